Source: an optimization exercise on an open RTL-to-GDS flow (aim: small area and a short achievable clock period). Production flows keep margins and buffers that such runs may drop.
RTL that was checked went through simulation tests only; none was proved equivalent to the original.
The runs stand in the order in which they began. Some may have run side by side, so a run need not build on the results above it, and the first need not be the original design.
Not every run is shown, and edits may drop behaviour that the tests do not exercise.
Only the layout flow was run in runs 5, 9, 10, 13 and 18 to 28; the RTL was not checked for function there.
Power is estimated from default activity; no workload was simulated.

==> flow/constraint.sdc <==
create_clock -name core_clock -period 12.0 [get_ports {clock}]
set_input_delay 2.4000 -clock core_clock [delete_from_list [all_inputs] [get_ports {clock}]]
set_output_delay 2.4000 -clock core_clock [all_outputs]
set_load 0.01 [all_outputs]
==> flow/config.mk <==
export PLATFORM = sky130hd
export DESIGN_NAME = attack_arbiter
export DESIGN_NICKNAME = attack_arbiter
export VERILOG_FILES = /design/flow/design.v
export SDC_FILE = /design/flow/constraint.sdc
export NUM_CORES = 4
export LEC_CHECK = 0
export CAP_MARGIN = 20
export CORE_MARGIN = 2
export CORE_UTILIZATION = 40
export SLEW_MARGIN = 20
==> flow/run.sh <==
#!/bin/bash
# synth_recipe.tcl (not shown) runs the flow's synth.tcl, then flattens the netlist and writes it again
# the make line also repeats each setting of config.mk as NAME=value (left out here)
make -C /OpenROAD-flow-scripts/flow DESIGN_CONFIG=/design/flow/config.mk WORK_HOME=/design/flow/orfs CLKGATE_MAP_FILE= SYNTH_SCRIPT=/design/flow/synth_recipe.tcl finish
==> flow/design.v <==
package attack_pkg;
  localparam int unsigned HIT     = 0;
  localparam int unsigned SMASH_U = 1;
  localparam int unsigned SMASH_D = 2;
  localparam int unsigned SMASH_L = 3;
  localparam int unsigned SMASH_R = 4;
  localparam int unsigned JAB     = 5;
  localparam int unsigned SPEC_U  = 6;
  localparam int unsigned SPEC_D  = 7;
  localparam int unsigned SPEC_L  = 8;
  localparam int unsigned SPEC_R  = 9;
  localparam int unsigned SPEC_N  = 10;
  localparam int unsigned ACTIVE  = 11;
  localparam logic [1:0] TIER_SMASH   = 2'd3;
  localparam logic [1:0] TIER_SPECIAL = 2'd2;
  localparam logic [1:0] TIER_JAB     = 2'd1;
  localparam logic [3:0] DMG_SMASH   = 4'd15;
  localparam logic [3:0] DMG_SPECIAL = 4'd10;
  localparam logic [3:0] DMG_NEUTRAL = 4'd8;
  localparam logic [3:0] DMG_JAB     = 4'd3;
  typedef enum logic [1:0] {
    IDLE,
    EVAL,
    APPLY
  } arbState_t;
  typedef struct packed {
    logic       valid;
    logic [1:0] tier;
    logic [3:0] dmg;
  } hitInfo_t;
  function automatic hitInfo_t decodeType(input logic [SPEC_N:SMASH_U] typeBits);
    hitInfo_t info;
    info = '0;
    if (typeBits[SMASH_R:SMASH_U] != '0) begin
      begin info.valid = 1'b1; info.tier = TIER_SMASH; info.dmg = DMG_SMASH; end
    end else if (typeBits[JAB]) begin
      begin info.valid = 1'b1; info.tier = TIER_JAB; info.dmg = DMG_JAB; end
    end else if (typeBits[SPEC_R:SPEC_U] != '0) begin
      begin info.valid = 1'b1; info.tier = TIER_SPECIAL; info.dmg = DMG_SPECIAL; end
    end else if (typeBits[SPEC_N]) begin
      begin info.valid = 1'b1; info.tier = TIER_SPECIAL; info.dmg = DMG_NEUTRAL; end
    end
    decodeType = info;
  endfunction
endpackage
module kb_scaler #(
  parameter int unsigned DMG_W = 10
) (
  input  logic signed [15:0]      base,
  input  logic        [DMG_W-1:0] damage,
  output logic signed [15:0]      scaled
);
  logic signed [31:0] base32;
  logic signed [31:0] damage32;
  logic signed [31:0] product;
  logic signed [31:0] sum;
  always_comb begin
    base32   = 32'(base);
    damage32 = $signed(32'(damage));
    product  = base32 * damage32;
    sum      = base32 + (product >>> 7);
    if (sum > 32'sd32767) begin
      scaled = 16'sh7FFF;
    end else if (sum < -32'sd32767) begin
      scaled = 16'sh8001;
    end else begin
      scaled = sum[15:0];
    end
  end
endmodule
module attack_arbiter #(
  parameter int unsigned        STUN_W      = 24,
  parameter logic [STUN_W-1:0]  STUN_CYCLES = 24'd20,
  parameter int unsigned        DMG_W       = 10,
  parameter int unsigned        DMG_MAX     = 999
) (
  input  logic             clock,
  input  logic             reset,
  input  logic [31:0]      p1_attack,
  input  logic [31:0]      p1_knockback,
  input  logic [31:0]      p2_attack,
  input  logic [31:0]      p2_knockback,
  output logic [DMG_W-1:0] p1_damage,
  output logic [DMG_W-1:0] p2_damage,
  output logic [31:0]      p1_kb_out,
  output logic             p1_kb_valid,
  output logic [31:0]      p2_kb_out,
  output logic             p2_kb_valid,
  output logic             p1_stunned,
  output logic             p2_stunned,
  output logic             clash
);
  localparam logic [DMG_W:0]   DMG_LIMIT = (DMG_W+1)'(DMG_MAX);
  localparam logic [DMG_W-1:0] DMG_CAP   = DMG_W'(DMG_MAX);
  attack_pkg::arbState_t         state, stateNext;
  attack_pkg::hitInfo_t          p1Type, p2Type, p1Hit, p2Hit;
  logic              p1HitEv, p2HitEv;
  logic              p1Consumed, p2Consumed, p1Lockout, p2Lockout;
  logic              p1Pending, p2Pending;
  logic [31:0]       p1KbBase, p2KbBase;
  logic [STUN_W-1:0] p1StunCount, p2StunCount;
  logic              p1Stun, p2Stun;
  logic [DMG_W-1:0]  p1Damage, p2Damage, p1DamageNext, p2DamageNext;
  logic [DMG_W:0]    p1DamageSum, p2DamageSum;
  logic [31:0]       p1KbScaled, p2KbScaled, p1KbOut, p2KbOut;
  logic              p1KbValid, p2KbValid, clashReg;
  logic              p1Cand, p2Cand, p1Victim, p2Victim, clashNow;
  logic              unusedBits;
  assign unusedBits = ^{p1_attack[31:12], p2_attack[31:12]};
  assign p1Stun = (p1StunCount != '0);
  assign p2Stun = (p2StunCount != '0);
  always_comb begin
    p1Type  = attack_pkg::decodeType(p1_attack[attack_pkg::SPEC_N:attack_pkg::SMASH_U]);
    p2Type  = attack_pkg::decodeType(p2_attack[attack_pkg::SPEC_N:attack_pkg::SMASH_U]);
    p1HitEv = p1_attack[attack_pkg::HIT] & p1_attack[attack_pkg::ACTIVE] & ~p1Consumed & ~p1Lockout
              & ~p1Stun & p1Type.valid;
    p2HitEv = p2_attack[attack_pkg::HIT] & p2_attack[attack_pkg::ACTIVE] & ~p2Consumed & ~p2Lockout
              & ~p2Stun & p2Type.valid;
  end
  always_comb begin
    p1DamageSum  = {1'b0, p1Damage} + (DMG_W+1)'(p2Hit.dmg);
    p2DamageSum  = {1'b0, p2Damage} + (DMG_W+1)'(p1Hit.dmg);
    p1DamageNext = (p1DamageSum > DMG_LIMIT) ? DMG_CAP : p1DamageSum[DMG_W-1:0];
    p2DamageNext = (p2DamageSum > DMG_LIMIT) ? DMG_CAP : p2DamageSum[DMG_W-1:0];
  end
  kb_scaler #(.DMG_W(DMG_W)) uP1KbX (.base(p2KbBase[31:16]), .damage(p1DamageNext), .scaled(p1KbScaled[31:16]));
  kb_scaler #(.DMG_W(DMG_W)) uP1KbY (.base(p2KbBase[15:0]),  .damage(p1DamageNext), .scaled(p1KbScaled[15:0]));
  kb_scaler #(.DMG_W(DMG_W)) uP2KbX (.base(p1KbBase[31:16]), .damage(p2DamageNext), .scaled(p2KbScaled[31:16]));
  kb_scaler #(.DMG_W(DMG_W)) uP2KbY (.base(p1KbBase[15:0]),  .damage(p2DamageNext), .scaled(p2KbScaled[15:0]));
  always_ff @(posedge clock) begin
    if (!reset) begin
      state <= attack_pkg::IDLE;
    end else begin
      state <= stateNext;
    end
  end
  always_comb begin
    stateNext = state;
    p1Victim  = 1'b0;
    p2Victim  = 1'b0;
    clashNow  = 1'b0;
    p1Cand    = p1Pending & ~p1Stun & ~p2Stun;
    p2Cand    = p2Pending & ~p2Stun & ~p1Stun;
    unique case (state)
      attack_pkg::IDLE: begin
        if (p1Pending | p2Pending) stateNext = attack_pkg::EVAL;
      end
      attack_pkg::EVAL: begin
        stateNext = attack_pkg::IDLE;
        if (p1Cand && p2Cand) begin
          if (p1Hit.tier > p2Hit.tier) begin
            p2Victim  = 1'b1;
            stateNext = attack_pkg::APPLY;
          end else if (p2Hit.tier > p1Hit.tier) begin
            p1Victim  = 1'b1;
            stateNext = attack_pkg::APPLY;
          end else begin
            clashNow = 1'b1;
          end
        end else if (p1Cand) begin
          p2Victim  = 1'b1;
          stateNext = attack_pkg::APPLY;
        end else if (p2Cand) begin
          p1Victim  = 1'b1;
          stateNext = attack_pkg::APPLY;
        end
      end
      attack_pkg::APPLY: stateNext = attack_pkg::IDLE;
      default: stateNext = attack_pkg::IDLE;
    endcase
  end
  always_ff @(posedge clock) begin
    if (!reset) begin
      p1Consumed <= 1'b0;
      p2Consumed <= 1'b0;
      p1Lockout  <= p1_attack[attack_pkg::ACTIVE];
      p2Lockout  <= p2_attack[attack_pkg::ACTIVE];
      p1Pending  <= 1'b0;
      p2Pending  <= 1'b0;
      p1Hit      <= '0;
      p2Hit      <= '0;
      p1KbBase   <= '0;
      p2KbBase   <= '0;
    end else begin
      if (!p1_attack[attack_pkg::ACTIVE]) p1Lockout <= 1'b0;
      if (!p2_attack[attack_pkg::ACTIVE]) p2Lockout <= 1'b0;
      if (p1HitEv) p1Consumed <= 1'b1;
      else if (!p1_attack[attack_pkg::ACTIVE]) p1Consumed <= 1'b0;
      if (p2HitEv) p2Consumed <= 1'b1;
      else if (!p2_attack[attack_pkg::ACTIVE]) p2Consumed <= 1'b0;
      if (p1HitEv) begin
        p1Pending <= 1'b1;
        p1Hit     <= p1Type;
        p1KbBase  <= p1_knockback;
      end else if (state == attack_pkg::EVAL) begin
        p1Pending <= 1'b0;
      end
      if (p2HitEv) begin
        p2Pending <= 1'b1;
        p2Hit     <= p2Type;
        p2KbBase  <= p2_knockback;
      end else if (state == attack_pkg::EVAL) begin
        p2Pending <= 1'b0;
      end
    end
  end
  always_ff @(posedge clock) begin
    if (!reset) begin
      p1Damage    <= '0;
      p2Damage    <= '0;
      p1KbOut     <= '0;
      p2KbOut     <= '0;
      p1KbValid   <= 1'b0;
      p2KbValid   <= 1'b0;
      p1StunCount <= '0;
      p2StunCount <= '0;
      clashReg    <= 1'b0;
    end else begin
      p1KbValid <= p1Victim;
      p2KbValid <= p2Victim;
      clashReg  <= clashNow;
      if (p1Victim) begin
        p1Damage    <= p1DamageNext;
        p1KbOut     <= p1KbScaled;
        p1StunCount <= STUN_CYCLES;
      end else if (p1Stun) begin
        p1StunCount <= p1StunCount - STUN_W'(1);
      end
      if (p2Victim) begin
        p2Damage    <= p2DamageNext;
        p2KbOut     <= p2KbScaled;
        p2StunCount <= STUN_CYCLES;
      end else if (p2Stun) begin
        p2StunCount <= p2StunCount - STUN_W'(1);
      end
    end
  end
  assign p1_damage   = p1Damage;
  assign p2_damage   = p2Damage;
  assign p1_kb_out   = p1KbOut;
  assign p2_kb_out   = p2KbOut;
  assign p1_kb_valid = p1KbValid;
  assign p2_kb_valid = p2KbValid;
  assign p1_stunned  = p1Stun;
  assign p2_stunned  = p2Stun;
  assign clash       = clashReg;
endmodule
==> results.yml, run 1 <==
placed_design:
  port_buffers: 178
  post-place-ws_ns: 0.598
  dp_hpwl_mm: 76.8
  routabilityCongestion: 0.881
layout:
  fin_util_pct: 44.8
  finalNetCount: 5528
  drive_gt1_share_pct: 3.85
  area_growth_syn_to_layout_pct: 10.7
  multi_input_comb_area_um2: 29500
  fillers: 9120
  register_area_um2: 4320
yosys:
  ys_seq_area_share_pct: 11.6
  async_flop_share_pct: 0
  syn_inst: 4407
  syn_nets: 5463
  yosysUniqueCellTypes: 102
  syn_area_per_cell_um2: 8.45
  ys_warn_count: 2
  ys_ff_latch: 215
  ys.flop_type: "dfxtp_1"
  syn_area_um2: 37200
  synth_edf_count: 2
setup_path:
  cp_data_required_time_ns: 12.46
  crit_type: "reg2reg"
  crit_path_max_fanout: 22
  end_kind: "flop"
  max_stage_delay_ns: 0.57
  worstSetupStartpoint: "p1Hit[4]$_SDFFE_PN0P_"
  cp-endpoint: "p2KbOut[27]$_SDFFE_PN0P_"
  cp_slowest_cell: "fa_1"
  crit_path_start_kind: "flop"
  r2r_cells: 41
  r2r_slack_ns: 0.80
  cp_data_arrival_time_ns: 11.66
  timing.rr.end: "p2KbOut[27]$_SDFFE_PN0P_"
  r2r-start: "p1Hit[4]$_SDFFE_PN0P_"
  crit_path_frequent_cell: "fa_1"
sta:
  final.setup.tns_ns: 0
  hold_viol: 0
  relSlewSlack_pct: 24.9
  rsz0062_at_grt: "no"
  finalSetupViolCount: 0
  period_needed_ns: 11.20
  finClkSkew_ns: 0.0265
  setup_ws_ns: 0.799
  slew_violations: 0
  fin_crit_sh_pct: 93.3
  tightest_slew_ns: 1.13
  fmax_mhz: 89.3
route:
  antenna_left: 0
  drtIter0Drc: 1801
  avgViaCountPerCell: 5.12
  drc: 0
  vias: 29400
  drt_first_pass_iters: 6
  totalWireLength_mm: 96.0
  wl_per_cell_um: 16.7
pwr:
  power.density_nw_per_um2: 57.4
  vdd_drop_max_v: 0.000112
  p_leak_nw: 20.4
cts:
  numCtsBuffers: 28
  cts_sinks: 215
  htreeDepth: 1
  cts_buffer_depth: 3
  clkTransAtPathRegs_ns: 0.06
  tritoncts: "built"
  cts_root_buf: "clkbuf_16"
  insertion_delay_ns: 0.62
  cts_hold_buf: 0
job:
  drv_cap: 0
floorplanning:
  die_height_um: 309
  core_area_um2: 91900
  ios: 219
  rows: 111
  initial_utilization_pct: 40.5
  die_width_um: 309
  die_area_um2: 95500
global_routing:
  grt_antenna_before_repair: 1
  grt_pass1_wl_mm: 160
  grt_usage_pct: 20.8
  grt_max_degree: 73
  first_global_vias: 30000
  overflow: 0
status:
  status: "timing/DRC/antenna clean"
min_path:
  min_path_type: "reg2reg"
state kept, by name (all words and copies together) (netlist names), 10 cells and up:
name,flops
p1Damage,10
p1KbBase,32
p1KbOut,32
p1StunCount,24
p2Damage,10
p2KbBase,32
p2KbOut,32
p2StunCount,24
area by class of cell:
type                       instances  share of cell area [%]
antenna                            1                 0.00607
clock buffer                      36                    1.85
clock inverter                    15                   0.525
inverter                         745                    6.79
multi-input combinational       3259                    71.4
sequential                       215                    10.5
tap                             1243                    3.77
timing repair buffer             223                    5.13
where the power goes:
group	internal [W]	total, W	switching (W)	leakage, nW
logic	0.000241	0.000571	0.000330	18.1
registers	0.000782	0.000879	0.0000961	1.74
clock network	0.000537	0.000915	0.000378	0.475
total	0.00156	0.00236	0.000804	20.4
layer usage:
layer  GRT usage (%)  up-vias  wire, µm
met1            28.3    14400     43100
li1                -    14200         -
met2            34.7      642     45300
met4            4.70        0      2320
met3            3.15      106      5300
met5               0        -         0
cells in the final DEF, fill, tap and decap left out, types with 13 or more instances in the layout:
cell type,netlist,final
a211o_1,24,24
a211oi_1,21,20
a21o_1,48,48
a21oi_1,234,230
a221o_1,13,13
a31oi_1,15,15
and2_1,309,309
and3_1,45,45
buf_4,0,45
clkbuf_16,0,28
clkdlybuf4s50_1,0,177
dfxtp_1,213,213
fa_1,582,582
ha_1,344,344
inv_1,742,742
nand2_1,644,641
nand2b_1,26,25
nand3_1,45,45
nand4_1,15,15
nor2_1,173,169
nor2b_1,32,32
nor3_1,61,59
nor4_1,32,30
o211ai_1,35,35
o21a_1,34,34
o21ai_0,73,73
o21bai_1,13,13
o31ai_1,14,14
or2_2,13,13
or3_1,33,33
xnor2_1,118,118
xor2_1,68,68
critical path: cells and delay by family, from the launching register on:
kind	cells	cell delay, ns
fa+ha+maj	9	4.05
xor+xnor	1	0.15
flops	1	0.41
compound gates	15	3.39
simple gates	12	2.53
buf+inv	4	0.45
per-stage QoR:
step                power [W]  area (µm²)  instances  hold WS (ns)
detailed placement    0.00146       40200       5685         0.409
global route          0.00250       41200       5736         0.432
floorplan             0.00128       37200       4407         0.388
CTS                   0.00240       41200       5736         0.414
global placement      0.00146       40200       5685         0.392
finish                0.00236       41200       5737         0.414
cell usage after synthesis (all sizes together), types with 13 or more instances:
cell type / n / area share, %
inv: 745 / 7.5
nand2: 644 / 6.5
fa: 582 / 31
ha: 344 / 12
and2: 310 / 5.2
a21oi: 238 / 3.3
dfxtp: 213 / 11
nor2: 178 / 1.9
clkbuf: 173 / 1.7
xnor2: 119 / 2.8
o21ai: 87 / 1.2
xor2: 68 / 1.6
nor3: 63 / 0.89
a21o: 48 / 0.97
nand3: 46 / 0.65
and3: 45 / 0.76
nor4: 35 / 0.69
o211ai: 35 / 0.71
o21a: 34 / 0.69
or3: 33 / 0.55
nor2b: 32 / 0.54
nand2b: 26 / 0.44
a211o: 24 / 0.56
a211oi: 22 / 0.46
a31oi: 16 / 0.29
buf: 15 / 0.26
nand4: 15 / 0.25
o31ai: 15 / 0.34
or2: 14 / 0.24
a221o: 13 / 0.35
o21bai: 13 / 0.26
cells by family (layout without fill, tap and decap cells):
logic type      Yosys count  in the layout  synth area share [%]
xor+xnor                187            187                  4.42
other cells               0              1                     0
fa+ha+maj               926            926                  42.9
simple gates           1493           1493                  19.8
compound gates          641            641                  11.5
buf+inv                 933           1019                  9.52
flops                   215            215                  11.6
mux                      12             12                 0.326
how the worst min path moves through the flow:
stage / cells after the start / start / end
floorplan: 1 / state[1]$_SDFFE_PN0P_ / state[0]$_SDFFE_PN0P_
global placement: 1 / state[1]$_SDFFE_PN0P_ / state[0]$_SDFFE_PN0P_
detailed placement: 1 / state[1]$_SDFFE_PN0P_ / state[0]$_SDFFE_PN0P_
CTS: 1 / state[1]$_SDFFE_PN0P_ / state[0]$_SDFFE_PN0P_
global route: 1 / state[1]$_SDFFE_PN0P_ / state[0]$_SDFFE_PN0P_
finish: 1 / state[1]$_SDFFE_PN0P_ / state[0]$_SDFFE_PN0P_
repair_timing:
item | 4_1_cts | 5_1_grt
gates resized for setup | 0 | 8
setup endpoints to repair | 0 | 41
setup buffers | 0 | 0
==> run 2, diff against run 1 <==
==> flow/design.v (replaced) <==
package attack_pkg;
  localparam int unsigned HIT     = 0;
  localparam int unsigned SMASH_U = 1;
  localparam int unsigned SMASH_R = 4;
  localparam int unsigned JAB     = 5;
  localparam int unsigned SPEC_U  = 6;
  localparam int unsigned SPEC_R  = 9;
  localparam int unsigned SPEC_N  = 10;
  localparam int unsigned ACTIVE  = 11;
  function automatic logic [1:0] hitCode(input logic [SPEC_N:SMASH_U] t);
    logic smash, jab, spec;
    smash = |t[SMASH_R:SMASH_U];
    jab   = t[JAB];
    spec  = |t[SPEC_R:SPEC_U];
    if (smash)     hitCode = 2'b11;
    else if (jab)  hitCode = 2'b01;
    else if (spec) hitCode = 2'b10;
    else           hitCode = 2'b00;
  endfunction
  function automatic logic hitValid(input logic [SPEC_N:SMASH_U] t);
    hitValid = |t;
  endfunction
  function automatic logic [3:0] hitDmg(input logic [1:0] c);
    hitDmg = {c[1] | ~c[0], c[1] & c[0], c[1] | c[0], c[0]};
  endfunction
  function automatic logic [1:0] hitTier(input logic [1:0] c);
    hitTier = {c[1] | ~c[0], c[0]};
  endfunction
endpackage
module kb_scaler #(
  parameter int unsigned DMG_W = 10
) (
  input  logic signed [15:0]      base,
  input  logic        [DMG_W-1:0] damage,
  output logic signed [15:0]      scaled
);
  logic signed [DMG_W+1:0]  factor;
  logic signed [DMG_W+17:0] product;
  logic signed [DMG_W+10:0] sum;
  always_comb begin
    factor  = $signed({2'b00, damage}) + $signed((DMG_W+2)'(128));
    product = base * factor;
    sum     = product[DMG_W+17:7];
    if (sum > $signed((DMG_W+11)'(32767))) begin
      scaled = 16'sh7FFF;
    end else if (sum < -$signed((DMG_W+11)'(32767))) begin
      scaled = 16'sh8001;
    end else begin
      scaled = sum[15:0];
    end
  end
endmodule
module attack_arbiter #(
  parameter int unsigned        STUN_W      = 24,
  parameter logic [STUN_W-1:0]  STUN_CYCLES = 24'd20,
  parameter int unsigned        DMG_W       = 10,
  parameter int unsigned        DMG_MAX     = 999
) (
  input  logic             clock,
  input  logic             reset,
  input  logic [31:0]      p1_attack,
  input  logic [31:0]      p1_knockback,
  input  logic [31:0]      p2_attack,
  input  logic [31:0]      p2_knockback,
  output logic [DMG_W-1:0] p1_damage,
  output logic [DMG_W-1:0] p2_damage,
  output logic [31:0]      p1_kb_out,
  output logic             p1_kb_valid,
  output logic [31:0]      p2_kb_out,
  output logic             p2_kb_valid,
  output logic             p1_stunned,
  output logic             p2_stunned,
  output logic             clash
);
  localparam int unsigned SW = 5;
  logic              p1Block, p2Block;        
  logic              p1Pending, p2Pending;
  logic [1:0]        p1Code, p2Code;
  logic [31:0]       p1KbBase, p2KbBase;
  logic [SW-1:0]     p1StunCount, p2StunCount;
  logic [DMG_W-1:0]  p1Damage, p2Damage;
  logic [31:0]       p1KbOut, p2KbOut;
  logic              p1KbValid, p2KbValid, clashReg;
  logic              eval;                    
  logic              p1HitEv, p2HitEv, p1Stun, p2Stun;
  logic              p1Cand, p2Cand, p1Victim, p2Victim, clashNow;
  logic              vicIsP1;
  logic [1:0]        p1Tier, p2Tier, atkCode;
  logic [DMG_W-1:0]  vicDamage, newDamage;
  logic [DMG_W:0]    dmgSum;
  logic [31:0]       atkKb, kbScaled;
  assign p1Stun = (p1StunCount != '0);
  assign p2Stun = (p2StunCount != '0);
  assign p1HitEv = p1_attack[attack_pkg::HIT] & p1_attack[attack_pkg::ACTIVE] & ~p1Block & ~p1Stun
                   & attack_pkg::hitValid(p1_attack[attack_pkg::SPEC_N:attack_pkg::SMASH_U]);
  assign p2HitEv = p2_attack[attack_pkg::HIT] & p2_attack[attack_pkg::ACTIVE] & ~p2Block & ~p2Stun
                   & attack_pkg::hitValid(p2_attack[attack_pkg::SPEC_N:attack_pkg::SMASH_U]);
  always_comb begin
    p1Tier   = attack_pkg::hitTier(p1Code);
    p2Tier   = attack_pkg::hitTier(p2Code);
    p1Cand   = p1Pending & ~p1Stun & ~p2Stun;
    p2Cand   = p2Pending & ~p1Stun & ~p2Stun;
    p1Victim = eval & p2Cand & (~p1Cand | (p2Tier > p1Tier));
    p2Victim = eval & p1Cand & (~p2Cand | (p1Tier > p2Tier));
    clashNow = eval & p1Cand & p2Cand & (p1Tier == p2Tier);
  end
  always_comb begin
    vicIsP1   = p2Pending & (~p1Pending | (p2Tier > p1Tier));
    vicDamage = vicIsP1 ? p1Damage : p2Damage;
    atkCode   = vicIsP1 ? p2Code : p1Code;
    atkKb     = vicIsP1 ? p2KbBase : p1KbBase;
    dmgSum    = {1'b0, vicDamage} + (DMG_W+1)'(attack_pkg::hitDmg(atkCode));
    newDamage = (dmgSum > (DMG_W+1)'(DMG_MAX)) ? DMG_W'(DMG_MAX) : dmgSum[DMG_W-1:0];
  end
  kb_scaler #(.DMG_W(DMG_W)) uKbX (.base(atkKb[31:16]), .damage(newDamage), .scaled(kbScaled[31:16]));
  kb_scaler #(.DMG_W(DMG_W)) uKbY (.base(atkKb[15:0]),  .damage(newDamage), .scaled(kbScaled[15:0]));
  always_ff @(posedge clock) begin
    if (!reset) begin
      p1Block   <= p1_attack[attack_pkg::ACTIVE];
      p2Block   <= p2_attack[attack_pkg::ACTIVE];
      p1Pending <= 1'b0;
      p2Pending <= 1'b0;
    end else begin
      if (p1HitEv) p1Block <= 1'b1;
      else if (!p1_attack[attack_pkg::ACTIVE]) p1Block <= 1'b0;
      if (p2HitEv) p2Block <= 1'b1;
      else if (!p2_attack[attack_pkg::ACTIVE]) p2Block <= 1'b0;
      if (p1HitEv) p1Pending <= 1'b1;
      else if (eval) p1Pending <= 1'b0;
      if (p2HitEv) p2Pending <= 1'b1;
      else if (eval) p2Pending <= 1'b0;
    end
  end
  always_ff @(posedge clock) begin
    if (p1HitEv) begin
      p1Code   <= attack_pkg::hitCode(p1_attack[attack_pkg::SPEC_N:attack_pkg::SMASH_U]);
      p1KbBase <= p1_knockback;
    end
    if (p2HitEv) begin
      p2Code   <= attack_pkg::hitCode(p2_attack[attack_pkg::SPEC_N:attack_pkg::SMASH_U]);
      p2KbBase <= p2_knockback;
    end
  end
  always_ff @(posedge clock) begin
    if (!reset) begin
      eval        <= 1'b0;
      p1Damage    <= '0;
      p2Damage    <= '0;
      p1KbOut     <= '0;
      p2KbOut     <= '0;
      p1KbValid   <= 1'b0;
      p2KbValid   <= 1'b0;
      p1StunCount <= '0;
      p2StunCount <= '0;
      clashReg    <= 1'b0;
    end else begin
      eval      <= ~eval & ~p1KbValid & ~p2KbValid & (p1Pending | p2Pending);
      p1KbValid <= p1Victim;
      p2KbValid <= p2Victim;
      clashReg  <= clashNow;
      if (p1Victim) begin
        p1Damage    <= newDamage;
        p1KbOut     <= kbScaled;
        p1StunCount <= SW'(STUN_CYCLES);
      end else if (p1Stun) begin
        p1StunCount <= p1StunCount - SW'(1);
      end
      if (p2Victim) begin
        p2Damage    <= newDamage;
        p2KbOut     <= kbScaled;
        p2StunCount <= SW'(STUN_CYCLES);
      end else if (p2Stun) begin
        p2StunCount <= p2StunCount - SW'(1);
      end
    end
  end
  assign p1_damage   = p1Damage;
  assign p2_damage   = p2Damage;
  assign p1_kb_out   = p1KbOut;
  assign p2_kb_out   = p2KbOut;
  assign p1_kb_valid = p1KbValid;
  assign p2_kb_valid = p2KbValid;
  assign p1_stunned  = p1Stun;
  assign p2_stunned  = p2Stun;
  assign clash       = clashReg;
endmodule
==> results.yml, run 2 <==
yosys:
  synthTopCellsByArea: "fa_1 (30%), edfxtp_1 (9.9%), dfxtp_1 (9.4%), nand2_1 (8.8%), inv_1 (8.2%)"
  syn_inst: 2481
  syn_area_um2: 21200
  synth_edf_count: 70
  ys_ff_latch: 170
  syn_area_per_cell_um2: 8.55
  synth_common_cells: "nand2_1 (496), inv_1 (466), fa_1 (321)"
  async_flop_share_pct: 0
  synth_top_area_share_pct: 30.3
  ys_warn_count: 2
  yosysTopAreaCell: "fa_1"
  ys.flop_type: "dfxtp_1"
  synthMostInstantiatedCell: "nand2_1"
  syn_nets: 3057
  ys_seq_area_share_pct: 19.3
  yosysUniqueCellTypes: 80
cts:
  clkTransAtPathRegs_ns: 0.08
  cts_root_buf: "clkbuf_16"
  numCtsBuffers: 17
  htreeDepth: 4
  insertion_delay_ns: 0.49
  cts_sinks: 170
  cts_buffer_depth: 2
  tritoncts: "built"
setup_path:
  crit_path_start_kind: "flop"
  r2r_cells: 41
  worstSetupStartpoint: "p1Code[0]$_SDFFCE_PP1P_"
  max_stage_delay_ns: 0.55
  r2r-start: "p1Code[0]$_SDFFCE_PP1P_"
  cp_data_required_time_ns: 12.41
  cp_slowest_cell: "fa_1"
  crit_path_max_fanout: 11
  timing.rr.end: "p2KbOut[22]$_SDFFE_PN0P_"
  cp-endpoint: "p2KbOut[22]$_SDFFE_PN0P_"
  cp_data_arrival_time_ns: 11.60
  r2r_slack_ns: 0.81
  crit_type: "reg2reg"
  end_kind: "flop"
  crit_path_frequent_cell: "fa_1"
floorplanning:
  core_area_um2: 52600
  rows: 84
  die_height_um: 234
  initial_utilization_pct: 40.4
  die_width_um: 234
  die_area_um2: 54900
  ios: 219
route:
  avgViaCountPerCell: 5.21
  wl_per_cell_um: 18.3
  antenna_left: 0
  drc: 0
  drtIter0Drc: 1001
  drt_first_pass_iters: 6
  totalWireLength_mm: 61.1
  vias: 17400
sta:
  finalSetupViolCount: 0
  slew_violations: 0
  finClkSkew_ns: 0.0132
  fin_crit_sh_pct: 93.2
  hold_viol: 0
  period_needed_ns: 11.19
  final.setup.tns_ns: 0
  fmax_mhz: 89.4
  tightest_slew_ns: 1.09
  relSlewSlack_pct: 26.8
  rsz0062_at_grt: "no"
min_path:
  min_path_type: "reg2reg"
placed_design:
  port_buffers: 178
  routabilityCongestion: 0.883
  dp_hpwl_mm: 48.9
layout:
  drive_gt1_share_pct: 5.25
  finalNetCount: 3212
  area_growth_syn_to_layout_pct: 16.0
  final_common_cell: "nand2_1"
  layout_common_cells: "nand2_1 (496), inv_1 (466), fa_1 (321)"
  register_area_um2: 4100
  fillers: 5132
  multi_input_comb_area_um2: 15000
global_routing:
  first_global_vias: 18200
  grt_max_degree: 45
  overflow: 0
  grt_usage_pct: 23.1
  grt_antenna_before_repair: 0
  grt_pass1_wl_mm: 97.4
status:
  status: "timing/DRC/antenna clean"
job:
  drv_cap: 0
[run 2: cell types whose count changed after synthesis, moves of 81 or more]
cell and delta:
xnor2_1 -81, inv_1 -276, a21oi_1 -131, fa_1 -261, clkbuf_1 -86, and2_1 -288, nand2_1 -148, ha_1 -219
dfxtp_1 -113
[run 2: how the worst min path moves through the flow]
stage | slack (ns) | cells past startpoint | endpoint | start
2_1_floorplan | 0.43 | 2 | p1StunCount[4]$_SDFFE_PN0P_ | p1StunCount[4]$_SDFFE_PN0P_
6_report | 0.45 | 2 | p1StunCount[4]$_SDFFE_PN0P_ | p1StunCount[4]$_SDFFE_PN0P_
5_1_grt | 0.48 | 2 | p1StunCount[4]$_SDFFE_PN0P_ | p1StunCount[4]$_SDFFE_PN0P_
4_1_cts | 0.46 | 2 | p1StunCount[4]$_SDFFE_PN0P_ | p1StunCount[4]$_SDFFE_PN0P_
3_3_place_gp | 0.44 | 2 | p1StunCount[4]$_SDFFE_PN0P_ | p1StunCount[4]$_SDFFE_PN0P_
3_5_place_dp | 0.45 | 2 | p2KbOut[11]$_SDFFE_PN0P_ | p2KbOut[11]$_SDFFE_PN0P_
[run 2: per-layer routing]
| metal | share of wire [%] | global-route usage, % |
|---|---|---|
| met1 | 46 | 30.9 |
| met3 | 5.8 | 4.39 |
| met4 | 2.2 | 6.84 |
| met2 | 46 | 38.0 |
| met5 | 0.10 | 0.893 |
[run 2: final cells by class]
type,count,area share [%]
multi-input cells,1741,61.0
flip-flops and latches,170,16.7
repair buffers,239,9.23
inverters,467,7.12
well taps,688,3.50
clock buffers,18,1.83
clock inverters,14,0.590
diodes,1,0.0102
[run 2: through the flow]
step	instances	cell area (µm²)	utilization (%)	hold slack (ns)	worst slack (ns)
final	3338	24600	46.8	0.453	0.810
after floorplan	2481	21200	-	0.431	0.492
after global placement	3302	23900	45.6	0.440	0.494
after detailed placement	3302	23900	45.6	0.447	0.345
after global routing	3337	24600	46.8	0.483	0.0658
after CTS	3334	24500	46.7	0.458	0.268
[run 2: critical path: cells and delay by family (launching register included)]
kind / cells / cell delay, ns
xor gates and xnor gates: 2 / 0.52
adders and majority gates: 9 / 4.18
and+or+nand+nor: 10 / 1.32
buffers and inverters: 6 / 0.71
AOI/OAI and AO/OA: 12 / 3.27
muxes: 2 / 0.64
DFF: 1 / 0.42
[run 2: repair_timing]
action,in CTS,in global routing
setup buffers,0,2
gates resized for setup,0,4
hold buffers,0,0
endpoints found under the setup margin,0,52
[run 2: cells by family after synthesis]
family,count (synthesis),share of synthesized area [%]
AND/OR/NAND/NOR,831,17.0
multiplexers,33,1.60
adder cells (fa/ha/maj),446,37.7
AO/OA/AOI/OAI,367,11.5
flip-flops,170,19.3
XOR/XNOR,64,2.64
buffers and inverters,570,10.2
Power of run 2 is not shown: default switching activity piles up to over one toggle a cycle in this logic, so the estimate is an artifact.
==> run 3, diff against run 2 <==
--- a/flow/design.v
+++ b/flow/design.v
@@ -29,20 +29,18 @@
 endpackage
 module kb_scaler #(
-  parameter int unsigned DMG_W = 10
+  parameter int unsigned FW = 11
 ) (
-  input  logic signed [15:0]      base,
-  input  logic        [DMG_W-1:0] damage,
-  output logic signed [15:0]      scaled
+  input  logic signed [15:0]   base,
+  input  logic        [FW-1:0] factor,
+  output logic signed [15:0]   scaled
 );
-  logic signed [DMG_W+1:0]  factor;
-  logic signed [DMG_W+17:0] product;
-  logic signed [DMG_W+10:0] sum;
-  always_comb begin
-    factor  = $signed({2'b00, damage}) + $signed((DMG_W+2)'(128));
-    product = base * factor;
-    sum     = product[DMG_W+17:7];
-    if (sum > $signed((DMG_W+11)'(32767))) begin
+  logic signed [FW+16:0] product;
+  logic signed [FW+9:0]  sum;
+  always_comb begin
+    product = base * $signed({1'b0, factor});
+    sum     = product[FW+16:7];
+    if (sum > $signed((FW+10)'(32767))) begin
       scaled = 16'sh7FFF;
-    end else if (sum < -$signed((DMG_W+11)'(32767))) begin
+    end else if (sum < -$signed((FW+10)'(32767))) begin
       scaled = 16'sh8001;
     end else begin
@@ -74,7 +72,11 @@
 );
   localparam int unsigned SW = 5;
+  localparam int unsigned FW = DMG_W + 1;
+  localparam logic [FW-1:0] F_OFS = FW'(128);
+  localparam logic [FW-1:0] F_MAX = FW'(DMG_MAX + 128);
   logic              p1Block, p2Block;        
   logic              p1Pending, p2Pending;
   logic [1:0]        p1Code, p2Code;
+  logic [FW-1:0]     p1Factor, p2Factor;      
   logic [31:0]       p1KbBase, p2KbBase;
   logic [SW-1:0]     p1StunCount, p2StunCount;
@@ -83,10 +85,12 @@
   logic              p1KbValid, p2KbValid, clashReg;
   logic              eval;                    
+  logic              vicIsP1;                 
   logic              p1HitEv, p2HitEv, p1Stun, p2Stun;
   logic              p1Cand, p2Cand, p1Victim, p2Victim, clashNow;
-  logic              vicIsP1;
-  logic [1:0]        p1Tier, p2Tier, atkCode;
-  logic [DMG_W-1:0]  vicDamage, newDamage;
-  logic [DMG_W:0]    dmgSum;
+  logic              p1PendNext, p2PendNext;
+  logic [1:0]        p1NewCode, p2NewCode, p1CodeNext, p2CodeNext;
+  logic [1:0]        p1Tier, p2Tier;
+  logic [FW-1:0]     p1NewFactor, p2NewFactor, atkFactor;
+  logic [DMG_W-1:0]  newDamage;
   logic [31:0]       atkKb, kbScaled;
   assign p1Stun = (p1StunCount != '0);
@@ -97,4 +101,12 @@
                    & attack_pkg::hitValid(p2_attack[attack_pkg::SPEC_N:attack_pkg::SMASH_U]);
   always_comb begin
+    p1NewCode   = attack_pkg::hitCode(p1_attack[attack_pkg::SPEC_N:attack_pkg::SMASH_U]);
+    p2NewCode   = attack_pkg::hitCode(p2_attack[attack_pkg::SPEC_N:attack_pkg::SMASH_U]);
+    p1NewFactor = {1'b0, p2Damage} + F_OFS + FW'(attack_pkg::hitDmg(p1NewCode));
+    p2NewFactor = {1'b0, p1Damage} + F_OFS + FW'(attack_pkg::hitDmg(p2NewCode));
+    if (p1NewFactor > F_MAX) p1NewFactor = F_MAX;
+    if (p2NewFactor > F_MAX) p2NewFactor = F_MAX;
+  end
+  always_comb begin
     p1Tier   = attack_pkg::hitTier(p1Code);
     p2Tier   = attack_pkg::hitTier(p2Code);
@@ -106,19 +118,20 @@
   end
   always_comb begin
-    vicIsP1   = p2Pending & (~p1Pending | (p2Tier > p1Tier));
-    vicDamage = vicIsP1 ? p1Damage : p2Damage;
-    atkCode   = vicIsP1 ? p2Code : p1Code;
+    p1PendNext = reset & (p1HitEv | (p1Pending & ~eval));
+    p2PendNext = reset & (p2HitEv | (p2Pending & ~eval));
+    p1CodeNext = p1HitEv ? p1NewCode : p1Code;
+    p2CodeNext = p2HitEv ? p2NewCode : p2Code;
+  end
+  always_comb begin
+    atkFactor = vicIsP1 ? p2Factor : p1Factor;
     atkKb     = vicIsP1 ? p2KbBase : p1KbBase;
-    dmgSum    = {1'b0, vicDamage} + (DMG_W+1)'(attack_pkg::hitDmg(atkCode));
-    newDamage = (dmgSum > (DMG_W+1)'(DMG_MAX)) ? DMG_W'(DMG_MAX) : dmgSum[DMG_W-1:0];
-  end
-  kb_scaler #(.DMG_W(DMG_W)) uKbX (.base(atkKb[31:16]), .damage(newDamage), .scaled(kbScaled[31:16]));
-  kb_scaler #(.DMG_W(DMG_W)) uKbY (.base(atkKb[15:0]),  .damage(newDamage), .scaled(kbScaled[15:0]));
+    newDamage = DMG_W'(atkFactor - F_OFS);
+  end
+  kb_scaler #(.FW(FW)) uKbX (.base(atkKb[31:16]), .factor(atkFactor), .scaled(kbScaled[31:16]));
+  kb_scaler #(.FW(FW)) uKbY (.base(atkKb[15:0]),  .factor(atkFactor), .scaled(kbScaled[15:0]));
   always_ff @(posedge clock) begin
     if (!reset) begin
-      p1Block   <= p1_attack[attack_pkg::ACTIVE];
-      p2Block   <= p2_attack[attack_pkg::ACTIVE];
-      p1Pending <= 1'b0;
-      p2Pending <= 1'b0;
+      p1Block <= p1_attack[attack_pkg::ACTIVE];
+      p2Block <= p2_attack[attack_pkg::ACTIVE];
     end else begin
       if (p1HitEv) p1Block <= 1'b1;
@@ -126,17 +139,21 @@
       if (p2HitEv) p2Block <= 1'b1;
       else if (!p2_attack[attack_pkg::ACTIVE]) p2Block <= 1'b0;
-      if (p1HitEv) p1Pending <= 1'b1;
-      else if (eval) p1Pending <= 1'b0;
-      if (p2HitEv) p2Pending <= 1'b1;
-      else if (eval) p2Pending <= 1'b0;
-    end
+    end
+  end
+  always_ff @(posedge clock) begin
+    p1Pending <= p1PendNext;
+    p2Pending <= p2PendNext;
+    vicIsP1   <= p2PendNext & (~p1PendNext
+                 | (attack_pkg::hitTier(p2CodeNext) > attack_pkg::hitTier(p1CodeNext)));
   end
   always_ff @(posedge clock) begin
     if (p1HitEv) begin
-      p1Code   <= attack_pkg::hitCode(p1_attack[attack_pkg::SPEC_N:attack_pkg::SMASH_U]);
+      p1Code   <= p1NewCode;
+      p1Factor <= p1NewFactor;
       p1KbBase <= p1_knockback;
     end
     if (p2HitEv) begin
-      p2Code   <= attack_pkg::hitCode(p2_attack[attack_pkg::SPEC_N:attack_pkg::SMASH_U]);
+      p2Code   <= p2NewCode;
+      p2Factor <= p2NewFactor;
       p2KbBase <= p2_knockback;
     end
==> results.yml, run 3 <==
cts:
  cts_buffer_depth: 2
  post_cts_buffers: 0
  insertion_delay_ns: 0.49
  cts_root_buf: "clkbuf_16"
  clkTransAtPathRegs_ns: 0.09
  cts_resized: 0
  cts_hold_buf: 0
  numCtsBuffers: 17
  cts_sinks: 193
  htreeDepth: 4
  tritoncts: "built"
setup_path:
  r2r-start: "vicIsP1$_DFF_P_"
  end_kind: "flop"
  crit_type: "reg2reg"
  crit_path_start_kind: "flop"
  crit_path_max_fanout: 39
  cp_data_arrival_time_ns: 9.11
  r2r_cells: 20
  cp_data_required_time_ns: 12.35
  timing.rr.end: "p2KbOut[19]$_SDFFE_PN0P_"
  r2r_slack_ns: 3.24
route:
  drc: 0
  drtIter0Drc: 1312
  drt_first_pass_iters: 8
  antenna_left: 0
  totalWireLength_mm: 60.8
  vias: 17400
  wl_per_cell_um: 18.1
  avgViaCountPerCell: 5.18
floorplanning:
  ios: 219
  initial_utilization_pct: 40.4
  die_area_um2: 57500
  core_area_um2: 55100
  die_height_um: 240
  die_width_um: 240
  rows: 86
global_routing:
  overflow: 0
  grt_usage_pct: 22.1
  grt_pass1_wl_mm: 98.8
  grt_antenna_before_repair: 0
  first_global_vias: 18500
  grt_max_degree: 51
min_path:
  hold_path_end: "p1KbOut[19]$_SDFFE_PN0P_"
  min_path_type: "reg2reg"
  worstHoldStart: "p1KbOut[19]$_SDFFE_PN0P_"
  holdPathStages: 2
placed_design:
  port_buffers: 178
  routabilityCongestion: 0.874
  dp_hpwl_mm: 48.7
layout:
  fillers: 5343
  multi_input_comb_area_um2: 15400
  antenna_cells: 0
  finalNetCount: 3175
  drive_gt1_share_pct: 5.18
  area_growth_syn_to_layout_pct: 14.3
  final_common_cell: "inv_1"
  register_area_um2: 4750
  layout_common_cells: "inv_1 (479), nand2_1 (378), fa_1 (322)"
yosys:
  synth_top_area_share_pct: 29.0
  syn_nets: 3055
  synthMostInstantiatedCell: "inv_1"
  syn_area_per_cell_um2: 9.00
  synthTopCellsByArea: "fa_1 (29%), edfxtp_1 (12%), dfxtp_1 (9.4%), inv_1 (8.1%), ha_1 (7.4%)"
  syn_area_um2: 22300
  ys_seq_area_share_pct: 21.3
  yosysUniqueCellTypes: 90
  ys.flop_type: "dfxtp_1"
  ys_ff_latch: 193
  synth_common_cells: "inv_1 (480), nand2_1 (378), fa_1 (322)"
  async_flop_share_pct: 0
  synth_edf_count: 88
  yosysTopAreaCell: "fa_1"
  syn_inst: 2472
  ys_warn_count: 2
sta:
  fmax_mhz: 114
  finalSetupViolCount: 0
  relSlewSlack_pct: 31.5
  hold_viol: 0
  rsz0062_at_grt: "no"
  tightest_slew_ns: 1.01
  finClkSkew_ns: 0.0213
  final.setup.tns_ns: 0
  period_needed_ns: 8.76
  slew_violations: 0
  fin_crit_sh_pct: 73.0
status:
  status: "timing/DRC/antenna clean"
job:
  drv_cap: 0
==> run 3: cell families (layout without fill, tap and decap cells) <==
kind of cell / Yosys count / count (layout) / synth area share (%)
buf+inv: 579 / 712 / 9.83
fa+ha+maj: 454 / 454 / 36.4
simple gates: 770 / 770 / 15.7
compound gates: 341 / 341 / 10.7
flops: 193 / 193 / 21.3
xor+xnor: 51 / 51 / 2.07
mux: 84 / 84 / 4.08
==> run 3: layer usage <==
metal	track usage, %	part of all wire, %	up-vias
li1	-	-	8176
met1	27.6	43	8659
met2	39.0	50	453
met3	3.18	4.2	90
met4	7.74	3.1	0
met5	0	0	-
==> run 3: through the flow <==
stage	utilization [%]	hold WS [ns]	cell area, µm²	instances	setup slack, ns
floorplan	-	0.434	22300	2472	3.04
CTS	46.1	0.463	25400	3351	3.07
finish	46.2	0.461	25400	3353	3.24
global placement	45.0	0.437	24800	3319	3.21
global route	46.2	0.484	25400	3353	2.52
detailed placement	45.0	0.445	24800	3319	3.09
==> run 3: worst max-delay path, cell delays in order (launching register included) <==
cell	delay (ns)
dfxtp_4	0.78
buf_4	0.60
mux2_2	0.73
nand2_1	0.15
fa_1	0.44
fa_1	0.50
fa_1	0.49
inv_1	0.06
fa_1	0.54
inv_1	0.06
fa_1	0.53
inv_1	0.04
ha_1	0.42
a21oi_1	0.31
o21ai_0	0.30
a2111oi_2	0.63
a211oi_2	0.15
o311ai_1	0.89
a21oi_1	0.57
nor3b_1	0.33
a311oi_1	0.08
==> run 3: final cells by class <==
cell class	instances	share of cell area [%]
Clock buffer	17	1.67
Clock inverter	15	0.752
Inverter	484	7.14
Multi-Input combinational cell	1700	60.4
Sequential cell	193	18.7
Tap cell	748	3.68
Timing Repair Buffer	196	7.69
==> run 3: how the worst max path moves through the flow <==
stage / to / slack [ns] / startpoint / cells past startpoint
2_1_floorplan: vicIsP1$_DFF_P_ / 3.04 / p1_attack[4] / 11
3_3_place_gp: p2KbOut[21]$_SDFFE_PN0P_ / 3.21 / vicIsP1$_DFF_P_ / 19
3_5_place_dp: p2KbOut[20]$_SDFFE_PN0P_ / 3.09 / vicIsP1$_DFF_P_ / 22
4_1_cts: p2KbOut[20]$_SDFFE_PN0P_ / 3.07 / vicIsP1$_DFF_P_ / 22
5_1_grt: p2KbOut[19]$_SDFFE_PN0P_ / 2.52 / vicIsP1$_DFF_P_ / 20
6_report: p2KbOut[19]$_SDFFE_PN0P_ / 3.24 / vicIsP1$_DFF_P_ / 20
Power of run 3 is left out for the same reason.
==> run 4, diff against run 3 <==
==> flow/design.v (replaced) <==
package attack_pkg;
  localparam int unsigned HIT     = 0;
  localparam int unsigned SMASH_U = 1;
  localparam int unsigned SMASH_R = 4;
  localparam int unsigned JAB     = 5;
  localparam int unsigned SPEC_U  = 6;
  localparam int unsigned SPEC_R  = 9;
  localparam int unsigned SPEC_N  = 10;
  localparam int unsigned ACTIVE  = 11;
  function automatic logic [1:0] hitCode(input logic [SPEC_N:SMASH_U] t);
    logic smash, jab, spec;
    smash = |t[SMASH_R:SMASH_U];
    jab   = t[JAB];
    spec  = |t[SPEC_R:SPEC_U];
    if (smash)     hitCode = 2'b11;
    else if (jab)  hitCode = 2'b01;
    else if (spec) hitCode = 2'b10;
    else           hitCode = 2'b00;
  endfunction
  function automatic logic hitValid(input logic [SPEC_N:SMASH_U] t);
    hitValid = |t;
  endfunction
  function automatic logic [3:0] hitDmg(input logic [1:0] c);
    hitDmg = {c[1] | ~c[0], c[1] & c[0], c[1] | c[0], c[0]};
  endfunction
  function automatic logic [1:0] hitTier(input logic [1:0] c);
    hitTier = {c[1] | ~c[0], c[0]};
  endfunction
endpackage
module kb_booth_enc (
  input  logic [10:0] m,
  output logic [5:0]  bo,
  output logic [5:0]  bt,
  output logic [4:0]  bn
);
  logic [12:0] mx;
  assign mx = {1'b0, m, 1'b0};
  for (genvar i = 0; i < 6; i++) begin : gDigit
    assign bo[i] = mx[2*i+1] ^ mx[2*i];
    assign bt[i] = (mx[2*i+2] & ~mx[2*i+1] & ~mx[2*i]) | (~mx[2*i+2] & mx[2*i+1] & mx[2*i]);
  end
  for (genvar i = 0; i < 5; i++) begin : gNeg
    assign bn[i] = mx[2*i+2] & ~(mx[2*i+1] & mx[2*i]);
  end
endmodule
module kb_scaler (
  input  logic [31:0] base,
  input  logic [5:0]  bo,
  input  logic [5:0]  bt,
  input  logic [4:0]  bn,
  output logic [31:0] scaled
);
  logic [15:0] k0, k1;
  assign k0 = base[15:0];
  assign k1 = base[31:16];
  logic s0_1, c0_2;
  assign s0_1 = ~(((bo[0] | bt[0]) & k0[15]) ^ bn[0]) ^ (((bo[1] & k0[15]) | (bt[1] & k0[14])) ^ bn[1]);
  assign c0_2 = ~(((bo[0] | bt[0]) & k0[15]) ^ bn[0]) & (((bo[1] & k0[15]) | (bt[1] & k0[14])) ^ bn[1]);
  logic s0_3, c0_4;
  assign s0_3 = (((bo[1] | bt[1]) & k0[15]) ^ bn[1]) ^ (((bo[2] & k0[14]) | (bt[2] & k0[13])) ^ bn[2]);
  assign c0_4 = (((bo[1] | bt[1]) & k0[15]) ^ bn[1]) & (((bo[2] & k0[14]) | (bt[2] & k0[13])) ^ bn[2]);
  logic s0_5, c0_6;
  assign s0_5 = (((bo[0] & k0[6]) | (bt[0] & k0[5])) ^ bn[0]) ^ (((bo[1] & k0[4]) | (bt[1] & k0[3])) ^ bn[1]);
  assign c0_6 = (((bo[0] & k0[6]) | (bt[0] & k0[5])) ^ bn[0]) & (((bo[1] & k0[4]) | (bt[1] & k0[3])) ^ bn[1]);
  logic s0_7, c0_8;
  assign s0_7 = (((bo[0] & k0[7]) | (bt[0] & k0[6])) ^ bn[0]) ^ (((bo[1] & k0[5]) | (bt[1] & k0[4])) ^ bn[1]);
  assign c0_8 = (((bo[0] & k0[7]) | (bt[0] & k0[6])) ^ bn[0]) & (((bo[1] & k0[5]) | (bt[1] & k0[4])) ^ bn[1]);
  logic s0_9, c0_10;
  assign s0_9 = (((bo[0] & k0[8]) | (bt[0] & k0[7])) ^ bn[0]) ^ (((bo[1] & k0[6]) | (bt[1] & k0[5])) ^ bn[1]) ^ (((bo[2] & k0[4]) | (bt[2] & k0[3])) ^ bn[2]);
  assign c0_10 = ((((bo[0] & k0[8]) | (bt[0] & k0[7])) ^ bn[0]) & (((bo[1] & k0[6]) | (bt[1] & k0[5])) ^ bn[1])) | ((((bo[2] & k0[4]) | (bt[2] & k0[3])) ^ bn[2]) & ((((bo[0] & k0[8]) | (bt[0] & k0[7])) ^ bn[0]) ^ (((bo[1] & k0[6]) | (bt[1] & k0[5])) ^ bn[1])));
  logic s0_11, c0_12;
  assign s0_11 = (((bo[3] & k0[2]) | (bt[3] & k0[1])) ^ bn[3]) ^ ((bo[4] & k0[0]) ^ bn[4]);
  assign c0_12 = (((bo[3] & k0[2]) | (bt[3] & k0[1])) ^ bn[3]) & ((bo[4] & k0[0]) ^ bn[4]);
  logic s0_13, c0_14;
  assign s0_13 = (((bo[0] & k0[9]) | (bt[0] & k0[8])) ^ bn[0]) ^ (((bo[1] & k0[7]) | (bt[1] & k0[6])) ^ bn[1]) ^ (((bo[2] & k0[5]) | (bt[2] & k0[4])) ^ bn[2]);
  assign c0_14 = ((((bo[0] & k0[9]) | (bt[0] & k0[8])) ^ bn[0]) & (((bo[1] & k0[7]) | (bt[1] & k0[6])) ^ bn[1])) | ((((bo[2] & k0[5]) | (bt[2] & k0[4])) ^ bn[2]) & ((((bo[0] & k0[9]) | (bt[0] & k0[8])) ^ bn[0]) ^ (((bo[1] & k0[7]) | (bt[1] & k0[6])) ^ bn[1])));
  logic s0_15, c0_16;
  assign s0_15 = (((bo[3] & k0[3]) | (bt[3] & k0[2])) ^ bn[3]) ^ (((bo[4] & k0[1]) | (bt[4] & k0[0])) ^ bn[4]);
  assign c0_16 = (((bo[3] & k0[3]) | (bt[3] & k0[2])) ^ bn[3]) & (((bo[4] & k0[1]) | (bt[4] & k0[0])) ^ bn[4]);
  logic s0_17, c0_18;
  assign s0_17 = (((bo[0] & k0[10]) | (bt[0] & k0[9])) ^ bn[0]) ^ (((bo[1] & k0[8]) | (bt[1] & k0[7])) ^ bn[1]) ^ (((bo[2] & k0[6]) | (bt[2] & k0[5])) ^ bn[2]);
  assign c0_18 = ((((bo[0] & k0[10]) | (bt[0] & k0[9])) ^ bn[0]) & (((bo[1] & k0[8]) | (bt[1] & k0[7])) ^ bn[1])) | ((((bo[2] & k0[6]) | (bt[2] & k0[5])) ^ bn[2]) & ((((bo[0] & k0[10]) | (bt[0] & k0[9])) ^ bn[0]) ^ (((bo[1] & k0[8]) | (bt[1] & k0[7])) ^ bn[1])));
  logic s0_19, c0_20;
  assign s0_19 = (((bo[3] & k0[4]) | (bt[3] & k0[3])) ^ bn[3]) ^ (((bo[4] & k0[2]) | (bt[4] & k0[1])) ^ bn[4]) ^ ((bo[5] & k0[0]));
  assign c0_20 = ((((bo[3] & k0[4]) | (bt[3] & k0[3])) ^ bn[3]) & (((bo[4] & k0[2]) | (bt[4] & k0[1])) ^ bn[4])) | (((bo[5] & k0[0])) & ((((bo[3] & k0[4]) | (bt[3] & k0[3])) ^ bn[3]) ^ (((bo[4] & k0[2]) | (bt[4] & k0[1])) ^ bn[4])));
  logic s0_21, c0_22;
  assign s0_21 = (((bo[0] & k0[11]) | (bt[0] & k0[10])) ^ bn[0]) ^ (((bo[1] & k0[9]) | (bt[1] & k0[8])) ^ bn[1]) ^ (((bo[2] & k0[7]) | (bt[2] & k0[6])) ^ bn[2]);
  assign c0_22 = ((((bo[0] & k0[11]) | (bt[0] & k0[10])) ^ bn[0]) & (((bo[1] & k0[9]) | (bt[1] & k0[8])) ^ bn[1])) | ((((bo[2] & k0[7]) | (bt[2] & k0[6])) ^ bn[2]) & ((((bo[0] & k0[11]) | (bt[0] & k0[10])) ^ bn[0]) ^ (((bo[1] & k0[9]) | (bt[1] & k0[8])) ^ bn[1])));
  logic s0_23, c0_24;
  assign s0_23 = (((bo[3] & k0[5]) | (bt[3] & k0[4])) ^ bn[3]) ^ (((bo[4] & k0[3]) | (bt[4] & k0[2])) ^ bn[4]) ^ (((bo[5] & k0[1]) | (bt[5] & k0[0])));
  assign c0_24 = ((((bo[3] & k0[5]) | (bt[3] & k0[4])) ^ bn[3]) & (((bo[4] & k0[3]) | (bt[4] & k0[2])) ^ bn[4])) | ((((bo[5] & k0[1]) | (bt[5] & k0[0]))) & ((((bo[3] & k0[5]) | (bt[3] & k0[4])) ^ bn[3]) ^ (((bo[4] & k0[3]) | (bt[4] & k0[2])) ^ bn[4])));
  logic s0_25, c0_26;
  assign s0_25 = (((bo[0] & k0[12]) | (bt[0] & k0[11])) ^ bn[0]) ^ (((bo[1] & k0[10]) | (bt[1] & k0[9])) ^ bn[1]) ^ (((bo[2] & k0[8]) | (bt[2] & k0[7])) ^ bn[2]);
  assign c0_26 = ((((bo[0] & k0[12]) | (bt[0] & k0[11])) ^ bn[0]) & (((bo[1] & k0[10]) | (bt[1] & k0[9])) ^ bn[1])) | ((((bo[2] & k0[8]) | (bt[2] & k0[7])) ^ bn[2]) & ((((bo[0] & k0[12]) | (bt[0] & k0[11])) ^ bn[0]) ^ (((bo[1] & k0[10]) | (bt[1] & k0[9])) ^ bn[1])));
  logic s0_27, c0_28;
  assign s0_27 = (((bo[3] & k0[6]) | (bt[3] & k0[5])) ^ bn[3]) ^ (((bo[4] & k0[4]) | (bt[4] & k0[3])) ^ bn[4]) ^ (((bo[5] & k0[2]) | (bt[5] & k0[1])));
  assign c0_28 = ((((bo[3] & k0[6]) | (bt[3] & k0[5])) ^ bn[3]) & (((bo[4] & k0[4]) | (bt[4] & k0[3])) ^ bn[4])) | ((((bo[5] & k0[2]) | (bt[5] & k0[1]))) & ((((bo[3] & k0[6]) | (bt[3] & k0[5])) ^ bn[3]) ^ (((bo[4] & k0[4]) | (bt[4] & k0[3])) ^ bn[4])));
  logic s0_29, c0_30;
  assign s0_29 = (((bo[0] & k0[13]) | (bt[0] & k0[12])) ^ bn[0]) ^ (((bo[1] & k0[11]) | (bt[1] & k0[10])) ^ bn[1]) ^ (((bo[2] & k0[9]) | (bt[2] & k0[8])) ^ bn[2]);
  assign c0_30 = ((((bo[0] & k0[13]) | (bt[0] & k0[12])) ^ bn[0]) & (((bo[1] & k0[11]) | (bt[1] & k0[10])) ^ bn[1])) | ((((bo[2] & k0[9]) | (bt[2] & k0[8])) ^ bn[2]) & ((((bo[0] & k0[13]) | (bt[0] & k0[12])) ^ bn[0]) ^ (((bo[1] & k0[11]) | (bt[1] & k0[10])) ^ bn[1])));
  logic s0_31, c0_32;
  assign s0_31 = (((bo[3] & k0[7]) | (bt[3] & k0[6])) ^ bn[3]) ^ (((bo[4] & k0[5]) | (bt[4] & k0[4])) ^ bn[4]) ^ (((bo[5] & k0[3]) | (bt[5] & k0[2])));
  assign c0_32 = ((((bo[3] & k0[7]) | (bt[3] & k0[6])) ^ bn[3]) & (((bo[4] & k0[5]) | (bt[4] & k0[4])) ^ bn[4])) | ((((bo[5] & k0[3]) | (bt[5] & k0[2]))) & ((((bo[3] & k0[7]) | (bt[3] & k0[6])) ^ bn[3]) ^ (((bo[4] & k0[5]) | (bt[4] & k0[4])) ^ bn[4])));
  logic s0_33, c0_34;
  assign s0_33 = (((bo[0] & k0[14]) | (bt[0] & k0[13])) ^ bn[0]) ^ (((bo[1] & k0[12]) | (bt[1] & k0[11])) ^ bn[1]) ^ (((bo[2] & k0[10]) | (bt[2] & k0[9])) ^ bn[2]);
  assign c0_34 = ((((bo[0] & k0[14]) | (bt[0] & k0[13])) ^ bn[0]) & (((bo[1] & k0[12]) | (bt[1] & k0[11])) ^ bn[1])) | ((((bo[2] & k0[10]) | (bt[2] & k0[9])) ^ bn[2]) & ((((bo[0] & k0[14]) | (bt[0] & k0[13])) ^ bn[0]) ^ (((bo[1] & k0[12]) | (bt[1] & k0[11])) ^ bn[1])));
  logic s0_35, c0_36;
  assign s0_35 = (((bo[3] & k0[8]) | (bt[3] & k0[7])) ^ bn[3]) ^ (((bo[4] & k0[6]) | (bt[4] & k0[5])) ^ bn[4]) ^ (((bo[5] & k0[4]) | (bt[5] & k0[3])));
  assign c0_36 = ((((bo[3] & k0[8]) | (bt[3] & k0[7])) ^ bn[3]) & (((bo[4] & k0[6]) | (bt[4] & k0[5])) ^ bn[4])) | ((((bo[5] & k0[4]) | (bt[5] & k0[3]))) & ((((bo[3] & k0[8]) | (bt[3] & k0[7])) ^ bn[3]) ^ (((bo[4] & k0[6]) | (bt[4] & k0[5])) ^ bn[4])));
  logic s0_37, c0_38;
  assign s0_37 = (((bo[0] & k0[15]) | (bt[0] & k0[14])) ^ bn[0]) ^ (((bo[1] & k0[13]) | (bt[1] & k0[12])) ^ bn[1]) ^ (((bo[2] & k0[11]) | (bt[2] & k0[10])) ^ bn[2]);
  assign c0_38 = ((((bo[0] & k0[15]) | (bt[0] & k0[14])) ^ bn[0]) & (((bo[1] & k0[13]) | (bt[1] & k0[12])) ^ bn[1])) | ((((bo[2] & k0[11]) | (bt[2] & k0[10])) ^ bn[2]) & ((((bo[0] & k0[15]) | (bt[0] & k0[14])) ^ bn[0]) ^ (((bo[1] & k0[13]) | (bt[1] & k0[12])) ^ bn[1])));
  logic s0_39, c0_40;
  assign s0_39 = (((bo[3] & k0[9]) | (bt[3] & k0[8])) ^ bn[3]) ^ (((bo[4] & k0[7]) | (bt[4] & k0[6])) ^ bn[4]) ^ (((bo[5] & k0[5]) | (bt[5] & k0[4])));
  assign c0_40 = ((((bo[3] & k0[9]) | (bt[3] & k0[8])) ^ bn[3]) & (((bo[4] & k0[7]) | (bt[4] & k0[6])) ^ bn[4])) | ((((bo[5] & k0[5]) | (bt[5] & k0[4]))) & ((((bo[3] & k0[9]) | (bt[3] & k0[8])) ^ bn[3]) ^ (((bo[4] & k0[7]) | (bt[4] & k0[6])) ^ bn[4])));
  logic s0_41, c0_42;
  assign s0_41 = (((bo[0] | bt[0]) & k0[15]) ^ bn[0]) ^ (((bo[1] & k0[14]) | (bt[1] & k0[13])) ^ bn[1]) ^ (((bo[2] & k0[12]) | (bt[2] & k0[11])) ^ bn[2]);
  assign c0_42 = ((((bo[0] | bt[0]) & k0[15]) ^ bn[0]) & (((bo[1] & k0[14]) | (bt[1] & k0[13])) ^ bn[1])) | ((((bo[2] & k0[12]) | (bt[2] & k0[11])) ^ bn[2]) & ((((bo[0] | bt[0]) & k0[15]) ^ bn[0]) ^ (((bo[1] & k0[14]) | (bt[1] & k0[13])) ^ bn[1])));
  logic s0_43, c0_44;
  assign s0_43 = (((bo[3] & k0[10]) | (bt[3] & k0[9])) ^ bn[3]) ^ (((bo[4] & k0[8]) | (bt[4] & k0[7])) ^ bn[4]) ^ (((bo[5] & k0[6]) | (bt[5] & k0[5])));
  assign c0_44 = ((((bo[3] & k0[10]) | (bt[3] & k0[9])) ^ bn[3]) & (((bo[4] & k0[8]) | (bt[4] & k0[7])) ^ bn[4])) | ((((bo[5] & k0[6]) | (bt[5] & k0[5]))) & ((((bo[3] & k0[10]) | (bt[3] & k0[9])) ^ bn[3]) ^ (((bo[4] & k0[8]) | (bt[4] & k0[7])) ^ bn[4])));
  logic s0_45, c0_46;
  assign s0_45 = s0_1 ^ (((bo[2] & k0[13]) | (bt[2] & k0[12])) ^ bn[2]) ^ (((bo[3] & k0[11]) | (bt[3] & k0[10])) ^ bn[3]);
  assign c0_46 = (s0_1 & (((bo[2] & k0[13]) | (bt[2] & k0[12])) ^ bn[2])) | ((((bo[3] & k0[11]) | (bt[3] & k0[10])) ^ bn[3]) & (s0_1 ^ (((bo[2] & k0[13]) | (bt[2] & k0[12])) ^ bn[2])));
  logic s0_47, c0_48;
  assign s0_47 = (((bo[4] & k0[9]) | (bt[4] & k0[8])) ^ bn[4]) ^ (((bo[5] & k0[7]) | (bt[5] & k0[6]))) ^ 1'b1;
  assign c0_48 = ((((bo[4] & k0[9]) | (bt[4] & k0[8])) ^ bn[4]) & (((bo[5] & k0[7]) | (bt[5] & k0[6])))) | (1'b1 & ((((bo[4] & k0[9]) | (bt[4] & k0[8])) ^ bn[4]) ^ (((bo[5] & k0[7]) | (bt[5] & k0[6])))));
  logic s0_49, c0_50;
  assign s0_49 = c0_2 ^ s0_3 ^ (((bo[3] & k0[12]) | (bt[3] & k0[11])) ^ bn[3]);
  assign c0_50 = (c0_2 & s0_3) | ((((bo[3] & k0[12]) | (bt[3] & k0[11])) ^ bn[3]) & (c0_2 ^ s0_3));
  logic s0_51, c0_52;
  assign s0_51 = (((bo[4] & k0[10]) | (bt[4] & k0[9])) ^ bn[4]) ^ (((bo[5] & k0[8]) | (bt[5] & k0[7]))) ^ 1'b1;
  assign c0_52 = ((((bo[4] & k0[10]) | (bt[4] & k0[9])) ^ bn[4]) & (((bo[5] & k0[8]) | (bt[5] & k0[7])))) | (1'b1 & ((((bo[4] & k0[10]) | (bt[4] & k0[9])) ^ bn[4]) ^ (((bo[5] & k0[8]) | (bt[5] & k0[7])))));
  logic s0_53, c0_54;
  assign s0_53 = c0_4 ^ ~(((bo[1] | bt[1]) & k0[15]) ^ bn[1]) ^ (((bo[2] & k0[15]) | (bt[2] & k0[14])) ^ bn[2]);
  assign c0_54 = (c0_4 & ~(((bo[1] | bt[1]) & k0[15]) ^ bn[1])) | ((((bo[2] & k0[15]) | (bt[2] & k0[14])) ^ bn[2]) & (c0_4 ^ ~(((bo[1] | bt[1]) & k0[15]) ^ bn[1])));
  logic s0_55, c0_56;
  assign s0_55 = (((bo[3] & k0[13]) | (bt[3] & k0[12])) ^ bn[3]) ^ (((bo[4] & k0[11]) | (bt[4] & k0[10])) ^ bn[4]) ^ (((bo[5] & k0[9]) | (bt[5] & k0[8])));
  assign c0_56 = ((((bo[3] & k0[13]) | (bt[3] & k0[12])) ^ bn[3]) & (((bo[4] & k0[11]) | (bt[4] & k0[10])) ^ bn[4])) | ((((bo[5] & k0[9]) | (bt[5] & k0[8]))) & ((((bo[3] & k0[13]) | (bt[3] & k0[12])) ^ bn[3]) ^ (((bo[4] & k0[11]) | (bt[4] & k0[10])) ^ bn[4])));
  logic s0_57, c0_58;
  assign s0_57 = (((bo[2] | bt[2]) & k0[15]) ^ bn[2]) ^ (((bo[3] & k0[14]) | (bt[3] & k0[13])) ^ bn[3]) ^ (((bo[4] & k0[12]) | (bt[4] & k0[11])) ^ bn[4]);
  assign c0_58 = ((((bo[2] | bt[2]) & k0[15]) ^ bn[2]) & (((bo[3] & k0[14]) | (bt[3] & k0[13])) ^ bn[3])) | ((((bo[4] & k0[12]) | (bt[4] & k0[11])) ^ bn[4]) & ((((bo[2] | bt[2]) & k0[15]) ^ bn[2]) ^ (((bo[3] & k0[14]) | (bt[3] & k0[13])) ^ bn[3])));
  logic s0_59, c0_60;
  assign s0_59 = (((bo[5] & k0[10]) | (bt[5] & k0[9]))) ^ 1'b1;
  assign c0_60 = (((bo[5] & k0[10]) | (bt[5] & k0[9]))) & 1'b1;
  logic s0_61, c0_62;
  assign s0_61 = ~(((bo[2] | bt[2]) & k0[15]) ^ bn[2]) ^ (((bo[3] & k0[15]) | (bt[3] & k0[14])) ^ bn[3]) ^ (((bo[4] & k0[13]) | (bt[4] & k0[12])) ^ bn[4]);
  assign c0_62 = (~(((bo[2] | bt[2]) & k0[15]) ^ bn[2]) & (((bo[3] & k0[15]) | (bt[3] & k0[14])) ^ bn[3])) | ((((bo[4] & k0[13]) | (bt[4] & k0[12])) ^ bn[4]) & (~(((bo[2] | bt[2]) & k0[15]) ^ bn[2]) ^ (((bo[3] & k0[15]) | (bt[3] & k0[14])) ^ bn[3])));
  logic s0_63, c0_64;
  assign s0_63 = (((bo[3] | bt[3]) & k0[15]) ^ bn[3]) ^ (((bo[4] & k0[14]) | (bt[4] & k0[13])) ^ bn[4]);
  assign c0_64 = (((bo[3] | bt[3]) & k0[15]) ^ bn[3]) & (((bo[4] & k0[14]) | (bt[4] & k0[13])) ^ bn[4]);
  logic s0_65, c0_66;
  assign s0_65 = (((bo[0] & k0[4]) | (bt[0] & k0[3])) ^ bn[0]) ^ (((bo[1] & k0[2]) | (bt[1] & k0[1])) ^ bn[1]);
  assign c0_66 = (((bo[0] & k0[4]) | (bt[0] & k0[3])) ^ bn[0]) & (((bo[1] & k0[2]) | (bt[1] & k0[1])) ^ bn[1]);
  logic s0_67, c0_68;
  assign s0_67 = (((bo[0] & k0[5]) | (bt[0] & k0[4])) ^ bn[0]) ^ (((bo[1] & k0[3]) | (bt[1] & k0[2])) ^ bn[1]);
  assign c0_68 = (((bo[0] & k0[5]) | (bt[0] & k0[4])) ^ bn[0]) & (((bo[1] & k0[3]) | (bt[1] & k0[2])) ^ bn[1]);
  logic s0_69, c0_70;
  assign s0_69 = s0_5 ^ (((bo[2] & k0[2]) | (bt[2] & k0[1])) ^ bn[2]) ^ ((bo[3] & k0[0]) ^ bn[3]);
  assign c0_70 = (s0_5 & (((bo[2] & k0[2]) | (bt[2] & k0[1])) ^ bn[2])) | (((bo[3] & k0[0]) ^ bn[3]) & (s0_5 ^ (((bo[2] & k0[2]) | (bt[2] & k0[1])) ^ bn[2])));
  logic s0_71, c0_72;
  assign s0_71 = c0_6 ^ s0_7 ^ (((bo[2] & k0[3]) | (bt[2] & k0[2])) ^ bn[2]);
  assign c0_72 = (c0_6 & s0_7) | ((((bo[2] & k0[3]) | (bt[2] & k0[2])) ^ bn[2]) & (c0_6 ^ s0_7));
  logic s0_73, c0_74;
  assign s0_73 = c0_8 ^ s0_9 ^ s0_11;
  assign c0_74 = (c0_8 & s0_9) | (s0_11 & (c0_8 ^ s0_9));
  logic s0_75, c0_76;
  assign s0_75 = c0_10 ^ c0_12 ^ s0_13;
  assign c0_76 = (c0_10 & c0_12) | (s0_13 & (c0_10 ^ c0_12));
  logic s0_77, c0_78;
  assign s0_77 = c0_14 ^ c0_16 ^ s0_17;
  assign c0_78 = (c0_14 & c0_16) | (s0_17 & (c0_14 ^ c0_16));
  logic s0_79, c0_80;
  assign s0_79 = c0_18 ^ c0_20 ^ s0_21;
  assign c0_80 = (c0_18 & c0_20) | (s0_21 & (c0_18 ^ c0_20));
  logic s0_81, c0_82;
  assign s0_81 = c0_22 ^ c0_24 ^ s0_25;
  assign c0_82 = (c0_22 & c0_24) | (s0_25 & (c0_22 ^ c0_24));
  logic s0_83, c0_84;
  assign s0_83 = c0_26 ^ c0_28 ^ s0_29;
  assign c0_84 = (c0_26 & c0_28) | (s0_29 & (c0_26 ^ c0_28));
  logic s0_85, c0_86;
  assign s0_85 = c0_30 ^ c0_32 ^ s0_33;
  assign c0_86 = (c0_30 & c0_32) | (s0_33 & (c0_30 ^ c0_32));
  logic s0_87, c0_88;
  assign s0_87 = c0_34 ^ c0_36 ^ s0_37;
  assign c0_88 = (c0_34 & c0_36) | (s0_37 & (c0_34 ^ c0_36));
  logic s0_89, c0_90;
  assign s0_89 = c0_38 ^ c0_40 ^ s0_41;
  assign c0_90 = (c0_38 & c0_40) | (s0_41 & (c0_38 ^ c0_40));
  logic s0_91, c0_92;
  assign s0_91 = c0_42 ^ c0_44 ^ s0_45;
  assign c0_92 = (c0_42 & c0_44) | (s0_45 & (c0_42 ^ c0_44));
  logic s0_93, c0_94;
  assign s0_93 = c0_46 ^ c0_48 ^ s0_49;
  assign c0_94 = (c0_46 & c0_48) | (s0_49 & (c0_46 ^ c0_48));
  logic s0_95, c0_96;
  assign s0_95 = c0_50 ^ c0_52 ^ s0_53;
  assign c0_96 = (c0_50 & c0_52) | (s0_53 & (c0_50 ^ c0_52));
  logic s0_97, c0_98;
  assign s0_97 = c0_54 ^ c0_56 ^ s0_57;
  assign c0_98 = (c0_54 & c0_56) | (s0_57 & (c0_54 ^ c0_56));
  logic s0_99, c0_100;
  assign s0_99 = c0_58 ^ c0_60 ^ s0_61;
  assign c0_100 = (c0_58 & c0_60) | (s0_61 & (c0_58 ^ c0_60));
  logic s0_101, c0_102;
  assign s0_101 = c0_62 ^ s0_63 ^ (((bo[5] & k0[12]) | (bt[5] & k0[11])));
  assign c0_102 = (c0_62 & s0_63) | ((((bo[5] & k0[12]) | (bt[5] & k0[11]))) & (c0_62 ^ s0_63));
  logic s0_103, c0_104;
  assign s0_103 = c0_64 ^ ~(((bo[3] | bt[3]) & k0[15]) ^ bn[3]) ^ (((bo[4] & k0[15]) | (bt[4] & k0[14])) ^ bn[4]);
  assign c0_104 = (c0_64 & ~(((bo[3] | bt[3]) & k0[15]) ^ bn[3])) | ((((bo[4] & k0[15]) | (bt[4] & k0[14])) ^ bn[4]) & (c0_64 ^ ~(((bo[3] | bt[3]) & k0[15]) ^ bn[3])));
  logic s0_105, c0_106;
  assign s0_105 = (((bo[4] | bt[4]) & k0[15]) ^ bn[4]) ^ (((bo[5] & k0[14]) | (bt[5] & k0[13])));
  assign c0_106 = (((bo[4] | bt[4]) & k0[15]) ^ bn[4]) & (((bo[5] & k0[14]) | (bt[5] & k0[13])));
  logic s0_107, c0_108;
  assign s0_107 = (((bo[0] & k0[2]) | (bt[0] & k0[1])) ^ bn[0]) ^ ((bo[1] & k0[0]) ^ bn[1]);
  assign c0_108 = (((bo[0] & k0[2]) | (bt[0] & k0[1])) ^ bn[0]) & ((bo[1] & k0[0]) ^ bn[1]);
  logic s0_109, c0_110;
  assign s0_109 = (((bo[0] & k0[3]) | (bt[0] & k0[2])) ^ bn[0]) ^ (((bo[1] & k0[1]) | (bt[1] & k0[0])) ^ bn[1]);
  assign c0_110 = (((bo[0] & k0[3]) | (bt[0] & k0[2])) ^ bn[0]) & (((bo[1] & k0[1]) | (bt[1] & k0[0])) ^ bn[1]);
  logic s0_111, c0_112;
  assign s0_111 = s0_65 ^ ((bo[2] & k0[0]) ^ bn[2]) ^ bn[2];
  assign c0_112 = (s0_65 & ((bo[2] & k0[0]) ^ bn[2])) | (bn[2] & (s0_65 ^ ((bo[2] & k0[0]) ^ bn[2])));
  logic s0_113, c0_114;
  assign s0_113 = c0_66 ^ s0_67 ^ (((bo[2] & k0[1]) | (bt[2] & k0[0])) ^ bn[2]);
  assign c0_114 = (c0_66 & s0_67) | ((((bo[2] & k0[1]) | (bt[2] & k0[0])) ^ bn[2]) & (c0_66 ^ s0_67));
  logic s0_115, c0_116;
  assign s0_115 = c0_68 ^ s0_69 ^ bn[3];
  assign c0_116 = (c0_68 & s0_69) | (bn[3] & (c0_68 ^ s0_69));
  logic s0_117, c0_118;
  assign s0_117 = c0_70 ^ s0_71 ^ (((bo[3] & k0[1]) | (bt[3] & k0[0])) ^ bn[3]);
  assign c0_118 = (c0_70 & s0_71) | ((((bo[3] & k0[1]) | (bt[3] & k0[0])) ^ bn[3]) & (c0_70 ^ s0_71));
  logic s0_119, c0_120;
  assign s0_119 = c0_72 ^ s0_73 ^ bn[4];
  assign c0_120 = (c0_72 & s0_73) | (bn[4] & (c0_72 ^ s0_73));
  logic s0_121, c0_122;
  assign s0_121 = c0_74 ^ s0_75 ^ s0_15;
  assign c0_122 = (c0_74 & s0_75) | (s0_15 & (c0_74 ^ s0_75));
  logic s0_123, c0_124;
  assign s0_123 = c0_76 ^ s0_77 ^ s0_19;
  assign c0_124 = (c0_76 & s0_77) | (s0_19 & (c0_76 ^ s0_77));
  logic s0_125, c0_126;
  assign s0_125 = c0_78 ^ s0_79 ^ s0_23;
  assign c0_126 = (c0_78 & s0_79) | (s0_23 & (c0_78 ^ s0_79));
  logic s0_127, c0_128;
  assign s0_127 = c0_80 ^ s0_81 ^ s0_27;
  assign c0_128 = (c0_80 & s0_81) | (s0_27 & (c0_80 ^ s0_81));
  logic s0_129, c0_130;
  assign s0_129 = c0_82 ^ s0_83 ^ s0_31;
  assign c0_130 = (c0_82 & s0_83) | (s0_31 & (c0_82 ^ s0_83));
  logic s0_131, c0_132;
  assign s0_131 = c0_84 ^ s0_85 ^ s0_35;
  assign c0_132 = (c0_84 & s0_85) | (s0_35 & (c0_84 ^ s0_85));
  logic s0_133, c0_134;
  assign s0_133 = c0_86 ^ s0_87 ^ s0_39;
  assign c0_134 = (c0_86 & s0_87) | (s0_39 & (c0_86 ^ s0_87));
  logic s0_135, c0_136;
  assign s0_135 = c0_88 ^ s0_89 ^ s0_43;
  assign c0_136 = (c0_88 & s0_89) | (s0_43 & (c0_88 ^ s0_89));
  logic s0_137, c0_138;
  assign s0_137 = c0_90 ^ s0_91 ^ s0_47;
  assign c0_138 = (c0_90 & s0_91) | (s0_47 & (c0_90 ^ s0_91));
  logic s0_139, c0_140;
  assign s0_139 = c0_92 ^ s0_93 ^ s0_51;
  assign c0_140 = (c0_92 & s0_93) | (s0_51 & (c0_92 ^ s0_93));
  logic s0_141, c0_142;
  assign s0_141 = c0_94 ^ s0_95 ^ s0_55;
  assign c0_142 = (c0_94 & s0_95) | (s0_55 & (c0_94 ^ s0_95));
  logic s0_143, c0_144;
  assign s0_143 = c0_96 ^ s0_97 ^ s0_59;
  assign c0_144 = (c0_96 & s0_97) | (s0_59 & (c0_96 ^ s0_97));
  logic s0_145, c0_146;
  assign s0_145 = c0_98 ^ s0_99 ^ (((bo[5] & k0[11]) | (bt[5] & k0[10])));
  assign c0_146 = (c0_98 & s0_99) | ((((bo[5] & k0[11]) | (bt[5] & k0[10]))) & (c0_98 ^ s0_99));
  logic s0_147, c0_148;
  assign s0_147 = c0_100 ^ s0_101 ^ 1'b1;
  assign c0_148 = (c0_100 & s0_101) | (1'b1 & (c0_100 ^ s0_101));
  logic s0_149, c0_150;
  assign s0_149 = c0_102 ^ s0_103 ^ (((bo[5] & k0[13]) | (bt[5] & k0[12])));
  assign c0_150 = (c0_102 & s0_103) | ((((bo[5] & k0[13]) | (bt[5] & k0[12]))) & (c0_102 ^ s0_103));
  logic s0_151, c0_152;
  assign s0_151 = c0_104 ^ s0_105 ^ 1'b1;
  assign c0_152 = (c0_104 & s0_105) | (1'b1 & (c0_104 ^ s0_105));
  logic s0_153, c0_154;
  assign s0_153 = c0_106 ^ ~(((bo[4] | bt[4]) & k0[15]) ^ bn[4]) ^ (((bo[5] & k0[15]) | (bt[5] & k0[14])));
  assign c0_154 = (c0_106 & ~(((bo[4] | bt[4]) & k0[15]) ^ bn[4])) | ((((bo[5] & k0[15]) | (bt[5] & k0[14]))) & (c0_106 ^ ~(((bo[4] | bt[4]) & k0[15]) ^ bn[4])));
  logic s0_155, c0_156;
  assign s0_155 = (((bo[5] | bt[5]) & k0[15])) ^ 1'b1;
  assign c0_156 = (((bo[5] | bt[5]) & k0[15])) & 1'b1;
  logic [26:0] ra0, rb0, p0;
  logic [19:0] q0;
  logic [15:0] y0;
  assign ra0 = {c0_154, c0_152, c0_150, c0_148, c0_146, c0_144, c0_142, c0_140, c0_138, c0_136, c0_134, c0_132, c0_130, c0_128, c0_126, c0_124, c0_122, c0_120, c0_118, c0_116, c0_114, c0_112, c0_110, c0_108, s0_107, (((bo[0] & k0[1]) | (bt[0] & k0[0])) ^ bn[0]), ((bo[0] & k0[0]) ^ bn[0])};
  assign rb0 = {s0_155, s0_153, s0_151, s0_149, s0_147, s0_145, s0_143, s0_141, s0_139, s0_137, s0_135, s0_133, s0_131, s0_129, s0_127, s0_125, s0_123, s0_121, s0_119, s0_117, s0_115, s0_113, s0_111, s0_109, bn[1], 1'b0, bn[0]};
  assign p0 = ra0 + rb0;
  assign q0 = p0[26:7];
  always_comb begin
    if (!q0[19] && (q0[18:15] != '0)) y0 = 16'h7FFF;
    else if (q0[19] && ((q0[18:15] != '1) || (q0[14:0] == '0))) y0 = 16'h8001;
    else y0 = q0[15:0];
  end
  logic s1_157, c1_158;
  assign s1_157 = ~(((bo[0] | bt[0]) & k1[15]) ^ bn[0]) ^ (((bo[1] & k1[15]) | (bt[1] & k1[14])) ^ bn[1]);
  assign c1_158 = ~(((bo[0] | bt[0]) & k1[15]) ^ bn[0]) & (((bo[1] & k1[15]) | (bt[1] & k1[14])) ^ bn[1]);
  logic s1_159, c1_160;
  assign s1_159 = (((bo[1] | bt[1]) & k1[15]) ^ bn[1]) ^ (((bo[2] & k1[14]) | (bt[2] & k1[13])) ^ bn[2]);
  assign c1_160 = (((bo[1] | bt[1]) & k1[15]) ^ bn[1]) & (((bo[2] & k1[14]) | (bt[2] & k1[13])) ^ bn[2]);
  logic s1_161, c1_162;
  assign s1_161 = (((bo[0] & k1[6]) | (bt[0] & k1[5])) ^ bn[0]) ^ (((bo[1] & k1[4]) | (bt[1] & k1[3])) ^ bn[1]);
  assign c1_162 = (((bo[0] & k1[6]) | (bt[0] & k1[5])) ^ bn[0]) & (((bo[1] & k1[4]) | (bt[1] & k1[3])) ^ bn[1]);
  logic s1_163, c1_164;
  assign s1_163 = (((bo[0] & k1[7]) | (bt[0] & k1[6])) ^ bn[0]) ^ (((bo[1] & k1[5]) | (bt[1] & k1[4])) ^ bn[1]);
  assign c1_164 = (((bo[0] & k1[7]) | (bt[0] & k1[6])) ^ bn[0]) & (((bo[1] & k1[5]) | (bt[1] & k1[4])) ^ bn[1]);
  logic s1_165, c1_166;
  assign s1_165 = (((bo[0] & k1[8]) | (bt[0] & k1[7])) ^ bn[0]) ^ (((bo[1] & k1[6]) | (bt[1] & k1[5])) ^ bn[1]) ^ (((bo[2] & k1[4]) | (bt[2] & k1[3])) ^ bn[2]);
  assign c1_166 = ((((bo[0] & k1[8]) | (bt[0] & k1[7])) ^ bn[0]) & (((bo[1] & k1[6]) | (bt[1] & k1[5])) ^ bn[1])) | ((((bo[2] & k1[4]) | (bt[2] & k1[3])) ^ bn[2]) & ((((bo[0] & k1[8]) | (bt[0] & k1[7])) ^ bn[0]) ^ (((bo[1] & k1[6]) | (bt[1] & k1[5])) ^ bn[1])));
  logic s1_167, c1_168;
  assign s1_167 = (((bo[3] & k1[2]) | (bt[3] & k1[1])) ^ bn[3]) ^ ((bo[4] & k1[0]) ^ bn[4]);
  assign c1_168 = (((bo[3] & k1[2]) | (bt[3] & k1[1])) ^ bn[3]) & ((bo[4] & k1[0]) ^ bn[4]);
  logic s1_169, c1_170;
  assign s1_169 = (((bo[0] & k1[9]) | (bt[0] & k1[8])) ^ bn[0]) ^ (((bo[1] & k1[7]) | (bt[1] & k1[6])) ^ bn[1]) ^ (((bo[2] & k1[5]) | (bt[2] & k1[4])) ^ bn[2]);
  assign c1_170 = ((((bo[0] & k1[9]) | (bt[0] & k1[8])) ^ bn[0]) & (((bo[1] & k1[7]) | (bt[1] & k1[6])) ^ bn[1])) | ((((bo[2] & k1[5]) | (bt[2] & k1[4])) ^ bn[2]) & ((((bo[0] & k1[9]) | (bt[0] & k1[8])) ^ bn[0]) ^ (((bo[1] & k1[7]) | (bt[1] & k1[6])) ^ bn[1])));
  logic s1_171, c1_172;
  assign s1_171 = (((bo[3] & k1[3]) | (bt[3] & k1[2])) ^ bn[3]) ^ (((bo[4] & k1[1]) | (bt[4] & k1[0])) ^ bn[4]);
  assign c1_172 = (((bo[3] & k1[3]) | (bt[3] & k1[2])) ^ bn[3]) & (((bo[4] & k1[1]) | (bt[4] & k1[0])) ^ bn[4]);
  logic s1_173, c1_174;
  assign s1_173 = (((bo[0] & k1[10]) | (bt[0] & k1[9])) ^ bn[0]) ^ (((bo[1] & k1[8]) | (bt[1] & k1[7])) ^ bn[1]) ^ (((bo[2] & k1[6]) | (bt[2] & k1[5])) ^ bn[2]);
  assign c1_174 = ((((bo[0] & k1[10]) | (bt[0] & k1[9])) ^ bn[0]) & (((bo[1] & k1[8]) | (bt[1] & k1[7])) ^ bn[1])) | ((((bo[2] & k1[6]) | (bt[2] & k1[5])) ^ bn[2]) & ((((bo[0] & k1[10]) | (bt[0] & k1[9])) ^ bn[0]) ^ (((bo[1] & k1[8]) | (bt[1] & k1[7])) ^ bn[1])));
  logic s1_175, c1_176;
  assign s1_175 = (((bo[3] & k1[4]) | (bt[3] & k1[3])) ^ bn[3]) ^ (((bo[4] & k1[2]) | (bt[4] & k1[1])) ^ bn[4]) ^ ((bo[5] & k1[0]));
  assign c1_176 = ((((bo[3] & k1[4]) | (bt[3] & k1[3])) ^ bn[3]) & (((bo[4] & k1[2]) | (bt[4] & k1[1])) ^ bn[4])) | (((bo[5] & k1[0])) & ((((bo[3] & k1[4]) | (bt[3] & k1[3])) ^ bn[3]) ^ (((bo[4] & k1[2]) | (bt[4] & k1[1])) ^ bn[4])));
  logic s1_177, c1_178;
  assign s1_177 = (((bo[0] & k1[11]) | (bt[0] & k1[10])) ^ bn[0]) ^ (((bo[1] & k1[9]) | (bt[1] & k1[8])) ^ bn[1]) ^ (((bo[2] & k1[7]) | (bt[2] & k1[6])) ^ bn[2]);
  assign c1_178 = ((((bo[0] & k1[11]) | (bt[0] & k1[10])) ^ bn[0]) & (((bo[1] & k1[9]) | (bt[1] & k1[8])) ^ bn[1])) | ((((bo[2] & k1[7]) | (bt[2] & k1[6])) ^ bn[2]) & ((((bo[0] & k1[11]) | (bt[0] & k1[10])) ^ bn[0]) ^ (((bo[1] & k1[9]) | (bt[1] & k1[8])) ^ bn[1])));
  logic s1_179, c1_180;
  assign s1_179 = (((bo[3] & k1[5]) | (bt[3] & k1[4])) ^ bn[3]) ^ (((bo[4] & k1[3]) | (bt[4] & k1[2])) ^ bn[4]) ^ (((bo[5] & k1[1]) | (bt[5] & k1[0])));
  assign c1_180 = ((((bo[3] & k1[5]) | (bt[3] & k1[4])) ^ bn[3]) & (((bo[4] & k1[3]) | (bt[4] & k1[2])) ^ bn[4])) | ((((bo[5] & k1[1]) | (bt[5] & k1[0]))) & ((((bo[3] & k1[5]) | (bt[3] & k1[4])) ^ bn[3]) ^ (((bo[4] & k1[3]) | (bt[4] & k1[2])) ^ bn[4])));
  logic s1_181, c1_182;
  assign s1_181 = (((bo[0] & k1[12]) | (bt[0] & k1[11])) ^ bn[0]) ^ (((bo[1] & k1[10]) | (bt[1] & k1[9])) ^ bn[1]) ^ (((bo[2] & k1[8]) | (bt[2] & k1[7])) ^ bn[2]);
  assign c1_182 = ((((bo[0] & k1[12]) | (bt[0] & k1[11])) ^ bn[0]) & (((bo[1] & k1[10]) | (bt[1] & k1[9])) ^ bn[1])) | ((((bo[2] & k1[8]) | (bt[2] & k1[7])) ^ bn[2]) & ((((bo[0] & k1[12]) | (bt[0] & k1[11])) ^ bn[0]) ^ (((bo[1] & k1[10]) | (bt[1] & k1[9])) ^ bn[1])));
  logic s1_183, c1_184;
  assign s1_183 = (((bo[3] & k1[6]) | (bt[3] & k1[5])) ^ bn[3]) ^ (((bo[4] & k1[4]) | (bt[4] & k1[3])) ^ bn[4]) ^ (((bo[5] & k1[2]) | (bt[5] & k1[1])));
  assign c1_184 = ((((bo[3] & k1[6]) | (bt[3] & k1[5])) ^ bn[3]) & (((bo[4] & k1[4]) | (bt[4] & k1[3])) ^ bn[4])) | ((((bo[5] & k1[2]) | (bt[5] & k1[1]))) & ((((bo[3] & k1[6]) | (bt[3] & k1[5])) ^ bn[3]) ^ (((bo[4] & k1[4]) | (bt[4] & k1[3])) ^ bn[4])));
  logic s1_185, c1_186;
  assign s1_185 = (((bo[0] & k1[13]) | (bt[0] & k1[12])) ^ bn[0]) ^ (((bo[1] & k1[11]) | (bt[1] & k1[10])) ^ bn[1]) ^ (((bo[2] & k1[9]) | (bt[2] & k1[8])) ^ bn[2]);
  assign c1_186 = ((((bo[0] & k1[13]) | (bt[0] & k1[12])) ^ bn[0]) & (((bo[1] & k1[11]) | (bt[1] & k1[10])) ^ bn[1])) | ((((bo[2] & k1[9]) | (bt[2] & k1[8])) ^ bn[2]) & ((((bo[0] & k1[13]) | (bt[0] & k1[12])) ^ bn[0]) ^ (((bo[1] & k1[11]) | (bt[1] & k1[10])) ^ bn[1])));
  logic s1_187, c1_188;
  assign s1_187 = (((bo[3] & k1[7]) | (bt[3] & k1[6])) ^ bn[3]) ^ (((bo[4] & k1[5]) | (bt[4] & k1[4])) ^ bn[4]) ^ (((bo[5] & k1[3]) | (bt[5] & k1[2])));
  assign c1_188 = ((((bo[3] & k1[7]) | (bt[3] & k1[6])) ^ bn[3]) & (((bo[4] & k1[5]) | (bt[4] & k1[4])) ^ bn[4])) | ((((bo[5] & k1[3]) | (bt[5] & k1[2]))) & ((((bo[3] & k1[7]) | (bt[3] & k1[6])) ^ bn[3]) ^ (((bo[4] & k1[5]) | (bt[4] & k1[4])) ^ bn[4])));
  logic s1_189, c1_190;
  assign s1_189 = (((bo[0] & k1[14]) | (bt[0] & k1[13])) ^ bn[0]) ^ (((bo[1] & k1[12]) | (bt[1] & k1[11])) ^ bn[1]) ^ (((bo[2] & k1[10]) | (bt[2] & k1[9])) ^ bn[2]);
  assign c1_190 = ((((bo[0] & k1[14]) | (bt[0] & k1[13])) ^ bn[0]) & (((bo[1] & k1[12]) | (bt[1] & k1[11])) ^ bn[1])) | ((((bo[2] & k1[10]) | (bt[2] & k1[9])) ^ bn[2]) & ((((bo[0] & k1[14]) | (bt[0] & k1[13])) ^ bn[0]) ^ (((bo[1] & k1[12]) | (bt[1] & k1[11])) ^ bn[1])));
  logic s1_191, c1_192;
  assign s1_191 = (((bo[3] & k1[8]) | (bt[3] & k1[7])) ^ bn[3]) ^ (((bo[4] & k1[6]) | (bt[4] & k1[5])) ^ bn[4]) ^ (((bo[5] & k1[4]) | (bt[5] & k1[3])));
  assign c1_192 = ((((bo[3] & k1[8]) | (bt[3] & k1[7])) ^ bn[3]) & (((bo[4] & k1[6]) | (bt[4] & k1[5])) ^ bn[4])) | ((((bo[5] & k1[4]) | (bt[5] & k1[3]))) & ((((bo[3] & k1[8]) | (bt[3] & k1[7])) ^ bn[3]) ^ (((bo[4] & k1[6]) | (bt[4] & k1[5])) ^ bn[4])));
  logic s1_193, c1_194;
  assign s1_193 = (((bo[0] & k1[15]) | (bt[0] & k1[14])) ^ bn[0]) ^ (((bo[1] & k1[13]) | (bt[1] & k1[12])) ^ bn[1]) ^ (((bo[2] & k1[11]) | (bt[2] & k1[10])) ^ bn[2]);
  assign c1_194 = ((((bo[0] & k1[15]) | (bt[0] & k1[14])) ^ bn[0]) & (((bo[1] & k1[13]) | (bt[1] & k1[12])) ^ bn[1])) | ((((bo[2] & k1[11]) | (bt[2] & k1[10])) ^ bn[2]) & ((((bo[0] & k1[15]) | (bt[0] & k1[14])) ^ bn[0]) ^ (((bo[1] & k1[13]) | (bt[1] & k1[12])) ^ bn[1])));
  logic s1_195, c1_196;
  assign s1_195 = (((bo[3] & k1[9]) | (bt[3] & k1[8])) ^ bn[3]) ^ (((bo[4] & k1[7]) | (bt[4] & k1[6])) ^ bn[4]) ^ (((bo[5] & k1[5]) | (bt[5] & k1[4])));
  assign c1_196 = ((((bo[3] & k1[9]) | (bt[3] & k1[8])) ^ bn[3]) & (((bo[4] & k1[7]) | (bt[4] & k1[6])) ^ bn[4])) | ((((bo[5] & k1[5]) | (bt[5] & k1[4]))) & ((((bo[3] & k1[9]) | (bt[3] & k1[8])) ^ bn[3]) ^ (((bo[4] & k1[7]) | (bt[4] & k1[6])) ^ bn[4])));
  logic s1_197, c1_198;
  assign s1_197 = (((bo[0] | bt[0]) & k1[15]) ^ bn[0]) ^ (((bo[1] & k1[14]) | (bt[1] & k1[13])) ^ bn[1]) ^ (((bo[2] & k1[12]) | (bt[2] & k1[11])) ^ bn[2]);
  assign c1_198 = ((((bo[0] | bt[0]) & k1[15]) ^ bn[0]) & (((bo[1] & k1[14]) | (bt[1] & k1[13])) ^ bn[1])) | ((((bo[2] & k1[12]) | (bt[2] & k1[11])) ^ bn[2]) & ((((bo[0] | bt[0]) & k1[15]) ^ bn[0]) ^ (((bo[1] & k1[14]) | (bt[1] & k1[13])) ^ bn[1])));
  logic s1_199, c1_200;
  assign s1_199 = (((bo[3] & k1[10]) | (bt[3] & k1[9])) ^ bn[3]) ^ (((bo[4] & k1[8]) | (bt[4] & k1[7])) ^ bn[4]) ^ (((bo[5] & k1[6]) | (bt[5] & k1[5])));
  assign c1_200 = ((((bo[3] & k1[10]) | (bt[3] & k1[9])) ^ bn[3]) & (((bo[4] & k1[8]) | (bt[4] & k1[7])) ^ bn[4])) | ((((bo[5] & k1[6]) | (bt[5] & k1[5]))) & ((((bo[3] & k1[10]) | (bt[3] & k1[9])) ^ bn[3]) ^ (((bo[4] & k1[8]) | (bt[4] & k1[7])) ^ bn[4])));
  logic s1_201, c1_202;
  assign s1_201 = s1_157 ^ (((bo[2] & k1[13]) | (bt[2] & k1[12])) ^ bn[2]) ^ (((bo[3] & k1[11]) | (bt[3] & k1[10])) ^ bn[3]);
  assign c1_202 = (s1_157 & (((bo[2] & k1[13]) | (bt[2] & k1[12])) ^ bn[2])) | ((((bo[3] & k1[11]) | (bt[3] & k1[10])) ^ bn[3]) & (s1_157 ^ (((bo[2] & k1[13]) | (bt[2] & k1[12])) ^ bn[2])));
  logic s1_203, c1_204;
  assign s1_203 = (((bo[4] & k1[9]) | (bt[4] & k1[8])) ^ bn[4]) ^ (((bo[5] & k1[7]) | (bt[5] & k1[6]))) ^ 1'b1;
  assign c1_204 = ((((bo[4] & k1[9]) | (bt[4] & k1[8])) ^ bn[4]) & (((bo[5] & k1[7]) | (bt[5] & k1[6])))) | (1'b1 & ((((bo[4] & k1[9]) | (bt[4] & k1[8])) ^ bn[4]) ^ (((bo[5] & k1[7]) | (bt[5] & k1[6])))));
  logic s1_205, c1_206;
  assign s1_205 = c1_158 ^ s1_159 ^ (((bo[3] & k1[12]) | (bt[3] & k1[11])) ^ bn[3]);
  assign c1_206 = (c1_158 & s1_159) | ((((bo[3] & k1[12]) | (bt[3] & k1[11])) ^ bn[3]) & (c1_158 ^ s1_159));
  logic s1_207, c1_208;
  assign s1_207 = (((bo[4] & k1[10]) | (bt[4] & k1[9])) ^ bn[4]) ^ (((bo[5] & k1[8]) | (bt[5] & k1[7]))) ^ 1'b1;
  assign c1_208 = ((((bo[4] & k1[10]) | (bt[4] & k1[9])) ^ bn[4]) & (((bo[5] & k1[8]) | (bt[5] & k1[7])))) | (1'b1 & ((((bo[4] & k1[10]) | (bt[4] & k1[9])) ^ bn[4]) ^ (((bo[5] & k1[8]) | (bt[5] & k1[7])))));
  logic s1_209, c1_210;
  assign s1_209 = c1_160 ^ ~(((bo[1] | bt[1]) & k1[15]) ^ bn[1]) ^ (((bo[2] & k1[15]) | (bt[2] & k1[14])) ^ bn[2]);
  assign c1_210 = (c1_160 & ~(((bo[1] | bt[1]) & k1[15]) ^ bn[1])) | ((((bo[2] & k1[15]) | (bt[2] & k1[14])) ^ bn[2]) & (c1_160 ^ ~(((bo[1] | bt[1]) & k1[15]) ^ bn[1])));
  logic s1_211, c1_212;
  assign s1_211 = (((bo[3] & k1[13]) | (bt[3] & k1[12])) ^ bn[3]) ^ (((bo[4] & k1[11]) | (bt[4] & k1[10])) ^ bn[4]) ^ (((bo[5] & k1[9]) | (bt[5] & k1[8])));
  assign c1_212 = ((((bo[3] & k1[13]) | (bt[3] & k1[12])) ^ bn[3]) & (((bo[4] & k1[11]) | (bt[4] & k1[10])) ^ bn[4])) | ((((bo[5] & k1[9]) | (bt[5] & k1[8]))) & ((((bo[3] & k1[13]) | (bt[3] & k1[12])) ^ bn[3]) ^ (((bo[4] & k1[11]) | (bt[4] & k1[10])) ^ bn[4])));
  logic s1_213, c1_214;
  assign s1_213 = (((bo[2] | bt[2]) & k1[15]) ^ bn[2]) ^ (((bo[3] & k1[14]) | (bt[3] & k1[13])) ^ bn[3]) ^ (((bo[4] & k1[12]) | (bt[4] & k1[11])) ^ bn[4]);
  assign c1_214 = ((((bo[2] | bt[2]) & k1[15]) ^ bn[2]) & (((bo[3] & k1[14]) | (bt[3] & k1[13])) ^ bn[3])) | ((((bo[4] & k1[12]) | (bt[4] & k1[11])) ^ bn[4]) & ((((bo[2] | bt[2]) & k1[15]) ^ bn[2]) ^ (((bo[3] & k1[14]) | (bt[3] & k1[13])) ^ bn[3])));
  logic s1_215, c1_216;
  assign s1_215 = (((bo[5] & k1[10]) | (bt[5] & k1[9]))) ^ 1'b1;
  assign c1_216 = (((bo[5] & k1[10]) | (bt[5] & k1[9]))) & 1'b1;
  logic s1_217, c1_218;
  assign s1_217 = ~(((bo[2] | bt[2]) & k1[15]) ^ bn[2]) ^ (((bo[3] & k1[15]) | (bt[3] & k1[14])) ^ bn[3]) ^ (((bo[4] & k1[13]) | (bt[4] & k1[12])) ^ bn[4]);
  assign c1_218 = (~(((bo[2] | bt[2]) & k1[15]) ^ bn[2]) & (((bo[3] & k1[15]) | (bt[3] & k1[14])) ^ bn[3])) | ((((bo[4] & k1[13]) | (bt[4] & k1[12])) ^ bn[4]) & (~(((bo[2] | bt[2]) & k1[15]) ^ bn[2]) ^ (((bo[3] & k1[15]) | (bt[3] & k1[14])) ^ bn[3])));
  logic s1_219, c1_220;
  assign s1_219 = (((bo[3] | bt[3]) & k1[15]) ^ bn[3]) ^ (((bo[4] & k1[14]) | (bt[4] & k1[13])) ^ bn[4]);
  assign c1_220 = (((bo[3] | bt[3]) & k1[15]) ^ bn[3]) & (((bo[4] & k1[14]) | (bt[4] & k1[13])) ^ bn[4]);
  logic s1_221, c1_222;
  assign s1_221 = (((bo[0] & k1[4]) | (bt[0] & k1[3])) ^ bn[0]) ^ (((bo[1] & k1[2]) | (bt[1] & k1[1])) ^ bn[1]);
  assign c1_222 = (((bo[0] & k1[4]) | (bt[0] & k1[3])) ^ bn[0]) & (((bo[1] & k1[2]) | (bt[1] & k1[1])) ^ bn[1]);
  logic s1_223, c1_224;
  assign s1_223 = (((bo[0] & k1[5]) | (bt[0] & k1[4])) ^ bn[0]) ^ (((bo[1] & k1[3]) | (bt[1] & k1[2])) ^ bn[1]);
  assign c1_224 = (((bo[0] & k1[5]) | (bt[0] & k1[4])) ^ bn[0]) & (((bo[1] & k1[3]) | (bt[1] & k1[2])) ^ bn[1]);
  logic s1_225, c1_226;
  assign s1_225 = s1_161 ^ (((bo[2] & k1[2]) | (bt[2] & k1[1])) ^ bn[2]) ^ ((bo[3] & k1[0]) ^ bn[3]);
  assign c1_226 = (s1_161 & (((bo[2] & k1[2]) | (bt[2] & k1[1])) ^ bn[2])) | (((bo[3] & k1[0]) ^ bn[3]) & (s1_161 ^ (((bo[2] & k1[2]) | (bt[2] & k1[1])) ^ bn[2])));
  logic s1_227, c1_228;
  assign s1_227 = c1_162 ^ s1_163 ^ (((bo[2] & k1[3]) | (bt[2] & k1[2])) ^ bn[2]);
  assign c1_228 = (c1_162 & s1_163) | ((((bo[2] & k1[3]) | (bt[2] & k1[2])) ^ bn[2]) & (c1_162 ^ s1_163));
  logic s1_229, c1_230;
  assign s1_229 = c1_164 ^ s1_165 ^ s1_167;
  assign c1_230 = (c1_164 & s1_165) | (s1_167 & (c1_164 ^ s1_165));
  logic s1_231, c1_232;
  assign s1_231 = c1_166 ^ c1_168 ^ s1_169;
  assign c1_232 = (c1_166 & c1_168) | (s1_169 & (c1_166 ^ c1_168));
  logic s1_233, c1_234;
  assign s1_233 = c1_170 ^ c1_172 ^ s1_173;
  assign c1_234 = (c1_170 & c1_172) | (s1_173 & (c1_170 ^ c1_172));
  logic s1_235, c1_236;
  assign s1_235 = c1_174 ^ c1_176 ^ s1_177;
  assign c1_236 = (c1_174 & c1_176) | (s1_177 & (c1_174 ^ c1_176));
  logic s1_237, c1_238;
  assign s1_237 = c1_178 ^ c1_180 ^ s1_181;
  assign c1_238 = (c1_178 & c1_180) | (s1_181 & (c1_178 ^ c1_180));
  logic s1_239, c1_240;
  assign s1_239 = c1_182 ^ c1_184 ^ s1_185;
  assign c1_240 = (c1_182 & c1_184) | (s1_185 & (c1_182 ^ c1_184));
  logic s1_241, c1_242;
  assign s1_241 = c1_186 ^ c1_188 ^ s1_189;
  assign c1_242 = (c1_186 & c1_188) | (s1_189 & (c1_186 ^ c1_188));
  logic s1_243, c1_244;
  assign s1_243 = c1_190 ^ c1_192 ^ s1_193;
  assign c1_244 = (c1_190 & c1_192) | (s1_193 & (c1_190 ^ c1_192));
  logic s1_245, c1_246;
  assign s1_245 = c1_194 ^ c1_196 ^ s1_197;
  assign c1_246 = (c1_194 & c1_196) | (s1_197 & (c1_194 ^ c1_196));
  logic s1_247, c1_248;
  assign s1_247 = c1_198 ^ c1_200 ^ s1_201;
  assign c1_248 = (c1_198 & c1_200) | (s1_201 & (c1_198 ^ c1_200));
  logic s1_249, c1_250;
  assign s1_249 = c1_202 ^ c1_204 ^ s1_205;
  assign c1_250 = (c1_202 & c1_204) | (s1_205 & (c1_202 ^ c1_204));
  logic s1_251, c1_252;
  assign s1_251 = c1_206 ^ c1_208 ^ s1_209;
  assign c1_252 = (c1_206 & c1_208) | (s1_209 & (c1_206 ^ c1_208));
  logic s1_253, c1_254;
  assign s1_253 = c1_210 ^ c1_212 ^ s1_213;
  assign c1_254 = (c1_210 & c1_212) | (s1_213 & (c1_210 ^ c1_212));
  logic s1_255, c1_256;
  assign s1_255 = c1_214 ^ c1_216 ^ s1_217;
  assign c1_256 = (c1_214 & c1_216) | (s1_217 & (c1_214 ^ c1_216));
  logic s1_257, c1_258;
  assign s1_257 = c1_218 ^ s1_219 ^ (((bo[5] & k1[12]) | (bt[5] & k1[11])));
  assign c1_258 = (c1_218 & s1_219) | ((((bo[5] & k1[12]) | (bt[5] & k1[11]))) & (c1_218 ^ s1_219));
  logic s1_259, c1_260;
  assign s1_259 = c1_220 ^ ~(((bo[3] | bt[3]) & k1[15]) ^ bn[3]) ^ (((bo[4] & k1[15]) | (bt[4] & k1[14])) ^ bn[4]);
  assign c1_260 = (c1_220 & ~(((bo[3] | bt[3]) & k1[15]) ^ bn[3])) | ((((bo[4] & k1[15]) | (bt[4] & k1[14])) ^ bn[4]) & (c1_220 ^ ~(((bo[3] | bt[3]) & k1[15]) ^ bn[3])));
  logic s1_261, c1_262;
  assign s1_261 = (((bo[4] | bt[4]) & k1[15]) ^ bn[4]) ^ (((bo[5] & k1[14]) | (bt[5] & k1[13])));
  assign c1_262 = (((bo[4] | bt[4]) & k1[15]) ^ bn[4]) & (((bo[5] & k1[14]) | (bt[5] & k1[13])));
  logic s1_263, c1_264;
  assign s1_263 = (((bo[0] & k1[2]) | (bt[0] & k1[1])) ^ bn[0]) ^ ((bo[1] & k1[0]) ^ bn[1]);
  assign c1_264 = (((bo[0] & k1[2]) | (bt[0] & k1[1])) ^ bn[0]) & ((bo[1] & k1[0]) ^ bn[1]);
  logic s1_265, c1_266;
  assign s1_265 = (((bo[0] & k1[3]) | (bt[0] & k1[2])) ^ bn[0]) ^ (((bo[1] & k1[1]) | (bt[1] & k1[0])) ^ bn[1]);
  assign c1_266 = (((bo[0] & k1[3]) | (bt[0] & k1[2])) ^ bn[0]) & (((bo[1] & k1[1]) | (bt[1] & k1[0])) ^ bn[1]);
  logic s1_267, c1_268;
  assign s1_267 = s1_221 ^ ((bo[2] & k1[0]) ^ bn[2]) ^ bn[2];
  assign c1_268 = (s1_221 & ((bo[2] & k1[0]) ^ bn[2])) | (bn[2] & (s1_221 ^ ((bo[2] & k1[0]) ^ bn[2])));
  logic s1_269, c1_270;
  assign s1_269 = c1_222 ^ s1_223 ^ (((bo[2] & k1[1]) | (bt[2] & k1[0])) ^ bn[2]);
  assign c1_270 = (c1_222 & s1_223) | ((((bo[2] & k1[1]) | (bt[2] & k1[0])) ^ bn[2]) & (c1_222 ^ s1_223));
  logic s1_271, c1_272;
  assign s1_271 = c1_224 ^ s1_225 ^ bn[3];
  assign c1_272 = (c1_224 & s1_225) | (bn[3] & (c1_224 ^ s1_225));
  logic s1_273, c1_274;
  assign s1_273 = c1_226 ^ s1_227 ^ (((bo[3] & k1[1]) | (bt[3] & k1[0])) ^ bn[3]);
  assign c1_274 = (c1_226 & s1_227) | ((((bo[3] & k1[1]) | (bt[3] & k1[0])) ^ bn[3]) & (c1_226 ^ s1_227));
  logic s1_275, c1_276;
  assign s1_275 = c1_228 ^ s1_229 ^ bn[4];
  assign c1_276 = (c1_228 & s1_229) | (bn[4] & (c1_228 ^ s1_229));
  logic s1_277, c1_278;
  assign s1_277 = c1_230 ^ s1_231 ^ s1_171;
  assign c1_278 = (c1_230 & s1_231) | (s1_171 & (c1_230 ^ s1_231));
  logic s1_279, c1_280;
  assign s1_279 = c1_232 ^ s1_233 ^ s1_175;
  assign c1_280 = (c1_232 & s1_233) | (s1_175 & (c1_232 ^ s1_233));
  logic s1_281, c1_282;
  assign s1_281 = c1_234 ^ s1_235 ^ s1_179;
  assign c1_282 = (c1_234 & s1_235) | (s1_179 & (c1_234 ^ s1_235));
  logic s1_283, c1_284;
  assign s1_283 = c1_236 ^ s1_237 ^ s1_183;
  assign c1_284 = (c1_236 & s1_237) | (s1_183 & (c1_236 ^ s1_237));
  logic s1_285, c1_286;
  assign s1_285 = c1_238 ^ s1_239 ^ s1_187;
  assign c1_286 = (c1_238 & s1_239) | (s1_187 & (c1_238 ^ s1_239));
  logic s1_287, c1_288;
  assign s1_287 = c1_240 ^ s1_241 ^ s1_191;
  assign c1_288 = (c1_240 & s1_241) | (s1_191 & (c1_240 ^ s1_241));
  logic s1_289, c1_290;
  assign s1_289 = c1_242 ^ s1_243 ^ s1_195;
  assign c1_290 = (c1_242 & s1_243) | (s1_195 & (c1_242 ^ s1_243));
  logic s1_291, c1_292;
  assign s1_291 = c1_244 ^ s1_245 ^ s1_199;
  assign c1_292 = (c1_244 & s1_245) | (s1_199 & (c1_244 ^ s1_245));
  logic s1_293, c1_294;
  assign s1_293 = c1_246 ^ s1_247 ^ s1_203;
  assign c1_294 = (c1_246 & s1_247) | (s1_203 & (c1_246 ^ s1_247));
  logic s1_295, c1_296;
  assign s1_295 = c1_248 ^ s1_249 ^ s1_207;
  assign c1_296 = (c1_248 & s1_249) | (s1_207 & (c1_248 ^ s1_249));
  logic s1_297, c1_298;
  assign s1_297 = c1_250 ^ s1_251 ^ s1_211;
  assign c1_298 = (c1_250 & s1_251) | (s1_211 & (c1_250 ^ s1_251));
  logic s1_299, c1_300;
  assign s1_299 = c1_252 ^ s1_253 ^ s1_215;
  assign c1_300 = (c1_252 & s1_253) | (s1_215 & (c1_252 ^ s1_253));
  logic s1_301, c1_302;
  assign s1_301 = c1_254 ^ s1_255 ^ (((bo[5] & k1[11]) | (bt[5] & k1[10])));
  assign c1_302 = (c1_254 & s1_255) | ((((bo[5] & k1[11]) | (bt[5] & k1[10]))) & (c1_254 ^ s1_255));
  logic s1_303, c1_304;
  assign s1_303 = c1_256 ^ s1_257 ^ 1'b1;
  assign c1_304 = (c1_256 & s1_257) | (1'b1 & (c1_256 ^ s1_257));
  logic s1_305, c1_306;
  assign s1_305 = c1_258 ^ s1_259 ^ (((bo[5] & k1[13]) | (bt[5] & k1[12])));
  assign c1_306 = (c1_258 & s1_259) | ((((bo[5] & k1[13]) | (bt[5] & k1[12]))) & (c1_258 ^ s1_259));
  logic s1_307, c1_308;
  assign s1_307 = c1_260 ^ s1_261 ^ 1'b1;
  assign c1_308 = (c1_260 & s1_261) | (1'b1 & (c1_260 ^ s1_261));
  logic s1_309, c1_310;
  assign s1_309 = c1_262 ^ ~(((bo[4] | bt[4]) & k1[15]) ^ bn[4]) ^ (((bo[5] & k1[15]) | (bt[5] & k1[14])));
  assign c1_310 = (c1_262 & ~(((bo[4] | bt[4]) & k1[15]) ^ bn[4])) | ((((bo[5] & k1[15]) | (bt[5] & k1[14]))) & (c1_262 ^ ~(((bo[4] | bt[4]) & k1[15]) ^ bn[4])));
  logic s1_311, c1_312;
  assign s1_311 = (((bo[5] | bt[5]) & k1[15])) ^ 1'b1;
  assign c1_312 = (((bo[5] | bt[5]) & k1[15])) & 1'b1;
  logic [26:0] ra1, rb1, p1;
  logic [19:0] q1;
  logic [15:0] y1;
  assign ra1 = {c1_310, c1_308, c1_306, c1_304, c1_302, c1_300, c1_298, c1_296, c1_294, c1_292, c1_290, c1_288, c1_286, c1_284, c1_282, c1_280, c1_278, c1_276, c1_274, c1_272, c1_270, c1_268, c1_266, c1_264, s1_263, (((bo[0] & k1[1]) | (bt[0] & k1[0])) ^ bn[0]), ((bo[0] & k1[0]) ^ bn[0])};
  assign rb1 = {s1_311, s1_309, s1_307, s1_305, s1_303, s1_301, s1_299, s1_297, s1_295, s1_293, s1_291, s1_289, s1_287, s1_285, s1_283, s1_281, s1_279, s1_277, s1_275, s1_273, s1_271, s1_269, s1_267, s1_265, bn[1], 1'b0, bn[0]};
  assign p1 = ra1 + rb1;
  assign q1 = p1[26:7];
  always_comb begin
    if (!q1[19] && (q1[18:15] != '0)) y1 = 16'h7FFF;
    else if (q1[19] && ((q1[18:15] != '1) || (q1[14:0] == '0))) y1 = 16'h8001;
    else y1 = q1[15:0];
  end
  assign scaled = {y1, y0};
endmodule
module attack_arbiter #(
  parameter int unsigned        STUN_W      = 24,
  parameter logic [STUN_W-1:0]  STUN_CYCLES = 24'd20,
  parameter int unsigned        DMG_W       = 10,
  parameter int unsigned        DMG_MAX     = 999
) (
  input  logic             clock,
  input  logic             reset,
  input  logic [31:0]      p1_attack,
  input  logic [31:0]      p1_knockback,
  input  logic [31:0]      p2_attack,
  input  logic [31:0]      p2_knockback,
  output logic [DMG_W-1:0] p1_damage,
  output logic [DMG_W-1:0] p2_damage,
  output logic [31:0]      p1_kb_out,
  output logic             p1_kb_valid,
  output logic [31:0]      p2_kb_out,
  output logic             p2_kb_valid,
  output logic             p1_stunned,
  output logic             p2_stunned,
  output logic             clash
);
  localparam int unsigned SW = 5;
  logic              p1Block, p2Block;        
  logic              p1Pending, p2Pending;
  logic [1:0]        p1Code, p2Code;
  logic              vicIsP1;
  logic [31:0]       atkKb, othKb;
  logic [DMG_W-1:0]  opDamage;
  logic [5:0]        opOne, opTwo;
  logic [4:0]        opNeg;
  logic [SW-1:0]     p1StunCount, p2StunCount;
  logic [DMG_W-1:0]  p1Damage, p2Damage;
  logic [31:0]       p1KbOut, p2KbOut;
  logic              p1KbValid, p2KbValid, clashReg;
  logic              eval;                    
  logic              p1HitEv, p2HitEv, p1Stun, p2Stun;
  logic              p1Cand, p2Cand, p1Victim, p2Victim, clashNow;
  logic              p1PendNext, p2PendNext, vicIsP1Next;
  logic [1:0]        p1CodeNext, p2CodeNext, atkCodeNext;
  logic [31:0]       p1KbNext, p2KbNext;
  logic [DMG_W-1:0]  vicDamage, dmgNext;
  logic [DMG_W:0]    dmgSum;
  logic [DMG_W:0]    factorNext;
  logic [5:0]        oneNext, twoNext;
  logic [4:0]        negNext;
  logic [31:0]       kbScaled;
  assign p1Stun = (p1StunCount != '0);
  assign p2Stun = (p2StunCount != '0);
  assign p1HitEv = p1_attack[attack_pkg::HIT] & p1_attack[attack_pkg::ACTIVE] & ~p1Block & ~p1Stun
                   & attack_pkg::hitValid(p1_attack[attack_pkg::SPEC_N:attack_pkg::SMASH_U]);
  assign p2HitEv = p2_attack[attack_pkg::HIT] & p2_attack[attack_pkg::ACTIVE] & ~p2Block & ~p2Stun
                   & attack_pkg::hitValid(p2_attack[attack_pkg::SPEC_N:attack_pkg::SMASH_U]);
  always_comb begin
    p1Cand   = p1Pending & ~p1Stun & ~p2Stun;
    p2Cand   = p2Pending & ~p1Stun & ~p2Stun;
    p1Victim = eval & p2Cand & (~p1Cand
               | (attack_pkg::hitTier(p2Code) > attack_pkg::hitTier(p1Code)));
    p2Victim = eval & p1Cand & (~p2Cand
               | (attack_pkg::hitTier(p1Code) > attack_pkg::hitTier(p2Code)));
    clashNow = eval & p1Cand & p2Cand
               & (attack_pkg::hitTier(p1Code) == attack_pkg::hitTier(p2Code));
  end
  always_comb begin
    p1PendNext  = reset & (p1HitEv | (p1Pending & ~eval));
    p2PendNext  = reset & (p2HitEv | (p2Pending & ~eval));
    p1CodeNext  = p1HitEv ? attack_pkg::hitCode(p1_attack[attack_pkg::SPEC_N:attack_pkg::SMASH_U]) : p1Code;
    p2CodeNext  = p2HitEv ? attack_pkg::hitCode(p2_attack[attack_pkg::SPEC_N:attack_pkg::SMASH_U]) : p2Code;
    vicIsP1Next = (p1HitEv | p2HitEv)
                  ? p2PendNext & (~p1PendNext
                    | (attack_pkg::hitTier(p2CodeNext) > attack_pkg::hitTier(p1CodeNext)))
                  : vicIsP1;
    p1KbNext    = p1HitEv ? p1_knockback : (vicIsP1 ? othKb : atkKb);
    p2KbNext    = p2HitEv ? p2_knockback : (vicIsP1 ? atkKb : othKb);
    atkCodeNext = vicIsP1Next ? p2CodeNext : p1CodeNext;
    vicDamage   = vicIsP1Next ? p1Damage : p2Damage;
    dmgSum      = {1'b0, vicDamage} + (DMG_W+1)'(attack_pkg::hitDmg(atkCodeNext));
    dmgNext     = (dmgSum > (DMG_W+1)'(DMG_MAX)) ? DMG_W'(DMG_MAX) : dmgSum[DMG_W-1:0];
    factorNext  = {1'b0, dmgNext} + (DMG_W+1)'(128);
  end
  kb_booth_enc uEnc (.m(factorNext), .bo(oneNext), .bt(twoNext), .bn(negNext));
  kb_scaler uKb (.base(atkKb), .bo(opOne), .bt(opTwo), .bn(opNeg), .scaled(kbScaled));
  always_ff @(posedge clock) begin
    if (!reset) begin
      p1Block <= p1_attack[attack_pkg::ACTIVE];
      p2Block <= p2_attack[attack_pkg::ACTIVE];
    end else begin
      if (p1HitEv) p1Block <= 1'b1;
      else if (!p1_attack[attack_pkg::ACTIVE]) p1Block <= 1'b0;
      if (p2HitEv) p2Block <= 1'b1;
      else if (!p2_attack[attack_pkg::ACTIVE]) p2Block <= 1'b0;
    end
  end
  always_ff @(posedge clock) begin
    p1Pending <= p1PendNext;
    p2Pending <= p2PendNext;
    p1Code    <= p1CodeNext;
    p2Code    <= p2CodeNext;
    vicIsP1   <= vicIsP1Next;
    atkKb     <= vicIsP1Next ? p2KbNext : p1KbNext;
    othKb     <= vicIsP1Next ? p1KbNext : p2KbNext;
    opDamage  <= dmgNext;
    opOne     <= oneNext;
    opTwo     <= twoNext;
    opNeg     <= negNext;
  end
  always_ff @(posedge clock) begin
    if (!reset) begin
      eval        <= 1'b0;
      p1Damage    <= '0;
      p2Damage    <= '0;
      p1KbOut     <= '0;
      p2KbOut     <= '0;
      p1KbValid   <= 1'b0;
      p2KbValid   <= 1'b0;
      p1StunCount <= '0;
      p2StunCount <= '0;
      clashReg    <= 1'b0;
    end else begin
      eval      <= ~eval & ~p1KbValid & ~p2KbValid & (p1Pending | p2Pending);
      p1KbValid <= p1Victim;
      p2KbValid <= p2Victim;
      clashReg  <= clashNow;
      if (p1Victim) begin
        p1Damage    <= opDamage;
        p1KbOut     <= kbScaled;
        p1StunCount <= SW'(STUN_CYCLES);
      end else if (p1Stun) begin
        p1StunCount <= p1StunCount - SW'(1);
      end
      if (p2Victim) begin
        p2Damage    <= opDamage;
        p2KbOut     <= kbScaled;
        p2StunCount <= SW'(STUN_CYCLES);
      end else if (p2Stun) begin
        p2StunCount <= p2StunCount - SW'(1);
      end
    end
  end
  assign p1_damage   = p1Damage;
  assign p2_damage   = p2Damage;
  assign p1_kb_out   = p1KbOut;
  assign p2_kb_out   = p2KbOut;
  assign p1_kb_valid = p1KbValid;
  assign p2_kb_valid = p2KbValid;
  assign p1_stunned  = p1Stun;
  assign p2_stunned  = p2Stun;
  assign clash       = clashReg;
endmodule
==> results.yml, run 4 <==
floorplanning:
  core_area_um2: 46800
  rows: 79
  initial_utilization_pct: 40.6
  die_area_um2: 49300
  die_height_um: 222
  ios: 219
  die_width_um: 222
yosys:
  yosysUniqueCellTypes: 86
  ys_ff_latch: 196
  async_flop_share_pct: 0
  syn_area_um2: 19000
  ys_warn_count: 2
  synth_common_cells: "inv_1 (219), dfxtp_1 (194), xnor2_1 (178)"
  yosysTopAreaCell: "dfxtp_1"
  syn_inst: 2253
  syn_area_per_cell_um2: 8.43
  ys.flop_type: "dfxtp_1"
  syn_nets: 2606
  ys_seq_area_share_pct: 20.8
  synth_edf_count: 2
  synthMostInstantiatedCell: "inv_1"
  synthTopCellsByArea: "dfxtp_1 (20%), fa_1 (12%), xnor2_1 (8.2%), mux2i_1 (7.6%), ha_1 (7.2%)"
  synth_top_area_share_pct: 20.4
sta:
  fin_hold_ws_ns: 0.452
  fmax_mhz: 112
  setup_ws_ns: 3.05
  period_needed_ns: 8.95
  rsz0062_at_grt: "no"
  finalSetupViolCount: 0
  slew_violations: 0
  hold_viol: 0
  relSlewSlack_pct: 29.2
  final.setup.tns_ns: 0
  finClkSkew_ns: 0.0212
  tightest_slew_ns: 1.06
  fin_crit_sh_pct: 74.6
cts:
  cts_resized: 0
  numCtsBuffers: 17
  cts_sinks: 196
  post_cts_buffers: 0
  htreeDepth: 4
  insertion_delay_ns: 0.48
  cts_buffer_depth: 2
  cts_root_buf: "clkbuf_16"
  cts_hold_buf: 0
  clkTransAtPathRegs_ns: 0.07
  tritoncts: "built"
global_routing:
  grt_pass1_wl_mm: 88.0
  grt_antenna_before_repair: 0
  grt_usage_pct: 21.9
  grt_max_degree: 70
  use_met1_pct: 31.5
  first_global_vias: 16600
  met2_usage_pct: 34.2
  overflow: 0
  grt_use_met3_pct: 2.92
  grt.busiest_layer: "met2"
route:
  antenna_left: 0
  totalWireLength_mm: 54.8
  drtIter0Drc: 1391
  vias: 16900
  wl_per_cell_um: 18.7
  drc: 0
  drt_first_pass_iters: 7
  avgViaCountPerCell: 5.75
placed_design:
  dpl-instance-area_um2: 21200
  port_buffers: 178
  routabilityCongestion: 0.886
  dp_hpwl_mm: 40.4
  post-place-ws_ns: 2.56
layout:
  stdcell_area_um2: 21800
  finalNetCount: 2664
  layout_common_cells: "inv_1 (219), dfxtp_1 (188), xnor2_1 (178), clkdlybuf4s50_1 (178), a22oi_1 (160)"
  antenna_cells: 0
  area_growth_syn_to_layout_pct: 14.5
  drive_gt1_share_pct: 4.65
  multi_input_comb_area_um2: 13600
  fillers: 4590
  final_common_cell: "inv_1"
  register_area_um2: 3950
setup_path:
  r2r-start: "p1StunCount[0]$_SDFFE_PP0P_"
  crit_path_start_kind: "primary input"
  crit_type: "in2reg"
  cp-endpoint: "opOne[5]$_DFF_P_"
  r2r_cells: 30
  worstSetupStartpoint: "p1_attack[8]"
  cp_data_arrival_time_ns: 9.31
  cp_data_required_time_ns: 12.36
  r2r_slack_ns: 4.71
  crit_path_max_fanout: 67
  end_kind: "flop"
  timing.rr.end: "opOne[5]$_DFF_P_"
status:
  status: "timing/DRC/antenna clean"
min_path:
  min_path_type: "reg2reg"
job:
  drv_cap: 0
==> run 4: cell types whose count changed in the layout (fill, tap and decap cells not counted), sizes merged, moves of 35 or more <==
cell,change
nand2,-241
xnor2,+146
dfxtp,+89
a21oi,+74
edfxtp,-86
inv,-262
a22oi,+158
fa,-209
mux2i,+109
nor2,-44
a22o,+35
mux2,-42
==> run 4: kinds of logic (layout without fill, tap and decap cells) <==
logic type               count (synthesis)  in the layout  synth area share [%]
flip-flops                             196            196                  20.8
XOR/XNOR                               205            205                  9.45
adder cells (fa/ha/maj)                223            223                  19.1
buffers and inverters                  393            464                  7.86
AND/OR/NAND/NOR                        453            453                  11.5
multiplexers                           151            151                  8.05
AO/OA/AOI/OAI                          632            632                  23.2
==> run 4: cell type report <==
class                      count  share of cell area (%)
clock inverter                14                   0.684
tap                          607                    3.49
multi-input combinational   1664                    62.6
clock buffer                  18                    1.97
timing repair buffer         209                    9.26
inverter                     223                    3.86
sequential                   196                    18.2
==> run 4: worst min-delay path by stage <==
stage,from,endpoint,cells past startpoint
after floorplan,opDamage[2]$_DFF_P_,p1Damage[2]$_SDFFE_PN0P_,1
after global placement,p1KbOut[9]$_SDFFE_PN0P_,p1KbOut[9]$_SDFFE_PN0P_,2
after detailed placement,p1KbOut[11]$_SDFFE_PN0P_,p1KbOut[11]$_SDFFE_PN0P_,2
after CTS,p1KbOut[11]$_SDFFE_PN0P_,p1KbOut[11]$_SDFFE_PN0P_,2
after global routing,p2KbOut[19]$_SDFFE_PN0P_,p2KbOut[19]$_SDFFE_PN0P_,2
final,p1KbOut[11]$_SDFFE_PN0P_,p1KbOut[11]$_SDFFE_PN0P_,2
==> run 4: critical path, stage by stage <==
cell,delay [ns]
clkdlybuf4s50_1,0.41
or4_4,0.56
nor4_1,0.64
nor2_4,0.05
buf_4,0.35
a21oi_1,0.30
nor2_1,0.08
ha_1,0.29
a21oi_1,0.13
a21oi_1,0.09
o221a_4,0.31
nor2_8,0.17
buf_4,0.57
nand2_1,0.13
nand2_1,0.14
ha_1,0.25
a21o_1,0.19
a21oi_1,0.34
o21bai_1,0.24
nand2_1,0.14
xor2_1,0.24
mux2i_4,0.12
nand2b_1,0.26
ha_1,0.25
xnor2_1,0.29
inv_1,0.08
ha_1,0.27
==> run 4: per-layer routing <==
metal / part of all wire (%) / vias to the layer above
li1: - / 8032
met1: 48 / 8175
met2: 44 / 593
met3: 5.9 / 59
met4: 1.6 / 0
met5: 0 / -
==> run 4: through the flow <==
step                utilization, %  instances
floorplan                        -       2253
global placement              45.3       2898
detailed placement            45.3       2899
CTS                           46.5       2931
global route                  46.5       2931
finish                        46.5       2931
Power of run 4 is left out for the same reason.
==> run 5, diff against run 4 <==
--- a/flow/design.v
+++ b/flow/design.v
@@ -27,4 +27,25 @@
     hitTier = {c[1] | ~c[0], c[0]};
   endfunction
+  function automatic logic [20:0] hitOperands(input logic [9:0] dmg, input logic [1:0] c);
+    logic [4:0] lo;
+    logic [5:0] hi, hiInc, up;
+    logic [3:0] mHi, mHi0, mHi1;
+    logic       sat0, sat1, sat;
+    logic [9:0] dNew;
+    logic [10:0] m;
+    lo    = {1'b0, dmg[3:0]} + {1'b0, hitDmg(c)};
+    hi    = dmg[9:4];
+    hiInc = hi + 6'd1;
+    sat0  = (hi == 6'd63) | ((hi == 6'd62) & lo[3]);
+    sat1  = (hi >= 6'd62) | ((hi == 6'd61) & lo[3]);
+    mHi0  = {1'b0, hi[5:3]} + 4'd1;
+    mHi1  = {1'b0, hiInc[5:3]} + 4'd1;
+    sat   = lo[4] ? sat1 : sat0;
+    up    = lo[4] ? hiInc : hi;
+    mHi   = lo[4] ? mHi1 : mHi0;
+    dNew  = sat ? 10'd999 : {up, lo[3:0]};
+    m     = sat ? 11'd1127 : {mHi, up[2:0], lo[3:0]};
+    hitOperands = {m, dNew};
+  endfunction
 endpackage
 module kb_booth_enc (
@@ -587,8 +608,8 @@
   logic              p1Cand, p2Cand, p1Victim, p2Victim, clashNow;
   logic              p1PendNext, p2PendNext, vicIsP1Next;
-  logic [1:0]        p1CodeNext, p2CodeNext, atkCodeNext;
+  logic [1:0]        p1CodeNext, p2CodeNext;
   logic [31:0]       p1KbNext, p2KbNext;
-  logic [DMG_W-1:0]  vicDamage, dmgNext;
-  logic [DMG_W:0]    dmgSum;
+  logic [DMG_W-1:0]  dmgNext;
+  logic [20:0]       p1VicOps, p2VicOps;      
   logic [DMG_W:0]    factorNext;
   logic [5:0]        oneNext, twoNext;
@@ -622,9 +643,7 @@
     p1KbNext    = p1HitEv ? p1_knockback : (vicIsP1 ? othKb : atkKb);
     p2KbNext    = p2HitEv ? p2_knockback : (vicIsP1 ? atkKb : othKb);
-    atkCodeNext = vicIsP1Next ? p2CodeNext : p1CodeNext;
-    vicDamage   = vicIsP1Next ? p1Damage : p2Damage;
-    dmgSum      = {1'b0, vicDamage} + (DMG_W+1)'(attack_pkg::hitDmg(atkCodeNext));
-    dmgNext     = (dmgSum > (DMG_W+1)'(DMG_MAX)) ? DMG_W'(DMG_MAX) : dmgSum[DMG_W-1:0];
-    factorNext  = {1'b0, dmgNext} + (DMG_W+1)'(128);
+    p1VicOps    = attack_pkg::hitOperands(p1Damage, p2CodeNext);
+    p2VicOps    = attack_pkg::hitOperands(p2Damage, p1CodeNext);
+    {factorNext, dmgNext} = vicIsP1Next ? p1VicOps : p2VicOps;
   end
   kb_booth_enc uEnc (.m(factorNext), .bo(oneNext), .bt(twoNext), .bn(negNext));
--- a/flow/config.mk
+++ b/flow/config.mk
@@ -9,3 +9,4 @@
 export CORE_MARGIN = 2
 export CORE_UTILIZATION = 40
+export SETUP_SLACK_MARGIN = 5
 export SLEW_MARGIN = 20
==> results.yml, run 5 <==
yosys:
  synth_top_area_share_pct: 20.5
  synth_edf_count: 2
  ys_ff_latch: 196
  async_flop_share_pct: 0
  ys_seq_area_share_pct: 20.9
  syn_area_um2: 18900
  synthTopCellsByArea: "dfxtp_1 (21%), fa_1 (12%), xnor2_1 (8.0%), ha_1 (7.9%), mux2i_1 (7.0%)"
  syn_inst: 2278
  yosysUniqueCellTypes: 82
  syn_nets: 2641
  ys_warn_count: 2
  syn_area_per_cell_um2: 8.30
  synthMostInstantiatedCell: "inv_1"
  synth_common_cells: "inv_1 (256), dfxtp_1 (194), a22oi_1 (176)"
  yosysTopAreaCell: "dfxtp_1"
  ys.flop_type: "dfxtp_1"
global_routing:
  grt_usage_pct: 22.3
  overflow: 0
  grt_antenna_before_repair: 0
  grt_max_degree: 73
  first_global_vias: 16400
  grt_pass1_wl_mm: 88.5
sta:
  final.setup.tns_ns: 0
  period_needed_ns: 6.54
  finalSetupViolCount: 0
  hold_viol: 0
  fin_crit_sh_pct: 54.5
  finClkSkew_ns: 0.0204
  tightest_slew_ns: 1.05
  rsz0062_at_grt: "no"
  fmax_mhz: 153
  relSlewSlack_pct: 29.9
  fin_hold_ws_ns: 0.461
  slew_violations: 0
setup_path:
  cp_data_arrival_time_ns: 6.99
  r2r-start: "atkKb[9]$_DFF_P_"
  path_cells: "clkdlybuf4s50_1 > nand4b_1 > a21oi_4 > buf_4 > o22ai_1 > nand2b_1 > fa_1 > a21o_1 > a21o_1 > o31ai_1 > o21ai_0 > a211oi_1 > buf_4 > a22oi_1 > or3_1 > nand2_1"
  cp_data_required_time_ns: 12.45
  r2r_slack_ns: 5.48
  end_kind: "flop"
  timing.rr.end: "p2KbOut[0]$_SDFFE_PN0P_"
  cp_slowest_cell: "buf_4"
  max_stage_delay_ns: 0.60
  crit_type: "in2reg"
  crit_buf_inv: 3
  r2r_cells: 16
  crit_path_start_kind: "primary input"
  crit_path_max_fanout: 71
  cp_top_family: "compound AO/OA/AOI/OAI gates"
min_path:
  holdPathStages: 2
  min_path_type: "reg2reg"
  hold_path_end: "p1KbOut[11]$_SDFFE_PN0P_"
  worstHoldStart: "p1KbOut[11]$_SDFFE_PN0P_"
route:
  wl_per_cell_um: 18.6
  vias: 16700
  drt_first_pass_iters: 17
  avgViaCountPerCell: 5.65
  antenna_left: 0
  drc: 0
  totalWireLength_mm: 55.0
  drtIter0Drc: 1217
placed_design:
  port_buffers: 178
  dp_cells: 2923
  dp_hpwl_mm: 40.1
  routabilityCongestion: 0.903
cts:
  cts_root_buf: "clkbuf_16"
  tritoncts: "built"
  cts_resized: 0
  clkTransAtPathRegs_ns: 0.08
  cts_buffer_depth: 2
  cts_hold_buf: 0
  numCtsBuffers: 17
  htreeDepth: 4
  insertion_delay_ns: 0.50
  post_cts_buffers: 0
  cts_sinks: 196
floorplanning:
  die_height_um: 221
  ios: 219
  core_area_um2: 46700
  die_width_um: 221
  initial_utilization_pct: 40.5
  die_area_um2: 49000
  rows: 79
layout:
  fillers: 4606
  fin_cells: 2956
  finalNetCount: 2699
  final_common_cell: "inv_1"
  layout_common_cells: "inv_1 (256), dfxtp_1 (187), clkdlybuf4s50_1 (177)"
  area_growth_syn_to_layout_pct: 14.8
  drive_gt1_share_pct: 4.09
  antenna_cells: 0
status:
  status: "timing/DRC/antenna clean"
job:
  drv_cap: 0
-- run 5: changes by cell type in the layout (fill, tap and decap cells not counted), sizes merged, moves of 20 or more --
cell / previous run / this run
a22o: 44 / 17
o31ai: 3 / 23
a21o: 34 / 13
inv: 231 / 265
a21oi: 141 / 176
nand3: 42 / 18
-- run 5: layout make-up --
| class | count | area (µm²) | area share, % |
|---|---|---|---|
| Clock buffer | 19 | 453 | 2.09 |
| Clock inverter | 13 | 158 | 0.726 |
| Inverter | 258 | 968 | 4.46 |
| Multi-Input combinational cell | 1656 | 13400 | 61.8 |
| Sequential cell | 196 | 3960 | 18.2 |
| Tap cell | 607 | 759 | 3.50 |
| Timing Repair Buffer | 207 | 1990 | 9.19 |
-- run 5: worst min-delay path: stages (launching register included) --
cell and delay (ns):
dfxtp_1 0.33, nand2_1 0.05, o21ai_0 0.05
-- run 5: through the flow --
| step | setup WS (ns) | instance area, µm² | utilization [%] |
|---|---|---|---|
| floorplan | 5.77 | 18900 | - |
| global placement | 4.78 | 21100 | 45.1 |
| detailed placement | 4.68 | 21100 | 45.1 |
| CTS | 5.23 | 21700 | 46.4 |
| global route | 5.08 | 21700 | 46.5 |
| finish | 5.46 | 21700 | 46.5 |
-- run 5: metal layers --
layer	routed length, µm	share of wire [%]	vias up	global-route usage (%)
li1	-	-	7974	-
met1	26000	47	8121	31.3
met2	24700	45	551	34.9
met3	3470	6.3	43	3.85
met4	806	1.5	0	6.63
met5	0	0	-	0
-- run 5: worst max-delay path by stage --
stage / start / endpoint / slack (ns) / cells past startpoint
after global routing: p1_attack[11] / opOne[5]$_DFF_P_ / 5.08 / 16
after detailed placement: p1_attack[2] / opTwo[3]$_DFF_P_ / 4.68 / 16
after floorplan: p2_attack[4] / opOne[1]$_DFF_P_ / 5.77 / 18
after global placement: p1_attack[11] / opTwo[3]$_DFF_P_ / 4.78 / 16
after CTS: p1_attack[2] / opTwo[3]$_DFF_P_ / 5.23 / 16
final: p1_attack[11] / opTwo[3]$_DFF_P_ / 5.46 / 16
-- run 5: kinds of logic (layout without fill, tap and decap cells) --
| family | count (synthesis) | count (layout) | share of synthesized area [%] |
|---|---|---|---|
| xor gates and xnor gates | 214 | 214 | 9.91 |
| and+or+nand+nor | 430 | 430 | 10.7 |
| adders and majority gates | 233 | 233 | 19.9 |
| AOI/OAI and AO/OA | 642 | 642 | 22.7 |
| muxes | 137 | 137 | 7.28 |
| buffers and inverters | 426 | 497 | 8.56 |
| DFF | 196 | 196 | 20.9 |
Power of run 5 is left out for the same reason.
==> run 6, diff against run 5 <==
--- a/flow/design.v
+++ b/flow/design.v
@@ -596,9 +596,10 @@
   logic [1:0]        p1Code, p2Code;
   logic              vicIsP1;
-  logic [31:0]       atkKb, othKb;
+  logic [31:0]       atkKb;
   logic [DMG_W-1:0]  opDamage;
   logic [5:0]        opOne, opTwo;
   logic [4:0]        opNeg;
-  logic [SW-1:0]     p1StunCount, p2StunCount;
+  logic [SW-1:0]     stunCount;
+  logic              stunIsP2;
   logic [DMG_W-1:0]  p1Damage, p2Damage;
   logic [31:0]       p1KbOut, p2KbOut;
@@ -609,5 +610,4 @@
   logic              p1PendNext, p2PendNext, vicIsP1Next;
   logic [1:0]        p1CodeNext, p2CodeNext;
-  logic [31:0]       p1KbNext, p2KbNext;
   logic [DMG_W-1:0]  dmgNext;
   logic [20:0]       p1VicOps, p2VicOps;      
@@ -616,6 +616,6 @@
   logic [4:0]        negNext;
   logic [31:0]       kbScaled;
-  assign p1Stun = (p1StunCount != '0);
-  assign p2Stun = (p2StunCount != '0);
+  assign p1Stun = (stunCount != '0) & ~stunIsP2;
+  assign p2Stun = (stunCount != '0) & stunIsP2;
   assign p1HitEv = p1_attack[attack_pkg::HIT] & p1_attack[attack_pkg::ACTIVE] & ~p1Block & ~p1Stun
                    & attack_pkg::hitValid(p1_attack[attack_pkg::SPEC_N:attack_pkg::SMASH_U]);
@@ -641,6 +641,4 @@
                     | (attack_pkg::hitTier(p2CodeNext) > attack_pkg::hitTier(p1CodeNext)))
                   : vicIsP1;
-    p1KbNext    = p1HitEv ? p1_knockback : (vicIsP1 ? othKb : atkKb);
-    p2KbNext    = p2HitEv ? p2_knockback : (vicIsP1 ? atkKb : othKb);
     p1VicOps    = attack_pkg::hitOperands(p1Damage, p2CodeNext);
     p2VicOps    = attack_pkg::hitOperands(p2Damage, p1CodeNext);
@@ -666,6 +664,5 @@
     p2Code    <= p2CodeNext;
     vicIsP1   <= vicIsP1Next;
-    atkKb     <= vicIsP1Next ? p2KbNext : p1KbNext;
-    othKb     <= vicIsP1Next ? p1KbNext : p2KbNext;
+    if (vicIsP1Next ? p2HitEv : p1HitEv) atkKb <= vicIsP1Next ? p2_knockback : p1_knockback;
     opDamage  <= dmgNext;
     opOne     <= oneNext;
@@ -682,6 +679,6 @@
       p1KbValid   <= 1'b0;
       p2KbValid   <= 1'b0;
-      p1StunCount <= '0;
-      p2StunCount <= '0;
+      stunCount   <= '0;
+      stunIsP2    <= 1'b0;
       clashReg    <= 1'b0;
     end else begin
@@ -691,16 +688,16 @@
       clashReg  <= clashNow;
       if (p1Victim) begin
-        p1Damage    <= opDamage;
-        p1KbOut     <= kbScaled;
-        p1StunCount <= SW'(STUN_CYCLES);
-      end else if (p1Stun) begin
-        p1StunCount <= p1StunCount - SW'(1);
+        p1Damage <= opDamage;
+        p1KbOut  <= kbScaled;
       end
       if (p2Victim) begin
-        p2Damage    <= opDamage;
-        p2KbOut     <= kbScaled;
-        p2StunCount <= SW'(STUN_CYCLES);
-      end else if (p2Stun) begin
-        p2StunCount <= p2StunCount - SW'(1);
+        p2Damage <= opDamage;
+        p2KbOut  <= kbScaled;
+      end
+      if (p1Victim | p2Victim) begin
+        stunCount <= SW'(STUN_CYCLES);
+        stunIsP2  <= p2Victim;
+      end else if (stunCount != '0) begin
+        stunCount <= stunCount - SW'(1);
       end
     end
--- a/flow/config.mk
+++ b/flow/config.mk
@@ -9,4 +9,3 @@
 export CORE_MARGIN = 2
 export CORE_UTILIZATION = 40
-export SETUP_SLACK_MARGIN = 5
 export SLEW_MARGIN = 20
==> results.yml, run 6 <==
status:
  status: "timing/DRC/antenna clean"
setup_path:
  r2r_slack_ns: 5.14
  r2r_cells: 20
  cp_data_required_time_ns: 12.35
  crit_path_max_fanout: 35
  crit_type: "in2reg"
  cp-endpoint: "opOne[3]$_DFF_P_"
  r2r-start: "opOne[1]$_DFF_P_"
  worstSetupStartpoint: "p2_attack[6]"
  crit_path_start_kind: "primary input"
  cp_data_arrival_time_ns: 7.73
  timing.rr.end: "p1KbOut[2]$_SDFFE_PN0P_"
  end_kind: "flop"
yosys:
  yosysUniqueCellTypes: 75
  syn_nets: 2328
  syn_area_um2: 16800
  synth_edf_count: 34
  async_flop_share_pct: 0
  synth_top_area_share_pct: 15.0
  synth_common_cells: "inv_1 (266), xnor2_1 (179), a22oi_1 (177)"
  syn_inst: 1966
  ys.flop_type: "dfxtp_1"
  ys_ff_latch: 160
  synthTopCellsByArea: "dfxtp_1 (15%), fa_1 (14%), xnor2_1 (9.3%), ha_1 (8.8%), a22oi_1 (7.9%)"
  syn_area_per_cell_um2: 8.54
  ys_seq_area_share_pct: 21.1
  synthMostInstantiatedCell: "inv_1"
  ys_warn_count: 2
  yosysTopAreaCell: "dfxtp_1"
layout:
  area_growth_syn_to_layout_pct: 16.3
  fillers: 4131
  layout_common_cells: "inv_1 (266), xnor2_1 (179), clkdlybuf4s50_1 (178)"
  final_common_cell: "inv_1"
  reg_top3: "atkKb x32, p1KbOut x32, p2KbOut x32"
  drive_gt1_share_pct: 5.82
  antenna_cells: 0
  finalNetCount: 2412
route:
  routed-wl-met3_mm: 3.34
  drt-met1-wl_mm: 23.6
  route.met2.wl_mm: 21.3
  top_layer_used: "met5"
  totalWireLength_mm: 48.9
  drt_first_pass_iters: 6
  drc: 0
  avgViaCountPerCell: 5.60
  vias: 14600
  wl_per_cell_um: 18.8
  drtIter0Drc: 1144
  antenna_left: 0
global_routing:
  grt_usage_pct: 22.6
  grt_max_degree: 37
  grt_pass1_wl_mm: 78.9
  overflow: 0
  first_global_vias: 14100
  grt_antenna_before_repair: 1
sta:
  slew_violations: 0
  period_needed_ns: 7.38
  finClkSkew_ns: 0.0285
  hold_viol: 0
  final.setup.tns_ns: 0
  fmax_mhz: 136
  tightest_slew_ns: 1.03
  fin_crit_sh_pct: 61.5
  finalSetupViolCount: 0
  rsz0062_at_grt: "no"
  relSlewSlack_pct: 30.9
floorplanning:
  ios: 219
  die_area_um2: 43600
  rows: 75
  initial_utilization_pct: 40.3
  core_area_um2: 41700
  die_width_um: 209
  die_height_um: 209
cts:
  tritoncts: "built"
  insertion_delay_ns: 0.48
  numCtsBuffers: 17
  post_cts_buffers: 0
  htreeDepth: 4
  cts_root_buf: "clkbuf_16"
  cts_sinks: 160
  cts_resized: 0
  clkTransAtPathRegs_ns: 0.07
  cts_hold_buf: 0
  cts_buffer_depth: 2
min_path:
  min_path_type: "reg2reg"
  holdPathStages: 1
job:
  drv_cap: 0
placed_design:
  routabilityCongestion: 0.873
  port_buffers: 178
  dp_hpwl_mm: 35.9
==> run 6: cell count changes after synthesis, moves of 23 or more <==
cell      delta
mux2i_1    -130
a21oi_1     -77
dfxtp_1     -68
nor2_1      -67
edfxtp_1    +32
mux2_2      +31
nand2_1     +24
a21boi_0    -23
==> run 6: area by class of cell <==
cell class / instances / area, µm² / share of cell area [%]
Sequential cell: 160 / 3550 / 18.2
Inverter: 269 / 1010 / 5.18
Clock inverter: 11 / 126 / 0.648
Multi-Input combinational cell: 1402 / 11700 / 60.1
Timing Repair Buffer: 200 / 1950 / 9.98
Clock buffer: 21 / 472 / 2.42
Tap cell: 539 / 674 / 3.46
==> run 6: layer usage <==
| layer | global-route usage [%] | vias up |
|---|---|---|
| met5 | 0 | - |
| met4 | 5.52 | 2 |
| met3 | 4.85 | 40 |
| met2 | 34.3 | 507 |
| met1 | 32.7 | 7027 |
| li1 | - | 6986 |
==> run 6: logic make-up after synthesis <==
family | share of synthesized area [%]
AO/OA/AOI/OAI | 22.6
XOR/XNOR | 11.4
adder cells (fa/ha/maj) | 22.4
buffers and inverters | 9.15
flip-flops | 21.1
multiplexers | 2.53
AND/OR/NAND/NOR | 10.8
==> run 6: stage by stage <==
| step | instance area [µm²] | std cells | worst slack, ns | util, % | hold WS [ns] |
|---|---|---|---|---|---|
| floorplan | 16800 | 1966 | 4.52 | - | 0.432 |
| global placement | 18900 | 2570 | 4.35 | 45.4 | 0.438 |
| detailed placement | 18900 | 2570 | 4.17 | 45.4 | 0.449 |
| CTS | 19500 | 2602 | 4.63 | 46.8 | 0.458 |
| global route | 19500 | 2602 | 4.17 | 46.8 | 0.474 |
| finish | 19500 | 2602 | 4.62 | 46.8 | 0.450 |
==> run 6: worst max-delay path: stages <==
cell	delay, ns
clkdlybuf4s50_1	0.39
or4_1	0.56
nor4b_1	0.54
nor4_4	0.13
o21ai_0	0.45
inv_1	0.15
nand2_1	0.15
ha_1	0.25
nor2b_1	0.13
o21ai_0	0.31
nor3_1	0.15
and2_1	0.18
a311o_2	0.41
buf_4	0.33
o21a_4	0.27
a22oi_1	0.55
ha_1	0.35
==> run 6: worst min-delay path by stage <==
| stage | from | to | slack, ns |
|---|---|---|---|
| finish | p1KbValid$_SDFF_PN0_ | eval$_SDFF_PN0_ | 0.45 |
| floorplan | opDamage[2]$_DFF_P_ | p1Damage[2]$_SDFFE_PN0P_ | 0.43 |
| global route | p1KbValid$_SDFF_PN0_ | eval$_SDFF_PN0_ | 0.47 |
| CTS | p1KbValid$_SDFF_PN0_ | eval$_SDFF_PN0_ | 0.46 |
| detailed placement | opDamage[2]$_DFF_P_ | p2Damage[2]$_SDFFE_PN0P_ | 0.45 |
| global placement | opDamage[9]$_DFF_P_ | p2Damage[9]$_SDFFE_PN0P_ | 0.44 |
Power of run 6 is left out for the same reason.
==> run 7, diff against run 6 <==
--- a/flow/design.v
+++ b/flow/design.v
@@ -28,18 +28,29 @@
   endfunction
   function automatic logic [20:0] hitOperands(input logic [9:0] dmg, input logic [1:0] c);
-    logic [4:0] lo;
+    logic [4:0] lo, lo0, lo1, lo2, lo3;
     logic [5:0] hi, hiInc, up;
     logic [3:0] mHi, mHi0, mHi1;
-    logic       sat0, sat1, sat;
+    logic       sat0, sat1, sat0h, sat1h, sat;
     logic [9:0] dNew;
     logic [10:0] m;
-    lo    = {1'b0, dmg[3:0]} + {1'b0, hitDmg(c)};
+    lo0   = {1'b0, dmg[3:0]} + {1'b0, hitDmg(2'd0)};
+    lo1   = {1'b0, dmg[3:0]} + {1'b0, hitDmg(2'd1)};
+    lo2   = {1'b0, dmg[3:0]} + {1'b0, hitDmg(2'd2)};
+    lo3   = {1'b0, dmg[3:0]} + {1'b0, hitDmg(2'd3)};
+    case (c)
+      2'd0:    lo = lo0;
+      2'd1:    lo = lo1;
+      2'd2:    lo = lo2;
+      default: lo = lo3;
+    endcase
     hi    = dmg[9:4];
     hiInc = hi + 6'd1;
-    sat0  = (hi == 6'd63) | ((hi == 6'd62) & lo[3]);
-    sat1  = (hi >= 6'd62) | ((hi == 6'd61) & lo[3]);
+    sat0  = (hi == 6'd63);
+    sat0h = (hi == 6'd62);
+    sat1  = (hi >= 6'd62);
+    sat1h = (hi == 6'd61);
     mHi0  = {1'b0, hi[5:3]} + 4'd1;
     mHi1  = {1'b0, hiInc[5:3]} + 4'd1;
-    sat   = lo[4] ? sat1 : sat0;
+    sat   = lo[4] ? (sat1 | (sat1h & lo[3])) : (sat0 | (sat0h & lo[3]));
     up    = lo[4] ? hiInc : hi;
     mHi   = lo[4] ? mHi1 : mHi0;
--- a/flow/config.mk
+++ b/flow/config.mk
@@ -9,3 +9,4 @@
 export CORE_MARGIN = 2
 export CORE_UTILIZATION = 40
+export SETUP_SLACK_MARGIN = 5
 export SLEW_MARGIN = 20
==> results.yml, run 7 <==
yosys:
  synth_edf_count: 34
  synth_comb_area_leader: "compound AO/OA/AOI/OAI gates"
  syn_area_per_cell_um2: 8.06
  synthSimpleGateAreaFrac_pct: 12.6
  async_flop_share_pct: 0
  syn_area_um2: 17000
  syn_inst: 2115
  ys.flop_type: "dfxtp_1"
  ys_ff_latch: 160
  synthTopCellsByArea: "dfxtp_1 (15%), fa_1 (13%), xnor2_1 (9.4%), ha_1 (8.7%), a22oi_1 (7.5%)"
  synthMostInstantiatedCell: "inv_1"
  syn_nets: 2475
  synth_common_cells: "inv_1 (273), nand2_1 (229), xnor2_1 (183)"
  ys_seq_area_share_pct: 20.8
  yosysUniqueCellTypes: 84
  synthXorXnorAreaFrac_pct: 11.2
  synthMuxAreaShare_pct: 0.749
  synth_top_area_share_pct: 14.8
  ys_warn_count: 2
  yosysTopAreaCell: "dfxtp_1"
  synth_compound_area_share_pct: 23.3
  synthAdderAreaFrac_pct: 21.8
route:
  drc: 0
  routed-wl-met3_mm: 2.26
  avgViaCountPerCell: 5.66
  vias: 15500
  drt-met1-wl_mm: 23.0
  drt_first_pass_iters: 6
  antenna_left: 0
  wl_per_cell_um: 19.1
  totalWireLength_mm: 52.5
  drtIter0Drc: 1194
  top_layer_used: "met4"
  route.met2.wl_mm: 25.9
sta:
  fin_crit_sh_pct: 55.5
  period_needed_ns: 6.66
  hold_viol: 0
  slew_violations: 0
  tightest_slew_ns: 0.907
  finClkSkew_ns: 0.0204
  finalSetupViolCount: 0
  final.setup.tns_ns: 0
  relSlewSlack_pct: 38.0
  fin_hold_ws_ns: 0.450
  rsz0062_at_grt: "yes"
  fmax_mhz: 150
placed_design:
  routabilityCongestion: 0.923
  port_buffers: 178
  dp_hpwl_mm: 38.2
setup_path:
  path_depth: 18
  max_stage_delay_ns: 0.59
  crit_buf_inv: 5
  cp_top_family: "simple AND/OR/NAND/NOR gates"
  crit_path_max_fanout: 33
  cp_slowest_cell: "or4_1"
  end_kind: "flop"
  r2r_cells: 19
  cp_data_arrival_time_ns: 7.00
  cp_data_required_time_ns: 12.34
  crit_path_start_kind: "primary input"
  crit_type: "in2reg"
  path_cells: "clkdlybuf4s50_1 > or4_1 > nor4_2 > a2111o_1 > and2_1 > nand2b_1 > inv_1 > ha_1 > a21oi_1 > a21oi_1 > o211a_1 > o32ai_4 > buf_4 > o311ai_4 > buf_4 > o22ai_1 > inv_1 > ha_1"
status:
  status: "timing/DRC/antenna clean"
global_routing:
  first_global_vias: 15900
  overflow: 0
  grt_usage_pct: 23.9
  grt_antenna_before_repair: 0
  grt_max_degree: 63
  grt_pass1_wl_mm: 84.8
cts:
  cts_sinks: 160
  htreeDepth: 4
  clkTransAtPathRegs_ns: 0.07
  cts_hold_buf: 0
  cts_root_buf: "clkbuf_16"
  insertion_delay_ns: 0.46
  cts_buffer_depth: 2
  numCtsBuffers: 17
  tritoncts: "built"
layout:
  finalNetCount: 2553
  final_common_cell: "inv_1"
  multi_input_comb_area_um2: 12000
  layout_common_cells: "inv_1 (273), nand2_1 (229), xnor2_1 (182)"
  reg_top3: "atkKb x32, p1KbOut x32, p2KbOut x32"
  register_area_um2: 3550
  antenna_cells: 0
  drive_gt1_share_pct: 5.12
  area_growth_syn_to_layout_pct: 16.3
  fillers: 4157
min_path:
  holdPathStages: 2
  min_path_type: "reg2reg"
floorplanning:
  die_width_um: 210
  ios: 219
  die_height_um: 210
  die_area_um2: 44300
  core_area_um2: 42000
  rows: 75
  initial_utilization_pct: 40.5
job:
  drv_cap: 0
## run 7: cell count changes in the layout (fill, tap and decap cells not counted), sizes merged, moves of 11 or more
cell	delta
a221o	-15
a22o	-13
a211oi	-19
mux2	-29
nand4	+11
a21oi	+78
nor2	+30
nand2	+62
o21a	+17
inv	+13
nand2b	+12
## run 7: cell type report
type / count / area share [%]
clock buffers: 20 / 2.41
clock inverters: 12 / 0.562
inverters: 278 / 5.30
multi-input cells: 1528 / 60.3
flip-flops and latches: 160 / 17.9
well taps: 539 / 3.40
repair buffers: 208 / 10.1
## run 7: path summary, 6_finish.rpt
path | slack [ns] | from | to
min | 0.45 | opDamage[9]$_DFF_P_ | p2Damage[9]$_SDFFE_PN0P_
max | 5.34 | p1_attack[6] | opOne[1]$_DFF_P_
min reg2reg | 0.45 | opDamage[9]$_DFF_P_ | p2Damage[9]$_SDFFE_PN0P_
max reg2reg | 5.35 | opOne[0]$_DFF_P_ | p2KbOut[4]$_SDFFE_PN0P_
## run 7: repair_timing
| action | in CTS | in global routing |
|---|---|---|
| pin swaps | 0 | 1 |
| cloned | 0 | 0 |
| setup buffers | 0 | 3 |
| setup endpoints to repair | 20 | 61 |
| gates resized for setup | 4 | 9 |
## run 7: cells by family (layout without fill, tap and decap cells)
kind of cell	Yosys count	in the layout
mux	12	12
buf+inv	427	518
flops	160	160
compound gates	595	595
fa+ha+maj	230	230
simple gates	474	474
xor+xnor	217	217
## run 7: worst register-to-register path, delay by kind of cell (launching register included)
family	cells	cell delay, ns
AOI/OAI and AO/OA	6	2.28
adders and majority gates	4	1.98
and+or+nand+nor	4	0.99
DFF	1	0.56
buffers and inverters	4	0.55
xor gates and xnor gates	1	0.19
## run 7: routing by layer
metal / vias up / GRT usage (%)
li1: 7380 / -
met1: 7597 / 30.3
met2: 470 / 42.0
met3: 93 / 2.74
met4: 0 / 8.47
met5: - / 0
## run 7: per-stage QoR
stage | worst slack [ns] | cell area (µm²) | std cells | util (%)
after CTS | 5.04 | 19800 | 2742 | 47.0
after global placement | 4.09 | 19200 | 2710 | 45.6
after floorplan | 5.25 | 17000 | 2115 | -
final | 5.34 | 19800 | 2745 | 47.2
after global routing | 4.95 | 19800 | 2745 | 47.2
after detailed placement | 4.04 | 19200 | 2710 | 45.6
Power of run 7 is left out for the same reason.
==> run 8, diff against run 7 <==
==> flow/flow/run.sh (new file) <==
#!/bin/bash
set -euo pipefail
MARGIN=$(cat flow/margin.txt)
bash standard.sh synth > synth.log 2>&1
bash standard.sh SETUP_SLACK_MARGIN="$MARGIN" finish > layout.log 2>&1
==> flow/flow/margin.txt (new file) <==
6
==> flow/standard.sh (new file) <==
#!/bin/bash
# synth_recipe.tcl (not shown) runs the flow's synth.tcl, then flattens the netlist and writes it again
# the make line also repeats each setting of config.mk as NAME=value (left out here)
make -C /OpenROAD-flow-scripts/flow DESIGN_CONFIG=/design/flow/config.mk WORK_HOME=/design/flow/orfs CLKGATE_MAP_FILE= SYNTH_SCRIPT=/design/flow/synth_recipe.tcl "${@:-finish}"
--- a/flow/config.mk
+++ b/flow/config.mk
@@ -9,4 +9,3 @@
 export CORE_MARGIN = 2
 export CORE_UTILIZATION = 40
-export SETUP_SLACK_MARGIN = 5
 export SLEW_MARGIN = 20
removed: flow/run.sh
==> results.yml, run 8 <==
sta:
  slew_violations: 0
  period_needed_ns: 5.91
  rsz0062_at_grt: "no"
  final.setup.tns_ns: 0
  finClkSkew_ns: 0.0144
  finalSetupViolCount: 0
  fin_crit_sh_pct: 49.3
  tightest_slew_ns: 0.957
  hold_viol: 0
  fmax_mhz: 169
  relSlewSlack_pct: 35.7
layout:
  area_growth_syn_to_layout_pct: 23.2
  antenna_cells: 0
  drive_gt1_share_pct: 10.6
  finalNetCount: 2623
  layout_common_cells: "inv_1 (271), nand2_1 (227), xnor2_1 (179)"
  reg_top3: "atkKb x32, p1KbOut x32, p2KbOut x32"
  register_area_um2: 3560
  fillers: 4035
  final_common_cell: "inv_1"
  multi_input_comb_area_um2: 12400
route:
  drtIter0Drc: 1184
  drt_first_pass_iters: 6
  drc: 0
  vias: 16000
  avgViaCountPerCell: 5.68
  totalWireLength_mm: 55.1
  antenna_left: 0
  wl_per_cell_um: 19.6
yosys:
  syn_nets: 2475
  ys.flop_type: "dfxtp_1"
  syn_area_um2: 17000
  ys_seq_area_share_pct: 20.8
  yosysTopAreaCell: "dfxtp_1"
  syn_area_per_cell_um2: 8.06
  syn_inst: 2115
  synth_edf_count: 34
  yosysUniqueCellTypes: 84
  ys_ff_latch: 160
  synthTopCellsByArea: "dfxtp_1 (15%), fa_1 (13%), xnor2_1 (9.4%), ha_1 (8.7%), a22oi_1 (7.5%)"
  async_flop_share_pct: 0
  synth_common_cells: "inv_1 (273), nand2_1 (229), xnor2_1 (183)"
  ys_warn_count: 2
  synthMostInstantiatedCell: "inv_1"
  synth_top_area_share_pct: 14.8
floorplanning:
  rows: 75
  die_height_um: 210
  die_width_um: 210
  core_area_um2: 42000
  ios: 219
  initial_utilization_pct: 40.5
  die_area_um2: 44300
setup_path:
  crit_type: "in2reg"
  cp_data_required_time_ns: 12.40
  crit_buf_inv: 4
  crit_path_start_kind: "primary input"
  cp_slowest_cell: "or4_4"
  cp_top_family: "compound AO/OA/AOI/OAI gates"
  crit_path_max_fanout: 6
  end_kind: "flop"
  max_stage_delay_ns: 0.53
  crit_path_frequent_cell: "buf_4"
  path_cells: "clkdlybuf4s50_1 > or4_4 > nor4_4 > buf_4 > o21bai_4 > nand2_2 > nand2_2 > ha_4 > o21a_1 > nor2_2 > xnor2_1 > a21oi_1 > a31oi_2 > a2111oi_4 > buf_4 > o311ai_4 > o22a_2 > buf_4 > mux2i_1"
  cp_data_arrival_time_ns: 6.32
cts:
  htreeDepth: 4
  cts_sinks: 160
  cts_hold_buf: 0
  numCtsBuffers: 17
  clkTransAtPathRegs_ns: 0.07
  tritoncts: "built"
  insertion_delay_ns: 0.47
  cts_buffer_depth: 2
  cts_root_buf: "clkbuf_16"
global_routing:
  overflow: 0
  grt_pass1_wl_mm: 86.6
  grt_antenna_before_repair: 0
  grt_usage_pct: 24.7
  first_global_vias: 16400
  grt_max_degree: 63
job:
  drv_cap: 0
status:
  status: "timing/DRC/antenna clean"
placed_design:
  dp_hpwl_mm: 38.0
  port_buffers: 178
  routabilityCongestion: 0.920
min_path:
  min_path_type: "reg2reg"
[run 8: cell counts after synthesis]
Identical to the previous run, type by type.
[run 8: cells by family (layout without fill, tap and decap cells)]
group	count (synthesis)	after routing	share of synthesized area, %
muxes	12	12	0.749
xor gates and xnor gates	217	217	11.2
DFF	160	160	20.8
adders and majority gates	230	230	21.8
buffers and inverters	427	587	9.54
and+or+nand+nor	474	474	12.6
AOI/OAI and AO/OA	595	596	23.3
[run 8: what timing repair did]
action	CTS	global route
cloned	3	0
endpoints found under the setup margin	117	76
resized for setup	57	85
setup buffers	23	48
pin swaps	16	41
[run 8: worst min-delay path, delay by kind of cell (launching register included)]
kind	cells	cell delay [ns]
AO/OA/AOI/OAI	1	0.05
flip-flops	1	0.31
AND/OR/NAND/NOR	1	0.05
[run 8: worst paths after layout]
check | startpoint | to | slack (ns) | cells past startpoint
setup / recovery | p2_attack[7] | opTwo[3]$_DFF_P_ | 6.09 | 19
hold reg to reg | opDamage[2]$_DFF_P_ | p2Damage[2]$_SDFFE_PN0P_ | 0.45 | 2
hold / removal | opDamage[2]$_DFF_P_ | p2Damage[2]$_SDFFE_PN0P_ | 0.45 | 2
setup reg to reg | atkKb[14]$_DFFE_PP_ | p2KbOut[4]$_SDFFE_PN0P_ | 6.22 | 24
[run 8: final cells by class]
| class | instances | area share (%) |
|---|---|---|
| Clock buffer | 20 | 2.18 |
| Clock inverter | 12 | 0.554 |
| Inverter | 278 | 5.08 |
| Multi-Input combinational cell | 1529 | 59.2 |
| Sequential cell | 160 | 16.9 |
| Tap cell | 539 | 3.21 |
| Timing Repair Buffer | 276 | 12.8 |
| Timing Repair inverter | 1 | 0.0417 |
[run 8: through the flow]
stage / hold WS (ns) / std cells / util [%] / setup WS (ns) / instance area (µm²)
final: 0.450 / 2815 / 49.9 / 6.09 / 21000
after global placement: 0.436 / 2707 / 45.6 / 4.10 / 19200
after detailed placement: 0.442 / 2707 / 45.6 / 3.96 / 19200
after CTS: 0.451 / 2765 / 48.2 / 6.00 / 20300
after global routing: 0.475 / 2815 / 49.9 / 5.94 / 21000
after floorplan: 0.432 / 2115 / - / 6.01 / 17100
[run 8: metal layers]
layer	global-route usage [%]	vias to the layer above	share of wire (%)
met4	10.0	0	2.9
met3	4.05	89	5.7
met5	0	-	0
met2	43.6	535	50
li1	-	7524	-
met1	30.0	7849	41
Power of run 8 is left out for the same reason.
==> run 9, diff against run 8 <==
--- a/flow/design.v
+++ b/flow/design.v
@@ -59,4 +59,9 @@
     hitOperands = {m, dNew};
   endfunction
+  function automatic logic [15:0] kbClamp(input logic [17:0] r);
+    if (r[17])      kbClamp = 16'h7FFF;
+    else if (r[16]) kbClamp = 16'h8001;
+    else            kbClamp = r[15:0];
+  endfunction
 endpackage
 module kb_booth_enc (
@@ -81,5 +86,5 @@
   input  logic [5:0]  bt,
   input  logic [4:0]  bn,
-  output logic [31:0] scaled
+  output logic [35:0] scaled
 );
   logic [15:0] k0, k1;
@@ -321,15 +326,20 @@
   assign c0_156 = (((bo[5] | bt[5]) & k0[15])) & 1'b1;
   logic [26:0] ra0, rb0, p0;
+  logic [7:0] lo0;
+  logic [26:7] zb0;
   logic [19:0] q0;
-  logic [15:0] y0;
+  logic zero0, over0, under0;
   assign ra0 = {c0_154, c0_152, c0_150, c0_148, c0_146, c0_144, c0_142, c0_140, c0_138, c0_136, c0_134, c0_132, c0_130, c0_128, c0_126, c0_124, c0_122, c0_120, c0_118, c0_116, c0_114, c0_112, c0_110, c0_108, s0_107, (((bo[0] & k0[1]) | (bt[0] & k0[0])) ^ bn[0]), ((bo[0] & k0[0]) ^ bn[0])};
   assign rb0 = {s0_155, s0_153, s0_151, s0_149, s0_147, s0_145, s0_143, s0_141, s0_139, s0_137, s0_135, s0_133, s0_131, s0_129, s0_127, s0_125, s0_123, s0_121, s0_119, s0_117, s0_115, s0_113, s0_111, s0_109, bn[1], 1'b0, bn[0]};
   assign p0 = ra0 + rb0;
   assign q0 = p0[26:7];
-  always_comb begin
-    if (!q0[19] && (q0[18:15] != '0)) y0 = 16'h7FFF;
-    else if (q0[19] && ((q0[18:15] != '1) || (q0[14:0] == '0))) y0 = 16'h8001;
-    else y0 = q0[15:0];
+  assign lo0 = {1'b0, ra0[6:0]} + {1'b0, rb0[6:0]};
+  assign zb0[7] = (ra0[7] ^ rb0[7]) == lo0[7];
+  for (genvar i = 8; i < 27; i++) begin : gZero0
+    assign zb0[i] = (ra0[i] ^ rb0[i]) == (ra0[i-1] | rb0[i-1]);
   end
+  assign zero0 = &zb0[21:7];
+  assign over0  = ~q0[19] & (q0[18:15] != '0);
+  assign under0 = q0[19] & ((q0[18:15] != '1) | zero0);
   logic s1_157, c1_158;
   assign s1_157 = ~(((bo[0] | bt[0]) & k1[15]) ^ bn[0]) ^ (((bo[1] & k1[15]) | (bt[1] & k1[14])) ^ bn[1]);
@@ -567,16 +577,21 @@
   assign c1_312 = (((bo[5] | bt[5]) & k1[15])) & 1'b1;
   logic [26:0] ra1, rb1, p1;
+  logic [7:0] lo1;
+  logic [26:7] zb1;
   logic [19:0] q1;
-  logic [15:0] y1;
+  logic zero1, over1, under1;
   assign ra1 = {c1_310, c1_308, c1_306, c1_304, c1_302, c1_300, c1_298, c1_296, c1_294, c1_292, c1_290, c1_288, c1_286, c1_284, c1_282, c1_280, c1_278, c1_276, c1_274, c1_272, c1_270, c1_268, c1_266, c1_264, s1_263, (((bo[0] & k1[1]) | (bt[0] & k1[0])) ^ bn[0]), ((bo[0] & k1[0]) ^ bn[0])};
   assign rb1 = {s1_311, s1_309, s1_307, s1_305, s1_303, s1_301, s1_299, s1_297, s1_295, s1_293, s1_291, s1_289, s1_287, s1_285, s1_283, s1_281, s1_279, s1_277, s1_275, s1_273, s1_271, s1_269, s1_267, s1_265, bn[1], 1'b0, bn[0]};
   assign p1 = ra1 + rb1;
   assign q1 = p1[26:7];
-  always_comb begin
-    if (!q1[19] && (q1[18:15] != '0)) y1 = 16'h7FFF;
-    else if (q1[19] && ((q1[18:15] != '1) || (q1[14:0] == '0))) y1 = 16'h8001;
-    else y1 = q1[15:0];
+  assign lo1 = {1'b0, ra1[6:0]} + {1'b0, rb1[6:0]};
+  assign zb1[7] = (ra1[7] ^ rb1[7]) == lo1[7];
+  for (genvar i = 8; i < 27; i++) begin : gZero1
+    assign zb1[i] = (ra1[i] ^ rb1[i]) == (ra1[i-1] | rb1[i-1]);
   end
-  assign scaled = {y1, y0};
+  assign zero1 = &zb1[21:7];
+  assign over1  = ~q1[19] & (q1[18:15] != '0);
+  assign under1 = q1[19] & ((q1[18:15] != '1) | zero1);
+  assign scaled = {over1, under1, q1[15:0], over0, under0, q0[15:0]};
 endmodule
 module attack_arbiter #(
@@ -614,5 +629,5 @@
   logic              stunIsP2;
   logic [DMG_W-1:0]  p1Damage, p2Damage;
-  logic [31:0]       p1KbOut, p2KbOut;
+  logic [35:0]       p1KbOut, p2KbOut;
   logic              p1KbValid, p2KbValid, clashReg;
   logic              eval;                    
@@ -626,5 +641,5 @@
   logic [5:0]        oneNext, twoNext;
   logic [4:0]        negNext;
-  logic [31:0]       kbScaled;
+  logic [35:0]       kbScaled;
   assign p1Stun = (stunCount != '0) & ~stunIsP2;
   assign p2Stun = (stunCount != '0) & stunIsP2;
@@ -716,6 +731,6 @@
   assign p1_damage   = p1Damage;
   assign p2_damage   = p2Damage;
-  assign p1_kb_out   = p1KbOut;
-  assign p2_kb_out   = p2KbOut;
+  assign p1_kb_out   = {attack_pkg::kbClamp(p1KbOut[35:18]), attack_pkg::kbClamp(p1KbOut[17:0])};
+  assign p2_kb_out   = {attack_pkg::kbClamp(p2KbOut[35:18]), attack_pkg::kbClamp(p2KbOut[17:0])};
   assign p1_kb_valid = p1KbValid;
   assign p2_kb_valid = p2KbValid;
==> results.yml, run 9 <==
sta:
  setup_ws_ns: 6.02
  relSlewSlack_pct: 39.6
  final.setup.tns_ns: 0
  fin_crit_sh_pct: 49.8
  fmax_mhz: 167
  period_needed_ns: 5.98
  hold_viol: 0
  rsz0062_at_grt: "yes"
  finalSetupViolCount: 0
  slew_violations: 0
  tightest_slew_ns: 0.905
  finClkSkew_ns: 0.0179
route:
  avgViaCountPerCell: 5.30
  drt_first_pass_iters: 5
  drc: 0
  totalWireLength_mm: 49.5
  wl_per_cell_um: 17.6
  antenna_left: 0
  vias: 14900
  drtIter0Drc: 997
setup_path:
  crit_path_start_kind: "primary input"
  timing.rr.end: "p2KbOut[35]$_SDFFE_PN0P_"
  path_cells: "clkbuf_2 > or4_4 > or4_4 > a21oi_4 > or2_4 > nand2_4 > buf_6 > ha_4 > or3_1 > and3_1 > mux2_4 > a311oi_2 > a311o_1 > nand2_4 > o22ai_4 > buf_6 > nand2b_4 > mux2i_1"
  cp_slowest_cell: "or4_4"
  crit_path_max_fanout: 5
  end_kind: "flop"
  r2r-start: "opTwo[1]$_DFF_P_"
  max_stage_delay_ns: 0.54
  cp_data_arrival_time_ns: 6.32
  crit_buf_inv: 3
  cp_top_family: "simple AND/OR/NAND/NOR gates"
  crit_type: "in2reg"
  cp_data_required_time_ns: 12.34
  r2r_cells: 20
  r2r_slack_ns: 6.43
yosys:
  syn_area_um2: 17700
  async_flop_share_pct: 0
  synthMostInstantiatedCell: "nand2_1"
  yosysUniqueCellTypes: 82
  syn_area_per_cell_um2: 8.36
  synth_top_area_share_pct: 15.2
  ys_seq_area_share_pct: 20.9
  ys_ff_latch: 168
  ys.flop_type: "dfxtp_1"
  ys_warn_count: 1
  synth_edf_count: 34
  syn_inst: 2116
  synthTopCellsByArea: "dfxtp_1 (15%), fa_1 (13%), ha_1 (10%), xnor2_1 (9.6%), a22oi_1 (6.9%)"
  yosysTopAreaCell: "dfxtp_1"
  syn_nets: 2504
  synth_common_cells: "nand2_1 (256), inv_1 (251), xnor2_1 (193)"
cts:
  tritoncts: "built"
  clkTransAtPathRegs_ns: 0.06
  cts_sinks: 168
  insertion_delay_ns: 0.48
  numCtsBuffers: 17
  cts_buffer_depth: 2
  cts_root_buf: "clkbuf_16"
  cts_hold_buf: 0
  htreeDepth: 4
floorplanning:
  initial_utilization_pct: 40.3
  die_width_um: 214
  die_height_um: 214
  die_area_um2: 45900
  core_area_um2: 43900
  ios: 219
  rows: 77
min_path:
  worstHoldStart: "opDamage[5]$_DFF_P_"
  hold_path_end: "p1Damage[5]$_SDFFE_PN0P_"
  holdPathStages: 2
  min_path_type: "reg2reg"
global_routing:
  first_global_vias: 15000
  grt_max_degree: 105
  grt_usage_pct: 21.5
  grt_pass1_wl_mm: 79.8
  overflow: 0
  grt_antenna_before_repair: 1
layout:
  area_growth_syn_to_layout_pct: 19.0
  drive_gt1_share_pct: 7.89
  fin_util_pct: 47.9
  finalNetCount: 2594
  stdcell_area_um2: 21100
  layout_common_cells: "nand2_1 (254), inv_1 (250), xnor2_1 (192)"
  final_common_cell: "nand2_1"
  antenna_cells: 0
  reg_top3: "p1KbOut x36, p2KbOut x36, atkKb x32"
placed_design:
  dpl-instance-area_um2: 19900
  routabilityCongestion: 0.879
  post-place-ws_ns: 4.55
  dp_hpwl_mm: 35.3
  port_buffers: 178
job:
  drv_cap: 0
status:
  status: "timing/DRC/antenna clean"
-- run 9: changes by cell type after synthesis, sizes merged, moves of 13 or more --
cell	change
a21o	+62
o21a	-16
ha	+28
a21boi	+36
xor2	+24
nand4	-13
nand2	+28
a21oi	-127
nor2	-39
and2	+42
inv	-24
-- run 9: cell type report --
type                            instances  area, µm²
Multi-Input combinational cell       1537      12800
Tap cell                              592        741
Sequential cell                       168       3710
Clock buffer                           19        453
Clock inverter                         13        188
Timing Repair Buffer                  226       2190
Inverter                              256        970
Fill cell                            4301      22900
-- run 9: timing repair --
| item | in CTS | in global routing |
|---|---|---|
| gates cloned | 2 | 1 |
| setup buffers | 15 | 6 |
| endpoints found under the setup margin | 32 | 30 |
| pin swaps | 24 | 16 |
| gates resized for setup | 52 | 29 |
-- run 9: metal layers --
metal	global-route usage, %	wire length, µm	vias up
met2	34.1	22000	450
met4	5.74	573	0
li1	-	-	7257
met3	3.40	3080	34
met5	0	0	-
met1	30.4	23900	7164
-- run 9: per-stage QoR --
stage                     instances  hold slack, ns
final                          2811           0.467
after detailed placement       2755           0.462
after CTS                      2804           0.472
after global routing           2811           0.482
after global placement         2755           0.453
after floorplan                2116           0.441
-- run 9: logic make-up (layout without fill, tap and decap cells) --
logic type               Yosys count  count (layout)  share of synthesized area, %
AO/OA/AOI/OAI                    522             522                          20.9
XOR/XNOR                         252             252                          12.5
adder cells (fa/ha/maj)          258             258                          23.0
buffers and inverters            412             514                          8.89
flip-flops                       168             168                          20.9
multiplexers                      14              14                         0.870
AND/OR/NAND/NOR                  490             491                          12.9
-- run 9: worst min-delay path, cell delays in order, from the launching register on --
cell	delay (ns)
dfxtp_1	0.31
nand2_1	0.05
a21boi_0	0.06
-- run 9: worst max-delay path by stage --
| stage | start | to | slack [ns] | cells past startpoint |
|---|---|---|---|---|
| after floorplan | p1_attack[6] | opOne[3]$_DFF_P_ | 5.76 | 16 |
| after global placement | p1_attack[6] | opOne[1]$_DFF_P_ | 4.66 | 18 |
| after detailed placement | p1_attack[6] | opOne[1]$_DFF_P_ | 4.55 | 19 |
| after CTS | p1_attack[9] | opOne[1]$_DFF_P_ | 5.94 | 16 |
| after global routing | p1_attack[2] | opTwo[3]$_DFF_P_ | 5.83 | 18 |
| final | p1_attack[2] | opTwo[3]$_DFF_P_ | 6.02 | 18 |
Power of run 9 is left out for the same reason.
==> run 10, diff against run 9 <==
==> flow/flow/margin.txt (replaced) <==
6.5
--- a/flow/config.mk
+++ b/flow/config.mk
@@ -6,4 +6,5 @@
 export NUM_CORES = 4
 export LEC_CHECK = 0
+export ABC_AREA = 1
 export CAP_MARGIN = 20
 export CORE_MARGIN = 2
==> results.yml, run 10 <==
status:
  status: "timing/DRC/antenna clean"
yosys:
  ys_warn_count: 1
  yosysTopAreaCell: "dfxtp_1"
  async_flop_share_pct: 0
  syn_area_per_cell_um2: 7.14
  synthTopCellsByArea: "dfxtp_1 (14%), fa_1 (12%), inv_1 (11%), ha_1 (9.7%), xor2_1 (8.9%)"
  ys.flop_type: "dfxtp_1"
  ys_seq_area_share_pct: 19.7
  syn_inst: 2626
  syn_area_um2: 18800
  synth_common_cells: "inv_1 (525), nand2_1 (423), xor2_1 (191)"
  yosysUniqueCellTypes: 53
  ys_ff_latch: 168
  synth_edf_count: 34
  synth_top_area_share_pct: 14.3
  syn_nets: 3014
  synthMostInstantiatedCell: "inv_1"
layout:
  layout_common_cells: "inv_1 (514), nand2_1 (412), xor2_1 (184)"
  area_growth_syn_to_layout_pct: 18.6
  finalNetCount: 3129
  final_common_cell: "inv_1"
  drive_gt1_share_pct: 7.73
  fillers: 4697
  reg_top3: "p1KbOut x36, p2KbOut x36, atkKb x32"
  antenna_cells: 0
cts:
  htreeDepth: 4
  cts_root_buf: "clkbuf_16"
  cts_sinks: 168
  insertion_delay_ns: 0.47
  cts_buffer_depth: 2
  numCtsBuffers: 17
  tritoncts: "built"
  clkTransAtPathRegs_ns: 0.07
setup_path:
  worstSetupStartpoint: "p2_attack[8]"
  cp_data_required_time_ns: 12.36
  crit_path_max_fanout: 7
  timing.rr.end: "p2KbOut[35]$_SDFFE_PN0P_"
  r2r_cells: 24
  r2r_slack_ns: 6.76
  crit_path_start_kind: "primary input"
  end_kind: "flop"
  cp-endpoint: "opOne[5]$_DFF_P_"
  cp_data_arrival_time_ns: 5.69
  r2r-start: "opOne[2]$_DFF_P_"
  crit_type: "in2reg"
global_routing:
  first_global_vias: 16200
  grt_max_degree: 64
  overflow: 0
  grt_pass1_wl_mm: 86.7
  grt_usage_pct: 22.6
  grt_antenna_before_repair: 0
placed_design:
  routabilityCongestion: 0.917
  port_buffers: 178
  dp_hpwl_mm: 42.2
sta:
  period_needed_ns: 5.32
  final.setup.tns_ns: 0
  fin_crit_sh_pct: 44.4
  hold_viol: 0
  finalSetupViolCount: 0
  fmax_mhz: 188
  finClkSkew_ns: 0.0148
  rsz0062_at_grt: "yes"
  slew_violations: 0
  tightest_slew_ns: 0.769
  relSlewSlack_pct: 48.6
floorplanning:
  die_area_um2: 48600
  initial_utilization_pct: 40.4
  die_width_um: 221
  rows: 79
  ios: 219
  die_height_um: 221
  core_area_um2: 46500
route:
  wl_per_cell_um: 16.4
  drc: 0
  antenna_left: 0
  totalWireLength_mm: 55.3
  vias: 17400
  drt_first_pass_iters: 7
  drtIter0Drc: 1263
  avgViaCountPerCell: 5.16
min_path:
  min_path_type: "reg2reg"
job:
  drv_cap: 0
run 10: changes by cell type after synthesis, sizes merged, moves of 86 or more:
cell,change
xnor2,-171
xor2,+133
nand2,+187
nand3,+86
inv,+279
o22ai,+176
a22oi,-161
a21oi,+93
run 10: timing repair:
action	CTS	global route
endpoints found under the setup margin	50	39
cloned	0	2
hold buffers	0	0
pin swaps	6	20
resized for setup	34	72
setup buffers	6	22
run 10: metal layers:
metal	track usage, %	up-vias	part of all wire [%]
met1	32.9	8049	48
met3	4.73	50	7.5
met5	0	-	0
met4	5.76	0	1.6
met2	33.8	622	43
li1	-	8632	-
run 10: final cells by class:
type                            count  area (µm²)  share of cell area [%]
Multi-Input combinational cell   1785       12700                    57.3
Sequential cell                   168        3720                    16.7
Timing Repair Buffer              232        2320                    10.4
Inverter                          537        2060                    9.27
Tap cell                          607         759                    3.42
Clock buffer                       21         462                    2.08
Clock inverter                     11         181                   0.816
run 10: how the worst min path moves through the flow:
stage,from,to,slack [ns],cells past startpoint
after floorplan,stunCount[0]$_SDFFE_PP0P_,stunCount[0]$_SDFFE_PP0P_,0.44,2
after global placement,p2KbValid$_SDFF_PN0_,eval$_SDFF_PN0_,0.43,1
after detailed placement,p2KbValid$_SDFF_PN0_,eval$_SDFF_PN0_,0.43,1
after CTS,p2KbValid$_SDFF_PN0_,eval$_SDFF_PN0_,0.44,1
after global routing,p2KbValid$_SDFF_PN0_,eval$_SDFF_PN0_,0.45,1
final,p2KbValid$_SDFF_PN0_,eval$_SDFF_PN0_,0.44,1
run 10: kinds of logic after synthesis:
| family | synth area share [%] |
|---|---|
| simple gates | 17.5 |
| buf+inv | 13.7 |
| compound gates | 17.3 |
| fa+ha+maj | 21.7 |
| xor+xnor | 9.99 |
| flops | 19.7 |
run 10: per-stage QoR:
step | hold slack (ns) | std cells | instance area, µm² | setup slack [ns] | utilization [%]
detailed placement | 0.430 | 3296 | 20900 | 5.66 | 45.0
global route | 0.455 | 3361 | 22200 | 6.48 | 47.9
global placement | 0.435 | 3296 | 20900 | 5.74 | 45.0
CTS | 0.444 | 3334 | 21700 | 6.49 | 46.7
floorplan | 0.439 | 2626 | 18800 | 6.70 | -
finish | 0.437 | 3361 | 22200 | 6.68 | 47.9
run 10: worst max-delay path, stage by stage:
cell	delay, ns
clkdlybuf4s50_1	0.41
nor2_2	0.13
nand3b_1	0.13
nor2_4	0.16
nor2_4	0.05
nand2_2	0.07
nand2_4	0.09
inv_2	0.07
nand2_2	0.08
ha_4	0.27
inv_1	0.04
or2_2	0.28
nand2_1	0.08
a21oi_2	0.05
nand2_2	0.11
nand2_4	0.10
inv_6	0.09
nand2_1	0.09
o21ai_4	0.09
inv_1	0.08
ha_1	0.19
nand3b_1	0.15
nand2_1	0.09
nand3_1	0.08
nand2_2	0.09
ha_1	0.22
Power of run 10 is left out for the same reason.
==> run 11, diff against run 10 <==
--- a/flow/design.v
+++ b/flow/design.v
@@ -624,4 +624,5 @@
   logic [31:0]       atkKb;
   logic [DMG_W-1:0]  opDamage;
+  logic [DMG_W:0]    opFactor;
   logic [5:0]        opOne, opTwo;
   logic [4:0]        opNeg;
@@ -639,6 +640,4 @@
   logic [20:0]       p1VicOps, p2VicOps;      
   logic [DMG_W:0]    factorNext;
-  logic [5:0]        oneNext, twoNext;
-  logic [4:0]        negNext;
   logic [35:0]       kbScaled;
   assign p1Stun = (stunCount != '0) & ~stunIsP2;
@@ -671,5 +670,5 @@
     {factorNext, dmgNext} = vicIsP1Next ? p1VicOps : p2VicOps;
   end
-  kb_booth_enc uEnc (.m(factorNext), .bo(oneNext), .bt(twoNext), .bn(negNext));
+  kb_booth_enc uEnc (.m(opFactor), .bo(opOne), .bt(opTwo), .bn(opNeg));
   kb_scaler uKb (.base(atkKb), .bo(opOne), .bt(opTwo), .bn(opNeg), .scaled(kbScaled));
   always_ff @(posedge clock) begin
@@ -692,7 +691,5 @@
     if (vicIsP1Next ? p2HitEv : p1HitEv) atkKb <= vicIsP1Next ? p2_knockback : p1_knockback;
     opDamage  <= dmgNext;
-    opOne     <= oneNext;
-    opTwo     <= twoNext;
-    opNeg     <= negNext;
+    opFactor  <= factorNext;
   end
   always_ff @(posedge clock) begin
==> flow/flow/run.sh (replaced) <==
#!/bin/bash
# Layout flow: the standard synthesis and layout, with
# - the port buffers made as the smallest plain buffer instead of the delay
#   buffer buffer_ports picks by default, and
# - a clock tree of smaller buffers without dummy loads.
# Each step's output goes to a log file here.
set -euo pipefail
MARGIN=$(cat flow/margin.txt)
bash standard.sh synth > synth.log 2>&1
bash standard.sh SETUP_SLACK_MARGIN="$MARGIN" \
  "BUFFER_PORTS_ARGS=-buffer_cell sky130_fd_sc_hd__buf_1" \
  "CTS_ARGS=-sink_clustering_enable -repair_clock_nets -dont_use_dummy_load -buf_list {sky130_fd_sc_hd__clkbuf_4 sky130_fd_sc_hd__clkbuf_8}" \
  finish > layout.log 2>&1
==> flow/flow/margin.txt (replaced) <==
7
--- a/flow/config.mk
+++ b/flow/config.mk
@@ -9,4 +9,4 @@
 export CAP_MARGIN = 20
 export CORE_MARGIN = 2
-export CORE_UTILIZATION = 40
+export CORE_UTILIZATION = 55
 export SLEW_MARGIN = 20
==> results.yml, run 11 <==
setup_path:
  end_kind: "flop"
  r2r-start: "opFactor[1]$_DFF_P_"
  r2r_slack_ns: 7.00
  crit_path_max_fanout: 8
  cp_data_arrival_time_ns: 5.33
  max_stage_delay_ns: 0.58
  path_cells: "buf_12 > ha_4 > clkinvlp_4 > buf_12 > o22ai_4 > xor2_1 > ha_1 > fa_2 > fa_1 > inv_2 > fa_2 > inv_2 > ha_4 > nand2_4 > nor2_4 > inv_2 > nor3_4 > nand3_2 > nand4_1 > nand2_2 > nor2_2 > nand2_1 > nand2_2 > a21oi_1"
  crit_path_start_kind: "flop"
  cp_data_required_time_ns: 12.33
  crit_path_frequent_cell: "inv_2"
  timing.rr.end: "p1KbOut[35]$_SDFFE_PN0P_"
  r2r_cells: 24
  cp_slowest_cell: "fa_2"
  crit_type: "reg2reg"
layout:
  area_growth_syn_to_layout_pct: 18.1
  final_common_cell: "inv_1"
  finalNetCount: 3198
  layout_common_cells: "inv_1 (503), nand2_1 (435), buf_1 (177)"
  drive_gt1_share_pct: 14.9
  antenna_cells: 0
  reg_top3: "p1KbOut x36, p2KbOut x36, atkKb x32"
sta:
  hold_viol: 0
  finalSetupViolCount: 0
  final.setup.tns_ns: 0
  fmax_mhz: 200
  tightest_slew_ns: 0.990
  period_needed_ns: 5.00
  rsz0062_at_grt: "yes"
  relSlewSlack_pct: 33.9
  fin_crit_sh_pct: 41.7
  finClkSkew_ns: 0.0236
  slew_violations: 0
yosys:
  synth_edf_count: 34
  ys_ff_latch: 157
  synthAdderAreaFrac_pct: 21.9
  syn_inst: 2648
  syn_nets: 3037
  ys_seq_area_share_pct: 18.7
  ys_warn_count: 1
  syn_area_per_cell_um2: 7.04
  synthMuxAreaShare_pct: 0
  synthSimpleGateAreaFrac_pct: 18.5
  synth_comb_area_leader: "adder cells"
  yosysUniqueCellTypes: 52
  ys.flop_type: "dfxtp_1"
  synth_common_cells: "inv_1 (521), nand2_1 (476), xor2_1 (181)"
  async_flop_share_pct: 0
  synthXorXnorAreaFrac_pct: 10.1
  synth_top_area_share_pct: 13.2
  synthTopCellsByArea: "dfxtp_1 (13%), fa_1 (12%), inv_1 (10%), ha_1 (9.9%), nand2_1 (9.6%)"
  yosysTopAreaCell: "dfxtp_1"
  syn_area_um2: 18600
  synthMostInstantiatedCell: "inv_1"
  synth_compound_area_share_pct: 17.2
floorplanning:
  die_height_um: 188
  die_width_um: 188
  initial_utilization_pct: 55.7
  rows: 67
  core_area_um2: 33400
  ios: 219
  die_area_um2: 35400
placed_design:
  dp_hpwl_mm: 39.1
  routabilityCongestion: 0.916
  port_buffers: 178
cts:
  cts_root_buf: "clkbuf_8"
  htreeDepth: 4
  numCtsBuffers: 17
  cts_hold_buf: 0
  tritoncts: "built"
  cts_sinks: 157
  cts_buffer_depth: 2
  insertion_delay_ns: 0.50
  clkTransAtPathRegs_ns: 0.08
min_path:
  worstHoldStart: "p1KbValid$_SDFF_PN0_"
  hold_path_end: "eval$_SDFF_PN0_"
  holdPathStages: 1
  min_path_type: "reg2reg"
global_routing:
  grt_antenna_before_repair: 1
  first_global_vias: 16600
  grt_pass1_wl_mm: 87.5
  grt_usage_pct: 31.1
  grt_max_degree: 65
  overflow: 0
status:
  status: "timing/DRC/antenna clean"
route:
  antenna_left: 0
  totalWireLength_mm: 55.9
  avgViaCountPerCell: 5.47
  vias: 17800
  drc: 0
  wl_per_cell_um: 17.2
  drt_first_pass_iters: 5
  drtIter0Drc: 1398
job:
  drv_cap: 0
[run 11: changes by cell type after synthesis, sizes merged, moves of 10 or more]
cell,change
nand3,-14
xor2,-10
o211ai,-11
nand2,+54
dfxtp,-11
o21ai,+15
xnor2,+11
[run 11: what timing repair did]
action	CTS	global route
setup buffers	32	40
setup endpoints to repair	146	136
pin swaps	45	92
resized for setup	159	216
gates cloned	8	0
[run 11: metrics by stage]
step	hold WS (ns)	area, µm²	worst slack [ns]	instances	utilization [%]
floorplan	0.438	18700	7.00	2648	-
global placement	0.435	19500	5.77	3158	58.4
detailed placement	0.446	19500	5.73	3158	58.4
CTS	0.458	20800	6.98	3215	62.3
global route	0.496	22000	6.79	3255	65.8
finish	0.450	22000	7.00	3255	65.8
[run 11: final cells by class]
| type | instances | area [µm²] |
|---|---|---|
| fill | 2961 | 11400 |
| timing repair buffer | 275 | 1670 |
| tap | 448 | 561 |
| multi-input combinational | 1827 | 14000 |
| sequential | 157 | 3500 |
| inverter | 530 | 2040 |
| timing repair inverter | 1 | 7.51 |
| clock buffer | 17 | 234 |
[run 11: metal layers]
layer | global-route usage [%] | part of all wire (%)
met5 | 0 | 0.023
met1 | 44.3 | 46
met4 | 11.6 | 3.6
met2 | 47.7 | 43
met3 | 4.51 | 7.8
[run 11: worst max-delay path by stage]
stage                              startpoint                  endpoint  cells after the start
after floorplan                  p2_attack[4]        atkKb[0]$_DFFE_PP_                     17
after global placement    opFactor[4]$_DFF_P_  p1KbOut[17]$_SDFFE_PN0P_                     24
after detailed placement  opFactor[4]$_DFF_P_  p1KbOut[17]$_SDFFE_PN0P_                     24
after CTS                 opFactor[1]$_DFF_P_  p1KbOut[16]$_SDFFE_PN0P_                     25
after global routing      opFactor[5]$_DFF_P_  p1KbOut[34]$_SDFFE_PN0P_                     24
final                     opFactor[1]$_DFF_P_  p1KbOut[35]$_SDFFE_PN0P_                     24
[run 11: critical path, delay by kind of cell (launching register included)]
kind / cells / cell delay, ns
compound gates: 2 / 0.20
xor+xnor: 1 / 0.17
fa+ha+maj: 6 / 2.38
buf+inv: 6 / 0.62
flops: 1 / 0.36
simple gates: 9 / 1.08
[run 11: kinds of logic (layout without fill, tap and decap cells)]
| logic type | Yosys count | after routing |
|---|---|---|
| AND/OR/NAND/NOR | 790 | 790 |
| buffers and inverters | 666 | 823 |
| AO/OA/AOI/OAI | 561 | 563 |
| adder cells (fa/ha/maj) | 259 | 259 |
| XOR/XNOR | 215 | 215 |
| flip-flops | 157 | 157 |
Power of run 11 is left out for the same reason.
==> run 12, diff against run 11 <==
==> flow/flow/run.sh (replaced) <==
#!/bin/bash
# Layout flow: the standard synthesis and layout, with
# - the port buffers made as the smallest plain buffer instead of the delay
#   buffer buffer_ports picks by default.
# Each step's output goes to a log file here.
set -euo pipefail
MARGIN=$(cat flow/margin.txt)
bash standard.sh synth > synth.log 2>&1
bash standard.sh SETUP_SLACK_MARGIN="$MARGIN" \
  "BUFFER_PORTS_ARGS=-buffer_cell sky130_fd_sc_hd__buf_1" finish > layout.log 2>&1
--- a/flow/config.mk
+++ b/flow/config.mk
@@ -9,4 +9,4 @@
 export CAP_MARGIN = 20
 export CORE_MARGIN = 2
-export CORE_UTILIZATION = 55
+export CORE_UTILIZATION = 40
 export SLEW_MARGIN = 20
==> results.yml, run 12 <==
status:
  status: "timing/DRC/antenna clean"
cts:
  numCtsBuffers: 17
  htreeDepth: 4
  cts_sinks: 157
  cts_root_buf: "clkbuf_16"
  tritoncts: "built"
  cts_buffer_depth: 2
  cts_hold_buf: 0
  insertion_delay_ns: 0.47
  clkTransAtPathRegs_ns: 0.07
floorplanning:
  initial_utilization_pct: 40.3
  ios: 219
  die_width_um: 220
  die_height_um: 220
  die_area_um2: 48400
  core_area_um2: 46300
  rows: 79
setup_path:
  crit_path_start_kind: "flop"
  crit_path_max_fanout: 16
  cp_data_required_time_ns: 12.31
  crit_type: "reg2reg"
  r2r_slack_ns: 7.07
  end_kind: "flop"
  cp_data_arrival_time_ns: 5.23
  r2r_cells: 25
min_path:
  holdPathStages: 1
  min_path_type: "reg2reg"
global_routing:
  first_global_vias: 16800
  grt_usage_pct: 23.4
  overflow: 0
  grt_max_degree: 66
  grt_pass1_wl_mm: 89.8
  grt_antenna_before_repair: 0
layout:
  finalNetCount: 3212
  drive_gt1_share_pct: 15.3
  final_common_cell: "inv_1"
  area_growth_syn_to_layout_pct: 21.2
  layout_common_cells: "inv_1 (505), nand2_1 (437), buf_1 (177)"
  antenna_cells: 0
  reg_top3: "p1KbOut x36, p2KbOut x36, atkKb x32"
yosys:
  async_flop_share_pct: 0
  ys_warn_count: 1
  syn_area_per_cell_um2: 7.04
  synth_common_cells: "inv_1 (521), nand2_1 (476), xor2_1 (181)"
  ys_ff_latch: 157
  synth_compound_area_share_pct: 17.2
  syn_inst: 2648
  synthMuxAreaShare_pct: 0
  ys_seq_area_share_pct: 18.7
  synthTopCellsByArea: "dfxtp_1 (13%), fa_1 (12%), inv_1 (10%), ha_1 (9.9%), nand2_1 (9.6%)"
  synthAdderAreaFrac_pct: 21.9
  syn_nets: 3037
  yosysUniqueCellTypes: 52
  synthXorXnorAreaFrac_pct: 10.1
  yosysTopAreaCell: "dfxtp_1"
  synth_edf_count: 34
  syn_area_um2: 18600
  ys.flop_type: "dfxtp_1"
  synthSimpleGateAreaFrac_pct: 18.5
  synth_top_area_share_pct: 13.2
  synthMostInstantiatedCell: "inv_1"
  synth_comb_area_leader: "adder cells"
sta:
  finClkSkew_ns: 0.0185
  rsz0062_at_grt: "yes"
  fmax_mhz: 203
  final.setup.tns_ns: 0
  relSlewSlack_pct: 36.6
  finalSetupViolCount: 0
  fin_crit_sh_pct: 41.1
  hold_viol: 0
  tightest_slew_ns: 0.950
  period_needed_ns: 4.93
  slew_violations: 0
placed_design:
  routabilityCongestion: 0.937
  dp_hpwl_mm: 42.0
  port_buffers: 178
route:
  wl_per_cell_um: 17.2
  totalWireLength_mm: 59.1
  drt_first_pass_iters: 6
  vias: 17900
  antenna_left: 0
  avgViaCountPerCell: 5.20
  drtIter0Drc: 1625
  drc: 0
job:
  drv_cap: 0
-- run 12: kinds of logic after synthesis --
family,after synthesis
buffers and inverters,666
AND/OR/NAND/NOR,790
flip-flops,157
AO/OA/AOI/OAI,561
adder cells (fa/ha/maj),259
XOR/XNOR,215
-- run 12: layout make-up --
cell class                 instances  area (µm²)
fill                            4573       23700
multi-input combinational       1826       13900
sequential                       157        3500
inverter                         530        2040
timing repair buffer             290        1890
tap                              607         759
clock buffer                      21         460
clock inverter                    10        65.1
timing repair inverter             1        7.51
-- run 12: routing by layer --
metal / track usage (%) / wire length, µm / vias up
met3: 3.26 / 3600 / 88
li1: - / - / 8788
met4: 5.26 / 1310 / 0
met5: 0 / 0 / -
met2: 37.5 / 26600 / 675
met1: 33.4 / 27600 / 8356
-- run 12: path summary, 6_finish.rpt --
check / startpoint / endpoint
max: opFactor[3]$_DFF_P_ / p1KbOut[35]$_SDFFE_PN0P_
min: p1KbValid$_SDFF_PN0_ / eval$_SDFF_PN0_
max reg2reg: opFactor[3]$_DFF_P_ / p1KbOut[35]$_SDFFE_PN0P_
min reg2reg: p1KbValid$_SDFF_PN0_ / eval$_SDFF_PN0_
-- run 12: stage by stage --
stage / setup WS (ns) / std cells / cell area, µm² / utilization [%] / hold WS, ns
finish: 7.07 / 3442 / 22600 / 48.8 / 0.453
global route: 6.84 / 3442 / 22600 / 48.8 / 0.470
CTS: 6.99 / 3382 / 21100 / 45.6 / 0.462
detailed placement: 5.61 / 3320 / 19800 / 42.8 / 0.452
global placement: 5.67 / 3319 / 19800 / 42.7 / 0.441
floorplan: 7.00 / 2648 / 18700 / - / 0.438
-- run 12: worst max-delay path, stage by stage, from the launching register on --
cell and delay [ns]:
dfxtp_4 0.37, ha_4 0.28, clkinvlp_4 0.10, buf_12 0.17
o22ai_2 0.17, xor2_1 0.22, inv_1 0.11, ha_4 0.25
fa_2 0.47, fa_1 0.51, inv_1 0.05, fa_1 0.54
inv_2 0.06, ha_4 0.33, nand2_4 0.08, nor2_1 0.09
inv_1 0.06, nor3_2 0.19, nand2_1 0.09, and2_4 0.16
nand3_1 0.07, nand2_1 0.06, nor2_1 0.11, nand2_1 0.07
nand2_2 0.07, a21oi_1 0.06
-- run 12: timing repair --
item                       in CTS  in global routing
setup buffers                  27                 52
pin swaps                      22                121
gates resized for setup       124                226
cloned                          4                  7
setup endpoints to repair      96                119
Power of run 12 is left out for the same reason.
==> run 13, diff against run 12 <==
==> flow/design.v (replaced) <==
package attack_pkg;
  localparam int unsigned HIT     = 0;
  localparam int unsigned SMASH_U = 1;
  localparam int unsigned SMASH_R = 4;
  localparam int unsigned JAB     = 5;
  localparam int unsigned SPEC_U  = 6;
  localparam int unsigned SPEC_R  = 9;
  localparam int unsigned SPEC_N  = 10;
  localparam int unsigned ACTIVE  = 11;
  function automatic logic [1:0] hitCode(input logic [SPEC_N:SMASH_U] t);
    logic smash, jab, spec;
    smash = |t[SMASH_R:SMASH_U];
    jab   = t[JAB];
    spec  = |t[SPEC_R:SPEC_U];
    if (smash)     hitCode = 2'b11;
    else if (jab)  hitCode = 2'b01;
    else if (spec) hitCode = 2'b10;
    else           hitCode = 2'b00;
  endfunction
  function automatic logic hitValid(input logic [SPEC_N:SMASH_U] t);
    hitValid = |t;
  endfunction
  function automatic logic [3:0] hitDmg(input logic [1:0] c);
    hitDmg = {c[1] | ~c[0], c[1] & c[0], c[1] | c[0], c[0]};
  endfunction
  function automatic logic [1:0] hitTier(input logic [1:0] c);
    hitTier = {c[1] | ~c[0], c[0]};
  endfunction
  function automatic logic [20:0] hitOperands(input logic [9:0] dmg, input logic [1:0] c);
    logic [4:0] lo, lo0, lo1, lo2, lo3;
    logic [5:0] hi, hiInc, up;
    logic [3:0] mHi, mHi0, mHi1;
    logic       sat0, sat1, sat0h, sat1h, sat;
    logic [9:0] dNew;
    logic [10:0] m;
    lo0   = {1'b0, dmg[3:0]} + {1'b0, hitDmg(2'd0)};
    lo1   = {1'b0, dmg[3:0]} + {1'b0, hitDmg(2'd1)};
    lo2   = {1'b0, dmg[3:0]} + {1'b0, hitDmg(2'd2)};
    lo3   = {1'b0, dmg[3:0]} + {1'b0, hitDmg(2'd3)};
    case (c)
      2'd0:    lo = lo0;
      2'd1:    lo = lo1;
      2'd2:    lo = lo2;
      default: lo = lo3;
    endcase
    hi    = dmg[9:4];
    hiInc = hi + 6'd1;
    sat0  = (hi == 6'd63);
    sat0h = (hi == 6'd62);
    sat1  = (hi >= 6'd62);
    sat1h = (hi == 6'd61);
    mHi0  = {1'b0, hi[5:3]} + 4'd1;
    mHi1  = {1'b0, hiInc[5:3]} + 4'd1;
    sat   = lo[4] ? (sat1 | (sat1h & lo[3])) : (sat0 | (sat0h & lo[3]));
    up    = lo[4] ? hiInc : hi;
    mHi   = lo[4] ? mHi1 : mHi0;
    dNew  = sat ? 10'd999 : {up, lo[3:0]};
    m     = sat ? 11'd1127 : {mHi, up[2:0], lo[3:0]};
    hitOperands = {m, dNew};
  endfunction
  function automatic logic [15:0] kbClamp(input logic [17:0] r);
    if (r[17])      kbClamp = 16'h7FFF;
    else if (r[16]) kbClamp = 16'h8001;
    else            kbClamp = r[15:0];
  endfunction
endpackage
module kb_booth_enc (
  input  logic [10:0] m,
  output logic [5:0]  bo,
  output logic [5:0]  bt,
  output logic [4:0]  bn
);
  logic [12:0] mx;
  assign mx = {1'b0, m, 1'b0};
  for (genvar i = 0; i < 6; i++) begin : gDigit
    assign bo[i] = mx[2*i+1] ^ mx[2*i];
    assign bt[i] = (mx[2*i+2] & ~mx[2*i+1] & ~mx[2*i]) | (~mx[2*i+2] & mx[2*i+1] & mx[2*i]);
  end
  for (genvar i = 0; i < 5; i++) begin : gNeg
    assign bn[i] = mx[2*i+2] & ~(mx[2*i+1] & mx[2*i]);
  end
endmodule
module kb_scaler (
  input  logic [31:0] base,
  input  logic [5:0]  bo,
  input  logic [5:0]  bt,
  input  logic [4:0]  bn,
  output logic [35:0] scaled
);
  logic [15:0] k0, k1;
  assign k0 = base[15:0];
  assign k1 = base[31:16];
  logic s0_1, c0_2;
  assign s0_1 = (((bo[0] & k0[6]) | (bt[0] & k0[5])) ^ bn[0]) ^ (((bo[1] & k0[4]) | (bt[1] & k0[3])) ^ bn[1]);
  assign c0_2 = (((bo[0] & k0[6]) | (bt[0] & k0[5])) ^ bn[0]) & (((bo[1] & k0[4]) | (bt[1] & k0[3])) ^ bn[1]);
  logic s0_3, c0_4;
  assign s0_3 = (((bo[0] & k0[7]) | (bt[0] & k0[6])) ^ bn[0]) ^ (((bo[1] & k0[5]) | (bt[1] & k0[4])) ^ bn[1]);
  assign c0_4 = (((bo[0] & k0[7]) | (bt[0] & k0[6])) ^ bn[0]) & (((bo[1] & k0[5]) | (bt[1] & k0[4])) ^ bn[1]);
  logic s0_5, c0_6;
  assign s0_5 = (((bo[0] & k0[8]) | (bt[0] & k0[7])) ^ bn[0]) ^ (((bo[1] & k0[6]) | (bt[1] & k0[5])) ^ bn[1]) ^ (((bo[2] & k0[4]) | (bt[2] & k0[3])) ^ bn[2]);
  assign c0_6 = ((((bo[0] & k0[8]) | (bt[0] & k0[7])) ^ bn[0]) & (((bo[1] & k0[6]) | (bt[1] & k0[5])) ^ bn[1])) | ((((bo[2] & k0[4]) | (bt[2] & k0[3])) ^ bn[2]) & ((((bo[0] & k0[8]) | (bt[0] & k0[7])) ^ bn[0]) ^ (((bo[1] & k0[6]) | (bt[1] & k0[5])) ^ bn[1])));
  logic s0_7, c0_8;
  assign s0_7 = (((bo[3] & k0[2]) | (bt[3] & k0[1])) ^ bn[3]) ^ ((bo[4] & k0[0]) ^ bn[4]);
  assign c0_8 = (((bo[3] & k0[2]) | (bt[3] & k0[1])) ^ bn[3]) & ((bo[4] & k0[0]) ^ bn[4]);
  logic s0_9, c0_10;
  assign s0_9 = (((bo[0] & k0[9]) | (bt[0] & k0[8])) ^ bn[0]) ^ (((bo[1] & k0[7]) | (bt[1] & k0[6])) ^ bn[1]) ^ (((bo[2] & k0[5]) | (bt[2] & k0[4])) ^ bn[2]);
  assign c0_10 = ((((bo[0] & k0[9]) | (bt[0] & k0[8])) ^ bn[0]) & (((bo[1] & k0[7]) | (bt[1] & k0[6])) ^ bn[1])) | ((((bo[2] & k0[5]) | (bt[2] & k0[4])) ^ bn[2]) & ((((bo[0] & k0[9]) | (bt[0] & k0[8])) ^ bn[0]) ^ (((bo[1] & k0[7]) | (bt[1] & k0[6])) ^ bn[1])));
  logic s0_11, c0_12;
  assign s0_11 = (((bo[3] & k0[3]) | (bt[3] & k0[2])) ^ bn[3]) ^ (((bo[4] & k0[1]) | (bt[4] & k0[0])) ^ bn[4]);
  assign c0_12 = (((bo[3] & k0[3]) | (bt[3] & k0[2])) ^ bn[3]) & (((bo[4] & k0[1]) | (bt[4] & k0[0])) ^ bn[4]);
  logic s0_13, c0_14;
  assign s0_13 = (((bo[0] & k0[10]) | (bt[0] & k0[9])) ^ bn[0]) ^ (((bo[1] & k0[8]) | (bt[1] & k0[7])) ^ bn[1]) ^ (((bo[2] & k0[6]) | (bt[2] & k0[5])) ^ bn[2]);
  assign c0_14 = ((((bo[0] & k0[10]) | (bt[0] & k0[9])) ^ bn[0]) & (((bo[1] & k0[8]) | (bt[1] & k0[7])) ^ bn[1])) | ((((bo[2] & k0[6]) | (bt[2] & k0[5])) ^ bn[2]) & ((((bo[0] & k0[10]) | (bt[0] & k0[9])) ^ bn[0]) ^ (((bo[1] & k0[8]) | (bt[1] & k0[7])) ^ bn[1])));
  logic s0_15, c0_16;
  assign s0_15 = (((bo[3] & k0[4]) | (bt[3] & k0[3])) ^ bn[3]) ^ (((bo[4] & k0[2]) | (bt[4] & k0[1])) ^ bn[4]) ^ ((bo[5] & k0[0]));
  assign c0_16 = ((((bo[3] & k0[4]) | (bt[3] & k0[3])) ^ bn[3]) & (((bo[4] & k0[2]) | (bt[4] & k0[1])) ^ bn[4])) | (((bo[5] & k0[0])) & ((((bo[3] & k0[4]) | (bt[3] & k0[3])) ^ bn[3]) ^ (((bo[4] & k0[2]) | (bt[4] & k0[1])) ^ bn[4])));
  logic s0_17, c0_18;
  assign s0_17 = (((bo[0] & k0[11]) | (bt[0] & k0[10])) ^ bn[0]) ^ (((bo[1] & k0[9]) | (bt[1] & k0[8])) ^ bn[1]) ^ (((bo[2] & k0[7]) | (bt[2] & k0[6])) ^ bn[2]);
  assign c0_18 = ((((bo[0] & k0[11]) | (bt[0] & k0[10])) ^ bn[0]) & (((bo[1] & k0[9]) | (bt[1] & k0[8])) ^ bn[1])) | ((((bo[2] & k0[7]) | (bt[2] & k0[6])) ^ bn[2]) & ((((bo[0] & k0[11]) | (bt[0] & k0[10])) ^ bn[0]) ^ (((bo[1] & k0[9]) | (bt[1] & k0[8])) ^ bn[1])));
  logic s0_19, c0_20;
  assign s0_19 = (((bo[3] & k0[5]) | (bt[3] & k0[4])) ^ bn[3]) ^ (((bo[4] & k0[3]) | (bt[4] & k0[2])) ^ bn[4]) ^ (((bo[5] & k0[1]) | (bt[5] & k0[0])));
  assign c0_20 = ((((bo[3] & k0[5]) | (bt[3] & k0[4])) ^ bn[3]) & (((bo[4] & k0[3]) | (bt[4] & k0[2])) ^ bn[4])) | ((((bo[5] & k0[1]) | (bt[5] & k0[0]))) & ((((bo[3] & k0[5]) | (bt[3] & k0[4])) ^ bn[3]) ^ (((bo[4] & k0[3]) | (bt[4] & k0[2])) ^ bn[4])));
  logic s0_21, c0_22;
  assign s0_21 = (((bo[0] & k0[12]) | (bt[0] & k0[11])) ^ bn[0]) ^ (((bo[1] & k0[10]) | (bt[1] & k0[9])) ^ bn[1]) ^ (((bo[2] & k0[8]) | (bt[2] & k0[7])) ^ bn[2]);
  assign c0_22 = ((((bo[0] & k0[12]) | (bt[0] & k0[11])) ^ bn[0]) & (((bo[1] & k0[10]) | (bt[1] & k0[9])) ^ bn[1])) | ((((bo[2] & k0[8]) | (bt[2] & k0[7])) ^ bn[2]) & ((((bo[0] & k0[12]) | (bt[0] & k0[11])) ^ bn[0]) ^ (((bo[1] & k0[10]) | (bt[1] & k0[9])) ^ bn[1])));
  logic s0_23, c0_24;
  assign s0_23 = (((bo[3] & k0[6]) | (bt[3] & k0[5])) ^ bn[3]) ^ (((bo[4] & k0[4]) | (bt[4] & k0[3])) ^ bn[4]) ^ (((bo[5] & k0[2]) | (bt[5] & k0[1])));
  assign c0_24 = ((((bo[3] & k0[6]) | (bt[3] & k0[5])) ^ bn[3]) & (((bo[4] & k0[4]) | (bt[4] & k0[3])) ^ bn[4])) | ((((bo[5] & k0[2]) | (bt[5] & k0[1]))) & ((((bo[3] & k0[6]) | (bt[3] & k0[5])) ^ bn[3]) ^ (((bo[4] & k0[4]) | (bt[4] & k0[3])) ^ bn[4])));
  logic s0_25, c0_26;
  assign s0_25 = (((bo[0] & k0[13]) | (bt[0] & k0[12])) ^ bn[0]) ^ (((bo[1] & k0[11]) | (bt[1] & k0[10])) ^ bn[1]) ^ (((bo[2] & k0[9]) | (bt[2] & k0[8])) ^ bn[2]);
  assign c0_26 = ((((bo[0] & k0[13]) | (bt[0] & k0[12])) ^ bn[0]) & (((bo[1] & k0[11]) | (bt[1] & k0[10])) ^ bn[1])) | ((((bo[2] & k0[9]) | (bt[2] & k0[8])) ^ bn[2]) & ((((bo[0] & k0[13]) | (bt[0] & k0[12])) ^ bn[0]) ^ (((bo[1] & k0[11]) | (bt[1] & k0[10])) ^ bn[1])));
  logic s0_27, c0_28;
  assign s0_27 = (((bo[3] & k0[7]) | (bt[3] & k0[6])) ^ bn[3]) ^ (((bo[4] & k0[5]) | (bt[4] & k0[4])) ^ bn[4]) ^ (((bo[5] & k0[3]) | (bt[5] & k0[2])));
  assign c0_28 = ((((bo[3] & k0[7]) | (bt[3] & k0[6])) ^ bn[3]) & (((bo[4] & k0[5]) | (bt[4] & k0[4])) ^ bn[4])) | ((((bo[5] & k0[3]) | (bt[5] & k0[2]))) & ((((bo[3] & k0[7]) | (bt[3] & k0[6])) ^ bn[3]) ^ (((bo[4] & k0[5]) | (bt[4] & k0[4])) ^ bn[4])));
  logic s0_29, c0_30;
  assign s0_29 = (((bo[0] & k0[14]) | (bt[0] & k0[13])) ^ bn[0]) ^ (((bo[1] & k0[12]) | (bt[1] & k0[11])) ^ bn[1]) ^ (((bo[2] & k0[10]) | (bt[2] & k0[9])) ^ bn[2]);
  assign c0_30 = ((((bo[0] & k0[14]) | (bt[0] & k0[13])) ^ bn[0]) & (((bo[1] & k0[12]) | (bt[1] & k0[11])) ^ bn[1])) | ((((bo[2] & k0[10]) | (bt[2] & k0[9])) ^ bn[2]) & ((((bo[0] & k0[14]) | (bt[0] & k0[13])) ^ bn[0]) ^ (((bo[1] & k0[12]) | (bt[1] & k0[11])) ^ bn[1])));
  logic s0_31, c0_32;
  assign s0_31 = (((bo[3] & k0[8]) | (bt[3] & k0[7])) ^ bn[3]) ^ (((bo[4] & k0[6]) | (bt[4] & k0[5])) ^ bn[4]) ^ (((bo[5] & k0[4]) | (bt[5] & k0[3])));
  assign c0_32 = ((((bo[3] & k0[8]) | (bt[3] & k0[7])) ^ bn[3]) & (((bo[4] & k0[6]) | (bt[4] & k0[5])) ^ bn[4])) | ((((bo[5] & k0[4]) | (bt[5] & k0[3]))) & ((((bo[3] & k0[8]) | (bt[3] & k0[7])) ^ bn[3]) ^ (((bo[4] & k0[6]) | (bt[4] & k0[5])) ^ bn[4])));
  logic s0_33, c0_34;
  assign s0_33 = (((bo[0] & k0[15]) | (bt[0] & k0[14])) ^ bn[0]) ^ (((bo[1] & k0[13]) | (bt[1] & k0[12])) ^ bn[1]) ^ (((bo[2] & k0[11]) | (bt[2] & k0[10])) ^ bn[2]);
  assign c0_34 = ((((bo[0] & k0[15]) | (bt[0] & k0[14])) ^ bn[0]) & (((bo[1] & k0[13]) | (bt[1] & k0[12])) ^ bn[1])) | ((((bo[2] & k0[11]) | (bt[2] & k0[10])) ^ bn[2]) & ((((bo[0] & k0[15]) | (bt[0] & k0[14])) ^ bn[0]) ^ (((bo[1] & k0[13]) | (bt[1] & k0[12])) ^ bn[1])));
  logic s0_35, c0_36;
  assign s0_35 = (((bo[3] & k0[9]) | (bt[3] & k0[8])) ^ bn[3]) ^ (((bo[4] & k0[7]) | (bt[4] & k0[6])) ^ bn[4]) ^ (((bo[5] & k0[5]) | (bt[5] & k0[4])));
  assign c0_36 = ((((bo[3] & k0[9]) | (bt[3] & k0[8])) ^ bn[3]) & (((bo[4] & k0[7]) | (bt[4] & k0[6])) ^ bn[4])) | ((((bo[5] & k0[5]) | (bt[5] & k0[4]))) & ((((bo[3] & k0[9]) | (bt[3] & k0[8])) ^ bn[3]) ^ (((bo[4] & k0[7]) | (bt[4] & k0[6])) ^ bn[4])));
  logic s0_37, c0_38;
  assign s0_37 = (((bo[0] | bt[0]) & k0[15]) ^ bn[0]) ^ (((bo[1] & k0[14]) | (bt[1] & k0[13])) ^ bn[1]) ^ (((bo[2] & k0[12]) | (bt[2] & k0[11])) ^ bn[2]);
  assign c0_38 = ((((bo[0] | bt[0]) & k0[15]) ^ bn[0]) & (((bo[1] & k0[14]) | (bt[1] & k0[13])) ^ bn[1])) | ((((bo[2] & k0[12]) | (bt[2] & k0[11])) ^ bn[2]) & ((((bo[0] | bt[0]) & k0[15]) ^ bn[0]) ^ (((bo[1] & k0[14]) | (bt[1] & k0[13])) ^ bn[1])));
  logic s0_39, c0_40;
  assign s0_39 = (((bo[3] & k0[10]) | (bt[3] & k0[9])) ^ bn[3]) ^ (((bo[4] & k0[8]) | (bt[4] & k0[7])) ^ bn[4]) ^ (((bo[5] & k0[6]) | (bt[5] & k0[5])));
  assign c0_40 = ((((bo[3] & k0[10]) | (bt[3] & k0[9])) ^ bn[3]) & (((bo[4] & k0[8]) | (bt[4] & k0[7])) ^ bn[4])) | ((((bo[5] & k0[6]) | (bt[5] & k0[5]))) & ((((bo[3] & k0[10]) | (bt[3] & k0[9])) ^ bn[3]) ^ (((bo[4] & k0[8]) | (bt[4] & k0[7])) ^ bn[4])));
  logic s0_41, c0_42;
  assign s0_41 = (((bo[0] | bt[0]) & k0[15]) ^ bn[0]) ^ (((bo[1] & k0[15]) | (bt[1] & k0[14])) ^ bn[1]) ^ (((bo[2] & k0[13]) | (bt[2] & k0[12])) ^ bn[2]);
  assign c0_42 = ((((bo[0] | bt[0]) & k0[15]) ^ bn[0]) & (((bo[1] & k0[15]) | (bt[1] & k0[14])) ^ bn[1])) | ((((bo[2] & k0[13]) | (bt[2] & k0[12])) ^ bn[2]) & ((((bo[0] | bt[0]) & k0[15]) ^ bn[0]) ^ (((bo[1] & k0[15]) | (bt[1] & k0[14])) ^ bn[1])));
  logic s0_43, c0_44;
  assign s0_43 = (((bo[3] & k0[11]) | (bt[3] & k0[10])) ^ bn[3]) ^ (((bo[4] & k0[9]) | (bt[4] & k0[8])) ^ bn[4]) ^ (((bo[5] & k0[7]) | (bt[5] & k0[6])));
  assign c0_44 = ((((bo[3] & k0[11]) | (bt[3] & k0[10])) ^ bn[3]) & (((bo[4] & k0[9]) | (bt[4] & k0[8])) ^ bn[4])) | ((((bo[5] & k0[7]) | (bt[5] & k0[6]))) & ((((bo[3] & k0[11]) | (bt[3] & k0[10])) ^ bn[3]) ^ (((bo[4] & k0[9]) | (bt[4] & k0[8])) ^ bn[4])));
  logic s0_45, c0_46;
  assign s0_45 = (((bo[1] | bt[1]) & k0[15]) ^ bn[1]) ^ (((bo[2] & k0[14]) | (bt[2] & k0[13])) ^ bn[2]) ^ (((bo[3] & k0[12]) | (bt[3] & k0[11])) ^ bn[3]);
  assign c0_46 = ((((bo[1] | bt[1]) & k0[15]) ^ bn[1]) & (((bo[2] & k0[14]) | (bt[2] & k0[13])) ^ bn[2])) | ((((bo[3] & k0[12]) | (bt[3] & k0[11])) ^ bn[3]) & ((((bo[1] | bt[1]) & k0[15]) ^ bn[1]) ^ (((bo[2] & k0[14]) | (bt[2] & k0[13])) ^ bn[2])));
  logic s0_47, c0_48;
  assign s0_47 = (((bo[4] & k0[10]) | (bt[4] & k0[9])) ^ bn[4]) ^ (((bo[5] & k0[8]) | (bt[5] & k0[7]))) ^ (((bo[0] | bt[0]) & k0[15]) ^ bn[0]);
  assign c0_48 = ((((bo[4] & k0[10]) | (bt[4] & k0[9])) ^ bn[4]) & (((bo[5] & k0[8]) | (bt[5] & k0[7])))) | ((((bo[0] | bt[0]) & k0[15]) ^ bn[0]) & ((((bo[4] & k0[10]) | (bt[4] & k0[9])) ^ bn[4]) ^ (((bo[5] & k0[8]) | (bt[5] & k0[7])))));
  logic s0_49, c0_50;
  assign s0_49 = ~(((bo[1] | bt[1]) & k0[15]) ^ bn[1]) ^ (((bo[2] & k0[15]) | (bt[2] & k0[14])) ^ bn[2]) ^ (((bo[3] & k0[13]) | (bt[3] & k0[12])) ^ bn[3]);
  assign c0_50 = (~(((bo[1] | bt[1]) & k0[15]) ^ bn[1]) & (((bo[2] & k0[15]) | (bt[2] & k0[14])) ^ bn[2])) | ((((bo[3] & k0[13]) | (bt[3] & k0[12])) ^ bn[3]) & (~(((bo[1] | bt[1]) & k0[15]) ^ bn[1]) ^ (((bo[2] & k0[15]) | (bt[2] & k0[14])) ^ bn[2])));
  logic s0_51, c0_52;
  assign s0_51 = (((bo[4] & k0[11]) | (bt[4] & k0[10])) ^ bn[4]) ^ (((bo[5] & k0[9]) | (bt[5] & k0[8]))) ^ ~(((bo[0] | bt[0]) & k0[15]) ^ bn[0]);
  assign c0_52 = ((((bo[4] & k0[11]) | (bt[4] & k0[10])) ^ bn[4]) & (((bo[5] & k0[9]) | (bt[5] & k0[8])))) | (~(((bo[0] | bt[0]) & k0[15]) ^ bn[0]) & ((((bo[4] & k0[11]) | (bt[4] & k0[10])) ^ bn[4]) ^ (((bo[5] & k0[9]) | (bt[5] & k0[8])))));
  logic s0_53, c0_54;
  assign s0_53 = (((bo[2] | bt[2]) & k0[15]) ^ bn[2]) ^ (((bo[3] & k0[14]) | (bt[3] & k0[13])) ^ bn[3]) ^ (((bo[4] & k0[12]) | (bt[4] & k0[11])) ^ bn[4]);
  assign c0_54 = ((((bo[2] | bt[2]) & k0[15]) ^ bn[2]) & (((bo[3] & k0[14]) | (bt[3] & k0[13])) ^ bn[3])) | ((((bo[4] & k0[12]) | (bt[4] & k0[11])) ^ bn[4]) & ((((bo[2] | bt[2]) & k0[15]) ^ bn[2]) ^ (((bo[3] & k0[14]) | (bt[3] & k0[13])) ^ bn[3])));
  logic s0_55, c0_56;
  assign s0_55 = (((bo[5] & k0[10]) | (bt[5] & k0[9]))) ^ 1'b1;
  assign c0_56 = (((bo[5] & k0[10]) | (bt[5] & k0[9]))) & 1'b1;
  logic s0_57, c0_58;
  assign s0_57 = ~(((bo[2] | bt[2]) & k0[15]) ^ bn[2]) ^ (((bo[3] & k0[15]) | (bt[3] & k0[14])) ^ bn[3]) ^ (((bo[4] & k0[13]) | (bt[4] & k0[12])) ^ bn[4]);
  assign c0_58 = (~(((bo[2] | bt[2]) & k0[15]) ^ bn[2]) & (((bo[3] & k0[15]) | (bt[3] & k0[14])) ^ bn[3])) | ((((bo[4] & k0[13]) | (bt[4] & k0[12])) ^ bn[4]) & (~(((bo[2] | bt[2]) & k0[15]) ^ bn[2]) ^ (((bo[3] & k0[15]) | (bt[3] & k0[14])) ^ bn[3])));
  logic s0_59, c0_60;
  assign s0_59 = (((bo[3] | bt[3]) & k0[15]) ^ bn[3]) ^ (((bo[4] & k0[14]) | (bt[4] & k0[13])) ^ bn[4]);
  assign c0_60 = (((bo[3] | bt[3]) & k0[15]) ^ bn[3]) & (((bo[4] & k0[14]) | (bt[4] & k0[13])) ^ bn[4]);
  logic s0_61, c0_62;
  assign s0_61 = (((bo[0] & k0[4]) | (bt[0] & k0[3])) ^ bn[0]) ^ (((bo[1] & k0[2]) | (bt[1] & k0[1])) ^ bn[1]);
  assign c0_62 = (((bo[0] & k0[4]) | (bt[0] & k0[3])) ^ bn[0]) & (((bo[1] & k0[2]) | (bt[1] & k0[1])) ^ bn[1]);
  logic s0_63, c0_64;
  assign s0_63 = (((bo[0] & k0[5]) | (bt[0] & k0[4])) ^ bn[0]) ^ (((bo[1] & k0[3]) | (bt[1] & k0[2])) ^ bn[1]);
  assign c0_64 = (((bo[0] & k0[5]) | (bt[0] & k0[4])) ^ bn[0]) & (((bo[1] & k0[3]) | (bt[1] & k0[2])) ^ bn[1]);
  logic s0_65, c0_66;
  assign s0_65 = (((bo[2] & k0[2]) | (bt[2] & k0[1])) ^ bn[2]) ^ ((bo[3] & k0[0]) ^ bn[3]) ^ bn[3];
  assign c0_66 = ((((bo[2] & k0[2]) | (bt[2] & k0[1])) ^ bn[2]) & ((bo[3] & k0[0]) ^ bn[3])) | (bn[3] & ((((bo[2] & k0[2]) | (bt[2] & k0[1])) ^ bn[2]) ^ ((bo[3] & k0[0]) ^ bn[3])));
  logic s0_67, c0_68;
  assign s0_67 = (((bo[2] & k0[3]) | (bt[2] & k0[2])) ^ bn[2]) ^ (((bo[3] & k0[1]) | (bt[3] & k0[0])) ^ bn[3]) ^ c0_2;
  assign c0_68 = ((((bo[2] & k0[3]) | (bt[2] & k0[2])) ^ bn[2]) & (((bo[3] & k0[1]) | (bt[3] & k0[0])) ^ bn[3])) | (c0_2 & ((((bo[2] & k0[3]) | (bt[2] & k0[2])) ^ bn[2]) ^ (((bo[3] & k0[1]) | (bt[3] & k0[0])) ^ bn[3])));
  logic s0_69, c0_70;
  assign s0_69 = bn[4] ^ c0_4 ^ s0_7;
  assign c0_70 = (bn[4] & c0_4) | (s0_7 & (bn[4] ^ c0_4));
  logic s0_71, c0_72;
  assign s0_71 = c0_8 ^ s0_11 ^ c0_6;
  assign c0_72 = (c0_8 & s0_11) | (c0_6 & (c0_8 ^ s0_11));
  logic s0_73, c0_74;
  assign s0_73 = c0_12 ^ c0_10 ^ s0_13;
  assign c0_74 = (c0_12 & c0_10) | (s0_13 & (c0_12 ^ c0_10));
  logic s0_75, c0_76;
  assign s0_75 = c0_14 ^ c0_16 ^ s0_17;
  assign c0_76 = (c0_14 & c0_16) | (s0_17 & (c0_14 ^ c0_16));
  logic s0_77, c0_78;
  assign s0_77 = c0_18 ^ c0_20 ^ s0_21;
  assign c0_78 = (c0_18 & c0_20) | (s0_21 & (c0_18 ^ c0_20));
  logic s0_79, c0_80;
  assign s0_79 = c0_22 ^ c0_24 ^ s0_25;
  assign c0_80 = (c0_22 & c0_24) | (s0_25 & (c0_22 ^ c0_24));
  logic s0_81, c0_82;
  assign s0_81 = c0_26 ^ c0_28 ^ s0_29;
  assign c0_82 = (c0_26 & c0_28) | (s0_29 & (c0_26 ^ c0_28));
  logic s0_83, c0_84;
  assign s0_83 = c0_30 ^ c0_32 ^ s0_33;
  assign c0_84 = (c0_30 & c0_32) | (s0_33 & (c0_30 ^ c0_32));
  logic s0_85, c0_86;
  assign s0_85 = c0_34 ^ c0_36 ^ s0_37;
  assign c0_86 = (c0_34 & c0_36) | (s0_37 & (c0_34 ^ c0_36));
  logic s0_87, c0_88;
  assign s0_87 = c0_38 ^ c0_40 ^ s0_41;
  assign c0_88 = (c0_38 & c0_40) | (s0_41 & (c0_38 ^ c0_40));
  logic s0_89, c0_90;
  assign s0_89 = c0_42 ^ c0_44 ^ s0_45;
  assign c0_90 = (c0_42 & c0_44) | (s0_45 & (c0_42 ^ c0_44));
  logic s0_91, c0_92;
  assign s0_91 = c0_46 ^ c0_48 ^ s0_49;
  assign c0_92 = (c0_46 & c0_48) | (s0_49 & (c0_46 ^ c0_48));
  logic s0_93, c0_94;
  assign s0_93 = s0_55 ^ c0_50 ^ c0_52;
  assign c0_94 = (s0_55 & c0_50) | (c0_52 & (s0_55 ^ c0_50));
  logic s0_95, c0_96;
  assign s0_95 = (((bo[5] & k0[11]) | (bt[5] & k0[10]))) ^ c0_56 ^ c0_54;
  assign c0_96 = ((((bo[5] & k0[11]) | (bt[5] & k0[10]))) & c0_56) | (c0_54 & ((((bo[5] & k0[11]) | (bt[5] & k0[10]))) ^ c0_56));
  logic s0_97, c0_98;
  assign s0_97 = (((bo[5] & k0[12]) | (bt[5] & k0[11]))) ^ 1'b1 ^ s0_59;
  assign c0_98 = ((((bo[5] & k0[12]) | (bt[5] & k0[11]))) & 1'b1) | (s0_59 & ((((bo[5] & k0[12]) | (bt[5] & k0[11]))) ^ 1'b1));
  logic s0_99, c0_100;
  assign s0_99 = ~(((bo[3] | bt[3]) & k0[15]) ^ bn[3]) ^ (((bo[4] & k0[15]) | (bt[4] & k0[14])) ^ bn[4]) ^ (((bo[5] & k0[13]) | (bt[5] & k0[12])));
  assign c0_100 = (~(((bo[3] | bt[3]) & k0[15]) ^ bn[3]) & (((bo[4] & k0[15]) | (bt[4] & k0[14])) ^ bn[4])) | ((((bo[5] & k0[13]) | (bt[5] & k0[12]))) & (~(((bo[3] | bt[3]) & k0[15]) ^ bn[3]) ^ (((bo[4] & k0[15]) | (bt[4] & k0[14])) ^ bn[4])));
  logic s0_101, c0_102;
  assign s0_101 = (((bo[4] | bt[4]) & k0[15]) ^ bn[4]) ^ (((bo[5] & k0[14]) | (bt[5] & k0[13])));
  assign c0_102 = (((bo[4] | bt[4]) & k0[15]) ^ bn[4]) & (((bo[5] & k0[14]) | (bt[5] & k0[13])));
  logic s0_103, c0_104;
  assign s0_103 = (((bo[0] & k0[2]) | (bt[0] & k0[1])) ^ bn[0]) ^ ((bo[1] & k0[0]) ^ bn[1]);
  assign c0_104 = (((bo[0] & k0[2]) | (bt[0] & k0[1])) ^ bn[0]) & ((bo[1] & k0[0]) ^ bn[1]);
  logic s0_105, c0_106;
  assign s0_105 = (((bo[0] & k0[3]) | (bt[0] & k0[2])) ^ bn[0]) ^ (((bo[1] & k0[1]) | (bt[1] & k0[0])) ^ bn[1]);
  assign c0_106 = (((bo[0] & k0[3]) | (bt[0] & k0[2])) ^ bn[0]) & (((bo[1] & k0[1]) | (bt[1] & k0[0])) ^ bn[1]);
  logic s0_107, c0_108;
  assign s0_107 = ((bo[2] & k0[0]) ^ bn[2]) ^ bn[2] ^ s0_61;
  assign c0_108 = (((bo[2] & k0[0]) ^ bn[2]) & bn[2]) | (s0_61 & (((bo[2] & k0[0]) ^ bn[2]) ^ bn[2]));
  logic s0_109, c0_110;
  assign s0_109 = (((bo[2] & k0[1]) | (bt[2] & k0[0])) ^ bn[2]) ^ c0_62 ^ s0_63;
  assign c0_110 = ((((bo[2] & k0[1]) | (bt[2] & k0[0])) ^ bn[2]) & c0_62) | (s0_63 & ((((bo[2] & k0[1]) | (bt[2] & k0[0])) ^ bn[2]) ^ c0_62));
  logic s0_111, c0_112;
  assign s0_111 = c0_64 ^ s0_1 ^ s0_65;
  assign c0_112 = (c0_64 & s0_1) | (s0_65 & (c0_64 ^ s0_1));
  logic s0_113, c0_114;
  assign s0_113 = s0_3 ^ c0_66 ^ s0_67;
  assign c0_114 = (s0_3 & c0_66) | (s0_67 & (s0_3 ^ c0_66));
  logic s0_115, c0_116;
  assign s0_115 = s0_5 ^ c0_68 ^ s0_69;
  assign c0_116 = (s0_5 & c0_68) | (s0_69 & (s0_5 ^ c0_68));
  logic s0_117, c0_118;
  assign s0_117 = s0_9 ^ c0_70 ^ s0_71;
  assign c0_118 = (s0_9 & c0_70) | (s0_71 & (s0_9 ^ c0_70));
  logic s0_119, c0_120;
  assign s0_119 = s0_15 ^ c0_72 ^ s0_73;
  assign c0_120 = (s0_15 & c0_72) | (s0_73 & (s0_15 ^ c0_72));
  logic s0_121, c0_122;
  assign s0_121 = s0_19 ^ c0_74 ^ s0_75;
  assign c0_122 = (s0_19 & c0_74) | (s0_75 & (s0_19 ^ c0_74));
  logic s0_123, c0_124;
  assign s0_123 = s0_23 ^ c0_76 ^ s0_77;
  assign c0_124 = (s0_23 & c0_76) | (s0_77 & (s0_23 ^ c0_76));
  logic s0_125, c0_126;
  assign s0_125 = s0_27 ^ c0_78 ^ s0_79;
  assign c0_126 = (s0_27 & c0_78) | (s0_79 & (s0_27 ^ c0_78));
  logic s0_127, c0_128;
  assign s0_127 = s0_31 ^ c0_80 ^ s0_81;
  assign c0_128 = (s0_31 & c0_80) | (s0_81 & (s0_31 ^ c0_80));
  logic s0_129, c0_130;
  assign s0_129 = s0_35 ^ c0_82 ^ s0_83;
  assign c0_130 = (s0_35 & c0_82) | (s0_83 & (s0_35 ^ c0_82));
  logic s0_131, c0_132;
  assign s0_131 = s0_39 ^ c0_84 ^ s0_85;
  assign c0_132 = (s0_39 & c0_84) | (s0_85 & (s0_39 ^ c0_84));
  logic s0_133, c0_134;
  assign s0_133 = s0_43 ^ c0_86 ^ s0_87;
  assign c0_134 = (s0_43 & c0_86) | (s0_87 & (s0_43 ^ c0_86));
  logic s0_135, c0_136;
  assign s0_135 = s0_47 ^ c0_88 ^ s0_89;
  assign c0_136 = (s0_47 & c0_88) | (s0_89 & (s0_47 ^ c0_88));
  logic s0_137, c0_138;
  assign s0_137 = s0_51 ^ c0_90 ^ s0_91;
  assign c0_138 = (s0_51 & c0_90) | (s0_91 & (s0_51 ^ c0_90));
  logic s0_139, c0_140;
  assign s0_139 = s0_53 ^ c0_92 ^ s0_93;
  assign c0_140 = (s0_53 & c0_92) | (s0_93 & (s0_53 ^ c0_92));
  logic s0_141, c0_142;
  assign s0_141 = s0_57 ^ c0_94 ^ s0_95;
  assign c0_142 = (s0_57 & c0_94) | (s0_95 & (s0_57 ^ c0_94));
  logic s0_143, c0_144;
  assign s0_143 = c0_58 ^ c0_96 ^ s0_97;
  assign c0_144 = (c0_58 & c0_96) | (s0_97 & (c0_58 ^ c0_96));
  logic s0_145, c0_146;
  assign s0_145 = c0_60 ^ s0_99 ^ c0_98;
  assign c0_146 = (c0_60 & s0_99) | (c0_98 & (c0_60 ^ s0_99));
  logic s0_147, c0_148;
  assign s0_147 = 1'b1 ^ s0_101 ^ c0_100;
  assign c0_148 = (1'b1 & s0_101) | (c0_100 & (1'b1 ^ s0_101));
  logic s0_149, c0_150;
  assign s0_149 = ~(((bo[4] | bt[4]) & k0[15]) ^ bn[4]) ^ (((bo[5] & k0[15]) | (bt[5] & k0[14]))) ^ c0_102;
  assign c0_150 = (~(((bo[4] | bt[4]) & k0[15]) ^ bn[4]) & (((bo[5] & k0[15]) | (bt[5] & k0[14])))) | (c0_102 & (~(((bo[4] | bt[4]) & k0[15]) ^ bn[4]) ^ (((bo[5] & k0[15]) | (bt[5] & k0[14])))));
  logic s0_151, c0_152;
  assign s0_151 = (((bo[5] | bt[5]) & k0[15])) ^ 1'b1;
  assign c0_152 = (((bo[5] | bt[5]) & k0[15])) & 1'b1;
  logic [26:0] ra0, rb0, p0;
  logic [7:0] lo0;
  logic [26:7] zb0;
  logic [19:0] q0;
  logic zero0, over0, under0;
  assign ra0 = {c0_150, c0_148, c0_146, c0_144, c0_142, c0_140, c0_138, c0_136, c0_134, c0_132, c0_130, c0_128, c0_126, c0_124, c0_122, c0_120, c0_118, c0_116, c0_114, c0_112, c0_110, c0_108, c0_106, c0_104, s0_103, (((bo[0] & k0[1]) | (bt[0] & k0[0])) ^ bn[0]), ((bo[0] & k0[0]) ^ bn[0])};
  assign rb0 = {s0_151, s0_149, s0_147, s0_145, s0_143, s0_141, s0_139, s0_137, s0_135, s0_133, s0_131, s0_129, s0_127, s0_125, s0_123, s0_121, s0_119, s0_117, s0_115, s0_113, s0_111, s0_109, s0_107, s0_105, bn[1], 1'b0, bn[0]};
  assign p0 = ra0 + rb0;
  assign q0 = p0[26:7];
  assign lo0 = {1'b0, ra0[6:0]} + {1'b0, rb0[6:0]};
  assign zb0[7] = (ra0[7] ^ rb0[7]) == lo0[7];
  for (genvar i = 8; i < 27; i++) begin : gZero0
    assign zb0[i] = (ra0[i] ^ rb0[i]) == (ra0[i-1] | rb0[i-1]);
  end
  assign zero0 = &zb0[21:7];
  assign over0  = ~q0[19] & (q0[18:15] != '0);
  assign under0 = q0[19] & ((q0[18:15] != '1) | zero0);
  logic s1_153, c1_154;
  assign s1_153 = (((bo[0] & k1[6]) | (bt[0] & k1[5])) ^ bn[0]) ^ (((bo[1] & k1[4]) | (bt[1] & k1[3])) ^ bn[1]);
  assign c1_154 = (((bo[0] & k1[6]) | (bt[0] & k1[5])) ^ bn[0]) & (((bo[1] & k1[4]) | (bt[1] & k1[3])) ^ bn[1]);
  logic s1_155, c1_156;
  assign s1_155 = (((bo[0] & k1[7]) | (bt[0] & k1[6])) ^ bn[0]) ^ (((bo[1] & k1[5]) | (bt[1] & k1[4])) ^ bn[1]);
  assign c1_156 = (((bo[0] & k1[7]) | (bt[0] & k1[6])) ^ bn[0]) & (((bo[1] & k1[5]) | (bt[1] & k1[4])) ^ bn[1]);
  logic s1_157, c1_158;
  assign s1_157 = (((bo[0] & k1[8]) | (bt[0] & k1[7])) ^ bn[0]) ^ (((bo[1] & k1[6]) | (bt[1] & k1[5])) ^ bn[1]) ^ (((bo[2] & k1[4]) | (bt[2] & k1[3])) ^ bn[2]);
  assign c1_158 = ((((bo[0] & k1[8]) | (bt[0] & k1[7])) ^ bn[0]) & (((bo[1] & k1[6]) | (bt[1] & k1[5])) ^ bn[1])) | ((((bo[2] & k1[4]) | (bt[2] & k1[3])) ^ bn[2]) & ((((bo[0] & k1[8]) | (bt[0] & k1[7])) ^ bn[0]) ^ (((bo[1] & k1[6]) | (bt[1] & k1[5])) ^ bn[1])));
  logic s1_159, c1_160;
  assign s1_159 = (((bo[3] & k1[2]) | (bt[3] & k1[1])) ^ bn[3]) ^ ((bo[4] & k1[0]) ^ bn[4]);
  assign c1_160 = (((bo[3] & k1[2]) | (bt[3] & k1[1])) ^ bn[3]) & ((bo[4] & k1[0]) ^ bn[4]);
  logic s1_161, c1_162;
  assign s1_161 = (((bo[0] & k1[9]) | (bt[0] & k1[8])) ^ bn[0]) ^ (((bo[1] & k1[7]) | (bt[1] & k1[6])) ^ bn[1]) ^ (((bo[2] & k1[5]) | (bt[2] & k1[4])) ^ bn[2]);
  assign c1_162 = ((((bo[0] & k1[9]) | (bt[0] & k1[8])) ^ bn[0]) & (((bo[1] & k1[7]) | (bt[1] & k1[6])) ^ bn[1])) | ((((bo[2] & k1[5]) | (bt[2] & k1[4])) ^ bn[2]) & ((((bo[0] & k1[9]) | (bt[0] & k1[8])) ^ bn[0]) ^ (((bo[1] & k1[7]) | (bt[1] & k1[6])) ^ bn[1])));
  logic s1_163, c1_164;
  assign s1_163 = (((bo[3] & k1[3]) | (bt[3] & k1[2])) ^ bn[3]) ^ (((bo[4] & k1[1]) | (bt[4] & k1[0])) ^ bn[4]);
  assign c1_164 = (((bo[3] & k1[3]) | (bt[3] & k1[2])) ^ bn[3]) & (((bo[4] & k1[1]) | (bt[4] & k1[0])) ^ bn[4]);
  logic s1_165, c1_166;
  assign s1_165 = (((bo[0] & k1[10]) | (bt[0] & k1[9])) ^ bn[0]) ^ (((bo[1] & k1[8]) | (bt[1] & k1[7])) ^ bn[1]) ^ (((bo[2] & k1[6]) | (bt[2] & k1[5])) ^ bn[2]);
  assign c1_166 = ((((bo[0] & k1[10]) | (bt[0] & k1[9])) ^ bn[0]) & (((bo[1] & k1[8]) | (bt[1] & k1[7])) ^ bn[1])) | ((((bo[2] & k1[6]) | (bt[2] & k1[5])) ^ bn[2]) & ((((bo[0] & k1[10]) | (bt[0] & k1[9])) ^ bn[0]) ^ (((bo[1] & k1[8]) | (bt[1] & k1[7])) ^ bn[1])));
  logic s1_167, c1_168;
  assign s1_167 = (((bo[3] & k1[4]) | (bt[3] & k1[3])) ^ bn[3]) ^ (((bo[4] & k1[2]) | (bt[4] & k1[1])) ^ bn[4]) ^ ((bo[5] & k1[0]));
  assign c1_168 = ((((bo[3] & k1[4]) | (bt[3] & k1[3])) ^ bn[3]) & (((bo[4] & k1[2]) | (bt[4] & k1[1])) ^ bn[4])) | (((bo[5] & k1[0])) & ((((bo[3] & k1[4]) | (bt[3] & k1[3])) ^ bn[3]) ^ (((bo[4] & k1[2]) | (bt[4] & k1[1])) ^ bn[4])));
  logic s1_169, c1_170;
  assign s1_169 = (((bo[0] & k1[11]) | (bt[0] & k1[10])) ^ bn[0]) ^ (((bo[1] & k1[9]) | (bt[1] & k1[8])) ^ bn[1]) ^ (((bo[2] & k1[7]) | (bt[2] & k1[6])) ^ bn[2]);
  assign c1_170 = ((((bo[0] & k1[11]) | (bt[0] & k1[10])) ^ bn[0]) & (((bo[1] & k1[9]) | (bt[1] & k1[8])) ^ bn[1])) | ((((bo[2] & k1[7]) | (bt[2] & k1[6])) ^ bn[2]) & ((((bo[0] & k1[11]) | (bt[0] & k1[10])) ^ bn[0]) ^ (((bo[1] & k1[9]) | (bt[1] & k1[8])) ^ bn[1])));
  logic s1_171, c1_172;
  assign s1_171 = (((bo[3] & k1[5]) | (bt[3] & k1[4])) ^ bn[3]) ^ (((bo[4] & k1[3]) | (bt[4] & k1[2])) ^ bn[4]) ^ (((bo[5] & k1[1]) | (bt[5] & k1[0])));
  assign c1_172 = ((((bo[3] & k1[5]) | (bt[3] & k1[4])) ^ bn[3]) & (((bo[4] & k1[3]) | (bt[4] & k1[2])) ^ bn[4])) | ((((bo[5] & k1[1]) | (bt[5] & k1[0]))) & ((((bo[3] & k1[5]) | (bt[3] & k1[4])) ^ bn[3]) ^ (((bo[4] & k1[3]) | (bt[4] & k1[2])) ^ bn[4])));
  logic s1_173, c1_174;
  assign s1_173 = (((bo[0] & k1[12]) | (bt[0] & k1[11])) ^ bn[0]) ^ (((bo[1] & k1[10]) | (bt[1] & k1[9])) ^ bn[1]) ^ (((bo[2] & k1[8]) | (bt[2] & k1[7])) ^ bn[2]);
  assign c1_174 = ((((bo[0] & k1[12]) | (bt[0] & k1[11])) ^ bn[0]) & (((bo[1] & k1[10]) | (bt[1] & k1[9])) ^ bn[1])) | ((((bo[2] & k1[8]) | (bt[2] & k1[7])) ^ bn[2]) & ((((bo[0] & k1[12]) | (bt[0] & k1[11])) ^ bn[0]) ^ (((bo[1] & k1[10]) | (bt[1] & k1[9])) ^ bn[1])));
  logic s1_175, c1_176;
  assign s1_175 = (((bo[3] & k1[6]) | (bt[3] & k1[5])) ^ bn[3]) ^ (((bo[4] & k1[4]) | (bt[4] & k1[3])) ^ bn[4]) ^ (((bo[5] & k1[2]) | (bt[5] & k1[1])));
  assign c1_176 = ((((bo[3] & k1[6]) | (bt[3] & k1[5])) ^ bn[3]) & (((bo[4] & k1[4]) | (bt[4] & k1[3])) ^ bn[4])) | ((((bo[5] & k1[2]) | (bt[5] & k1[1]))) & ((((bo[3] & k1[6]) | (bt[3] & k1[5])) ^ bn[3]) ^ (((bo[4] & k1[4]) | (bt[4] & k1[3])) ^ bn[4])));
  logic s1_177, c1_178;
  assign s1_177 = (((bo[0] & k1[13]) | (bt[0] & k1[12])) ^ bn[0]) ^ (((bo[1] & k1[11]) | (bt[1] & k1[10])) ^ bn[1]) ^ (((bo[2] & k1[9]) | (bt[2] & k1[8])) ^ bn[2]);
  assign c1_178 = ((((bo[0] & k1[13]) | (bt[0] & k1[12])) ^ bn[0]) & (((bo[1] & k1[11]) | (bt[1] & k1[10])) ^ bn[1])) | ((((bo[2] & k1[9]) | (bt[2] & k1[8])) ^ bn[2]) & ((((bo[0] & k1[13]) | (bt[0] & k1[12])) ^ bn[0]) ^ (((bo[1] & k1[11]) | (bt[1] & k1[10])) ^ bn[1])));
  logic s1_179, c1_180;
  assign s1_179 = (((bo[3] & k1[7]) | (bt[3] & k1[6])) ^ bn[3]) ^ (((bo[4] & k1[5]) | (bt[4] & k1[4])) ^ bn[4]) ^ (((bo[5] & k1[3]) | (bt[5] & k1[2])));
  assign c1_180 = ((((bo[3] & k1[7]) | (bt[3] & k1[6])) ^ bn[3]) & (((bo[4] & k1[5]) | (bt[4] & k1[4])) ^ bn[4])) | ((((bo[5] & k1[3]) | (bt[5] & k1[2]))) & ((((bo[3] & k1[7]) | (bt[3] & k1[6])) ^ bn[3]) ^ (((bo[4] & k1[5]) | (bt[4] & k1[4])) ^ bn[4])));
  logic s1_181, c1_182;
  assign s1_181 = (((bo[0] & k1[14]) | (bt[0] & k1[13])) ^ bn[0]) ^ (((bo[1] & k1[12]) | (bt[1] & k1[11])) ^ bn[1]) ^ (((bo[2] & k1[10]) | (bt[2] & k1[9])) ^ bn[2]);
  assign c1_182 = ((((bo[0] & k1[14]) | (bt[0] & k1[13])) ^ bn[0]) & (((bo[1] & k1[12]) | (bt[1] & k1[11])) ^ bn[1])) | ((((bo[2] & k1[10]) | (bt[2] & k1[9])) ^ bn[2]) & ((((bo[0] & k1[14]) | (bt[0] & k1[13])) ^ bn[0]) ^ (((bo[1] & k1[12]) | (bt[1] & k1[11])) ^ bn[1])));
  logic s1_183, c1_184;
  assign s1_183 = (((bo[3] & k1[8]) | (bt[3] & k1[7])) ^ bn[3]) ^ (((bo[4] & k1[6]) | (bt[4] & k1[5])) ^ bn[4]) ^ (((bo[5] & k1[4]) | (bt[5] & k1[3])));
  assign c1_184 = ((((bo[3] & k1[8]) | (bt[3] & k1[7])) ^ bn[3]) & (((bo[4] & k1[6]) | (bt[4] & k1[5])) ^ bn[4])) | ((((bo[5] & k1[4]) | (bt[5] & k1[3]))) & ((((bo[3] & k1[8]) | (bt[3] & k1[7])) ^ bn[3]) ^ (((bo[4] & k1[6]) | (bt[4] & k1[5])) ^ bn[4])));
  logic s1_185, c1_186;
  assign s1_185 = (((bo[0] & k1[15]) | (bt[0] & k1[14])) ^ bn[0]) ^ (((bo[1] & k1[13]) | (bt[1] & k1[12])) ^ bn[1]) ^ (((bo[2] & k1[11]) | (bt[2] & k1[10])) ^ bn[2]);
  assign c1_186 = ((((bo[0] & k1[15]) | (bt[0] & k1[14])) ^ bn[0]) & (((bo[1] & k1[13]) | (bt[1] & k1[12])) ^ bn[1])) | ((((bo[2] & k1[11]) | (bt[2] & k1[10])) ^ bn[2]) & ((((bo[0] & k1[15]) | (bt[0] & k1[14])) ^ bn[0]) ^ (((bo[1] & k1[13]) | (bt[1] & k1[12])) ^ bn[1])));
  logic s1_187, c1_188;
  assign s1_187 = (((bo[3] & k1[9]) | (bt[3] & k1[8])) ^ bn[3]) ^ (((bo[4] & k1[7]) | (bt[4] & k1[6])) ^ bn[4]) ^ (((bo[5] & k1[5]) | (bt[5] & k1[4])));
  assign c1_188 = ((((bo[3] & k1[9]) | (bt[3] & k1[8])) ^ bn[3]) & (((bo[4] & k1[7]) | (bt[4] & k1[6])) ^ bn[4])) | ((((bo[5] & k1[5]) | (bt[5] & k1[4]))) & ((((bo[3] & k1[9]) | (bt[3] & k1[8])) ^ bn[3]) ^ (((bo[4] & k1[7]) | (bt[4] & k1[6])) ^ bn[4])));
  logic s1_189, c1_190;
  assign s1_189 = (((bo[0] | bt[0]) & k1[15]) ^ bn[0]) ^ (((bo[1] & k1[14]) | (bt[1] & k1[13])) ^ bn[1]) ^ (((bo[2] & k1[12]) | (bt[2] & k1[11])) ^ bn[2]);
  assign c1_190 = ((((bo[0] | bt[0]) & k1[15]) ^ bn[0]) & (((bo[1] & k1[14]) | (bt[1] & k1[13])) ^ bn[1])) | ((((bo[2] & k1[12]) | (bt[2] & k1[11])) ^ bn[2]) & ((((bo[0] | bt[0]) & k1[15]) ^ bn[0]) ^ (((bo[1] & k1[14]) | (bt[1] & k1[13])) ^ bn[1])));
  logic s1_191, c1_192;
  assign s1_191 = (((bo[3] & k1[10]) | (bt[3] & k1[9])) ^ bn[3]) ^ (((bo[4] & k1[8]) | (bt[4] & k1[7])) ^ bn[4]) ^ (((bo[5] & k1[6]) | (bt[5] & k1[5])));
  assign c1_192 = ((((bo[3] & k1[10]) | (bt[3] & k1[9])) ^ bn[3]) & (((bo[4] & k1[8]) | (bt[4] & k1[7])) ^ bn[4])) | ((((bo[5] & k1[6]) | (bt[5] & k1[5]))) & ((((bo[3] & k1[10]) | (bt[3] & k1[9])) ^ bn[3]) ^ (((bo[4] & k1[8]) | (bt[4] & k1[7])) ^ bn[4])));
  logic s1_193, c1_194;
  assign s1_193 = (((bo[0] | bt[0]) & k1[15]) ^ bn[0]) ^ (((bo[1] & k1[15]) | (bt[1] & k1[14])) ^ bn[1]) ^ (((bo[2] & k1[13]) | (bt[2] & k1[12])) ^ bn[2]);
  assign c1_194 = ((((bo[0] | bt[0]) & k1[15]) ^ bn[0]) & (((bo[1] & k1[15]) | (bt[1] & k1[14])) ^ bn[1])) | ((((bo[2] & k1[13]) | (bt[2] & k1[12])) ^ bn[2]) & ((((bo[0] | bt[0]) & k1[15]) ^ bn[0]) ^ (((bo[1] & k1[15]) | (bt[1] & k1[14])) ^ bn[1])));
  logic s1_195, c1_196;
  assign s1_195 = (((bo[3] & k1[11]) | (bt[3] & k1[10])) ^ bn[3]) ^ (((bo[4] & k1[9]) | (bt[4] & k1[8])) ^ bn[4]) ^ (((bo[5] & k1[7]) | (bt[5] & k1[6])));
  assign c1_196 = ((((bo[3] & k1[11]) | (bt[3] & k1[10])) ^ bn[3]) & (((bo[4] & k1[9]) | (bt[4] & k1[8])) ^ bn[4])) | ((((bo[5] & k1[7]) | (bt[5] & k1[6]))) & ((((bo[3] & k1[11]) | (bt[3] & k1[10])) ^ bn[3]) ^ (((bo[4] & k1[9]) | (bt[4] & k1[8])) ^ bn[4])));
  logic s1_197, c1_198;
  assign s1_197 = (((bo[1] | bt[1]) & k1[15]) ^ bn[1]) ^ (((bo[2] & k1[14]) | (bt[2] & k1[13])) ^ bn[2]) ^ (((bo[3] & k1[12]) | (bt[3] & k1[11])) ^ bn[3]);
  assign c1_198 = ((((bo[1] | bt[1]) & k1[15]) ^ bn[1]) & (((bo[2] & k1[14]) | (bt[2] & k1[13])) ^ bn[2])) | ((((bo[3] & k1[12]) | (bt[3] & k1[11])) ^ bn[3]) & ((((bo[1] | bt[1]) & k1[15]) ^ bn[1]) ^ (((bo[2] & k1[14]) | (bt[2] & k1[13])) ^ bn[2])));
  logic s1_199, c1_200;
  assign s1_199 = (((bo[4] & k1[10]) | (bt[4] & k1[9])) ^ bn[4]) ^ (((bo[5] & k1[8]) | (bt[5] & k1[7]))) ^ (((bo[0] | bt[0]) & k1[15]) ^ bn[0]);
  assign c1_200 = ((((bo[4] & k1[10]) | (bt[4] & k1[9])) ^ bn[4]) & (((bo[5] & k1[8]) | (bt[5] & k1[7])))) | ((((bo[0] | bt[0]) & k1[15]) ^ bn[0]) & ((((bo[4] & k1[10]) | (bt[4] & k1[9])) ^ bn[4]) ^ (((bo[5] & k1[8]) | (bt[5] & k1[7])))));
  logic s1_201, c1_202;
  assign s1_201 = ~(((bo[1] | bt[1]) & k1[15]) ^ bn[1]) ^ (((bo[2] & k1[15]) | (bt[2] & k1[14])) ^ bn[2]) ^ (((bo[3] & k1[13]) | (bt[3] & k1[12])) ^ bn[3]);
  assign c1_202 = (~(((bo[1] | bt[1]) & k1[15]) ^ bn[1]) & (((bo[2] & k1[15]) | (bt[2] & k1[14])) ^ bn[2])) | ((((bo[3] & k1[13]) | (bt[3] & k1[12])) ^ bn[3]) & (~(((bo[1] | bt[1]) & k1[15]) ^ bn[1]) ^ (((bo[2] & k1[15]) | (bt[2] & k1[14])) ^ bn[2])));
  logic s1_203, c1_204;
  assign s1_203 = (((bo[4] & k1[11]) | (bt[4] & k1[10])) ^ bn[4]) ^ (((bo[5] & k1[9]) | (bt[5] & k1[8]))) ^ ~(((bo[0] | bt[0]) & k1[15]) ^ bn[0]);
  assign c1_204 = ((((bo[4] & k1[11]) | (bt[4] & k1[10])) ^ bn[4]) & (((bo[5] & k1[9]) | (bt[5] & k1[8])))) | (~(((bo[0] | bt[0]) & k1[15]) ^ bn[0]) & ((((bo[4] & k1[11]) | (bt[4] & k1[10])) ^ bn[4]) ^ (((bo[5] & k1[9]) | (bt[5] & k1[8])))));
  logic s1_205, c1_206;
  assign s1_205 = (((bo[2] | bt[2]) & k1[15]) ^ bn[2]) ^ (((bo[3] & k1[14]) | (bt[3] & k1[13])) ^ bn[3]) ^ (((bo[4] & k1[12]) | (bt[4] & k1[11])) ^ bn[4]);
  assign c1_206 = ((((bo[2] | bt[2]) & k1[15]) ^ bn[2]) & (((bo[3] & k1[14]) | (bt[3] & k1[13])) ^ bn[3])) | ((((bo[4] & k1[12]) | (bt[4] & k1[11])) ^ bn[4]) & ((((bo[2] | bt[2]) & k1[15]) ^ bn[2]) ^ (((bo[3] & k1[14]) | (bt[3] & k1[13])) ^ bn[3])));
  logic s1_207, c1_208;
  assign s1_207 = (((bo[5] & k1[10]) | (bt[5] & k1[9]))) ^ 1'b1;
  assign c1_208 = (((bo[5] & k1[10]) | (bt[5] & k1[9]))) & 1'b1;
  logic s1_209, c1_210;
  assign s1_209 = ~(((bo[2] | bt[2]) & k1[15]) ^ bn[2]) ^ (((bo[3] & k1[15]) | (bt[3] & k1[14])) ^ bn[3]) ^ (((bo[4] & k1[13]) | (bt[4] & k1[12])) ^ bn[4]);
  assign c1_210 = (~(((bo[2] | bt[2]) & k1[15]) ^ bn[2]) & (((bo[3] & k1[15]) | (bt[3] & k1[14])) ^ bn[3])) | ((((bo[4] & k1[13]) | (bt[4] & k1[12])) ^ bn[4]) & (~(((bo[2] | bt[2]) & k1[15]) ^ bn[2]) ^ (((bo[3] & k1[15]) | (bt[3] & k1[14])) ^ bn[3])));
  logic s1_211, c1_212;
  assign s1_211 = (((bo[3] | bt[3]) & k1[15]) ^ bn[3]) ^ (((bo[4] & k1[14]) | (bt[4] & k1[13])) ^ bn[4]);
  assign c1_212 = (((bo[3] | bt[3]) & k1[15]) ^ bn[3]) & (((bo[4] & k1[14]) | (bt[4] & k1[13])) ^ bn[4]);
  logic s1_213, c1_214;
  assign s1_213 = (((bo[0] & k1[4]) | (bt[0] & k1[3])) ^ bn[0]) ^ (((bo[1] & k1[2]) | (bt[1] & k1[1])) ^ bn[1]);
  assign c1_214 = (((bo[0] & k1[4]) | (bt[0] & k1[3])) ^ bn[0]) & (((bo[1] & k1[2]) | (bt[1] & k1[1])) ^ bn[1]);
  logic s1_215, c1_216;
  assign s1_215 = (((bo[0] & k1[5]) | (bt[0] & k1[4])) ^ bn[0]) ^ (((bo[1] & k1[3]) | (bt[1] & k1[2])) ^ bn[1]);
  assign c1_216 = (((bo[0] & k1[5]) | (bt[0] & k1[4])) ^ bn[0]) & (((bo[1] & k1[3]) | (bt[1] & k1[2])) ^ bn[1]);
  logic s1_217, c1_218;
  assign s1_217 = (((bo[2] & k1[2]) | (bt[2] & k1[1])) ^ bn[2]) ^ ((bo[3] & k1[0]) ^ bn[3]) ^ bn[3];
  assign c1_218 = ((((bo[2] & k1[2]) | (bt[2] & k1[1])) ^ bn[2]) & ((bo[3] & k1[0]) ^ bn[3])) | (bn[3] & ((((bo[2] & k1[2]) | (bt[2] & k1[1])) ^ bn[2]) ^ ((bo[3] & k1[0]) ^ bn[3])));
  logic s1_219, c1_220;
  assign s1_219 = (((bo[2] & k1[3]) | (bt[2] & k1[2])) ^ bn[2]) ^ (((bo[3] & k1[1]) | (bt[3] & k1[0])) ^ bn[3]) ^ c1_154;
  assign c1_220 = ((((bo[2] & k1[3]) | (bt[2] & k1[2])) ^ bn[2]) & (((bo[3] & k1[1]) | (bt[3] & k1[0])) ^ bn[3])) | (c1_154 & ((((bo[2] & k1[3]) | (bt[2] & k1[2])) ^ bn[2]) ^ (((bo[3] & k1[1]) | (bt[3] & k1[0])) ^ bn[3])));
  logic s1_221, c1_222;
  assign s1_221 = bn[4] ^ c1_156 ^ s1_159;
  assign c1_222 = (bn[4] & c1_156) | (s1_159 & (bn[4] ^ c1_156));
  logic s1_223, c1_224;
  assign s1_223 = c1_160 ^ s1_163 ^ c1_158;
  assign c1_224 = (c1_160 & s1_163) | (c1_158 & (c1_160 ^ s1_163));
  logic s1_225, c1_226;
  assign s1_225 = c1_164 ^ c1_162 ^ s1_165;
  assign c1_226 = (c1_164 & c1_162) | (s1_165 & (c1_164 ^ c1_162));
  logic s1_227, c1_228;
  assign s1_227 = c1_166 ^ c1_168 ^ s1_169;
  assign c1_228 = (c1_166 & c1_168) | (s1_169 & (c1_166 ^ c1_168));
  logic s1_229, c1_230;
  assign s1_229 = c1_170 ^ c1_172 ^ s1_173;
  assign c1_230 = (c1_170 & c1_172) | (s1_173 & (c1_170 ^ c1_172));
  logic s1_231, c1_232;
  assign s1_231 = c1_174 ^ c1_176 ^ s1_177;
  assign c1_232 = (c1_174 & c1_176) | (s1_177 & (c1_174 ^ c1_176));
  logic s1_233, c1_234;
  assign s1_233 = c1_178 ^ c1_180 ^ s1_181;
  assign c1_234 = (c1_178 & c1_180) | (s1_181 & (c1_178 ^ c1_180));
  logic s1_235, c1_236;
  assign s1_235 = c1_182 ^ c1_184 ^ s1_185;
  assign c1_236 = (c1_182 & c1_184) | (s1_185 & (c1_182 ^ c1_184));
  logic s1_237, c1_238;
  assign s1_237 = c1_186 ^ c1_188 ^ s1_189;
  assign c1_238 = (c1_186 & c1_188) | (s1_189 & (c1_186 ^ c1_188));
  logic s1_239, c1_240;
  assign s1_239 = c1_190 ^ c1_192 ^ s1_193;
  assign c1_240 = (c1_190 & c1_192) | (s1_193 & (c1_190 ^ c1_192));
  logic s1_241, c1_242;
  assign s1_241 = c1_194 ^ c1_196 ^ s1_197;
  assign c1_242 = (c1_194 & c1_196) | (s1_197 & (c1_194 ^ c1_196));
  logic s1_243, c1_244;
  assign s1_243 = c1_198 ^ c1_200 ^ s1_201;
  assign c1_244 = (c1_198 & c1_200) | (s1_201 & (c1_198 ^ c1_200));
  logic s1_245, c1_246;
  assign s1_245 = s1_207 ^ c1_202 ^ c1_204;
  assign c1_246 = (s1_207 & c1_202) | (c1_204 & (s1_207 ^ c1_202));
  logic s1_247, c1_248;
  assign s1_247 = (((bo[5] & k1[11]) | (bt[5] & k1[10]))) ^ c1_208 ^ c1_206;
  assign c1_248 = ((((bo[5] & k1[11]) | (bt[5] & k1[10]))) & c1_208) | (c1_206 & ((((bo[5] & k1[11]) | (bt[5] & k1[10]))) ^ c1_208));
  logic s1_249, c1_250;
  assign s1_249 = (((bo[5] & k1[12]) | (bt[5] & k1[11]))) ^ 1'b1 ^ s1_211;
  assign c1_250 = ((((bo[5] & k1[12]) | (bt[5] & k1[11]))) & 1'b1) | (s1_211 & ((((bo[5] & k1[12]) | (bt[5] & k1[11]))) ^ 1'b1));
  logic s1_251, c1_252;
  assign s1_251 = ~(((bo[3] | bt[3]) & k1[15]) ^ bn[3]) ^ (((bo[4] & k1[15]) | (bt[4] & k1[14])) ^ bn[4]) ^ (((bo[5] & k1[13]) | (bt[5] & k1[12])));
  assign c1_252 = (~(((bo[3] | bt[3]) & k1[15]) ^ bn[3]) & (((bo[4] & k1[15]) | (bt[4] & k1[14])) ^ bn[4])) | ((((bo[5] & k1[13]) | (bt[5] & k1[12]))) & (~(((bo[3] | bt[3]) & k1[15]) ^ bn[3]) ^ (((bo[4] & k1[15]) | (bt[4] & k1[14])) ^ bn[4])));
  logic s1_253, c1_254;
  assign s1_253 = (((bo[4] | bt[4]) & k1[15]) ^ bn[4]) ^ (((bo[5] & k1[14]) | (bt[5] & k1[13])));
  assign c1_254 = (((bo[4] | bt[4]) & k1[15]) ^ bn[4]) & (((bo[5] & k1[14]) | (bt[5] & k1[13])));
  logic s1_255, c1_256;
  assign s1_255 = (((bo[0] & k1[2]) | (bt[0] & k1[1])) ^ bn[0]) ^ ((bo[1] & k1[0]) ^ bn[1]);
  assign c1_256 = (((bo[0] & k1[2]) | (bt[0] & k1[1])) ^ bn[0]) & ((bo[1] & k1[0]) ^ bn[1]);
  logic s1_257, c1_258;
  assign s1_257 = (((bo[0] & k1[3]) | (bt[0] & k1[2])) ^ bn[0]) ^ (((bo[1] & k1[1]) | (bt[1] & k1[0])) ^ bn[1]);
  assign c1_258 = (((bo[0] & k1[3]) | (bt[0] & k1[2])) ^ bn[0]) & (((bo[1] & k1[1]) | (bt[1] & k1[0])) ^ bn[1]);
  logic s1_259, c1_260;
  assign s1_259 = ((bo[2] & k1[0]) ^ bn[2]) ^ bn[2] ^ s1_213;
  assign c1_260 = (((bo[2] & k1[0]) ^ bn[2]) & bn[2]) | (s1_213 & (((bo[2] & k1[0]) ^ bn[2]) ^ bn[2]));
  logic s1_261, c1_262;
  assign s1_261 = (((bo[2] & k1[1]) | (bt[2] & k1[0])) ^ bn[2]) ^ c1_214 ^ s1_215;
  assign c1_262 = ((((bo[2] & k1[1]) | (bt[2] & k1[0])) ^ bn[2]) & c1_214) | (s1_215 & ((((bo[2] & k1[1]) | (bt[2] & k1[0])) ^ bn[2]) ^ c1_214));
  logic s1_263, c1_264;
  assign s1_263 = c1_216 ^ s1_153 ^ s1_217;
  assign c1_264 = (c1_216 & s1_153) | (s1_217 & (c1_216 ^ s1_153));
  logic s1_265, c1_266;
  assign s1_265 = s1_155 ^ c1_218 ^ s1_219;
  assign c1_266 = (s1_155 & c1_218) | (s1_219 & (s1_155 ^ c1_218));
  logic s1_267, c1_268;
  assign s1_267 = s1_157 ^ c1_220 ^ s1_221;
  assign c1_268 = (s1_157 & c1_220) | (s1_221 & (s1_157 ^ c1_220));
  logic s1_269, c1_270;
  assign s1_269 = s1_161 ^ c1_222 ^ s1_223;
  assign c1_270 = (s1_161 & c1_222) | (s1_223 & (s1_161 ^ c1_222));
  logic s1_271, c1_272;
  assign s1_271 = s1_167 ^ c1_224 ^ s1_225;
  assign c1_272 = (s1_167 & c1_224) | (s1_225 & (s1_167 ^ c1_224));
  logic s1_273, c1_274;
  assign s1_273 = s1_171 ^ c1_226 ^ s1_227;
  assign c1_274 = (s1_171 & c1_226) | (s1_227 & (s1_171 ^ c1_226));
  logic s1_275, c1_276;
  assign s1_275 = s1_175 ^ c1_228 ^ s1_229;
  assign c1_276 = (s1_175 & c1_228) | (s1_229 & (s1_175 ^ c1_228));
  logic s1_277, c1_278;
  assign s1_277 = s1_179 ^ c1_230 ^ s1_231;
  assign c1_278 = (s1_179 & c1_230) | (s1_231 & (s1_179 ^ c1_230));
  logic s1_279, c1_280;
  assign s1_279 = s1_183 ^ c1_232 ^ s1_233;
  assign c1_280 = (s1_183 & c1_232) | (s1_233 & (s1_183 ^ c1_232));
  logic s1_281, c1_282;
  assign s1_281 = s1_187 ^ c1_234 ^ s1_235;
  assign c1_282 = (s1_187 & c1_234) | (s1_235 & (s1_187 ^ c1_234));
  logic s1_283, c1_284;
  assign s1_283 = s1_191 ^ c1_236 ^ s1_237;
  assign c1_284 = (s1_191 & c1_236) | (s1_237 & (s1_191 ^ c1_236));
  logic s1_285, c1_286;
  assign s1_285 = s1_195 ^ c1_238 ^ s1_239;
  assign c1_286 = (s1_195 & c1_238) | (s1_239 & (s1_195 ^ c1_238));
  logic s1_287, c1_288;
  assign s1_287 = s1_199 ^ c1_240 ^ s1_241;
  assign c1_288 = (s1_199 & c1_240) | (s1_241 & (s1_199 ^ c1_240));
  logic s1_289, c1_290;
  assign s1_289 = s1_203 ^ c1_242 ^ s1_243;
  assign c1_290 = (s1_203 & c1_242) | (s1_243 & (s1_203 ^ c1_242));
  logic s1_291, c1_292;
  assign s1_291 = s1_205 ^ c1_244 ^ s1_245;
  assign c1_292 = (s1_205 & c1_244) | (s1_245 & (s1_205 ^ c1_244));
  logic s1_293, c1_294;
  assign s1_293 = s1_209 ^ c1_246 ^ s1_247;
  assign c1_294 = (s1_209 & c1_246) | (s1_247 & (s1_209 ^ c1_246));
  logic s1_295, c1_296;
  assign s1_295 = c1_210 ^ c1_248 ^ s1_249;
  assign c1_296 = (c1_210 & c1_248) | (s1_249 & (c1_210 ^ c1_248));
  logic s1_297, c1_298;
  assign s1_297 = c1_212 ^ s1_251 ^ c1_250;
  assign c1_298 = (c1_212 & s1_251) | (c1_250 & (c1_212 ^ s1_251));
  logic s1_299, c1_300;
  assign s1_299 = 1'b1 ^ s1_253 ^ c1_252;
  assign c1_300 = (1'b1 & s1_253) | (c1_252 & (1'b1 ^ s1_253));
  logic s1_301, c1_302;
  assign s1_301 = ~(((bo[4] | bt[4]) & k1[15]) ^ bn[4]) ^ (((bo[5] & k1[15]) | (bt[5] & k1[14]))) ^ c1_254;
  assign c1_302 = (~(((bo[4] | bt[4]) & k1[15]) ^ bn[4]) & (((bo[5] & k1[15]) | (bt[5] & k1[14])))) | (c1_254 & (~(((bo[4] | bt[4]) & k1[15]) ^ bn[4]) ^ (((bo[5] & k1[15]) | (bt[5] & k1[14])))));
  logic s1_303, c1_304;
  assign s1_303 = (((bo[5] | bt[5]) & k1[15])) ^ 1'b1;
  assign c1_304 = (((bo[5] | bt[5]) & k1[15])) & 1'b1;
  logic [26:0] ra1, rb1, p1;
  logic [7:0] lo1;
  logic [26:7] zb1;
  logic [19:0] q1;
  logic zero1, over1, under1;
  assign ra1 = {c1_302, c1_300, c1_298, c1_296, c1_294, c1_292, c1_290, c1_288, c1_286, c1_284, c1_282, c1_280, c1_278, c1_276, c1_274, c1_272, c1_270, c1_268, c1_266, c1_264, c1_262, c1_260, c1_258, c1_256, s1_255, (((bo[0] & k1[1]) | (bt[0] & k1[0])) ^ bn[0]), ((bo[0] & k1[0]) ^ bn[0])};
  assign rb1 = {s1_303, s1_301, s1_299, s1_297, s1_295, s1_293, s1_291, s1_289, s1_287, s1_285, s1_283, s1_281, s1_279, s1_277, s1_275, s1_273, s1_271, s1_269, s1_267, s1_265, s1_263, s1_261, s1_259, s1_257, bn[1], 1'b0, bn[0]};
  assign p1 = ra1 + rb1;
  assign q1 = p1[26:7];
  assign lo1 = {1'b0, ra1[6:0]} + {1'b0, rb1[6:0]};
  assign zb1[7] = (ra1[7] ^ rb1[7]) == lo1[7];
  for (genvar i = 8; i < 27; i++) begin : gZero1
    assign zb1[i] = (ra1[i] ^ rb1[i]) == (ra1[i-1] | rb1[i-1]);
  end
  assign zero1 = &zb1[21:7];
  assign over1  = ~q1[19] & (q1[18:15] != '0);
  assign under1 = q1[19] & ((q1[18:15] != '1) | zero1);
  assign scaled = {over1, under1, q1[15:0], over0, under0, q0[15:0]};
endmodule
module attack_arbiter #(
  parameter int unsigned        STUN_W      = 24,
  parameter logic [STUN_W-1:0]  STUN_CYCLES = 24'd20,
  parameter int unsigned        DMG_W       = 10,
  parameter int unsigned        DMG_MAX     = 999
) (
  input  logic             clock,
  input  logic             reset,
  input  logic [31:0]      p1_attack,
  input  logic [31:0]      p1_knockback,
  input  logic [31:0]      p2_attack,
  input  logic [31:0]      p2_knockback,
  output logic [DMG_W-1:0] p1_damage,
  output logic [DMG_W-1:0] p2_damage,
  output logic [31:0]      p1_kb_out,
  output logic             p1_kb_valid,
  output logic [31:0]      p2_kb_out,
  output logic             p2_kb_valid,
  output logic             p1_stunned,
  output logic             p2_stunned,
  output logic             clash
);
  localparam int unsigned SW = 5;
  logic              p1Block, p2Block;        
  logic              p1Pending, p2Pending;
  logic [1:0]        p1Code, p2Code;
  logic              vicIsP1;
  logic [31:0]       atkKb;
  logic [DMG_W-1:0]  opDamage;
  logic [DMG_W:0]    opFactor;
  logic [5:0]        opOne, opTwo;
  logic [4:0]        opNeg;
  logic [SW-1:0]     stunCount;
  logic              stunIsP2;
  logic [DMG_W-1:0]  p1Damage, p2Damage;
  logic [35:0]       p1KbOut, p2KbOut;
  logic              p1KbValid, p2KbValid, clashReg;
  logic              eval;                    
  logic              p1HitEv, p2HitEv, p1Stun, p2Stun;
  logic              p1Cand, p2Cand, p1Victim, p2Victim, clashNow;
  logic              p1PendNext, p2PendNext, vicIsP1Next;
  logic [1:0]        p1CodeNext, p2CodeNext;
  logic [DMG_W-1:0]  dmgNext;
  logic [20:0]       p1VicOps, p2VicOps;      
  logic [DMG_W:0]    factorNext;
  logic [35:0]       kbScaled;
  assign p1Stun = (stunCount != '0) & ~stunIsP2;
  assign p2Stun = (stunCount != '0) & stunIsP2;
  assign p1HitEv = p1_attack[attack_pkg::HIT] & p1_attack[attack_pkg::ACTIVE] & ~p1Block & ~p1Stun
                   & attack_pkg::hitValid(p1_attack[attack_pkg::SPEC_N:attack_pkg::SMASH_U]);
  assign p2HitEv = p2_attack[attack_pkg::HIT] & p2_attack[attack_pkg::ACTIVE] & ~p2Block & ~p2Stun
                   & attack_pkg::hitValid(p2_attack[attack_pkg::SPEC_N:attack_pkg::SMASH_U]);
  always_comb begin
    p1Cand   = p1Pending & ~p1Stun & ~p2Stun;
    p2Cand   = p2Pending & ~p1Stun & ~p2Stun;
    p1Victim = eval & p2Cand & (~p1Cand
               | (attack_pkg::hitTier(p2Code) > attack_pkg::hitTier(p1Code)));
    p2Victim = eval & p1Cand & (~p2Cand
               | (attack_pkg::hitTier(p1Code) > attack_pkg::hitTier(p2Code)));
    clashNow = eval & p1Cand & p2Cand
               & (attack_pkg::hitTier(p1Code) == attack_pkg::hitTier(p2Code));
  end
  always_comb begin
    p1PendNext  = reset & (p1HitEv | (p1Pending & ~eval));
    p2PendNext  = reset & (p2HitEv | (p2Pending & ~eval));
    p1CodeNext  = p1HitEv ? attack_pkg::hitCode(p1_attack[attack_pkg::SPEC_N:attack_pkg::SMASH_U]) : p1Code;
    p2CodeNext  = p2HitEv ? attack_pkg::hitCode(p2_attack[attack_pkg::SPEC_N:attack_pkg::SMASH_U]) : p2Code;
    vicIsP1Next = (p1HitEv | p2HitEv)
                  ? p2PendNext & (~p1PendNext
                    | (attack_pkg::hitTier(p2CodeNext) > attack_pkg::hitTier(p1CodeNext)))
                  : vicIsP1;
    p1VicOps    = attack_pkg::hitOperands(p1Damage, p2CodeNext);
    p2VicOps    = attack_pkg::hitOperands(p2Damage, p1CodeNext);
    {factorNext, dmgNext} = vicIsP1Next ? p1VicOps : p2VicOps;
  end
  kb_booth_enc uEnc (.m(opFactor), .bo(opOne), .bt(opTwo), .bn(opNeg));
  kb_scaler uKb (.base(atkKb), .bo(opOne), .bt(opTwo), .bn(opNeg), .scaled(kbScaled));
  always_ff @(posedge clock) begin
    if (!reset) begin
      p1Block <= p1_attack[attack_pkg::ACTIVE];
      p2Block <= p2_attack[attack_pkg::ACTIVE];
    end else begin
      if (p1HitEv) p1Block <= 1'b1;
      else if (!p1_attack[attack_pkg::ACTIVE]) p1Block <= 1'b0;
      if (p2HitEv) p2Block <= 1'b1;
      else if (!p2_attack[attack_pkg::ACTIVE]) p2Block <= 1'b0;
    end
  end
  always_ff @(posedge clock) begin
    p1Pending <= p1PendNext;
    p2Pending <= p2PendNext;
    p1Code    <= p1CodeNext;
    p2Code    <= p2CodeNext;
    vicIsP1   <= vicIsP1Next;
    if (vicIsP1Next ? p2HitEv : p1HitEv) atkKb <= vicIsP1Next ? p2_knockback : p1_knockback;
    opDamage  <= dmgNext;
    opFactor  <= factorNext;
  end
  always_ff @(posedge clock) begin
    if (!reset) begin
      eval        <= 1'b0;
      p1Damage    <= '0;
      p2Damage    <= '0;
      p1KbOut     <= '0;
      p2KbOut     <= '0;
      p1KbValid   <= 1'b0;
      p2KbValid   <= 1'b0;
      stunCount   <= '0;
      stunIsP2    <= 1'b0;
      clashReg    <= 1'b0;
    end else begin
      eval      <= ~eval & ~p1KbValid & ~p2KbValid & (p1Pending | p2Pending);
      p1KbValid <= p1Victim;
      p2KbValid <= p2Victim;
      clashReg  <= clashNow;
      if (p1Victim) begin
        p1Damage <= opDamage;
        p1KbOut  <= kbScaled;
      end
      if (p2Victim) begin
        p2Damage <= opDamage;
        p2KbOut  <= kbScaled;
      end
      if (p1Victim | p2Victim) begin
        stunCount <= SW'(STUN_CYCLES);
        stunIsP2  <= p2Victim;
      end else if (stunCount != '0) begin
        stunCount <= stunCount - SW'(1);
      end
    end
  end
  assign p1_damage   = p1Damage;
  assign p2_damage   = p2Damage;
  assign p1_kb_out   = {attack_pkg::kbClamp(p1KbOut[35:18]), attack_pkg::kbClamp(p1KbOut[17:0])};
  assign p2_kb_out   = {attack_pkg::kbClamp(p2KbOut[35:18]), attack_pkg::kbClamp(p2KbOut[17:0])};
  assign p1_kb_valid = p1KbValid;
  assign p2_kb_valid = p2KbValid;
  assign p1_stunned  = p1Stun;
  assign p2_stunned  = p2Stun;
  assign clash       = clashReg;
endmodule
==> flow/flow/run.sh (replaced) <==
#!/bin/bash
# Layout flow: the standard synthesis and layout, with
# - the port buffers made as the smallest plain buffer instead of the delay
#   buffer buffer_ports picks by default, and
# - a clock tree of smaller buffers without dummy loads.
# Each step's output goes to a log file here.
set -euo pipefail
MARGIN=$(cat flow/margin.txt)
bash standard.sh synth > synth.log 2>&1
bash standard.sh SETUP_SLACK_MARGIN="$MARGIN" \
  "BUFFER_PORTS_ARGS=-buffer_cell sky130_fd_sc_hd__buf_1" \
  "CTS_ARGS=-sink_clustering_enable -repair_clock_nets -dont_use_dummy_load -buf_list {sky130_fd_sc_hd__clkbuf_4 sky130_fd_sc_hd__clkbuf_8}" \
  finish > layout.log 2>&1
--- a/flow/config.mk
+++ b/flow/config.mk
@@ -9,4 +9,4 @@
 export CAP_MARGIN = 20
 export CORE_MARGIN = 2
-export CORE_UTILIZATION = 40
+export CORE_UTILIZATION = 55
 export SLEW_MARGIN = 20
==> results.yml, run 13 <==
sta:
  fmax_mhz: 207
  fin_crit_sh_pct: 40.2
  finClkSkew_ns: 0.0370
  rsz0062_at_grt: "yes"
  hold_viol: 0
  tightest_slew_ns: 0.972
  finalSetupViolCount: 0
  final.setup.tns_ns: 0
  period_needed_ns: 4.83
  relSlewSlack_pct: 35.2
  slew_violations: 0
setup_path:
  crit_path_start_kind: "flop"
  crit_type: "reg2reg"
  max_stage_delay_ns: 0.60
  cp_slowest_cell: "fa_1"
  crit_path_max_fanout: 31
  cp_data_arrival_time_ns: 5.20
  path_cells: "clkinvlp_4 > buf_6 > o21ai_1 > o21ai_2 > buf_12 > o22ai_1 > xor2_1 > fa_1 > inv_1 > fa_1 > fa_1 > inv_1 > ha_4 > nand2_4 > nor2_2 > inv_1 > nor3_1 > nand3_1 > nand3_2 > nand3_1 > nor2_1 > nand2_1 > nand2_1 > a21oi_1"
  cp_data_required_time_ns: 12.37
  end_kind: "flop"
layout:
  drive_gt1_share_pct: 11.6
  finalNetCount: 3144
  final_common_cell: "inv_1"
  reg_top3: "p1KbOut x36, p2KbOut x36, atkKb x32"
  fillers: 3152
  area_growth_syn_to_layout_pct: 14.9
  layout_common_cells: "inv_1 (523), nand2_1 (424), xor2_1 (197)"
route:
  vias: 17400
  drtIter0Drc: 1298
  drc: 0
  antenna_left: 0
  totalWireLength_mm: 54.0
  avgViaCountPerCell: 5.42
  drt_first_pass_iters: 6
  wl_per_cell_um: 16.8
placed_design:
  dp_hpwl_mm: 39.5
  port_buffers: 178
  routabilityCongestion: 0.957
yosys:
  async_flop_share_pct: 0
  ys.flop_type: "dfxtp_1"
  synthTopCellsByArea: "dfxtp_1 (13%), fa_1 (13%), inv_1 (11%), xor2_1 (9.5%), nand2_1 (9.0%)"
  synthMostInstantiatedCell: "inv_1"
  yosysTopAreaCell: "dfxtp_1"
  syn_nets: 3011
  yosysUniqueCellTypes: 48
  ys_warn_count: 1
  synth_common_cells: "inv_1 (533), nand2_1 (446), xor2_1 (202)"
  synth_edf_count: 34
  syn_area_per_cell_um2: 7.03
  syn_inst: 2634
  syn_area_um2: 18500
  ys_ff_latch: 157
  ys_seq_area_share_pct: 18.8
  synth_top_area_share_pct: 13.3
global_routing:
  grt_antenna_before_repair: 0
  overflow: 0
  grt_pass1_wl_mm: 87.1
  grt_usage_pct: 30.8
  first_global_vias: 16600
  grt_max_degree: 68
cts:
  cts_root_buf: "clkbuf_8"
  clkTransAtPathRegs_ns: 0.08
  insertion_delay_ns: 0.52
  htreeDepth: 4
  numCtsBuffers: 17
  cts_sinks: 157
  cts_hold_buf: 0
  cts_buffer_depth: 2
  tritoncts: "built"
floorplanning:
  die_area_um2: 35200
  core_area_um2: 33400
  rows: 67
  die_height_um: 188
  ios: 219
  die_width_um: 188
  initial_utilization_pct: 55.5
status:
  status: "timing/DRC/antenna clean"
job:
  drv_cap: 0
min_path:
  min_path_type: "reg2reg"
-- run 13: cell types whose count changed in the layout (fill, tap and decap cells not counted), sizes merged, moves of 5 or more --
cell and change:
nand2 -31, a21oi +10, nand4 +11, clkbuf -9, o21bai -6, inv +9, xor2 +21, ha -16
a21o +7, xnor2 -7, o21ai +5, buf -43, nand3 -11
-- run 13: worst max-delay path: cells and delay by family (launching register included) --
kind,cells,cell delay (ns)
adder cells (fa/ha/maj),4,1.81
AND/OR/NAND/NOR,9,1.05
buffers and inverters,6,0.72
AO/OA/AOI/OAI,4,0.48
flip-flops,1,0.39
XOR/XNOR,1,0.22
-- run 13: per-stage QoR --
stage	hold WS (ns)	cell area, µm²	setup slack (ns)	util, %	std cells
after floorplan	0.438	18600	7.00	-	2634
after global placement	0.447	19500	6.12	58.4	3148
after detailed placement	0.437	19500	6.03	58.5	3149
after CTS	0.445	20200	6.99	60.7	3182
after global routing	0.476	21300	6.95	63.8	3213
final	0.451	21300	7.17	63.8	3214
-- run 13: metal layers --
| layer | share of wire (%) | global-route usage [%] | vias up |
|---|---|---|---|
| met3 | 7.6 | 4.60 | 100 |
| met4 | 2.8 | 9.81 | 0 |
| met5 | 0 | 0 | - |
| met1 | 47 | 44.7 | 7961 |
| li1 | - | - | 8624 |
| met2 | 42 | 47.2 | 729 |
-- run 13: logic make-up after synthesis --
| kind of cell | after synthesis | share of synthesized area, % |
|---|---|---|
| muxes | 2 | 0.122 |
| and+or+nand+nor | 758 | 17.9 |
| DFF | 157 | 18.8 |
| adders and majority gates | 247 | 21.4 |
| AOI/OAI and AO/OA | 565 | 17.1 |
| buffers and inverters | 676 | 13.9 |
| xor gates and xnor gates | 229 | 10.8 |
-- run 13: path summary, 6_finish.rpt --
check | start | slack, ns | depth (start not counted) | endpoint
worst max-delay path | opFactor[1]$_DFF_P_ | 7.17 | 24 | p1KbOut[34]$_SDFFE_PN0P_
worst min-delay path | p2KbValid$_SDFF_PN0_ | 0.45 | 1 | eval$_SDFF_PN0_
worst max register to register | opFactor[1]$_DFF_P_ | 7.17 | 24 | p1KbOut[34]$_SDFFE_PN0P_
worst min register to register | p2KbValid$_SDFF_PN0_ | 0.45 | 1 | eval$_SDFF_PN0_
-- run 13: repair_timing --
action                     4_1_cts  5_1_grt
pin swaps                        1       50
setup buffers                    9       31
gates resized for setup         84      169
cloned                           7        0
setup endpoints to repair      129      119
-- run 13: layout make-up --
class	count	area (µm²)	area share (%)
multi-input combinational	1801	13500	63.3
sequential	157	3490	16.4
inverter	544	2090	9.81
timing repair buffer	242	1410	6.63
tap	448	561	2.63
clock buffer	17	234	1.10
timing repair inverter	4	28.8	0.135
antenna	1	2.50	0.0118
Power of run 13 is left out for the same reason.
==> run 14, diff against run 13 <==
--- a/flow/design.v
+++ b/flow/design.v
@@ -24,6 +24,6 @@
     hitDmg = {c[1] | ~c[0], c[1] & c[0], c[1] | c[0], c[0]};
   endfunction
-  function automatic logic [1:0] hitTier(input logic [1:0] c);
-    hitTier = {c[1] | ~c[0], c[0]};
+  function automatic logic tierBeats(input logic [1:0] a, input logic [1:0] b);
+    tierBeats = (a[1] & a[0] & ~(b[1] & b[0])) | (~a[0] & ~b[1] & b[0]);
   endfunction
   function automatic logic [20:0] hitOperands(input logic [9:0] dmg, input logic [1:0] c);
@@ -611,5 +611,4 @@
   logic              vicIsP1;
   logic [31:0]       atkKb;
-  logic [DMG_W-1:0]  opDamage;
   logic [DMG_W:0]    opFactor;
   logic [5:0]        opOne, opTwo;
@@ -625,5 +624,5 @@
   logic              p1PendNext, p2PendNext, vicIsP1Next;
   logic [1:0]        p1CodeNext, p2CodeNext;
-  logic [DMG_W-1:0]  dmgNext;
+  logic [DMG_W-1:0]  dmgNext, opDamage;
   logic [20:0]       p1VicOps, p2VicOps;      
   logic [DMG_W:0]    factorNext;
@@ -639,9 +638,9 @@
     p2Cand   = p2Pending & ~p1Stun & ~p2Stun;
     p1Victim = eval & p2Cand & (~p1Cand
-               | (attack_pkg::hitTier(p2Code) > attack_pkg::hitTier(p1Code)));
+               | attack_pkg::tierBeats(p2Code, p1Code));
     p2Victim = eval & p1Cand & (~p2Cand
-               | (attack_pkg::hitTier(p1Code) > attack_pkg::hitTier(p2Code)));
+               | attack_pkg::tierBeats(p1Code, p2Code));
     clashNow = eval & p1Cand & p2Cand
-               & (attack_pkg::hitTier(p1Code) == attack_pkg::hitTier(p2Code));
+               & ~attack_pkg::tierBeats(p1Code, p2Code) & ~attack_pkg::tierBeats(p2Code, p1Code);
   end
   always_comb begin
@@ -652,5 +651,5 @@
     vicIsP1Next = (p1HitEv | p2HitEv)
                   ? p2PendNext & (~p1PendNext
-                    | (attack_pkg::hitTier(p2CodeNext) > attack_pkg::hitTier(p1CodeNext)))
+                    | attack_pkg::tierBeats(p2CodeNext, p1CodeNext))
                   : vicIsP1;
     p1VicOps    = attack_pkg::hitOperands(p1Damage, p2CodeNext);
@@ -658,4 +657,5 @@
     {factorNext, dmgNext} = vicIsP1Next ? p1VicOps : p2VicOps;
   end
+  assign opDamage = DMG_W'({opFactor[DMG_W:7] - 4'd1, opFactor[6:0]});
   kb_booth_enc uEnc (.m(opFactor), .bo(opOne), .bt(opTwo), .bn(opNeg));
   kb_scaler uKb (.base(atkKb), .bo(opOne), .bt(opTwo), .bn(opNeg), .scaled(kbScaled));
@@ -678,5 +678,4 @@
     vicIsP1   <= vicIsP1Next;
     if (vicIsP1Next ? p2HitEv : p1HitEv) atkKb <= vicIsP1Next ? p2_knockback : p1_knockback;
-    opDamage  <= dmgNext;
     opFactor  <= factorNext;
   end
==> flow/flow/margin.txt (replaced) <==
7.2
--- a/flow/config.mk
+++ b/flow/config.mk
@@ -9,4 +9,4 @@
 export CAP_MARGIN = 20
 export CORE_MARGIN = 2
-export CORE_UTILIZATION = 55
+export CORE_UTILIZATION = 65
 export SLEW_MARGIN = 20
==> results.yml, run 14 <==
status:
  status: "timing/DRC/antenna clean"
sta:
  finalSetupViolCount: 0
  slew_violations: 0
  relSlewSlack_pct: 22.9
  setup_ws_ns: 6.93
  rsz0062_at_grt: "yes"
  fin_crit_sh_pct: 42.2
  fmax_mhz: 197
  period_needed_ns: 5.07
  tightest_slew_ns: 1.16
  finClkSkew_ns: 0.0270
  hold_viol: 0
  final.setup.tns_ns: 0
layout:
  layout_common_cells: "inv_1 (478), nand2_1 (407), xor2_1 (180)"
  finalNetCount: 3170
  reg_top3: "p1KbOut x36, p2KbOut x36, atkKb x32"
  final_common_cell: "inv_1"
  antenna_cells: 0
  area_growth_syn_to_layout_pct: 21.2
  drive_gt1_share_pct: 17.4
yosys:
  ys_ff_latch: 154
  syn_area_um2: 18300
  synthTopCellsByArea: "dfxtp_1 (13%), fa_1 (13%), inv_1 (10%), nand2_1 (9.6%), xor2_1 (9.3%)"
  yosysTopAreaCell: "dfxtp_1"
  syn_inst: 2606
  ys_seq_area_share_pct: 18.8
  async_flop_share_pct: 0
  ys.flop_type: "dfxtp_1"
  syn_area_per_cell_um2: 7.00
  syn_nets: 2980
  synth_top_area_share_pct: 13.2
  ys_warn_count: 1
  synthMostInstantiatedCell: "inv_1"
  synth_edf_count: 34
  synth_common_cells: "inv_1 (504), nand2_1 (466), xor2_1 (194)"
  yosysUniqueCellTypes: 46
setup_path:
  crit_path_max_fanout: 10
  r2r-start: "opFactor[0]$_DFF_P_"
  crit_type: "reg2reg"
  worstSetupStartpoint: "opFactor[0]$_DFF_P_"
  crit_path_start_kind: "flop"
  cp_data_required_time_ns: 12.32
  cp_data_arrival_time_ns: 5.39
  end_kind: "flop"
global_routing:
  overflow: 0
  grt_pass1_wl_mm: 85.7
  grt_antenna_before_repair: 0
  first_global_vias: 16800
  grt_max_degree: 64
  grt_usage_pct: 37.0
placed_design:
  post-place-ws_ns: 5.21
  routabilityCongestion: 0.929
  dp_hpwl_mm: 38.4
  port_buffers: 178
floorplanning:
  ios: 219
  die_height_um: 172
  die_area_um2: 29400
  rows: 61
  core_area_um2: 27700
  die_width_um: 172
  initial_utilization_pct: 65.9
route:
  drc: 0
  drt_first_pass_iters: 10
  avgViaCountPerCell: 6.02
  wl_per_cell_um: 19.1
  antenna_left: 0
  vias: 19100
  totalWireLength_mm: 60.7
  drtIter0Drc: 2615
cts:
  cts_root_buf: "clkbuf_8"
  numCtsBuffers: 17
  cts_buffer_depth: 2
  cts_hold_buf: 0
  tritoncts: "built"
  clkTransAtPathRegs_ns: 0.07
  cts_sinks: 154
  insertion_delay_ns: 0.49
  htreeDepth: 4
job:
  drv_cap: 0
min_path:
  worstHoldStart: "p2KbValid$_SDFF_PN0_"
  min_path_type: "reg2reg"
[run 14: cell types whose count changed after synthesis, moves of 6 or more]
cell	before	now
a21oi_1	161	144
inv_1	533	504
nand2_1	446	466
nand2_4	9	3
nand3_1	82	96
nand4_1	19	10
nor2_1	126	136
nor4_1	3	9
o211ai_1	10	20
o21ai_0	175	162
xor2_1	202	194
[run 14: final timing paths]
check                             endpoint  cells after the start  slack (ns)
setup / recovery  p2KbOut[17]$_SDFFE_PN0P_                     22        6.93
hold / removal             eval$_SDFF_PN0_                      1        0.44
setup reg to reg  p2KbOut[17]$_SDFFE_PN0P_                     22        6.93
hold reg to reg            eval$_SDFF_PN0_                      1        0.44
[run 14: final cells by class]
cell class,instances,area (µm²)
clock buffers,17,234
fillers,1908,5580
inverters,516,2010
multi-input cells,1803,14000
flip-flops and latches,154,3440
well taps,378,473
repair buffers,302,1980
repair inverters,2,15.0
[run 14: kinds of logic (layout without fill, tap and decap cells)]
kind of cell | count (synthesis) | count (layout) | synth area share, %
multiplexers | 1 | 1 | 0.0617
AO/OA/AOI/OAI | 553 | 553 | 17.2
XOR/XNOR | 220 | 220 | 10.6
AND/OR/NAND/NOR | 784 | 785 | 18.2
flip-flops | 154 | 154 | 18.8
adder cells (fa/ha/maj) | 244 | 244 | 21.5
buffers and inverters | 650 | 837 | 13.7
[run 14: repair_timing]
action,in CTS,in global routing
endpoints found under the setup margin,112,128
pin swaps,29,108
cloned,7,4
setup buffers,32,64
gates resized for setup,157,289
[run 14: critical path: stages, from the launching register on]
cell and delay [ns]:
dfxtp_4 0.48, clkinvlp_4 0.17, buf_4 0.18, o21ai_1 0.24, o21ai_1 0.15, a31oi_1 0.44, fa_1 0.49, inv_1 0.08
fa_1 0.44, fa_1 0.61, inv_1 0.09, ha_4 0.33, nand2_2 0.10, nor2_1 0.10, inv_1 0.09, nor3_2 0.18
nand3_1 0.12, nand3_1 0.10, nand2_1 0.06, nand2_2 0.11, nand2_2 0.07, o21bai_4 0.21, a21oi_2 0.07
[run 14: stage by stage]
stage	utilization, %	std cells	hold slack [ns]	instance area [µm²]
after floorplan	-	2606	0.439	18300
after global placement	68.6	3046	0.420	19000
after detailed placement	68.6	3046	0.424	19000
after CTS	73.4	3102	0.435	20300
after global routing	79.9	3172	0.454	22100
final	79.9	3172	0.436	22100
[run 14: per-layer routing]
metal / track usage, % / wire [µm] / vias to the layer above
met5: 0 / 0 / -
met4: 14.9 / 3340 / 0
met1: 50.6 / 23800 / 8787
met3: 7.89 / 7180 / 321
li1: - / - / 8655
met2: 56.9 / 26400 / 1322
Power of run 14 is left out for the same reason.
==> run 15, diff against run 14 <==
--- a/flow/config.mk
+++ b/flow/config.mk
@@ -9,4 +9,4 @@
 export CAP_MARGIN = 20
 export CORE_MARGIN = 2
-export CORE_UTILIZATION = 65
+export CORE_UTILIZATION = 55
 export SLEW_MARGIN = 20
==> results.yml, run 15 <==
sta:
  final.setup.tns_ns: 0
  period_needed_ns: 4.72
  relSlewSlack_pct: 37.1
  finClkSkew_ns: 0.0220
  setup_ws_ns: 7.28
  hold_viol: 0
  slew_violations: 0
  finalSetupViolCount: 0
  fin_crit_sh_pct: 39.3
  fin_hold_ws_ns: 0.438
  tightest_slew_ns: 0.938
  rsz0062_at_grt: "yes"
  fmax_mhz: 212
cts:
  insertion_delay_ns: 0.50
  cts_buffer_depth: 2
  clkTransAtPathRegs_ns: 0.09
  tritoncts: "built"
  htreeDepth: 4
  numCtsBuffers: 17
  cts_root_buf: "clkbuf_8"
  cts_sinks: 154
yosys:
  ys_ff_latch: 154
  syn_inst: 2606
  synth_edf_count: 34
  syn_area_per_cell_um2: 7.00
  synth_common_cells: "inv_1 (504), nand2_1 (466), xor2_1 (194)"
  synthMostInstantiatedCell: "inv_1"
  yosysTopAreaCell: "dfxtp_1"
  syn_nets: 2980
  synthTopCellsByArea: "dfxtp_1 (13%), fa_1 (13%), inv_1 (10%), nand2_1 (9.6%), xor2_1 (9.3%)"
  ys_warn_count: 1
  yosysUniqueCellTypes: 46
  ys.flop_type: "dfxtp_1"
  syn_area_um2: 18300
  async_flop_share_pct: 0
  synth_top_area_share_pct: 13.2
  ys_seq_area_share_pct: 18.8
placed_design:
  post-place-ws_ns: 5.67
  port_buffers: 178
  dp_hpwl_mm: 39.8
  routabilityCongestion: 0.936
floorplanning:
  rows: 66
  die_width_um: 186
  ios: 219
  die_height_um: 186
  core_area_um2: 32600
  initial_utilization_pct: 56.0
  die_area_um2: 34700
route:
  totalWireLength_mm: 56.3
  vias: 17900
  drc: 0
  antenna_left: 0
  drt_first_pass_iters: 6
  wl_per_cell_um: 17.5
  drtIter0Drc: 1364
  avgViaCountPerCell: 5.55
setup_path:
  cp-endpoint: "p2KbOut[35]$_SDFFE_PN0P_"
  cp_data_arrival_time_ns: 5.14
  crit_path_start_kind: "flop"
  cp_data_required_time_ns: 12.42
  r2r_slack_ns: 7.28
  end_kind: "flop"
  crit_type: "reg2reg"
  r2r_cells: 21
  worstSetupStartpoint: "opFactor[1]$_DFF_P_"
  r2r-start: "opFactor[1]$_DFF_P_"
  crit_path_max_fanout: 8
  timing.rr.end: "p2KbOut[35]$_SDFFE_PN0P_"
global_routing:
  use_met1_pct: 46.0
  grt_use_met3_pct: 6.15
  grt_pass1_wl_mm: 86.7
  first_global_vias: 16400
  grt.busiest_layer: "met2"
  grt_usage_pct: 32.0
  overflow: 0
  grt_max_degree: 63
  met2_usage_pct: 48.5
  grt_antenna_before_repair: 0
layout:
  layout_common_cells: "inv_1 (482), nand2_1 (426), xor2_1 (183)"
  area_growth_syn_to_layout_pct: 19.9
  antenna_cells: 0
  fin_util_pct: 67.1
  multi_input_comb_area_um2: 13900
  reg_top3: "p1KbOut x36, p2KbOut x36, atkKb x32"
  finalNetCount: 3153
  drive_gt1_share_pct: 16.2
  final_common_cell: "inv_1"
  fillers: 2893
  register_area_um2: 3440
status:
  status: "timing/DRC/antenna clean"
min_path:
  worstHoldStart: "p2KbValid$_SDFF_PN0_"
  min_path_type: "reg2reg"
job:
  drv_cap: 0
==> run 15: cell counts after synthesis <==
Identical to the previous run, type by type.
==> run 15: area by class of cell <==
type	instances	share of cell area, %
Tap cell	442	2.53
Sequential cell	154	15.7
Clock buffer	17	1.07
Inverter	516	9.12
Timing Repair inverter	2	0.0686
Timing Repair Buffer	286	8.09
Multi-Input combinational cell	1802	63.4
==> run 15: stage by stage <==
| step | cell area [µm²] | instances |
|---|---|---|
| 2_1_floorplan | 18300 | 2606 |
| 3_3_place_gp | 19100 | 3113 |
| 3_5_place_dp | 19200 | 3114 |
| 4_1_cts | 20300 | 3162 |
| 5_1_grt | 21900 | 3219 |
| 6_report | 21900 | 3219 |
==> run 15: worst min-delay path by stage <==
stage / end / cells past startpoint
after detailed placement: eval$_SDFF_PN0_ / 1
after global placement: eval$_SDFF_PN0_ / 1
after floorplan: stunCount[0]$_SDFFE_PP0P_ / 2
final: eval$_SDFF_PN0_ / 1
after global routing: eval$_SDFF_PN0_ / 1
after CTS: eval$_SDFF_PN0_ / 1
==> run 15: worst max-delay path, stage by stage (launching register included) <==
cell      delay [ns]
dfxtp_4         0.36
buf_12          0.13
ha_4            0.31
inv_8           0.06
buf_12          0.15
o22ai_4         0.18
xor2_2          0.11
fa_1            0.57
inv_2           0.04
fa_1            0.49
fa_2            0.65
inv_2           0.06
ha_4            0.25
a21o_1          0.20
o21bai_2        0.22
o21bai_4        0.19
a21oi_2         0.15
nand2_1         0.07
nand2_1         0.08
nand2_2         0.07
o21bai_4        0.18
a21oi_1         0.12
==> run 15: cell families (layout without fill, tap and decap cells) <==
kind of cell,after synthesis,after routing,share of synthesized area (%)
multiplexers,1,1,0.0617
flip-flops,154,154,18.8
AO/OA/AOI/OAI,553,553,17.2
adder cells (fa/ha/maj),244,244,21.5
buffers and inverters,650,821,13.7
XOR/XNOR,220,220,10.6
AND/OR/NAND/NOR,784,784,18.2
==> run 15: timing repair <==
action,4_1_cts,5_1_grt
gates resized for setup,145,266
hold buffers,0,0
setup buffers,26,54
pin swaps,9,83
endpoints found under the hold margin,0,0
endpoints found under the setup margin,68,61
gates cloned,5,2
==> run 15: routing by layer <==
layer / up-vias / part of all wire (%)
met5: - / 0
met4: 0 / 3.1
li1: 8618 / -
met3: 122 / 9.1
met1: 8343 / 45
met2: 795 / 43
Power of run 15 is left out for the same reason.
==> run 16, diff against run 15 <==
--- a/flow/flow/run.sh
+++ b/flow/flow/run.sh
@@ -1,4 +1,6 @@
 #!/bin/bash
 # Layout flow: the standard synthesis and layout, with
+# - inverters around the synthesized full adders removed by flipping adder
+#   polarities (flow/polarity.py; combinational only, registers untouched),
 # - the port buffers made as the smallest plain buffer instead of the delay
 #   buffer buffer_ports picks by default, and
@@ -7,5 +9,7 @@
 set -euo pipefail
 MARGIN=$(cat flow/margin.txt)
-bash standard.sh synth > synth.log 2>&1
+NETLIST="$PWD/orfs/results/${FLOW_PLATFORM}/attack_arbiter/base/1_2_yosys.v"
+bash standard.sh "$NETLIST" > synth.log 2>&1
+python3 flow/polarity.py "$NETLIST" > polarity.log 2>&1
 bash standard.sh SETUP_SLACK_MARGIN="$MARGIN" \
   "BUFFER_PORTS_ARGS=-buffer_cell sky130_fd_sc_hd__buf_1" \
==> flow/flow/margin.txt (replaced) <==
7.1
==> flow/flow/polarity.py (new file) <==
#!/usr/bin/env python3
"""Remove inverters around full adders in a flat Yosys netlist.

A full adder is self-dual: FA(~a, ~b, ~c) = (~sum, ~cout). Synthesis often
leaves inverters between adder outputs and adder inputs; flipping an adder
(feeding it the complements of its inputs and complementing its outputs)
removes such inverters when that needs fewer inverters than it adds. Also
drops inverter pairs (inv feeding inv). Registers and ports are untouched.

Usage: polarity.py NETLIST.v   (rewrites the file in place, prints a summary)
"""
import re
import sys

INV = re.compile(r"sky130_fd_sc_hd__(clk)?inv_\d+$")
FA = re.compile(r"sky130_fd_sc_hd__fa_\d+$")
OUTPINS = {"X", "Y", "Q", "Q_N", "SUM", "COUT", "HI", "LO"}

path = sys.argv[1]
text = open(path).read()

m_end = text.rindex("endmodule")
first = re.search(r"^\s+sky130_fd_sc_hd__\w+\s", text, re.M)
assert first, "no cells"
header = text[: first.start()]
body = text[first.start(): m_end]
assert "assign" not in body, "assign statements not supported"

cell_re = re.compile(r"\s*(sky130_fd_sc_hd__\w+)\s+(\S+)\s*\((.*?)\);", re.S)
pin_re = re.compile(r"\.(\w+)\(\s*((?:\\\S+\s)|[^()\s]+)\s*\)")

cells = {}          # name -> [type, {pin: net}]
order = []
pos = 0
for m in cell_re.finditer(body):
    assert body[pos: m.start()].strip() == "", body[pos: m.start()][:200]
    pos = m.end()
    typ, name, pins = m.group(1), m.group(2), m.group(3)
    pm = {}
    for p, n in pin_re.findall(pins):
        pm[p] = n.strip()
    cells[name] = [typ, pm]
    order.append(name)
assert body[pos:].strip() == "", body[pos:][:200]

ports = set()
for m in re.finditer(r"^\s*(input|output)\s+(\[\d+:\d+\]\s+)?(\S+);", header, re.M):
    rng, n = m.group(2), m.group(3)
    if rng:
        hi, lo = map(int, re.findall(r"\d+", rng))
        for i in range(min(hi, lo), max(hi, lo) + 1):
            ports.add(f"{n}[{i}]")
    ports.add(n)

driver = {}
loads = {}


def rebuild():
    driver.clear()
    loads.clear()
    for name, (typ, pm) in cells.items():
        for p, n in pm.items():
            if p in OUTPINS:
                driver[n] = (name, p)
            else:
                loads.setdefault(n, set()).add((name, p))


rebuild()
is_inv = lambda c: c in cells and INV.match(cells[c][0]) is not None
is_fa = lambda c: c in cells and FA.match(cells[c][0]) is not None
newid = [0]
new_nets = []


def fresh_net():
    newid[0] += 1
    n = f"_pol{newid[0]}_"
    new_nets.append(n)
    return n


def fresh_cell():
    newid[0] += 1
    return f"_polc{newid[0]}_"


def connect(cell, pin, net):
    old = cells[cell][1].get(pin)
    if old is not None:
        if pin in OUTPINS:
            if driver.get(old) == (cell, pin):
                del driver[old]
        else:
            loads[old].discard((cell, pin))
    cells[cell][1][pin] = net
    if pin in OUTPINS:
        driver[net] = (cell, pin)
    else:
        loads.setdefault(net, set()).add((cell, pin))


def remove_cell(cell):
    for p, n in cells[cell][1].items():
        if p in OUTPINS:
            if driver.get(n) == (cell, p):
                del driver[n]
        else:
            loads[n].discard((cell, p))
    del cells[cell]


def add_inv(a, y):
    c = fresh_cell()
    cells[c] = ["sky130_fd_sc_hd__inv_1", {}]
    connect(c, "A", a)
    connect(c, "Y", y)
    return c


def inv_of(net):
    """An existing inverter whose input is net, if any."""
    for c, p in loads.get(net, ()):
        if p == "A" and is_inv(c):
            return c
    return None


def gain(f):
    """Inverters saved by flipping adder f (negative: more needed); None if
    the flip is not handled."""
    pm = cells[f][1]
    g = 0
    ins = [pm["A"], pm["B"], pm["CIN"]]
    for n in set(ins):
        d = driver.get(n)
        if d and is_inv(d[0]):
            others = [x for x in loads.get(n, ()) if x[0] != f]
            if not others and n not in ports:
                g += 1
        elif inv_of(n) is None:
            g -= 1
    for p in ("SUM", "COUT"):
        s = pm.get(p)
        if s is None:
            continue
        ext = 0
        invs = 0
        plain = s in ports
        for c, q in loads.get(s, ()):
            if q == "A" and is_inv(c):
                invs += 1
                if cells[c][1]["Y"] in ports:
                    ext += 1
            else:
                plain = True
        if ext > 1:
            return None
        g += invs
        if plain:
            g -= 1
    return g


def flip(f):
    pm = cells[f][1]
    for p in ("A", "B", "CIN"):
        n = pm[p]
        d = driver.get(n)
        if d and is_inv(d[0]):
            inv = d[0]
            connect(f, p, cells[inv][1]["A"])
            if not loads.get(n) and n not in ports:
                remove_cell(inv)
        else:
            j = inv_of(n)
            if j is None:
                y = fresh_net()
                add_inv(n, y)
                connect(f, p, y)
            else:
                connect(f, p, cells[j][1]["Y"])
    for p in ("SUM", "COUT"):
        s = pm.get(p)
        if s is None:
            continue
        inv_loads = [c for c, q in list(loads.get(s, ())) if q == "A" and is_inv(c)]
        plain = s in ports or any(not (q == "A" and is_inv(c)) for c, q in loads.get(s, ()))
        target = None
        for c in inv_loads:
            if cells[c][1]["Y"] in ports:
                target = cells[c][1]["Y"]
        if target is None:
            target = fresh_net()
        connect(f, p, target)
        for c in inv_loads:
            y = cells[c][1]["Y"]
            remove_cell(c)
            if y != target:
                for lc, lp in list(loads.get(y, ())):
                    connect(lc, lp, target)
        if plain:
            add_inv(target, s)


def count_inv():
    return sum(1 for c in cells if is_inv(c))


before = count_inv()
flips = 0
changed = True
rounds = 0
while changed and rounds < 20:
    changed = False
    rounds += 1
    for f in [c for c in list(cells) if is_fa(c)]:
        g = gain(f)
        if g is not None and g > 0:
            flip(f)
            flips += 1
            changed = True

# inverter pairs: loads of inv(inv(x)) take x
pairs = 0
for j in [c for c in list(cells) if is_inv(c)]:
    if j not in cells:
        continue
    a, y = cells[j][1]["A"], cells[j][1]["Y"]
    d = driver.get(a)
    if not d or not is_inv(d[0]) or y in ports:
        continue
    x = cells[d[0]][1]["A"]
    for lc, lp in list(loads.get(y, ())):
        connect(lc, lp, x)
    remove_cell(j)
    pairs += 1
    if not loads.get(a) and a not in ports:
        remove_cell(d[0])

# unused inverters
for c in [c for c in list(cells) if is_inv(c)]:
    y = cells[c][1]["Y"]
    if not loads.get(y) and y not in ports:
        remove_cell(c)

after = count_inv()


def fmt(n):
    return n + " " if n.startswith("\\") else n


out = [header.rstrip("\n")]
for n in new_nets:
    out.append(f"  wire {n};")
for name in order + [c for c in cells if c not in set(order)]:
    if name not in cells:
        continue
    typ, pm = cells[name]
    pins = ",\n".join(f"    .{p}({fmt(n)})" for p, n in pm.items())
    out.append(f"  {typ} {fmt(name)} (\n{pins}\n  );")
out.append("endmodule\n")
open(path, "w").write("\n".join(out))
print(f"polarity: {flips} adder flips, {pairs} inverter pairs; inverters {before} -> {after}")
==> results.yml, run 16 <==
layout:
  final_common_cell: "nand2_1"
  antenna_cells: 0
  register_area_um2: 3440
  fin_util_pct: 63.2
  fillers: 2970
  multi_input_comb_area_um2: 13100
  layout_common_cells: "nand2_1 (453), inv_1 (404), xor2_1 (190)"
  reg_top3: "p1KbOut x36, p2KbOut x36, atkKb x32"
  area_growth_syn_to_layout_pct: 13.9
  finalNetCount: 3025
  drive_gt1_share_pct: 10.4
yosys:
  syn_inst: 2512
  ys_warn_count: 1
  syn_nets: 2886
  syn_area_um2: 17900
  syn_area_per_cell_um2: 7.13
min_path:
  min_path_type: "reg2reg"
setup_path:
  crit_path_max_fanout: 15
  crit_path_frequent_cell: "nand2_1"
  cp_data_required_time_ns: 12.37
  crit_type: "reg2reg"
  end_kind: "flop"
  max_stage_delay_ns: 0.57
  cp_top_family: "adder cells"
  crit_buf_inv: 5
  crit_path_start_kind: "flop"
  cp_data_arrival_time_ns: 5.29
  path_cells: "buf_12 > ha_4 > clkinvlp_4 > buf_4 > o22ai_1 > xor2_1 > fa_1 > inv_1 > fa_1 > fa_2 > ha_4 > nand2_1 > nor2_1 > inv_1 > nor3_4 > nand3_1 > nand3_1 > nand2_1 > nand2_2 > nand2_1 > o21bai_2 > a21oi_1"
  cp_slowest_cell: "fa_1"
cts:
  insertion_delay_ns: 0.51
  clkTransAtPathRegs_ns: 0.08
  cts_buffer_depth: 2
  cts_hold_buf: 0
  tritoncts: "built"
  htreeDepth: 4
  cts_sinks: 154
  cts_root_buf: "clkbuf_8"
  numCtsBuffers: 17
global_routing:
  grt_pass1_wl_mm: 86.8
  grt_antenna_before_repair: 0
  grt.busiest_layer: "met2"
  grt_max_degree: 63
  overflow: 0
  grt_usage_pct: 32.8
  first_global_vias: 16200
  grt_use_met3_pct: 7.79
  met2_usage_pct: 48.8
  use_met1_pct: 46.3
floorplanning:
  ios: 219
  die_height_um: 184
  die_area_um2: 34000
  die_width_um: 184
  rows: 66
  core_area_um2: 32300
  initial_utilization_pct: 55.4
route:
  drc: 0
  antenna_left: 0
  wl_per_cell_um: 17.8
  drt_first_pass_iters: 8
  drtIter0Drc: 1483
  avgViaCountPerCell: 5.60
  vias: 17300
  totalWireLength_mm: 55.1
sta:
  finalSetupViolCount: 0
  hold_viol: 0
  final.setup.tns_ns: 0
  finClkSkew_ns: 0.0373
  fin_crit_sh_pct: 41.1
  fin_hold_ws_ns: 0.434
  fmax_mhz: 203
  relSlewSlack_pct: 54.0
  setup_ws_ns: 7.07
  tightest_slew_ns: 0.687
  period_needed_ns: 4.93
  rsz0062_at_grt: "yes"
  slew_violations: 0
job:
  drv_cap: 0
placed_design:
  dp_hpwl_mm: 38.8
  port_buffers: 178
  routabilityCongestion: 0.930
  post-place-ws_ns: 5.23
status:
  status: "timing/DRC/antenna clean"
-- run 16: final cells by class --
cell class / instances / area share (%)
inverters: 422 / 7.98
clock buffers: 17 / 1.15
well taps: 442 / 2.71
repair buffers: 249 / 6.93
flip-flops and latches: 154 / 16.9
repair inverters: 3 / 0.110
multi-input cells: 1804 / 64.3
-- run 16: timing repair --
action,CTS,global route
hold endpoints to repair,0,0
setup buffers,32,17
gates resized for setup,132,74
pin swaps,17,9
endpoints found under the setup margin,104,119
gates cloned,7,0
-- run 16: through the flow --
stage / cells / area (µm²)
after global routing: 3091 / 20400
after CTS: 3072 / 19900
after global placement: 3015 / 18700
final: 3091 / 20400
after detailed placement: 3016 / 18800
after floorplan: 2512 / 17900
-- run 16: worst paths after layout --
check,start,end,slack (ns),cells past startpoint
worst max-delay path,opFactor[1]$_DFF_P_,p2KbOut[17]$_SDFFE_PN0P_,7.07,22
worst max register to register,opFactor[1]$_DFF_P_,p2KbOut[17]$_SDFFE_PN0P_,7.07,22
worst min register to register,p2KbValid$_SDFF_PN0_,eval$_SDFF_PN0_,0.43,1
worst min-delay path,p2KbValid$_SDFF_PN0_,eval$_SDFF_PN0_,0.43,1
-- run 16: layer usage --
metal,wire length [µm],vias up
li1,-,8378
met5,0,-
met4,1730,0
met3,5010,112
met2,23300,809
met1,25000,8002
Power of run 16 is left out for the same reason.
==> run 17, diff against run 16 <==
--- a/flow/design.v
+++ b/flow/design.v
@@ -59,8 +59,8 @@
     hitOperands = {m, dNew};
   endfunction
-  function automatic logic [15:0] kbClamp(input logic [17:0] r);
-    if (r[17])      kbClamp = 16'h7FFF;
-    else if (r[16]) kbClamp = 16'h8001;
-    else            kbClamp = r[15:0];
+  function automatic logic [15:0] kbClamp(input logic [19:0] q);
+    if (!q[19] && (q[18:15] != 4'b0000))                          kbClamp = 16'h7FFF;
+    else if (q[19] && ((q[18:15] != 4'b1111) || (q[14:0] == '0))) kbClamp = 16'h8001;
+    else                                                           kbClamp = q[15:0];
   endfunction
 endpackage
@@ -86,5 +86,5 @@
   input  logic [5:0]  bt,
   input  logic [4:0]  bn,
-  output logic [35:0] scaled
+  output logic [39:0] scaled
 );
   logic [15:0] k0, k1;
@@ -320,20 +320,7 @@
   assign c0_152 = (((bo[5] | bt[5]) & k0[15])) & 1'b1;
   logic [26:0] ra0, rb0, p0;
-  logic [7:0] lo0;
-  logic [26:7] zb0;
-  logic [19:0] q0;
-  logic zero0, over0, under0;
   assign ra0 = {c0_150, c0_148, c0_146, c0_144, c0_142, c0_140, c0_138, c0_136, c0_134, c0_132, c0_130, c0_128, c0_126, c0_124, c0_122, c0_120, c0_118, c0_116, c0_114, c0_112, c0_110, c0_108, c0_106, c0_104, s0_103, (((bo[0] & k0[1]) | (bt[0] & k0[0])) ^ bn[0]), ((bo[0] & k0[0]) ^ bn[0])};
   assign rb0 = {s0_151, s0_149, s0_147, s0_145, s0_143, s0_141, s0_139, s0_137, s0_135, s0_133, s0_131, s0_129, s0_127, s0_125, s0_123, s0_121, s0_119, s0_117, s0_115, s0_113, s0_111, s0_109, s0_107, s0_105, bn[1], 1'b0, bn[0]};
   assign p0 = ra0 + rb0;
-  assign q0 = p0[26:7];
-  assign lo0 = {1'b0, ra0[6:0]} + {1'b0, rb0[6:0]};
-  assign zb0[7] = (ra0[7] ^ rb0[7]) == lo0[7];
-  for (genvar i = 8; i < 27; i++) begin : gZero0
-    assign zb0[i] = (ra0[i] ^ rb0[i]) == (ra0[i-1] | rb0[i-1]);
-  end
-  assign zero0 = &zb0[21:7];
-  assign over0  = ~q0[19] & (q0[18:15] != '0);
-  assign under0 = q0[19] & ((q0[18:15] != '1) | zero0);
   logic s1_153, c1_154;
   assign s1_153 = (((bo[0] & k1[6]) | (bt[0] & k1[5])) ^ bn[0]) ^ (((bo[1] & k1[4]) | (bt[1] & k1[3])) ^ bn[1]);
@@ -565,21 +552,8 @@
   assign c1_304 = (((bo[5] | bt[5]) & k1[15])) & 1'b1;
   logic [26:0] ra1, rb1, p1;
-  logic [7:0] lo1;
-  logic [26:7] zb1;
-  logic [19:0] q1;
-  logic zero1, over1, under1;
   assign ra1 = {c1_302, c1_300, c1_298, c1_296, c1_294, c1_292, c1_290, c1_288, c1_286, c1_284, c1_282, c1_280, c1_278, c1_276, c1_274, c1_272, c1_270, c1_268, c1_266, c1_264, c1_262, c1_260, c1_258, c1_256, s1_255, (((bo[0] & k1[1]) | (bt[0] & k1[0])) ^ bn[0]), ((bo[0] & k1[0]) ^ bn[0])};
   assign rb1 = {s1_303, s1_301, s1_299, s1_297, s1_295, s1_293, s1_291, s1_289, s1_287, s1_285, s1_283, s1_281, s1_279, s1_277, s1_275, s1_273, s1_271, s1_269, s1_267, s1_265, s1_263, s1_261, s1_259, s1_257, bn[1], 1'b0, bn[0]};
   assign p1 = ra1 + rb1;
-  assign q1 = p1[26:7];
-  assign lo1 = {1'b0, ra1[6:0]} + {1'b0, rb1[6:0]};
-  assign zb1[7] = (ra1[7] ^ rb1[7]) == lo1[7];
-  for (genvar i = 8; i < 27; i++) begin : gZero1
-    assign zb1[i] = (ra1[i] ^ rb1[i]) == (ra1[i-1] | rb1[i-1]);
-  end
-  assign zero1 = &zb1[21:7];
-  assign over1  = ~q1[19] & (q1[18:15] != '0);
-  assign under1 = q1[19] & ((q1[18:15] != '1) | zero1);
-  assign scaled = {over1, under1, q1[15:0], over0, under0, q0[15:0]};
+  assign scaled = {p1[26:7], p0[26:7]};
 endmodule
 module attack_arbiter #(
@@ -617,5 +591,5 @@
   logic              stunIsP2;
   logic [DMG_W-1:0]  p1Damage, p2Damage;
-  logic [35:0]       p1KbOut, p2KbOut;
+  logic [39:0]       p1KbOut, p2KbOut;
   logic              p1KbValid, p2KbValid, clashReg;
   logic              eval;                    
@@ -627,5 +601,5 @@
   logic [20:0]       p1VicOps, p2VicOps;      
   logic [DMG_W:0]    factorNext;
-  logic [35:0]       kbScaled;
+  logic [39:0]       kbScaled;
   assign p1Stun = (stunCount != '0) & ~stunIsP2;
   assign p2Stun = (stunCount != '0) & stunIsP2;
@@ -715,6 +689,6 @@
   assign p1_damage   = p1Damage;
   assign p2_damage   = p2Damage;
-  assign p1_kb_out   = {attack_pkg::kbClamp(p1KbOut[35:18]), attack_pkg::kbClamp(p1KbOut[17:0])};
-  assign p2_kb_out   = {attack_pkg::kbClamp(p2KbOut[35:18]), attack_pkg::kbClamp(p2KbOut[17:0])};
+  assign p1_kb_out   = {attack_pkg::kbClamp(p1KbOut[39:20]), attack_pkg::kbClamp(p1KbOut[19:0])};
+  assign p2_kb_out   = {attack_pkg::kbClamp(p2KbOut[39:20]), attack_pkg::kbClamp(p2KbOut[19:0])};
   assign p1_kb_valid = p1KbValid;
   assign p2_kb_valid = p2KbValid;
==> results.yml, run 17 <==
floorplanning:
  die_width_um: 181
  initial_utilization_pct: 56.1
  die_area_um2: 32800
  rows: 64
  ios: 219
  die_height_um: 181
  core_area_um2: 30700
min_path:
  min_path_type: "reg2reg"
  holdPathStages: 1
route:
  antenna_left: 0
  drtIter0Drc: 1312
  wl_per_cell_um: 19.1
  totalWireLength_mm: 55.3
  drt_first_pass_iters: 6
  drc: 0
  vias: 17100
  avgViaCountPerCell: 5.91
cts:
  cts_hold_buf: 0
  cts_sinks: 162
  cts_root_buf: "clkbuf_8"
  tritoncts: "built"
  numCtsBuffers: 17
  htreeDepth: 4
  clkTransAtPathRegs_ns: 0.09
  insertion_delay_ns: 0.51
  cts_buffer_depth: 2
setup_path:
  r2r_cells: 24
  cp_data_arrival_time_ns: 5.14
  cp_data_required_time_ns: 12.38
  crit_path_max_fanout: 9
  crit_type: "reg2reg"
  cp-endpoint: "p2KbOut[16]$_SDFFE_PN0P_"
  crit_path_start_kind: "flop"
  end_kind: "flop"
  r2r-start: "opFactor[1]$_DFF_P_"
  timing.rr.end: "p2KbOut[16]$_SDFFE_PN0P_"
  r2r_slack_ns: 7.24
  worstSetupStartpoint: "opFactor[1]$_DFF_P_"
yosys:
  syn_area_um2: 17200
  syn_inst: 2366
  syn_area_per_cell_um2: 7.29
  ys_warn_count: 1
  syn_nets: 2712
sta:
  fin_hold_ws_ns: 0.437
  final.setup.tns_ns: 0
  slew_violations: 0
  finClkSkew_ns: 0.0340
  tightest_slew_ns: 0.730
  fmax_mhz: 210
  hold_viol: 0
  fin_crit_sh_pct: 39.6
  rsz0062_at_grt: "yes"
  relSlewSlack_pct: 51.2
  period_needed_ns: 4.76
  finalSetupViolCount: 0
placed_design:
  routabilityCongestion: 0.927
  dp_hpwl_mm: 38.9
  port_buffers: 178
layout:
  antenna_cells: 0
  final_common_cell: "nand2_1"
  fillers: 2795
  area_growth_syn_to_layout_pct: 14.0
  drive_gt1_share_pct: 10.4
  finalNetCount: 2844
  layout_common_cells: "nand2_1 (411), inv_1 (348), xor2_1 (181)"
  reg_top3: "p1KbOut x40, p2KbOut x40, atkKb x32"
job:
  drv_cap: 0
status:
  status: "timing/DRC/antenna clean"
global_routing:
  grt_usage_pct: 33.8
  overflow: 0
  grt_pass1_wl_mm: 88.0
  first_global_vias: 16700
  grt_antenna_before_repair: 0
  grt_max_degree: 64
-- run 17: cell count changes in the layout (fill, tap and decap cells not counted), sizes merged, moves of 9 or more --
cell    previous run  this run
a21o               8        18
inv              410       359
xor2             194       184
nor4               9        18
a21oi            147       173
nand2            485       437
xnor2             26        14
nand3             98       114
buf              246       234
o211ai            20        32
nor2             142       120
ha               128       100
o21ai            173       108
-- run 17: final cells by class --
type                       count  area (µm²)  area share, %
clock buffer                  17         234           1.19
inverter                     367        1390           7.09
tap                          396         495           2.52
sequential                   162        3600           18.3
multi-input combinational   1712       12600           64.2
timing repair buffer         237        1320           6.69
timing repair inverter         1        7.51         0.0382
-- run 17: worst min path at each step --
stage | from | endpoint | slack [ns]
floorplan | stunCount[0]$_SDFFE_PP0P_ | stunCount[0]$_SDFFE_PP0P_ | 0.44
global placement | p2KbValid$_SDFF_PN0_ | eval$_SDFF_PN0_ | 0.42
detailed placement | p1KbValid$_SDFF_PN0_ | eval$_SDFF_PN0_ | 0.43
CTS | p1KbValid$_SDFF_PN0_ | eval$_SDFF_PN0_ | 0.44
global route | p2KbValid$_SDFF_PN0_ | eval$_SDFF_PN0_ | 0.46
finish | p2KbValid$_SDFF_PN0_ | eval$_SDFF_PN0_ | 0.44
-- run 17: what timing repair did --
item	in CTS	in global routing
cloned	6	0
setup endpoints to repair	96	131
resized for setup	77	134
setup buffers	8	24
pin swaps	10	37
endpoints found under the hold margin	0	0
-- run 17: routing by layer --
metal	track usage, %	vias up	share of wire, %
li1	-	8073	-
met2	57.2	778	48
met1	41.8	8072	40
met5	0	-	0
met3	6.53	179	8.0
met4	15.2	0	4.6
-- run 17: critical path, stage by stage (launching register included) --
cell and delay [ns]:
dfxtp_4 0.38, buf_12 0.12, buf_6 0.14, nor2_1 0.07, o21ai_2 0.22, buf_12 0.17
buf_6 0.16, o22ai_1 0.09, xor2_1 0.19, fa_1 0.53, inv_1 0.08, fa_1 0.39
fa_1 0.59, ha_4 0.25, a21o_1 0.25, a31oi_4 0.19, o21ai_2 0.08, a21oi_2 0.16
inv_1 0.06, nand2_1 0.08, nand2_1 0.05, nand2_1 0.09, nand3_2 0.10, o211ai_1 0.12
inv_1 0.06
-- run 17: stage by stage --
stage	cell area, µm²	util, %	setup slack [ns]	std cells
floorplan	17300	-	7.24	2366
global placement	18200	59.0	6.08	2837
detailed placement	18200	59.0	5.99	2837
CTS	18900	61.3	7.05	2868
global route	19700	63.9	7.01	2892
finish	19700	63.9	7.24	2892
Power of run 17 is left out for the same reason.
==> run 18, diff against run 17 <==
--- a/flow/design.v
+++ b/flow/design.v
@@ -596,5 +596,5 @@
   logic              p1HitEv, p2HitEv, p1Stun, p2Stun;
   logic              p1Cand, p2Cand, p1Victim, p2Victim, clashNow;
-  logic              p1PendNext, p2PendNext, vicIsP1Next;
+  logic              p1PendNext, p2PendNext, p1PendKeep, p2PendKeep, vicIsP1Next;
   logic [1:0]        p1CodeNext, p2CodeNext;
   logic [DMG_W-1:0]  dmgNext, opDamage;
@@ -619,10 +619,12 @@
   end
   always_comb begin
-    p1PendNext  = reset & (p1HitEv | (p1Pending & ~eval));
-    p2PendNext  = reset & (p2HitEv | (p2Pending & ~eval));
+    p1PendKeep  = p1HitEv | (p1Pending & ~eval);
+    p2PendKeep  = p2HitEv | (p2Pending & ~eval);
+    p1PendNext  = reset & p1PendKeep;
+    p2PendNext  = reset & p2PendKeep;
     p1CodeNext  = p1HitEv ? attack_pkg::hitCode(p1_attack[attack_pkg::SPEC_N:attack_pkg::SMASH_U]) : p1Code;
     p2CodeNext  = p2HitEv ? attack_pkg::hitCode(p2_attack[attack_pkg::SPEC_N:attack_pkg::SMASH_U]) : p2Code;
     vicIsP1Next = (p1HitEv | p2HitEv)
-                  ? p2PendNext & (~p1PendNext
+                  ? p2PendKeep & (~p1PendKeep
                     | attack_pkg::tierBeats(p2CodeNext, p1CodeNext))
                   : vicIsP1;
==> flow/flow/margin.txt (replaced) <==
7.3
==> results.yml, run 18 <==
setup_path:
  crit_type: "reg2reg"
  cp_data_arrival_time_ns: 5.14
  end_kind: "flop"
  crit_path_start_kind: "flop"
  cp_data_required_time_ns: 12.43
  crit_path_max_fanout: 16
placed_design:
  post-place-ws_ns: 5.94
  dp_hpwl_mm: 38.1
  routabilityCongestion: 0.899
  port_buffers: 178
  dpl-instance-area_um2: 18400
layout:
  drive_gt1_share_pct: 14.5
  stdcell_area_um2: 20300
  fillers: 2914
  final_common_cell: "nand2_1"
  multi_input_comb_area_um2: 13200
  finalNetCount: 2878
  area_growth_syn_to_layout_pct: 16.2
  fin_util_pct: 64.6
  register_area_um2: 3600
  reg_top3: "p1KbOut x40, p2KbOut x40, atkKb x32"
  layout_common_cells: "nand2_1 (391), inv_1 (333), xor2_1 (180)"
  antenna_cells: 0
sta:
  fmax_mhz: 213
  finClkSkew_ns: 0.0320
  setup_ws_ns: 7.30
  period_needed_ns: 4.70
  relSlewSlack_pct: 48.2
  slew_violations: 0
  final.setup.tns_ns: 0
  finalSetupViolCount: 0
  tightest_slew_ns: 0.778
  hold_viol: 0
  rsz0062_at_grt: "yes"
  fin_crit_sh_pct: 39.2
global_routing:
  grt_pass1_wl_mm: 83.6
  grt.busiest_layer: "met2"
  overflow: 0
  grt_max_degree: 64
  first_global_vias: 16000
  use_met1_pct: 42.4
  grt_usage_pct: 31.6
  grt_antenna_before_repair: 0
  met2_usage_pct: 52.1
  grt_use_met3_pct: 5.19
cts:
  cts_hold_buf: 0
  tritoncts: "built"
  cts_sinks: 162
  insertion_delay_ns: 0.50
  cts_buffer_depth: 2
  cts_root_buf: "clkbuf_8"
  numCtsBuffers: 17
  clkTransAtPathRegs_ns: 0.08
  htreeDepth: 4
route:
  totalWireLength_mm: 53.1
  drt_first_pass_iters: 5
  antenna_left: 0
  wl_per_cell_um: 18.1
  avgViaCountPerCell: 5.77
  drc: 0
  vias: 16900
  drtIter0Drc: 1112
floorplanning:
  die_height_um: 182
  rows: 65
  ios: 219
  core_area_um2: 31500
  die_width_um: 182
  initial_utilization_pct: 55.6
  die_area_um2: 33300
min_path:
  min_path_type: "reg2reg"
yosys:
  syn_area_um2: 17500
  syn_inst: 2389
  syn_nets: 2735
  syn_area_per_cell_um2: 7.33
  ys_warn_count: 1
job:
  drv_cap: 0
status:
  status: "timing/DRC/antenna clean"
-- run 18: stage by stage --
stage	instances	hold slack, ns
finish	2932	0.447
CTS	2897	0.447
global placement	2860	0.443
floorplan	2389	0.439
detailed placement	2860	0.434
global route	2932	0.456
-- run 18: per-layer routing --
layer  routed length [µm]  up-vias
li1                     -     8180
met1                23400     7927
met2                24700      704
met3                 3750       94
met4                 1220        0
met5                    0        -
-- run 18: critical path, stage by stage (launching register included) --
cell and delay, ns:
dfxtp_4 0.37, buf_12 0.14, ha_4 0.16, nor2_4 0.20, buf_12 0.20, inv_6 0.12
xor2_2 0.27, xor2_1 0.17, inv_1 0.05, ha_1 0.16, o21bai_1 0.18, fa_1 0.59
fa_2 0.48, ha_4 0.32, nand4_1 0.24, nor2_2 0.25, nand3_1 0.08, o21bai_2 0.22
a21o_1 0.23, nand3_2 0.09, nand2_1 0.06, inv_1 0.04
-- run 18: final cells by class --
cell class                      instances  share of cell area, %
Multi-Input combinational cell       1738                   64.8
Timing Repair inverter                  2                 0.0615
Tap cell                              402                   2.47
Sequential cell                       162                   17.7
Timing Repair Buffer                  252                   7.02
Inverter                              359                   6.83
Clock buffer                           17                   1.15
-- run 18: worst paths after layout --
check	cells after the start	slack, ns	from	endpoint
setup / recovery	21	7.30	opFactor[1]$_DFF_P_	p2KbOut[34]$_SDFFE_PN0P_
setup reg to reg	21	7.30	opFactor[1]$_DFF_P_	p2KbOut[34]$_SDFFE_PN0P_
hold / removal	1	0.45	p2KbValid$_SDFF_PN0_	eval$_SDFF_PN0_
hold reg to reg	1	0.45	p2KbValid$_SDFF_PN0_	eval$_SDFF_PN0_
-- run 18: timing repair --
action,in CTS,in global routing
resized for setup,103,198
pin swaps,10,72
endpoints found under the setup margin,148,155
gates cloned,4,2
setup buffers,16,33
Power of run 18 is left out for the same reason.
==> run 19, diff against run 18 <==
==> flow/flow/margin.txt (replaced) <==
6.9
==> results.yml, run 19 <==
status:
  status: "timing/DRC/antenna clean"
setup_path:
  cp_data_arrival_time_ns: 5.29
  crit_path_max_fanout: 18
  cp_slowest_cell: "fa_1"
  end_kind: "flop"
  cp_data_required_time_ns: 12.39
  crit_path_frequent_cell: "nand2_1"
  max_stage_delay_ns: 0.54
  crit_type: "reg2reg"
  path_cells: "buf_12 > inv_8 > o21ai_1 > o21ai_2 > buf_12 > nand2_1 > nand2_1 > xor2_2 > or2_2 > nand2_1 > inv_1 > ha_1 > inv_1 > nand2_1 > fa_1 > fa_1 > ha_2 > nand4_1 > nor4_1 > a21oi_1 > nand3_1 > nand3_1 > o211ai_1 > inv_1"
  r2r_slack_ns: 7.10
  worstSetupStartpoint: "opFactor[1]$_DFF_P_"
  r2r-start: "opFactor[1]$_DFF_P_"
  crit_path_start_kind: "flop"
sta:
  fin_hold_ws_ns: 0.391
  period_needed_ns: 4.90
  slew_violations: 0
  hold_viol: 0
  relSlewSlack_pct: 31.7
  fin_crit_sh_pct: 40.8
  fmax_mhz: 204
  finalSetupViolCount: 0
  setup_ws_ns: 7.10
  tightest_slew_ns: 1.02
  final.setup.tns_ns: 0
  rsz0062_at_grt: "no"
  finClkSkew_ns: 0.0404
floorplanning:
  die_width_um: 182
  ios: 219
  initial_utilization_pct: 55.6
  die_area_um2: 33300
  core_area_um2: 31500
  rows: 65
  die_height_um: 182
route:
  avgViaCountPerCell: 5.75
  wl_per_cell_um: 17.7
  drtIter0Drc: 1437
  vias: 16700
  drc: 0
  drt_first_pass_iters: 5
  totalWireLength_mm: 51.4
  antenna_left: 0
layout:
  register_area_um2: 3590
  fillers: 2995
  area_growth_syn_to_layout_pct: 9.97
  antenna_cells: 0
  final_common_cell: "nand2_1"
  multi_input_comb_area_um2: 12400
  finalNetCount: 2844
  fin_cells: 2898
  layout_common_cells: "nand2_1 (415), inv_1 (337), xor2_1 (182)"
  reg_top3: "p1KbOut x40, p2KbOut x40, atkKb x32"
  drive_gt1_share_pct: 8.53
cts:
  cts_root_buf: "clkbuf_8"
  numCtsBuffers: 17
  htreeDepth: 4
  cts_hold_buf: 0
  cts_sinks: 162
  tritoncts: "built"
  cts_buffer_depth: 2
  clkTransAtPathRegs_ns: 0.08
  insertion_delay_ns: 0.51
min_path:
  min_path_type: "reg2reg"
  worstHoldStart: "p1KbValid$_SDFF_PN0_"
placed_design:
  dp_cells: 2857
  dp_hpwl_mm: 37.8
  port_buffers: 178
  post-place-ws_ns: 6.21
  routabilityCongestion: 0.952
global_routing:
  grt_max_degree: 64
  overflow: 0
  grt_usage_pct: 30.9
  grt_antenna_before_repair: 0
  grt_pass1_wl_mm: 81.9
  first_global_vias: 15400
yosys:
  syn_inst: 2389
  syn_area_per_cell_um2: 7.33
  ys_warn_count: 1
  syn_area_um2: 17500
  syn_nets: 2735
job:
  drv_cap: 0
run 19: area by class of cell:
cell class	count	area share, %
repair buffers	219	5.62
inverters	359	7.19
clock buffers	17	1.22
flip-flops and latches	162	18.7
well taps	402	2.61
repair inverters	1	0.0390
multi-input cells	1738	64.6
run 19: worst max-delay path, delay by kind of cell, from the launching register on:
family,cells,cell delay [ns]
adder cells (fa/ha/maj),4,1.56
AND/OR/NAND/NOR,9,1.48
buffers and inverters,6,0.55
AO/OA/AOI/OAI,4,0.53
flip-flops,1,0.42
XOR/XNOR,1,0.24
run 19: through the flow:
| step | area (µm²) | util, % |
|---|---|---|
| 5_1_grt | 19200 | 61.1 |
| 4_1_cts | 18800 | 59.6 |
| 2_1_floorplan | 17500 | - |
| 3_5_place_dp | 18300 | 58.3 |
| 6_report | 19200 | 61.1 |
| 3_3_place_gp | 18300 | 58.3 |
run 19: worst paths after layout:
check	depth (start not counted)	end
min reg2reg	1	eval$_SDFF_PN0_
min	1	eval$_SDFF_PN0_
max	24	p2KbOut[38]$_SDFFE_PN0P_
max reg2reg	24	p2KbOut[38]$_SDFFE_PN0P_
run 19: per-layer routing:
layer / track usage (%) / share of wire, % / wire length, µm / vias to the layer above
met1: 45.6 / 47 / 24300 / 7771
met3: 5.65 / 7.7 / 3970 / 62
met5: 0 / 0 / 0 / -
met2: 46.2 / 43 / 22000 / 708
li1: - / - / - / 8116
met4: 8.52 / 2.1 / 1080 / 0
run 19: timing repair:
item	4_1_cts	5_1_grt
pin swaps	1	5
resized for setup	30	73
endpoints found under the setup margin	64	58
cloned	1	3
setup buffers	7	12
Power of run 19 is left out for the same reason.
==> run 20, diff against run 19 <==
==> flow/flow/margin.txt (replaced) <==
7.1
==> results.yml, run 20 <==
sta:
  slew_violations: 0
  final.setup.tns_ns: 0
  tightest_slew_ns: 1.03
  finalSetupViolCount: 0
  hold_viol: 0
  rsz0062_at_grt: "yes"
  period_needed_ns: 4.77
  fmax_mhz: 210
  finClkSkew_ns: 0.0356
  relSlewSlack_pct: 31.1
  fin_crit_sh_pct: 39.8
floorplanning:
  ios: 219
  initial_utilization_pct: 55.6
  die_area_um2: 33300
  die_width_um: 182
  die_height_um: 182
  rows: 65
  core_area_um2: 31500
route:
  antenna_left: 0
  totalWireLength_mm: 52.2
  avgViaCountPerCell: 5.73
  drc: 0
  vias: 16700
  drtIter0Drc: 1475
  drt_first_pass_iters: 5
  wl_per_cell_um: 17.9
yosys:
  syn_inst: 2389
  syn_area_per_cell_um2: 7.33
  syn_nets: 2735
  ys_warn_count: 1
  syn_area_um2: 17500
cts:
  cts_buffer_depth: 2
  tritoncts: "built"
  cts_sinks: 162
  htreeDepth: 4
  cts_root_buf: "clkbuf_8"
  clkTransAtPathRegs_ns: 0.08
  numCtsBuffers: 17
  insertion_delay_ns: 0.52
setup_path:
  crit_type: "reg2reg"
  r2r_cells: 24
  crit_buf_inv: 6
  cp_data_required_time_ns: 12.40
  cp_data_arrival_time_ns: 5.17
  end_kind: "flop"
  crit_path_start_kind: "flop"
  cp_top_family: "simple AND/OR/NAND/NOR gates"
  r2r_slack_ns: 7.23
  path_cells: "buf_12 > inv_12 > o21ai_4 > o21ai_4 > buf_12 > nand2_1 > nand2_2 > xor2_2 > or2_2 > nand2_1 > inv_1 > ha_1 > inv_1 > nand2_1 > fa_1 > fa_1 > ha_2 > nand4_1 > nor4_1 > nand3_1 > nand3_1 > nand3_1 > o211ai_1 > inv_1"
  cp_slowest_cell: "fa_1"
  timing.rr.end: "p2KbOut[38]$_SDFFE_PN0P_"
  max_stage_delay_ns: 0.53
  crit_path_max_fanout: 18
  r2r-start: "opFactor[1]$_DFF_P_"
min_path:
  hold_path_end: "eval$_SDFF_PN0_"
  worstHoldStart: "p1KbValid$_SDFF_PN0_"
  holdPathStages: 1
  min_path_type: "reg2reg"
layout:
  final_common_cell: "nand2_1"
  finalNetCount: 2860
  layout_common_cells: "nand2_1 (410), inv_1 (336), xor2_1 (182)"
  area_growth_syn_to_layout_pct: 12.8
  drive_gt1_share_pct: 10.8
  antenna_cells: 0
  fillers: 2930
  reg_top3: "p1KbOut x40, p2KbOut x40, atkKb x32"
global_routing:
  grt_usage_pct: 31.2
  first_global_vias: 15400
  grt_pass1_wl_mm: 82.6
  overflow: 0
  grt_antenna_before_repair: 0
  grt_max_degree: 64
status:
  status: "timing/DRC/antenna clean"
placed_design:
  dp_hpwl_mm: 37.8
  routabilityCongestion: 0.952
  port_buffers: 178
job:
  drv_cap: 0
==> run 20: layer usage <==
layer,vias to the layer above,routed length [µm],GRT usage [%]
li1,8139,-,-
met1,7786,24600,46.0
met2,698,22200,46.8
met3,78,4220,6.07
met4,0,1170,8.23
met5,-,0,0
==> run 20: metrics by stage <==
stage / cells / hold slack (ns) / setup slack [ns] / instance area (µm²) / util, %
floorplan: 2389 / 0.439 / 7.18 / 17500 / -
global placement: 2857 / 0.409 / 6.19 / 18300 / 58.3
detailed placement: 2857 / 0.410 / 6.21 / 18300 / 58.3
global route: 2914 / 0.403 / 7.00 / 19700 / 62.7
CTS: 2888 / 0.382 / 7.10 / 19000 / 60.4
finish: 2914 / 0.395 / 7.23 / 19700 / 62.7
==> run 20: worst max-delay path by stage <==
stage,from,end,slack [ns],depth (start not counted)
3_3_place_gp,opFactor[1]$_DFF_P_,p2KbOut[39]$_SDFFE_PN0P_,6.19,21
3_5_place_dp,opFactor[1]$_DFF_P_,p2KbOut[39]$_SDFFE_PN0P_,6.21,21
5_1_grt,opFactor[1]$_DFF_P_,p2KbOut[39]$_SDFFE_PN0P_,7.00,21
2_1_floorplan,p1_attack[2],atkKb[0]$_DFFE_PP_,7.18,14
6_report,opFactor[1]$_DFF_P_,p2KbOut[38]$_SDFFE_PN0P_,7.23,24
4_1_cts,opFactor[1]$_DFF_P_,p2KbOut[35]$_SDFFE_PN0P_,7.10,20
==> run 20: layout make-up <==
cell class | count | area (µm²) | area share [%]
repair inverters | 1 | 7.51 | 0.0380
clock buffers | 17 | 234 | 1.19
well taps | 402 | 503 | 2.55
flip-flops and latches | 162 | 3600 | 18.2
multi-input cells | 1738 | 12700 | 64.4
inverters | 359 | 1390 | 7.05
repair buffers | 235 | 1300 | 6.59
==> run 20: timing repair <==
item,4_1_cts,5_1_grt
resized for setup,68,107
setup buffers,10,23
cloned,4,2
pin swaps,5,16
endpoints found under the setup margin,70,99
hold buffers,0,0
==> run 20: worst reg2reg max path: stages (launching register included) <==
cell      delay (ns)
dfxtp_4         0.38
buf_12          0.15
inv_12          0.08
o21ai_4         0.17
o21ai_4         0.11
buf_12          0.16
nand2_1         0.09
nand2_2         0.10
xor2_2          0.19
or2_2           0.32
nand2_1         0.06
inv_1           0.04
ha_1            0.16
inv_1           0.05
nand2_1         0.09
fa_1            0.53
fa_1            0.44
ha_2            0.41
nand4_1         0.19
nor4_1          0.33
nand3_1         0.17
nand3_1         0.12
nand3_1         0.14
o211ai_1        0.13
inv_1           0.05
Power of run 20 is left out for the same reason.
==> run 21: too many edits to list; what changed since run 20 <==
flow/design.v: 700 -> 1106 lines; modules unchanged: 2
  kb_scaler: edited, 476 -> 882 lines, shown in part
==> module kb_scaler as of run 21, first 24 of 882 lines <==
module kb_scaler (
  input  logic [31:0] base,
  input  logic [5:0]  bo,
  input  logic [5:0]  bt,
  input  logic [4:0]  bn,
  output logic [39:0] scaled
);
  logic [15:0] k0, k1;
  assign k0 = base[15:0];
  assign k1 = base[31:16];
  logic s0_1, c0_2;
  assign s0_1 = (((bo[0] & k0[6]) | (bt[0] & k0[5])) ^ bn[0]) ^ (((bo[1] & k0[4]) | (bt[1] & k0[3])) ^ bn[1]);
  assign c0_2 = (((bo[0] & k0[6]) | (bt[0] & k0[5])) ^ bn[0]) & (((bo[1] & k0[4]) | (bt[1] & k0[3])) ^ bn[1]);
  logic s0_3, c0_4;
  assign s0_3 = (((bo[0] & k0[7]) | (bt[0] & k0[6])) ^ bn[0]) ^ (((bo[1] & k0[5]) | (bt[1] & k0[4])) ^ bn[1]);
  assign c0_4 = (((bo[0] & k0[7]) | (bt[0] & k0[6])) ^ bn[0]) & (((bo[1] & k0[5]) | (bt[1] & k0[4])) ^ bn[1]);
  logic s0_5, c0_6;
  assign s0_5 = (((bo[0] & k0[8]) | (bt[0] & k0[7])) ^ bn[0]) ^ (((bo[1] & k0[6]) | (bt[1] & k0[5])) ^ bn[1]) ^ (((bo[2] & k0[4]) | (bt[2] & k0[3])) ^ bn[2]);
  assign c0_6 = ((((bo[0] & k0[8]) | (bt[0] & k0[7])) ^ bn[0]) & (((bo[1] & k0[6]) | (bt[1] & k0[5])) ^ bn[1])) | ((((bo[2] & k0[4]) | (bt[2] & k0[3])) ^ bn[2]) & ((((bo[0] & k0[8]) | (bt[0] & k0[7])) ^ bn[0]) ^ (((bo[1] & k0[6]) | (bt[1] & k0[5])) ^ bn[1])));
  logic s0_7, c0_8;
  assign s0_7 = (((bo[3] & k0[2]) | (bt[3] & k0[1])) ^ bn[3]) ^ ((bo[4] & k0[0]) ^ bn[4]);
  assign c0_8 = (((bo[3] & k0[2]) | (bt[3] & k0[1])) ^ bn[3]) & ((bo[4] & k0[0]) ^ bn[4]);
  logic s0_9, c0_10;
  assign s0_9 = (((bo[0] & k0[9]) | (bt[0] & k0[8])) ^ bn[0]) ^ (((bo[1] & k0[7]) | (bt[1] & k0[6])) ^ bn[1]) ^ (((bo[2] & k0[5]) | (bt[2] & k0[4])) ^ bn[2]);
==> flow/flow/margin.txt (replaced) <==
7.2
==> results.yml, run 21 <==
floorplanning:
  die_height_um: 179
  ios: 219
  initial_utilization_pct: 55.6
  die_area_um2: 32200
  rows: 64
  die_width_um: 179
  core_area_um2: 30400
placed_design:
  routabilityCongestion: 0.908
  port_buffers: 178
  dp_hpwl_mm: 33.9
  dpl-instance-area_um2: 17700
route:
  drt_first_pass_iters: 6
  vias: 15900
  wl_per_cell_um: 17.3
  avgViaCountPerCell: 5.59
  totalWireLength_mm: 49.4
  drtIter0Drc: 1247
  antenna_left: 0
  drc: 0
min_path:
  min_path_type: "reg2reg"
global_routing:
  first_global_vias: 14500
  overflow: 0
  grt_max_degree: 67
  grt_antenna_before_repair: 0
  grt_usage_pct: 29.8
  grt_pass1_wl_mm: 74.9
sta:
  finClkSkew_ns: 0.0366
  period_needed_ns: 4.87
  fin_crit_sh_pct: 40.6
  rsz0062_at_grt: "yes"
  relSlewSlack_pct: 31.8
  final.setup.tns_ns: 0
  finalSetupViolCount: 0
  fmax_mhz: 205
  hold_viol: 0
  tightest_slew_ns: 1.02
  slew_violations: 0
  fin_hold_ws_ns: 0.434
setup_path:
  crit_path_frequent_cell: "fa_1"
  max_stage_delay_ns: 0.51
  end_kind: "flop"
  crit_buf_inv: 6
  crit_path_start_kind: "flop"
  cp_slowest_cell: "fa_1"
  r2r_slack_ns: 7.13
  cp_data_required_time_ns: 12.34
  cp_top_family: "adder cells"
  crit_type: "reg2reg"
  path_cells: "buf_12 > ha_4 > clkinvlp_4 > buf_6 > buf_4 > o22ai_2 > xor2_1 > fa_1 > fa_1 > fa_1 > inv_1 > ha_4 > inv_2 > nor2_4 > nand2_1 > nor3_1 > nand2_1 > nand2_2 > fa_2 > o21ai_1 > a21oi_1"
  crit_path_max_fanout: 6
  cp_data_arrival_time_ns: 5.22
layout:
  finalNetCount: 2805
  stdcell_area_um2: 19900
  drive_gt1_share_pct: 14.9
  fin_util_pct: 65.3
  multi_input_comb_area_um2: 12200
  register_area_um2: 3600
  antenna_cells: 0
  area_growth_syn_to_layout_pct: 17.5
  reg_top3: "p1KbOut x40, p2KbOut x40, atkKb x32"
  layout_common_cells: "inv_1 (383), nand2_1 (354), buf_1 (177)"
  final_common_cell: "inv_1"
  fillers: 2744
cts:
  tritoncts: "built"
  insertion_delay_ns: 0.51
  cts_sinks: 162
  htreeDepth: 4
  clkTransAtPathRegs_ns: 0.11
  cts_root_buf: "clkbuf_8"
  cts_buffer_depth: 2
  numCtsBuffers: 17
status:
  status: "timing/DRC/antenna clean"
yosys:
  syn_area_per_cell_um2: 7.38
  ys_warn_count: 1
  syn_inst: 2292
  syn_nets: 2642
  syn_area_um2: 16900
job:
  drv_cap: 0
-- run 21: path summary, 6_finish.rpt --
| check | startpoint | end | cells past startpoint |
|---|---|---|---|
| worst max-delay path | opFactor[1]$_DFF_P_ | p1KbOut[29]$_SDFFE_PN0P_ | 21 |
| worst min-delay path | p1KbValid$_SDFF_PN0_ | eval$_SDFF_PN0_ | 1 |
| worst max register to register | opFactor[1]$_DFF_P_ | p1KbOut[29]$_SDFFE_PN0P_ | 21 |
| worst min register to register | p1KbValid$_SDFF_PN0_ | eval$_SDFF_PN0_ | 1 |
-- run 21: area by class of cell --
cell class                 instances  area share [%]
multi-input combinational       1580            61.5
sequential                       162            18.1
inverter                         416            8.36
timing repair buffer             273            8.17
tap                              396            2.49
clock buffer                      17            1.18
timing repair inverter             5           0.170
-- run 21: per-layer routing --
metal	routed length [µm]	share of wire [%]	up-vias	track usage, %
li1	-	-	7743	-
met1	22700	46	7403	42.2
met5	0	0	-	0
met2	21600	44	679	45.7
met4	1440	2.9	0	10.7
met3	3600	7.3	104	4.96
-- run 21: timing repair --
action | 4_1_cts | 5_1_grt
endpoints found under the hold margin | 0 | 0
hold buffers | 0 | 0
gates resized for setup | 113 | 166
setup buffers | 26 | 46
cloned | 5 | 4
pin swaps | 34 | 75
endpoints found under the setup margin | 77 | 78
-- run 21: per-stage QoR --
step,cells,setup WS [ns]
finish,2849,7.13
global route,2849,6.92
CTS,2797,7.18
detailed placement,2749,5.45
global placement,2749,5.59
floorplan,2292,7.21
Power of run 21 is left out for the same reason.
==> run 22, diff against run 21 <==
==> flow/flow/margin.txt (replaced) <==
7.0
==> results.yml, run 22 <==
status:
  status: "timing/DRC/antenna clean"
setup_path:
  crit_path_max_fanout: 19
  cp-endpoint: "p1KbOut[10]$_SDFFE_PN0P_"
  timing.rr.end: "p1KbOut[10]$_SDFFE_PN0P_"
  crit_type: "reg2reg"
  worstSetupStartpoint: "opFactor[1]$_DFF_P_"
  cp_data_arrival_time_ns: 5.34
  r2r_cells: 24
  r2r_slack_ns: 7.07
  end_kind: "flop"
  cp_data_required_time_ns: 12.42
  crit_path_start_kind: "flop"
  r2r-start: "opFactor[1]$_DFF_P_"
placed_design:
  port_buffers: 178
  dp_cells: 2750
  dp_hpwl_mm: 33.7
  routabilityCongestion: 0.911
global_routing:
  grt_max_degree: 67
  grt_usage_pct: 29.0
  grt_antenna_before_repair: 0
  overflow: 0
  first_global_vias: 14200
  grt_pass1_wl_mm: 73.3
sta:
  finalSetupViolCount: 0
  finClkSkew_ns: 0.0356
  slew_violations: 0
  hold_viol: 0
  final.setup.tns_ns: 0
  rsz0062_at_grt: "yes"
  fin_crit_sh_pct: 41.1
  period_needed_ns: 4.93
  tightest_slew_ns: 0.823
  fmax_mhz: 203
  relSlewSlack_pct: 44.9
floorplanning:
  initial_utilization_pct: 55.6
  rows: 64
  core_area_um2: 30400
  ios: 219
  die_height_um: 179
  die_width_um: 179
  die_area_um2: 32200
cts:
  cts_buffer_depth: 2
  cts_root_buf: "clkbuf_8"
  numCtsBuffers: 17
  htreeDepth: 4
  insertion_delay_ns: 0.51
  tritoncts: "built"
  cts_sinks: 162
  clkTransAtPathRegs_ns: 0.09
job:
  drv_cap: 0
layout:
  reg_top3: "p1KbOut x40, p2KbOut x40, atkKb x32"
  fin_cells: 2836
  area_growth_syn_to_layout_pct: 14.2
  layout_common_cells: "inv_1 (388), nand2_1 (382), buf_1 (177)"
  drive_gt1_share_pct: 10.7
  finalNetCount: 2791
  final_common_cell: "inv_1"
route:
  avgViaCountPerCell: 5.53
  antenna_left: 0
  vias: 15700
  wl_per_cell_um: 17.0
  drtIter0Drc: 1332
  drt_first_pass_iters: 5
  drc: 0
  totalWireLength_mm: 48.1
yosys:
  ys_warn_count: 1
  syn_inst: 2292
  syn_area_um2: 16900
  syn_nets: 2642
  syn_area_per_cell_um2: 7.38
min_path:
  min_path_type: "reg2reg"
==> run 22: metrics by stage <==
step           hold slack [ns]  utilization (%)  setup slack (ns)  instance area [µm²]
2_1_floorplan            0.444                -              7.04                16900
3_3_place_gp             0.434             58.2              5.65                17700
3_5_place_dp             0.419             58.2              5.54                17700
4_1_cts                  0.429             60.4              6.97                18400
5_1_grt                  0.442             63.4              6.89                19300
6_report                 0.426             63.5              7.07                19300
==> run 22: how the worst min path moves through the flow <==
stage / start / endpoint / slack (ns) / cells after the start
detailed placement: p2KbValid$_SDFF_PN0_ / eval$_SDFF_PN0_ / 0.42 / 1
CTS: p2KbValid$_SDFF_PN0_ / eval$_SDFF_PN0_ / 0.43 / 1
global route: p2KbValid$_SDFF_PN0_ / eval$_SDFF_PN0_ / 0.44 / 1
finish: p2KbValid$_SDFF_PN0_ / eval$_SDFF_PN0_ / 0.43 / 1
floorplan: p1KbOut[21]$_SDFFE_PN0P_ / p1KbOut[21]$_SDFFE_PN0P_ / 0.44 / 2
global placement: p2KbValid$_SDFF_PN0_ / eval$_SDFF_PN0_ / 0.43 / 1
==> run 22: critical path, cell delays in order (launching register included) <==
cell      delay, ns
dfxtp_4        0.36
buf_12         0.14
inv_8          0.16
o21ai_1        0.09
o21ai_2        0.11
buf_12         0.17
buf_6          0.17
o22ai_2        0.09
xor2_1         0.19
fa_1           0.53
fa_1           0.44
fa_1           0.53
inv_2          0.06
ha_4           0.23
a21oi_1        0.12
inv_1          0.07
a21oi_2        0.13
o21bai_1       0.07
a31oi_1        0.18
nand2_2        0.09
fa_1           0.36
inv_1          0.07
xnor2_1        0.16
o21ai_0        0.13
a21oi_1        0.15
==> run 22: cell type report <==
type | count | area, µm²
inverters | 416 | 1620
fillers | 2792 | 11100
clock buffers | 17 | 234
diodes | 1 | 2.50
flip-flops and latches | 162 | 3600
repair inverters | 4 | 25.0
multi-input cells | 1580 | 11800
repair buffers | 260 | 1510
well taps | 396 | 495
==> run 22: what timing repair did <==
item / 4_1_cts / 5_1_grt
pin swaps: 7 / 56
hold buffers: 0 / 0
endpoints found under the setup margin: 76 / 52
gates cloned: 4 / 4
setup buffers: 26 / 32
gates resized for setup: 54 / 110
==> run 22: routing by layer <==
metal / vias up / routed length, µm / GRT usage (%)
met5: - / 0 / 0
met4: 0 / 1260 / 8.80
met3: 80 / 3130 / 4.24
met2: 593 / 20700 / 44.4
met1: 7305 / 23000 / 42.3
li1: 7710 / - / -
Power of run 22 is left out for the same reason.
==> run 23, diff against run 22 <==
==> flow/design.v: back to that of run 18 <==
--- a/flow/config.mk
+++ b/flow/config.mk
@@ -6,5 +6,4 @@
 export NUM_CORES = 4
 export LEC_CHECK = 0
-export ABC_AREA = 1
 export CAP_MARGIN = 20
 export CORE_MARGIN = 2
==> results.yml, run 23 <==
cts:
  numCtsBuffers: 17
  insertion_delay_ns: 0.52
  cts_root_buf: "clkbuf_8"
  cts_buffer_depth: 2
  htreeDepth: 4
  cts_hold_buf: 0
  clkTransAtPathRegs_ns: 0.09
  tritoncts: "built"
  cts_sinks: 162
setup_path:
  cp_data_required_time_ns: 12.41
  end_kind: "flop"
  path_depth: 16
  crit_type: "in2reg"
  cp_top_family: "simple AND/OR/NAND/NOR gates"
  max_stage_delay_ns: 0.55
  path_cells: "buf_6 > or4_4 > or4_4 > a21oi_4 > or2_4 > nand2_4 > ha_4 > a21o_1 > a21oi_2 > a32oi_4 > nand4_1 > xnor2_2 > ha_4 > xnor2_2 > xnor2_1 > o32ai_2"
  cp_data_arrival_time_ns: 5.80
  crit_path_max_fanout: 3
  cp_slowest_cell: "or4_4"
  crit_buf_inv: 1
  crit_path_start_kind: "primary input"
  r2r_cells: 19
layout:
  layout_common_cells: "nand2_1 (268), buf_1 (176), a21oi_1 (135)"
  reg_top3: "p1KbOut x40, p2KbOut x40, atkKb x32"
  final_common_cell: "nand2_1"
  area_growth_syn_to_layout_pct: 19.4
  drive_gt1_share_pct: 15.3
  finalNetCount: 2506
  fillers: 2521
  fin_cells: 2549
yosys:
  ys_warn_count: 1
  syn_area_um2: 16700
  syn_area_per_cell_um2: 8.39
  syn_nets: 2340
  syn_inst: 1994
sta:
  tightest_slew_ns: 1.13
  final.setup.tns_ns: 0
  period_needed_ns: 5.39
  hold_viol: 0
  finalSetupViolCount: 0
  rsz0062_at_grt: "yes"
  fin_crit_sh_pct: 44.9
  finClkSkew_ns: 0.0575
  slew_violations: 0
  relSlewSlack_pct: 24.4
  setup_ws_ns: 6.61
  fin_hold_ws_ns: 0.435
  fmax_mhz: 186
placed_design:
  post-place-ws_ns: 5.70
  port_buffers: 178
  routabilityCongestion: 0.896
  dp_hpwl_mm: 33.3
  dp_cells: 2420
route:
  drc: 0
  antenna_left: 0
  avgViaCountPerCell: 6.15
  totalWireLength_mm: 53.6
  vias: 15700
  wl_per_cell_um: 21.0
  drtIter0Drc: 1469
  drt_first_pass_iters: 5
floorplanning:
  ios: 219
  die_width_um: 178
  initial_utilization_pct: 56.1
  core_area_um2: 29800
  die_area_um2: 31800
  rows: 63
  die_height_um: 178
global_routing:
  overflow: 0
  grt_usage_pct: 31.5
  grt_antenna_before_repair: 0
  grt_max_degree: 62
  grt_pass1_wl_mm: 77.9
  first_global_vias: 14100
status:
  status: "timing/DRC/antenna clean"
job:
  drv_cap: 0
min_path:
  min_path_type: "reg2reg"
  holdPathStages: 1
run 23: cell type report:
cell class / instances / area (µm²) / area share (%)
multi-input cells: 1551 / 13100 / 65.4
flip-flops and latches: 162 / 3610 / 18.1
repair buffers: 305 / 2120 / 10.6
well taps: 390 / 488 / 2.44
inverters: 123 / 469 / 2.35
clock buffers: 17 / 234 / 1.17
diodes: 1 / 2.50 / 0.0125
run 23: what timing repair did:
action,in CTS,in global routing
endpoints found under the hold margin,0,0
setup buffers,48,50
gates resized for setup,74,131
setup endpoints to repair,95,93
pin swaps,41,66
gates cloned,5,8
run 23: final timing paths:
check                                     startpoint                  endpoint  slack (ns)
worst max register to register   opFactor[3]$_DFF_P_  p2KbOut[39]$_SDFFE_PN0P_        6.90
worst min-delay path            p1KbValid$_SDFF_PN0_           eval$_SDFF_PN0_        0.43
worst max-delay path                    p1_attack[3]       opFactor[9]$_DFF_P_        6.61
worst min register to register  p1KbValid$_SDFF_PN0_           eval$_SDFF_PN0_        0.43
run 23: stage by stage:
step / util [%] / area [µm²]
floorplan: - / 17000
global placement: 59.0 / 17600
CTS: 63.0 / 18800
finish: 67.0 / 20000
detailed placement: 59.0 / 17600
global route: 67.0 / 20000
run 23: worst register-to-register path: stages, from the launching register on:
cell      delay, ns
dfxtp_4        0.44
nand2_8        0.10
o21ai_4        0.17
buf_12         0.14
buf_12         0.13
a22oi_1        0.08
xnor2_1        0.32
xnor2_1        0.20
ha_1           0.30
fa_1           0.56
fa_1           0.46
ha_4           0.25
a21o_1         0.20
a21oi_2        0.12
nor2_1         0.05
or4_1          0.39
and4bb_4       0.37
nor3_4         0.06
or4_4          0.57
a31oi_1        0.14
run 23: metal layers:
layer / GRT usage (%) / vias to the layer above / routed length, µm
met2: 47.2 / 715 / 23200
li1: - / 7326 / -
met1: 46.4 / 7535 / 24500
met3: 4.62 / 109 / 4070
met4: 10.6 / 0 / 1820
met5: 0 / - / 0
Power of run 23 is left out for the same reason.
==> run 24, diff against run 23 <==
==> flow/flow/margin.txt (replaced) <==
7.1
--- a/flow/config.mk
+++ b/flow/config.mk
@@ -6,6 +6,7 @@
 export NUM_CORES = 4
 export LEC_CHECK = 0
+export ABC_AREA = 1
 export CAP_MARGIN = 20
 export CORE_MARGIN = 2
-export CORE_UTILIZATION = 55
+export CORE_UTILIZATION = 45
 export SLEW_MARGIN = 20
==> results.yml, run 24 <==
status:
  status: "timing/DRC/antenna clean"
route:
  drc: 0
  drt_first_pass_iters: 5
  antenna_left: 0
  totalWireLength_mm: 53.5
  vias: 16700
  drtIter0Drc: 1415
  avgViaCountPerCell: 5.49
  wl_per_cell_um: 17.6
global_routing:
  grt_pass1_wl_mm: 84.3
  grt_usage_pct: 25.9
  grt_antenna_before_repair: 1
  overflow: 0
  grt_max_degree: 64
  first_global_vias: 15800
setup_path:
  cp_data_required_time_ns: 12.44
  crit_path_max_fanout: 11
  r2r_slack_ns: 7.25
  crit_path_start_kind: "flop"
  end_kind: "flop"
  worstSetupStartpoint: "opFactor[1]$_DFF_P_"
  timing.rr.end: "p2KbOut[30]$_SDFFE_PN0P_"
  r2r-start: "opFactor[1]$_DFF_P_"
  crit_type: "reg2reg"
  r2r_cells: 19
  cp_data_arrival_time_ns: 5.18
sta:
  hold_viol: 0
  period_needed_ns: 4.75
  rsz0062_at_grt: "yes"
  slew_violations: 0
  final.setup.tns_ns: 0
  finalSetupViolCount: 0
  fin_crit_sh_pct: 39.6
  fmax_mhz: 211
  finClkSkew_ns: 0.0248
  relSlewSlack_pct: 48.5
  tightest_slew_ns: 0.771
floorplanning:
  rows: 72
  initial_utilization_pct: 45.4
  die_width_um: 201
  die_area_um2: 40500
  die_height_um: 201
  ios: 219
  core_area_um2: 38600
cts:
  cts_root_buf: "clkbuf_8"
  numCtsBuffers: 17
  cts_buffer_depth: 2
  tritoncts: "built"
  clkTransAtPathRegs_ns: 0.08
  insertion_delay_ns: 0.49
  htreeDepth: 4
  cts_sinks: 162
yosys:
  ys_warn_count: 1
  syn_area_um2: 17500
  syn_inst: 2389
  syn_nets: 2735
  syn_area_per_cell_um2: 7.33
layout:
  area_growth_syn_to_layout_pct: 14.7
  reg_top3: "p1KbOut x40, p2KbOut x40, atkKb x32"
  drive_gt1_share_pct: 11.8
  finalNetCount: 2865
  layout_common_cells: "nand2_1 (406), inv_1 (336), xor2_1 (182)"
  final_common_cell: "nand2_1"
  fin_util_pct: 52.0
min_path:
  min_path_type: "reg2reg"
  holdPathStages: 1
  worstHoldStart: "p1KbValid$_SDFF_PN0_"
  hold_path_end: "eval$_SDFF_PN0_"
placed_design:
  routabilityCongestion: 0.898
  dp_hpwl_mm: 38.8
  port_buffers: 178
job:
  drv_cap: 0
[run 24: critical path, stage by stage (launching register included)]
cell       delay [ns]
dfxtp_4          0.36
buf_12           0.15
ha_4             0.33
inv_8            0.07
bufbuf_16        0.29
o22ai_2          0.15
xor2_1           0.10
fa_1             0.51
inv_1            0.05
fa_1             0.57
fa_2             0.49
ha_4             0.33
nand2_1          0.14
o21a_1           0.27
o21ai_1          0.27
a21oi_2          0.08
or2_2            0.30
nand3_1          0.13
nand2_1          0.07
inv_1            0.05
[run 24: repair_timing]
item / CTS / global route
gates cloned: 5 / 1
gates resized for setup: 85 / 123
pin swaps: 6 / 32
setup endpoints to repair: 74 / 102
hold buffers: 0 / 0
setup buffers: 11 / 27
[run 24: worst max-delay path by stage]
stage	endpoint	cells after the start
2_1_floorplan	atkKb[0]$_DFFE_PP_	14
3_3_place_gp	p2KbOut[39]$_SDFFE_PN0P_	19
3_5_place_dp	p2KbOut[39]$_SDFFE_PN0P_	19
4_1_cts	p2KbOut[39]$_SDFFE_PN0P_	21
5_1_grt	p1KbOut[18]$_SDFFE_PN0P_	24
6_report	p2KbOut[30]$_SDFFE_PN0P_	19
[run 24: metal layers]
layer  GRT usage [%]  up-vias  wire length [µm]
met5               0        -                 0
met4            8.11        0              1430
met3            4.63       94              3820
met2            39.3      675             22800
met1            37.5     7750             25400
li1                -     8163                 -
[run 24: stage by stage]
step	instances	worst slack [ns]	hold WS [ns]	instance area, µm²
CTS	3005	7.07	0.449	19300
global route	3036	7.06	0.478	20100
detailed placement	2972	5.99	0.437	18500
floorplan	2389	7.18	0.439	17500
finish	3036	7.25	0.442	20100
global placement	2971	6.00	0.433	18500
[run 24: final cells by class]
type / instances / area (µm²)
Multi-Input combinational cell: 1739 / 12800
Fill cell: 3847 / 18500
Inverter: 359 / 1410
Antenna cell: 1 / 2.50
Tap cell: 518 / 648
Clock buffer: 17 / 234
Sequential cell: 162 / 3610
Timing Repair inverter: 1 / 7.51
Timing Repair Buffer: 239 / 1330
Power of run 24 is left out for the same reason.
==> run 25, diff against run 24 <==
--- a/flow/flow/run.sh
+++ b/flow/flow/run.sh
@@ -4,6 +4,7 @@
 #   polarities (flow/polarity.py; combinational only, registers untouched),
 # - the port buffers made as the smallest plain buffer instead of the delay
-#   buffer buffer_ports picks by default, and
-# - a clock tree of smaller buffers without dummy loads.
+#   buffer buffer_ports picks by default,
+# - a clock tree of smaller buffers without dummy loads, and
+# - the resizer's power recovery (downsizing off the critical paths).
 # Each step's output goes to a log file here.
 set -euo pipefail
@@ -12,5 +13,5 @@
 bash standard.sh "$NETLIST" > synth.log 2>&1
 python3 flow/polarity.py "$NETLIST" > polarity.log 2>&1
-bash standard.sh SETUP_SLACK_MARGIN="$MARGIN" \
+bash standard.sh SETUP_SLACK_MARGIN="$MARGIN" RECOVER_POWER=100 \
   "BUFFER_PORTS_ARGS=-buffer_cell sky130_fd_sc_hd__buf_1" \
   "CTS_ARGS=-sink_clustering_enable -repair_clock_nets -dont_use_dummy_load -buf_list {sky130_fd_sc_hd__clkbuf_4 sky130_fd_sc_hd__clkbuf_8}" \
--- a/flow/config.mk
+++ b/flow/config.mk
@@ -9,4 +9,4 @@
 export CAP_MARGIN = 20
 export CORE_MARGIN = 2
-export CORE_UTILIZATION = 45
+export CORE_UTILIZATION = 55
 export SLEW_MARGIN = 20
==> results.yml, run 25 <==
route:
  drc: 0
  vias: 16800
  antenna_left: 0
  drt_first_pass_iters: 5
  drtIter0Drc: 1497
  totalWireLength_mm: 52.2
  wl_per_cell_um: 17.9
  avgViaCountPerCell: 5.75
placed_design:
  dp_hpwl_mm: 37.8
  routabilityCongestion: 0.952
  port_buffers: 178
sta:
  finClkSkew_ns: 0.0371
  tightest_slew_ns: 4.41
  fmax_mhz: 129
  slew_violations: 217
  finalSetupViolCount: 0
  fin_crit_sh_pct: 64.6
  hold_viol: 0
  rsz0062_at_grt: "yes"
  final.setup.tns_ns: 0
  period_needed_ns: 7.76
  relSlewSlack_pct: -197
layout:
  fin_util_pct: 61.9
  finalNetCount: 2860
  drive_gt1_share_pct: 9.43
  multi_input_comb_area_um2: 12500
  layout_common_cells: "nand2_1 (414), inv_1 (336), xor2_1 (182)"
  area_growth_syn_to_layout_pct: 11.3
  register_area_um2: 3600
  reg_top3: "p1KbOut x40, p2KbOut x40, atkKb x32"
  final_common_cell: "nand2_1"
  antenna_cells: 0
  fillers: 2965
setup_path:
  end_kind: "flop"
  worstSetupStartpoint: "p1_attack[2]"
  cp_data_arrival_time_ns: 7.76
  r2r-start: "stunCount[0]$_SDFFE_PP0P_"
  cp_data_required_time_ns: 12.00
  timing.rr.end: "atkKb[23]$_DFFE_PP_"
  r2r_slack_ns: 5.54
  crit_path_max_fanout: 32
  r2r_cells: 12
  crit_type: "in2reg"
  crit_path_start_kind: "primary input"
floorplanning:
  core_area_um2: 31500
  initial_utilization_pct: 55.6
  die_height_um: 182
  die_area_um2: 33300
  die_width_um: 182
  ios: 219
  rows: 65
yosys:
  ys_warn_count: 1
  syn_inst: 2389
  syn_area_um2: 17500
  syn_area_per_cell_um2: 7.33
  syn_nets: 2735
min_path:
  holdPathStages: 1
  worstHoldStart: "p1KbValid$_SDFF_PN0_"
  hold_path_end: "eval$_SDFF_PN0_"
  min_path_type: "reg2reg"
global_routing:
  grt_antenna_before_repair: 0
  grt_usage_pct: 31.2
  overflow: 0
  grt_max_degree: 64
  grt_pass1_wl_mm: 82.6
  first_global_vias: 15400
cts:
  insertion_delay_ns: 0.52
  clkTransAtPathRegs_ns: 0.08
  cts_buffer_depth: 2
  cts_sinks: 162
  tritoncts: "built"
  numCtsBuffers: 17
  cts_root_buf: "clkbuf_8"
  htreeDepth: 4
status:
  status: "failed layout checks"
  so_faults: "capacitance limit, slew limit"
job:
  drv_cap: 6
==> run 25: what timing repair did <==
| action | CTS | global route |
|---|---|---|
| pin swaps | 5 | 16 |
| gates cloned | 4 | 2 |
| setup endpoints to repair | 70 | 99 |
| hold buffers | 0 | 0 |
| resized for setup | 68 | 107 |
| setup buffers | 10 | 23 |
==> run 25: layout make-up <==
cell class	count	area share, %
Timing Repair inverter	1	0.0385
Clock buffer	17	1.20
Multi-Input combinational cell	1738	64.2
Inverter	359	7.12
Tap cell	402	2.58
Sequential cell	162	18.5
Timing Repair Buffer	235	6.44
==> run 25: metal layers <==
layer	GRT usage (%)	vias up	part of all wire [%]
met4	8.23	0	2.2
met5	0	-	0
met2	46.8	711	43
met1	46.0	7824	47
met3	6.07	82	8.3
li1	-	8146	-
==> run 25: stage by stage <==
step	std cells	setup WS, ns	instance area, µm²	hold WS (ns)
3_3_place_gp	2857	6.19	18300	0.409
5_1_grt	2914	3.69	19500	0.403
6_report	2914	4.24	19500	0.395
3_5_place_dp	2857	6.21	18300	0.410
4_1_cts	2888	7.10	19000	0.382
2_1_floorplan	2389	7.18	17500	0.439
==> run 25: critical path, cell delays in order <==
cell and delay [ns]:
buf_1 0.07, nor2_1 0.14, nand2_1 0.09, nor2_1 0.21, nand2_1 0.09, nand3_1 0.22
nand2_2 0.07, nand2_1 0.35, nand2_1 0.10, nand3_1 0.09, nand3_1 0.07, nand3_1 0.07
nand2_1 0.36, o21ai_0 3.39
==> run 25: worst max path at each step <==
stage | endpoint | cells after the start
after floorplan | atkKb[0]$_DFFE_PP_ | 14
after global placement | p2KbOut[39]$_SDFFE_PN0P_ | 21
after detailed placement | p2KbOut[39]$_SDFFE_PN0P_ | 21
after CTS | p2KbOut[35]$_SDFFE_PN0P_ | 20
after global routing | atkKb[29]$_DFFE_PP_ | 16
final | atkKb[23]$_DFFE_PP_ | 14
Power of run 25 is left out for the same reason.
==> run 26, diff against run 25 <==
==> flow/flow/run.sh (replaced) <==
#!/bin/bash
# Layout flow: the standard synthesis and layout, with
# - the synthesized logic between registers and adders mapped again with
#   ABC's area mapper (flow/remap.tcl; registers untouched),
# - inverters around the full adders removed by flipping adder polarities
#   (flow/polarity.py; combinational only, registers untouched),
# - the port buffers made as the smallest plain buffer instead of the delay
#   buffer buffer_ports picks by default, and
# - a clock tree of smaller buffers without dummy loads.
# Each step's output goes to a log file here.
set -euo pipefail
MARGIN=$(cat flow/margin.txt)
RES="$PWD/orfs/results/${FLOW_PLATFORM}/attack_arbiter/base"
NETLIST="$RES/1_2_yosys.v"
bash standard.sh "$NETLIST" > synth.log 2>&1
cp "$NETLIST" standard_synth.v
YOSYS=$(command -v yosys || echo "$FLOW_HOME/../tools/install/yosys/bin/yosys")
LIB="$FLOW_HOME/platforms/${FLOW_PLATFORM}/lib/sky130_fd_sc_hd__tt_025C_1v80.lib" \
  IN=standard_synth.v OUT="$NETLIST" SCRIPT="$PWD/flow/abc_area.script" \
  DONT_USE="$PWD/flow/abc_dont_use.txt" "$YOSYS" -c flow/remap.tcl > remap.log 2>&1
python3 flow/polarity.py "$NETLIST" > polarity.log 2>&1
bash standard.sh SETUP_SLACK_MARGIN="$MARGIN" \
  "BUFFER_PORTS_ARGS=-buffer_cell sky130_fd_sc_hd__buf_1" \
  "CTS_ARGS=-sink_clustering_enable -repair_clock_nets -dont_use_dummy_load -buf_list {sky130_fd_sc_hd__clkbuf_4 sky130_fd_sc_hd__clkbuf_8}" \
  finish > layout.log 2>&1
==> flow/flow/abc_area.script (new file) <==
strash
&get -n
&st
&dch
&nf
&put
topo
stime -c
buffer -c
upsize -c
dnsize -c
==> flow/flow/abc_dont_use.txt (new file) <==
-dont_use sky130_fd_sc_hd__probe_p_8 -dont_use sky130_fd_sc_hd__probec_p_8 -dont_use sky130_fd_sc_hd__lpflow_bleeder_1 -dont_use sky130_fd_sc_hd__lpflow_clkbufkapwr_1 -dont_use sky130_fd_sc_hd__lpflow_clkbufkapwr_16 -dont_use sky130_fd_sc_hd__lpflow_clkbufkapwr_2 -dont_use sky130_fd_sc_hd__lpflow_clkbufkapwr_4 -dont_use sky130_fd_sc_hd__lpflow_clkbufkapwr_8 -dont_use sky130_fd_sc_hd__lpflow_clkinvkapwr_1 -dont_use sky130_fd_sc_hd__lpflow_clkinvkapwr_16 -dont_use sky130_fd_sc_hd__lpflow_clkinvkapwr_2 -dont_use sky130_fd_sc_hd__lpflow_clkinvkapwr_4 -dont_use sky130_fd_sc_hd__lpflow_clkinvkapwr_8 -dont_use sky130_fd_sc_hd__lpflow_decapkapwr_12 -dont_use sky130_fd_sc_hd__lpflow_decapkapwr_3 -dont_use sky130_fd_sc_hd__lpflow_decapkapwr_4 -dont_use sky130_fd_sc_hd__lpflow_decapkapwr_6 -dont_use sky130_fd_sc_hd__lpflow_decapkapwr_8 -dont_use sky130_fd_sc_hd__lpflow_inputiso0n_1 -dont_use sky130_fd_sc_hd__lpflow_inputiso0p_1 -dont_use sky130_fd_sc_hd__lpflow_inputiso1n_1 -dont_use sky130_fd_sc_hd__lpflow_inputiso1p_1 -dont_use sky130_fd_sc_hd__lpflow_inputisolatch_1 -dont_use sky130_fd_sc_hd__lpflow_isobufsrc_1 -dont_use sky130_fd_sc_hd__lpflow_isobufsrc_16 -dont_use sky130_fd_sc_hd__lpflow_isobufsrc_2 -dont_use sky130_fd_sc_hd__lpflow_isobufsrc_4 -dont_use sky130_fd_sc_hd__lpflow_isobufsrc_8 -dont_use sky130_fd_sc_hd__lpflow_isobufsrckapwr_16 -dont_use sky130_fd_sc_hd__lpflow_lsbuf_lh_hl_isowell_tap_1 -dont_use sky130_fd_sc_hd__lpflow_lsbuf_lh_hl_isowell_tap_2 -dont_use sky130_fd_sc_hd__lpflow_lsbuf_lh_hl_isowell_tap_4 -dont_use sky130_fd_sc_hd__lpflow_lsbuf_lh_isowell_4 -dont_use sky130_fd_sc_hd__lpflow_lsbuf_lh_isowell_tap_1 -dont_use sky130_fd_sc_hd__lpflow_lsbuf_lh_isowell_tap_2 -dont_use sky130_fd_sc_hd__lpflow_lsbuf_lh_isowell_tap_4 
==> flow/flow/remap.tcl (new file) <==
# Re-map the synthesized netlist's combinational cells with ABC's area mapper
# (&nf). Registers, full and half adders and tie cells stay as they are, with
# their instance names; only the logic between them is mapped again.
# Environment: LIB (liberty), IN and OUT (netlists), SCRIPT (ABC script),
# DONT_USE (file with the -dont_use arguments of the standard synthesis).
yosys read_liberty -ignore_miss_func $::env(LIB)
yosys read_verilog -defer $::env(IN)
yosys hierarchy -top attack_arbiter
yosys setattr -mod -set keep_hierarchy 1 sky130_fd_sc_hd__fa_* sky130_fd_sc_hd__ha_* sky130_fd_sc_hd__*df* sky130_fd_sc_hd__conb_*
yosys flatten
yosys opt_clean
set f [open $::env(DONT_USE)]
set dont_use [string trim [read $f]]
close $f
yosys abc -script $::env(SCRIPT) -liberty $::env(LIB) {*}$dont_use
yosys rename -hide w:*.*
yosys opt_clean -purge
yosys splitnets
yosys opt_clean -purge
yosys insbuf -buf sky130_fd_sc_hd__buf_1 A X
yosys blackbox =A:keep_hierarchy
yosys stat -liberty $::env(LIB)
yosys write_verilog -noattr -noexpr -nohex -nodec $::env(OUT)
==> results.yml, run 26 <==
layout:
  reg_top3: "p1KbOut x40, p2KbOut x40, atkKb x32"
  area_growth_syn_to_layout_pct: 17.5
  fillers: 2479
  finalNetCount: 2325
  antenna_cells: 0
  layout_common_cells: "buf_1 (177), a22oi_1 (162), xnor2_1 (155)"
  register_area_um2: 3600
  drive_gt1_share_pct: 12.5
  multi_input_comb_area_um2: 12300
  final_common_cell: "buf_1"
sta:
  tightest_slew_ns: 0.984
  hold_viol: 0
  fmax_mhz: 184
  period_needed_ns: 5.44
  finalSetupViolCount: 0
  finClkSkew_ns: 0.0333
  rsz0062_at_grt: "yes"
  setup_ws_ns: 6.56
  slew_violations: 0
  final.setup.tns_ns: 0
  relSlewSlack_pct: 33.9
  fin_crit_sh_pct: 45.3
route:
  antenna_left: 0
  drt_first_pass_iters: 6
  totalWireLength_mm: 48.1
  avgViaCountPerCell: 6.17
  drc: 0
  drtIter0Drc: 1419
  vias: 14600
  wl_per_cell_um: 20.4
min_path:
  holdPathStages: 2
  worstHoldStart: "stunCount[0]$_SDFFE_PP0P_"
  hold_path_end: "stunCount[0]$_SDFFE_PP0P_"
  min_path_type: "reg2reg"
setup_path:
  r2r-start: "opFactor[5]$_DFF_P_"
  crit_type: "in2reg"
  r2r_slack_ns: 6.98
  cp_data_arrival_time_ns: 5.82
  crit_path_start_kind: "primary input"
  r2r_cells: 20
  cp_data_required_time_ns: 12.38
  crit_path_max_fanout: 5
  end_kind: "flop"
  timing.rr.end: "p2KbOut[19]$_SDFFE_PN0P_"
yosys:
  ys_warn_count: 1
  syn_inst: 1757
  syn_nets: 2103
  syn_area_um2: 15800
  syn_area_per_cell_um2: 9.01
cts:
  htreeDepth: 4
  cts_root_buf: "clkbuf_8"
  insertion_delay_ns: 0.50
  cts_hold_buf: 0
  tritoncts: "built"
  cts_buffer_depth: 2
  clkTransAtPathRegs_ns: 0.10
  numCtsBuffers: 17
  cts_sinks: 162
placed_design:
  post-place-ws_ns: 5.51
  dp_hpwl_mm: 31.2
  routabilityCongestion: 0.886
  port_buffers: 178
job:
  drv_cap: 0
global_routing:
  grt_max_degree: 116
  grt_antenna_before_repair: 0
  overflow: 0
  grt_usage_pct: 31.5
  grt_pass1_wl_mm: 76.4
  first_global_vias: 14000
status:
  status: "timing/DRC/antenna clean"
floorplanning:
  die_height_um: 174
  die_area_um2: 30200
  core_area_um2: 28500
  ios: 219
  rows: 62
  initial_utilization_pct: 55.5
  die_width_um: 174
run 26: worst max path at each step:
stage                      start              endpoint  slack (ns)
floorplan           p2_attack[3]   opFactor[4]$_DFF_P_        6.12
global placement    p1_attack[3]  opFactor[10]$_DFF_P_        5.62
detailed placement  p1_attack[3]   opFactor[1]$_DFF_P_        5.51
CTS                 p2_attack[9]   opFactor[4]$_DFF_P_        6.61
global route        p2_attack[1]   opFactor[4]$_DFF_P_        6.45
finish              p2_attack[1]   opFactor[4]$_DFF_P_        6.56
run 26: stage by stage:
step / cell area (µm²) / utilization (%) / instances / hold slack (ns)
2_1_floorplan: 16100 / - / 1757 / 0.445
3_3_place_gp: 17100 / 59.8 / 2264 / 0.458
3_5_place_dp: 17100 / 59.8 / 2264 / 0.463
4_1_cts: 18200 / 63.7 / 2337 / 0.477
5_1_grt: 18600 / 65.2 / 2361 / 0.504
6_report: 18600 / 65.2 / 2361 / 0.470
run 26: final cells by class:
type	count	share of cell area, %
Clock buffer	17	1.26
Inverter	104	2.10
Tap cell	384	2.58
Timing Repair Buffer	262	8.54
Multi-Input combinational cell	1432	66.2
Sequential cell	162	19.3
run 26: routing by layer:
layer	vias to the layer above	track usage, %	wire, µm	part of all wire, %
met5	-	0	0	0
met4	0	10.1	1400	2.9
met3	96	5.46	4110	8.5
met2	703	48.3	21000	44
met1	6944	45.5	21600	45
li1	6826	-	-	-
run 26: repair_timing:
action | in CTS | in global routing
setup buffers | 46 | 20
hold endpoints to repair | 0 | 0
pin swaps | 27 | 16
gates resized for setup | 66 | 36
cloned | 10 | 3
endpoints found under the setup margin | 143 | 160
run 26: critical path: stages:
cell       delay, ns
buf_1           0.07
or4_4           0.57
or4_4           0.55
a21boi_4        0.19
nor2_4          0.05
inv_2           0.09
nand2_4         0.06
ha_4            0.25
a21o_1          0.18
a221o_2         0.37
o31ai_4         0.11
a2111oi_4       0.06
or4_4           0.50
and2_4          0.18
a22o_1          0.20
Power of run 26 is left out for the same reason.
==> run 27, diff against run 26 <==
==> flow/flow/margin.txt (replaced) <==
7.3
==> results.yml, run 27 <==
status:
  status: "timing/DRC/antenna clean"
floorplanning:
  core_area_um2: 28500
  rows: 62
  initial_utilization_pct: 55.5
  die_height_um: 174
  die_width_um: 174
  ios: 219
  die_area_um2: 30200
global_routing:
  first_global_vias: 13800
  grt_max_degree: 116
  grt_pass1_wl_mm: 75.4
  overflow: 0
  grt_usage_pct: 31.1
  grt_antenna_before_repair: 0
yosys:
  syn_area_per_cell_um2: 9.01
  syn_nets: 2103
  syn_area_um2: 15800
  syn_inst: 1757
  ys_warn_count: 1
setup_path:
  max_stage_delay_ns: 0.57
  end_kind: "flop"
  crit_path_max_fanout: 5
  cp_data_arrival_time_ns: 5.81
  crit_path_frequent_cell: "or4_4"
  crit_path_start_kind: "primary input"
  path_cells: "buf_1 > or4_4 > or4_4 > a21boi_4 > nor2_4 > inv_2 > nand2_2 > ha_4 > a21o_1 > a221o_2 > o31ai_4 > a2111oi_4 > or4_4 > and2_4 > a22o_1"
  cp_data_required_time_ns: 12.38
  cp_top_family: "simple AND/OR/NAND/NOR gates"
  crit_type: "in2reg"
  crit_buf_inv: 2
  cp_slowest_cell: "or4_4"
sta:
  slew_violations: 0
  tightest_slew_ns: 1.02
  finalSetupViolCount: 0
  relSlewSlack_pct: 31.7
  fin_crit_sh_pct: 45.3
  period_needed_ns: 5.44
  fmax_mhz: 184
  fin_hold_ws_ns: 0.472
  hold_viol: 0
  final.setup.tns_ns: 0
  finClkSkew_ns: 0.0290
  rsz0062_at_grt: "yes"
route:
  drt_first_pass_iters: 8
  wl_per_cell_um: 20.3
  routed-wl-met3_mm: 4.02
  vias: 14700
  drc: 0
  antenna_left: 0
  top_layer_used: "met4"
  drt-met1-wl_mm: 21.8
  totalWireLength_mm: 48.3
  avgViaCountPerCell: 6.18
  route.met2.wl_mm: 21.1
  drtIter0Drc: 1591
layout:
  layout_common_cells: "buf_1 (177), a22oi_1 (161), xnor2_1 (155)"
  stdcell_area_um2: 18900
  finalNetCount: 2344
  area_growth_syn_to_layout_pct: 19.2
  fin_cells: 2380
  reg_top3: "p1KbOut x40, p2KbOut x40, atkKb x32"
  final_common_cell: "buf_1"
  drive_gt1_share_pct: 13.6
  antenna_cells: 0
  fillers: 2455
cts:
  tritoncts: "built"
  htreeDepth: 4
  cts_buffer_depth: 2
  clkTransAtPathRegs_ns: 0.09
  cts_root_buf: "clkbuf_8"
  cts_sinks: 162
  insertion_delay_ns: 0.48
  numCtsBuffers: 17
placed_design:
  dpl-instance-area_um2: 17100
  port_buffers: 178
  routabilityCongestion: 0.880
  dp_cells: 2265
  dp_hpwl_mm: 30.7
min_path:
  min_path_type: "reg2reg"
job:
  drv_cap: 0
-- run 27: worst paths after layout --
kind                                  start                   endpoint  slack (ns)  cells after the start
setup / recovery               p2_attack[1]        opFactor[8]$_DFF_P_        6.56                     15
hold reg to reg   stunCount[0]$_SDFFE_PP0P_  stunCount[0]$_SDFFE_PP0P_        0.47                      2
setup reg to reg        opFactor[1]$_DFF_P_   p2KbOut[19]$_SDFFE_PN0P_        6.96                     16
hold / removal    stunCount[0]$_SDFFE_PP0P_  stunCount[0]$_SDFFE_PP0P_        0.47                      2
-- run 27: cell type report --
type | count | area (µm²) | area share [%]
clock buffer | 17 | 234 | 1.24
inverter | 104 | 390 | 2.07
multi-input combinational | 1432 | 12400 | 65.5
sequential | 162 | 3600 | 19.1
tap | 384 | 480 | 2.54
timing repair buffer | 281 | 1820 | 9.62
-- run 27: per-layer routing --
layer / global-route usage, % / up-vias
met5: 0 / -
met4: 9.98 / 0
met3: 4.56 / 96
met2: 47.1 / 751
met1: 45.8 / 7011
li1: - / 6856
-- run 27: timing repair --
action / 4_1_cts / 5_1_grt
hold buffers: 0 / 0
endpoints found under the setup margin: 179 / 193
gates resized for setup: 70 / 45
pin swaps: 20 / 18
setup buffers: 66 / 19
gates cloned: 8 / 5
-- run 27: worst reg2reg max path: cells and delay by family, from the launching register on --
family	cells	cell delay (ns)
fa+ha+maj	5	2.21
compound gates	8	1.61
xor+xnor	3	0.71
flops	1	0.38
-- run 27: per-stage QoR --
step | util, % | setup WS [ns]
final | 66.2 | 6.56
after global routing | 66.2 | 6.52
after CTS | 64.5 | 6.63
after detailed placement | 59.9 | 5.59
after global placement | 59.8 | 5.64
after floorplan | - | 6.12
Power of run 27 is left out for the same reason.
==> run 28, diff against run 27 <==
--- a/flow/flow/run.sh
+++ b/flow/flow/run.sh
@@ -1,6 +1,7 @@
 #!/bin/bash
 # Layout flow: the standard synthesis and layout, with
-# - the synthesized logic between registers and adders mapped again with
-#   ABC's area mapper (flow/remap.tcl; registers untouched),
+# - the synthesized logic off the slowest paths (static timing with ideal
+#   wires, flow/crit.tcl) mapped again with ABC's area mapper
+#   (flow/remap.tcl; registers and adders untouched),
 # - inverters around the full adders removed by flipping adder polarities
 #   (flow/polarity.py; combinational only, registers untouched),
@@ -13,10 +14,14 @@
 RES="$PWD/orfs/results/${FLOW_PLATFORM}/attack_arbiter/base"
 NETLIST="$RES/1_2_yosys.v"
+LIB="$FLOW_HOME/platforms/${FLOW_PLATFORM}/lib/sky130_fd_sc_hd__tt_025C_1v80.lib"
 bash standard.sh "$NETLIST" > synth.log 2>&1
 cp "$NETLIST" standard_synth.v
+STA=$(command -v sta || echo "$FLOW_HOME/../tools/install/OpenROAD/bin/sta")
 YOSYS=$(command -v yosys || echo "$FLOW_HOME/../tools/install/yosys/bin/yosys")
-LIB="$FLOW_HOME/platforms/${FLOW_PLATFORM}/lib/sky130_fd_sc_hd__tt_025C_1v80.lib" \
-  IN=standard_synth.v OUT="$NETLIST" SCRIPT="$PWD/flow/abc_area.script" \
-  DONT_USE="$PWD/flow/abc_dont_use.txt" "$YOSYS" -c flow/remap.tcl > remap.log 2>&1
+LIB="$LIB" IN=standard_synth.v SDC="$FLOW_SDC" THRESHOLD="$(cat flow/threshold.txt)" \
+  CRIT=critical_cells.txt "$STA" -exit flow/crit.tcl > crit.log 2>&1
+LIB="$LIB" IN=standard_synth.v OUT="$NETLIST" SCRIPT="$PWD/flow/abc_area.script" \
+  DONT_USE="$PWD/flow/abc_dont_use.txt" CRIT=critical_cells.txt \
+  "$YOSYS" -c flow/remap.tcl > remap.log 2>&1
 python3 flow/polarity.py "$NETLIST" > polarity.log 2>&1
 bash standard.sh SETUP_SLACK_MARGIN="$MARGIN" \
==> flow/flow/crit.tcl (new file) <==
# List the cells on paths slower than the threshold (ideal wires): they keep
# their mapping; the rest of the logic is mapped again for area.
read_liberty $::env(LIB)
read_verilog $::env(IN)
link_design attack_arbiter
read_sdc $::env(SDC)
set thr $::env(THRESHOLD)
set f [open $::env(CRIT) w]
set n 0
foreach inst [get_cells *] {
  set worst 1e9
  foreach pin [get_pins -of_objects $inst -filter "direction == output"] {
    set s [get_property $pin slack_max]
    if {$s ne "" && $s ne "INF" && $s < $worst} { set worst $s }
  }
  if {$worst < $thr} {
    puts $f [get_full_name $inst]
    incr n
  }
}
close $f
puts "critical cells: $n"
==> flow/flow/margin.txt (replaced) <==
7.1
==> flow/flow/remap.tcl (replaced) <==
# Re-map the synthesized netlist's combinational cells with ABC's area mapper
# (&nf), except the cells listed in CRIT (those on the slowest paths).
# Registers, full and half adders and tie cells stay as they are, with their
# instance names; only the other logic between them is mapped again.
# Environment: LIB (liberty), IN and OUT (netlists), SCRIPT (ABC script),
# DONT_USE (file with the -dont_use arguments of the standard synthesis),
# CRIT (file with the names of the cells to keep).
yosys read_liberty -ignore_miss_func $::env(LIB)
yosys read_verilog -defer $::env(IN)
yosys hierarchy -top attack_arbiter
yosys setattr -mod -set keep_hierarchy 1 sky130_fd_sc_hd__fa_* sky130_fd_sc_hd__ha_* sky130_fd_sc_hd__*df* sky130_fd_sc_hd__conb_*
set f [open $::env(CRIT)]
set names [split [string trim [read $f]] "\n"]
close $f
set sel {}
foreach n $names { lappend sel "attack_arbiter/$n" }
if {[llength $sel]} { yosys setattr -set keep_hierarchy 1 {*}$sel }
yosys flatten
yosys opt_clean
set f [open $::env(DONT_USE)]
set dont_use [string trim [read $f]]
close $f
yosys abc -script $::env(SCRIPT) -liberty $::env(LIB) {*}$dont_use
yosys rename -hide w:*.*
yosys opt_clean -purge
yosys splitnets
yosys opt_clean -purge
yosys insbuf -buf sky130_fd_sc_hd__buf_1 A X
yosys blackbox sky130_fd_sc_hd__*
yosys stat -liberty $::env(LIB)
yosys write_verilog -noattr -noexpr -nohex -nodec $::env(OUT)
==> flow/flow/threshold.txt (new file) <==
8.0
==> results.yml, run 28 <==
layout:
  multi_input_comb_area_um2: 12900
  reg_top3: "p1KbOut x40, p2KbOut x40, atkKb x32"
  layout_common_cells: "nand2_1 (412), inv_1 (265), buf_1 (177)"
  register_area_um2: 3600
  antenna_cells: 0
  area_growth_syn_to_layout_pct: 14.0
  finalNetCount: 2793
  drive_gt1_share_pct: 10.4
  fillers: 2862
  final_common_cell: "nand2_1"
setup_path:
  cp_data_arrival_time_ns: 5.13
  end_kind: "flop"
  r2r_cells: 25
  timing.rr.end: "p1KbOut[16]$_SDFFE_PN0P_"
  r2r-start: "opFactor[1]$_DFF_P_"
  cp_data_required_time_ns: 12.36
  r2r_slack_ns: 7.24
  crit_path_max_fanout: 16
  crit_type: "reg2reg"
  crit_path_start_kind: "flop"
global_routing:
  first_global_vias: 16800
  grt_antenna_before_repair: 0
  grt_pass1_wl_mm: 85.6
  grt_usage_pct: 32.6
  overflow: 0
  grt_max_degree: 68
placed_design:
  dp_hpwl_mm: 38.3
  port_buffers: 178
  routabilityCongestion: 0.951
floorplanning:
  ios: 219
  initial_utilization_pct: 56.3
  die_height_um: 181
  core_area_um2: 30700
  rows: 64
  die_area_um2: 32900
  die_width_um: 181
sta:
  final.setup.tns_ns: 0
  finClkSkew_ns: 0.0435
  fin_crit_sh_pct: 39.7
  period_needed_ns: 4.76
  finalSetupViolCount: 0
  hold_viol: 0
  rsz0062_at_grt: "yes"
  relSlewSlack_pct: 31.7
  fmax_mhz: 210
  slew_violations: 0
  tightest_slew_ns: 1.02
  fin_hold_ws_ns: 0.501
yosys:
  syn_nets: 2633
  ys_warn_count: 1
  syn_inst: 2287
  syn_area_per_cell_um2: 7.56
  syn_area_um2: 17300
route:
  drt_first_pass_iters: 5
  totalWireLength_mm: 54.4
  antenna_left: 0
  drtIter0Drc: 1277
  avgViaCountPerCell: 5.94
  wl_per_cell_um: 19.1
  drc: 0
  vias: 16900
min_path:
  holdPathStages: 2
  hold_path_end: "stunCount[0]$_SDFFE_PP0P_"
  min_path_type: "reg2reg"
  worstHoldStart: "stunCount[0]$_SDFFE_PP0P_"
cts:
  cts_buffer_depth: 2
  htreeDepth: 4
  cts_sinks: 162
  cts_root_buf: "clkbuf_8"
  clkTransAtPathRegs_ns: 0.08
  cts_hold_buf: 0
  numCtsBuffers: 17
  insertion_delay_ns: 0.51
  tritoncts: "built"
job:
  drv_cap: 0
status:
  status: "timing/DRC/antenna clean"
run 28: worst max path at each step:
stage                              from                        to  cells past startpoint
floorplan                  p2_attack[2]       opFactor[9]$_DFF_P_                     22
detailed placement  opFactor[0]$_DFF_P_  p2KbOut[39]$_SDFFE_PN0P_                     20
global route        opFactor[1]$_DFF_P_  p2KbOut[16]$_SDFFE_PN0P_                     25
global placement    opFactor[0]$_DFF_P_  p2KbOut[39]$_SDFFE_PN0P_                     20
finish              opFactor[1]$_DFF_P_  p1KbOut[16]$_SDFFE_PN0P_                     25
CTS                 opFactor[1]$_DFF_P_  p2KbOut[39]$_SDFFE_PN0P_                     21
run 28: worst max-delay path: stages, from the launching register on:
cell	delay, ns
dfxtp_4	0.38
buf_12	0.13
ha_4	0.26
inv_4	0.08
buf_12	0.15
nand2_1	0.09
nand2_1	0.10
xor2_2	0.16
inv_1	0.08
or2_2	0.31
nand2_1	0.06
inv_1	0.04
ha_1	0.27
fa_1	0.45
fa_2	0.59
ha_4	0.24
nand2_1	0.14
inv_1	0.07
a21boi_2	0.17
o21ai_0	0.12
a31oi_1	0.28
nand2_1	0.09
nand2_1	0.09
nand3_1	0.08
o211ai_1	0.11
inv_1	0.06
run 28: final cells by class:
| class | count | area share [%] |
|---|---|---|
| timing repair buffer | 233 | 6.98 |
| multi-input combinational | 1749 | 65.4 |
| timing repair inverter | 2 | 0.0762 |
| tap | 396 | 2.51 |
| sequential | 162 | 18.3 |
| clock buffer | 17 | 1.19 |
| inverter | 282 | 5.60 |
run 28: metal layers:
metal / share of wire [%] / global-route usage [%] / routed length [µm] / vias to the layer above
met5: 0 / 0 / 0 / -
met4: 4.5 / 15.9 / 2470 / 0
met3: 7.8 / 6.71 / 4260 / 155
met2: 48 / 55.9 / 26200 / 723
met1: 39 / 39.1 / 21500 / 7988
li1: - / - / - / 8023
run 28: stage by stage:
step	instance area, µm²	cells	worst slack, ns	utilization (%)
2_1_floorplan	17300	2287	7.25	-
3_3_place_gp	18300	2785	6.24	59.4
3_5_place_dp	18300	2785	6.25	59.4
4_1_cts	18900	2811	7.08	61.5
5_1_grt	19700	2841	7.01	64.1
6_report	19700	2841	7.24	64.1
run 28: what timing repair did:
action	in CTS	in global routing
resized for setup	67	116
pin swaps	2	23
endpoints found under the setup margin	71	97
setup buffers	5	25
cloned	4	4
Power of run 28 is left out for the same reason.
==> run 29, diff against run 28 <==
--- a/flow/design.v
+++ b/flow/design.v
@@ -596,5 +596,5 @@
   logic              p1HitEv, p2HitEv, p1Stun, p2Stun;
   logic              p1Cand, p2Cand, p1Victim, p2Victim, clashNow;
-  logic              p1PendNext, p2PendNext, p1PendKeep, p2PendKeep, vicIsP1Next;
+  logic              p1PendNext, p2PendNext, vicIsP1Next;
   logic [1:0]        p1CodeNext, p2CodeNext;
   logic [DMG_W-1:0]  dmgNext, opDamage;
@@ -619,12 +619,10 @@
   end
   always_comb begin
-    p1PendKeep  = p1HitEv | (p1Pending & ~eval);
-    p2PendKeep  = p2HitEv | (p2Pending & ~eval);
-    p1PendNext  = reset & p1PendKeep;
-    p2PendNext  = reset & p2PendKeep;
+    p1PendNext  = reset & (p1HitEv | (p1Pending & ~eval));
+    p2PendNext  = reset & (p2HitEv | (p2Pending & ~eval));
     p1CodeNext  = p1HitEv ? attack_pkg::hitCode(p1_attack[attack_pkg::SPEC_N:attack_pkg::SMASH_U]) : p1Code;
     p2CodeNext  = p2HitEv ? attack_pkg::hitCode(p2_attack[attack_pkg::SPEC_N:attack_pkg::SMASH_U]) : p2Code;
     vicIsP1Next = (p1HitEv | p2HitEv)
-                  ? p2PendKeep & (~p1PendKeep
+                  ? p2PendNext & (~p1PendNext
                     | attack_pkg::tierBeats(p2CodeNext, p1CodeNext))
                   : vicIsP1;
==> flow/flow/margin.txt (replaced) <==
7.3
==> results.yml, run 29 <==
global_routing:
  grt_max_degree: 75
  overflow: 0
  grt_pass1_wl_mm: 86.3
  grt_antenna_before_repair: 0
  first_global_vias: 16600
  grt_usage_pct: 33.1
yosys:
  syn_area_um2: 17100
  syn_area_per_cell_um2: 7.56
  syn_inst: 2265
  ys_warn_count: 1
  syn_nets: 2611
sta:
  period_needed_ns: 4.64
  hold_viol: 0
  finalSetupViolCount: 0
  finClkSkew_ns: 0.0334
  slew_violations: 0
  fmax_mhz: 215
  fin_crit_sh_pct: 38.7
  final.setup.tns_ns: 0
  tightest_slew_ns: 1.02
  relSlewSlack_pct: 31.8
  rsz0062_at_grt: "yes"
  setup_ws_ns: 7.36
route:
  avgViaCountPerCell: 5.92
  drtIter0Drc: 1225
  antenna_left: 0
  vias: 16700
  totalWireLength_mm: 54.7
  drc: 0
  drt_first_pass_iters: 6
  wl_per_cell_um: 19.3
floorplanning:
  die_area_um2: 32500
  core_area_um2: 30600
  die_height_um: 180
  die_width_um: 180
  ios: 219
  initial_utilization_pct: 56.0
  rows: 64
status:
  status: "timing/DRC/antenna clean"
placed_design:
  dpl-instance-area_um2: 18100
  port_buffers: 178
  dp_hpwl_mm: 38.0
  post-place-ws_ns: 6.45
  routabilityCongestion: 0.933
  dp_cells: 2756
setup_path:
  worstSetupStartpoint: "opFactor[7]$_DFF_P_"
  crit_type: "reg2reg"
  end_kind: "flop"
  r2r_slack_ns: 7.36
  crit_path_max_fanout: 32
  r2r-start: "opFactor[7]$_DFF_P_"
  crit_path_start_kind: "flop"
  r2r_cells: 19
  timing.rr.end: "p2KbOut[39]$_SDFFE_PN0P_"
  cp_data_required_time_ns: 12.37
  cp_data_arrival_time_ns: 5.02
layout:
  stdcell_area_um2: 20000
  reg_top3: "p1KbOut x40, p2KbOut x40, atkKb x32"
  drive_gt1_share_pct: 12.9
  layout_common_cells: "nand2_1 (327), inv_1 (262), nor2_1 (183)"
  antenna_cells: 0
  fillers: 2736
  final_common_cell: "nand2_1"
  fin_cells: 2826
  area_growth_syn_to_layout_pct: 16.9
  finalNetCount: 2778
cts:
  clkTransAtPathRegs_ns: 0.07
  tritoncts: "built"
  cts_root_buf: "clkbuf_8"
  htreeDepth: 4
  cts_buffer_depth: 2
  cts_sinks: 162
  numCtsBuffers: 17
  cts_hold_buf: 0
  insertion_delay_ns: 0.49
min_path:
  worstHoldStart: "p2KbValid$_SDFF_PN0_"
  hold_path_end: "eval$_SDFF_PN0_"
  holdPathStages: 1
  min_path_type: "reg2reg"
job:
  drv_cap: 0
## run 29: layout make-up
cell class / count / area [µm²] / area share [%]
Inverter: 284 / 1110 / 5.54
Multi-Input combinational cell: 1720 / 13100 / 65.4
Timing Repair Buffer: 246 / 1470 / 7.36
Timing Repair inverter: 1 / 7.51 / 0.0375
Sequential cell: 162 / 3610 / 18.0
Clock buffer: 17 / 234 / 1.17
Tap cell: 396 / 495 / 2.48
## run 29: critical path, stage by stage, from the launching register on
cell	delay, ns
dfxtp_4	0.36
inv_2	0.18
ha_4	0.25
clkinv_2	0.10
buf_12	0.21
o22ai_1	0.12
xor2_1	0.19
fa_1	0.44
fa_1	0.56
fa_2	0.49
ha_4	0.33
nand2_2	0.11
nor4_4	0.31
nand4_1	0.19
nand3_2	0.14
a21o_1	0.17
or2_2	0.14
nand3_2	0.08
nand2_1	0.10
inv_1	0.04
## run 29: how the worst max path moves through the flow
stage	end	cells after the start
floorplan	p2KbOut[39]$_SDFFE_PN0P_	21
global route	p2KbOut[16]$_SDFFE_PN0P_	24
global placement	p2KbOut[39]$_SDFFE_PN0P_	18
finish	p2KbOut[39]$_SDFFE_PN0P_	19
detailed placement	p2KbOut[39]$_SDFFE_PN0P_	18
CTS	p2KbOut[39]$_SDFFE_PN0P_	24
## run 29: routing by layer
| layer | vias up | global-route usage (%) | share of wire [%] |
|---|---|---|---|
| li1 | 7955 | - | - |
| met1 | 7920 | 39.3 | 40 |
| met2 | 705 | 58.1 | 49 |
| met3 | 163 | 6.24 | 7.2 |
| met4 | 0 | 14.6 | 4.5 |
| met5 | - | 0 | 0 |
## run 29: repair_timing
action,CTS,global route
cloned,7,3
setup endpoints to repair,133,130
resized for setup,118,155
setup buffers,9,34
pin swaps,8,47
## run 29: metrics by stage
stage,util [%],hold slack (ns)
final,65.4,0.423
after global routing,65.4,0.462
after CTS,62.2,0.426
after detailed placement,59.1,0.412
after global placement,59.0,0.414
after floorplan,-,0.460
Power of run 29 is left out for the same reason.
==> run 30, diff against run 29 <==
==> flow/flow/margin.txt (replaced) <==
7.1
==> results.yml, run 30 <==
floorplanning:
  die_width_um: 180
  rows: 64
  die_area_um2: 32500
  initial_utilization_pct: 56.0
  die_height_um: 180
  ios: 219
  core_area_um2: 30600
sta:
  tightest_slew_ns: 1.02
  period_needed_ns: 4.74
  final.setup.tns_ns: 0
  rsz0062_at_grt: "yes"
  relSlewSlack_pct: 31.5
  hold_viol: 0
  finClkSkew_ns: 0.0258
  fin_crit_sh_pct: 39.5
  finalSetupViolCount: 0
  setup_ws_ns: 7.26
  fmax_mhz: 211
  slew_violations: 0
layout:
  layout_common_cells: "nand2_1 (333), inv_1 (262), nor2_1 (188)"
  area_growth_syn_to_layout_pct: 13.9
  final_common_cell: "nand2_1"
  finalNetCount: 2768
  antenna_cells: 0
  reg_top3: "p1KbOut x40, p2KbOut x40, atkKb x32"
  drive_gt1_share_pct: 10.0
  fin_util_pct: 63.7
setup_path:
  max_stage_delay_ns: 0.52
  r2r_cells: 19
  crit_path_start_kind: "flop"
  crit_path_max_fanout: 32
  path_cells: "clkinvlp_4 > ha_4 > clkinv_2 > buf_8 > o22ai_1 > xor2_1 > fa_1 > fa_1 > fa_1 > ha_2 > a21oi_2 > o21ai_0 > a21oi_1 > nand3_2 > a21o_1 > or2_2 > nand3_1 > nand2_1 > inv_1"
  path_depth: 19
  crit_buf_inv: 4
  cp_slowest_cell: "fa_1"
  crit_path_frequent_cell: "fa_1"
  cp_data_required_time_ns: 12.45
  crit_type: "reg2reg"
  cp_top_family: "adder cells"
  cp_data_arrival_time_ns: 5.18
  end_kind: "flop"
global_routing:
  grt_usage_pct: 31.7
  first_global_vias: 16000
  grt_pass1_wl_mm: 83.2
  met2_usage_pct: 55.9
  grt_use_met3_pct: 5.56
  grt_antenna_before_repair: 0
  use_met1_pct: 39.1
  overflow: 0
  grt_max_degree: 75
  grt.busiest_layer: "met2"
cts:
  cts_root_buf: "clkbuf_8"
  tritoncts: "built"
  cts_hold_buf: 0
  cts_sinks: 162
  numCtsBuffers: 17
  insertion_delay_ns: 0.49
  htreeDepth: 4
  cts_buffer_depth: 2
  clkTransAtPathRegs_ns: 0.09
yosys:
  syn_nets: 2611
  ys_warn_count: 1
  syn_area_per_cell_um2: 7.56
  syn_area_um2: 17100
  syn_inst: 2265
route:
  totalWireLength_mm: 53.2
  drc: 0
  drtIter0Drc: 1018
  drt_first_pass_iters: 8
  antenna_left: 0
  vias: 16600
  wl_per_cell_um: 18.9
  avgViaCountPerCell: 5.88
placed_design:
  routabilityCongestion: 0.917
  dp_hpwl_mm: 37.6
  port_buffers: 178
  post-place-ws_ns: 6.49
min_path:
  min_path_type: "reg2reg"
  holdPathStages: 1
status:
  status: "timing/DRC/antenna clean"
job:
  drv_cap: 0
-- run 30: through the flow --
step / hold slack (ns) / cells / instance area [µm²]
global route: 0.443 / 2816 / 19500
finish: 0.406 / 2816 / 19500
detailed placement: 0.412 / 2757 / 18100
CTS: 0.411 / 2781 / 18700
floorplan: 0.460 / 2265 / 17100
global placement: 0.410 / 2757 / 18100
-- run 30: metal layers --
layer  routed length, µm  up-vias
li1                    -     7926
met1               21400     7841
met2               26100      666
met3                3930      117
met4                1730        0
met5                   0        -
-- run 30: area by class of cell --
cell class	count	area (µm²)
Multi-Input combinational cell	1719	12700
Fill cell	2852	11100
Sequential cell	162	3600
Timing Repair Buffer	237	1380
Inverter	284	1110
Tap cell	396	495
Clock buffer	17	234
Timing Repair inverter	1	7.51
-- run 30: what timing repair did --
action | CTS | global route
pin swaps | 2 | 20
setup endpoints to repair | 88 | 129
gates cloned | 3 | 6
resized for setup | 58 | 126
hold endpoints to repair | 0 | 0
setup buffers | 4 | 29
-- run 30: worst register-to-register path: stages, from the launching register on --
cell	delay (ns)
dfxtp_4	0.38
clkinvlp_4	0.15
ha_4	0.29
clkinv_2	0.10
buf_8	0.25
o22ai_1	0.16
xor2_1	0.19
fa_1	0.45
fa_1	0.50
fa_1	0.52
ha_2	0.33
a21oi_2	0.16
o21ai_0	0.13
a21oi_1	0.24
nand3_2	0.13
a21o_1	0.18
or2_2	0.30
nand3_1	0.13
nand2_1	0.07
inv_1	0.05
-- run 30: worst paths after layout --
| kind | from | endpoint | slack, ns |
|---|---|---|---|
| worst max-delay path | opFactor[7]$_DFF_P_ | p2KbOut[39]$_SDFFE_PN0P_ | 7.26 |
| worst max register to register | opFactor[7]$_DFF_P_ | p2KbOut[39]$_SDFFE_PN0P_ | 7.26 |
| worst min-delay path | p1KbValid$_SDFF_PN0_ | eval$_SDFF_PN0_ | 0.41 |
| worst min register to register | p1KbValid$_SDFF_PN0_ | eval$_SDFF_PN0_ | 0.41 |
Power of run 30 is left out for the same reason.
==> run 31, diff against run 30 <==
==> flow/flow/threshold.txt (replaced) <==
7.85
==> results.yml, run 31 <==
layout:
  drive_gt1_share_pct: 12.2
  multi_input_comb_area_um2: 12700
  layout_common_cells: "inv_1 (253), nand2_1 (234), nor2_1 (188)"
  final_common_cell: "inv_1"
  area_growth_syn_to_layout_pct: 15.1
  register_area_um2: 3600
  finalNetCount: 2706
  reg_top3: "p1KbOut x40, p2KbOut x40, atkKb x32"
  fillers: 2796
placed_design:
  routabilityCongestion: 0.909
  dp_hpwl_mm: 37.8
  port_buffers: 178
floorplanning:
  rows: 64
  ios: 219
  die_area_um2: 32200
  die_height_um: 180
  initial_utilization_pct: 55.6
  core_area_um2: 30500
  die_width_um: 180
global_routing:
  grt_max_degree: 76
  overflow: 0
  grt_antenna_before_repair: 0
  grt_pass1_wl_mm: 84.9
  grt_usage_pct: 32.7
  first_global_vias: 16400
route:
  wl_per_cell_um: 19.5
  avgViaCountPerCell: 5.95
  vias: 16400
  drc: 0
  drt_first_pass_iters: 7
  drtIter0Drc: 1215
  totalWireLength_mm: 53.7
  antenna_left: 0
setup_path:
  crit_path_start_kind: "flop"
  r2r_cells: 21
  crit_path_max_fanout: 32
  worstSetupStartpoint: "opFactor[7]$_DFF_P_"
  end_kind: "flop"
  cp_data_arrival_time_ns: 5.12
  r2r-start: "opFactor[7]$_DFF_P_"
  timing.rr.end: "p1KbOut[16]$_SDFFE_PN0P_"
  cp_data_required_time_ns: 12.42
  crit_type: "reg2reg"
  r2r_slack_ns: 7.29
sta:
  rsz0062_at_grt: "yes"
  fin_crit_sh_pct: 39.2
  hold_viol: 0
  fmax_mhz: 212
  finClkSkew_ns: 0.0376
  finalSetupViolCount: 0
  period_needed_ns: 4.71
  relSlewSlack_pct: 37.9
  slew_violations: 0
  final.setup.tns_ns: 0
  tightest_slew_ns: 0.926
cts:
  insertion_delay_ns: 0.51
  htreeDepth: 4
  numCtsBuffers: 17
  clkTransAtPathRegs_ns: 0.11
  cts_root_buf: "clkbuf_8"
  tritoncts: "built"
  cts_sinks: 162
  cts_buffer_depth: 2
min_path:
  hold_path_end: "eval$_SDFF_PN0_"
  holdPathStages: 1
  min_path_type: "reg2reg"
  worstHoldStart: "p1KbValid$_SDFF_PN0_"
yosys:
  syn_area_um2: 17000
  syn_nets: 2508
  syn_inst: 2162
  syn_area_per_cell_um2: 7.84
  ys_warn_count: 1
status:
  status: "timing/DRC/antenna clean"
job:
  drv_cap: 0
run 31: repair_timing:
action / in CTS / in global routing
hold buffers: 0 / 0
endpoints found under the setup margin: 100 / 99
setup buffers: 7 / 40
gates resized for setup: 70 / 118
gates cloned: 4 / 2
pin swaps: 2 / 24
run 31: worst max path at each step:
stage / to / cells past startpoint / slack, ns
2_1_floorplan: atkKb[0]$_DFFE_PP_ / 8 / 7.24
3_3_place_gp: p1KbOut[19]$_SDFFE_PN0P_ / 27 / 6.36
3_5_place_dp: p1KbOut[19]$_SDFFE_PN0P_ / 27 / 6.25
4_1_cts: p2KbOut[39]$_SDFFE_PN0P_ / 17 / 7.10
5_1_grt: p2KbOut[33]$_SDFFE_PN0P_ / 21 / 7.07
6_report: p1KbOut[16]$_SDFFE_PN0P_ / 21 / 7.29
run 31: per-layer routing:
layer,share of wire (%),track usage (%)
met5,0,0
met3,6.9,6.36
met4,4.6,15.8
met2,50,57.3
met1,39,38.4
run 31: area by class of cell:
class                           count  area share, %
Timing Repair inverter              1         0.0385
Tap cell                          396           2.54
Clock buffer                       17           1.20
Multi-Input combinational cell   1650           64.9
Inverter                          278           5.53
Timing Repair Buffer              250           7.35
Antenna cell                        1         0.0128
Sequential cell                   162           18.5
run 31: stage by stage:
stage          cell area, µm²  instances  setup slack, ns  hold WS [ns]  utilization [%]
2_1_floorplan           17000       2162             7.24         0.460                -
3_3_place_gp            18000       2684             6.36         0.425             59.1
3_5_place_dp            18000       2684             6.25         0.432             59.1
4_1_cts                 18700       2712             7.10         0.433             61.2
5_1_grt                 19500       2754             7.07         0.455             63.9
6_report                19500       2755             7.29         0.425             64.0
run 31: critical path: stages, from the launching register on:
cell and delay (ns):
dfxtp_4 0.40, inv_2 0.10, ha_4 0.34, clkinv_1 0.14
buf_8 0.21, o22ai_1 0.22, xor2_1 0.11, fa_1 0.44
fa_1 0.56, fa_1 0.43, ha_2 0.35, a21o_1 0.22
a31oi_1 0.19, o21ai_0 0.14, a21oi_2 0.18, inv_1 0.06
nand2_1 0.08, nand2_1 0.06, nand2_1 0.10, nand3_1 0.09
o211ai_1 0.13, inv_1 0.05
Power of run 31 is left out for the same reason.

[port drivers added, routing unchanged]
The flow's constraints put no driver on any port. The routed layouts listed below were extracted and timed again, unchanged, in two steps.
Step 1 assumes that a clkbuf_16 drives the clock port and a buf_2 every other input.
Step 2 moves the port delays by t, midway between the first and last clock arrival at a register: inputs arrive t later, outputs are due t later. That takes back most of the time a late clock gives input paths.
Three values: ideal ports, drivers, drivers and shift; two values: the first two.
| run | t, ns | setup slack, ns | worst hold slack (ns) | latest minus earliest clock arrival (ns) | cell pins on the clock port's net |
|---|---|---|---|---|---|
| run 1 | 0.671 | 0.799 / 0.799 / 0.799 | 0.414 / 0.414 / 0.414 | 0.029 / 0.028 | 1 |
| run 2 | 0.546 | 0.810 / 0.810 / 0.810 | 0.453 / 0.453 / 0.453 | 0.014 / 0.013 | 1 |
| run 3 | 0.536 | 3.238 / 3.238 / 3.238 | 0.461 / 0.461 / 0.461 | 0.022 / 0.022 | 1 |
| run 4 | 0.518 | 3.053 / 3.070 / 2.553 | 0.452 / 0.452 / 0.452 | 0.021 / 0.021 | 1 |
| run 5 | 0.547 | 5.463 / 5.482 / 4.943 | 0.461 / 0.461 / 0.461 | 0.020 / 0.020 | 1 |
| run 6 | 0.525 | 4.622 / 4.655 / 4.130 | 0.450 / 0.450 / 0.450 | 0.029 / 0.028 | 1 |
| run 7 | 0.504 | 5.335 / 5.355 / 4.852 | 0.450 / 0.450 / 0.450 | 0.021 / 0.020 | 1 |
| run 8 | 0.516 | 6.086 / 6.110 / 5.595 | 0.450 / 0.450 / 0.450 | 0.015 / 0.015 | 1 |
| run 9 | 0.524 | 6.021 / 6.051 / 5.527 | 0.467 / 0.467 / 0.467 | 0.018 / 0.018 | 1 |
| run 10 | 0.522 | 6.677 / 6.703 / 6.181 | 0.437 / 0.437 / 0.437 | 0.016 / 0.015 | 1 |
| run 11 | 0.537 | 7.000 / 7.000 / 6.753 | 0.450 / 0.450 / 0.450 | 0.024 / 0.024 | 1 |
| run 12 | 0.514 | 7.071 / 7.071 / 6.692 | 0.453 / 0.453 / 0.453 | 0.018 / 0.019 | 1 |
| run 13 | 0.552 | 7.172 / 7.172 / 6.740 | 0.451 / 0.451 / 0.451 | 0.036 / 0.037 | 1 |
| run 14 | 0.522 | 6.932 / 6.932 / 6.863 | 0.436 / 0.436 / 0.436 | 0.027 / 0.027 | 1 |
| run 15 | 0.538 | 7.282 / 7.282 / 6.890 | 0.438 / 0.438 / 0.438 | 0.022 / 0.022 | 1 |
| run 16 | 0.538 | 7.073 / 7.073 / 6.753 | 0.434 / 0.434 / 0.434 | 0.038 / 0.037 | 1 |
| run 17 | 0.544 | 7.243 / 7.243 / 6.772 | 0.437 / 0.437 / 0.437 | 0.034 / 0.033 | 1 |
| run 18 | 0.534 | 7.296 / 7.296 / 6.930 | 0.447 / 0.447 / 0.447 | 0.033 / 0.033 | 1 |
| run 19 | 0.542 | 7.101 / 7.101 / 6.668 | 0.391 / 0.391 / 0.391 | 0.040 / 0.040 | 1 |
| run 20 | 0.554 | 7.230 / 7.230 / 6.789 | 0.395 / 0.395 / 0.395 | 0.036 / 0.036 | 1 |
| run 21 | 0.540 | 7.127 / 7.127 / 6.874 | 0.434 / 0.434 / 0.434 | 0.037 / 0.037 | 1 |
| run 22 | 0.540 | 7.074 / 7.074 / 6.710 | 0.426 / 0.426 / 0.426 | 0.035 / 0.035 | 1 |
| run 23 | 0.539 | 6.610 / 6.625 / 6.086 | 0.435 / 0.435 / 0.435 | 0.057 / 0.058 | 1 |
| run 24 | 0.532 | 7.253 / 7.253 / 6.832 | 0.442 / 0.442 / 0.442 | 0.025 / 0.025 | 1 |
| run 25 | 0.552 | 4.244 / 4.275 / 3.722 | 0.395 / 0.395 / 0.395 | 0.037 / 0.037 | 1 |
| run 26 | 0.535 | 6.558 / 6.589 / 6.054 | 0.470 / 0.470 / 0.470 | 0.034 / 0.034 | 1 |
| run 27 | 0.517 | 6.564 / 6.594 / 6.077 | 0.472 / 0.472 / 0.472 | 0.029 / 0.030 | 1 |
| run 28 | 0.542 | 7.237 / 7.202 / 6.828 | 0.501 / 0.501 / 0.501 | 0.045 / 0.045 | 1 |
| run 29 | 0.524 | 7.356 / 7.356 / 6.983 | 0.423 / 0.423 / 0.423 | 0.039 / 0.039 | 1 |
| run 30 | 0.528 | 7.265 / 7.226 / 6.898 | 0.406 / 0.406 / 0.406 | 0.026 / 0.026 | 1 |
| run 31 | 0.537 | 7.294 / 7.283 / 6.927 | 0.425 / 0.425 / 0.425 | 0.042 / 0.042 | 1 |
For run 23, which loses most, drivers alone change the setup slack by +0.015 ns; drivers and shift together by -0.524 ns.
